This design comes from an exercise in tuning for small area and few clock cycles per item on the open sky130 flow, not from production work.
Only simulation tests tie the RTL to the original design; equivalence was not proved.
The runs stand in the order in which they began. Some may have run side by side, so a run need not build on the results above it, and the first need not be the original design.
Not every run is shown, and edits may drop behaviour that the tests do not exercise.

[flow/design.v]
package fp_pkg;
  typedef enum logic [2:0] {
    ZERO, NORM, INF, QNAN, SNAN
  } fp_cls_e;
  localparam int FLG_NX = 0;
  localparam int FLG_UF = 1;
  localparam int FLG_OF = 2;
  localparam int FLG_NV = 3;
  function automatic logic f_sign(
    input logic [63:0] x, input int exp_w, input int man_w);
    logic [63:0] t;
    t = x >> (exp_w + man_w);
    f_sign = t[0];
  endfunction
  function automatic logic [63:0] f_exp(
    input logic [63:0] x, input int exp_w, input int man_w);
    f_exp = (x >> man_w) & ((64'd1 << exp_w) - 64'd1);
  endfunction
  function automatic logic [63:0] f_man(
    input logic [63:0] x, input int man_w);
    f_man = x & ((64'd1 << man_w) - 64'd1);
  endfunction
  function automatic int f_bias(input int exp_w);
    f_bias = (1 << (exp_w - 1)) - 1;
  endfunction
  function automatic logic [63:0] f_qnan(
    input int exp_w, input int man_w);
    f_qnan = (((64'd1 << exp_w) - 64'd1) << man_w)
      | (64'd1 << (man_w - 1));
  endfunction
  function automatic fp_cls_e f_class(
    input logic [63:0] x, input int exp_w, input int man_w);
    logic [63:0] e, m, t;
    e = (x >> man_w) & ((64'd1 << exp_w) - 64'd1);
    m = x & ((64'd1 << man_w) - 64'd1);
    t = m >> (man_w - 1);
    if (e == 64'd0) f_class = fp_pkg::ZERO;
    else if (e != (64'd1 << exp_w) - 64'd1) f_class = fp_pkg::NORM;
    else if (m == 64'd0) f_class = fp_pkg::INF;
    else f_class = t[0] ? fp_pkg::QNAN : fp_pkg::SNAN;
  endfunction
endpackage
module fp_round_rne #(
  parameter int EXP_W = 8,
  parameter int MAN_W = 23
) (
  input  logic [MAN_W-1:0]        man,
  input  logic                    g,
  input  logic                    s,
  input  logic signed [EXP_W+1:0] exp,
  output logic [MAN_W-1:0]        man_r,
  output logic [EXP_W-1:0]        exp_r,
  output logic                    ovf,
  output logic                    unf,
  output logic                    inx
);
  localparam int EW = EXP_W + 2;
  localparam logic signed [EW-1:0] EMAX =
    EW'((1 << EXP_W) - 1);
  logic                 up;
  logic                 carry;
  logic [MAN_W-1:0]     man_i;
  logic signed [EW-1:0] e_f;
  assign up    = g & (man[0] | s);
  assign carry = up & (&man);
  assign man_i = man + MAN_W'(up);
  assign e_f   = exp + $signed(EW'(carry));
  always_comb begin
    ovf   = !e_f[EW-1] && (e_f >= EMAX);
    unf   = e_f[EW-1] || (e_f == '0);
    inx   = g | s | ovf | unf;
    man_r = man_i;
    exp_r = e_f[EXP_W-1:0];
    if (ovf) begin
      man_r = '0;
      exp_r = '1;
    end else if (unf) begin
      man_r = '0;
      exp_r = '0;
    end
  end
endmodule
module fp_mul_pipe #(
  parameter int EXP_W = 8,
  parameter int MAN_W = 23,
  parameter int TAG_W = 4
) (
  input  logic                           clk,
  input  logic                           rst_n,
  input  logic                           in_valid,
  output logic                           in_ready,
  input  logic [EXP_W+MAN_W:0]           in_a,
  input  logic [EXP_W+MAN_W:0]           in_b,
  input  logic [TAG_W-1:0]               in_tag,
  output logic                           out_valid,
  input  logic                           out_ready,
  output logic [EXP_W+MAN_W:0]           out_y,
  output logic [TAG_W-1:0]               out_tag,
  output logic [3:0]                     out_flags
);
  localparam int W  = 1 + EXP_W + MAN_W;
  localparam int P  = MAN_W + 1;
  localparam int EW = EXP_W + 2;
  localparam logic signed [EW-1:0] BIAS =
    EW'(fp_pkg::f_bias(EXP_W));
  localparam logic [W-1:0] QNAN_W =
    W'(fp_pkg::f_qnan(EXP_W, MAN_W));
  logic adv;
  assign adv = !out_valid | out_ready;
  assign in_ready = adv;
  logic             v0;
  logic [W-1:0]     a0, b0;
  logic [TAG_W-1:0] tag0;
  always_ff @(posedge clk or negedge rst_n) begin
    if (!rst_n) begin
      v0 <= 1'b0; a0 <= '0; b0 <= '0; tag0 <= '0;
    end else if (adv) begin
      v0   <= in_valid;
      a0   <= in_a;
      b0   <= in_b;
      tag0 <= in_tag;
    end
  end
  fp_pkg::fp_cls_e              cls_a, cls_b;
  logic [EXP_W-1:0]     ea, eb;
  logic [P-1:0]         sig_a, sig_b;
  logic signed [EW-1:0] exp_s1;
  logic [2*P-1:0]       prod_s1;
  assign cls_a  = fp_pkg::f_class(64'(a0), EXP_W, MAN_W);
  assign cls_b  = fp_pkg::f_class(64'(b0), EXP_W, MAN_W);
  assign ea     = EXP_W'(fp_pkg::f_exp(64'(a0), EXP_W, MAN_W));
  assign eb     = EXP_W'(fp_pkg::f_exp(64'(b0), EXP_W, MAN_W));
  assign sig_a  = {1'b1, MAN_W'(fp_pkg::f_man(64'(a0), MAN_W))};
  assign sig_b  = {1'b1, MAN_W'(fp_pkg::f_man(64'(b0), MAN_W))};
  assign exp_s1 = $signed({2'b00, ea})
                + $signed({2'b00, eb}) - BIAS;
  assign prod_s1 = (2*P)'(sig_a) * (2*P)'(sig_b);
  logic                 v1, sgn1;
  logic [TAG_W-1:0]     tag1;
  fp_pkg::fp_cls_e              cls_a1, cls_b1;
  logic signed [EW-1:0] exp1;
  logic [2*P-1:0]       prod1;
  always_ff @(posedge clk or negedge rst_n) begin
    if (!rst_n) begin
      v1 <= 1'b0; sgn1 <= 1'b0; tag1 <= '0;
      cls_a1 <= fp_pkg::ZERO; cls_b1 <= fp_pkg::ZERO;
      exp1 <= '0; prod1 <= '0;
    end else if (adv) begin
      v1     <= v0;
      tag1   <= tag0;
      sgn1   <= fp_pkg::f_sign(64'(a0), EXP_W, MAN_W)
              ^ fp_pkg::f_sign(64'(b0), EXP_W, MAN_W);
      cls_a1 <= cls_a;
      cls_b1 <= cls_b;
      exp1   <= exp_s1;
      prod1  <= prod_s1;
    end
  end
  logic [2*P-2:0]       pn;
  logic signed [EW-1:0] exp_s2;
  logic                 nan_x, inf_x, zero_x, snan_x;
  logic                 spec_s2, nv_s2;
  logic [W-1:0]         spy_s2;
  assign pn = prod1[2*P-1] ? prod1[2*P-2:0]
                           : {prod1[2*P-3:0], 1'b0};
  assign exp_s2 = exp1 + $signed(EW'(prod1[2*P-1]));
  always_comb begin
    snan_x  = (cls_a1 == fp_pkg::SNAN) | (cls_b1 == fp_pkg::SNAN);
    nan_x   = snan_x | (cls_a1 == fp_pkg::QNAN) | (cls_b1 == fp_pkg::QNAN);
    inf_x   = (cls_a1 == fp_pkg::INF) | (cls_b1 == fp_pkg::INF);
    zero_x  = (cls_a1 == fp_pkg::ZERO) | (cls_b1 == fp_pkg::ZERO);
    spec_s2 = 1'b0;
    nv_s2   = 1'b0;
    spy_s2  = '0;
    if (nan_x || (inf_x && zero_x)) begin
      spec_s2 = 1'b1;
      spy_s2  = QNAN_W;
      nv_s2   = snan_x | (inf_x & zero_x);
    end else if (inf_x) begin
      spec_s2 = 1'b1;
      spy_s2  = {sgn1, {EXP_W{1'b1}}, {MAN_W{1'b0}}};
    end else if (zero_x) begin
      spec_s2 = 1'b1;
      spy_s2  = {sgn1, {(W-1){1'b0}}};
    end
  end
  logic                 v2, sgn2, spec2, nv2, g2, s2;
  logic [TAG_W-1:0]     tag2;
  logic [W-1:0]         spy2;
  logic [MAN_W-1:0]     man2;
  logic signed [EW-1:0] exp2;
  always_ff @(posedge clk or negedge rst_n) begin
    if (!rst_n) begin
      v2 <= 1'b0; sgn2 <= 1'b0; spec2 <= 1'b0;
      nv2 <= 1'b0; g2 <= 1'b0; s2 <= 1'b0;
      tag2 <= '0; spy2 <= '0; man2 <= '0; exp2 <= '0;
    end else if (adv) begin
      v2    <= v1;
      tag2  <= tag1;
      sgn2  <= sgn1;
      spec2 <= spec_s2;
      nv2   <= nv_s2;
      spy2  <= spy_s2;
      man2  <= pn[2*P-2:P];
      g2    <= pn[P-1];
      s2    <= |pn[P-2:0];
      exp2  <= exp_s2;
    end
  end
  logic [MAN_W-1:0] man_r;
  logic [EXP_W-1:0] exp_r;
  logic             ovf, unf, inx;
  logic [W-1:0]     y_s3;
  logic [3:0]       fl_s3;
  fp_round_rne #(.EXP_W(EXP_W), .MAN_W(MAN_W)) u_round (
    .man   (man2),
    .g     (g2),
    .s     (s2),
    .exp   (exp2),
    .man_r (man_r),
    .exp_r (exp_r),
    .ovf   (ovf),
    .unf   (unf),
    .inx   (inx)
  );
  always_comb begin
    y_s3  = {sgn2, exp_r, man_r};
    fl_s3 = '0;
    if (spec2) begin
      y_s3 = spy2;
      fl_s3[fp_pkg::FLG_NV] = nv2;
    end else begin
      fl_s3[fp_pkg::FLG_OF] = ovf;
      fl_s3[fp_pkg::FLG_UF] = unf;
      fl_s3[fp_pkg::FLG_NX] = inx;
    end
  end
  always_ff @(posedge clk or negedge rst_n) begin
    if (!rst_n) begin
      out_valid <= 1'b0;
      out_y     <= '0;
      out_tag   <= '0;
      out_flags <= '0;
    end else if (adv) begin
      out_valid <= v2;
      out_y     <= v2 ? y_s3 : '0;
      out_tag   <= v2 ? tag2 : '0;
      out_flags <= v2 ? fl_s3 : '0;
    end
  end
endmodule
[flow/config.mk]
export PLATFORM = sky130hd
export DESIGN_NAME = fp_mul_pipe
export DESIGN_NICKNAME = fp_mul_pipe
export VERILOG_FILES = /design/flow/design.v
export SDC_FILE = /design/flow/constraint.sdc
export NUM_CORES = 4
export LEC_CHECK = 0
export CAP_MARGIN = 20
export CORE_MARGIN = 2
export CORE_UTILIZATION = 40
export SLEW_MARGIN = 20
[flow/constraint.sdc]
create_clock -name core_clock -period 7.5 [get_ports {clk}]
set_input_delay 1.5000 -clock core_clock [delete_from_list [all_inputs] [get_ports {clk}]]
set_output_delay 1.5000 -clock core_clock [all_outputs]
set_load 0.01 [all_outputs]
[flow/run.sh]
#!/bin/bash
# synth_recipe.tcl (not shown) runs the flow's synth.tcl, then flattens the netlist and writes it again
# the make line also repeats each setting of config.mk as NAME=value (left out here)
make -C /OpenROAD-flow-scripts/flow DESIGN_CONFIG=/design/flow/config.mk WORK_HOME=/design/flow/orfs CLKGATE_MAP_FILE= SYNTH_SCRIPT=/design/flow/synth_recipe.tcl finish
==> summary.txt, run 1 <==
Status
  – Outcome: timing/DRC/antenna clean

Logic synthesis
  – Complex-gate fraction of the synthesized area: 6.697%
  – XOR/XNOR share of the synthesized area: 2.474%
  – Largest family of logic cells by synthesized area: adder cells
  – Mux contribution to synthesized area: 1.016%
  – Simple-Gate Fraction of Synth Area: 18.20%
  – Yosys reg bits: roughly 230
  – YS warnings: 2
  – Area of the mapped netlist: 0.02868 mm^2
  – Fraction of registers with async set/reset: 100.0%
  – Top_reg_cell synth: dfrtp_1
  – Adder-cell share of the synthesized area: between 40% and 50%
  – Sequential area share after synthesis: approximately 20%
  – Synth cell types: 60
  – Gate Count Post-Synth: 3206
  – EDFF count, synth: 0
  – Synth Area per Inst: 8.946 um^2

Worst setup path
  – CP Capture Type: flip-flop
  – Cells along the critical path: buf_4, nand2_1, fa_1, inv_1, fa_1, inv_1, fa_1, inv_1, fa_1, fa_1, fa_1, inv_1, fa_1, inv_1, ha_1, buf_4, o211a_1, or4_1, o31ai_4, a21oi_2, o41ai_2, xor2_1, o21ai_1
  – Flop2flop setup slack: ~0.31 ns
  – CP Class: reg2reg
  – CP max FO: 16
  – CP max-delay cell: dfrtp_1
  – WP data arrival: approximately 7.6 ns
  – Critical Path RT: 7.89 ns
  – Crit. Startpoint: b0[5]
  – Reg-to-reg startpoint: b0[5]
  – FF-to-FF End: prod1[41]
  – Worst setup SP type: flip-flop
  – Most used cell, CP: fa_1
  – CP endpoint: prod1[41]
  – Worst reg2reg path depth: 23
  – CP max stage delay: 0.74 ns

Cells and area
  – Final std cells w/o fill: 4289
  – Final nets: 4063
  – Finished Cell Area: 0.03237 mm^2
  – Multi-input logic area: 0.02023 mm^2
  – Share of layout cells above drive strength 1: under 10%
  – Register area: 0.005657 mm^2
  – Layout area overhead: 12.86%
  – Filler instances: 6899

Die
  – Initial Util: 40.26%
  – Core area: 0.07124 mm^2
  – Row cnt: 98
  – IO Pins: roughly 110
  – Die extent in y: 271.8 um
  – Die width: between 200 and 300 um
  – Full die area: approximately 0.074 mm^2

Clock tree
  – Clk sinks: between 200 and 250
  – Worst-skew pair later-pin latency: just under 0.6 ns
  – Clock root cell: clkbuf_16
  – CTS tree: built
  – TritonCTS Buffers: 29
  – Bufs on Longest Clock Path: 3
  – Hold_buf cts: 0
  – H-tree Lvls: 1
  – Clock transition at path regs: 0.07 ns

Route
  – Wire per inst: about 18 um
  – DR iter-0 viols: about 1300
  – Post-DRT Antenna Nets: 0
  – Routed vias/inst: ~5
  – Detailed Routing Iterations Pass 1: 5
  – Residual DRC: 0
  – Via count: 21489
  – Final WL: 77810 um

STA
  – Final Critical Period: 7.194 ns
  – Max Transition Viols Final: 0
  – Layout Skew: 0.05027 ns
  – Setup_tns: 0 ns
  – Fmax: 139.0 MHz
  – Setup ws final: 0.3061 ns
  – RSZ-0062 raised after global routing: false
  – Slew HR: 23.24%
  – Final hold vios: 0
  – Final setup vio count: 0
  – Worst slew pin tran: 1.151 ns
  – Final worst-path cycle share: 95.92%

Place
  – DP Cell Count: approximately 4200
  – Port Buffer Count: 113
  – Placement Setup Slack: 0.3470 ns
  – HPWL Detailed: 62120 um
  – Post-DP Area: 0.03138 mm^2
  – Routability Congestion: 0.8839

Global route
  – All-Layer GR Usage: between 20% and 30%
  – Initial antenna violation count: 1
  – Number of global-route vias before repair: 22387
  – Global route total overflow: 0
  – Largest net degree at the start of global routing: 230
  – First-pass GRT wire length: 124600 um

Hold path
  – HP Class: reg2reg

Flow run
  – Max-Cap Viols: 0
-- cell usage in the layout (no fill, tap or decap), drive strengths merged, types with 5 or more instances in the layout --
cell | synthesis | layout
a211oi | 8 | 8
fa | 483 | 483
nor3 | 12 | 12
nor2b | 14 | 14
o21a | 6 | 6
a21o | 32 | 32
a31oi | 12 | 12
nor2 | 113 | 113
and2 | 245 | 245
ha | 193 | 193
nor4 | 21 | 21
nand3 | 38 | 38
clkinv | 5 | 12
nor3b | 5 | 5
o31ai | 8 | 8
dfrtp | 226 | 226
xor2 | 42 | 42
buf | 6 | 122
mux2i | 28 | 28
nand2 | 638 | 638
nand4 | 15 | 15
and3 | 20 | 20
a21oi | 79 | 79
o21ai | 122 | 122
o21bai | 6 | 6
inv | 582 | 586
clkdlybuf4s50 | 0 | 112
xnor2 | 39 | 39
clkbuf | 150 | 34
o211ai | 9 | 9
-- synth_stat cells (13+ instances only) --
cell type    n  share of area, %
a21o_1      32              0.84
a21oi_1     76               1.3
and2_1     245               5.3
and3_1      20              0.44
clkbuf_1   150               2.0
dfrtp_1    226                20
fa_1       483                34
ha_1       193               8.4
inv_1      582               7.6
mux2i_1     28              0.98
nand2_1    638               8.4
nand3_1     38              0.66
nand4_1     15              0.33
nor2_1     113               1.5
nor2b_1     13              0.28
nor4_1      21              0.46
o21ai_0    120               2.1
xnor2_1     39               1.2
xor2_1      42               1.3
-- critical path: cells and delay by family, from the launching register on --
kind / cells / cell delay, ns
adders and majority gates: 8 / 3.70
AOI/OAI and AO/OA: 5 / 1.05
DFF: 1 / 0.74
buffers and inverters: 7 / 0.71
and+or+nand+nor: 2 / 0.61
xor gates and xnor gates: 1 / 0.17
-- area by class of cell --
type                            count  share of cell area, %
Inverter                          587                  6.823
Timing Repair Buffer              234                  6.471
Multi-Input combinational cell   2237                  62.51
Sequential cell                   226                  17.48
Antenna cell                        3                0.02319
Tap cell                          950                  3.672
Clock inverter                     18                 0.5992
Clock buffer                       34                  2.424
-- registers in the layout (all words and copies together), names as in the netlist, 3 cells and up --
name and flops:
a0 32, b0 32, cls_a1 3, cls_b1 3
exp1 10, exp2 10, man2 23, out_flags 4
out_tag 4, out_y 32, prod1 48, spy2 3
tag0 4, tag1 4, tag2 4
-- worst min path at each step --
stage	start	to	slack [ns]	cells after the start
after floorplan	tag0[0]	tag0[0]	0.44	2
after global placement	tag1[1]	tag1[1]	0.45	2
after detailed placement	out_tag[2]	out_tag[2]	0.46	2
after CTS	tag1[2]	tag2[2]	0.42	2
after global routing	v0	v0	0.49	2
final	tag1[2]	tag2[2]	0.45	2
-- repair_timing --
item | in CTS | in global routing
setup buffers | 0 | 0
resized for setup | 0 | 1
endpoints found under the setup margin | 0 | 6
-- metal layers --
| metal | GRT usage (%) | vias up | share of wire (%) |
|---|---|---|---|
| li1 | - | 9983 | - |
| met1 | 29.68 | 10799 | 44 |
| met2 | 35.21 | 567 | 47 |
| met3 | 3.291 | 140 | 5.7 |
| met4 | 6.593 | 0 | 3.3 |
| met5 | 0 | - | 0 |
-- through the flow --
stage	util [%]	hold slack, ns
2_1_floorplan	-	0.4386
6_report	45.43	0.4464
3_3_place_gp	44.05	0.4486
3_5_place_dp	44.05	0.4554
5_1_grt	45.42	0.4859
4_1_cts	45.42	0.4222
-- cell families (layout without fill, tap and decap cells) --
| family | Yosys count | in the layout |
|---|---|---|
| and+or+nand+nor | 1139 | 1139 |
| buffers and inverters | 743 | 873 |
| adders and majority gates | 676 | 676 |
| AOI/OAI and AO/OA | 312 | 312 |
| DFF | 226 | 226 |
| xor gates and xnor gates | 81 | 81 |
| muxes | 29 | 29 |
| other | 0 | 3 |
Testbench counts, summed over its fixed seeds: cycles 24,032, items 24,000.
Power of run 1 is not shown: default switching activity piles up to over one toggle a cycle in this logic, so the estimate is an artifact.
==> run 2, diff against run 1 <==
==> flow/design.v (replaced) <==
package fp_pkg;
  typedef enum logic [2:0] {
    ZERO, NORM, INF, QNAN, SNAN
  } fp_cls_e;
  localparam int FLG_NX = 0;
  localparam int FLG_UF = 1;
  localparam int FLG_OF = 2;
  localparam int FLG_NV = 3;
  function automatic logic f_sign(
    input logic [63:0] x, input int exp_w, input int man_w);
    logic [63:0] t;
    t = x >> (exp_w + man_w);
    f_sign = t[0];
  endfunction
  function automatic logic [63:0] f_exp(
    input logic [63:0] x, input int exp_w, input int man_w);
    f_exp = (x >> man_w) & ((64'd1 << exp_w) - 64'd1);
  endfunction
  function automatic logic [63:0] f_man(
    input logic [63:0] x, input int man_w);
    f_man = x & ((64'd1 << man_w) - 64'd1);
  endfunction
  function automatic int f_bias(input int exp_w);
    f_bias = (1 << (exp_w - 1)) - 1;
  endfunction
  function automatic logic [63:0] f_qnan(
    input int exp_w, input int man_w);
    f_qnan = (((64'd1 << exp_w) - 64'd1) << man_w)
      | (64'd1 << (man_w - 1));
  endfunction
  function automatic fp_cls_e f_class(
    input logic [63:0] x, input int exp_w, input int man_w);
    logic [63:0] e, m, t;
    e = (x >> man_w) & ((64'd1 << exp_w) - 64'd1);
    m = x & ((64'd1 << man_w) - 64'd1);
    t = m >> (man_w - 1);
    if (e == 64'd0) f_class = fp_pkg::ZERO;
    else if (e != (64'd1 << exp_w) - 64'd1) f_class = fp_pkg::NORM;
    else if (m == 64'd0) f_class = fp_pkg::INF;
    else f_class = t[0] ? fp_pkg::QNAN : fp_pkg::SNAN;
  endfunction
endpackage
module fp_round_rne #(
  parameter int EXP_W = 8,
  parameter int MAN_W = 23
) (
  input  logic [MAN_W-1:0]        man,
  input  logic                    g,
  input  logic                    s,
  input  logic signed [EXP_W+1:0] exp,
  output logic [MAN_W-1:0]        man_r,
  output logic [EXP_W-1:0]        exp_r,
  output logic                    ovf,
  output logic                    unf,
  output logic                    inx
);
  localparam int EW = EXP_W + 2;
  localparam logic signed [EW-1:0] EMAX =
    EW'((1 << EXP_W) - 1);
  logic                 up;
  logic                 carry;
  logic [MAN_W-1:0]     man_i;
  logic signed [EW-1:0] e_f;
  assign up    = g & (man[0] | s);
  assign carry = up & (&man);
  assign man_i = man + MAN_W'(up);
  assign e_f   = exp + $signed(EW'(carry));
  always_comb begin
    ovf   = !e_f[EW-1] && (e_f >= EMAX);
    unf   = e_f[EW-1] || (e_f == '0);
    inx   = g | s | ovf | unf;
    man_r = man_i;
    exp_r = e_f[EXP_W-1:0];
    if (ovf) begin
      man_r = '0;
      exp_r = '1;
    end else if (unf) begin
      man_r = '0;
      exp_r = '0;
    end
  end
endmodule
module fp_mul_pipe #(
  parameter int EXP_W = 8,
  parameter int MAN_W = 23,
  parameter int TAG_W = 4
) (
  input  logic                           clk,
  input  logic                           rst_n,
  input  logic                           in_valid,
  output logic                           in_ready,
  input  logic [EXP_W+MAN_W:0]           in_a,
  input  logic [EXP_W+MAN_W:0]           in_b,
  input  logic [TAG_W-1:0]               in_tag,
  output logic                           out_valid,
  input  logic                           out_ready,
  output logic [EXP_W+MAN_W:0]           out_y,
  output logic [TAG_W-1:0]               out_tag,
  output logic [3:0]                     out_flags
);
  localparam int W  = 1 + EXP_W + MAN_W;
  localparam int P  = MAN_W + 1;
  localparam int EW = EXP_W + 2;
  localparam logic signed [EW-1:0] BIAS =
    EW'(fp_pkg::f_bias(EXP_W));
  localparam logic [W-1:0] QNAN_W =
    W'(fp_pkg::f_qnan(EXP_W, MAN_W));
  logic adv;
  assign adv = !out_valid | out_ready;
  assign in_ready = adv;
  fp_pkg::fp_cls_e      cls_a, cls_b;
  logic [EXP_W-1:0]     ea, eb;
  logic [P-1:0]         sig_a, sig_b;
  logic                 sgn;
  assign cls_a = fp_pkg::f_class(64'(in_a), EXP_W, MAN_W);
  assign cls_b = fp_pkg::f_class(64'(in_b), EXP_W, MAN_W);
  assign ea    = in_a[W-2:MAN_W];
  assign eb    = in_b[W-2:MAN_W];
  assign sig_a = {1'b1, in_a[MAN_W-1:0]};
  assign sig_b = {1'b1, in_b[MAN_W-1:0]};
  assign sgn   = in_a[W-1] ^ in_b[W-1];
  logic [2*P-1:0]       prod;
  logic [2*P-2:0]       pn;
  logic signed [EW-1:0] exp_n;
  assign prod  = sig_a * sig_b;
  assign pn    = prod[2*P-1] ? prod[2*P-2:0] : {prod[2*P-3:0], 1'b0};
  assign exp_n = $signed({2'b00, ea}) + $signed({2'b00, eb}) - BIAS
               + $signed(EW'(prod[2*P-1]));
  logic [MAN_W-1:0] man_r;
  logic [EXP_W-1:0] exp_r;
  logic             ovf, unf, inx;
  fp_round_rne #(.EXP_W(EXP_W), .MAN_W(MAN_W)) u_round (
    .man   (pn[2*P-2:P]),
    .g     (pn[P-1]),
    .s     (|pn[P-2:0]),
    .exp   (exp_n),
    .man_r (man_r),
    .exp_r (exp_r),
    .ovf   (ovf),
    .unf   (unf),
    .inx   (inx)
  );
  logic             nan_x, inf_x, zero_x, snan_x;
  logic [W-1:0]     y_n;
  logic [3:0]       fl_n;
  always_comb begin
    snan_x = (cls_a == fp_pkg::SNAN) | (cls_b == fp_pkg::SNAN);
    nan_x  = snan_x | (cls_a == fp_pkg::QNAN) | (cls_b == fp_pkg::QNAN);
    inf_x  = (cls_a == fp_pkg::INF) | (cls_b == fp_pkg::INF);
    zero_x = (cls_a == fp_pkg::ZERO) | (cls_b == fp_pkg::ZERO);
    y_n    = {sgn, exp_r, man_r};
    fl_n   = '0;
    fl_n[fp_pkg::FLG_OF] = ovf;
    fl_n[fp_pkg::FLG_UF] = unf;
    fl_n[fp_pkg::FLG_NX] = inx;
    if (nan_x || (inf_x && zero_x)) begin
      y_n  = QNAN_W;
      fl_n = '0;
      fl_n[fp_pkg::FLG_NV] = snan_x | (inf_x & zero_x);
    end else if (inf_x) begin
      y_n  = {sgn, {EXP_W{1'b1}}, {MAN_W{1'b0}}};
      fl_n = '0;
    end else if (zero_x) begin
      y_n  = {sgn, {(W-1){1'b0}}};
      fl_n = '0;
    end
  end
  always_ff @(posedge clk or negedge rst_n) begin
    if (!rst_n) out_valid <= 1'b0;
    else if (adv) out_valid <= in_valid;
  end
  always_ff @(posedge clk) begin
    if (adv) begin
      out_y     <= y_n;
      out_tag   <= in_tag;
      out_flags <= fl_n;
    end
  end
endmodule
==> run 2 against run 1 <==
  * The layout now fails its checks (setup timing)
  * Wire length rose by 0.12%
  * Cell count is 9.2% lower
  * Clock skew fell by 0.043 ns
  * Core utilization increased by 11 points
  * Hold slack improved by 0.78 ns
  * Synthesized cell count down 21%
  * Highest routed layer unchanged
==> summary.txt, run 2 <==
STA
  – Layout Skew: 0.007367 ns
  – Fmax: ~90 MHz
  – Setup ws final: -3.670 ns
  – Final setup vio count: 34
  – Final worst-path cycle share: 148.9%
  – Slew HR: 31.70%
  – Max Transition Viols Final: 0
  – Final Critical Period: about 11 ns
  – RSZ-0062 raised after global routing: true
  – Worst slew pin tran: 1.024 ns
  – Final hold vios: 0

Route
  – Wire per inst: 20.01 um
  – Final WL: roughly 78000 um
  – Residual DRC: 0
  – Routed vias/inst: 5.176
  – Via count: 20154
  – Detailed Routing Iterations Pass 1: 5
  – Post-DRT Antenna Nets: 0
  – DR iter-0 viols: 1476

Logic synthesis
  – Most frequent cell after synthesis: inv_1
  – Synth Area per Inst: about 9 um^2
  – Fraction of registers with async set/reset: 2.439%
  – YS warnings: 2
  – Synth cell types: slightly below 100
  – Cell accounting for the most synthesized area: fa_1
  – Yosys reg bits: 41
  – Sequential area share after synthesis: under 10%
  – Gate Count Post-Synth: 2546
  – Synth top area cells: fa_1 43%, ha_1 11%, inv_1 9.6%
  – Top_reg_cell synth: edfxtp_1
  – EDFF count, synth: 40
  – Area of the mapped netlist: 0.02236 mm^2
  – Top post-synthesis cells by count: 572 x inv_1, 484 x fa_1, 336 x nand2_1
  – Area share of the largest cell type after synthesis: 43.34%

Clock tree
  – Hold_buf cts: 0
  – Bufs on Longest Clock Path: 2
  – Clk sinks: 41
  – Clock transition at path regs: 0.06 ns
  – H-tree Lvls: 2
  – CTS tree: built
  – TritonCTS Buffers: 5
  – Clock root cell: clkbuf_16
  – Worst-skew pair later-pin latency: about 0.29 ns

Cells and area
  – Most common cell after layout, fill and taps aside: inv_1
  – Final nets: 3889
  – Most frequent cells in the layout: 534 x inv_1, 483 x buf_4, 453 x fa_1, 315 x nand2_1, 203 x and2_1
  – Register with the most flip-flops: out_y
  – Layout area overhead: 39.00%
  – Largest register FFs: 32
  – Top Registers: out_y (32), out_flags (4), out_tag (4)
  – Finished Core Util: 56.30%
  – Share of layout cells above drive strength 1: between 20% and 30%

Die
  – IO Pins: around 110
  – Initial Util: 40.51%
  – Die width: 240.4 um
  – Die extent in y: around 240 um
  – Full die area: just under 0.06 mm^2
  – Row cnt: 86
  – Core area: 0.05520 mm^2

Worst setup path
  – Worst reg2reg path depth: 1
  – CP max stage delay: 0.63 ns
  – Reg-to-reg startpoint: out_valid
  – Most used cell, CP: fa_1
  – CP Class: in2reg
  – Critical Path RT: between 7 and 8 ns
  – Worst setup SP type: input port
  – FF-to-FF End: out_y[19]
  – WP data arrival: between 10 and 15 ns
  – CP max FO: 8
  – CP max-delay cell: fa_2
  – Flop2flop setup slack: 6.00 ns
  – CP Capture Type: flip-flop
  – Crit. Startpoint: in_b[11]

Status
  – Outcome: complete, but fails checks
  – Layout violations: setup timing

Hold path
  – HP Class: reg2reg
  – Worst Hold Depth: 2
  – Min-Delay Endpoint: out_valid
  – Hold_sp: out_valid

Place
  – Port Buffer Count: 113
  – HPWL Detailed: slightly above 60000 um
  – Routability Congestion: 0.9352

Global route
  – Largest net degree at the start of global routing: between 40 and 50
  – First-pass GRT wire length: 124400 um
  – All-Layer GR Usage: roughly 28%
  – Global route total overflow: 0
  – Number of global-route vias before repair: roughly 22000
  – Initial antenna violation count: 2

Flow run
  – Max-Cap Viols: 0
==> run 2: how the worst max path moves through the flow <==
stage	depth (start not counted)	end
floorplan	44	out_y[15]
global placement	43	out_y[5]
detailed placement	43	out_y[5]
CTS	44	out_y[15]
global route	46	out_y[15]
finish	42	out_y[12]
==> run 2: timing repair <==
item,in CTS,in global routing
resized for setup,456,62
pin swaps,142,33
endpoints found under the setup margin,34,34
cloned,21,0
setup buffers,126,16
==> run 2: final cells by class <==
type | instances | area [um^2]
antenna | 1 | 2.502
clock buffer | 5 | 125.1
clock inverter | 3 | 16.27
fill | 4762 | 24120
inverter | 575 | 2191
multi-input combinational | 1814 | 19710
sequential | 41 | 1226
tap | 748 | 935.9
timing repair buffer | 707 | 6872
==> run 2: routing by layer <==
layer / track usage [%] / part of all wire [%] / vias to the layer above
met4: 12.40 / 5.5 / 0
met2: 46.69 / 47 / 818
met1: 36.18 / 40 / 10129
li1: - / - / 8990
met5: 0 / 0 / -
met3: 4.225 / 7.3 / 217
==> run 2: worst max-delay path, delay by kind of cell <==
family                   cells  cell delay, ns
XOR/XNOR                     2            0.40
buffers and inverters        9            1.00
AND/OR/NAND/NOR              8            1.86
AO/OA/AOI/OAI               13            2.17
adder cells (fa/ha/maj)     10            4.40
==> run 2: through the flow <==
stage	area [um^2]	setup TNS (ns)	setup WS [ns]	hold WS, ns	std cells
4_1_cts	30760	-118.05	-3.606	1.249	3879
5_1_grt	31080	-132.26	-4.017	1.343	3893
3_3_place_gp	28080	-143.86	-4.479	1.186	3727
3_5_place_dp	28080	-144.63	-4.445	1.263	3727
2_1_floorplan	22980	-103.61	-3.296	1.204	2546
6_report	31080	-121.00	-3.670	1.225	3894
==> run 2: cell families (layout without fill, tap and decap cells) <==
kind of cell	after synthesis	in the layout	share of synthesized area [%]
AOI/OAI and AO/OA	237	237	7.113
adders and majority gates	673	673	53.91
muxes	6	6	0.2686
and+or+nand+nor	833	833	18.90
other	0	1	0
xor gates and xnor gates	65	65	2.580
buffers and inverters	691	1290	11.74
DFF	41	41	5.484
Testbench counts for the RTL of run 2, summed over its fixed seeds: cycles 24,008, items 24,000.
Power of run 2 is left out for the same reason.
==> run 3, diff against run 2 <==
==> flow/design.v (replaced) <==
package fp_pkg;
  typedef enum logic [2:0] {
    ZERO, NORM, INF, QNAN, SNAN
  } fp_cls_e;
  localparam int FLG_NX = 0;
  localparam int FLG_UF = 1;
  localparam int FLG_OF = 2;
  localparam int FLG_NV = 3;
  function automatic logic f_sign(
    input logic [63:0] x, input int exp_w, input int man_w);
    logic [63:0] t;
    t = x >> (exp_w + man_w);
    f_sign = t[0];
  endfunction
  function automatic logic [63:0] f_exp(
    input logic [63:0] x, input int exp_w, input int man_w);
    f_exp = (x >> man_w) & ((64'd1 << exp_w) - 64'd1);
  endfunction
  function automatic logic [63:0] f_man(
    input logic [63:0] x, input int man_w);
    f_man = x & ((64'd1 << man_w) - 64'd1);
  endfunction
  function automatic int f_bias(input int exp_w);
    f_bias = (1 << (exp_w - 1)) - 1;
  endfunction
  function automatic logic [63:0] f_qnan(
    input int exp_w, input int man_w);
    f_qnan = (((64'd1 << exp_w) - 64'd1) << man_w)
      | (64'd1 << (man_w - 1));
  endfunction
  function automatic fp_cls_e f_class(
    input logic [63:0] x, input int exp_w, input int man_w);
    logic [63:0] e, m, t;
    e = (x >> man_w) & ((64'd1 << exp_w) - 64'd1);
    m = x & ((64'd1 << man_w) - 64'd1);
    t = m >> (man_w - 1);
    if (e == 64'd0) f_class = fp_pkg::ZERO;
    else if (e != (64'd1 << exp_w) - 64'd1) f_class = fp_pkg::NORM;
    else if (m == 64'd0) f_class = fp_pkg::INF;
    else f_class = t[0] ? fp_pkg::QNAN : fp_pkg::SNAN;
  endfunction
endpackage
module fp_round_rne #(
  parameter int EXP_W = 8,
  parameter int MAN_W = 23
) (
  input  logic [MAN_W-1:0]        man,
  input  logic                    g,
  input  logic                    s,
  input  logic signed [EXP_W+1:0] exp,
  output logic [MAN_W-1:0]        man_r,
  output logic [EXP_W-1:0]        exp_r,
  output logic                    ovf,
  output logic                    unf,
  output logic                    inx
);
  localparam int EW = EXP_W + 2;
  localparam logic signed [EW-1:0] EMAX =
    EW'((1 << EXP_W) - 1);
  logic                 up;
  logic                 carry;
  logic [MAN_W-1:0]     man_i;
  logic signed [EW-1:0] e_f;
  assign up    = g & (man[0] | s);
  assign carry = up & (&man);
  assign man_i = man + MAN_W'(up);
  assign e_f   = exp + $signed(EW'(carry));
  always_comb begin
    ovf   = !e_f[EW-1] && (e_f >= EMAX);
    unf   = e_f[EW-1] || (e_f == '0);
    inx   = g | s | ovf | unf;
    man_r = man_i;
    exp_r = e_f[EXP_W-1:0];
    if (ovf) begin
      man_r = '0;
      exp_r = '1;
    end else if (unf) begin
      man_r = '0;
      exp_r = '0;
    end
  end
endmodule
module fp_mul_pipe #(
  parameter int EXP_W = 8,
  parameter int MAN_W = 23,
  parameter int TAG_W = 4
) (
  input  logic                           clk,
  input  logic                           rst_n,
  input  logic                           in_valid,
  output logic                           in_ready,
  input  logic [EXP_W+MAN_W:0]           in_a,
  input  logic [EXP_W+MAN_W:0]           in_b,
  input  logic [TAG_W-1:0]               in_tag,
  output logic                           out_valid,
  input  logic                           out_ready,
  output logic [EXP_W+MAN_W:0]           out_y,
  output logic [TAG_W-1:0]               out_tag,
  output logic [3:0]                     out_flags
);
  logic adv;
  assign adv = !out_valid | out_ready;
  assign in_ready = adv;
  logic [7:0]  ea, eb;
  logic [22:0] ma, mb;
  logic        za, zb, ia, ib, na, nb, sna, snb;
  assign ea = in_a[30:23];
  assign eb = in_b[30:23];
  assign ma = in_a[22:0];
  assign mb = in_b[22:0];
  assign za  = (ea == 8'd0);
  assign zb  = (eb == 8'd0);
  assign ia  = (&ea) & (ma == 23'd0);
  assign ib  = (&eb) & (mb == 23'd0);
  assign na  = (&ea) & (ma != 23'd0);
  assign nb  = (&eb) & (mb != 23'd0);
  assign sna = na & !ma[22];
  assign snb = nb & !mb[22];
  logic [1:0]  kind_d;
  logic        nv_d;
  always_comb begin
    nv_d = 1'b0;
    if (na | nb | ((ia | ib) & (za | zb))) begin
      kind_d = 2'd3;
      nv_d   = sna | snb | ((ia | ib) & (za | zb));
    end else if (ia | ib) kind_d = 2'd2;
    else if (za | zb)     kind_d = 2'd1;
    else                  kind_d = 2'd0;
  end
  logic [47:0] r0, r1;
  fp_mul_tree u_tree (
    .a  (ma),
    .b  (mb),
    .r0 (r0),
    .r1 (r1)
  );
  logic [47:0] lo;
  logic        lo_c;
  assign {lo_c, lo} = {1'b0, r0[47:0]} + {1'b0, r1[47:0]};
  logic        v_q;
  logic        sgn_q, nv_q, st_q;
  logic [1:0]  kind_q;
  logic [8:0]  es_q;
  logic [47:22] lo_q;
  logic [TAG_W-1:0] tag_q;
  always_ff @(posedge clk or negedge rst_n) begin
    if (!rst_n) v_q <= 1'b0;
    else if (adv) v_q <= in_valid;
  end
  always_ff @(posedge clk) begin
    if (adv) begin
      sgn_q  <= in_a[31] ^ in_b[31];
      kind_q <= kind_d;
      nv_q   <= nv_d;
      es_q   <= {1'b0, ea} + {1'b0, eb};
      lo_q   <= lo[47:22];
      st_q   <= |lo[21:0];
      tag_q  <= in_tag;
    end
  end
  logic [47:0] prod;
  assign prod[47:22] = lo_q;
  assign prod[21:0] = '0;
  logic        nsh, g, s, up, carry, ovf, unf;
  logic [22:0] man, man_i;
  logic signed [9:0] e;
  assign nsh   = prod[47];
  assign man   = nsh ? prod[46:24] : prod[45:23];
  assign g     = nsh ? prod[23] : prod[22];
  assign s     = st_q | (nsh & prod[22]);
  assign up    = g & (man[0] | s);
  assign carry = up & (&man);
  assign man_i = man + {22'd0, up};
  assign e     = $signed({1'b0, es_q}) - 10'sd127 + $signed({9'd0, nsh})
               + $signed({9'd0, carry});
  assign ovf   = (e >= 10'sd255);
  assign unf   = (e <= 10'sd0);
  always_comb begin
    out_flags = '0;
    case (kind_q)
      2'd3: begin
        out_y = 32'h7fc00000;
        out_flags[3] = nv_q;
      end
      2'd2: out_y = {sgn_q, 8'hff, 23'd0};
      2'd1: out_y = {sgn_q, 31'd0};
      default: begin
        if (ovf)      out_y = {sgn_q, 8'hff, 23'd0};
        else if (unf) out_y = {sgn_q, 31'd0};
        else          out_y = {sgn_q, e[7:0], man_i};
        out_flags = {1'b0, ovf, unf, g | s | ovf | unf};
      end
    endcase
  end
  assign out_valid = v_q;
  assign out_tag   = tag_q;
endmodule
module fp_mul_tree (
  input  logic [22:0] a,
  input  logic [22:0] b,
  output logic [47:0] r0,
  output logic [47:0] r1
);
  wire one0 = b[0] ^ 1'b0;
  wire two0 = (b[1] & ~b[0] & ~1'b0) | (~b[1] & b[0] & 1'b0);
  wire neg0 = b[1];
  wire pp0_0 = ((a[0] & one0) | (1'b0 & two0)) ^ neg0;
  wire pp0_1 = ((a[1] & one0) | (a[0] & two0)) ^ neg0;
  wire pp0_2 = ((a[2] & one0) | (a[1] & two0)) ^ neg0;
  wire pp0_3 = ((a[3] & one0) | (a[2] & two0)) ^ neg0;
  wire pp0_4 = ((a[4] & one0) | (a[3] & two0)) ^ neg0;
  wire pp0_5 = ((a[5] & one0) | (a[4] & two0)) ^ neg0;
  wire pp0_6 = ((a[6] & one0) | (a[5] & two0)) ^ neg0;
  wire pp0_7 = ((a[7] & one0) | (a[6] & two0)) ^ neg0;
  wire pp0_8 = ((a[8] & one0) | (a[7] & two0)) ^ neg0;
  wire pp0_9 = ((a[9] & one0) | (a[8] & two0)) ^ neg0;
  wire pp0_10 = ((a[10] & one0) | (a[9] & two0)) ^ neg0;
  wire pp0_11 = ((a[11] & one0) | (a[10] & two0)) ^ neg0;
  wire pp0_12 = ((a[12] & one0) | (a[11] & two0)) ^ neg0;
  wire pp0_13 = ((a[13] & one0) | (a[12] & two0)) ^ neg0;
  wire pp0_14 = ((a[14] & one0) | (a[13] & two0)) ^ neg0;
  wire pp0_15 = ((a[15] & one0) | (a[14] & two0)) ^ neg0;
  wire pp0_16 = ((a[16] & one0) | (a[15] & two0)) ^ neg0;
  wire pp0_17 = ((a[17] & one0) | (a[16] & two0)) ^ neg0;
  wire pp0_18 = ((a[18] & one0) | (a[17] & two0)) ^ neg0;
  wire pp0_19 = ((a[19] & one0) | (a[18] & two0)) ^ neg0;
  wire pp0_20 = ((a[20] & one0) | (a[19] & two0)) ^ neg0;
  wire pp0_21 = ((a[21] & one0) | (a[20] & two0)) ^ neg0;
  wire pp0_22 = ((a[22] & one0) | (a[21] & two0)) ^ neg0;
  wire pp0_23 = ((1'b1 & one0) | (a[22] & two0)) ^ neg0;
  wire pp0_24 = ((1'b0 & one0) | (1'b1 & two0)) ^ neg0;
  wire one1 = b[2] ^ b[1];
  wire two1 = (b[3] & ~b[2] & ~b[1]) | (~b[3] & b[2] & b[1]);
  wire neg1 = b[3];
  wire pp1_0 = ((a[0] & one1) | (1'b0 & two1)) ^ neg1;
  wire pp1_1 = ((a[1] & one1) | (a[0] & two1)) ^ neg1;
  wire pp1_2 = ((a[2] & one1) | (a[1] & two1)) ^ neg1;
  wire pp1_3 = ((a[3] & one1) | (a[2] & two1)) ^ neg1;
  wire pp1_4 = ((a[4] & one1) | (a[3] & two1)) ^ neg1;
  wire pp1_5 = ((a[5] & one1) | (a[4] & two1)) ^ neg1;
  wire pp1_6 = ((a[6] & one1) | (a[5] & two1)) ^ neg1;
  wire pp1_7 = ((a[7] & one1) | (a[6] & two1)) ^ neg1;
  wire pp1_8 = ((a[8] & one1) | (a[7] & two1)) ^ neg1;
  wire pp1_9 = ((a[9] & one1) | (a[8] & two1)) ^ neg1;
  wire pp1_10 = ((a[10] & one1) | (a[9] & two1)) ^ neg1;
  wire pp1_11 = ((a[11] & one1) | (a[10] & two1)) ^ neg1;
  wire pp1_12 = ((a[12] & one1) | (a[11] & two1)) ^ neg1;
  wire pp1_13 = ((a[13] & one1) | (a[12] & two1)) ^ neg1;
  wire pp1_14 = ((a[14] & one1) | (a[13] & two1)) ^ neg1;
  wire pp1_15 = ((a[15] & one1) | (a[14] & two1)) ^ neg1;
  wire pp1_16 = ((a[16] & one1) | (a[15] & two1)) ^ neg1;
  wire pp1_17 = ((a[17] & one1) | (a[16] & two1)) ^ neg1;
  wire pp1_18 = ((a[18] & one1) | (a[17] & two1)) ^ neg1;
  wire pp1_19 = ((a[19] & one1) | (a[18] & two1)) ^ neg1;
  wire pp1_20 = ((a[20] & one1) | (a[19] & two1)) ^ neg1;
  wire pp1_21 = ((a[21] & one1) | (a[20] & two1)) ^ neg1;
  wire pp1_22 = ((a[22] & one1) | (a[21] & two1)) ^ neg1;
  wire pp1_23 = ((1'b1 & one1) | (a[22] & two1)) ^ neg1;
  wire pp1_24 = ((1'b0 & one1) | (1'b1 & two1)) ^ neg1;
  wire one2 = b[4] ^ b[3];
  wire two2 = (b[5] & ~b[4] & ~b[3]) | (~b[5] & b[4] & b[3]);
  wire neg2 = b[5];
  wire pp2_0 = ((a[0] & one2) | (1'b0 & two2)) ^ neg2;
  wire pp2_1 = ((a[1] & one2) | (a[0] & two2)) ^ neg2;
  wire pp2_2 = ((a[2] & one2) | (a[1] & two2)) ^ neg2;
  wire pp2_3 = ((a[3] & one2) | (a[2] & two2)) ^ neg2;
  wire pp2_4 = ((a[4] & one2) | (a[3] & two2)) ^ neg2;
  wire pp2_5 = ((a[5] & one2) | (a[4] & two2)) ^ neg2;
  wire pp2_6 = ((a[6] & one2) | (a[5] & two2)) ^ neg2;
  wire pp2_7 = ((a[7] & one2) | (a[6] & two2)) ^ neg2;
  wire pp2_8 = ((a[8] & one2) | (a[7] & two2)) ^ neg2;
  wire pp2_9 = ((a[9] & one2) | (a[8] & two2)) ^ neg2;
  wire pp2_10 = ((a[10] & one2) | (a[9] & two2)) ^ neg2;
  wire pp2_11 = ((a[11] & one2) | (a[10] & two2)) ^ neg2;
  wire pp2_12 = ((a[12] & one2) | (a[11] & two2)) ^ neg2;
  wire pp2_13 = ((a[13] & one2) | (a[12] & two2)) ^ neg2;
  wire pp2_14 = ((a[14] & one2) | (a[13] & two2)) ^ neg2;
  wire pp2_15 = ((a[15] & one2) | (a[14] & two2)) ^ neg2;
  wire pp2_16 = ((a[16] & one2) | (a[15] & two2)) ^ neg2;
  wire pp2_17 = ((a[17] & one2) | (a[16] & two2)) ^ neg2;
  wire pp2_18 = ((a[18] & one2) | (a[17] & two2)) ^ neg2;
  wire pp2_19 = ((a[19] & one2) | (a[18] & two2)) ^ neg2;
  wire pp2_20 = ((a[20] & one2) | (a[19] & two2)) ^ neg2;
  wire pp2_21 = ((a[21] & one2) | (a[20] & two2)) ^ neg2;
  wire pp2_22 = ((a[22] & one2) | (a[21] & two2)) ^ neg2;
  wire pp2_23 = ((1'b1 & one2) | (a[22] & two2)) ^ neg2;
  wire pp2_24 = ((1'b0 & one2) | (1'b1 & two2)) ^ neg2;
  wire one3 = b[6] ^ b[5];
  wire two3 = (b[7] & ~b[6] & ~b[5]) | (~b[7] & b[6] & b[5]);
  wire neg3 = b[7];
  wire pp3_0 = ((a[0] & one3) | (1'b0 & two3)) ^ neg3;
  wire pp3_1 = ((a[1] & one3) | (a[0] & two3)) ^ neg3;
  wire pp3_2 = ((a[2] & one3) | (a[1] & two3)) ^ neg3;
  wire pp3_3 = ((a[3] & one3) | (a[2] & two3)) ^ neg3;
  wire pp3_4 = ((a[4] & one3) | (a[3] & two3)) ^ neg3;
  wire pp3_5 = ((a[5] & one3) | (a[4] & two3)) ^ neg3;
  wire pp3_6 = ((a[6] & one3) | (a[5] & two3)) ^ neg3;
  wire pp3_7 = ((a[7] & one3) | (a[6] & two3)) ^ neg3;
  wire pp3_8 = ((a[8] & one3) | (a[7] & two3)) ^ neg3;
  wire pp3_9 = ((a[9] & one3) | (a[8] & two3)) ^ neg3;
  wire pp3_10 = ((a[10] & one3) | (a[9] & two3)) ^ neg3;
  wire pp3_11 = ((a[11] & one3) | (a[10] & two3)) ^ neg3;
  wire pp3_12 = ((a[12] & one3) | (a[11] & two3)) ^ neg3;
  wire pp3_13 = ((a[13] & one3) | (a[12] & two3)) ^ neg3;
  wire pp3_14 = ((a[14] & one3) | (a[13] & two3)) ^ neg3;
  wire pp3_15 = ((a[15] & one3) | (a[14] & two3)) ^ neg3;
  wire pp3_16 = ((a[16] & one3) | (a[15] & two3)) ^ neg3;
  wire pp3_17 = ((a[17] & one3) | (a[16] & two3)) ^ neg3;
  wire pp3_18 = ((a[18] & one3) | (a[17] & two3)) ^ neg3;
  wire pp3_19 = ((a[19] & one3) | (a[18] & two3)) ^ neg3;
  wire pp3_20 = ((a[20] & one3) | (a[19] & two3)) ^ neg3;
  wire pp3_21 = ((a[21] & one3) | (a[20] & two3)) ^ neg3;
  wire pp3_22 = ((a[22] & one3) | (a[21] & two3)) ^ neg3;
  wire pp3_23 = ((1'b1 & one3) | (a[22] & two3)) ^ neg3;
  wire pp3_24 = ((1'b0 & one3) | (1'b1 & two3)) ^ neg3;
  wire one4 = b[8] ^ b[7];
  wire two4 = (b[9] & ~b[8] & ~b[7]) | (~b[9] & b[8] & b[7]);
  wire neg4 = b[9];
  wire pp4_0 = ((a[0] & one4) | (1'b0 & two4)) ^ neg4;
  wire pp4_1 = ((a[1] & one4) | (a[0] & two4)) ^ neg4;
  wire pp4_2 = ((a[2] & one4) | (a[1] & two4)) ^ neg4;
  wire pp4_3 = ((a[3] & one4) | (a[2] & two4)) ^ neg4;
  wire pp4_4 = ((a[4] & one4) | (a[3] & two4)) ^ neg4;
  wire pp4_5 = ((a[5] & one4) | (a[4] & two4)) ^ neg4;
  wire pp4_6 = ((a[6] & one4) | (a[5] & two4)) ^ neg4;
  wire pp4_7 = ((a[7] & one4) | (a[6] & two4)) ^ neg4;
  wire pp4_8 = ((a[8] & one4) | (a[7] & two4)) ^ neg4;
  wire pp4_9 = ((a[9] & one4) | (a[8] & two4)) ^ neg4;
  wire pp4_10 = ((a[10] & one4) | (a[9] & two4)) ^ neg4;
  wire pp4_11 = ((a[11] & one4) | (a[10] & two4)) ^ neg4;
  wire pp4_12 = ((a[12] & one4) | (a[11] & two4)) ^ neg4;
  wire pp4_13 = ((a[13] & one4) | (a[12] & two4)) ^ neg4;
  wire pp4_14 = ((a[14] & one4) | (a[13] & two4)) ^ neg4;
  wire pp4_15 = ((a[15] & one4) | (a[14] & two4)) ^ neg4;
  wire pp4_16 = ((a[16] & one4) | (a[15] & two4)) ^ neg4;
  wire pp4_17 = ((a[17] & one4) | (a[16] & two4)) ^ neg4;
  wire pp4_18 = ((a[18] & one4) | (a[17] & two4)) ^ neg4;
  wire pp4_19 = ((a[19] & one4) | (a[18] & two4)) ^ neg4;
  wire pp4_20 = ((a[20] & one4) | (a[19] & two4)) ^ neg4;
  wire pp4_21 = ((a[21] & one4) | (a[20] & two4)) ^ neg4;
  wire pp4_22 = ((a[22] & one4) | (a[21] & two4)) ^ neg4;
  wire pp4_23 = ((1'b1 & one4) | (a[22] & two4)) ^ neg4;
  wire pp4_24 = ((1'b0 & one4) | (1'b1 & two4)) ^ neg4;
  wire one5 = b[10] ^ b[9];
  wire two5 = (b[11] & ~b[10] & ~b[9]) | (~b[11] & b[10] & b[9]);
  wire neg5 = b[11];
  wire pp5_0 = ((a[0] & one5) | (1'b0 & two5)) ^ neg5;
  wire pp5_1 = ((a[1] & one5) | (a[0] & two5)) ^ neg5;
  wire pp5_2 = ((a[2] & one5) | (a[1] & two5)) ^ neg5;
  wire pp5_3 = ((a[3] & one5) | (a[2] & two5)) ^ neg5;
  wire pp5_4 = ((a[4] & one5) | (a[3] & two5)) ^ neg5;
  wire pp5_5 = ((a[5] & one5) | (a[4] & two5)) ^ neg5;
  wire pp5_6 = ((a[6] & one5) | (a[5] & two5)) ^ neg5;
  wire pp5_7 = ((a[7] & one5) | (a[6] & two5)) ^ neg5;
  wire pp5_8 = ((a[8] & one5) | (a[7] & two5)) ^ neg5;
  wire pp5_9 = ((a[9] & one5) | (a[8] & two5)) ^ neg5;
  wire pp5_10 = ((a[10] & one5) | (a[9] & two5)) ^ neg5;
  wire pp5_11 = ((a[11] & one5) | (a[10] & two5)) ^ neg5;
  wire pp5_12 = ((a[12] & one5) | (a[11] & two5)) ^ neg5;
  wire pp5_13 = ((a[13] & one5) | (a[12] & two5)) ^ neg5;
  wire pp5_14 = ((a[14] & one5) | (a[13] & two5)) ^ neg5;
  wire pp5_15 = ((a[15] & one5) | (a[14] & two5)) ^ neg5;
  wire pp5_16 = ((a[16] & one5) | (a[15] & two5)) ^ neg5;
  wire pp5_17 = ((a[17] & one5) | (a[16] & two5)) ^ neg5;
  wire pp5_18 = ((a[18] & one5) | (a[17] & two5)) ^ neg5;
  wire pp5_19 = ((a[19] & one5) | (a[18] & two5)) ^ neg5;
  wire pp5_20 = ((a[20] & one5) | (a[19] & two5)) ^ neg5;
  wire pp5_21 = ((a[21] & one5) | (a[20] & two5)) ^ neg5;
  wire pp5_22 = ((a[22] & one5) | (a[21] & two5)) ^ neg5;
  wire pp5_23 = ((1'b1 & one5) | (a[22] & two5)) ^ neg5;
  wire pp5_24 = ((1'b0 & one5) | (1'b1 & two5)) ^ neg5;
  wire one6 = b[12] ^ b[11];
  wire two6 = (b[13] & ~b[12] & ~b[11]) | (~b[13] & b[12] & b[11]);
  wire neg6 = b[13];
  wire pp6_0 = ((a[0] & one6) | (1'b0 & two6)) ^ neg6;
  wire pp6_1 = ((a[1] & one6) | (a[0] & two6)) ^ neg6;
  wire pp6_2 = ((a[2] & one6) | (a[1] & two6)) ^ neg6;
  wire pp6_3 = ((a[3] & one6) | (a[2] & two6)) ^ neg6;
  wire pp6_4 = ((a[4] & one6) | (a[3] & two6)) ^ neg6;
  wire pp6_5 = ((a[5] & one6) | (a[4] & two6)) ^ neg6;
  wire pp6_6 = ((a[6] & one6) | (a[5] & two6)) ^ neg6;
  wire pp6_7 = ((a[7] & one6) | (a[6] & two6)) ^ neg6;
  wire pp6_8 = ((a[8] & one6) | (a[7] & two6)) ^ neg6;
  wire pp6_9 = ((a[9] & one6) | (a[8] & two6)) ^ neg6;
  wire pp6_10 = ((a[10] & one6) | (a[9] & two6)) ^ neg6;
  wire pp6_11 = ((a[11] & one6) | (a[10] & two6)) ^ neg6;
  wire pp6_12 = ((a[12] & one6) | (a[11] & two6)) ^ neg6;
  wire pp6_13 = ((a[13] & one6) | (a[12] & two6)) ^ neg6;
  wire pp6_14 = ((a[14] & one6) | (a[13] & two6)) ^ neg6;
  wire pp6_15 = ((a[15] & one6) | (a[14] & two6)) ^ neg6;
  wire pp6_16 = ((a[16] & one6) | (a[15] & two6)) ^ neg6;
  wire pp6_17 = ((a[17] & one6) | (a[16] & two6)) ^ neg6;
  wire pp6_18 = ((a[18] & one6) | (a[17] & two6)) ^ neg6;
  wire pp6_19 = ((a[19] & one6) | (a[18] & two6)) ^ neg6;
  wire pp6_20 = ((a[20] & one6) | (a[19] & two6)) ^ neg6;
  wire pp6_21 = ((a[21] & one6) | (a[20] & two6)) ^ neg6;
  wire pp6_22 = ((a[22] & one6) | (a[21] & two6)) ^ neg6;
  wire pp6_23 = ((1'b1 & one6) | (a[22] & two6)) ^ neg6;
  wire pp6_24 = ((1'b0 & one6) | (1'b1 & two6)) ^ neg6;
  wire one7 = b[14] ^ b[13];
  wire two7 = (b[15] & ~b[14] & ~b[13]) | (~b[15] & b[14] & b[13]);
  wire neg7 = b[15];
  wire pp7_0 = ((a[0] & one7) | (1'b0 & two7)) ^ neg7;
  wire pp7_1 = ((a[1] & one7) | (a[0] & two7)) ^ neg7;
  wire pp7_2 = ((a[2] & one7) | (a[1] & two7)) ^ neg7;
  wire pp7_3 = ((a[3] & one7) | (a[2] & two7)) ^ neg7;
  wire pp7_4 = ((a[4] & one7) | (a[3] & two7)) ^ neg7;
  wire pp7_5 = ((a[5] & one7) | (a[4] & two7)) ^ neg7;
  wire pp7_6 = ((a[6] & one7) | (a[5] & two7)) ^ neg7;
  wire pp7_7 = ((a[7] & one7) | (a[6] & two7)) ^ neg7;
  wire pp7_8 = ((a[8] & one7) | (a[7] & two7)) ^ neg7;
  wire pp7_9 = ((a[9] & one7) | (a[8] & two7)) ^ neg7;
  wire pp7_10 = ((a[10] & one7) | (a[9] & two7)) ^ neg7;
  wire pp7_11 = ((a[11] & one7) | (a[10] & two7)) ^ neg7;
  wire pp7_12 = ((a[12] & one7) | (a[11] & two7)) ^ neg7;
  wire pp7_13 = ((a[13] & one7) | (a[12] & two7)) ^ neg7;
  wire pp7_14 = ((a[14] & one7) | (a[13] & two7)) ^ neg7;
  wire pp7_15 = ((a[15] & one7) | (a[14] & two7)) ^ neg7;
  wire pp7_16 = ((a[16] & one7) | (a[15] & two7)) ^ neg7;
  wire pp7_17 = ((a[17] & one7) | (a[16] & two7)) ^ neg7;
  wire pp7_18 = ((a[18] & one7) | (a[17] & two7)) ^ neg7;
  wire pp7_19 = ((a[19] & one7) | (a[18] & two7)) ^ neg7;
  wire pp7_20 = ((a[20] & one7) | (a[19] & two7)) ^ neg7;
  wire pp7_21 = ((a[21] & one7) | (a[20] & two7)) ^ neg7;
  wire pp7_22 = ((a[22] & one7) | (a[21] & two7)) ^ neg7;
  wire pp7_23 = ((1'b1 & one7) | (a[22] & two7)) ^ neg7;
  wire pp7_24 = ((1'b0 & one7) | (1'b1 & two7)) ^ neg7;
  wire one8 = b[16] ^ b[15];
  wire two8 = (b[17] & ~b[16] & ~b[15]) | (~b[17] & b[16] & b[15]);
  wire neg8 = b[17];
  wire pp8_0 = ((a[0] & one8) | (1'b0 & two8)) ^ neg8;
  wire pp8_1 = ((a[1] & one8) | (a[0] & two8)) ^ neg8;
  wire pp8_2 = ((a[2] & one8) | (a[1] & two8)) ^ neg8;
  wire pp8_3 = ((a[3] & one8) | (a[2] & two8)) ^ neg8;
  wire pp8_4 = ((a[4] & one8) | (a[3] & two8)) ^ neg8;
  wire pp8_5 = ((a[5] & one8) | (a[4] & two8)) ^ neg8;
  wire pp8_6 = ((a[6] & one8) | (a[5] & two8)) ^ neg8;
  wire pp8_7 = ((a[7] & one8) | (a[6] & two8)) ^ neg8;
  wire pp8_8 = ((a[8] & one8) | (a[7] & two8)) ^ neg8;
  wire pp8_9 = ((a[9] & one8) | (a[8] & two8)) ^ neg8;
  wire pp8_10 = ((a[10] & one8) | (a[9] & two8)) ^ neg8;
  wire pp8_11 = ((a[11] & one8) | (a[10] & two8)) ^ neg8;
  wire pp8_12 = ((a[12] & one8) | (a[11] & two8)) ^ neg8;
  wire pp8_13 = ((a[13] & one8) | (a[12] & two8)) ^ neg8;
  wire pp8_14 = ((a[14] & one8) | (a[13] & two8)) ^ neg8;
  wire pp8_15 = ((a[15] & one8) | (a[14] & two8)) ^ neg8;
  wire pp8_16 = ((a[16] & one8) | (a[15] & two8)) ^ neg8;
  wire pp8_17 = ((a[17] & one8) | (a[16] & two8)) ^ neg8;
  wire pp8_18 = ((a[18] & one8) | (a[17] & two8)) ^ neg8;
  wire pp8_19 = ((a[19] & one8) | (a[18] & two8)) ^ neg8;
  wire pp8_20 = ((a[20] & one8) | (a[19] & two8)) ^ neg8;
  wire pp8_21 = ((a[21] & one8) | (a[20] & two8)) ^ neg8;
  wire pp8_22 = ((a[22] & one8) | (a[21] & two8)) ^ neg8;
  wire pp8_23 = ((1'b1 & one8) | (a[22] & two8)) ^ neg8;
  wire pp8_24 = ((1'b0 & one8) | (1'b1 & two8)) ^ neg8;
  wire one9 = b[18] ^ b[17];
  wire two9 = (b[19] & ~b[18] & ~b[17]) | (~b[19] & b[18] & b[17]);
  wire neg9 = b[19];
  wire pp9_0 = ((a[0] & one9) | (1'b0 & two9)) ^ neg9;
  wire pp9_1 = ((a[1] & one9) | (a[0] & two9)) ^ neg9;
  wire pp9_2 = ((a[2] & one9) | (a[1] & two9)) ^ neg9;
  wire pp9_3 = ((a[3] & one9) | (a[2] & two9)) ^ neg9;
  wire pp9_4 = ((a[4] & one9) | (a[3] & two9)) ^ neg9;
  wire pp9_5 = ((a[5] & one9) | (a[4] & two9)) ^ neg9;
  wire pp9_6 = ((a[6] & one9) | (a[5] & two9)) ^ neg9;
  wire pp9_7 = ((a[7] & one9) | (a[6] & two9)) ^ neg9;
  wire pp9_8 = ((a[8] & one9) | (a[7] & two9)) ^ neg9;
  wire pp9_9 = ((a[9] & one9) | (a[8] & two9)) ^ neg9;
  wire pp9_10 = ((a[10] & one9) | (a[9] & two9)) ^ neg9;
  wire pp9_11 = ((a[11] & one9) | (a[10] & two9)) ^ neg9;
  wire pp9_12 = ((a[12] & one9) | (a[11] & two9)) ^ neg9;
  wire pp9_13 = ((a[13] & one9) | (a[12] & two9)) ^ neg9;
  wire pp9_14 = ((a[14] & one9) | (a[13] & two9)) ^ neg9;
  wire pp9_15 = ((a[15] & one9) | (a[14] & two9)) ^ neg9;
  wire pp9_16 = ((a[16] & one9) | (a[15] & two9)) ^ neg9;
  wire pp9_17 = ((a[17] & one9) | (a[16] & two9)) ^ neg9;
  wire pp9_18 = ((a[18] & one9) | (a[17] & two9)) ^ neg9;
  wire pp9_19 = ((a[19] & one9) | (a[18] & two9)) ^ neg9;
  wire pp9_20 = ((a[20] & one9) | (a[19] & two9)) ^ neg9;
  wire pp9_21 = ((a[21] & one9) | (a[20] & two9)) ^ neg9;
  wire pp9_22 = ((a[22] & one9) | (a[21] & two9)) ^ neg9;
  wire pp9_23 = ((1'b1 & one9) | (a[22] & two9)) ^ neg9;
  wire pp9_24 = ((1'b0 & one9) | (1'b1 & two9)) ^ neg9;
  wire one10 = b[20] ^ b[19];
  wire two10 = (b[21] & ~b[20] & ~b[19]) | (~b[21] & b[20] & b[19]);
  wire neg10 = b[21];
  wire pp10_0 = ((a[0] & one10) | (1'b0 & two10)) ^ neg10;
  wire pp10_1 = ((a[1] & one10) | (a[0] & two10)) ^ neg10;
  wire pp10_2 = ((a[2] & one10) | (a[1] & two10)) ^ neg10;
  wire pp10_3 = ((a[3] & one10) | (a[2] & two10)) ^ neg10;
  wire pp10_4 = ((a[4] & one10) | (a[3] & two10)) ^ neg10;
  wire pp10_5 = ((a[5] & one10) | (a[4] & two10)) ^ neg10;
  wire pp10_6 = ((a[6] & one10) | (a[5] & two10)) ^ neg10;
  wire pp10_7 = ((a[7] & one10) | (a[6] & two10)) ^ neg10;
  wire pp10_8 = ((a[8] & one10) | (a[7] & two10)) ^ neg10;
  wire pp10_9 = ((a[9] & one10) | (a[8] & two10)) ^ neg10;
  wire pp10_10 = ((a[10] & one10) | (a[9] & two10)) ^ neg10;
  wire pp10_11 = ((a[11] & one10) | (a[10] & two10)) ^ neg10;
  wire pp10_12 = ((a[12] & one10) | (a[11] & two10)) ^ neg10;
  wire pp10_13 = ((a[13] & one10) | (a[12] & two10)) ^ neg10;
  wire pp10_14 = ((a[14] & one10) | (a[13] & two10)) ^ neg10;
  wire pp10_15 = ((a[15] & one10) | (a[14] & two10)) ^ neg10;
  wire pp10_16 = ((a[16] & one10) | (a[15] & two10)) ^ neg10;
  wire pp10_17 = ((a[17] & one10) | (a[16] & two10)) ^ neg10;
  wire pp10_18 = ((a[18] & one10) | (a[17] & two10)) ^ neg10;
  wire pp10_19 = ((a[19] & one10) | (a[18] & two10)) ^ neg10;
  wire pp10_20 = ((a[20] & one10) | (a[19] & two10)) ^ neg10;
  wire pp10_21 = ((a[21] & one10) | (a[20] & two10)) ^ neg10;
  wire pp10_22 = ((a[22] & one10) | (a[21] & two10)) ^ neg10;
  wire pp10_23 = ((1'b1 & one10) | (a[22] & two10)) ^ neg10;
  wire pp10_24 = ((1'b0 & one10) | (1'b1 & two10)) ^ neg10;
  wire one11 = b[22] ^ b[21];
  wire two11 = (1'b1 & ~b[22] & ~b[21]) | (~1'b1 & b[22] & b[21]);
  wire neg11 = 1'b1;
  wire pp11_0 = ((a[0] & one11) | (1'b0 & two11)) ^ neg11;
  wire pp11_1 = ((a[1] & one11) | (a[0] & two11)) ^ neg11;
  wire pp11_2 = ((a[2] & one11) | (a[1] & two11)) ^ neg11;
  wire pp11_3 = ((a[3] & one11) | (a[2] & two11)) ^ neg11;
  wire pp11_4 = ((a[4] & one11) | (a[3] & two11)) ^ neg11;
  wire pp11_5 = ((a[5] & one11) | (a[4] & two11)) ^ neg11;
  wire pp11_6 = ((a[6] & one11) | (a[5] & two11)) ^ neg11;
  wire pp11_7 = ((a[7] & one11) | (a[6] & two11)) ^ neg11;
  wire pp11_8 = ((a[8] & one11) | (a[7] & two11)) ^ neg11;
  wire pp11_9 = ((a[9] & one11) | (a[8] & two11)) ^ neg11;
  wire pp11_10 = ((a[10] & one11) | (a[9] & two11)) ^ neg11;
  wire pp11_11 = ((a[11] & one11) | (a[10] & two11)) ^ neg11;
  wire pp11_12 = ((a[12] & one11) | (a[11] & two11)) ^ neg11;
  wire pp11_13 = ((a[13] & one11) | (a[12] & two11)) ^ neg11;
  wire pp11_14 = ((a[14] & one11) | (a[13] & two11)) ^ neg11;
  wire pp11_15 = ((a[15] & one11) | (a[14] & two11)) ^ neg11;
  wire pp11_16 = ((a[16] & one11) | (a[15] & two11)) ^ neg11;
  wire pp11_17 = ((a[17] & one11) | (a[16] & two11)) ^ neg11;
  wire pp11_18 = ((a[18] & one11) | (a[17] & two11)) ^ neg11;
  wire pp11_19 = ((a[19] & one11) | (a[18] & two11)) ^ neg11;
  wire pp11_20 = ((a[20] & one11) | (a[19] & two11)) ^ neg11;
  wire pp11_21 = ((a[21] & one11) | (a[20] & two11)) ^ neg11;
  wire pp11_22 = ((a[22] & one11) | (a[21] & two11)) ^ neg11;
  wire pp11_23 = ((1'b1 & one11) | (a[22] & two11)) ^ neg11;
  wire pp11_24 = ((1'b0 & one11) | (1'b1 & two11)) ^ neg11;
  wire s1 = ~a[1];
  wire c2 = a[1];
  wire s3 = ~a[2];
  wire c4 = a[2];
  wire s5, c6;
  fp_mul_ha u_s5 (.a(neg8), .b(pp0_16), .s(s5), .co(c6));
  wire s7, c8;
  fp_mul_ha u_s7 (.a(pp0_17), .b(pp1_15), .s(s7), .co(c8));
  wire s9, c10;
  fp_mul_fa u_s9 (.a(neg9), .b(pp0_18), .c(pp1_16), .s(s9), .co(c10));
  wire s11, c12;
  fp_mul_ha u_s11 (.a(pp2_14), .b(pp3_12), .s(s11), .co(c12));
  wire s13, c14;
  fp_mul_fa u_s13 (.a(pp0_19), .b(pp1_17), .c(pp2_15), .s(s13), .co(c14));
  wire s15, c16;
  fp_mul_ha u_s15 (.a(pp3_13), .b(pp4_11), .s(s15), .co(c16));
  wire s17, c18;
  fp_mul_fa u_s17 (.a(neg10), .b(pp0_20), .c(pp1_18), .s(s17), .co(c18));
  wire s19, c20;
  fp_mul_fa u_s19 (.a(pp2_16), .b(pp3_14), .c(pp4_12), .s(s19), .co(c20));
  wire s21, c22;
  fp_mul_ha u_s21 (.a(pp5_10), .b(pp6_8), .s(s21), .co(c22));
  wire s23, c24;
  fp_mul_fa u_s23 (.a(pp0_21), .b(pp1_19), .c(pp2_17), .s(s23), .co(c24));
  wire s25, c26;
  fp_mul_fa u_s25 (.a(pp3_15), .b(pp4_13), .c(pp5_11), .s(s25), .co(c26));
  wire s27, c28;
  fp_mul_ha u_s27 (.a(pp6_9), .b(pp7_7), .s(s27), .co(c28));
  wire s29 = ~(pp0_22 ^ pp1_20);
  wire c30 = pp0_22 | pp1_20;
  wire s31, c32;
  fp_mul_fa u_s31 (.a(pp2_18), .b(pp3_16), .c(pp4_14), .s(s31), .co(c32));
  wire s33, c34;
  fp_mul_fa u_s33 (.a(pp5_12), .b(pp6_10), .c(pp7_8), .s(s33), .co(c34));
  wire s35, c36;
  fp_mul_ha u_s35 (.a(pp8_6), .b(pp9_4), .s(s35), .co(c36));
  wire s37, c38;
  fp_mul_fa u_s37 (.a(pp0_23), .b(pp1_21), .c(pp2_19), .s(s37), .co(c38));
  wire s39, c40;
  fp_mul_fa u_s39 (.a(pp3_17), .b(pp4_15), .c(pp5_13), .s(s39), .co(c40));
  wire s41, c42;
  fp_mul_fa u_s41 (.a(pp6_11), .b(pp7_9), .c(pp8_7), .s(s41), .co(c42));
  wire s43, c44;
  fp_mul_ha u_s43 (.a(pp9_5), .b(pp10_3), .s(s43), .co(c44));
  wire s45, c46;
  fp_mul_fa u_s45 (.a(a[0]), .b(pp0_24), .c(pp1_22), .s(s45), .co(c46));
  wire s47, c48;
  fp_mul_fa u_s47 (.a(pp2_20), .b(pp3_18), .c(pp4_16), .s(s47), .co(c48));
  wire s49, c50;
  fp_mul_fa u_s49 (.a(pp5_14), .b(pp6_12), .c(pp7_10), .s(s49), .co(c50));
  wire s51, c52;
  fp_mul_fa u_s51 (.a(pp8_8), .b(pp9_6), .c(pp10_4), .s(s51), .co(c52));
  wire s53, c54;
  fp_mul_fa u_s53 (.a(~neg0), .b(s1), .c(pp1_23), .s(s53), .co(c54));
  wire s55, c56;
  fp_mul_fa u_s55 (.a(pp2_21), .b(pp3_19), .c(pp4_17), .s(s55), .co(c56));
  wire s57, c58;
  fp_mul_fa u_s57 (.a(pp5_15), .b(pp6_13), .c(pp7_11), .s(s57), .co(c58));
  wire s59, c60;
  fp_mul_fa u_s59 (.a(pp8_9), .b(pp9_7), .c(pp10_5), .s(s59), .co(c60));
  wire s61, c62;
  fp_mul_fa u_s61 (.a(c2), .b(s3), .c(pp1_24), .s(s61), .co(c62));
  wire s63, c64;
  fp_mul_fa u_s63 (.a(pp2_22), .b(pp3_20), .c(pp4_18), .s(s63), .co(c64));
  wire s65, c66;
  fp_mul_fa u_s65 (.a(pp5_16), .b(pp6_14), .c(pp7_12), .s(s65), .co(c66));
  wire s67, c68;
  fp_mul_fa u_s67 (.a(pp8_10), .b(pp9_8), .c(pp10_6), .s(s67), .co(c68));
  wire s69, c70;
  fp_mul_fa u_s69 (.a(a[3]), .b(~neg1), .c(c4), .s(s69), .co(c70));
  wire s71, c72;
  fp_mul_fa u_s71 (.a(pp2_23), .b(pp3_21), .c(pp4_19), .s(s71), .co(c72));
  wire s73, c74;
  fp_mul_fa u_s73 (.a(pp5_17), .b(pp6_15), .c(pp7_13), .s(s73), .co(c74));
  wire s75, c76;
  fp_mul_fa u_s75 (.a(pp8_11), .b(pp9_9), .c(pp10_7), .s(s75), .co(c76));
  wire s77 = ~(a[4] ^ pp2_24);
  wire c78 = a[4] | pp2_24;
  wire s79, c80;
  fp_mul_fa u_s79 (.a(pp3_22), .b(pp4_20), .c(pp5_18), .s(s79), .co(c80));
  wire s81, c82;
  fp_mul_fa u_s81 (.a(pp6_16), .b(pp7_14), .c(pp8_12), .s(s81), .co(c82));
  wire s83, c84;
  fp_mul_ha u_s83 (.a(pp9_10), .b(pp10_8), .s(s83), .co(c84));
  wire s85, c86;
  fp_mul_fa u_s85 (.a(a[5]), .b(~neg2), .c(pp3_23), .s(s85), .co(c86));
  wire s87, c88;
  fp_mul_fa u_s87 (.a(pp4_21), .b(pp5_19), .c(pp6_17), .s(s87), .co(c88));
  wire s89, c90;
  fp_mul_fa u_s89 (.a(pp7_15), .b(pp8_13), .c(pp9_11), .s(s89), .co(c90));
  wire s91 = ~(a[6] ^ pp3_24);
  wire c92 = a[6] | pp3_24;
  wire s93, c94;
  fp_mul_fa u_s93 (.a(pp4_22), .b(pp5_20), .c(pp6_18), .s(s93), .co(c94));
  wire s95, c96;
  fp_mul_ha u_s95 (.a(pp7_16), .b(pp8_14), .s(s95), .co(c96));
  wire s97, c98;
  fp_mul_fa u_s97 (.a(a[7]), .b(~neg3), .c(pp4_23), .s(s97), .co(c98));
  wire s99, c100;
  fp_mul_fa u_s99 (.a(pp5_21), .b(pp6_19), .c(pp7_17), .s(s99), .co(c100));
  wire s101 = ~(a[8] ^ pp4_24);
  wire c102 = a[8] | pp4_24;
  wire s103, c104;
  fp_mul_ha u_s103 (.a(pp5_22), .b(pp6_20), .s(s103), .co(c104));
  wire s105, c106;
  fp_mul_fa u_s105 (.a(a[9]), .b(~neg4), .c(pp5_23), .s(s105), .co(c106));
  wire s107 = ~a[10];
  wire c108 = a[10];
  wire s109, c110;
  fp_mul_ha u_s109 (.a(neg5), .b(pp0_10), .s(s109), .co(c110));
  wire s111, c112;
  fp_mul_ha u_s111 (.a(pp0_11), .b(pp1_9), .s(s111), .co(c112));
  wire s113, c114;
  fp_mul_fa u_s113 (.a(neg6), .b(pp0_12), .c(pp1_10), .s(s113), .co(c114));
  wire s115, c116;
  fp_mul_ha u_s115 (.a(pp2_8), .b(pp3_6), .s(s115), .co(c116));
  wire s117, c118;
  fp_mul_fa u_s117 (.a(pp0_13), .b(pp1_11), .c(pp2_9), .s(s117), .co(c118));
  wire s119, c120;
  fp_mul_ha u_s119 (.a(pp3_7), .b(pp4_5), .s(s119), .co(c120));
  wire s121, c122;
  fp_mul_fa u_s121 (.a(neg7), .b(pp0_14), .c(pp1_12), .s(s121), .co(c122));
  wire s123, c124;
  fp_mul_fa u_s123 (.a(pp2_10), .b(pp3_8), .c(pp4_6), .s(s123), .co(c124));
  wire s125, c126;
  fp_mul_ha u_s125 (.a(pp5_4), .b(pp6_2), .s(s125), .co(c126));
  wire s127, c128;
  fp_mul_fa u_s127 (.a(pp0_15), .b(pp1_13), .c(pp2_11), .s(s127), .co(c128));
  wire s129, c130;
  fp_mul_fa u_s129 (.a(pp3_9), .b(pp4_7), .c(pp5_5), .s(s129), .co(c130));
  wire s131, c132;
  fp_mul_ha u_s131 (.a(pp6_3), .b(pp7_1), .s(s131), .co(c132));
  wire s133, c134;
  fp_mul_fa u_s133 (.a(pp1_14), .b(pp2_12), .c(pp3_10), .s(s133), .co(c134));
  wire s135, c136;
  fp_mul_fa u_s135 (.a(pp4_8), .b(pp5_6), .c(pp6_4), .s(s135), .co(c136));
  wire s137, c138;
  fp_mul_fa u_s137 (.a(pp7_2), .b(pp8_0), .c(s5), .s(s137), .co(c138));
  wire s139, c140;
  fp_mul_fa u_s139 (.a(pp2_13), .b(pp3_11), .c(pp4_9), .s(s139), .co(c140));
  wire s141, c142;
  fp_mul_fa u_s141 (.a(pp5_7), .b(pp6_5), .c(pp7_3), .s(s141), .co(c142));
  wire s143, c144;
  fp_mul_fa u_s143 (.a(pp8_1), .b(c6), .c(s7), .s(s143), .co(c144));
  wire s145, c146;
  fp_mul_fa u_s145 (.a(pp4_10), .b(pp5_8), .c(pp6_6), .s(s145), .co(c146));
  wire s147, c148;
  fp_mul_fa u_s147 (.a(pp7_4), .b(pp8_2), .c(pp9_0), .s(s147), .co(c148));
  wire s149, c150;
  fp_mul_fa u_s149 (.a(c8), .b(s11), .c(s9), .s(s149), .co(c150));
  wire s151, c152;
  fp_mul_fa u_s151 (.a(pp5_9), .b(pp6_7), .c(pp7_5), .s(s151), .co(c152));
  wire s153, c154;
  fp_mul_fa u_s153 (.a(pp8_3), .b(pp9_1), .c(c12), .s(s153), .co(c154));
  wire s155, c156;
  fp_mul_fa u_s155 (.a(s15), .b(c10), .c(s13), .s(s155), .co(c156));
  wire s157, c158;
  fp_mul_fa u_s157 (.a(pp7_6), .b(pp8_4), .c(pp9_2), .s(s157), .co(c158));
  wire s159, c160;
  fp_mul_fa u_s159 (.a(pp10_0), .b(c16), .c(s21), .s(s159), .co(c160));
  wire s161, c162;
  fp_mul_fa u_s161 (.a(c14), .b(s17), .c(s19), .s(s161), .co(c162));
  wire s163, c164;
  fp_mul_fa u_s163 (.a(pp8_5), .b(pp9_3), .c(pp10_1), .s(s163), .co(c164));
  wire s165, c166;
  fp_mul_fa u_s165 (.a(c22), .b(s27), .c(c18), .s(s165), .co(c166));
  wire s167, c168;
  fp_mul_fa u_s167 (.a(c20), .b(s23), .c(s25), .s(s167), .co(c168));
  wire s169, c170;
  fp_mul_fa u_s169 (.a(pp10_2), .b(pp11_0), .c(c28), .s(s169), .co(c170));
  wire s171, c172;
  fp_mul_fa u_s171 (.a(s35), .b(c24), .c(c26), .s(s171), .co(c172));
  wire s173, c174;
  fp_mul_fa u_s173 (.a(s29), .b(s31), .c(s33), .s(s173), .co(c174));
  wire s175, c176;
  fp_mul_fa u_s175 (.a(pp11_1), .b(c36), .c(s43), .s(s175), .co(c176));
  wire s177, c178;
  fp_mul_fa u_s177 (.a(c30), .b(c32), .c(c34), .s(s177), .co(c178));
  wire s179, c180;
  fp_mul_fa u_s179 (.a(s37), .b(s39), .c(s41), .s(s179), .co(c180));
  wire s181, c182;
  fp_mul_fa u_s181 (.a(pp11_2), .b(c44), .c(c38), .s(s181), .co(c182));
  wire s183, c184;
  fp_mul_fa u_s183 (.a(c40), .b(c42), .c(s45), .s(s183), .co(c184));
  wire s185, c186;
  fp_mul_fa u_s185 (.a(s47), .b(s49), .c(s51), .s(s185), .co(c186));
  wire s187, c188;
  fp_mul_fa u_s187 (.a(pp11_3), .b(c46), .c(c48), .s(s187), .co(c188));
  wire s189, c190;
  fp_mul_fa u_s189 (.a(c50), .b(c52), .c(s53), .s(s189), .co(c190));
  wire s191, c192;
  fp_mul_fa u_s191 (.a(s55), .b(s57), .c(s59), .s(s191), .co(c192));
  wire s193, c194;
  fp_mul_fa u_s193 (.a(pp11_4), .b(c54), .c(c56), .s(s193), .co(c194));
  wire s195, c196;
  fp_mul_fa u_s195 (.a(c58), .b(c60), .c(s61), .s(s195), .co(c196));
  wire s197, c198;
  fp_mul_fa u_s197 (.a(s63), .b(s65), .c(s67), .s(s197), .co(c198));
  wire s199, c200;
  fp_mul_fa u_s199 (.a(pp11_5), .b(s69), .c(c62), .s(s199), .co(c200));
  wire s201, c202;
  fp_mul_fa u_s201 (.a(c64), .b(c66), .c(c68), .s(s201), .co(c202));
  wire s203, c204;
  fp_mul_fa u_s203 (.a(s71), .b(s73), .c(s75), .s(s203), .co(c204));
  wire s205, c206;
  fp_mul_fa u_s205 (.a(pp11_6), .b(c70), .c(s83), .s(s205), .co(c206));
  wire s207, c208;
  fp_mul_fa u_s207 (.a(c72), .b(c74), .c(c76), .s(s207), .co(c208));
  wire s209, c210;
  fp_mul_fa u_s209 (.a(s77), .b(s79), .c(s81), .s(s209), .co(c210));
  wire s211, c212;
  fp_mul_fa u_s211 (.a(pp10_9), .b(pp11_7), .c(c84), .s(s211), .co(c212));
  wire s213, c214;
  fp_mul_fa u_s213 (.a(c78), .b(c80), .c(c82), .s(s213), .co(c214));
  wire s215, c216;
  fp_mul_fa u_s215 (.a(s85), .b(s87), .c(s89), .s(s215), .co(c216));
  wire s217, c218;
  fp_mul_fa u_s217 (.a(pp9_12), .b(pp10_10), .c(pp11_8), .s(s217), .co(c218));
  wire s219, c220;
  fp_mul_fa u_s219 (.a(s95), .b(c86), .c(c88), .s(s219), .co(c220));
  wire s221, c222;
  fp_mul_fa u_s221 (.a(c90), .b(s91), .c(s93), .s(s221), .co(c222));
  wire s223, c224;
  fp_mul_fa u_s223 (.a(pp8_15), .b(pp9_13), .c(pp10_11), .s(s223), .co(c224));
  wire s225, c226;
  fp_mul_fa u_s225 (.a(pp11_9), .b(c96), .c(c92), .s(s225), .co(c226));
  wire s227, c228;
  fp_mul_fa u_s227 (.a(c94), .b(s97), .c(s99), .s(s227), .co(c228));
  wire s229, c230;
  fp_mul_fa u_s229 (.a(pp7_18), .b(pp8_16), .c(pp9_14), .s(s229), .co(c230));
  wire s231, c232;
  fp_mul_fa u_s231 (.a(pp10_12), .b(pp11_10), .c(s103), .s(s231), .co(c232));
  wire s233, c234;
  fp_mul_fa u_s233 (.a(c98), .b(c100), .c(s101), .s(s233), .co(c234));
  wire s235, c236;
  fp_mul_fa u_s235 (.a(pp6_21), .b(pp7_19), .c(pp8_17), .s(s235), .co(c236));
  wire s237, c238;
  fp_mul_fa u_s237 (.a(pp9_15), .b(pp10_13), .c(pp11_11), .s(s237), .co(c238));
  wire s239, c240;
  fp_mul_fa u_s239 (.a(c104), .b(c102), .c(s105), .s(s239), .co(c240));
  wire s241, c242;
  fp_mul_fa u_s241 (.a(s107), .b(pp5_24), .c(pp6_22), .s(s241), .co(c242));
  wire s243, c244;
  fp_mul_fa u_s243 (.a(pp7_20), .b(pp8_18), .c(pp9_16), .s(s243), .co(c244));
  wire s245, c246;
  fp_mul_fa u_s245 (.a(pp10_14), .b(pp11_12), .c(c106), .s(s245), .co(c246));
  wire s247, c248;
  fp_mul_fa u_s247 (.a(a[11]), .b(~neg5), .c(c108), .s(s247), .co(c248));
  wire s249, c250;
  fp_mul_fa u_s249 (.a(pp6_23), .b(pp7_21), .c(pp8_19), .s(s249), .co(c250));
  wire s251, c252;
  fp_mul_fa u_s251 (.a(pp9_17), .b(pp10_15), .c(pp11_13), .s(s251), .co(c252));
  wire s253 = ~(a[12] ^ pp6_24);
  wire c254 = a[12] | pp6_24;
  wire s255, c256;
  fp_mul_fa u_s255 (.a(pp7_22), .b(pp8_20), .c(pp9_18), .s(s255), .co(c256));
  wire s257, c258;
  fp_mul_ha u_s257 (.a(pp10_16), .b(pp11_14), .s(s257), .co(c258));
  wire s259, c260;
  fp_mul_fa u_s259 (.a(a[13]), .b(~neg6), .c(pp7_23), .s(s259), .co(c260));
  wire s261, c262;
  fp_mul_fa u_s261 (.a(pp8_21), .b(pp9_19), .c(pp10_17), .s(s261), .co(c262));
  wire s263 = ~(a[14] ^ pp7_24);
  wire c264 = a[14] | pp7_24;
  wire s265, c266;
  fp_mul_ha u_s265 (.a(pp8_22), .b(pp9_20), .s(s265), .co(c266));
  wire s267, c268;
  fp_mul_fa u_s267 (.a(a[15]), .b(~neg7), .c(pp8_23), .s(s267), .co(c268));
  wire s269 = ~a[16];
  wire c270 = a[16];
  wire s271, c272;
  fp_mul_ha u_s271 (.a(neg3), .b(pp0_6), .s(s271), .co(c272));
  wire s273, c274;
  fp_mul_ha u_s273 (.a(pp0_7), .b(pp1_5), .s(s273), .co(c274));
  wire s275, c276;
  fp_mul_fa u_s275 (.a(neg4), .b(pp0_8), .c(pp1_6), .s(s275), .co(c276));
  wire s277, c278;
  fp_mul_ha u_s277 (.a(pp2_4), .b(pp3_2), .s(s277), .co(c278));
  wire s279, c280;
  fp_mul_fa u_s279 (.a(pp0_9), .b(pp1_7), .c(pp2_5), .s(s279), .co(c280));
  wire s281, c282;
  fp_mul_ha u_s281 (.a(pp3_3), .b(pp4_1), .s(s281), .co(c282));
  wire s283, c284;
  fp_mul_fa u_s283 (.a(pp1_8), .b(pp2_6), .c(pp3_4), .s(s283), .co(c284));
  wire s285, c286;
  fp_mul_fa u_s285 (.a(pp4_2), .b(pp5_0), .c(s109), .s(s285), .co(c286));
  wire s287, c288;
  fp_mul_fa u_s287 (.a(pp2_7), .b(pp3_5), .c(pp4_3), .s(s287), .co(c288));
  wire s289, c290;
  fp_mul_fa u_s289 (.a(pp5_1), .b(c110), .c(s111), .s(s289), .co(c290));
  wire s291, c292;
  fp_mul_fa u_s291 (.a(pp4_4), .b(pp5_2), .c(pp6_0), .s(s291), .co(c292));
  wire s293, c294;
  fp_mul_fa u_s293 (.a(c112), .b(s115), .c(s113), .s(s293), .co(c294));
  wire s295, c296;
  fp_mul_fa u_s295 (.a(pp5_3), .b(pp6_1), .c(c116), .s(s295), .co(c296));
  wire s297, c298;
  fp_mul_fa u_s297 (.a(s119), .b(c114), .c(s117), .s(s297), .co(c298));
  wire s299, c300;
  fp_mul_fa u_s299 (.a(pp7_0), .b(c120), .c(s125), .s(s299), .co(c300));
  wire s301, c302;
  fp_mul_fa u_s301 (.a(c118), .b(s121), .c(s123), .s(s301), .co(c302));
  wire s303, c304;
  fp_mul_fa u_s303 (.a(c126), .b(s131), .c(c122), .s(s303), .co(c304));
  wire s305, c306;
  fp_mul_fa u_s305 (.a(c124), .b(s127), .c(s129), .s(s305), .co(c306));
  wire s307, c308;
  fp_mul_fa u_s307 (.a(c132), .b(c128), .c(c130), .s(s307), .co(c308));
  wire s309, c310;
  fp_mul_fa u_s309 (.a(s133), .b(s135), .c(s137), .s(s309), .co(c310));
  wire s311, c312;
  fp_mul_fa u_s311 (.a(c134), .b(c136), .c(s139), .s(s311), .co(c312));
  wire s313, c314;
  fp_mul_fa u_s313 (.a(s141), .b(c138), .c(s143), .s(s313), .co(c314));
  wire s315, c316;
  fp_mul_fa u_s315 (.a(c140), .b(c142), .c(s145), .s(s315), .co(c316));
  wire s317, c318;
  fp_mul_fa u_s317 (.a(s147), .b(c144), .c(s149), .s(s317), .co(c318));
  wire s319, c320;
  fp_mul_fa u_s319 (.a(c146), .b(c148), .c(s151), .s(s319), .co(c320));
  wire s321, c322;
  fp_mul_fa u_s321 (.a(s153), .b(c150), .c(s155), .s(s321), .co(c322));
  wire s323, c324;
  fp_mul_fa u_s323 (.a(c152), .b(s157), .c(c154), .s(s323), .co(c324));
  wire s325, c326;
  fp_mul_fa u_s325 (.a(s159), .b(c156), .c(s161), .s(s325), .co(c326));
  wire s327, c328;
  fp_mul_fa u_s327 (.a(c158), .b(s163), .c(c160), .s(s327), .co(c328));
  wire s329, c330;
  fp_mul_fa u_s329 (.a(c162), .b(s165), .c(s167), .s(s329), .co(c330));
  wire s331, c332;
  fp_mul_fa u_s331 (.a(c164), .b(s169), .c(c166), .s(s331), .co(c332));
  wire s333, c334;
  fp_mul_fa u_s333 (.a(c168), .b(s171), .c(s173), .s(s333), .co(c334));
  wire s335, c336;
  fp_mul_fa u_s335 (.a(c170), .b(s175), .c(c172), .s(s335), .co(c336));
  wire s337, c338;
  fp_mul_fa u_s337 (.a(c174), .b(s177), .c(s179), .s(s337), .co(c338));
  wire s339, c340;
  fp_mul_fa u_s339 (.a(c176), .b(c178), .c(c180), .s(s339), .co(c340));
  wire s341, c342;
  fp_mul_fa u_s341 (.a(s181), .b(s183), .c(s185), .s(s341), .co(c342));
  wire s343, c344;
  fp_mul_fa u_s343 (.a(c182), .b(c184), .c(c186), .s(s343), .co(c344));
  wire s345, c346;
  fp_mul_fa u_s345 (.a(s187), .b(s189), .c(s191), .s(s345), .co(c346));
  wire s347, c348;
  fp_mul_fa u_s347 (.a(c188), .b(c190), .c(c192), .s(s347), .co(c348));
  wire s349, c350;
  fp_mul_fa u_s349 (.a(s193), .b(s195), .c(s197), .s(s349), .co(c350));
  wire s351, c352;
  fp_mul_fa u_s351 (.a(c194), .b(c196), .c(c198), .s(s351), .co(c352));
  wire s353, c354;
  fp_mul_fa u_s353 (.a(s199), .b(s201), .c(s203), .s(s353), .co(c354));
  wire s355, c356;
  fp_mul_fa u_s355 (.a(s205), .b(c200), .c(c202), .s(s355), .co(c356));
  wire s357, c358;
  fp_mul_fa u_s357 (.a(c204), .b(s207), .c(s209), .s(s357), .co(c358));
  wire s359, c360;
  fp_mul_fa u_s359 (.a(c206), .b(s211), .c(c208), .s(s359), .co(c360));
  wire s361, c362;
  fp_mul_fa u_s361 (.a(c210), .b(s213), .c(s215), .s(s361), .co(c362));
  wire s363, c364;
  fp_mul_fa u_s363 (.a(s217), .b(c212), .c(c214), .s(s363), .co(c364));
  wire s365, c366;
  fp_mul_fa u_s365 (.a(c216), .b(s219), .c(s221), .s(s365), .co(c366));
  wire s367, c368;
  fp_mul_fa u_s367 (.a(c218), .b(s223), .c(c220), .s(s367), .co(c368));
  wire s369, c370;
  fp_mul_fa u_s369 (.a(c222), .b(s225), .c(s227), .s(s369), .co(c370));
  wire s371, c372;
  fp_mul_fa u_s371 (.a(c224), .b(s229), .c(s231), .s(s371), .co(c372));
  wire s373, c374;
  fp_mul_fa u_s373 (.a(c226), .b(c228), .c(s233), .s(s373), .co(c374));
  wire s375, c376;
  fp_mul_fa u_s375 (.a(c230), .b(s235), .c(s237), .s(s375), .co(c376));
  wire s377, c378;
  fp_mul_fa u_s377 (.a(c232), .b(c234), .c(s239), .s(s377), .co(c378));
  wire s379, c380;
  fp_mul_fa u_s379 (.a(c236), .b(c238), .c(s241), .s(s379), .co(c380));
  wire s381, c382;
  fp_mul_fa u_s381 (.a(s243), .b(c240), .c(s245), .s(s381), .co(c382));
  wire s383, c384;
  fp_mul_fa u_s383 (.a(s247), .b(c242), .c(c244), .s(s383), .co(c384));
  wire s385, c386;
  fp_mul_fa u_s385 (.a(s249), .b(s251), .c(c246), .s(s385), .co(c386));
  wire s387, c388;
  fp_mul_fa u_s387 (.a(c248), .b(s257), .c(c250), .s(s387), .co(c388));
  wire s389, c390;
  fp_mul_fa u_s389 (.a(c252), .b(s253), .c(s255), .s(s389), .co(c390));
  wire s391, c392;
  fp_mul_fa u_s391 (.a(pp11_15), .b(c258), .c(c254), .s(s391), .co(c392));
  wire s393, c394;
  fp_mul_fa u_s393 (.a(c256), .b(s259), .c(s261), .s(s393), .co(c394));
  wire s395, c396;
  fp_mul_fa u_s395 (.a(pp10_18), .b(pp11_16), .c(s265), .s(s395), .co(c396));
  wire s397, c398;
  fp_mul_fa u_s397 (.a(c260), .b(c262), .c(s263), .s(s397), .co(c398));
  wire s399, c400;
  fp_mul_fa u_s399 (.a(pp9_21), .b(pp10_19), .c(pp11_17), .s(s399), .co(c400));
  wire s401, c402;
  fp_mul_fa u_s401 (.a(c266), .b(c264), .c(s267), .s(s401), .co(c402));
  wire s403, c404;
  fp_mul_fa u_s403 (.a(s269), .b(pp8_24), .c(pp9_22), .s(s403), .co(c404));
  wire s405, c406;
  fp_mul_fa u_s405 (.a(pp10_20), .b(pp11_18), .c(c268), .s(s405), .co(c406));
  wire s407, c408;
  fp_mul_fa u_s407 (.a(a[17]), .b(~neg8), .c(c270), .s(s407), .co(c408));
  wire s409, c410;
  fp_mul_fa u_s409 (.a(pp9_23), .b(pp10_21), .c(pp11_19), .s(s409), .co(c410));
  wire s411 = ~(a[18] ^ pp9_24);
  wire c412 = a[18] | pp9_24;
  wire s413, c414;
  fp_mul_ha u_s413 (.a(pp10_22), .b(pp11_20), .s(s413), .co(c414));
  wire s415, c416;
  fp_mul_fa u_s415 (.a(a[19]), .b(~neg9), .c(pp10_23), .s(s415), .co(c416));
  wire s417 = ~a[20];
  wire c418 = a[20];
  wire s419, c420;
  fp_mul_ha u_s419 (.a(neg2), .b(pp0_4), .s(s419), .co(c420));
  wire s421, c422;
  fp_mul_ha u_s421 (.a(pp0_5), .b(pp1_3), .s(s421), .co(c422));
  wire s423, c424;
  fp_mul_fa u_s423 (.a(pp1_4), .b(pp2_2), .c(pp3_0), .s(s423), .co(c424));
  wire s425, c426;
  fp_mul_fa u_s425 (.a(pp2_3), .b(pp3_1), .c(c272), .s(s425), .co(c426));
  wire s427, c428;
  fp_mul_fa u_s427 (.a(pp4_0), .b(c274), .c(s277), .s(s427), .co(c428));
  wire s429, c430;
  fp_mul_fa u_s429 (.a(c278), .b(s281), .c(c276), .s(s429), .co(c430));
  wire s431, c432;
  fp_mul_fa u_s431 (.a(c282), .b(c280), .c(s283), .s(s431), .co(c432));
  wire s433, c434;
  fp_mul_fa u_s433 (.a(c284), .b(s287), .c(c286), .s(s433), .co(c434));
  wire s435, c436;
  fp_mul_fa u_s435 (.a(c288), .b(s291), .c(c290), .s(s435), .co(c436));
  wire s437, c438;
  fp_mul_fa u_s437 (.a(c292), .b(s295), .c(c294), .s(s437), .co(c438));
  wire s439, c440;
  fp_mul_fa u_s439 (.a(c296), .b(s299), .c(c298), .s(s439), .co(c440));
  wire s441, c442;
  fp_mul_fa u_s441 (.a(c300), .b(c302), .c(s303), .s(s441), .co(c442));
  wire s443, c444;
  fp_mul_fa u_s443 (.a(c304), .b(c306), .c(s307), .s(s443), .co(c444));
  wire s445, c446;
  fp_mul_fa u_s445 (.a(c308), .b(s311), .c(c310), .s(s445), .co(c446));
  wire s447, c448;
  fp_mul_fa u_s447 (.a(c312), .b(s315), .c(c314), .s(s447), .co(c448));
  wire s449, c450;
  fp_mul_fa u_s449 (.a(c316), .b(s319), .c(c318), .s(s449), .co(c450));
  wire s451, c452;
  fp_mul_fa u_s451 (.a(c320), .b(s323), .c(c322), .s(s451), .co(c452));
  wire s453, c454;
  fp_mul_fa u_s453 (.a(c324), .b(s327), .c(c326), .s(s453), .co(c454));
  wire s455, c456;
  fp_mul_fa u_s455 (.a(c328), .b(s331), .c(c330), .s(s455), .co(c456));
  wire s457, c458;
  fp_mul_fa u_s457 (.a(c332), .b(s335), .c(c334), .s(s457), .co(c458));
  wire s459, c460;
  fp_mul_fa u_s459 (.a(c336), .b(c338), .c(s339), .s(s459), .co(c460));
  wire s461, c462;
  fp_mul_fa u_s461 (.a(c340), .b(c342), .c(s343), .s(s461), .co(c462));
  wire s463, c464;
  fp_mul_fa u_s463 (.a(c344), .b(c346), .c(s347), .s(s463), .co(c464));
  wire s465, c466;
  fp_mul_fa u_s465 (.a(c348), .b(c350), .c(s351), .s(s465), .co(c466));
  wire s467, c468;
  fp_mul_fa u_s467 (.a(c352), .b(s355), .c(c354), .s(s467), .co(c468));
  wire s469, c470;
  fp_mul_fa u_s469 (.a(c356), .b(s359), .c(c358), .s(s469), .co(c470));
  wire s471, c472;
  fp_mul_fa u_s471 (.a(c360), .b(s363), .c(c362), .s(s471), .co(c472));
  wire s473, c474;
  fp_mul_fa u_s473 (.a(c364), .b(s367), .c(c366), .s(s473), .co(c474));
  wire s475, c476;
  fp_mul_fa u_s475 (.a(c368), .b(s371), .c(c370), .s(s475), .co(c476));
  wire s477, c478;
  fp_mul_fa u_s477 (.a(s375), .b(c372), .c(c374), .s(s477), .co(c478));
  wire s479, c480;
  fp_mul_fa u_s479 (.a(c376), .b(s379), .c(c378), .s(s479), .co(c480));
  wire s481, c482;
  fp_mul_fa u_s481 (.a(c380), .b(s383), .c(c382), .s(s481), .co(c482));
  wire s483, c484;
  fp_mul_fa u_s483 (.a(c384), .b(s387), .c(s389), .s(s483), .co(c484));
  wire s485, c486;
  fp_mul_fa u_s485 (.a(c388), .b(c390), .c(s391), .s(s485), .co(c486));
  wire s487, c488;
  fp_mul_fa u_s487 (.a(s395), .b(c392), .c(c394), .s(s487), .co(c488));
  wire s489, c490;
  fp_mul_fa u_s489 (.a(s399), .b(c396), .c(c398), .s(s489), .co(c490));
  wire s491, c492;
  fp_mul_fa u_s491 (.a(c400), .b(s403), .c(c402), .s(s491), .co(c492));
  wire s493, c494;
  fp_mul_fa u_s493 (.a(s407), .b(c404), .c(s409), .s(s493), .co(c494));
  wire s495, c496;
  fp_mul_fa u_s495 (.a(c408), .b(s413), .c(c410), .s(s495), .co(c496));
  wire s497, c498;
  fp_mul_fa u_s497 (.a(pp11_21), .b(c414), .c(c412), .s(s497), .co(c498));
  wire s499, c500;
  fp_mul_fa u_s499 (.a(s417), .b(pp10_24), .c(pp11_22), .s(s499), .co(c500));
  wire s501, c502;
  fp_mul_fa u_s501 (.a(a[21]), .b(~neg10), .c(c418), .s(s501), .co(c502));
  wire s503 = ~a[22];
  wire c504 = a[22];
  wire s505, c506;
  fp_mul_ha u_s505 (.a(neg1), .b(pp0_2), .s(s505), .co(c506));
  wire s507, c508;
  fp_mul_ha u_s507 (.a(pp0_3), .b(pp1_1), .s(s507), .co(c508));
  wire s509, c510;
  fp_mul_fa u_s509 (.a(pp1_2), .b(pp2_0), .c(s419), .s(s509), .co(c510));
  wire s511, c512;
  fp_mul_fa u_s511 (.a(pp2_1), .b(c420), .c(s421), .s(s511), .co(c512));
  wire s513, c514;
  fp_mul_fa u_s513 (.a(c422), .b(s271), .c(s423), .s(s513), .co(c514));
  wire s515, c516;
  fp_mul_fa u_s515 (.a(s273), .b(c424), .c(s425), .s(s515), .co(c516));
  wire s517, c518;
  fp_mul_fa u_s517 (.a(s275), .b(c426), .c(s427), .s(s517), .co(c518));
  wire s519, c520;
  fp_mul_fa u_s519 (.a(s279), .b(c428), .c(s429), .s(s519), .co(c520));
  wire s521, c522;
  fp_mul_fa u_s521 (.a(s285), .b(c430), .c(s431), .s(s521), .co(c522));
  wire s523, c524;
  fp_mul_fa u_s523 (.a(s289), .b(c432), .c(s433), .s(s523), .co(c524));
  wire s525, c526;
  fp_mul_fa u_s525 (.a(s293), .b(c434), .c(s435), .s(s525), .co(c526));
  wire s527, c528;
  fp_mul_fa u_s527 (.a(s297), .b(c436), .c(s437), .s(s527), .co(c528));
  wire s529, c530;
  fp_mul_fa u_s529 (.a(s301), .b(c438), .c(s439), .s(s529), .co(c530));
  wire s531, c532;
  fp_mul_fa u_s531 (.a(s305), .b(c440), .c(s441), .s(s531), .co(c532));
  wire s533, c534;
  fp_mul_fa u_s533 (.a(s309), .b(c442), .c(s443), .s(s533), .co(c534));
  wire s535, c536;
  fp_mul_fa u_s535 (.a(s313), .b(c444), .c(s445), .s(s535), .co(c536));
  wire s537, c538;
  fp_mul_fa u_s537 (.a(s317), .b(c446), .c(s447), .s(s537), .co(c538));
  wire s539, c540;
  fp_mul_fa u_s539 (.a(s321), .b(c448), .c(s449), .s(s539), .co(c540));
  wire s541, c542;
  fp_mul_fa u_s541 (.a(s325), .b(c450), .c(s451), .s(s541), .co(c542));
  wire s543, c544;
  fp_mul_fa u_s543 (.a(s329), .b(c452), .c(s453), .s(s543), .co(c544));
  wire s545, c546;
  fp_mul_fa u_s545 (.a(s333), .b(c454), .c(s455), .s(s545), .co(c546));
  wire s547, c548;
  fp_mul_fa u_s547 (.a(s337), .b(c456), .c(s457), .s(s547), .co(c548));
  wire s549, c550;
  fp_mul_fa u_s549 (.a(s341), .b(c458), .c(s459), .s(s549), .co(c550));
  wire s551, c552;
  fp_mul_fa u_s551 (.a(s345), .b(c460), .c(s461), .s(s551), .co(c552));
  wire s553, c554;
  fp_mul_fa u_s553 (.a(s349), .b(c462), .c(s463), .s(s553), .co(c554));
  wire s555, c556;
  fp_mul_fa u_s555 (.a(s353), .b(c464), .c(s465), .s(s555), .co(c556));
  wire s557, c558;
  fp_mul_fa u_s557 (.a(s357), .b(c466), .c(s467), .s(s557), .co(c558));
  wire s559, c560;
  fp_mul_fa u_s559 (.a(s361), .b(c468), .c(s469), .s(s559), .co(c560));
  wire s561, c562;
  fp_mul_fa u_s561 (.a(s365), .b(c470), .c(s471), .s(s561), .co(c562));
  wire s563, c564;
  fp_mul_fa u_s563 (.a(s369), .b(c472), .c(s473), .s(s563), .co(c564));
  wire s565, c566;
  fp_mul_fa u_s565 (.a(s373), .b(c474), .c(s475), .s(s565), .co(c566));
  wire s567, c568;
  fp_mul_fa u_s567 (.a(s377), .b(c476), .c(s477), .s(s567), .co(c568));
  wire s569, c570;
  fp_mul_fa u_s569 (.a(s381), .b(c478), .c(s479), .s(s569), .co(c570));
  wire s571, c572;
  fp_mul_fa u_s571 (.a(s385), .b(c480), .c(s481), .s(s571), .co(c572));
  wire s573, c574;
  fp_mul_fa u_s573 (.a(c386), .b(s483), .c(c482), .s(s573), .co(c574));
  wire s575, c576;
  fp_mul_fa u_s575 (.a(s393), .b(c484), .c(s485), .s(s575), .co(c576));
  wire s577, c578;
  fp_mul_fa u_s577 (.a(s397), .b(c486), .c(s487), .s(s577), .co(c578));
  wire s579, c580;
  fp_mul_fa u_s579 (.a(s401), .b(c488), .c(s489), .s(s579), .co(c580));
  wire s581, c582;
  fp_mul_fa u_s581 (.a(s405), .b(c490), .c(s491), .s(s581), .co(c582));
  wire s583, c584;
  fp_mul_fa u_s583 (.a(c406), .b(s493), .c(c492), .s(s583), .co(c584));
  wire s585, c586;
  fp_mul_fa u_s585 (.a(s411), .b(c494), .c(s495), .s(s585), .co(c586));
  wire s587, c588;
  fp_mul_fa u_s587 (.a(s415), .b(c496), .c(s497), .s(s587), .co(c588));
  wire s589, c590;
  fp_mul_fa u_s589 (.a(c416), .b(s499), .c(c498), .s(s589), .co(c590));
  wire s591, c592;
  fp_mul_fa u_s591 (.a(pp11_23), .b(s501), .c(c500), .s(s591), .co(c592));
  wire s593, c594;
  fp_mul_fa u_s593 (.a(s503), .b(pp11_24), .c(c502), .s(s593), .co(c594));
  wire s595 = ~c504;
  wire c596 = c504;
  assign r0 = {c594, c592, c590, c588, c586, c584, c582, c580, c578, c576, c574, c572, c570, c568, c566, c564, c562, c560, c558, c556, c554, c552, c550, c548, c546, c544, c542, c540, c538, c536, c534, c532, c530, c528, c526, c524, c522, c520, c518, c516, c514, c512, c510, c508, c506, s505, pp0_1, neg0};
  assign r1 = {s595, s593, s591, s589, s587, s585, s583, s581, s579, s577, s575, s573, s571, s569, s567, s565, s563, s561, s559, s557, s555, s553, s551, s549, s547, s545, s543, s541, s539, s537, s535, s533, s531, s529, s527, s525, s523, s521, s519, s517, s515, s513, s511, s509, s507, pp1_0, 1'b0, pp0_0};
endmodule
module fp_mul_fa (input logic a, input logic b, input logic c,
                  output logic s, output logic co);
  assign s  = a ^ b ^ c;
  assign co = (a & b) | (a & c) | (b & c);
endmodule
module fp_mul_ha (input logic a, input logic b, output logic s, output logic co);
  assign s  = a ^ b;
  assign co = a & b;
endmodule
--- a/flow/config.mk
+++ b/flow/config.mk
@@ -5,6 +5,7 @@
 export SDC_FILE = /design/flow/constraint.sdc
 export NUM_CORES = 4
 export LEC_CHECK = 0
+export ABC_AREA = 1
 export CAP_MARGIN = 20
 export CORE_MARGIN = 2
 export CORE_UTILIZATION = 40
==> run 3 against run 2 <==
  * Via count fell by 15%
  * Hold slack lost 0.36 ns
  * Non-clock buffer count down 415
  * Critical endpoint is now lo_q[42]
  * Count of clock-buffer cells in the layout is the same
  * Maximum frequency rose by 55%
  * Core utilization shrank 9.3 points
  * Sequential share of layout area rose by 2.4 points
  * Now clean on timing, DRC and antenna
  * Synthesized cell count is 6.0% lower
==> summary.txt, run 3 <==
Logic synthesis
  – Most frequent cell after synthesis: inv_1
  – Area of the mapped netlist: between 0.015 and 0.02 mm^2
  – Top post-synthesis cells by count: 477 x inv_1, 301 x xor2_1, 266 x o22ai_1
  – Fraction of registers with async set/reset: under 10%
  – XOR/XNOR share of the synthesized area: 15.01%
  – Mux contribution to synthesized area: 0.06145%
  – Synth cell types: 52
  – Synth Area per Inst: 7.654 um^2
  – Complex-gate fraction of the synthesized area: 15.88%
  – Largest family of logic cells by synthesized area: adder cells
  – EDFF count, synth: 44
  – Cell accounting for the most synthesized area: fa_1
  – YS warnings: 1
  – Simple-Gate Fraction of Synth Area: 13.42%
  – Gate Count Post-Synth: 2394
  – Yosys reg bits: 45
  – Synth top area cells: fa_1 28%, xor2_1 14%, inv_1 9.8%
  – Adder-cell share of the synthesized area: 34.84%
  – Top_reg_cell synth: edfxtp_1
  – Sequential area share after synthesis: 7.347%
  – Area share of the largest cell type after synthesis: 28.08%

Place
  – Port Buffer Count: 113
  – Routability Congestion: just under 1
  – Post-DP Area: 0.02106 mm^2
  – HPWL Detailed: 53870 um

Clock tree
  – TritonCTS Buffers: 5
  – H-tree Lvls: 2
  – Clock transition at path regs: 0.07 ns
  – Clock root cell: clkbuf_16
  – Bufs on Longest Clock Path: 2
  – Worst-skew pair later-pin latency: slightly below 0.3 ns
  – CTS tree: built
  – Clk sinks: 45
  – Hold_buf cts: 0

Worst setup path
  – Critical Path RT: 7.54 ns
  – CP Class: in2reg
  – CP max FO: 13
  – Flop2flop setup slack: a little over 6 ns
  – WP data arrival: 7.26 ns
  – CP Capture Type: flip-flop
  – Worst setup SP type: input port

Die
  – Full die area: 0.04754 mm^2
  – Die extent in y: 218.0 um
  – Core area: 0.04528 mm^2
  – Row cnt: 78
  – Die width: 218.0 um
  – IO Pins: 114
  – Initial Util: 40.46%

STA
  – Final Critical Period: 7.217 ns
  – Worst slew pin tran: between 0.8 and 0.9 ns
  – Layout Skew: 0.009511 ns
  – Final hold vios: 0
  – Max Transition Viols Final: 0
  – Fmax: 138.6 MHz
  – Final setup vio count: 0
  – Setup_tns: 0 ns
  – Final worst-path cycle share: 96.23%
  – Slew HR: 44.04%

Route
  – Post-DRT Antenna Nets: 0
  – Via count: 17203
  – Wire per inst: 20.41 um
  – DR iter-0 viols: 1632
  – Detailed Routing Iterations Pass 1: 6
  – Routed vias/inst: 5.434
  – Final WL: approximately 65000 um
  – Residual DRC: 0

Cells and area
  – Top Registers: lo_q (26), es_q (9), tag_q (4)
  – Most frequent cells in the layout: 477 x inv_1, 301 x xor2_1, 266 x o22ai_1, 262 x nand2_1, 257 x fa_1
  – Multi-input logic area: 0.01453 mm^2
  – Final nets: between 2000 and 3000
  – Layout area overhead: 16.07%
  – Register area: approximately 0.0013 mm^2
  – Most common cell after layout, fill and taps aside: inv_1
  – Finished Cell Area: roughly 0.021 mm^2
  – Filler instances: 4589
  – Largest register FFs: 26
  – Antenna diode count: 0
  – Register with the most flip-flops: lo_q
  – Share of layout cells above drive strength 1: 10.25%

Global route
  – Initial antenna violation count: 0
  – Largest net degree at the start of global routing: 47
  – Global route total overflow: 0
  – Number of global-route vias before repair: 17477
  – All-Layer GR Usage: 27.20%
  – First-pass GRT wire length: 100400 um

Status
  – Outcome: timing/DRC/antenna clean

Hold path
  – HP Class: reg2reg

Flow run
  – Max-Cap Viols: 0
[run 3: cell types whose count changed after synthesis, sizes merged, moves of 65 or more]
cell,previous run,this run
nand2,339,274
inv,573,496
nor2,98,169
ha,189,99
o22ai,4,266
and2,234,2
xor2,28,301
fa,484,257
[run 3: repair_timing]
action | CTS | global route
setup buffers | 0 | 1
resized for setup | 0 | 8
endpoints found under the setup margin | 0 | 35
endpoints found under the hold margin | 0 | 0
[run 3: final timing paths]
kind                          start       end  depth (start not counted)
max in group asynchronous     rst_n       v_q                          1
min                             v_q       v_q                          3
min in group asynchronous     rst_n       v_q                          1
max reg2reg                     v_q  lo_q[41]                          2
max                        in_b[11]  lo_q[42]                         24
min reg2reg                     v_q       v_q                          3
[run 3: final cells by class]
| class | count | share of cell area [%] |
|---|---|---|
| clock buffers | 5 | 0.5883 |
| inverters | 507 | 8.959 |
| flip-flops and latches | 45 | 6.330 |
| clock inverters | 3 | 0.2235 |
| well taps | 600 | 3.530 |
| multi-input cells | 1714 | 68.33 |
| repair buffers | 292 | 12.04 |
[run 3: kinds of logic (layout without fill, tap and decap cells)]
| kind of cell | after synthesis | in the layout |
|---|---|---|
| buf+inv | 635 | 807 |
| simple gates | 560 | 560 |
| compound gates | 483 | 483 |
| fa+ha+maj | 356 | 356 |
| xor+xnor | 314 | 314 |
| flops | 45 | 45 |
| mux | 1 | 1 |
[run 3: critical path, cell delays in order]
cell and delay [ns]:
clkdlybuf4s50_1 0.63, nor2_1 0.12, nor2_1 0.15, inv_1 0.11, buf_4 0.19, o22ai_1 0.18, xor2_1 0.41, fa_1 0.49
fa_1 0.41, fa_1 0.49, inv_1 0.05, fa_1 0.47, inv_1 0.05, fa_1 0.47, inv_1 0.04, ha_1 0.35
nand2_1 0.10, nor2_1 0.23, buf_4 0.17, nand2_1 0.06, o21ai_1 0.29, nand2_1 0.09, nand3_1 0.12, xor2_1 0.07
[run 3: metrics by stage]
stage,cells,hold WS (ns),util (%),setup slack [ns]
floorplan,2394,1.204,-,0.6579
global placement,3157,0.8489,46.51,-0.2228
detailed placement,3157,0.8667,46.51,-0.2593
CTS,3165,0.8819,46.89,0.03920
global route,3166,0.9349,46.97,-0.04142
finish,3166,0.8617,46.97,0.2826
[run 3: metal layers]
layer  part of all wire, %  global-route usage [%]  up-vias  wire [um]
li1                      -                       -     8014          -
met1                    43                   36.56     8329      27710
met2                    46                   45.68      760      29960
met3                   7.9                   3.696      100       5090
met4                   2.9                   7.619        0       1848
met5                     0                       0        -          0
Testbench counts for the RTL of run 3, summed over its fixed seeds: cycles 24,008, items 24,000.
Power of run 3 is left out for the same reason.
--- run 4: outline of the changes from run 3 ---
flow/design.v: 1147 -> 1374 lines; modules unchanged: 3
  fp_mul_pipe: edited, 115 -> 1048 lines, shown in part
  fp_mul_add: new, 235 lines
  removed: fp_mul_tree
==> module fp_mul_pipe, changes in run 4, first 40 of 956 lines <==
@@ -46,15 +46,948 @@
     else                  kind_d = 2'd0;
   end
   logic [47:0] r0, r1;
-  fp_mul_tree u_tree (
-    .a  (ma),
-    .b  (mb),
-    .r0 (r0),
-    .r1 (r1)
-  );
+  logic [22:0] a, b;
+  assign a = ma;
+  assign b = mb;
+  if (1) begin : g_tree
+    wire one0 = b[0] ^ 1'b0;
+    wire two0 = (b[1] & ~b[0] & ~1'b0) | (~b[1] & b[0] & 1'b0);
+    wire neg0 = b[1];
+    wire pp0_0 = ((a[0] & one0) | (1'b0 & two0)) ^ neg0;
+    wire pp0_1 = ((a[1] & one0) | (a[0] & two0)) ^ neg0;
+    wire pp0_2 = ((a[2] & one0) | (a[1] & two0)) ^ neg0;
+    wire pp0_3 = ((a[3] & one0) | (a[2] & two0)) ^ neg0;
+    wire pp0_4 = ((a[4] & one0) | (a[3] & two0)) ^ neg0;
+    wire pp0_5 = ((a[5] & one0) | (a[4] & two0)) ^ neg0;
+    wire pp0_6 = ((a[6] & one0) | (a[5] & two0)) ^ neg0;
+    wire pp0_7 = ((a[7] & one0) | (a[6] & two0)) ^ neg0;
+    wire pp0_8 = ((a[8] & one0) | (a[7] & two0)) ^ neg0;
+    wire pp0_9 = ((a[9] & one0) | (a[8] & two0)) ^ neg0;
+    wire pp0_10 = ((a[10] & one0) | (a[9] & two0)) ^ neg0;
+    wire pp0_11 = ((a[11] & one0) | (a[10] & two0)) ^ neg0;
+    wire pp0_12 = ((a[12] & one0) | (a[11] & two0)) ^ neg0;
+    wire pp0_13 = ((a[13] & one0) | (a[12] & two0)) ^ neg0;
+    wire pp0_14 = ((a[14] & one0) | (a[13] & two0)) ^ neg0;
+    wire pp0_15 = ((a[15] & one0) | (a[14] & two0)) ^ neg0;
+    wire pp0_16 = ((a[16] & one0) | (a[15] & two0)) ^ neg0;
+    wire pp0_17 = ((a[17] & one0) | (a[16] & two0)) ^ neg0;
+    wire pp0_18 = ((a[18] & one0) | (a[17] & two0)) ^ neg0;
+    wire pp0_19 = ((a[19] & one0) | (a[18] & two0)) ^ neg0;
+    wire pp0_20 = ((a[20] & one0) | (a[19] & two0)) ^ neg0;
+    wire pp0_21 = ((a[21] & one0) | (a[20] & two0)) ^ neg0;
+    wire pp0_22 = ((a[22] & one0) | (a[21] & two0)) ^ neg0;
==> module fp_mul_add as of run 4 <==
module fp_mul_add (input logic [47:0] x, input logic [47:0] y, input logic ci,
  output logic [47:0] s, output logic co);
  logic [47:0] p, g;
  assign p = x ^ y;
  assign g = x & y;
  logic [48:0] c;
  assign c[0] = ci;
  wire G0_0 = g[0] | (p[0] & c[0]);
  wire G0_1 = g[1];
  wire G0_2 = g[2];
  wire G0_3 = g[3];
  wire G0_4 = g[4];
  wire G0_5 = g[5];
  wire G0_6 = g[6];
  wire G0_7 = g[7];
  wire G0_8 = g[8];
  wire G0_9 = g[9];
  wire G0_10 = g[10];
  wire G0_11 = g[11];
  wire G0_12 = g[12];
  wire G0_13 = g[13];
  wire G0_14 = g[14];
  wire G0_15 = g[15];
  wire G0_16 = g[16];
  wire G0_17 = g[17];
  wire G0_18 = g[18];
  wire G0_19 = g[19];
  wire G0_20 = g[20];
  wire G0_21 = g[21];
  wire G0_22 = g[22];
  wire G0_23 = g[23];
  wire G0_24 = g[24];
  wire G0_25 = g[25];
  wire G0_26 = g[26];
  wire G0_27 = g[27];
  wire G0_28 = g[28];
  wire G0_29 = g[29];
  wire G0_30 = g[30];
  wire G0_31 = g[31];
  wire G0_32 = g[32];
  wire G0_33 = g[33];
  wire G0_34 = g[34];
  wire G0_35 = g[35];
  wire G0_36 = g[36];
  wire G0_37 = g[37];
  wire G0_38 = g[38];
  wire G0_39 = g[39];
  wire G0_40 = g[40];
  wire G0_41 = g[41];
  wire G0_42 = g[42];
  wire G0_43 = g[43];
  wire G0_44 = g[44];
  wire G0_45 = g[45];
  wire G0_46 = g[46];
  wire G0_47 = g[47];
  wire G_0_1 = G0_1 | (p[1] & G0_0);
  wire G_2_3 = G0_3 | (p[3] & G0_2);
  wire P_2_3 = p[3] & p[2];
  wire G_4_5 = G0_5 | (p[5] & G0_4);
  wire P_4_5 = p[5] & p[4];
  wire G_6_7 = G0_7 | (p[7] & G0_6);
  wire P_6_7 = p[7] & p[6];
  wire G_8_9 = G0_9 | (p[9] & G0_8);
  wire P_8_9 = p[9] & p[8];
  wire G_10_11 = G0_11 | (p[11] & G0_10);
  wire P_10_11 = p[11] & p[10];
  wire G_12_13 = G0_13 | (p[13] & G0_12);
  wire P_12_13 = p[13] & p[12];
  wire G_14_15 = G0_15 | (p[15] & G0_14);
  wire P_14_15 = p[15] & p[14];
  wire G_16_17 = G0_17 | (p[17] & G0_16);
  wire P_16_17 = p[17] & p[16];
  wire G_18_19 = G0_19 | (p[19] & G0_18);
  wire P_18_19 = p[19] & p[18];
  wire G_20_21 = G0_21 | (p[21] & G0_20);
  wire P_20_21 = p[21] & p[20];
  wire G_22_23 = G0_23 | (p[23] & G0_22);
  wire P_22_23 = p[23] & p[22];
  wire G_24_25 = G0_25 | (p[25] & G0_24);
  wire P_24_25 = p[25] & p[24];
  wire G_26_27 = G0_27 | (p[27] & G0_26);
  wire P_26_27 = p[27] & p[26];
  wire G_28_29 = G0_29 | (p[29] & G0_28);
  wire P_28_29 = p[29] & p[28];
  wire G_30_31 = G0_31 | (p[31] & G0_30);
  wire P_30_31 = p[31] & p[30];
  wire G_32_33 = G0_33 | (p[33] & G0_32);
  wire P_32_33 = p[33] & p[32];
  wire G_34_35 = G0_35 | (p[35] & G0_34);
  wire P_34_35 = p[35] & p[34];
  wire G_36_37 = G0_37 | (p[37] & G0_36);
  wire P_36_37 = p[37] & p[36];
  wire G_38_39 = G0_39 | (p[39] & G0_38);
  wire P_38_39 = p[39] & p[38];
  wire G_40_41 = G0_41 | (p[41] & G0_40);
  wire P_40_41 = p[41] & p[40];
  wire G_42_43 = G0_43 | (p[43] & G0_42);
  wire P_42_43 = p[43] & p[42];
  wire G_44_45 = G0_45 | (p[45] & G0_44);
  wire P_44_45 = p[45] & p[44];
  wire G_46_47 = G0_47 | (p[47] & G0_46);
  wire P_46_47 = p[47] & p[46];
  wire G_0_3 = G_2_3 | (P_2_3 & G_0_1);
  wire G_4_7 = G_6_7 | (P_6_7 & G_4_5);
  wire P_4_7 = P_6_7 & P_4_5;
  wire G_8_11 = G_10_11 | (P_10_11 & G_8_9);
  wire P_8_11 = P_10_11 & P_8_9;
  wire G_12_15 = G_14_15 | (P_14_15 & G_12_13);
  wire P_12_15 = P_14_15 & P_12_13;
  wire G_16_19 = G_18_19 | (P_18_19 & G_16_17);
  wire P_16_19 = P_18_19 & P_16_17;
  wire G_20_23 = G_22_23 | (P_22_23 & G_20_21);
  wire P_20_23 = P_22_23 & P_20_21;
  wire G_24_27 = G_26_27 | (P_26_27 & G_24_25);
  wire P_24_27 = P_26_27 & P_24_25;
  wire G_28_31 = G_30_31 | (P_30_31 & G_28_29);
  wire P_28_31 = P_30_31 & P_28_29;
  wire G_32_35 = G_34_35 | (P_34_35 & G_32_33);
  wire P_32_35 = P_34_35 & P_32_33;
  wire G_36_39 = G_38_39 | (P_38_39 & G_36_37);
  wire P_36_39 = P_38_39 & P_36_37;
  wire G_40_43 = G_42_43 | (P_42_43 & G_40_41);
  wire P_40_43 = P_42_43 & P_40_41;
  wire G_44_47 = G_46_47 | (P_46_47 & G_44_45);
  wire P_44_47 = P_46_47 & P_44_45;
  wire G_0_7 = G_4_7 | (P_4_7 & G_0_3);
  wire G_8_15 = G_12_15 | (P_12_15 & G_8_11);
  wire P_8_15 = P_12_15 & P_8_11;
  wire G_16_23 = G_20_23 | (P_20_23 & G_16_19);
  wire P_16_23 = P_20_23 & P_16_19;
  wire G_24_31 = G_28_31 | (P_28_31 & G_24_27);
  wire P_24_31 = P_28_31 & P_24_27;
  wire G_32_39 = G_36_39 | (P_36_39 & G_32_35);
  wire P_32_39 = P_36_39 & P_32_35;
  wire G_40_47 = G_44_47 | (P_44_47 & G_40_43);
  wire P_40_47 = P_44_47 & P_40_43;
  wire G_0_15 = G_8_15 | (P_8_15 & G_0_7);
  wire G_16_31 = G_24_31 | (P_24_31 & G_16_23);
  wire P_16_31 = P_24_31 & P_16_23;
  wire G_32_47 = G_40_47 | (P_40_47 & G_32_39);
  wire P_32_47 = P_40_47 & P_32_39;
  wire G_0_31 = G_16_31 | (P_16_31 & G_0_15);
  wire G_0_47 = G_32_47 | (P_32_47 & G_0_31);
  wire G_0_23 = G_16_23 | (P_16_23 & G_0_15);
  wire G_0_39 = G_32_39 | (P_32_39 & G_0_31);
  wire G_0_11 = G_8_11 | (P_8_11 & G_0_7);
  wire G_0_19 = G_16_19 | (P_16_19 & G_0_15);
  wire G_0_27 = G_24_27 | (P_24_27 & G_0_23);
  wire G_0_35 = G_32_35 | (P_32_35 & G_0_31);
  wire G_0_43 = G_40_43 | (P_40_43 & G_0_39);
  wire G_0_5 = G_4_5 | (P_4_5 & G_0_3);
  wire G_0_9 = G_8_9 | (P_8_9 & G_0_7);
  wire G_0_13 = G_12_13 | (P_12_13 & G_0_11);
  wire G_0_17 = G_16_17 | (P_16_17 & G_0_15);
  wire G_0_21 = G_20_21 | (P_20_21 & G_0_19);
  wire G_0_25 = G_24_25 | (P_24_25 & G_0_23);
  wire G_0_29 = G_28_29 | (P_28_29 & G_0_27);
  wire G_0_33 = G_32_33 | (P_32_33 & G_0_31);
  wire G_0_37 = G_36_37 | (P_36_37 & G_0_35);
  wire G_0_41 = G_40_41 | (P_40_41 & G_0_39);
  wire G_0_45 = G_44_45 | (P_44_45 & G_0_43);
  wire G_0_2 = G0_2 | (p[2] & G_0_1);
  wire G_0_4 = G0_4 | (p[4] & G_0_3);
  wire G_0_6 = G0_6 | (p[6] & G_0_5);
  wire G_0_8 = G0_8 | (p[8] & G_0_7);
  wire G_0_10 = G0_10 | (p[10] & G_0_9);
  wire G_0_12 = G0_12 | (p[12] & G_0_11);
  wire G_0_14 = G0_14 | (p[14] & G_0_13);
  wire G_0_16 = G0_16 | (p[16] & G_0_15);
  wire G_0_18 = G0_18 | (p[18] & G_0_17);
  wire G_0_20 = G0_20 | (p[20] & G_0_19);
  wire G_0_22 = G0_22 | (p[22] & G_0_21);
  wire G_0_24 = G0_24 | (p[24] & G_0_23);
  wire G_0_26 = G0_26 | (p[26] & G_0_25);
  wire G_0_28 = G0_28 | (p[28] & G_0_27);
  wire G_0_30 = G0_30 | (p[30] & G_0_29);
  wire G_0_32 = G0_32 | (p[32] & G_0_31);
  wire G_0_34 = G0_34 | (p[34] & G_0_33);
  wire G_0_36 = G0_36 | (p[36] & G_0_35);
  wire G_0_38 = G0_38 | (p[38] & G_0_37);
  wire G_0_40 = G0_40 | (p[40] & G_0_39);
  wire G_0_42 = G0_42 | (p[42] & G_0_41);
  wire G_0_44 = G0_44 | (p[44] & G_0_43);
  wire G_0_46 = G0_46 | (p[46] & G_0_45);
  assign c[1] = G0_0;
  assign c[2] = G_0_1;
  assign c[3] = G_0_2;
  assign c[4] = G_0_3;
  assign c[5] = G_0_4;
  assign c[6] = G_0_5;
  assign c[7] = G_0_6;
  assign c[8] = G_0_7;
  assign c[9] = G_0_8;
  assign c[10] = G_0_9;
  assign c[11] = G_0_10;
  assign c[12] = G_0_11;
  assign c[13] = G_0_12;
  assign c[14] = G_0_13;
  assign c[15] = G_0_14;
  assign c[16] = G_0_15;
  assign c[17] = G_0_16;
  assign c[18] = G_0_17;
  assign c[19] = G_0_18;
  assign c[20] = G_0_19;
  assign c[21] = G_0_20;
  assign c[22] = G_0_21;
  assign c[23] = G_0_22;
  assign c[24] = G_0_23;
  assign c[25] = G_0_24;
  assign c[26] = G_0_25;
  assign c[27] = G_0_26;
  assign c[28] = G_0_27;
  assign c[29] = G_0_28;
  assign c[30] = G_0_29;
  assign c[31] = G_0_30;
  assign c[32] = G_0_31;
  assign c[33] = G_0_32;
  assign c[34] = G_0_33;
  assign c[35] = G_0_34;
  assign c[36] = G_0_35;
  assign c[37] = G_0_36;
  assign c[38] = G_0_37;
  assign c[39] = G_0_38;
  assign c[40] = G_0_39;
  assign c[41] = G_0_40;
  assign c[42] = G_0_41;
  assign c[43] = G_0_42;
  assign c[44] = G_0_43;
  assign c[45] = G_0_44;
  assign c[46] = G_0_45;
  assign c[47] = G_0_46;
  assign c[48] = G_0_47;
  assign s = p ^ c[47:0];
  assign co = c[48];
endmodule
--- a/flow/config.mk
+++ b/flow/config.mk
@@ -10,3 +10,4 @@
 export CORE_MARGIN = 2
 export CORE_UTILIZATION = 40
 export SLEW_MARGIN = 20
+export SYNTH_HIERARCHICAL = 1
==> run 4 against run 3 <==
  * Via count is 17% lower
  * Hold slack improved by 0.014 ns
  * Clock skew increased by 0.00057 ns
  * Die area is 9.6% lower
  * Register-to-register slack worse by 0.03 ns
  * Wire length down 17%
  * Count of clock-buffer cells in the layout is the same
  * Synthesized cell count shrank 21%
  * Critical endpoint is now st_q
  * Largest cell class unchanged
  * Highest routed layer unchanged
==> summary.txt, run 4 <==
Clock tree
  – Worst-skew pair later-pin latency: 0.30 ns
  – Clock transition at path regs: about 0.070 ns
  – Bufs on Longest Clock Path: 2
  – Clk sinks: 45
  – CTS tree: built
  – Clock root cell: clkbuf_16
  – H-tree Lvls: 2
  – TritonCTS Buffers: 5

Die
  – Row cnt: 74
  – Die extent in y: slightly above 200 um
  – Initial Util: between 40% and 50%
  – Die width: 207.3 um
  – Full die area: 0.04299 mm^2
  – Core area: just over 0.04 mm^2
  – IO Pins: approximately 110

STA
  – Fmax: 138.7 MHz
  – Layout Skew: 0.01008 ns
  – Final Critical Period: between 7 and 8 ns
  – Worst slew pin tran: 0.9410 ns
  – Setup_tns: 0 ns
  – Slew HR: 36.69%
  – Final setup vio count: 0
  – Max Transition Viols Final: 0
  – RSZ-0062 raised after global routing: false
  – Final worst-path cycle share: 96.16%
  – Final hold vios: 0

Logic synthesis
  – Synth Area per Inst: a little under 9 um^2
  – Area of the mapped netlist: 0.01654 mm^2
  – YS warnings: 7
  – Gate Count Post-Synth: 1895

Route
  – Post-DRT Antenna Nets: 0
  – Detailed Routing Iterations Pass 1: 5
  – Routed vias/inst: 5.561
  – Final WL: 53940 um
  – Via count: 14336
  – Residual DRC: 0
  – DR iter-0 viols: 1077
  – Wire per inst: 20.92 um

Global route
  – Largest net degree at the start of global routing: 46
  – Met3 usage: just over 3%
  – Initial antenna violation count: 0
  – All-Layer GR Usage: 25.01%
  – First-pass GRT wire length: roughly 85000 um
  – Met2 Track Usage GR: 41.05%
  – Met1 Use GR: 34.28%
  – Number of global-route vias before repair: 15140
  – Global route total overflow: 0
  – GRT busiest layer: met2

Worst setup path
  – Worst setup SP type: input port
  – Flop2flop setup slack: 6.13 ns
  – CP Class: in2reg
  – Critical Path RT: 7.50 ns
  – WP data arrival: 7.22 ns
  – CP Capture Type: flip-flop
  – CP max FO: 11

Cells and area
  – Top Registers: lo_q (26), es_q (9), tag_q (4)
  – Antenna diode count: 0
  – Share of layout cells above drive strength 1: 12.32%
  – Most frequent cells in the layout: 293 x xor2_1, 277 x fa_1, 262 x o22ai_1, 223 x nand2_1, 206 x inv_1
  – Final nets: about 2500
  – Most common cell after layout, fill and taps aside: xor2_1
  – Register with the most flip-flops: lo_q
  – Largest register FFs: 26
  – Layout area overhead: 17.82%

Place
  – HPWL Detailed: between 40000 and 50000 um
  – Routability Congestion: between 0.9 and 1
  – Port Buffer Count: 113

Status
  – Outcome: timing/DRC/antenna clean

Hold path
  – HP Class: reg2reg

Flow run
  – Max-Cap Viols: 0
run 4: metal layers:
metal / part of all wire (%) / up-vias
met5: 0 / -
met4: 3.2 / 0
met3: 7.1 / 111
met2: 46 / 667
met1: 43 / 7018
li1: - / 6540
run 4: worst paths after layout:
kind / cells after the start / end / start
setup / recovery: 23 / st_q / in_b[0]
hold / removal: 3 / v_q / v_q
setup reg to reg: 2 / st_q / v_q
hold reg to reg: 3 / v_q / v_q
max in group asynchronous: 1 / v_q / rst_n
min in group asynchronous: 1 / v_q / rst_n
run 4: worst max-delay path, stage by stage:
cell and delay, ns:
clkdlybuf4s50_1 0.50, clkinv_1 0.13, nand2_1 0.40, buf_4 0.29
o22ai_1 0.10, xor2_1 0.15, ha_1 0.30, fa_1 0.38
fa_1 0.53, fa_1 0.43, ha_1 0.35, nand2_1 0.06
inv_1 0.07, nand3_1 0.09, nor2_1 0.12, nor2_1 0.07
fa_1 0.48, inv_1 0.04, nor4_1 0.55, buf_4 0.22
nand2_1 0.05, nor4_1 0.25, nand3_1 0.13
run 4: what timing repair did:
| action | 4_1_cts | 5_1_grt |
|---|---|---|
| gates resized for setup | 0 | 16 |
| setup buffers | 0 | 1 |
| hold buffers | 0 | 0 |
| setup endpoints to repair | 0 | 4 |
run 4: layout make-up:
cell class / count / area (um^2)
clock inverter: 3 / 68.82
tap: 532 / 665.6
timing repair buffer: 276 / 2613
fill: 3915 / 21350
inverter: 228 / 859.6
sequential: 45 / 1346
multi-input combinational: 1489 / 13810
clock buffer: 5 / 125.1
run 4: stage by stage:
step | utilization [%] | instances | hold slack, ns | cell area, um^2 | worst slack [ns]
finish | 47.72 | 2578 | 0.8760 | 19480 | 0.2879
global route | 47.72 | 2578 | 0.9776 | 19480 | 0.0008793
CTS | 47.53 | 2576 | 0.9331 | 19410 | 0.2591
detailed placement | 47.05 | 2568 | 0.9112 | 19210 | -0.04225
global placement | 47.05 | 2568 | 0.8960 | 19210 | 0.0001319
floorplan | - | 1896 | 1.204 | 16540 | 0.6255
Testbench counts for the RTL of run 4, summed over its fixed seeds: cycles 24,008, items 24,000.
Power of run 4 is left out for the same reason.
==> run 5, diff against run 4 <==
--- a/flow/config.mk
+++ b/flow/config.mk
@@ -6,8 +6,8 @@
 export NUM_CORES = 4
 export LEC_CHECK = 0
 export ABC_AREA = 1
-export CAP_MARGIN = 20
+export CAP_MARGIN = 0
 export CORE_MARGIN = 2
-export CORE_UTILIZATION = 40
-export SLEW_MARGIN = 20
+export CORE_UTILIZATION = 55
+export SLEW_MARGIN = 0
 export SYNTH_HIERARCHICAL = 1
==> run 5 against run 4 <==
  * Hold slack worse by 0.032 ns
  * Cell area is 1.0% higher
  * Critical endpoint unchanged
  * Synthesized area stayed put
==> summary.txt, run 5 <==
Status
  – Outcome: timing/DRC/antenna clean

Worst setup path
  – Critical Path RT: 7.52 ns
  – CP Capture Type: flip-flop
  – CP Class: in2reg
  – Worst reg2reg path depth: 2
  – Worst setup SP type: input port
  – Reg-to-reg startpoint: v_q
  – Flop2flop setup slack: 6.18 ns
  – WP data arrival: 7.35 ns
  – FF-to-FF End: es_q[4]
  – CP max FO: 7

Logic synthesis
  – Gate Count Post-Synth: between 1500 and 2000
  – Synth Area per Inst: 8.727 um^2
  – YS warnings: 7
  – Area of the mapped netlist: 0.01654 mm^2

Route
  – Detailed Routing Iterations Pass 1: 5
  – Via count: 14503
  – Post-DRT Antenna Nets: 0
  – DR iter-0 viols: 1173
  – Final WL: 51300 um
  – Residual DRC: 0
  – Wire per inst: 20.85 um
  – Routed vias/inst: around 5.9

Clock tree
  – Hold_buf cts: 0
  – Clk sinks: between 40 and 50
  – Clock root cell: clkbuf_16
  – H-tree Lvls: 2
  – TritonCTS Buffers: 5
  – Bufs on Longest Clock Path: 2
  – CTS tree: built
  – Clock transition at path regs: 0.07 ns
  – Worst-skew pair later-pin latency: approximately 0.29 ns

Cells and area
  – Top Registers: lo_q (26), es_q (9), tag_q (4)
  – Antenna diode count: 0
  – Finished Cell Area: 0.01969 mm^2
  – Finished Core Util: between 60% and 70%
  – Register area: 0.001346 mm^2
  – Share of layout cells above drive strength 1: 15.07%
  – Filler instances: 2538
  – Most common cell after layout, fill and taps aside: xor2_1
  – Register with the most flip-flops: lo_q
  – Final nets: 2519
  – Layout area overhead: 19.04%
  – Final std cells w/o fill: 2460
  – Most frequent cells in the layout: 290 x xor2_1, 275 x fa_1, 253 x o22ai_1, 214 x nand2_1, 203 x inv_1
  – Largest register FFs: 26
  – Multi-input logic area: 0.01403 mm^2

Place
  – Post-DP Area: 0.01911 mm^2
  – DP Cell Count: 2443
  – HPWL Detailed: 41480 um
  – Routability Congestion: 0.9637
  – Port Buffer Count: 113

Hold path
  – HP Class: reg2reg
  – Hold_sp: v_q
  – Min-Delay Endpoint: v_q
  – Worst Hold Depth: 3

STA
  – Worst slew pin tran: 0.9170 ns
  – Slew HR: 38.30%
  – Layout Skew: 0.006093 ns
  – Final Critical Period: 7.328 ns
  – Final setup vio count: 0
  – Max Transition Viols Final: 0
  – Fmax: 136.5 MHz
  – Final hold vios: 0
  – Final worst-path cycle share: 97.71%
  – Setup_tns: 0 ns

Die
  – IO Pins: about 110
  – Core area: slightly below 0.03 mm^2
  – Full die area: ~0.031 mm^2
  – Die extent in y: ~180 um
  – Initial Util: 55.80%
  – Die width: 177.4 um
  – Row cnt: 63

Flow run
  – Max-Cap Viols: 0

Global route
  – Largest net degree at the start of global routing: 47
  – First-pass GRT wire length: 79750 um
  – Number of global-route vias before repair: around 15000
  – All-Layer GR Usage: 32.84%
  – Global route total overflow: 0
  – Initial antenna violation count: 1
## run 5: worst max-delay path: stages
cell,delay (ns)
clkdlybuf4s50_1,0.51
clkinvlp_4,0.22
o22ai_2,0.21
xor2_1,0.23
fa_1,0.48
fa_1,0.52
fa_1,0.40
fa_1,0.52
fa_1,0.46
ha_4,0.30
nand2_1,0.07
inv_1,0.06
nand2_1,0.05
nand2_1,0.09
a21oi_1,0.08
fa_2,0.38
xnor2_2,0.17
nor4_4,0.32
nand2_1,0.17
nor4_4,0.46
nand3_1,0.14
## run 5: through the flow
| step | setup slack, ns | hold slack [ns] |
|---|---|---|
| floorplan | 0.6255 | 1.204 |
| global placement | -1.180 | 0.8280 |
| detailed placement | -1.298 | 0.8529 |
| CTS | 0.001014 | 0.8690 |
| global route | -0.05118 | 0.9421 |
| finish | 0.1716 | 0.8440 |
## run 5: layer usage
layer	wire, um	track usage (%)
met2	23830	53.02
met3	4570	6.170
met4	1406	9.051
met1	21480	45.37
met5	18	0
## run 5: how the worst max path moves through the flow
stage / start / to / slack, ns
after detailed placement: in_b[4] / st_q / -1.30
after floorplan: in_b[1] / lo_q[47] / 0.63
after CTS: in_b[3] / st_q / 0.001
final: in_a[18] / st_q / 0.17
after global placement: in_b[4] / st_q / -1.18
after global routing: in_a[18] / st_q / -0.05
## run 5: timing repair
item / 4_1_cts / 5_1_grt
setup endpoints to repair: 1 / 3
gates resized for setup: 10 / 85
pin swaps: 3 / 29
setup buffers: 1 / 8
cloned: 0 / 0
## run 5: layout make-up
cell class / instances / share of cell area [%]
repair buffers: 300 / 14.13
clock inverters: 3 / 0.1335
well taps: 390 / 2.479
multi-input cells: 1489 / 71.27
inverters: 228 / 4.519
clock buffers: 5 / 0.6355
flip-flops and latches: 45 / 6.838
Power of run 5 is left out for the same reason.
==> run 6, diff against run 5 <==
--- a/flow/config.mk
+++ b/flow/config.mk
@@ -6,8 +6,8 @@
 export NUM_CORES = 4
 export LEC_CHECK = 0
 export ABC_AREA = 1
-export CAP_MARGIN = 0
+export CAP_MARGIN = 20
 export CORE_MARGIN = 2
-export CORE_UTILIZATION = 55
-export SLEW_MARGIN = 0
+export CORE_UTILIZATION = 30
+export SLEW_MARGIN = 20
 export SYNTH_HIERARCHICAL = 1
==> run 6 against run 5 <==
  * Die area increased by 81%
  * Sequential cell count did not move
  * Synthesized cell count did not move
  * Non-clock buffer count is 45 lower
  * First-iteration DRC count is 2.6% lower
  * Count of clock-buffer cells in the layout unchanged
  * Critical path type unchanged
  * Register-to-register slack got worse by 0.07 ns
  * Maximum frequency about the same
  * Wire length is 8.1% higher
  * Via count fell by 0.48%
  * Clock skew is 0.0065 ns higher
==> summary.txt, run 6 <==
Route
  – Via count: 14433
  – Post-DRT Antenna Nets: 0
  – DR iter-0 viols: 1143
  – Routed vias/inst: ~5.3
  – Residual DRC: 0
  – Wire per inst: 20.31 um
  – Detailed Routing Iterations Pass 1: 5
  – Final WL: 55470 um

Hold path
  – HP Class: reg2reg
  – Worst Hold Depth: 3
  – Hold_sp: v_q
  – Min-Delay Endpoint: v_q

Die
  – IO Pins: 114
  – Row cnt: 86
  – Core area: 0.05477 mm^2
  – Initial Util: 30.20%
  – Full die area: 0.05702 mm^2
  – Die width: 238.8 um
  – Die extent in y: about 240 um

STA
  – Final setup vio count: 0
  – Fmax: between 100 and 150 MHz
  – Final hold vios: 0
  – Setup ws final: 0.1739 ns
  – Max Transition Viols Final: 0
  – Slew HR: 44.92%
  – Final worst-path cycle share: a little over nine tenths
  – Hold WS: 0.8944 ns
  – Worst slew pin tran: 0.8187 ns
  – Final Critical Period: approximately 7.3 ns
  – Layout Skew: 0.01261 ns
  – RSZ-0062 raised after global routing: true

Logic synthesis
  – Synth Area per Inst: 8.727 um^2
  – Gate Count Post-Synth: 1895
  – Area of the mapped netlist: 0.01654 mm^2
  – YS warnings: 7

Global route
  – Number of global-route vias before repair: about 15000
  – Global route total overflow: 0
  – All-Layer GR Usage: approximately a fifth
  – First-pass GRT wire length: 85680 um
  – Largest net degree at the start of global routing: 46
  – Initial antenna violation count: 4

Worst setup path
  – Worst reg2reg path depth: 2
  – Critical Path RT: 7.55 ns
  – WP data arrival: approximately 7.4 ns
  – Reg-to-reg startpoint: v_q
  – CP Class: in2reg
  – FF-to-FF End: es_q[8]
  – Worst setup SP type: input port
  – Flop2flop setup slack: 6.11 ns
  – CP max FO: 5
  – CP Capture Type: flip-flop

Cells and area
  – Register with the most flip-flops: lo_q
  – Final nets: about 2500
  – Largest register FFs: 26
  – Most frequent cells in the layout: 293 x xor2_1, 279 x fa_1, 263 x o22ai_1, 221 x nand2_1, 204 x inv_1
  – Finished Cell Area: 0.01949 mm^2
  – Share of layout cells above drive strength 1: a little under an eighth
  – Top Registers: lo_q (26), es_q (9), tag_q (4)
  – Layout area overhead: 17.82%
  – Filler instances: 5526
  – Most common cell after layout, fill and taps aside: xor2_1
  – Finished Core Util: between 30% and 40%

Clock tree
  – Bufs on Longest Clock Path: 2
  – Clock transition at path regs: 0.08 ns
  – Clock root cell: clkbuf_16
  – Clk sinks: 45
  – Hold_buf cts: 0
  – CTS tree: built
  – TritonCTS Buffers: 5
  – Worst-skew pair later-pin latency: 0.31 ns
  – H-tree Lvls: 2

Place
  – Placement Setup Slack: -0.1370 ns
  – HPWL Detailed: roughly 44000 um
  – Post-DP Area: 0.01919 mm^2
  – Routability Congestion: 0.9471
  – Port Buffer Count: 113

Flow run
  – Max-Cap Viols: 0

Status
  – Outcome: timing/DRC/antenna clean
run 6: cell types whose count changed in the layout (fill, tap and decap cells not counted), sizes merged, moves of 2 or more:
| cell | before | now |
|---|---|---|
| clkbuf | 7 | 5 |
| clkinv | 8 | 11 |
| clkdlybuf4s50 | 95 | 105 |
| clkinvlp | 5 | 2 |
| dlymetal6s2s | 14 | 0 |
| buf | 188 | 150 |
run 6: layer usage:
layer	routed length [um]	GRT usage, %	share of wire (%)
met4	1870	6.553	3.4
met2	26020	32.03	47
met3	4627	3.187	8.3
met5	0	0	0
met1	22950	25.31	41
run 6: how the worst max path moves through the flow:
stage                          end  slack (ns)     from  cells past startpoint
after global routing      lo_q[47]       -0.04  in_b[8]                     28
final                     lo_q[47]        0.17  in_b[4]                     26
after detailed placement  lo_q[47]       -0.14  in_b[5]                     26
after floorplan           lo_q[47]        0.63  in_b[1]                     27
after global placement    lo_q[46]       -0.08  in_b[5]                     25
after CTS                 lo_q[47]        0.17  in_b[5]                     26
run 6: what timing repair did:
action | 4_1_cts | 5_1_grt
endpoints found under the setup margin | 0 | 24
hold endpoints to repair | 0 | 0
gates resized for setup | 0 | 23
setup buffers | 0 | 5
run 6: per-stage QoR:
stage | setup TNS [ns] | std cells
6_report | 0 | 2731
5_1_grt | -0.07173 | 2731
4_1_cts | 0 | 2724
3_5_place_dp | -0.6524 | 2716
3_3_place_gp | -0.1875 | 2716
2_1_floorplan | 0 | 1896
run 6: critical path: stages:
cell and delay (ns):
clkdlybuf4s50_1 0.55, inv_1 0.10, o21ai_2 0.26, nand2_1 0.26
o22ai_1 0.20, xor2_1 0.22, fa_1 0.50, fa_1 0.52
fa_1 0.40, fa_1 0.54, fa_1 0.42, ha_1 0.34
nand2_1 0.10, nor2_1 0.06, nand2_1 0.14, inv_1 0.07
a21oi_2 0.17, nand2_4 0.10, nand2_4 0.07, nand2_4 0.05
nand2_2 0.06, nand2_2 0.06, nand2_1 0.07, nand2_1 0.06
fa_1 0.38, xor2_1 0.17
run 6: final cells by class:
class | instances | area (um^2) | share of cell area (%)
timing repair buffer | 255 | 2399 | 12.31
sequential | 45 | 1346 | 6.909
inverter | 228 | 863.3 | 4.430
multi-input combinational | 1490 | 13820 | 70.92
antenna | 1 | 2.502 | 0.01284
clock inverter | 3 | 50.05 | 0.2568
clock buffer | 5 | 125.1 | 0.6421
tap | 704 | 880.8 | 4.520
Power of run 6 is left out for the same reason.
==> run 7, diff against run 6 <==
--- a/flow/config.mk
+++ b/flow/config.mk
@@ -8,6 +8,7 @@
 export ABC_AREA = 1
 export CAP_MARGIN = 20
 export CORE_MARGIN = 2
-export CORE_UTILIZATION = 30
+export CORE_UTILIZATION = 40
+export GPL_TIMING_DRIVEN = 0
 export SLEW_MARGIN = 20
 export SYNTH_HIERARCHICAL = 1
==> run 7 against run 6 <==
  * Clock skew down 0.0055 ns
  * First-iteration DRC count up 0.96%
  * Global-route usage up 8.8 points
  * Cell count down 4.3%
  * Critical endpoint is now st_q
  * Highest routed layer unchanged
==> summary.txt, run 7 <==
Worst setup path
  – CP max FO: 10
  – Worst reg2reg path depth: 2
  – FF-to-FF End: es_q[5]
  – Reg-to-reg startpoint: v_q
  – CP endpoint: st_q
  – Flop2flop setup slack: 6.20 ns
  – Critical Path RT: 7.46 ns
  – Worst setup SP type: input port
  – Crit. Startpoint: in_a[7]
  – CP Class: in2reg
  – WP data arrival: between 7 and 8 ns
  – CP Capture Type: flip-flop

STA
  – Max Transition Viols Final: 0
  – Final hold vios: 0
  – Layout Skew: 0.007153 ns
  – Slew HR: 38.78%
  – Final setup vio count: 0
  – Final Critical Period: 7.368 ns
  – Hold WS: approximately 0.8 ns
  – Worst slew pin tran: 0.9183 ns
  – Fmax: 135.7 MHz
  – Final worst-path cycle share: between 90 and 100%

Die
  – IO Pins: about 110
  – Core area: just over 0.04 mm^2
  – Die width: 207.3 um
  – Row cnt: 74
  – Die extent in y: 207.3 um
  – Full die area: about 0.043 mm^2
  – Initial Util: 40.50%

Cells and area
  – Top Registers: lo_q (26), es_q (9), tag_q (4)
  – Layout area overhead: 23.10%
  – Most frequent cells in the layout: 278 x xor2_1, 248 x fa_1, 237 x o22ai_1, 198 x nand2_1, 192 x inv_1
  – Register with the most flip-flops: lo_q
  – Final nets: 2531
  – Antenna diode count: 0
  – Finished Core Util: between 40% and 50%
  – Finished Cell Area: 0.02036 mm^2
  – Most common cell after layout, fill and taps aside: xor2_1
  – Largest register FFs: 26
  – Share of layout cells above drive strength 1: roughly a fifth

Route
  – Routed vias/inst: 5.725
  – Residual DRC: 0
  – Wire per inst: 23.63 um
  – Detailed Routing Iterations Pass 1: 5
  – Final WL: 61770 um
  – DR iter-0 viols: between 1000 and 1500
  – Post-DRT Antenna Nets: 0
  – Via count: 14965

Clock tree
  – Clk sinks: 45
  – Clock transition at path regs: around 0.070 ns
  – TritonCTS Buffers: 5
  – H-tree Lvls: 2
  – Clock root cell: clkbuf_16
  – Worst-skew pair later-pin latency: 0.30 ns
  – CTS tree: built
  – Bufs on Longest Clock Path: 2

Logic synthesis
  – Area of the mapped netlist: 0.01654 mm^2
  – Gate Count Post-Synth: about 1900
  – Synth Area per Inst: 8.727 um^2
  – YS warnings: 7

Hold path
  – Hold_sp: v_q
  – HP Class: reg2reg

Place
  – HPWL Detailed: 49750 um
  – Port Buffer Count: around 110
  – Post-DP Area: 0.01836 mm^2
  – Routability Congestion: 1.014

Flow run
  – Max-Cap Viols: 0

Global route
  – Initial antenna violation count: 1
  – Largest net degree at the start of global routing: 35
  – All-Layer GR Usage: 28.00%
  – First-pass GRT wire length: 92320 um
  – Global route total overflow: 0
  – Number of global-route vias before repair: around 15000

Status
  – Outcome: timing/DRC/antenna clean
## run 7: final cells by class
class	count	area [um^2]
repair buffers	179	1678
fillers	3867	20470
flip-flops and latches	45	1346
inverters	228	927.1
clock buffers	5	125.1
multi-input cells	1489	14460
clock inverters	3	47.55
plain buffers	133	1110
well taps	532	665.6
## run 7: worst min-delay path by stage
stage                     endpoint  depth (start not counted)
after CTS                      v_q                          2
after global placement         v_q                          1
after global routing           v_q                          2
after detailed placement       v_q                          2
after floorplan                v_q                          0
final                          v_q                          2
## run 7: critical path, cell delays in order
cell	delay (ns)
clkdlybuf4s50_1	0.49
inv_2	0.23
buf_6	0.24
o22ai_2	0.11
xor2_1	0.18
fa_1	0.47
fa_2	0.37
fa_1	0.52
fa_1	0.56
ha_4	0.32
nand2_4	0.07
nor2_4	0.10
inv_1	0.04
nor2_1	0.09
nand2_1	0.09
nand2_4	0.15
inv_2	0.08
fa_1	0.48
inv_1	0.06
nor4_4	0.48
nand2_2	0.15
nor4_4	0.30
nand3_2	0.21
## run 7: stage by stage
stage / std cells / setup WS, ns / setup TNS, ns
detailed placement: 2542 / -1.653 / -22.13
global route: 2614 / -0.01128 / -0.02041
finish: 2614 / 0.1316 / 0
floorplan: 1896 / 0.6255 / 0
CTS: 2571 / -0.02258 / -0.02258
global placement: 2541 / -1.658 / -21.16
## run 7: metal layers
metal  track usage [%]  up-vias  share of wire, %
li1                  -     6619                 -
met1             37.65     7454                42
met2             45.92      739                46
met3             3.858      153               7.7
met4             10.59        0               4.4
met5                 0        -                 0
## run 7: what timing repair did
action,CTS,global route
gates cloned,0,1
pin swaps,46,52
endpoints found under the setup margin,25,16
hold buffers,0,0
setup buffers,22,42
resized for setup,228,306
hold endpoints to repair,0,0
Power of run 7 is left out for the same reason.
==> run 8, diff against run 7 <==
==> flow/flow/run.sh (new file) <==
#!/bin/bash
# Own flow: the standard layout (standard.sh, which runs the standard
# synthesis unchanged and ORFS from floorplan to finish), except that the
# input and output ports are buffered with the smallest buffer cell
# (sky130_fd_sc_hd__buf_1) instead of the cell buffer_ports picks by default.
# Repair may still resize these buffers where timing or slew needs it.
set -euo pipefail
export BUFFER_PORTS_ARGS="-buffer_cell sky130_fd_sc_hd__buf_1"
bash standard.sh finish > standard_flow.log 2>&1
==> flow/standard.sh (new file) <==
#!/bin/bash
# synth_recipe.tcl (not shown) runs the flow's synth.tcl, then flattens the netlist and writes it again
# the make line also repeats each setting of config.mk as NAME=value (left out here)
make -C /OpenROAD-flow-scripts/flow DESIGN_CONFIG=/design/flow/config.mk WORK_HOME=/design/flow/orfs CLKGATE_MAP_FILE= SYNTH_SCRIPT=/design/flow/synth_recipe.tcl "${@:-finish}"
--- a/flow/config.mk
+++ b/flow/config.mk
@@ -9,6 +9,5 @@
 export CAP_MARGIN = 20
 export CORE_MARGIN = 2
 export CORE_UTILIZATION = 40
-export GPL_TIMING_DRIVEN = 0
 export SLEW_MARGIN = 20
 export SYNTH_HIERARCHICAL = 1
removed: flow/run.sh
==> run 8 against run 7 <==
  * Still clean
  * Non-clock buffer count is 101 lower
  * Die area did not move
  * Wire length is 16% lower
  * Critical path type unchanged
==> summary.txt, run 8 <==
Status
  – Outcome: timing/DRC/antenna clean

Clock tree
  – TritonCTS Buffers: 5
  – Clock root cell: clkbuf_16
  – Clk sinks: 45
  – CTS tree: built
  – Bufs on Longest Clock Path: 2
  – Hold_buf cts: 0
  – H-tree Lvls: 2
  – Worst-skew pair later-pin latency: ~0.30 ns
  – Clock transition at path regs: 0.08 ns

Cells and area
  – Layout area overhead: 9.040%
  – Filler instances: between 4000 and 5000
  – Most frequent cells in the layout: 293 x xor2_1, 283 x fa_1, 263 x o22ai_1, 219 x nand2_1, 207 x inv_1
  – Share of layout cells above drive strength 1: about a tenth
  – Finished Cell Area: 0.01803 mm^2
  – Largest register FFs: 26
  – Register with the most flip-flops: lo_q
  – Most common cell after layout, fill and taps aside: xor2_1
  – Top Registers: lo_q (26), es_q (9), tag_q (4)
  – Final nets: ~2400

Worst setup path
  – CP max FO: 12
  – Worst setup SP type: input port
  – Critical Path RT: 7.55 ns
  – CP Capture Type: flip-flop
  – CP Class: in2reg
  – WP data arrival: 7.32 ns
  – CP max stage delay: 0.52 ns
  – Worst reg2reg path depth: 2
  – CP max-delay cell: fa_1
  – Most used cell, CP: nand2_1

Global route
  – First-pass GRT wire length: 81900 um
  – Global route total overflow: 0
  – Number of global-route vias before repair: 14331
  – Largest net degree at the start of global routing: 46
  – Initial antenna violation count: 1
  – All-Layer GR Usage: between 20% and 30%

Route
  – Residual DRC: 0
  – Via count: 14023
  – Detailed Routing Iterations Pass 1: 5
  – Final WL: slightly above 50000 um
  – DR iter-0 viols: ~1300
  – Wire per inst: 20.68 um
  – Post-DRT Antenna Nets: 0
  – Met2 wire length: 23970 um
  – Routed vias/inst: 5.578
  – Top routing layer in use: met4
  – Met1 WL: between 20000 and 25000 um
  – Met3 WL: between 3000 and 4000 um

Die
  – Die extent in y: a little over 200 um
  – Die width: 207.3 um
  – Core area: 0.04083 mm^2
  – Initial Util: 40.50%
  – Full die area: 0.04299 mm^2
  – IO Pins: 114
  – Row cnt: 74

Place
  – Routability Congestion: 0.9168
  – Post-DP Area: 0.01785 mm^2
  – HPWL Detailed: 42000 um
  – Port Buffer Count: 113

STA
  – Layout Skew: about 0.0095 ns
  – Final hold vios: 0
  – Final worst-path cycle share: a little over nine tenths
  – Setup_tns: 0 ns
  – Worst slew pin tran: a little over 0.8 ns
  – Fmax: 137.4 MHz
  – Max Transition Viols Final: 0
  – RSZ-0062 raised after global routing: false
  – Slew HR: ~44%
  – Final Critical Period: roughly 7.3 ns
  – Final setup vio count: 0

Logic synthesis
  – Gate Count Post-Synth: 1895
  – Area of the mapped netlist: 0.01654 mm^2
  – YS warnings: 7
  – Synth Area per Inst: a little under 9 um^2

Hold path
  – Worst Hold Depth: 3
  – HP Class: reg2reg

Flow run
  – Max-Cap Viols: 0
-- run 8: cell type report --
| type | count | area (um^2) | share of cell area (%) |
|---|---|---|---|
| Multi-Input combinational cell | 1489 | 13760 | 76.33 |
| Inverter | 228 | 855.8 | 4.746 |
| Clock buffer | 5 | 125.1 | 0.6938 |
| Tap cell | 532 | 665.6 | 3.691 |
| Antenna cell | 1 | 2.502 | 0.01388 |
| Sequential cell | 45 | 1346 | 7.465 |
| Timing Repair Buffer | 211 | 1224 | 6.786 |
| Clock inverter | 3 | 50.05 | 0.2775 |
-- run 8: path summary, 6_finish.rpt --
| path | start | to | slack, ns |
|---|---|---|---|
| worst max register to register | v_q | es_q[8] | 6.13 |
| worst min register to register | v_q | v_q | 0.88 |
| min in group asynchronous | rst_n | v_q | 0.95 |
| max in group asynchronous | rst_n | v_q | 6.45 |
| worst min-delay path | v_q | v_q | 0.88 |
| worst max-delay path | in_b[9] | lo_q[47] | 0.22 |
-- run 8: per-layer routing --
layer / track usage [%] / vias to the layer above
met5: 0 / -
met4: 7.020 / 0
met3: 3.177 / 80
met2: 39.07 / 652
met1: 33.45 / 6874
li1: - / 6417
-- run 8: critical path, delay by kind of cell --
family	cells	cell delay, ns
AO/OA/AOI/OAI	2	0.47
XOR/XNOR	2	0.39
adder cells (fa/ha/maj)	7	3.12
buffers and inverters	3	0.39
AND/OR/NAND/NOR	15	1.45
-- run 8: metrics by stage --
step	hold slack (ns)	std cells	util [%]	setup WS, ns
floorplan	1.204	1896	-	0.6255
global placement	0.8869	2505	43.71	0.04630
detailed placement	0.9115	2505	43.71	-0.07175
CTS	0.9287	2513	44.14	0.2316
global route	0.9509	2514	44.17	0.003658
finish	0.8847	2514	44.17	0.2223
-- run 8: timing repair --
| action | in CTS | in global routing |
|---|---|---|
| setup buffers | 0 | 0 |
| endpoints found under the setup margin | 0 | 3 |
| gates resized for setup | 0 | 5 |
Power of run 8 is left out for the same reason.
==> run 9, diff against run 8 <==
--- a/flow/design.v
+++ b/flow/design.v
@@ -1069,9 +1069,249 @@
   end
   logic [47:0] lo;
   logic        lo_c;
-  fp_mul_add u_add (.x(r0[47:0]), .y(r1[47:0]), .ci(1'b0), .s(lo), .co(lo_c));
+  if (1) begin : g_add
+    logic [47:0] x, y, s;
+    logic ci, co;
+    assign x = r0[47:0];
+    assign y = r1[47:0];
+    assign ci = 1'b0;
+    logic [47:0] p, g;
+    assign p = x ^ y;
+    assign g = x & y;
+    logic [48:0] c;
+    assign c[0] = ci;
+    wire G0_0 = g[0] | (p[0] & c[0]);
+    wire G0_1 = g[1];
+    wire G0_2 = g[2];
+    wire G0_3 = g[3];
+    wire G0_4 = g[4];
+    wire G0_5 = g[5];
+    wire G0_6 = g[6];
+    wire G0_7 = g[7];
+    wire G0_8 = g[8];
+    wire G0_9 = g[9];
+    wire G0_10 = g[10];
+    wire G0_11 = g[11];
+    wire G0_12 = g[12];
+    wire G0_13 = g[13];
+    wire G0_14 = g[14];
+    wire G0_15 = g[15];
+    wire G0_16 = g[16];
+    wire G0_17 = g[17];
+    wire G0_18 = g[18];
+    wire G0_19 = g[19];
+    wire G0_20 = g[20];
+    wire G0_21 = g[21];
+    wire G0_22 = g[22];
+    wire G0_23 = g[23];
+    wire G0_24 = g[24];
+    wire G0_25 = g[25];
+    wire G0_26 = g[26];
+    wire G0_27 = g[27];
+    wire G0_28 = g[28];
+    wire G0_29 = g[29];
+    wire G0_30 = g[30];
+    wire G0_31 = g[31];
+    wire G0_32 = g[32];
+    wire G0_33 = g[33];
+    wire G0_34 = g[34];
+    wire G0_35 = g[35];
+    wire G0_36 = g[36];
+    wire G0_37 = g[37];
+    wire G0_38 = g[38];
+    wire G0_39 = g[39];
+    wire G0_40 = g[40];
+    wire G0_41 = g[41];
+    wire G0_42 = g[42];
+    wire G0_43 = g[43];
+    wire G0_44 = g[44];
+    wire G0_45 = g[45];
+    wire G0_46 = g[46];
+    wire G0_47 = g[47];
+    wire G_0_1 = G0_1 | (p[1] & G0_0);
+    wire G_2_3 = G0_3 | (p[3] & G0_2);
+    wire P_2_3 = p[3] & p[2];
+    wire G_4_5 = G0_5 | (p[5] & G0_4);
+    wire P_4_5 = p[5] & p[4];
+    wire G_6_7 = G0_7 | (p[7] & G0_6);
+    wire P_6_7 = p[7] & p[6];
+    wire G_8_9 = G0_9 | (p[9] & G0_8);
+    wire P_8_9 = p[9] & p[8];
+    wire G_10_11 = G0_11 | (p[11] & G0_10);
+    wire P_10_11 = p[11] & p[10];
+    wire G_12_13 = G0_13 | (p[13] & G0_12);
+    wire P_12_13 = p[13] & p[12];
+    wire G_14_15 = G0_15 | (p[15] & G0_14);
+    wire P_14_15 = p[15] & p[14];
+    wire G_16_17 = G0_17 | (p[17] & G0_16);
+    wire P_16_17 = p[17] & p[16];
+    wire G_18_19 = G0_19 | (p[19] & G0_18);
+    wire P_18_19 = p[19] & p[18];
+    wire G_20_21 = G0_21 | (p[21] & G0_20);
+    wire P_20_21 = p[21] & p[20];
+    wire G_22_23 = G0_23 | (p[23] & G0_22);
+    wire P_22_23 = p[23] & p[22];
+    wire G_24_25 = G0_25 | (p[25] & G0_24);
+    wire P_24_25 = p[25] & p[24];
+    wire G_26_27 = G0_27 | (p[27] & G0_26);
+    wire P_26_27 = p[27] & p[26];
+    wire G_28_29 = G0_29 | (p[29] & G0_28);
+    wire P_28_29 = p[29] & p[28];
+    wire G_30_31 = G0_31 | (p[31] & G0_30);
+    wire P_30_31 = p[31] & p[30];
+    wire G_32_33 = G0_33 | (p[33] & G0_32);
+    wire P_32_33 = p[33] & p[32];
+    wire G_34_35 = G0_35 | (p[35] & G0_34);
+    wire P_34_35 = p[35] & p[34];
+    wire G_36_37 = G0_37 | (p[37] & G0_36);
+    wire P_36_37 = p[37] & p[36];
+    wire G_38_39 = G0_39 | (p[39] & G0_38);
+    wire P_38_39 = p[39] & p[38];
+    wire G_40_41 = G0_41 | (p[41] & G0_40);
+    wire P_40_41 = p[41] & p[40];
+    wire G_42_43 = G0_43 | (p[43] & G0_42);
+    wire P_42_43 = p[43] & p[42];
+    wire G_44_45 = G0_45 | (p[45] & G0_44);
+    wire P_44_45 = p[45] & p[44];
+    wire G_46_47 = G0_47 | (p[47] & G0_46);
+    wire P_46_47 = p[47] & p[46];
+    wire G_0_3 = G_2_3 | (P_2_3 & G_0_1);
+    wire G_4_7 = G_6_7 | (P_6_7 & G_4_5);
+    wire P_4_7 = P_6_7 & P_4_5;
+    wire G_8_11 = G_10_11 | (P_10_11 & G_8_9);
+    wire P_8_11 = P_10_11 & P_8_9;
+    wire G_12_15 = G_14_15 | (P_14_15 & G_12_13);
+    wire P_12_15 = P_14_15 & P_12_13;
+    wire G_16_19 = G_18_19 | (P_18_19 & G_16_17);
+    wire P_16_19 = P_18_19 & P_16_17;
+    wire G_20_23 = G_22_23 | (P_22_23 & G_20_21);
+    wire P_20_23 = P_22_23 & P_20_21;
+    wire G_24_27 = G_26_27 | (P_26_27 & G_24_25);
+    wire P_24_27 = P_26_27 & P_24_25;
+    wire G_28_31 = G_30_31 | (P_30_31 & G_28_29);
+    wire P_28_31 = P_30_31 & P_28_29;
+    wire G_32_35 = G_34_35 | (P_34_35 & G_32_33);
+    wire P_32_35 = P_34_35 & P_32_33;
+    wire G_36_39 = G_38_39 | (P_38_39 & G_36_37);
+    wire P_36_39 = P_38_39 & P_36_37;
+    wire G_40_43 = G_42_43 | (P_42_43 & G_40_41);
+    wire P_40_43 = P_42_43 & P_40_41;
+    wire G_44_47 = G_46_47 | (P_46_47 & G_44_45);
+    wire P_44_47 = P_46_47 & P_44_45;
+    wire G_0_7 = G_4_7 | (P_4_7 & G_0_3);
+    wire G_8_15 = G_12_15 | (P_12_15 & G_8_11);
+    wire P_8_15 = P_12_15 & P_8_11;
+    wire G_16_23 = G_20_23 | (P_20_23 & G_16_19);
+    wire P_16_23 = P_20_23 & P_16_19;
+    wire G_24_31 = G_28_31 | (P_28_31 & G_24_27);
+    wire P_24_31 = P_28_31 & P_24_27;
+    wire G_32_39 = G_36_39 | (P_36_39 & G_32_35);
+    wire P_32_39 = P_36_39 & P_32_35;
+    wire G_40_47 = G_44_47 | (P_44_47 & G_40_43);
+    wire P_40_47 = P_44_47 & P_40_43;
+    wire G_0_15 = G_8_15 | (P_8_15 & G_0_7);
+    wire G_16_31 = G_24_31 | (P_24_31 & G_16_23);
+    wire P_16_31 = P_24_31 & P_16_23;
+    wire G_32_47 = G_40_47 | (P_40_47 & G_32_39);
+    wire P_32_47 = P_40_47 & P_32_39;
+    wire G_0_31 = G_16_31 | (P_16_31 & G_0_15);
+    wire G_0_47 = G_32_47 | (P_32_47 & G_0_31);
+    wire G_0_23 = G_16_23 | (P_16_23 & G_0_15);
+    wire G_0_39 = G_32_39 | (P_32_39 & G_0_31);
+    wire G_0_11 = G_8_11 | (P_8_11 & G_0_7);
+    wire G_0_19 = G_16_19 | (P_16_19 & G_0_15);
+    wire G_0_27 = G_24_27 | (P_24_27 & G_0_23);
+    wire G_0_35 = G_32_35 | (P_32_35 & G_0_31);
+    wire G_0_43 = G_40_43 | (P_40_43 & G_0_39);
+    wire G_0_5 = G_4_5 | (P_4_5 & G_0_3);
+    wire G_0_9 = G_8_9 | (P_8_9 & G_0_7);
+    wire G_0_13 = G_12_13 | (P_12_13 & G_0_11);
+    wire G_0_17 = G_16_17 | (P_16_17 & G_0_15);
+    wire G_0_21 = G_20_21 | (P_20_21 & G_0_19);
+    wire G_0_25 = G_24_25 | (P_24_25 & G_0_23);
+    wire G_0_29 = G_28_29 | (P_28_29 & G_0_27);
+    wire G_0_33 = G_32_33 | (P_32_33 & G_0_31);
+    wire G_0_37 = G_36_37 | (P_36_37 & G_0_35);
+    wire G_0_41 = G_40_41 | (P_40_41 & G_0_39);
+    wire G_0_45 = G_44_45 | (P_44_45 & G_0_43);
+    wire G_0_2 = G0_2 | (p[2] & G_0_1);
+    wire G_0_4 = G0_4 | (p[4] & G_0_3);
+    wire G_0_6 = G0_6 | (p[6] & G_0_5);
+    wire G_0_8 = G0_8 | (p[8] & G_0_7);
+    wire G_0_10 = G0_10 | (p[10] & G_0_9);
+    wire G_0_12 = G0_12 | (p[12] & G_0_11);
+    wire G_0_14 = G0_14 | (p[14] & G_0_13);
+    wire G_0_16 = G0_16 | (p[16] & G_0_15);
+    wire G_0_18 = G0_18 | (p[18] & G_0_17);
+    wire G_0_20 = G0_20 | (p[20] & G_0_19);
+    wire G_0_22 = G0_22 | (p[22] & G_0_21);
+    wire G_0_24 = G0_24 | (p[24] & G_0_23);
+    wire G_0_26 = G0_26 | (p[26] & G_0_25);
+    wire G_0_28 = G0_28 | (p[28] & G_0_27);
+    wire G_0_30 = G0_30 | (p[30] & G_0_29);
+    wire G_0_32 = G0_32 | (p[32] & G_0_31);
+    wire G_0_34 = G0_34 | (p[34] & G_0_33);
+    wire G_0_36 = G0_36 | (p[36] & G_0_35);
+    wire G_0_38 = G0_38 | (p[38] & G_0_37);
+    wire G_0_40 = G0_40 | (p[40] & G_0_39);
+    wire G_0_42 = G0_42 | (p[42] & G_0_41);
+    wire G_0_44 = G0_44 | (p[44] & G_0_43);
+    wire G_0_46 = G0_46 | (p[46] & G_0_45);
+    assign c[1] = G0_0;
+    assign c[2] = G_0_1;
+    assign c[3] = G_0_2;
+    assign c[4] = G_0_3;
+    assign c[5] = G_0_4;
+    assign c[6] = G_0_5;
+    assign c[7] = G_0_6;
+    assign c[8] = G_0_7;
+    assign c[9] = G_0_8;
+    assign c[10] = G_0_9;
+    assign c[11] = G_0_10;
+    assign c[12] = G_0_11;
+    assign c[13] = G_0_12;
+    assign c[14] = G_0_13;
+    assign c[15] = G_0_14;
+    assign c[16] = G_0_15;
+    assign c[17] = G_0_16;
+    assign c[18] = G_0_17;
+    assign c[19] = G_0_18;
+    assign c[20] = G_0_19;
+    assign c[21] = G_0_20;
+    assign c[22] = G_0_21;
+    assign c[23] = G_0_22;
+    assign c[24] = G_0_23;
+    assign c[25] = G_0_24;
+    assign c[26] = G_0_25;
+    assign c[27] = G_0_26;
+    assign c[28] = G_0_27;
+    assign c[29] = G_0_28;
+    assign c[30] = G_0_29;
+    assign c[31] = G_0_30;
+    assign c[32] = G_0_31;
+    assign c[33] = G_0_32;
+    assign c[34] = G_0_33;
+    assign c[35] = G_0_34;
+    assign c[36] = G_0_35;
+    assign c[37] = G_0_36;
+    assign c[38] = G_0_37;
+    assign c[39] = G_0_38;
+    assign c[40] = G_0_39;
+    assign c[41] = G_0_40;
+    assign c[42] = G_0_41;
+    assign c[43] = G_0_42;
+    assign c[44] = G_0_43;
+    assign c[45] = G_0_44;
+    assign c[46] = G_0_45;
+    assign c[47] = G_0_46;
+    assign c[48] = G_0_47;
+    assign s = p ^ c[47:0];
+    assign co = c[48];
+    assign lo = s;
+    assign lo_c = co;
+  end
   logic        v_q;
-  logic        sgn_q, nv_q, st_q;
+  logic        sgn_q, st_q, nv_q;
   logic [1:0]  kind_q;
   logic [8:0]  es_q;
   logic [47:22] lo_q;
@@ -1137,238 +1377,3 @@
   assign s  = a ^ b;
   assign co = a & b;
 endmodule
-module fp_mul_add (input logic [47:0] x, input logic [47:0] y, input logic ci,
-  output logic [47:0] s, output logic co);
-  logic [47:0] p, g;
-  assign p = x ^ y;
-  assign g = x & y;
-  logic [48:0] c;
-  assign c[0] = ci;
-  wire G0_0 = g[0] | (p[0] & c[0]);
-  wire G0_1 = g[1];
-  wire G0_2 = g[2];
-  wire G0_3 = g[3];
-  wire G0_4 = g[4];
-  wire G0_5 = g[5];
-  wire G0_6 = g[6];
-  wire G0_7 = g[7];
-  wire G0_8 = g[8];
-  wire G0_9 = g[9];
-  wire G0_10 = g[10];
-  wire G0_11 = g[11];
-  wire G0_12 = g[12];
-  wire G0_13 = g[13];
-  wire G0_14 = g[14];
-  wire G0_15 = g[15];
-  wire G0_16 = g[16];
-  wire G0_17 = g[17];
-  wire G0_18 = g[18];
-  wire G0_19 = g[19];
-  wire G0_20 = g[20];
-  wire G0_21 = g[21];
-  wire G0_22 = g[22];
-  wire G0_23 = g[23];
-  wire G0_24 = g[24];
-  wire G0_25 = g[25];
-  wire G0_26 = g[26];
-  wire G0_27 = g[27];
-  wire G0_28 = g[28];
-  wire G0_29 = g[29];
-  wire G0_30 = g[30];
-  wire G0_31 = g[31];
-  wire G0_32 = g[32];
-  wire G0_33 = g[33];
-  wire G0_34 = g[34];
-  wire G0_35 = g[35];
-  wire G0_36 = g[36];
-  wire G0_37 = g[37];
-  wire G0_38 = g[38];
-  wire G0_39 = g[39];
-  wire G0_40 = g[40];
-  wire G0_41 = g[41];
-  wire G0_42 = g[42];
-  wire G0_43 = g[43];
-  wire G0_44 = g[44];
-  wire G0_45 = g[45];
-  wire G0_46 = g[46];
-  wire G0_47 = g[47];
-  wire G_0_1 = G0_1 | (p[1] & G0_0);
-  wire G_2_3 = G0_3 | (p[3] & G0_2);
-  wire P_2_3 = p[3] & p[2];
-  wire G_4_5 = G0_5 | (p[5] & G0_4);
-  wire P_4_5 = p[5] & p[4];
-  wire G_6_7 = G0_7 | (p[7] & G0_6);
-  wire P_6_7 = p[7] & p[6];
-  wire G_8_9 = G0_9 | (p[9] & G0_8);
-  wire P_8_9 = p[9] & p[8];
-  wire G_10_11 = G0_11 | (p[11] & G0_10);
-  wire P_10_11 = p[11] & p[10];
-  wire G_12_13 = G0_13 | (p[13] & G0_12);
-  wire P_12_13 = p[13] & p[12];
-  wire G_14_15 = G0_15 | (p[15] & G0_14);
-  wire P_14_15 = p[15] & p[14];
-  wire G_16_17 = G0_17 | (p[17] & G0_16);
-  wire P_16_17 = p[17] & p[16];
-  wire G_18_19 = G0_19 | (p[19] & G0_18);
-  wire P_18_19 = p[19] & p[18];
-  wire G_20_21 = G0_21 | (p[21] & G0_20);
-  wire P_20_21 = p[21] & p[20];
-  wire G_22_23 = G0_23 | (p[23] & G0_22);
-  wire P_22_23 = p[23] & p[22];
-  wire G_24_25 = G0_25 | (p[25] & G0_24);
-  wire P_24_25 = p[25] & p[24];
-  wire G_26_27 = G0_27 | (p[27] & G0_26);
-  wire P_26_27 = p[27] & p[26];
-  wire G_28_29 = G0_29 | (p[29] & G0_28);
-  wire P_28_29 = p[29] & p[28];
-  wire G_30_31 = G0_31 | (p[31] & G0_30);
-  wire P_30_31 = p[31] & p[30];
-  wire G_32_33 = G0_33 | (p[33] & G0_32);
-  wire P_32_33 = p[33] & p[32];
-  wire G_34_35 = G0_35 | (p[35] & G0_34);
-  wire P_34_35 = p[35] & p[34];
-  wire G_36_37 = G0_37 | (p[37] & G0_36);
-  wire P_36_37 = p[37] & p[36];
-  wire G_38_39 = G0_39 | (p[39] & G0_38);
-  wire P_38_39 = p[39] & p[38];
-  wire G_40_41 = G0_41 | (p[41] & G0_40);
-  wire P_40_41 = p[41] & p[40];
-  wire G_42_43 = G0_43 | (p[43] & G0_42);
-  wire P_42_43 = p[43] & p[42];
-  wire G_44_45 = G0_45 | (p[45] & G0_44);
-  wire P_44_45 = p[45] & p[44];
-  wire G_46_47 = G0_47 | (p[47] & G0_46);
-  wire P_46_47 = p[47] & p[46];
-  wire G_0_3 = G_2_3 | (P_2_3 & G_0_1);
-  wire G_4_7 = G_6_7 | (P_6_7 & G_4_5);
-  wire P_4_7 = P_6_7 & P_4_5;
-  wire G_8_11 = G_10_11 | (P_10_11 & G_8_9);
-  wire P_8_11 = P_10_11 & P_8_9;
-  wire G_12_15 = G_14_15 | (P_14_15 & G_12_13);
-  wire P_12_15 = P_14_15 & P_12_13;
-  wire G_16_19 = G_18_19 | (P_18_19 & G_16_17);
-  wire P_16_19 = P_18_19 & P_16_17;
-  wire G_20_23 = G_22_23 | (P_22_23 & G_20_21);
-  wire P_20_23 = P_22_23 & P_20_21;
-  wire G_24_27 = G_26_27 | (P_26_27 & G_24_25);
-  wire P_24_27 = P_26_27 & P_24_25;
-  wire G_28_31 = G_30_31 | (P_30_31 & G_28_29);
-  wire P_28_31 = P_30_31 & P_28_29;
-  wire G_32_35 = G_34_35 | (P_34_35 & G_32_33);
-  wire P_32_35 = P_34_35 & P_32_33;
-  wire G_36_39 = G_38_39 | (P_38_39 & G_36_37);
-  wire P_36_39 = P_38_39 & P_36_37;
-  wire G_40_43 = G_42_43 | (P_42_43 & G_40_41);
-  wire P_40_43 = P_42_43 & P_40_41;
-  wire G_44_47 = G_46_47 | (P_46_47 & G_44_45);
-  wire P_44_47 = P_46_47 & P_44_45;
-  wire G_0_7 = G_4_7 | (P_4_7 & G_0_3);
-  wire G_8_15 = G_12_15 | (P_12_15 & G_8_11);
-  wire P_8_15 = P_12_15 & P_8_11;
-  wire G_16_23 = G_20_23 | (P_20_23 & G_16_19);
-  wire P_16_23 = P_20_23 & P_16_19;
-  wire G_24_31 = G_28_31 | (P_28_31 & G_24_27);
-  wire P_24_31 = P_28_31 & P_24_27;
-  wire G_32_39 = G_36_39 | (P_36_39 & G_32_35);
-  wire P_32_39 = P_36_39 & P_32_35;
-  wire G_40_47 = G_44_47 | (P_44_47 & G_40_43);
-  wire P_40_47 = P_44_47 & P_40_43;
-  wire G_0_15 = G_8_15 | (P_8_15 & G_0_7);
-  wire G_16_31 = G_24_31 | (P_24_31 & G_16_23);
-  wire P_16_31 = P_24_31 & P_16_23;
-  wire G_32_47 = G_40_47 | (P_40_47 & G_32_39);
-  wire P_32_47 = P_40_47 & P_32_39;
-  wire G_0_31 = G_16_31 | (P_16_31 & G_0_15);
-  wire G_0_47 = G_32_47 | (P_32_47 & G_0_31);
-  wire G_0_23 = G_16_23 | (P_16_23 & G_0_15);
-  wire G_0_39 = G_32_39 | (P_32_39 & G_0_31);
-  wire G_0_11 = G_8_11 | (P_8_11 & G_0_7);
-  wire G_0_19 = G_16_19 | (P_16_19 & G_0_15);
-  wire G_0_27 = G_24_27 | (P_24_27 & G_0_23);
-  wire G_0_35 = G_32_35 | (P_32_35 & G_0_31);
-  wire G_0_43 = G_40_43 | (P_40_43 & G_0_39);
-  wire G_0_5 = G_4_5 | (P_4_5 & G_0_3);
-  wire G_0_9 = G_8_9 | (P_8_9 & G_0_7);
-  wire G_0_13 = G_12_13 | (P_12_13 & G_0_11);
-  wire G_0_17 = G_16_17 | (P_16_17 & G_0_15);
-  wire G_0_21 = G_20_21 | (P_20_21 & G_0_19);
-  wire G_0_25 = G_24_25 | (P_24_25 & G_0_23);
-  wire G_0_29 = G_28_29 | (P_28_29 & G_0_27);
-  wire G_0_33 = G_32_33 | (P_32_33 & G_0_31);
-  wire G_0_37 = G_36_37 | (P_36_37 & G_0_35);
-  wire G_0_41 = G_40_41 | (P_40_41 & G_0_39);
-  wire G_0_45 = G_44_45 | (P_44_45 & G_0_43);
-  wire G_0_2 = G0_2 | (p[2] & G_0_1);
-  wire G_0_4 = G0_4 | (p[4] & G_0_3);
-  wire G_0_6 = G0_6 | (p[6] & G_0_5);
-  wire G_0_8 = G0_8 | (p[8] & G_0_7);
-  wire G_0_10 = G0_10 | (p[10] & G_0_9);
-  wire G_0_12 = G0_12 | (p[12] & G_0_11);
-  wire G_0_14 = G0_14 | (p[14] & G_0_13);
-  wire G_0_16 = G0_16 | (p[16] & G_0_15);
-  wire G_0_18 = G0_18 | (p[18] & G_0_17);
-  wire G_0_20 = G0_20 | (p[20] & G_0_19);
-  wire G_0_22 = G0_22 | (p[22] & G_0_21);
-  wire G_0_24 = G0_24 | (p[24] & G_0_23);
-  wire G_0_26 = G0_26 | (p[26] & G_0_25);
-  wire G_0_28 = G0_28 | (p[28] & G_0_27);
-  wire G_0_30 = G0_30 | (p[30] & G_0_29);
-  wire G_0_32 = G0_32 | (p[32] & G_0_31);
-  wire G_0_34 = G0_34 | (p[34] & G_0_33);
-  wire G_0_36 = G0_36 | (p[36] & G_0_35);
-  wire G_0_38 = G0_38 | (p[38] & G_0_37);
-  wire G_0_40 = G0_40 | (p[40] & G_0_39);
-  wire G_0_42 = G0_42 | (p[42] & G_0_41);
-  wire G_0_44 = G0_44 | (p[44] & G_0_43);
-  wire G_0_46 = G0_46 | (p[46] & G_0_45);
-  assign c[1] = G0_0;
-  assign c[2] = G_0_1;
-  assign c[3] = G_0_2;
-  assign c[4] = G_0_3;
-  assign c[5] = G_0_4;
-  assign c[6] = G_0_5;
-  assign c[7] = G_0_6;
-  assign c[8] = G_0_7;
-  assign c[9] = G_0_8;
-  assign c[10] = G_0_9;
-  assign c[11] = G_0_10;
-  assign c[12] = G_0_11;
-  assign c[13] = G_0_12;
-  assign c[14] = G_0_13;
-  assign c[15] = G_0_14;
-  assign c[16] = G_0_15;
-  assign c[17] = G_0_16;
-  assign c[18] = G_0_17;
-  assign c[19] = G_0_18;
-  assign c[20] = G_0_19;
-  assign c[21] = G_0_20;
-  assign c[22] = G_0_21;
-  assign c[23] = G_0_22;
-  assign c[24] = G_0_23;
-  assign c[25] = G_0_24;
-  assign c[26] = G_0_25;
-  assign c[27] = G_0_26;
-  assign c[28] = G_0_27;
-  assign c[29] = G_0_28;
-  assign c[30] = G_0_29;
-  assign c[31] = G_0_30;
-  assign c[32] = G_0_31;
-  assign c[33] = G_0_32;
-  assign c[34] = G_0_33;
-  assign c[35] = G_0_34;
-  assign c[36] = G_0_35;
-  assign c[37] = G_0_36;
-  assign c[38] = G_0_37;
-  assign c[39] = G_0_38;
-  assign c[40] = G_0_39;
-  assign c[41] = G_0_40;
-  assign c[42] = G_0_41;
-  assign c[43] = G_0_42;
-  assign c[44] = G_0_43;
-  assign c[45] = G_0_44;
-  assign c[46] = G_0_45;
-  assign c[47] = G_0_46;
-  assign c[48] = G_0_47;
-  assign s = p ^ c[47:0];
-  assign co = c[48];
-endmodule
==> flow/run.sh (new file) <==
#!/bin/bash
# synth_recipe.tcl (not shown) runs the flow's synth.tcl, then flattens the netlist and writes it again
# the make line also repeats each setting of config.mk as NAME=value (left out here)
make -C /OpenROAD-flow-scripts/flow DESIGN_CONFIG=/design/flow/config.mk WORK_HOME=/design/flow/orfs CLKGATE_MAP_FILE= SYNTH_SCRIPT=/design/flow/synth_recipe.tcl finish
--- a/flow/config.mk
+++ b/flow/config.mk
@@ -8,6 +8,6 @@
 export ABC_AREA = 1
 export CAP_MARGIN = 20
 export CORE_MARGIN = 2
-export CORE_UTILIZATION = 40
+export CORE_UTILIZATION = 30
 export SLEW_MARGIN = 20
 export SYNTH_HIERARCHICAL = 1
removed: flow/flow/run.sh
removed: flow/standard.sh
==> run 9 against run 8 <==
  * Sequential share of layout area is 0.88 points lower
  * Critical path depth down 2
  * Non-clock buffer count increased by 174
  * Hold slack improved by 0.057 ns
  * Synthesized area shrank 2.0%
  * Count of clock-buffer cells in the layout stayed put
  * Synthesized cell count decreased by 2.8%
  * Sequential cell count unchanged
  * Cell count up 11%
  * Wire length grew 11%
  * Core utilization shrank 6.0 points
  * Still clean on timing, DRC and antenna
  * Cell area up 13%
==> summary.txt, run 9 <==
Cells and area
  – Finished Core Util: roughly two fifths
  – Final std cells w/o fill: 2797
  – Layout area overhead: 26.24%
  – Final nets: between 2000 and 3000
  – Top Registers: lo_q (26), es_q (9), tag_q (4)
  – Antenna diode count: 0
  – Register with the most flip-flops: lo_q
  – Share of layout cells above drive strength 1: 17.94%
  – Most frequent cells in the layout: 300 x xor2_1, 271 x fa_1, 252 x o22ai_1, 242 x buf_4, 222 x nand2_1
  – Most common cell after layout, fill and taps aside: xor2_1
  – Largest register FFs: 26

Global route
  – Number of global-route vias before repair: 15141
  – Initial antenna violation count: 0
  – Largest net degree at the start of global routing: 46
  – All-Layer GR Usage: 20.48%
  – First-pass GRT wire length: 88860 um
  – Global route total overflow: 0

Worst setup path
  – Most used cell, CP: nand2_1
  – CP Class: in2reg
  – Critical Path RT: 7.55 ns
  – CP Capture Type: flip-flop
  – CP max FO: 13
  – Crit. Startpoint: in_b[17]
  – CP max stage delay: 0.64 ns
  – Reg-to-reg startpoint: v_q
  – Flop2flop setup slack: 6.08 ns
  – Worst setup SP type: input port
  – CP endpoint: lo_q[43]
  – Worst reg2reg path depth: 2
  – FF-to-FF End: lo_q[43]
  – CP max-delay cell: fa_1
  – WP data arrival: 7.25 ns

STA
  – Fmax: 138.9 MHz
  – Max Transition Viols Final: 0
  – Layout Skew: 0.01100 ns
  – Final hold vios: 0
  – Final setup vio count: 0
  – Slew HR: between 30% and 40%
  – Worst slew pin tran: 0.9386 ns
  – Final Critical Period: around 7.2 ns
  – Final worst-path cycle share: 95.99%
  – RSZ-0062 raised after global routing: true
  – Setup_tns: 0 ns

Route
  – Via count: around 15000
  – Residual DRC: 0
  – Final WL: 57560 um
  – DR iter-0 viols: around 1400
  – Detailed Routing Iterations Pass 1: 5
  – Routed vias/inst: 5.251
  – Post-DRT Antenna Nets: 0
  – Wire per inst: roughly 20 um

Flow run
  – Max-Cap Viols: 0

Clock tree
  – Clk sinks: 45
  – Worst-skew pair later-pin latency: 0.30 ns
  – TritonCTS Buffers: 5
  – H-tree Lvls: 2
  – Clock root cell: clkbuf_16
  – Clock transition at path regs: 0.07 ns
  – CTS tree: built
  – Bufs on Longest Clock Path: 2

Logic synthesis
  – Area of the mapped netlist: roughly 0.016 mm^2
  – Synth cell types: 46
  – Top post-synthesis cells by count: 301 x xor2_1, 281 x fa_1, 266 x o22ai_1
  – EDFF count, synth: between 40 and 50
  – Synth top area cells: fa_1 35%, xor2_1 16%, o22ai_1 10%
  – Cell accounting for the most synthesized area: fa_1
  – Area share of the largest cell type after synthesis: 34.71%
  – Gate Count Post-Synth: ~1800
  – Fraction of registers with async set/reset: under 10%
  – Sequential area share after synthesis: 8.308%
  – Top_reg_cell synth: edfxtp_1
  – Yosys reg bits: 45
  – Most frequent cell after synthesis: xor2_1
  – Synth Area per Inst: 8.803 um^2
  – YS warnings: 7

Die
  – Die extent in y: 236.4 um
  – Die width: between 200 and 250 um
  – Core area: 0.05360 mm^2
  – IO Pins: 114
  – Full die area: 0.05589 mm^2
  – Row cnt: 85
  – Initial Util: 30.23%

Place
  – HPWL Detailed: ~47000 um
  – Routability Congestion: 0.9580
  – Port Buffer Count: 113
  – DP Cell Count: 2788

Hold path
  – HP Class: reg2reg

Status
  – Outcome: timing/DRC/antenna clean
[run 9: cell count changes in the layout (fill, tap and decap cells not counted), sizes merged, moves of 9 or more]
cell           before  now
buf               200  276
xor2              293  302
nand2             240  230
clkbuf             16    5
inv               218  180
nand3              34   43
clkdlybuf4s50       0  105
nor2              113  101
xnor2              17    5
[run 9: how the worst min path moves through the flow]
stage	from	endpoint	slack (ns)	cells after the start
after floorplan	rst_n	v_q	1.20	0
after global routing	v_q	v_q	1.03	3
final	v_q	v_q	0.94	3
after global placement	v_q	v_q	0.98	3
after detailed placement	v_q	v_q	0.99	3
after CTS	v_q	v_q	1.01	3
[run 9: cell type report]
type,instances,area (um^2)
timing repair buffer,385,3538
tap,696,870.8
fill,5416,33140
clock buffer,5,125.1
clock inverter,3,48.80
inverter,189,709.4
multi-input combinational,1474,13820
sequential,45,1346
[run 9: modules after synthesis (local to each module, per instance)]
module,times used,area (um^2),cells inside
fp_mul_pipe,1,10730,1557
fp_mul_fa,256,20.02,1
fp_mul_ha,28,12.51,1
[run 9: per-stage QoR]
| stage | worst slack (ns) | hold slack [ns] | instance area (um^2) |
|---|---|---|---|
| after floorplan | 0.4302 | 1.204 | 16210 |
| after global placement | -0.1448 | 0.9795 | 20060 |
| after detailed placement | -0.2383 | 0.9926 | 20060 |
| after CTS | 0.09164 | 1.012 | 20230 |
| after global routing | -0.03093 | 1.034 | 20460 |
| final | 0.3008 | 0.9418 | 20460 |
[run 9: kinds of logic (layout without fill, tap and decap cells)]
logic type | Yosys count | after routing | synth area share [%]
XOR/XNOR | 307 | 307 | 16.64
AO/OA/AOI/OAI | 367 | 367 | 13.91
buffers and inverters | 322 | 582 | 7.659
flip-flops | 45 | 45 | 8.308
AND/OR/NAND/NOR | 423 | 423 | 11.36
adder cells (fa/ha/maj) | 377 | 377 | 42.12
[run 9: critical path, delay by kind of cell]
family | cells | cell delay, ns
AO/OA/AOI/OAI | 3 | 0.41
XOR/XNOR | 2 | 0.41
adder cells (fa/ha/maj) | 7 | 3.09
buffers and inverters | 6 | 1.16
AND/OR/NAND/NOR | 9 | 0.66
[run 9: metal layers]
layer  track usage (%)  vias up  wire length (um)
met3             2.914      115              4521
met2             32.00      752             25720
met4             8.439        0              2257
met5                 0        -                 0
met1             28.41     7160             25060
li1                  -     6660                 -
[run 9: timing repair]
item,4_1_cts,5_1_grt
hold buffers,0,0
setup buffers,0,1
endpoints found under the setup margin,0,16
hold endpoints to repair,0,0
gates resized for setup,0,50
Testbench counts for the RTL of run 9, summed over its fixed seeds: cycles 24,008, items 24,000.
Power of run 9 is left out for the same reason.
==> run 10, diff against run 9 <==
==> flow/design.v: back to that of run 4 <==
==> flow/flow/run.sh (new file) <==
#!/bin/bash
# Own flow: the standard layout (standard.sh, which runs the standard
# synthesis unchanged and ORFS from floorplan to finish), except that the
# input and output ports are buffered with the smallest buffer cell
# (sky130_fd_sc_hd__buf_1) instead of the cell buffer_ports picks by default.
# Repair may still resize these buffers where timing or slew needs it.
set -euo pipefail
export BUFFER_PORTS_ARGS="-buffer_cell sky130_fd_sc_hd__buf_1"
bash standard.sh finish > standard_flow.log 2>&1
==> flow/standard.sh (new file) <==
#!/bin/bash
# synth_recipe.tcl (not shown) runs the flow's synth.tcl, then flattens the netlist and writes it again
# the make line also repeats each setting of config.mk as NAME=value (left out here)
make -C /OpenROAD-flow-scripts/flow DESIGN_CONFIG=/design/flow/config.mk WORK_HOME=/design/flow/orfs CLKGATE_MAP_FILE= SYNTH_SCRIPT=/design/flow/synth_recipe.tcl "${@:-finish}"
removed: flow/run.sh
==> run 10 against run 9 <==
  * Non-clock buffer count shrank 176
  * Via count shrank 3.1%
  * Sequential share of layout area grew 0.81 points
  * Global-route usage shrank 1.6 points
  * Count of clock-buffer cells in the layout is the same
  * Worst setup slack gained 0.0060 ns
  * Hold slack lost 0.058 ns
  * Maximum frequency is essentially flat
  * Die area grew 2.0%
==> summary.txt, run 10 <==
Status
  – Outcome: timing/DRC/antenna clean

Place
  – Port Buffer Count: around 110
  – Routability Congestion: a little over 0.9
  – DP Cell Count: 2675
  – HPWL Detailed: 44080 um

Cells and area
  – Register with the most flip-flops: lo_q
  – Layout area overhead: 10.13%
  – Top Registers: lo_q (26), es_q (9), tag_q (4)
  – Largest register FFs: 26
  – Most frequent cells in the layout: 293 x xor2_1, 283 x fa_1, 263 x o22ai_1, 222 x nand2_1, 207 x inv_1
  – Share of layout cells above drive strength 1: under 10%
  – Final nets: 2428
  – Most common cell after layout, fill and taps aside: xor2_1
  – Final std cells w/o fill: 2685

Route
  – Detailed Routing Iterations Pass 1: 5
  – Routed vias/inst: 5.302
  – Via count: about 14000
  – Residual DRC: 0
  – Post-DRT Antenna Nets: 0
  – DR iter-0 viols: 1348
  – Wire per inst: 20.26 um
  – Final WL: about 54000 um

Clock tree
  – CTS tree: built
  – TritonCTS Buffers: 5
  – Clock transition at path regs: 0.07 ns
  – Hold_buf cts: 0
  – H-tree Lvls: 2
  – Setup Fix Bufs, Post-CTS: 0
  – Clock root cell: clkbuf_16
  – Clk sinks: 45
  – Worst-skew pair later-pin latency: 0.31 ns
  – Post-cts sizing count: 0
  – Bufs on Longest Clock Path: 2

STA
  – Final worst-path cycle share: 95.91%
  – Worst slew pin tran: 0.8279 ns
  – Setup_tns: 0 ns
  – Final setup vio count: 0
  – Layout Skew: 0.006016 ns
  – RSZ-0062 raised after global routing: false
  – Slew HR: around 45%
  – Hold WS: a little under 0.9 ns
  – Fmax: 139.0 MHz
  – Final Critical Period: 7.193 ns
  – Final hold vios: 0
  – Max Transition Viols Final: 0

Worst setup path
  – CP max FO: 12
  – WP data arrival: 7.25 ns
  – Worst setup SP type: input port
  – CP Class: in2reg
  – CP Capture Type: flip-flop
  – Flop2flop setup slack: 6.13 ns
  – Critical Path RT: between 7 and 8 ns

Logic synthesis
  – Area of the mapped netlist: 0.01654 mm^2
  – Synth Area per Inst: 8.727 um^2
  – YS warnings: 7
  – Gate Count Post-Synth: between 1500 and 2000

Die
  – Full die area: roughly 0.057 mm^2
  – Die extent in y: approximately 240 um
  – Row cnt: 86
  – Die width: 238.8 um
  – IO Pins: 114
  – Core area: around 0.055 mm^2
  – Initial Util: 30.20%

Hold path
  – HP Class: reg2reg

Global route
  – First-pass GRT wire length: 84020 um
  – Number of global-route vias before repair: 14449
  – Global route total overflow: 0
  – Initial antenna violation count: 6
  – All-Layer GR Usage: between 10% and 20%
  – Largest net degree at the start of global routing: 46

Flow run
  – Max-Cap Viols: 0
## run 10: path summary, 6_finish.rpt
| path | startpoint | end | cells past startpoint |
|---|---|---|---|
| max | in_a[16] | lo_q[47] | 27 |
| min | v_q | v_q | 3 |
| max reg2reg | v_q | es_q[7] | 2 |
| min reg2reg | v_q | v_q | 3 |
| max in group asynchronous | rst_n | v_q | 1 |
| min in group asynchronous | rst_n | v_q | 1 |
## run 10: critical path, stage by stage
cell and delay, ns:
buf_1 0.20, clkinv_1 0.46, buf_4 0.31, o22ai_1 0.20, xor2_1 0.20, fa_1 0.53, fa_1 0.52, fa_1 0.40
fa_1 0.53, fa_1 0.42, ha_1 0.35, nand2_1 0.07, nand2_1 0.06, nand2_1 0.05, nand2_1 0.06, nand2_1 0.06
nand2_1 0.11, a21oi_2 0.18, nand2_4 0.12, nand2_4 0.08, nand2_4 0.05, nand2_2 0.06, nand2_2 0.05, nand2_1 0.06
nand2_1 0.06, fa_1 0.37, xor2_1 0.17
## run 10: cell type report
| cell class | count | area, um^2 |
|---|---|---|
| Inverter | 228 | 855.8 |
| Multi-Input combinational cell | 1489 | 13760 |
| Sequential cell | 45 | 1346 |
| Timing Repair Buffer | 209 | 1196 |
| Antenna cell | 2 | 5.005 |
| Tap cell | 704 | 880.8 |
| Clock inverter | 3 | 47.55 |
| Clock buffer | 5 | 125.1 |
| Fill cell | 5645 | 36560 |
## run 10: per-stage QoR
step / setup slack, ns / util [%] / area (um^2)
2_1_floorplan: 0.6255 / - / 16540
3_3_place_gp: 0.09111 / 32.93 / 18030
3_5_place_dp: 0.02092 / 32.93 / 18030
4_1_cts: 0.3299 / 33.24 / 18210
5_1_grt: 0.02832 / 33.25 / 18210
6_report: 0.3068 / 33.25 / 18210
## run 10: routing by layer
metal	track usage, %	part of all wire (%)	wire length (um)
met1	25.08	42	22880
met4	6.326	3.3	1775
met3	4.111	9.3	5043
met5	0	0.063	34
met2	30.56	45	24650
Testbench counts for the RTL of run 10, summed over its fixed seeds: cycles 24,008, items 24,000.
Power of run 10 is left out for the same reason.
==> run 11, diff against run 10 <==
--- a/flow/design.v
+++ b/flow/design.v
@@ -1069,9 +1069,249 @@
   end
   logic [47:0] lo;
   logic        lo_c;
-  fp_mul_add u_add (.x(r0[47:0]), .y(r1[47:0]), .ci(1'b0), .s(lo), .co(lo_c));
+  if (1) begin : g_add
+    logic [47:0] x, y, s;
+    logic ci, co;
+    assign x = r0[47:0];
+    assign y = r1[47:0];
+    assign ci = 1'b0;
+    logic [47:0] p, g;
+    assign p = x ^ y;
+    assign g = x & y;
+    logic [48:0] c;
+    assign c[0] = ci;
+    wire G0_0 = g[0] | (p[0] & c[0]);
+    wire G0_1 = g[1];
+    wire G0_2 = g[2];
+    wire G0_3 = g[3];
+    wire G0_4 = g[4];
+    wire G0_5 = g[5];
+    wire G0_6 = g[6];
+    wire G0_7 = g[7];
+    wire G0_8 = g[8];
+    wire G0_9 = g[9];
+    wire G0_10 = g[10];
+    wire G0_11 = g[11];
+    wire G0_12 = g[12];
+    wire G0_13 = g[13];
+    wire G0_14 = g[14];
+    wire G0_15 = g[15];
+    wire G0_16 = g[16];
+    wire G0_17 = g[17];
+    wire G0_18 = g[18];
+    wire G0_19 = g[19];
+    wire G0_20 = g[20];
+    wire G0_21 = g[21];
+    wire G0_22 = g[22];
+    wire G0_23 = g[23];
+    wire G0_24 = g[24];
+    wire G0_25 = g[25];
+    wire G0_26 = g[26];
+    wire G0_27 = g[27];
+    wire G0_28 = g[28];
+    wire G0_29 = g[29];
+    wire G0_30 = g[30];
+    wire G0_31 = g[31];
+    wire G0_32 = g[32];
+    wire G0_33 = g[33];
+    wire G0_34 = g[34];
+    wire G0_35 = g[35];
+    wire G0_36 = g[36];
+    wire G0_37 = g[37];
+    wire G0_38 = g[38];
+    wire G0_39 = g[39];
+    wire G0_40 = g[40];
+    wire G0_41 = g[41];
+    wire G0_42 = g[42];
+    wire G0_43 = g[43];
+    wire G0_44 = g[44];
+    wire G0_45 = g[45];
+    wire G0_46 = g[46];
+    wire G0_47 = g[47];
+    wire G_0_1 = G0_1 | (p[1] & G0_0);
+    wire G_2_3 = G0_3 | (p[3] & G0_2);
+    wire P_2_3 = p[3] & p[2];
+    wire G_4_5 = G0_5 | (p[5] & G0_4);
+    wire P_4_5 = p[5] & p[4];
+    wire G_6_7 = G0_7 | (p[7] & G0_6);
+    wire P_6_7 = p[7] & p[6];
+    wire G_8_9 = G0_9 | (p[9] & G0_8);
+    wire P_8_9 = p[9] & p[8];
+    wire G_10_11 = G0_11 | (p[11] & G0_10);
+    wire P_10_11 = p[11] & p[10];
+    wire G_12_13 = G0_13 | (p[13] & G0_12);
+    wire P_12_13 = p[13] & p[12];
+    wire G_14_15 = G0_15 | (p[15] & G0_14);
+    wire P_14_15 = p[15] & p[14];
+    wire G_16_17 = G0_17 | (p[17] & G0_16);
+    wire P_16_17 = p[17] & p[16];
+    wire G_18_19 = G0_19 | (p[19] & G0_18);
+    wire P_18_19 = p[19] & p[18];
+    wire G_20_21 = G0_21 | (p[21] & G0_20);
+    wire P_20_21 = p[21] & p[20];
+    wire G_22_23 = G0_23 | (p[23] & G0_22);
+    wire P_22_23 = p[23] & p[22];
+    wire G_24_25 = G0_25 | (p[25] & G0_24);
+    wire P_24_25 = p[25] & p[24];
+    wire G_26_27 = G0_27 | (p[27] & G0_26);
+    wire P_26_27 = p[27] & p[26];
+    wire G_28_29 = G0_29 | (p[29] & G0_28);
+    wire P_28_29 = p[29] & p[28];
+    wire G_30_31 = G0_31 | (p[31] & G0_30);
+    wire P_30_31 = p[31] & p[30];
+    wire G_32_33 = G0_33 | (p[33] & G0_32);
+    wire P_32_33 = p[33] & p[32];
+    wire G_34_35 = G0_35 | (p[35] & G0_34);
+    wire P_34_35 = p[35] & p[34];
+    wire G_36_37 = G0_37 | (p[37] & G0_36);
+    wire P_36_37 = p[37] & p[36];
+    wire G_38_39 = G0_39 | (p[39] & G0_38);
+    wire P_38_39 = p[39] & p[38];
+    wire G_40_41 = G0_41 | (p[41] & G0_40);
+    wire P_40_41 = p[41] & p[40];
+    wire G_42_43 = G0_43 | (p[43] & G0_42);
+    wire P_42_43 = p[43] & p[42];
+    wire G_44_45 = G0_45 | (p[45] & G0_44);
+    wire P_44_45 = p[45] & p[44];
+    wire G_46_47 = G0_47 | (p[47] & G0_46);
+    wire P_46_47 = p[47] & p[46];
+    wire G_0_3 = G_2_3 | (P_2_3 & G_0_1);
+    wire G_4_7 = G_6_7 | (P_6_7 & G_4_5);
+    wire P_4_7 = P_6_7 & P_4_5;
+    wire G_8_11 = G_10_11 | (P_10_11 & G_8_9);
+    wire P_8_11 = P_10_11 & P_8_9;
+    wire G_12_15 = G_14_15 | (P_14_15 & G_12_13);
+    wire P_12_15 = P_14_15 & P_12_13;
+    wire G_16_19 = G_18_19 | (P_18_19 & G_16_17);
+    wire P_16_19 = P_18_19 & P_16_17;
+    wire G_20_23 = G_22_23 | (P_22_23 & G_20_21);
+    wire P_20_23 = P_22_23 & P_20_21;
+    wire G_24_27 = G_26_27 | (P_26_27 & G_24_25);
+    wire P_24_27 = P_26_27 & P_24_25;
+    wire G_28_31 = G_30_31 | (P_30_31 & G_28_29);
+    wire P_28_31 = P_30_31 & P_28_29;
+    wire G_32_35 = G_34_35 | (P_34_35 & G_32_33);
+    wire P_32_35 = P_34_35 & P_32_33;
+    wire G_36_39 = G_38_39 | (P_38_39 & G_36_37);
+    wire P_36_39 = P_38_39 & P_36_37;
+    wire G_40_43 = G_42_43 | (P_42_43 & G_40_41);
+    wire P_40_43 = P_42_43 & P_40_41;
+    wire G_44_47 = G_46_47 | (P_46_47 & G_44_45);
+    wire P_44_47 = P_46_47 & P_44_45;
+    wire G_0_7 = G_4_7 | (P_4_7 & G_0_3);
+    wire G_8_15 = G_12_15 | (P_12_15 & G_8_11);
+    wire P_8_15 = P_12_15 & P_8_11;
+    wire G_16_23 = G_20_23 | (P_20_23 & G_16_19);
+    wire P_16_23 = P_20_23 & P_16_19;
+    wire G_24_31 = G_28_31 | (P_28_31 & G_24_27);
+    wire P_24_31 = P_28_31 & P_24_27;
+    wire G_32_39 = G_36_39 | (P_36_39 & G_32_35);
+    wire P_32_39 = P_36_39 & P_32_35;
+    wire G_40_47 = G_44_47 | (P_44_47 & G_40_43);
+    wire P_40_47 = P_44_47 & P_40_43;
+    wire G_0_15 = G_8_15 | (P_8_15 & G_0_7);
+    wire G_16_31 = G_24_31 | (P_24_31 & G_16_23);
+    wire P_16_31 = P_24_31 & P_16_23;
+    wire G_32_47 = G_40_47 | (P_40_47 & G_32_39);
+    wire P_32_47 = P_40_47 & P_32_39;
+    wire G_0_31 = G_16_31 | (P_16_31 & G_0_15);
+    wire G_0_47 = G_32_47 | (P_32_47 & G_0_31);
+    wire G_0_23 = G_16_23 | (P_16_23 & G_0_15);
+    wire G_0_39 = G_32_39 | (P_32_39 & G_0_31);
+    wire G_0_11 = G_8_11 | (P_8_11 & G_0_7);
+    wire G_0_19 = G_16_19 | (P_16_19 & G_0_15);
+    wire G_0_27 = G_24_27 | (P_24_27 & G_0_23);
+    wire G_0_35 = G_32_35 | (P_32_35 & G_0_31);
+    wire G_0_43 = G_40_43 | (P_40_43 & G_0_39);
+    wire G_0_5 = G_4_5 | (P_4_5 & G_0_3);
+    wire G_0_9 = G_8_9 | (P_8_9 & G_0_7);
+    wire G_0_13 = G_12_13 | (P_12_13 & G_0_11);
+    wire G_0_17 = G_16_17 | (P_16_17 & G_0_15);
+    wire G_0_21 = G_20_21 | (P_20_21 & G_0_19);
+    wire G_0_25 = G_24_25 | (P_24_25 & G_0_23);
+    wire G_0_29 = G_28_29 | (P_28_29 & G_0_27);
+    wire G_0_33 = G_32_33 | (P_32_33 & G_0_31);
+    wire G_0_37 = G_36_37 | (P_36_37 & G_0_35);
+    wire G_0_41 = G_40_41 | (P_40_41 & G_0_39);
+    wire G_0_45 = G_44_45 | (P_44_45 & G_0_43);
+    wire G_0_2 = G0_2 | (p[2] & G_0_1);
+    wire G_0_4 = G0_4 | (p[4] & G_0_3);
+    wire G_0_6 = G0_6 | (p[6] & G_0_5);
+    wire G_0_8 = G0_8 | (p[8] & G_0_7);
+    wire G_0_10 = G0_10 | (p[10] & G_0_9);
+    wire G_0_12 = G0_12 | (p[12] & G_0_11);
+    wire G_0_14 = G0_14 | (p[14] & G_0_13);
+    wire G_0_16 = G0_16 | (p[16] & G_0_15);
+    wire G_0_18 = G0_18 | (p[18] & G_0_17);
+    wire G_0_20 = G0_20 | (p[20] & G_0_19);
+    wire G_0_22 = G0_22 | (p[22] & G_0_21);
+    wire G_0_24 = G0_24 | (p[24] & G_0_23);
+    wire G_0_26 = G0_26 | (p[26] & G_0_25);
+    wire G_0_28 = G0_28 | (p[28] & G_0_27);
+    wire G_0_30 = G0_30 | (p[30] & G_0_29);
+    wire G_0_32 = G0_32 | (p[32] & G_0_31);
+    wire G_0_34 = G0_34 | (p[34] & G_0_33);
+    wire G_0_36 = G0_36 | (p[36] & G_0_35);
+    wire G_0_38 = G0_38 | (p[38] & G_0_37);
+    wire G_0_40 = G0_40 | (p[40] & G_0_39);
+    wire G_0_42 = G0_42 | (p[42] & G_0_41);
+    wire G_0_44 = G0_44 | (p[44] & G_0_43);
+    wire G_0_46 = G0_46 | (p[46] & G_0_45);
+    assign c[1] = G0_0;
+    assign c[2] = G_0_1;
+    assign c[3] = G_0_2;
+    assign c[4] = G_0_3;
+    assign c[5] = G_0_4;
+    assign c[6] = G_0_5;
+    assign c[7] = G_0_6;
+    assign c[8] = G_0_7;
+    assign c[9] = G_0_8;
+    assign c[10] = G_0_9;
+    assign c[11] = G_0_10;
+    assign c[12] = G_0_11;
+    assign c[13] = G_0_12;
+    assign c[14] = G_0_13;
+    assign c[15] = G_0_14;
+    assign c[16] = G_0_15;
+    assign c[17] = G_0_16;
+    assign c[18] = G_0_17;
+    assign c[19] = G_0_18;
+    assign c[20] = G_0_19;
+    assign c[21] = G_0_20;
+    assign c[22] = G_0_21;
+    assign c[23] = G_0_22;
+    assign c[24] = G_0_23;
+    assign c[25] = G_0_24;
+    assign c[26] = G_0_25;
+    assign c[27] = G_0_26;
+    assign c[28] = G_0_27;
+    assign c[29] = G_0_28;
+    assign c[30] = G_0_29;
+    assign c[31] = G_0_30;
+    assign c[32] = G_0_31;
+    assign c[33] = G_0_32;
+    assign c[34] = G_0_33;
+    assign c[35] = G_0_34;
+    assign c[36] = G_0_35;
+    assign c[37] = G_0_36;
+    assign c[38] = G_0_37;
+    assign c[39] = G_0_38;
+    assign c[40] = G_0_39;
+    assign c[41] = G_0_40;
+    assign c[42] = G_0_41;
+    assign c[43] = G_0_42;
+    assign c[44] = G_0_43;
+    assign c[45] = G_0_44;
+    assign c[46] = G_0_45;
+    assign c[47] = G_0_46;
+    assign c[48] = G_0_47;
+    assign s = p ^ c[47:0];
+    assign co = c[48];
+    assign lo = s;
+    assign lo_c = co;
+  end
   logic        v_q;
-  logic        sgn_q, nv_q, st_q;
+  logic        sgn_q, st_q, nv_q;
   logic [1:0]  kind_q;
   logic [8:0]  es_q;
   logic [47:22] lo_q;
@@ -1102,8 +1342,21 @@
   assign g     = nsh ? prod[23] : prod[22];
   assign s     = st_q | (nsh & prod[22]);
   assign up    = g & (man[0] | s);
-  assign carry = up & (&man);
-  assign man_i = man + {22'd0, up};
+  logic [22:0] ic;
+  logic [4:0] bc;
+  assign bc[0] = up;
+  for (genvar k = 0; k < 23; k++) begin : g_inc
+    if (k % 6 == 0) begin : g_first
+      assign ic[k] = bc[k / 6];
+    end else begin : g_next
+      assign ic[k] = ic[k-1] & man[k-1];
+    end
+    if (k % 6 == 5 || k == 22) begin : g_blk
+      assign bc[k / 6 + 1] = bc[k / 6] & (&man[k:k - (k % 6)]);
+    end
+  end
+  assign man_i = man ^ ic;
+  assign carry = bc[4];
   assign e     = $signed({1'b0, es_q}) - 10'sd127 + $signed({9'd0, nsh})
                + $signed({9'd0, carry});
   assign ovf   = (e >= 10'sd255);
@@ -1137,238 +1390,3 @@
   assign s  = a ^ b;
   assign co = a & b;
 endmodule
-module fp_mul_add (input logic [47:0] x, input logic [47:0] y, input logic ci,
-  output logic [47:0] s, output logic co);
-  logic [47:0] p, g;
-  assign p = x ^ y;
-  assign g = x & y;
-  logic [48:0] c;
-  assign c[0] = ci;
-  wire G0_0 = g[0] | (p[0] & c[0]);
-  wire G0_1 = g[1];
-  wire G0_2 = g[2];
-  wire G0_3 = g[3];
-  wire G0_4 = g[4];
-  wire G0_5 = g[5];
-  wire G0_6 = g[6];
-  wire G0_7 = g[7];
-  wire G0_8 = g[8];
-  wire G0_9 = g[9];
-  wire G0_10 = g[10];
-  wire G0_11 = g[11];
-  wire G0_12 = g[12];
-  wire G0_13 = g[13];
-  wire G0_14 = g[14];
-  wire G0_15 = g[15];
-  wire G0_16 = g[16];
-  wire G0_17 = g[17];
-  wire G0_18 = g[18];
-  wire G0_19 = g[19];
-  wire G0_20 = g[20];
-  wire G0_21 = g[21];
-  wire G0_22 = g[22];
-  wire G0_23 = g[23];
-  wire G0_24 = g[24];
-  wire G0_25 = g[25];
-  wire G0_26 = g[26];
-  wire G0_27 = g[27];
-  wire G0_28 = g[28];
-  wire G0_29 = g[29];
-  wire G0_30 = g[30];
-  wire G0_31 = g[31];
-  wire G0_32 = g[32];
-  wire G0_33 = g[33];
-  wire G0_34 = g[34];
-  wire G0_35 = g[35];
-  wire G0_36 = g[36];
-  wire G0_37 = g[37];
-  wire G0_38 = g[38];
-  wire G0_39 = g[39];
-  wire G0_40 = g[40];
-  wire G0_41 = g[41];
-  wire G0_42 = g[42];
-  wire G0_43 = g[43];
-  wire G0_44 = g[44];
-  wire G0_45 = g[45];
-  wire G0_46 = g[46];
-  wire G0_47 = g[47];
-  wire G_0_1 = G0_1 | (p[1] & G0_0);
-  wire G_2_3 = G0_3 | (p[3] & G0_2);
-  wire P_2_3 = p[3] & p[2];
-  wire G_4_5 = G0_5 | (p[5] & G0_4);
-  wire P_4_5 = p[5] & p[4];
-  wire G_6_7 = G0_7 | (p[7] & G0_6);
-  wire P_6_7 = p[7] & p[6];
-  wire G_8_9 = G0_9 | (p[9] & G0_8);
-  wire P_8_9 = p[9] & p[8];
-  wire G_10_11 = G0_11 | (p[11] & G0_10);
-  wire P_10_11 = p[11] & p[10];
-  wire G_12_13 = G0_13 | (p[13] & G0_12);
-  wire P_12_13 = p[13] & p[12];
-  wire G_14_15 = G0_15 | (p[15] & G0_14);
-  wire P_14_15 = p[15] & p[14];
-  wire G_16_17 = G0_17 | (p[17] & G0_16);
-  wire P_16_17 = p[17] & p[16];
-  wire G_18_19 = G0_19 | (p[19] & G0_18);
-  wire P_18_19 = p[19] & p[18];
-  wire G_20_21 = G0_21 | (p[21] & G0_20);
-  wire P_20_21 = p[21] & p[20];
-  wire G_22_23 = G0_23 | (p[23] & G0_22);
-  wire P_22_23 = p[23] & p[22];
-  wire G_24_25 = G0_25 | (p[25] & G0_24);
-  wire P_24_25 = p[25] & p[24];
-  wire G_26_27 = G0_27 | (p[27] & G0_26);
-  wire P_26_27 = p[27] & p[26];
-  wire G_28_29 = G0_29 | (p[29] & G0_28);
-  wire P_28_29 = p[29] & p[28];
-  wire G_30_31 = G0_31 | (p[31] & G0_30);
-  wire P_30_31 = p[31] & p[30];
-  wire G_32_33 = G0_33 | (p[33] & G0_32);
-  wire P_32_33 = p[33] & p[32];
-  wire G_34_35 = G0_35 | (p[35] & G0_34);
-  wire P_34_35 = p[35] & p[34];
-  wire G_36_37 = G0_37 | (p[37] & G0_36);
-  wire P_36_37 = p[37] & p[36];
-  wire G_38_39 = G0_39 | (p[39] & G0_38);
-  wire P_38_39 = p[39] & p[38];
-  wire G_40_41 = G0_41 | (p[41] & G0_40);
-  wire P_40_41 = p[41] & p[40];
-  wire G_42_43 = G0_43 | (p[43] & G0_42);
-  wire P_42_43 = p[43] & p[42];
-  wire G_44_45 = G0_45 | (p[45] & G0_44);
-  wire P_44_45 = p[45] & p[44];
-  wire G_46_47 = G0_47 | (p[47] & G0_46);
-  wire P_46_47 = p[47] & p[46];
-  wire G_0_3 = G_2_3 | (P_2_3 & G_0_1);
-  wire G_4_7 = G_6_7 | (P_6_7 & G_4_5);
-  wire P_4_7 = P_6_7 & P_4_5;
-  wire G_8_11 = G_10_11 | (P_10_11 & G_8_9);
-  wire P_8_11 = P_10_11 & P_8_9;
-  wire G_12_15 = G_14_15 | (P_14_15 & G_12_13);
-  wire P_12_15 = P_14_15 & P_12_13;
-  wire G_16_19 = G_18_19 | (P_18_19 & G_16_17);
-  wire P_16_19 = P_18_19 & P_16_17;
-  wire G_20_23 = G_22_23 | (P_22_23 & G_20_21);
-  wire P_20_23 = P_22_23 & P_20_21;
-  wire G_24_27 = G_26_27 | (P_26_27 & G_24_25);
-  wire P_24_27 = P_26_27 & P_24_25;
-  wire G_28_31 = G_30_31 | (P_30_31 & G_28_29);
-  wire P_28_31 = P_30_31 & P_28_29;
-  wire G_32_35 = G_34_35 | (P_34_35 & G_32_33);
-  wire P_32_35 = P_34_35 & P_32_33;
-  wire G_36_39 = G_38_39 | (P_38_39 & G_36_37);
-  wire P_36_39 = P_38_39 & P_36_37;
-  wire G_40_43 = G_42_43 | (P_42_43 & G_40_41);
-  wire P_40_43 = P_42_43 & P_40_41;
-  wire G_44_47 = G_46_47 | (P_46_47 & G_44_45);
-  wire P_44_47 = P_46_47 & P_44_45;
-  wire G_0_7 = G_4_7 | (P_4_7 & G_0_3);
-  wire G_8_15 = G_12_15 | (P_12_15 & G_8_11);
-  wire P_8_15 = P_12_15 & P_8_11;
-  wire G_16_23 = G_20_23 | (P_20_23 & G_16_19);
-  wire P_16_23 = P_20_23 & P_16_19;
-  wire G_24_31 = G_28_31 | (P_28_31 & G_24_27);
-  wire P_24_31 = P_28_31 & P_24_27;
-  wire G_32_39 = G_36_39 | (P_36_39 & G_32_35);
-  wire P_32_39 = P_36_39 & P_32_35;
-  wire G_40_47 = G_44_47 | (P_44_47 & G_40_43);
-  wire P_40_47 = P_44_47 & P_40_43;
-  wire G_0_15 = G_8_15 | (P_8_15 & G_0_7);
-  wire G_16_31 = G_24_31 | (P_24_31 & G_16_23);
-  wire P_16_31 = P_24_31 & P_16_23;
-  wire G_32_47 = G_40_47 | (P_40_47 & G_32_39);
-  wire P_32_47 = P_40_47 & P_32_39;
-  wire G_0_31 = G_16_31 | (P_16_31 & G_0_15);
-  wire G_0_47 = G_32_47 | (P_32_47 & G_0_31);
-  wire G_0_23 = G_16_23 | (P_16_23 & G_0_15);
-  wire G_0_39 = G_32_39 | (P_32_39 & G_0_31);
-  wire G_0_11 = G_8_11 | (P_8_11 & G_0_7);
-  wire G_0_19 = G_16_19 | (P_16_19 & G_0_15);
-  wire G_0_27 = G_24_27 | (P_24_27 & G_0_23);
-  wire G_0_35 = G_32_35 | (P_32_35 & G_0_31);
-  wire G_0_43 = G_40_43 | (P_40_43 & G_0_39);
-  wire G_0_5 = G_4_5 | (P_4_5 & G_0_3);
-  wire G_0_9 = G_8_9 | (P_8_9 & G_0_7);
-  wire G_0_13 = G_12_13 | (P_12_13 & G_0_11);
-  wire G_0_17 = G_16_17 | (P_16_17 & G_0_15);
-  wire G_0_21 = G_20_21 | (P_20_21 & G_0_19);
-  wire G_0_25 = G_24_25 | (P_24_25 & G_0_23);
-  wire G_0_29 = G_28_29 | (P_28_29 & G_0_27);
-  wire G_0_33 = G_32_33 | (P_32_33 & G_0_31);
-  wire G_0_37 = G_36_37 | (P_36_37 & G_0_35);
-  wire G_0_41 = G_40_41 | (P_40_41 & G_0_39);
-  wire G_0_45 = G_44_45 | (P_44_45 & G_0_43);
-  wire G_0_2 = G0_2 | (p[2] & G_0_1);
-  wire G_0_4 = G0_4 | (p[4] & G_0_3);
-  wire G_0_6 = G0_6 | (p[6] & G_0_5);
-  wire G_0_8 = G0_8 | (p[8] & G_0_7);
-  wire G_0_10 = G0_10 | (p[10] & G_0_9);
-  wire G_0_12 = G0_12 | (p[12] & G_0_11);
-  wire G_0_14 = G0_14 | (p[14] & G_0_13);
-  wire G_0_16 = G0_16 | (p[16] & G_0_15);
-  wire G_0_18 = G0_18 | (p[18] & G_0_17);
-  wire G_0_20 = G0_20 | (p[20] & G_0_19);
-  wire G_0_22 = G0_22 | (p[22] & G_0_21);
-  wire G_0_24 = G0_24 | (p[24] & G_0_23);
-  wire G_0_26 = G0_26 | (p[26] & G_0_25);
-  wire G_0_28 = G0_28 | (p[28] & G_0_27);
-  wire G_0_30 = G0_30 | (p[30] & G_0_29);
-  wire G_0_32 = G0_32 | (p[32] & G_0_31);
-  wire G_0_34 = G0_34 | (p[34] & G_0_33);
-  wire G_0_36 = G0_36 | (p[36] & G_0_35);
-  wire G_0_38 = G0_38 | (p[38] & G_0_37);
-  wire G_0_40 = G0_40 | (p[40] & G_0_39);
-  wire G_0_42 = G0_42 | (p[42] & G_0_41);
-  wire G_0_44 = G0_44 | (p[44] & G_0_43);
-  wire G_0_46 = G0_46 | (p[46] & G_0_45);
-  assign c[1] = G0_0;
-  assign c[2] = G_0_1;
-  assign c[3] = G_0_2;
-  assign c[4] = G_0_3;
-  assign c[5] = G_0_4;
-  assign c[6] = G_0_5;
-  assign c[7] = G_0_6;
-  assign c[8] = G_0_7;
-  assign c[9] = G_0_8;
-  assign c[10] = G_0_9;
-  assign c[11] = G_0_10;
-  assign c[12] = G_0_11;
-  assign c[13] = G_0_12;
-  assign c[14] = G_0_13;
-  assign c[15] = G_0_14;
-  assign c[16] = G_0_15;
-  assign c[17] = G_0_16;
-  assign c[18] = G_0_17;
-  assign c[19] = G_0_18;
-  assign c[20] = G_0_19;
-  assign c[21] = G_0_20;
-  assign c[22] = G_0_21;
-  assign c[23] = G_0_22;
-  assign c[24] = G_0_23;
-  assign c[25] = G_0_24;
-  assign c[26] = G_0_25;
-  assign c[27] = G_0_26;
-  assign c[28] = G_0_27;
-  assign c[29] = G_0_28;
-  assign c[30] = G_0_29;
-  assign c[31] = G_0_30;
-  assign c[32] = G_0_31;
-  assign c[33] = G_0_32;
-  assign c[34] = G_0_33;
-  assign c[35] = G_0_34;
-  assign c[36] = G_0_35;
-  assign c[37] = G_0_36;
-  assign c[38] = G_0_37;
-  assign c[39] = G_0_38;
-  assign c[40] = G_0_39;
-  assign c[41] = G_0_40;
-  assign c[42] = G_0_41;
-  assign c[43] = G_0_42;
-  assign c[44] = G_0_43;
-  assign c[45] = G_0_44;
-  assign c[46] = G_0_45;
-  assign c[47] = G_0_46;
-  assign c[48] = G_0_47;
-  assign s = p ^ c[47:0];
-  assign co = c[48];
-endmodule
--- a/flow/config.mk
+++ b/flow/config.mk
@@ -8,6 +8,6 @@
 export ABC_AREA = 1
 export CAP_MARGIN = 20
 export CORE_MARGIN = 2
-export CORE_UTILIZATION = 30
+export CORE_UTILIZATION = 40
 export SLEW_MARGIN = 20
 export SYNTH_HIERARCHICAL = 1
==> run 11 against run 10 <==
  * Sequential cell count unchanged
  * Die area decreased by 27%
  * Synthesized area decreased by 2.9%
  * Critical path depth decreased by 1
  * Highest routed layer unchanged
  * Hold slack improved by 0.0079 ns
  * Still clean on timing, DRC and antenna
  * Largest cell class unchanged
  * Cell area decreased by 2.7%
  * Cell count decreased by 10%
  * Wire length decreased by 4.0%
  * Maximum frequency increased by 1.8%
  * Critical endpoint is now lo_q[46]
  * Sequential share of layout area increased by 0.20 points
  * Synthesized cell count decreased by 6.0%
==> summary.txt, run 11 <==
Clock tree
  – Setup Fix Bufs, Post-CTS: 0
  – Hold_buf cts: 0
  – H-tree Lvls: 2
  – Clk sinks: 45
  – Post-cts sizing count: 0
  – Clock transition at path regs: 0.07 ns
  – Worst-skew pair later-pin latency: about 0.30 ns
  – CTS tree: built
  – Bufs on Longest Clock Path: 2
  – Clock root cell: clkbuf_16
  – TritonCTS Buffers: 5

Route
  – DR iter-0 viols: 1300
  – Residual DRC: 0
  – Via count: 13796
  – Routed vias/inst: 5.724
  – Final WL: about 52000 um
  – Detailed Routing Iterations Pass 1: 5
  – Wire per inst: between 20 and 25 um
  – Post-DRT Antenna Nets: 0

Global route
  – Number of global-route vias before repair: 14161
  – Largest net degree at the start of global routing: 46
  – All-Layer GR Usage: ~25%
  – Initial antenna violation count: 2
  – First-pass GRT wire length: 81850 um
  – Global route total overflow: 0

Cells and area
  – Top Registers: lo_q (26), es_q (9), tag_q (4)
  – Register with the most flip-flops: lo_q
  – Largest register FFs: 26
  – Antenna diode count: 0
  – Final std cells w/o fill: approximately 2400
  – Filler instances: 3878
  – Finished Core Util: between 40% and 50%
  – Final nets: approximately 2400
  – Most common cell after layout, fill and taps aside: xor2_1
  – Share of layout cells above drive strength 1: 10.03%
  – Layout area overhead: 10.40%
  – Multi-input logic area: 0.01348 mm^2
  – Most frequent cells in the layout: 286 x xor2_1, 281 x fa_1, 265 x o22ai_1, 209 x nand2_1, 161 x inv_1
  – Register area: 0.001346 mm^2

Flow run
  – Max-Cap Viols: 0

Place
  – Port Buffer Count: 113
  – HPWL Detailed: approximately 41000 um
  – DP Cell Count: about 2400
  – Routability Congestion: 0.9717

STA
  – Slew HR: 53.29%
  – Final hold vios: 0
  – Max Transition Viols Final: 0
  – Hold WS: ~0.89 ns
  – Fmax: between 100 and 150 MHz
  – Final worst-path cycle share: 94.24%
  – Final setup vio count: 0
  – Worst slew pin tran: about 0.7 ns
  – Layout Skew: 0.004565 ns
  – Final Critical Period: just over 7 ns
  – RSZ-0062 raised after global routing: false

Logic synthesis
  – Fraction of registers with async set/reset: 2.222%
  – Top_reg_cell synth: edfxtp_1
  – Sequential area share after synthesis: 8.385%
  – Area share of the largest cell type after synthesis: between 30% and 40%
  – Area of the mapped netlist: 0.01606 mm^2
  – Yosys reg bits: 45
  – Synth top area cells: fa_1 35%, xor2_1 16%, o22ai_1 10%
  – EDFF count, synth: 44
  – Cell accounting for the most synthesized area: fa_1
  – Top post-synthesis cells by count: 286 x xor2_1, 281 x fa_1, 265 x o22ai_1
  – Synth Area per Inst: 9.010 um^2
  – Synth cell types: 47
  – YS warnings: 7
  – Most frequent cell after synthesis: xor2_1
  – Gate Count Post-Synth: 1782

Die
  – Full die area: 0.04176 mm^2
  – Die extent in y: 204.4 um
  – Core area: between 0.03 and 0.04 mm^2
  – Die width: 204.4 um
  – Initial Util: 40.51%
  – IO Pins: 114
  – Row cnt: 73

Worst setup path
  – CP max stage delay: between 0.5 and 0.6 ns
  – Critical Path RT: 7.54 ns
  – CP max FO: 12
  – Most used cell, CP: nand2_1
  – CP Class: in2reg
  – CP max-delay cell: fa_1
  – Worst setup SP type: input port
  – WP data arrival: a little over 7 ns
  – CP Capture Type: flip-flop

Hold path
  – HP Class: reg2reg

Status
  – Outcome: timing/DRC/antenna clean
run 11: changes by cell type in the layout (fill, tap and decap cells not counted), sizes merged, moves of 4 or more:
cell    previous run  this run
nand2            240       216
o21ai             56        48
xor2             293       287
ha                95       113
a21oi             28        23
o21bai             6         2
xnor2             17         7
a31o               1         5
buf              198       216
inv              219       177
nor2             113        72
run 11: layout make-up:
class | instances | area share, %
Multi-Input combinational cell | 1417 | 76.02
Timing Repair Buffer | 228 | 7.842
Sequential cell | 45 | 7.595
Inverter | 187 | 3.988
Tap cell | 525 | 3.706
Clock buffer | 5 | 0.7059
Clock inverter | 3 | 0.1412
run 11: worst max-delay path: cells and delay by family:
family	cells	cell delay (ns)
AOI/OAI and AO/OA	2	0.31
xor gates and xnor gates	1	0.18
adders and majority gates	7	3.00
buffers and inverters	3	0.64
and+or+nand+nor	13	1.48
run 11: layer usage:
metal	GRT usage (%)	vias up	routed length [um]
li1	-	6174	-
met5	0	-	13
met2	39.49	777	23070
met4	8.592	2	1739
met3	4.974	106	5240
met1	35.34	6737	22150
run 11: logic make-up after synthesis:
group / synth area share, %
flip-flops: 8.385
AND/OR/NAND/NOR: 10.27
adder cells (fa/ha/maj): 43.84
XOR/XNOR: 16.15
AO/OA/AOI/OAI: 13.60
buffers and inverters: 7.753
run 11: final timing paths:
kind | startpoint | to | slack (ns) | depth (start not counted)
max | in_b[15] | lo_q[46] | 0.43 | 26
min | v_q | v_q | 0.89 | 3
max reg2reg | v_q | st_q | 6.17 | 2
min reg2reg | v_q | v_q | 0.89 | 3
max in group asynchronous | rst_n | v_q | 6.44 | 1
min in group asynchronous | rst_n | v_q | 0.96 | 1
run 11: stage by stage:
stage          setup WS (ns)  area (um^2)  setup TNS [ns]
2_1_floorplan         0.5224        16060               0
3_3_place_gp         0.09132        17560               0
3_5_place_dp        -0.05620        17560        -0.05620
4_1_cts               0.2374        17710               0
5_1_grt              0.01351        17730               0
6_report              0.4324        17730               0
run 11: modules after synthesis, one instance, submodules excluded:
module       flip-flops and latches  cell area (um^2)  copies in the design  cells inside
fp_mul_fa                         0             20.02                   256             1
fp_mul_ha                         0             12.51                    28             1
fp_mul_pipe                      45             10580                     1          1498
Testbench counts for the RTL of run 11, summed over its fixed seeds: cycles 24,008, items 24,000.
Power of run 11 is left out for the same reason.
==> run 12, diff against run 11 <==
==> flow/flow/run.sh (replaced) <==
#!/bin/bash
# Own flow: the standard layout (standard.sh, which runs the standard
# synthesis unchanged and ORFS from floorplan to finish), with two changes:
# - the input and output ports are buffered with the smallest buffer cell
#   (sky130_fd_sc_hd__buf_1) instead of the cell buffer_ports picks by
#   default; repair may still resize them where timing or slew needs it;
# - after global routing, ORFS's power recovery (repair_timing
#   -recover_power) downsizes gates on paths that have slack to spare.
set -euo pipefail
export BUFFER_PORTS_ARGS="-buffer_cell sky130_fd_sc_hd__buf_1"
export RECOVER_POWER=100
bash standard.sh finish > standard_flow.log 2>&1
==> run 12 against run 11 <==
  * Now fails the layout checks on capacitance limit, slew limit
  * Via count fell by 0.17%
  * Cell area fell by 0.30%
  * Synthesized area did not move
  * Clock skew barely moved
  * Wire length barely moved
  * Critical path depth did not move
  * Register-to-register slack got worse by 1.3 ns
  * Synthesized cell count did not move
  * Sequential cell count did not move
  * Cell count did not move
==> summary.txt, run 12 <==
Cells and area
  – Final nets: ~2400
  – Most common cell after layout, fill and taps aside: xor2_1
  – Most frequent cells in the layout: 286 x xor2_1, 281 x fa_1, 265 x o22ai_1, 210 x nand2_1, 161 x inv_1
  – Share of layout cells above drive strength 1: 9.231%
  – Register area: 0.001346 mm^2
  – Finished Core Util: 44.58%
  – Largest register FFs: 26
  – Filler instances: 3894
  – Layout area overhead: 10.07%
  – Antenna diode count: 0
  – Top Registers: lo_q (26), es_q (9), tag_q (4)
  – Multi-input logic area: 0.01344 mm^2
  – Register with the most flip-flops: lo_q

Place
  – Routability Congestion: between 0.9 and 1
  – HPWL Detailed: 41440 um
  – Port Buffer Count: ~110

Clock tree
  – Worst-skew pair later-pin latency: 0.30 ns
  – Bufs on Longest Clock Path: 2
  – H-tree Lvls: 2
  – CTS tree: built
  – Setup Fix Bufs, Post-CTS: 0
  – TritonCTS Buffers: 5
  – Clk sinks: 45
  – Clock transition at path regs: 0.07 ns
  – Clock root cell: clkbuf_16
  – Hold_buf cts: 0

Die
  – Core area: 0.03964 mm^2
  – Die width: between 200 and 250 um
  – Full die area: ~0.042 mm^2
  – IO Pins: 114
  – Initial Util: 40.51%
  – Die extent in y: approximately 200 um
  – Row cnt: 73

Logic synthesis
  – Fraction of registers with async set/reset: 2.222%
  – Gate Count Post-Synth: 1782
  – Yosys reg bits: 45
  – Synth top area cells: fa_1 35%, xor2_1 16%, o22ai_1 10%
  – YS warnings: 7
  – EDFF count, synth: 44
  – Area of the mapped netlist: 0.01606 mm^2
  – Synth cell types: 47
  – Most frequent cell after synthesis: xor2_1
  – Top_reg_cell synth: edfxtp_1
  – Synth Area per Inst: 9.010 um^2
  – Sequential area share after synthesis: under 10%
  – Area share of the largest cell type after synthesis: between 30% and 40%
  – Top post-synthesis cells by count: 286 x xor2_1, 281 x fa_1, 265 x o22ai_1
  – Cell accounting for the most synthesized area: fa_1

Route
  – Detailed Routing Iterations Pass 1: 6
  – Final WL: 52170 um
  – Post-DRT Antenna Nets: 0
  – DR iter-0 viols: 1402
  – Wire per inst: around 22 um
  – Routed vias/inst: around 5.7
  – Via count: 13772
  – Residual DRC: 0

Worst setup path
  – Critical Path RT: 7.54 ns
  – WP data arrival: 7.14 ns
  – CP Capture Type: flip-flop
  – Worst setup SP type: input port
  – CP max FO: 12
  – CP Class: in2reg

Global route
  – Initial antenna violation count: 2
  – Global route total overflow: 0
  – First-pass GRT wire length: 81850 um
  – All-Layer GR Usage: 25.38%
  – Number of global-route vias before repair: ~14000
  – Largest net degree at the start of global routing: 46

STA
  – Worst slew pin tran: between 2 and 2.5 ns
  – Final worst-path cycle share: 94.74%
  – Final setup vio count: 0
  – Max Transition Viols Final: 46
  – Slew HR: -59.16%
  – Final Critical Period: 7.105 ns
  – Fmax: around 140 MHz
  – Layout Skew: 0.004817 ns
  – RSZ-0062 raised after global routing: false
  – Final hold vios: 0

Status
  – Layout violations: capacitance limit, slew limit
  – Outcome: complete, but fails checks

Flow run
  – Max-Cap Viols: 1

Hold path
  – HP Class: in2async
-- run 12: cell counts after synthesis --
No cell type changed its count.
-- run 12: critical path, stage by stage --
cell      delay [ns]
clkbuf_2        0.22
clkbuf_1        0.22
o21ai_0         0.11
nand2_1         0.39
buf_4           0.24
o22ai_1         0.08
xor2_1          0.17
ha_1            0.35
fa_1            0.46
fa_1            0.47
fa_1            0.54
fa_1            0.49
ha_1            0.37
nand2_1         0.09
nor2_1          0.14
nand2_1         0.13
nor2_1          0.12
nand2_1         0.11
nand2_1         0.13
nand2_1         0.06
nand2_1         0.09
nand2_1         0.06
nand2_1         0.09
nand2_1         0.06
nand2_1         0.07
fa_1            0.40
-- run 12: Yosys stat by module, one instance, submodules excluded --
| module | cell area [um^2] | flip-flops and latches | times used |
|---|---|---|---|
| fp_mul_pipe | 10580 | 45 | 1 |
| fp_mul_fa | 20.02 | 0 | 256 |
| fp_mul_ha | 12.51 | 0 | 28 |
-- run 12: worst paths after layout --
kind | startpoint | end | slack (ns) | cells past startpoint
setup / recovery | in_b[15] | lo_q[46] | 0.39 | 26
min in group core_clock | in_tag[2] | tag_q[2] | 1.37 | 1
hold reg to reg | v_q | v_q | 1.63 | 3
max in group asynchronous | rst_n | v_q | 6.44 | 1
setup reg to reg | v_q | st_q | 4.88 | 2
hold / removal | rst_n | v_q | 0.96 | 1
-- run 12: cells by family after synthesis --
group	share of synthesized area, %
xor+xnor	16.15
fa+ha+maj	43.84
flops	8.385
compound gates	13.60
simple gates	10.27
buf+inv	7.753
-- run 12: what timing repair did --
action | 4_1_cts | 5_1_grt
gates resized for setup | 0 | 6
setup endpoints to repair | 0 | 2
hold endpoints to repair | 0 | 0
-- run 12: metrics by stage --
stage / hold slack [ns] / worst slack [ns] / cells / cell area, um^2 / TNS [ns]
2_1_floorplan: 1.204 / 0.5224 / 1782 / 16060 / 0
3_3_place_gp: 0.8787 / 0.09132 / 2402 / 17560 / 0
3_5_place_dp: 0.8991 / -0.05620 / 2402 / 17560 / -0.05620
4_1_cts: 0.9191 / 0.2374 / 2410 / 17710 / 0
5_1_grt: 0.9519 / 0.008659 / 2410 / 17670 / 0
6_report: 0.9570 / 0.3947 / 2410 / 17670 / 0
-- run 12: final cells by class --
type,instances,area share (%)
clock buffers,5,0.7080
clock inverters,3,0.1416
well taps,525,3.717
flip-flops and latches,45,7.618
repair buffers,228,7.766
multi-input cells,1417,76.05
inverters,187,4.000
-- run 12: layer usage --
| layer | wire (um) | GRT usage [%] |
|---|---|---|
| met1 | 22320 | 35.34 |
| met2 | 22900 | 39.49 |
| met3 | 5098 | 4.974 |
| met4 | 1838 | 8.592 |
| met5 | 13 | 0 |
Power of run 12 is left out for the same reason.
==> run 13, diff against run 12 <==
==> flow/flow/run.sh (replaced) <==
#!/bin/bash
# Own flow: the standard layout (standard.sh, which runs the standard
# synthesis unchanged and ORFS from floorplan to finish), except that the
# input and output ports are buffered with the smallest buffer cell
# (sky130_fd_sc_hd__buf_1) instead of the cell buffer_ports picks by default.
# Repair may still resize these buffers where timing or slew needs it.
set -euo pipefail
export BUFFER_PORTS_ARGS="-buffer_cell sky130_fd_sc_hd__buf_1"
bash standard.sh finish > standard_flow.log 2>&1
--- a/flow/config.mk
+++ b/flow/config.mk
@@ -6,8 +6,8 @@
 export NUM_CORES = 4
 export LEC_CHECK = 0
 export ABC_AREA = 1
-export CAP_MARGIN = 20
+export CAP_MARGIN = 0
 export CORE_MARGIN = 2
 export CORE_UTILIZATION = 40
-export SLEW_MARGIN = 20
+export SLEW_MARGIN = 0
 export SYNTH_HIERARCHICAL = 1
==> run 13 against run 12 <==
  * Now clean on timing, DRC and antenna
  * Highest routed layer unchanged
  * Critical path depth unchanged
  * Cell count unchanged
  * Maximum frequency rose by 0.53%
  * Synthesized area did not move
  * Wire length about the same
  * Critical path type unchanged
==> summary.txt, run 13 <==
Status
  – Outcome: timing/DRC/antenna clean

Worst setup path
  – Flop2flop setup slack: between 6 and 7 ns
  – CP Class: in2reg
  – Worst reg2reg path depth: 2
  – CP Capture Type: flip-flop
  – Worst setup SP type: input port
  – CP max FO: 12
  – WP data arrival: 7.11 ns
  – Reg-to-reg startpoint: v_q
  – FF-to-FF End: st_q
  – Critical Path RT: 7.54 ns

STA
  – Slew HR: between 50% and 60%
  – RSZ-0062 raised after global routing: false
  – Setup ws final: approximately 0.43 ns
  – Final hold vios: 0
  – Layout Skew: around 0.0046 ns
  – Final Critical Period: 7.068 ns
  – Max Transition Viols Final: 0
  – Hold WS: roughly 0.9 ns
  – Worst slew pin tran: approximately 0.70 ns
  – Final worst-path cycle share: 94.24%
  – Fmax: 141.5 MHz
  – Final setup vio count: 0

Logic synthesis
  – Sequential area share after synthesis: 8.385%
  – Top post-synthesis cells by count: 286 x xor2_1, 281 x fa_1, 265 x o22ai_1
  – Most frequent cell after synthesis: xor2_1
  – Gate Count Post-Synth: around 1800
  – Synth top area cells: fa_1 35%, xor2_1 16%, o22ai_1 10%
  – Area of the mapped netlist: 0.01606 mm^2
  – Area share of the largest cell type after synthesis: 35.03%
  – Top_reg_cell synth: edfxtp_1
  – Fraction of registers with async set/reset: 2.222%
  – Yosys reg bits: 45
  – YS warnings: 7
  – Synth Area per Inst: 9.010 um^2
  – Cell accounting for the most synthesized area: fa_1
  – EDFF count, synth: 44
  – Synth cell types: 47

Die
  – IO Pins: between 100 and 150
  – Row cnt: 73
  – Initial Util: 40.51%
  – Core area: 0.03964 mm^2
  – Die extent in y: 204.4 um
  – Die width: 204.4 um
  – Full die area: roughly 0.042 mm^2

Cells and area
  – Antenna diode count: 0
  – Share of layout cells above drive strength 1: 10.03%
  – Most frequent cells in the layout: 286 x xor2_1, 281 x fa_1, 265 x o22ai_1, 209 x nand2_1, 161 x inv_1
  – Final nets: roughly 2400
  – Layout area overhead: 10.40%
  – Most common cell after layout, fill and taps aside: xor2_1
  – Top Registers: lo_q (26), es_q (9), tag_q (4)
  – Largest register FFs: 26
  – Register with the most flip-flops: lo_q
  – Filler instances: between 3000 and 4000

Clock tree
  – Clock root cell: clkbuf_16
  – Clk sinks: 45
  – Clock transition at path regs: 0.07 ns
  – Hold_buf cts: 0
  – H-tree Lvls: 2
  – CTS tree: built
  – Worst-skew pair later-pin latency: 0.30 ns
  – Bufs on Longest Clock Path: 2
  – TritonCTS Buffers: 5

Hold path
  – Min-Delay Endpoint: v_q
  – HP Class: reg2reg
  – Hold_sp: v_q
  – Worst Hold Depth: 3

Place
  – HPWL Detailed: slightly above 40000 um
  – Placement Setup Slack: -0.05620 ns
  – Routability Congestion: 0.9717
  – Port Buffer Count: 113

Global route
  – First-pass GRT wire length: approximately 80000 um
  – Largest net degree at the start of global routing: 46
  – Initial antenna violation count: 2
  – All-Layer GR Usage: 25.38%
  – GRT busiest layer: met2
  – Met1 Use GR: 35.34%
  – Met3 usage: 4.974%
  – Global route total overflow: 0
  – Met2 Track Usage GR: 39.49%
  – Number of global-route vias before repair: 14161

Route
  – Residual DRC: 0
  – Post-DRT Antenna Nets: 0
  – Detailed Routing Iterations Pass 1: 5
  – DR iter-0 viols: 1300
  – Wire per inst: 21.67 um
  – Via count: 13796
  – Final WL: about 52000 um
  – Routed vias/inst: approximately 5.7

Flow run
  – Max-Cap Viols: 0
[run 13: critical path, stage by stage]
cell	delay (ns)
clkbuf_2	0.22
inv_1	0.13
o21ai_0	0.18
nand2_1	0.33
buf_4	0.29
o22ai_1	0.13
xor2_1	0.18
ha_1	0.28
fa_1	0.45
fa_1	0.47
fa_1	0.54
fa_1	0.49
ha_1	0.37
nand2_1	0.09
nor2_1	0.14
nand2_1	0.13
nor2_1	0.12
nand2_1	0.11
nand2_1	0.13
nand2_1	0.06
nand2_1	0.09
nand2_1	0.06
nand2_1	0.09
nand2_1	0.06
nand2_1	0.07
fa_1	0.40
[run 13: worst max path at each step]
stage                  start       end
finish              in_b[15]  lo_q[46]
global route        in_b[12]      st_q
CTS                  in_b[5]      st_q
detailed placement   in_b[5]      st_q
global placement     in_b[5]      st_q
floorplan            in_b[5]  lo_q[47]
[run 13: what timing repair did]
action                                  in CTS  in global routing
resized for setup                            0                  6
endpoints found under the setup margin       0                  2
setup buffers                                0                  0
[run 13: kinds of logic after synthesis]
logic type | synth area share (%)
AOI/OAI and AO/OA | 13.60
xor gates and xnor gates | 16.15
adders and majority gates | 43.84
buffers and inverters | 7.753
DFF | 8.385
and+or+nand+nor | 10.27
[run 13: through the flow]
stage                     utilization [%]  instances  setup TNS (ns)  cell area (um^2)
after floorplan                         -       1782               0             16060
after global placement              44.31       2402               0             17560
after detailed placement            44.31       2402        -0.05620             17560
after CTS                           44.68       2410               0             17710
after global routing                44.72       2410               0             17730
final                               44.72       2410               0             17730
[run 13: layout make-up]
cell class / instances / area [um^2] / area share [%]
clock buffers: 5 / 125.1 / 0.7059
clock inverters: 3 / 25.02 / 0.1412
inverters: 187 / 706.9 / 3.988
multi-input cells: 1417 / 13480 / 76.02
flip-flops and latches: 45 / 1346 / 7.595
well taps: 525 / 656.9 / 3.706
repair buffers: 228 / 1390 / 7.842
[run 13: layer usage]
metal | wire length (um) | vias to the layer above
li1 | - | 6174
met1 | 22150 | 6737
met2 | 23070 | 777
met3 | 5240 | 106
met4 | 1739 | 2
met5 | 13 | -
[run 13: per-module statistics from Yosys, one instance, submodules excluded]
module,area (um^2),copies in the design,cells inside,flip-flops and latches
fp_mul_pipe,10580,1,1498,45
fp_mul_ha,12.51,28,1,0
fp_mul_fa,20.02,256,1,0
Power of run 13 is left out for the same reason.
==> run 14, diff against run 13 <==
--- a/flow/config.mk
+++ b/flow/config.mk
@@ -6,8 +6,9 @@
 export NUM_CORES = 4
 export LEC_CHECK = 0
 export ABC_AREA = 1
-export CAP_MARGIN = 0
+export CAP_MARGIN = 20
 export CORE_MARGIN = 2
 export CORE_UTILIZATION = 40
-export SLEW_MARGIN = 0
+export SLEW_MARGIN = 20
 export SYNTH_HIERARCHICAL = 1
+export TNS_END_PERCENT = 0
==> run 14 against run 13 <==
  * Clock skew unchanged
  * Cell area is the same
  * Global-route usage is the same
  * Hold slack unchanged
  * Die area did not move
  * Sequential share of layout area stayed put
  * Sequential cell count stayed put
  * Wire length is the same
  * Critical path type unchanged
==> summary.txt, run 14 <==
Place
  – Routability Congestion: approximately 0.97
  – DP Cell Count: between 2000 and 2500
  – Port Buffer Count: 113
  – HPWL Detailed: 41440 um

Clock tree
  – H-tree Lvls: 2
  – Post-cts sizing count: 0
  – Clock root cell: clkbuf_16
  – Worst-skew pair later-pin latency: 0.30 ns
  – CTS tree: built
  – Clk sinks: 45
  – Setup Fix Bufs, Post-CTS: 0
  – Hold_buf cts: 0
  – Clock transition at path regs: 0.07 ns
  – Bufs on Longest Clock Path: 2
  – TritonCTS Buffers: 5

Status
  – Outcome: timing/DRC/antenna clean

Cells and area
  – Layout area overhead: 10.40%
  – Most frequent cells in the layout: 286 x xor2_1, 281 x fa_1, 265 x o22ai_1, 209 x nand2_1, 161 x inv_1
  – Share of layout cells above drive strength 1: between 10% and 20%
  – Register with the most flip-flops: lo_q
  – Antenna diode count: 0
  – Top Registers: lo_q (26), es_q (9), tag_q (4)
  – Final nets: 2350
  – Final std cells w/o fill: between 2000 and 2500
  – Filler instances: between 3000 and 4000
  – Most common cell after layout, fill and taps aside: xor2_1
  – Largest register FFs: 26

Worst setup path
  – CP max FO: 12
  – WP data arrival: 7.11 ns
  – CP Class: in2reg
  – Critical Path RT: 7.54 ns
  – Worst setup SP type: input port
  – CP Capture Type: flip-flop

STA
  – RSZ-0062 raised after global routing: false
  – Fmax: between 100 and 150 MHz
  – Final worst-path cycle share: 94.24%
  – Worst slew pin tran: 0.6997 ns
  – Max Transition Viols Final: 0
  – Final Critical Period: 7.068 ns
  – Slew HR: a little over half
  – Final hold vios: 0
  – Final setup vio count: 0
  – Layout Skew: around 0.0046 ns

Logic synthesis
  – Area of the mapped netlist: 0.01606 mm^2
  – Yosys reg bits: 45
  – Synth Area per Inst: between 9 and 10 um^2
  – EDFF count, synth: 44
  – Synth top area cells: fa_1 35%, xor2_1 16%, o22ai_1 10%
  – Sequential area share after synthesis: 8.385%
  – Synth cell types: 47
  – Top_reg_cell synth: edfxtp_1
  – Cell accounting for the most synthesized area: fa_1
  – Gate Count Post-Synth: 1782
  – Area share of the largest cell type after synthesis: between 30% and 40%
  – YS warnings: 7
  – Top post-synthesis cells by count: 286 x xor2_1, 281 x fa_1, 265 x o22ai_1
  – Fraction of registers with async set/reset: 2.222%
  – Most frequent cell after synthesis: xor2_1

Route
  – Detailed Routing Iterations Pass 1: 5
  – Post-DRT Antenna Nets: 0
  – Routed vias/inst: 5.724
  – DR iter-0 viols: 1300
  – Residual DRC: 0
  – Final WL: 52220 um
  – Via count: 13796
  – Wire per inst: 21.67 um

Global route
  – Number of global-route vias before repair: 14161
  – All-Layer GR Usage: 25.38%
  – Initial antenna violation count: 2
  – Global route total overflow: 0
  – Largest net degree at the start of global routing: 46
  – First-pass GRT wire length: 81850 um

Die
  – Die width: 204.4 um
  – Core area: 0.03964 mm^2
  – Die extent in y: 204.4 um
  – Initial Util: 40.51%
  – IO Pins: 114
  – Row cnt: 73
  – Full die area: about 0.042 mm^2

Hold path
  – HP Class: reg2reg

Flow run
  – Max-Cap Viols: 0
-- run 14: cell counts in the layout (fill, tap and decap cells not counted) --
No cell type changed its count.
-- run 14: kinds of logic after synthesis --
| group | after synthesis | share of synthesized area (%) |
|---|---|---|
| AOI/OAI and AO/OA | 356 | 13.60 |
| adders and majority gates | 394 | 43.84 |
| buffers and inverters | 320 | 7.753 |
| DFF | 45 | 8.385 |
| xor gates and xnor gates | 294 | 16.15 |
| and+or+nand+nor | 373 | 10.27 |
-- run 14: worst paths after layout --
kind,from,to,slack [ns],depth (start not counted)
worst max-delay path,in_b[15],lo_q[46],0.43,26
worst min-delay path,v_q,v_q,0.89,3
worst max register to register,v_q,st_q,6.17,2
worst min register to register,v_q,v_q,0.89,3
max in group asynchronous,rst_n,v_q,6.44,1
min in group asynchronous,rst_n,v_q,0.96,1
-- run 14: worst max-delay path, stage by stage --
cell      delay, ns
clkbuf_2       0.22
inv_1          0.13
o21ai_0        0.18
nand2_1        0.33
buf_4          0.29
o22ai_1        0.13
xor2_1         0.18
ha_1           0.28
fa_1           0.45
fa_1           0.47
fa_1           0.54
fa_1           0.49
ha_1           0.37
nand2_1        0.09
nor2_1         0.14
nand2_1        0.13
nor2_1         0.12
nand2_1        0.11
nand2_1        0.13
nand2_1        0.06
nand2_1        0.09
nand2_1        0.06
nand2_1        0.09
nand2_1        0.06
nand2_1        0.07
fa_1           0.40
-- run 14: layer usage --
layer / wire (um) / vias up / global-route usage [%]
li1: - / 6174 / -
met1: 22150 / 6737 / 35.34
met2: 23070 / 777 / 39.49
met3: 5240 / 106 / 4.974
met4: 1739 / 2 / 8.592
met5: 13 / - / 0
-- run 14: layout make-up --
cell class	instances	area [um^2]	share of cell area, %
multi-input combinational	1417	13480	76.02
timing repair buffer	228	1390	7.842
sequential	45	1346	7.595
inverter	187	706.9	3.988
tap	525	656.9	3.706
clock buffer	5	125.1	0.7059
clock inverter	3	25.02	0.1412
-- run 14: per-module statistics from Yosys (local to each module, per instance) --
module / cells inside / area [um^2] / copies in the design / flip-flops and latches
fp_mul_fa: 1 / 20.02 / 256 / 0
fp_mul_pipe: 1498 / 10580 / 1 / 45
fp_mul_ha: 1 / 12.51 / 28 / 0
-- run 14: through the flow --
step           setup WS (ns)  util (%)  instance area (um^2)  hold slack [ns]   TNS, ns
6_report              0.4324     44.72                 17730           0.8922         0
5_1_grt              0.01351     44.72                 17730           0.9519         0
4_1_cts               0.2374     44.68                 17710           0.9191         0
3_5_place_dp        -0.05620     44.31                 17560           0.8991  -0.05620
3_3_place_gp         0.09132     44.31                 17560           0.8787         0
2_1_floorplan         0.5224         -                 16060            1.204         0
Power of run 14 is left out for the same reason.
==> run 15, diff against run 14 <==
==> flow/flow/run.sh (replaced) <==
#!/bin/bash
# Own flow: the standard layout (standard.sh, which runs the standard
# synthesis unchanged and ORFS from floorplan to finish), with two changes:
# - the input and output ports are buffered with the smallest buffer cell
#   (sky130_fd_sc_hd__buf_1) instead of the cell buffer_ports picks by
#   default; repair may still resize them where timing or slew needs it;
# - timing-driven global placement does not keep the buffers and resizing
#   of its internal repair passes (GPL_KEEP_OVERFLOW=0); the later repair
#   steps of the flow add only what the placed design still needs.
set -euo pipefail
export BUFFER_PORTS_ARGS="-buffer_cell sky130_fd_sc_hd__buf_1"
export GPL_KEEP_OVERFLOW=0
bash standard.sh finish > standard_flow.log 2>&1
--- a/flow/config.mk
+++ b/flow/config.mk
@@ -11,4 +11,3 @@
 export CORE_UTILIZATION = 40
 export SLEW_MARGIN = 20
 export SYNTH_HIERARCHICAL = 1
-export TNS_END_PERCENT = 0
==> run 15 against run 14 <==
  * Still clean
  * Maximum frequency decreased by 3.0%
  * Worst setup slack got worse by 0.22 ns
  * Cell area increased by 1.0%
  * Sequential cell count unchanged
  * Critical endpoint is now st_q
  * Highest routed layer is now met4
==> summary.txt, run 15 <==
Status
  – Outcome: timing/DRC/antenna clean

Flow run
  – Max-Cap Viols: 0

STA
  – Slew HR: about 37%
  – RSZ-0062 raised after global routing: true
  – Final setup vio count: 0
  – Final Critical Period: 7.290 ns
  – Hold WS: 0.8461 ns
  – Worst slew pin tran: 0.9376 ns
  – Final worst-path cycle share: a little over nine tenths
  – Layout Skew: between 0.005 and 0.006 ns
  – Max Transition Viols Final: 0
  – Fmax: approximately 140 MHz
  – Final hold vios: 0

Clock tree
  – Worst-skew pair later-pin latency: about 0.30 ns
  – Clock transition at path regs: 0.07 ns
  – Clk sinks: 45
  – Bufs on Longest Clock Path: 2
  – H-tree Lvls: 2
  – CTS tree: built
  – TritonCTS Buffers: 5
  – Clock root cell: clkbuf_16

Cells and area
  – Final nets: 2283
  – Top Registers: lo_q (26), es_q (9), tag_q (4)
  – Largest register FFs: 26
  – Register with the most flip-flops: lo_q
  – Multi-input logic area: 0.01391 mm^2
  – Filler instances: 3881
  – Finished Cell Area: 0.01790 mm^2
  – Most common cell after layout, fill and taps aside: xor2_1
  – Layout area overhead: 11.50%
  – Most frequent cells in the layout: 282 x xor2_1, 280 x fa_1, 263 x o22ai_1, 186 x nand2_1, 154 x inv_1
  – Register area: 0.001346 mm^2
  – Share of layout cells above drive strength 1: between 10% and 20%

Route
  – DR iter-0 viols: 1521
  – Final WL: 53880 um
  – Routed vias/inst: 5.905
  – Met3 WL: between 5000 and 6000 um
  – Met1 WL: 21930 um
  – Detailed Routing Iterations Pass 1: 5
  – Met2 wire length: ~24000 um
  – Via count: 13841
  – Residual DRC: 0
  – Top routing layer in use: met4
  – Post-DRT Antenna Nets: 0
  – Wire per inst: 22.99 um

Logic synthesis
  – Synth Area per Inst: between 9 and 10 um^2
  – Top post-synthesis cells by count: 286 x xor2_1, 281 x fa_1, 265 x o22ai_1
  – YS warnings: 7
  – Top_reg_cell synth: edfxtp_1
  – Cell accounting for the most synthesized area: fa_1
  – Area share of the largest cell type after synthesis: between 30% and 40%
  – Sequential area share after synthesis: approximately 8.4%
  – Area of the mapped netlist: between 0.015 and 0.02 mm^2
  – Fraction of registers with async set/reset: under 10%
  – EDFF count, synth: 44
  – Yosys reg bits: 45
  – Gate Count Post-Synth: 1782
  – Most frequent cell after synthesis: xor2_1
  – Synth top area cells: fa_1 35%, xor2_1 16%, o22ai_1 10%
  – Synth cell types: 47

Hold path
  – HP Class: reg2reg

Global route
  – Number of global-route vias before repair: approximately 14000
  – Initial antenna violation count: 1
  – Largest net degree at the start of global routing: 32
  – Global route total overflow: 0
  – First-pass GRT wire length: 80700 um
  – All-Layer GR Usage: 24.95%

Worst setup path
  – CP max FO: 19
  – WP data arrival: 7.30 ns
  – Worst setup SP type: input port
  – CP max-delay cell: fa_1
  – WP buf/inv: 5
  – CP Capture Type: flip-flop
  – Delay-heaviest family, CP: adder cells
  – Flop2flop setup slack: 6.15 ns
  – Most used cell, CP: fa_1
  – CP max stage delay: roughly 0.56 ns
  – Critical Path RT: between 7 and 8 ns
  – CP Class: in2reg

Die
  – Die width: 204.4 um
  – Core area: 0.03964 mm^2
  – Row cnt: 73
  – Die extent in y: between 200 and 250 um
  – Full die area: 0.04176 mm^2
  – IO Pins: 114
  – Initial Util: 40.51%

Place
  – Post-DP Area: 0.01686 mm^2
  – Routability Congestion: around 0.92
  – HPWL Detailed: 37560 um
  – Port Buffer Count: 113
==> run 15: cell counts after synthesis <==
No cell type changed its count.
==> run 15: worst paths after layout <==
check	start	endpoint	cells after the start
hold reg to reg	v_q	v_q	2
max in group asynchronous	rst_n	v_q	1
hold / removal	v_q	v_q	2
min in group asynchronous	rst_n	v_q	1
setup reg to reg	v_q	lo_q[22]	2
setup / recovery	in_b[7]	st_q	25
==> run 15: cell type report <==
| type | instances | share of cell area [%] |
|---|---|---|
| sequential | 45 | 7.520 |
| antenna | 1 | 0.01398 |
| inverter | 187 | 4.193 |
| multi-input combinational | 1423 | 77.69 |
| clock inverter | 3 | 0.2795 |
| clock buffer | 5 | 0.6989 |
| timing repair buffer | 150 | 5.752 |
| tap | 525 | 3.669 |
| timing repair inverter | 5 | 0.1817 |
==> run 15: layer usage <==
metal	track usage, %	up-vias
li1	-	6051
met1	34.40	6817
met2	39.73	834
met3	5.086	139
met4	7.039	0
met5	0	-
==> run 15: logic make-up (layout without fill, tap and decap cells) <==
group                      count (synthesis)  count (layout)  synth area share, %
adders and majority gates                394             394                43.84
and+or+nand+nor                          373             379                10.27
AOI/OAI and AO/OA                        356             356                13.60
buffers and inverters                    320             350                7.753
xor gates and xnor gates                 294             294                16.15
DFF                                       45              45                8.385
other                                      0               1                    0
==> run 15: modules after synthesis, one instance, submodules excluded <==
module | cells inside | times used | cell area, um^2
fp_mul_ha | 1 | 28 | 12.51
fp_mul_pipe | 1498 | 1 | 10580
fp_mul_fa | 1 | 256 | 20.02
==> run 15: metrics by stage <==
stage	setup WS, ns	setup TNS (ns)	utilization, %	cells
after detailed placement	-1.659	-26.51	42.54	2298
after floorplan	0.5224	0	-	1782
after CTS	0.01672	0	43.60	2315
after global placement	-2.646	-55.48	41.87	2287
final	0.2102	0	45.16	2344
after global routing	-0.03457	-0.03457	45.16	2344
==> run 15: tightest hold or removal path: cells and delay by family, from the launching register on <==
kind          cells  cell delay [ns]
flops             1             0.37
simple gates      2             0.43
==> run 15: timing repair <==
item	CTS	global route
setup buffers	5	17
hold endpoints to repair	0	0
gates resized for setup	65	74
hold buffers	0	0
gates cloned	4	11
pin swaps	1	15
endpoints found under the setup margin	27	29
Power of run 15 is left out for the same reason.
==> run 16, diff against run 15 <==
==> flow/flow/run.sh (replaced) <==
#!/bin/bash
# Own flow: the standard layout (standard.sh, which runs the standard
# synthesis unchanged and ORFS from floorplan to finish), except that the
# input and output ports are buffered with the smallest buffer cell
# (sky130_fd_sc_hd__buf_1) instead of the cell buffer_ports picks by default.
# Repair may still resize these buffers where timing or slew needs it.
set -euo pipefail
export BUFFER_PORTS_ARGS="-buffer_cell sky130_fd_sc_hd__buf_1"
bash standard.sh finish > standard_flow.log 2>&1
--- a/flow/config.mk
+++ b/flow/config.mk
@@ -9,5 +9,6 @@
 export CAP_MARGIN = 20
 export CORE_MARGIN = 2
 export CORE_UTILIZATION = 40
+export PLACE_DENSITY = 0.8
 export SLEW_MARGIN = 20
 export SYNTH_HIERARCHICAL = 1
==> run 16 against run 15 <==
  * Still clean on timing, DRC and antenna
  * Hold slack improved by 0.027 ns
  * Highest routed layer is now met5
  * Sequential share of layout area rose by 0.14 points
  * Critical path type unchanged
  * Critical path depth rose by 3
  * Count of clock-buffer cells in the layout did not move
==> summary.txt, run 16 <==
Status
  – Outcome: timing/DRC/antenna clean

Route
  – Routed vias/inst: between 5 and 6
  – Residual DRC: 0
  – Wire per inst: around 21 um
  – Via count: 13945
  – Post-DRT Antenna Nets: 0
  – Final WL: just over 50000 um
  – DR iter-0 viols: 1898
  – Detailed Routing Iterations Pass 1: 9

Logic synthesis
  – Top post-synthesis cells by count: 286 x xor2_1, 281 x fa_1, 265 x o22ai_1
  – Largest family of logic cells by synthesized area: adder cells
  – Adder-cell share of the synthesized area: 43.84%
  – YS warnings: 7
  – XOR/XNOR share of the synthesized area: 16.15%
  – Synth top area cells: fa_1 35%, xor2_1 16%, o22ai_1 10%
  – Complex-gate fraction of the synthesized area: 13.60%
  – Area share of the largest cell type after synthesis: 35.03%
  – Synth Area per Inst: 9.010 um^2
  – Fraction of registers with async set/reset: between 2 and 2.5%
  – Synth cell types: 47
  – Top_reg_cell synth: edfxtp_1
  – Most frequent cell after synthesis: xor2_1
  – Cell accounting for the most synthesized area: fa_1
  – Yosys reg bits: 45
  – Simple-Gate Fraction of Synth Area: 10.27%
  – Gate Count Post-Synth: 1782
  – EDFF count, synth: 44
  – Sequential area share after synthesis: 8.385%
  – Area of the mapped netlist: 0.01606 mm^2
  – Mux contribution to synthesized area: 0%

Die
  – IO Pins: between 100 and 150
  – Initial Util: 40.51%
  – Die extent in y: 204.4 um
  – Full die area: 0.04176 mm^2
  – Die width: 204.4 um
  – Core area: 0.03964 mm^2
  – Row cnt: 73

Global route
  – First-pass GRT wire length: 79120 um
  – Number of global-route vias before repair: 14446
  – Initial antenna violation count: 2
  – Largest net degree at the start of global routing: 47
  – All-Layer GR Usage: around a quarter
  – Global route total overflow: 0

Flow run
  – Max-Cap Viols: 0

Clock tree
  – Worst-skew pair later-pin latency: approximately 0.29 ns
  – Bufs on Longest Clock Path: 2
  – TritonCTS Buffers: 5
  – Clock transition at path regs: around 0.07 ns
  – Clock root cell: clkbuf_16
  – CTS tree: built
  – H-tree Lvls: 2
  – Clk sinks: 45

Place
  – Port Buffer Count: 113
  – Routability Congestion: 0.9839
  – HPWL Detailed: 40030 um

Cells and area
  – Largest register FFs: 26
  – Most frequent cells in the layout: 285 x xor2_1, 281 x fa_1, 265 x o22ai_1, 204 x nand2_1, 161 x inv_1
  – Layout area overhead: 9.515%
  – Multi-input logic area: between 0.01 and 0.015 mm^2
  – Final nets: approximately 2300
  – Top Registers: lo_q (26), es_q (9), tag_q (4)
  – Register with the most flip-flops: lo_q
  – Finished Core Util: between 40% and 50%
  – Most common cell after layout, fill and taps aside: xor2_1
  – Filler instances: 3802
  – Register area: between 0.001 and 0.0015 mm^2
  – Share of layout cells above drive strength 1: 9.529%

Worst setup path
  – WP buf/inv: 2
  – CP max stage delay: 0.56 ns
  – Worst setup SP type: input port
  – Most used cell, CP: nand2_1
  – CP max FO: 14
  – CP max-delay cell: fa_1
  – Delay-heaviest family, CP: adder cells
  – CP Capture Type: flip-flop
  – CP Class: in2reg
  – WP data arrival: 7.29 ns
  – Critical Path RT: 7.54 ns

STA
  – Final setup vio count: 0
  – Hold WS: roughly 0.87 ns
  – Max Transition Viols Final: 0
  – Final hold vios: 0
  – Fmax: 137.9 MHz
  – Final worst-path cycle share: 96.67%
  – Layout Skew: between 0.005 and 0.006 ns
  – Worst slew pin tran: 0.7578 ns
  – RSZ-0062 raised after global routing: false
  – Slew HR: between 40% and 50%
  – Final Critical Period: 7.250 ns

Hold path
  – HP Class: reg2reg
## run 16: per-stage QoR
| step | setup slack, ns | setup TNS (ns) | std cells | area, um^2 |
|---|---|---|---|---|
| after global placement | 0.05230 | 0 | 2382 | 17350 |
| after detailed placement | -0.1339 | -0.2170 | 2382 | 17350 |
| after floorplan | 0.5224 | 0 | 1782 | 16060 |
| after CTS | 0.1656 | 0 | 2390 | 17520 |
| final | 0.2501 | 0 | 2394 | 17580 |
| after global routing | 0.0004166 | 0 | 2394 | 17580 |
## run 16: metal layers
| layer | track usage [%] | part of all wire, % | vias up |
|---|---|---|---|
| met4 | 10.56 | 5.3 | 2 |
| met2 | 38.20 | 44 | 922 |
| met5 | 0 | 0.022 | - |
| li1 | - | - | 6136 |
| met1 | 31.32 | 38 | 6675 |
| met3 | 6.362 | 12 | 210 |
## run 16: kinds of logic (layout without fill, tap and decap cells)
family / Yosys count / in the layout
other: 0 / 1
and+or+nand+nor: 373 / 373
xor gates and xnor gates: 294 / 294
AOI/OAI and AO/OA: 356 / 356
DFF: 45 / 45
adders and majority gates: 394 / 394
buffers and inverters: 320 / 406
## run 16: area by class of cell
cell class	instances	share of cell area (%)
flip-flops and latches	45	7.656
inverters	187	4.020
well taps	525	3.736
repair buffers	211	6.817
diodes	1	0.01423
multi-input cells	1417	76.77
clock buffers	5	0.7115
clock inverters	3	0.2704
## run 16: worst paths after layout
path | cells after the start | slack, ns | endpoint | start
min in group asynchronous | 1 | 0.96 | v_q | rst_n
setup / recovery | 28 | 0.25 | lo_q[47] | in_b[8]
max in group asynchronous | 1 | 6.43 | v_q | rst_n
hold / removal | 3 | 0.87 | v_q | v_q
setup reg to reg | 2 | 6.17 | es_q[5] | v_q
hold reg to reg | 3 | 0.87 | v_q | v_q
## run 16: worst reg2reg max path, stage by stage (launching register included)
cell	delay, ns
dfrtp_1	0.39
nand2_2	0.07
buf_4	0.47
## run 16: per-module statistics from Yosys, one instance, submodules excluded
module       cells inside  area [um^2]
fp_mul_ha               1        12.51
fp_mul_pipe          1498        10580
fp_mul_fa               1        20.02
## run 16: repair_timing
action / CTS / global route
resized for setup: 0 / 14
setup endpoints to repair: 0 / 6
setup buffers: 0 / 3
hold buffers: 0 / 0
Power of run 16 is left out for the same reason.
==> run 17, diff against run 16 <==
--- a/flow/design.v
+++ b/flow/design.v
@@ -1310,6 +1310,13 @@
     assign lo = s;
     assign lo_c = co;
   end
+  logic [8:0] es_d;
+  logic [8:1] ec;
+  fp_mul_ha u_e0 (.a(ea[0]), .b(eb[0]), .s(es_d[0]), .co(ec[1]));
+  for (genvar k = 1; k < 8; k++) begin : g_es
+    fp_mul_fa u_e (.a(ea[k]), .b(eb[k]), .c(ec[k]), .s(es_d[k]), .co(ec[k+1]));
+  end
+  assign es_d[8] = ec[8];
   logic        v_q;
   logic        sgn_q, st_q, nv_q;
   logic [1:0]  kind_q;
@@ -1325,7 +1332,7 @@
       sgn_q  <= in_a[31] ^ in_b[31];
       kind_q <= kind_d;
       nv_q   <= nv_d;
-      es_q   <= {1'b0, ea} + {1'b0, eb};
+      es_q   <= es_d;
       lo_q   <= lo[47:22];
       st_q   <= |lo[21:0];
       tag_q  <= in_tag;
@@ -1336,7 +1343,7 @@
   assign prod[21:0] = '0;
   logic        nsh, g, s, up, carry, ovf, unf;
   logic [22:0] man, man_i;
-  logic signed [9:0] e;
+  logic [9:0] e;
   assign nsh   = prod[47];
   assign man   = nsh ? prod[46:24] : prod[45:23];
   assign g     = nsh ? prod[23] : prod[22];
@@ -1357,10 +1364,26 @@
   end
   assign man_i = man ^ ic;
   assign carry = bc[4];
-  assign e     = $signed({1'b0, es_q}) - 10'sd127 + $signed({9'd0, nsh})
-               + $signed({9'd0, carry});
-  assign ovf   = (e >= 10'sd255);
-  assign unf   = (e <= 10'sd0);
+  logic [9:0] v, vc, pv;
+  assign v[0]  = ~(es_q[0] ^ nsh);
+  assign vc[1] = es_q[0] | nsh;
+  for (genvar k = 1; k < 7; k++) begin : g_v
+    assign v[k]    = es_q[k] ^ vc[k];
+    assign vc[k+1] = es_q[k] & vc[k];
+  end
+  assign v[7]  = ~(es_q[7] ^ vc[7]);
+  assign vc[8] = es_q[7] | vc[7];
+  assign v[8]  = ~(es_q[8] ^ vc[8]);
+  assign vc[9] = es_q[8] | vc[8];
+  assign v[9]  = ~vc[9];
+  assign pv[0] = 1'b1;
+  for (genvar k = 1; k < 10; k++) begin : g_pv
+    assign pv[k] = pv[k-1] & v[k-1];
+  end
+  assign e   = v ^ ({10{carry}} & pv);
+  assign ovf = (!v[9] & (v[8] | (&v[7:0])))
+             | (carry & !v[9] & !v[8] & (v[7:0] == 8'hfe));
+  assign unf = v[9] | (!carry & (v == 10'd0));
   always_comb begin
     out_flags = '0;
     case (kind_q)
==> run 17 against run 16 <==
  * Global-route usage grew 0.35 points
  * Sequential share of layout area grew 0.066 points
  * Worst setup slack worse by 0.0019 ns
  * Core utilization down 0.38 points
==> summary.txt, run 17 <==
Status
  – Outcome: timing/DRC/antenna clean

Cells and area
  – Finished Cell Area: between 0.015 and 0.02 mm^2
  – Share of layout cells above drive strength 1: 9.047%
  – Filler instances: 3782
  – Final nets: around 2300
  – Largest register FFs: 26
  – Top Registers: lo_q (26), es_q (9), tag_q (4)
  – Layout area overhead: 8.953%
  – Final std cells w/o fill: 2374
  – Most common cell after layout, fill and taps aside: fa_1
  – Most frequent cells in the layout: 286 x fa_1, 280 x xor2_1, 266 x o22ai_1, 203 x nand2_1, 173 x inv_1
  – Register with the most flip-flops: lo_q

Die
  – IO Pins: 114
  – Die width: 204.0 um
  – Die extent in y: 204.0 um
  – Full die area: 0.04162 mm^2
  – Row cnt: 73
  – Initial Util: 40.37%
  – Core area: 0.03964 mm^2

Clock tree
  – Clock transition at path regs: around 0.060 ns
  – Clk sinks: 45
  – TritonCTS Buffers: 5
  – Bufs on Longest Clock Path: 2
  – Worst-skew pair later-pin latency: 0.28 ns
  – Clock root cell: clkbuf_16
  – Setup Fix Bufs, Post-CTS: 0
  – CTS tree: built
  – H-tree Lvls: 2

Worst setup path
  – Reg-to-reg startpoint: v_q
  – CP Capture Type: flip-flop
  – CP Class: in2reg
  – Flop2flop setup slack: 5.98 ns
  – Worst reg2reg path depth: 1
  – Most used cell, CP: nand2_1
  – FF-to-FF End: lo_q[47]
  – Worst setup SP type: input port
  – Critical path depth in cells: 26
  – Delay-heaviest family, CP: adder cells
  – CP max-delay cell: fa_1
  – WP buf/inv: 3
  – Critical Path RT: 7.53 ns
  – WP data arrival: 7.28 ns
  – CP max stage delay: 0.52 ns
  – CP max FO: 12

STA
  – Final Critical Period: 7.252 ns
  – Layout Skew: 0.004962 ns
  – Final hold vios: 0
  – Final setup vio count: 0
  – Max Transition Viols Final: 0
  – Worst slew pin tran: 1.008 ns
  – RSZ-0062 raised after global routing: false
  – Hold WS: 0.9656 ns
  – Fmax: 137.9 MHz
  – Slew HR: 32.59%
  – Final worst-path cycle share: approximately 97%
  – Setup ws final: 0.2482 ns

Logic synthesis
  – Synth Area per Inst: around 9 um^2
  – Largest family of logic cells by synthesized area: adder cells
  – Fraction of registers with async set/reset: 2.222%
  – Top post-synthesis cells by count: 286 x fa_1, 280 x xor2_1, 266 x o22ai_1
  – EDFF count, synth: between 40 and 50
  – Simple-Gate Fraction of Synth Area: between 10% and 20%
  – Area of the mapped netlist: 0.01600 mm^2
  – Gate Count Post-Synth: 1772
  – Synth top area cells: fa_1 36%, xor2_1 15%, o22ai_1 10%
  – Yosys reg bits: 45
  – Mux contribution to synthesized area: 0.06255%
  – Synth cell types: 48
  – YS warnings: 7
  – Complex-gate fraction of the synthesized area: 13.31%
  – Area share of the largest cell type after synthesis: 35.78%
  – Most frequent cell after synthesis: fa_1
  – Adder-cell share of the synthesized area: 44.46%
  – XOR/XNOR share of the synthesized area: 15.71%
  – Top_reg_cell synth: edfxtp_1
  – Sequential area share after synthesis: about 8.4%
  – Cell accounting for the most synthesized area: fa_1

Route
  – Detailed Routing Iterations Pass 1: 6
  – Residual DRC: 0
  – DR iter-0 viols: between 1500 and 2000
  – Post-DRT Antenna Nets: 0
  – Routed vias/inst: between 5 and 6
  – Wire per inst: 21.32 um
  – Via count: approximately 14000
  – Final WL: 50620 um

Place
  – Port Buffer Count: 113
  – Post-DP Area: 0.01724 mm^2
  – DP Cell Count: 2363
  – HPWL Detailed: 40340 um
  – Routability Congestion: just under 1
  – Placement Setup Slack: -0.06247 ns

Global route
  – All-Layer GR Usage: between 20% and 30%
  – Global route total overflow: 0
  – Number of global-route vias before repair: ~14000
  – Initial antenna violation count: 2
  – Largest net degree at the start of global routing: 47
  – First-pass GRT wire length: 80300 um

Flow run
  – Max-Cap Viols: 0

Hold path
  – HP Class: in2async
-- run 17: cell count changes after synthesis, sizes merged, moves of 6 or more --
| cell | before | now |
|---|---|---|
| nor2 | 72 | 79 |
| xor2 | 287 | 280 |
| clkinv | 12 | 6 |
| o21ai | 48 | 34 |
| inv | 175 | 195 |
| buf | 49 | 29 |
| clkbuf | 84 | 103 |
-- run 17: worst max path at each step --
stage,start,end,slack (ns)
2_1_floorplan,in_b[5],lo_q[47],0.31
3_3_place_gp,in_b[5],st_q,-0.01
3_5_place_dp,in_b[5],st_q,-0.06
4_1_cts,in_b[5],st_q,0.22
5_1_grt,in_b[1],st_q,0.02
6_report,in_b[19],lo_q[47],0.25
-- run 17: what timing repair did --
item	4_1_cts	5_1_grt
resized for setup	0	10
endpoints found under the setup margin	0	3
hold buffers	0	0
hold endpoints to repair	0	0
-- run 17: logic make-up after synthesis --
group           after synthesis
mux                           1
compound gates              345
flops                        45
buf+inv                     333
fa+ha+maj                   397
simple gates                364
xor+xnor                    287
-- run 17: area by class of cell --
cell class / instances / area [um^2] / area share (%)
sequential: 45 / 1346 / 7.722
inverter: 201 / 754.5 / 4.328
multi-input combinational: 1394 / 13400 / 76.84
antenna: 3 / 7.507 / 0.04306
timing repair buffer: 198 / 1101 / 6.316
tap: 525 / 656.9 / 3.768
clock buffer: 5 / 125.1 / 0.7177
clock inverter: 3 / 46.29 / 0.2655
-- run 17: modules after synthesis (local to each module, per instance) --
module | flops+latches | times used
fp_mul_pipe | 45 | 1
fp_mul_ha | 0 | 29
fp_mul_fa | 0 | 263
-- run 17: per-stage QoR --
| stage | setup TNS [ns] | utilization (%) |
|---|---|---|
| finish | 0 | 43.98 |
| global route | 0 | 43.97 |
| CTS | 0 | 43.92 |
| detailed placement | -0.1236 | 43.49 |
| global placement | -0.009770 | 43.49 |
| floorplan | 0 | - |
-- run 17: per-layer routing --
layer / track usage [%] / part of all wire (%) / vias up
met5: 0 / 0 / -
met4: 9.420 / 4.6 / 0
met2: 38.63 / 44 / 995
li1: - / - / 6048
met1: 33.01 / 39 / 6715
met3: 5.580 / 12 / 171
Testbench counts for the RTL of run 17, summed over its fixed seeds: cycles 24,008, items 24,000.
Power of run 17 is left out for the same reason.
==> run 18, diff against run 17 <==
--- a/flow/design.v
+++ b/flow/design.v
@@ -1310,13 +1310,6 @@
     assign lo = s;
     assign lo_c = co;
   end
-  logic [8:0] es_d;
-  logic [8:1] ec;
-  fp_mul_ha u_e0 (.a(ea[0]), .b(eb[0]), .s(es_d[0]), .co(ec[1]));
-  for (genvar k = 1; k < 8; k++) begin : g_es
-    fp_mul_fa u_e (.a(ea[k]), .b(eb[k]), .c(ec[k]), .s(es_d[k]), .co(ec[k+1]));
-  end
-  assign es_d[8] = ec[8];
   logic        v_q;
   logic        sgn_q, st_q, nv_q;
   logic [1:0]  kind_q;
@@ -1332,7 +1325,7 @@
       sgn_q  <= in_a[31] ^ in_b[31];
       kind_q <= kind_d;
       nv_q   <= nv_d;
-      es_q   <= es_d;
+      es_q   <= {1'b0, ea} + {1'b0, eb};
       lo_q   <= lo[47:22];
       st_q   <= |lo[21:0];
       tag_q  <= in_tag;
@@ -1343,7 +1336,7 @@
   assign prod[21:0] = '0;
   logic        nsh, g, s, up, carry, ovf, unf;
   logic [22:0] man, man_i;
-  logic [9:0] e;
+  logic signed [9:0] e;
   assign nsh   = prod[47];
   assign man   = nsh ? prod[46:24] : prod[45:23];
   assign g     = nsh ? prod[23] : prod[22];
@@ -1364,26 +1357,10 @@
   end
   assign man_i = man ^ ic;
   assign carry = bc[4];
-  logic [9:0] v, vc, pv;
-  assign v[0]  = ~(es_q[0] ^ nsh);
-  assign vc[1] = es_q[0] | nsh;
-  for (genvar k = 1; k < 7; k++) begin : g_v
-    assign v[k]    = es_q[k] ^ vc[k];
-    assign vc[k+1] = es_q[k] & vc[k];
-  end
-  assign v[7]  = ~(es_q[7] ^ vc[7]);
-  assign vc[8] = es_q[7] | vc[7];
-  assign v[8]  = ~(es_q[8] ^ vc[8]);
-  assign vc[9] = es_q[8] | vc[8];
-  assign v[9]  = ~vc[9];
-  assign pv[0] = 1'b1;
-  for (genvar k = 1; k < 10; k++) begin : g_pv
-    assign pv[k] = pv[k-1] & v[k-1];
-  end
-  assign e   = v ^ ({10{carry}} & pv);
-  assign ovf = (!v[9] & (v[8] | (&v[7:0])))
-             | (carry & !v[9] & !v[8] & (v[7:0] == 8'hfe));
-  assign unf = v[9] | (!carry & (v == 10'd0));
+  assign e     = $signed({1'b0, es_q}) - 10'sd127 + $signed({9'd0, nsh})
+               + $signed({9'd0, carry});
+  assign ovf   = (e >= 10'sd255);
+  assign unf   = (e <= 10'sd0);
   always_comb begin
     out_flags = '0;
     case (kind_q)
--- a/flow/config.mk
+++ b/flow/config.mk
@@ -9,6 +9,6 @@
 export CAP_MARGIN = 20
 export CORE_MARGIN = 2
 export CORE_UTILIZATION = 40
-export PLACE_DENSITY = 0.8
+export PLACE_DENSITY = 0.9
 export SLEW_MARGIN = 20
 export SYNTH_HIERARCHICAL = 1
==> run 18 against run 17 <==
  * Cell area up 0.55%
  * Synthesized area up 0.34%
  * Cell count up 0.55%
  * Maximum frequency down 0.80%
==> summary.txt, run 18 <==
Status
  – Outcome: timing/DRC/antenna clean

Worst setup path
  – Flop2flop setup slack: 6.16 ns
  – WP data arrival: 7.34 ns
  – Worst setup SP type: input port
  – CP Class: in2reg
  – CP max FO: 16
  – CP Capture Type: flip-flop
  – Critical Path RT: 7.53 ns

Die
  – Full die area: 0.04176 mm^2
  – Die width: 204.4 um
  – IO Pins: about 110
  – Core area: 0.03964 mm^2
  – Die extent in y: 204.4 um
  – Row cnt: between 70 and 80
  – Initial Util: about two fifths

Cells and area
  – Final std cells w/o fill: 2387
  – Largest register FFs: 26
  – Most frequent cells in the layout: 286 x xor2_1, 281 x fa_1, 265 x o22ai_1, 205 x nand2_1, 159 x inv_1
  – Final nets: 2325
  – Share of layout cells above drive strength 1: a little under a tenth
  – Layout area overhead: 9.180%
  – Most common cell after layout, fill and taps aside: xor2_1
  – Register with the most flip-flops: lo_q
  – Top Registers: lo_q (26), es_q (9), tag_q (4)

Logic synthesis
  – Gate Count Post-Synth: ~1800
  – Area of the mapped netlist: 0.01606 mm^2
  – Cell accounting for the most synthesized area: fa_1
  – Most frequent cell after synthesis: xor2_1
  – Synth Area per Inst: 9.010 um^2
  – Synth top area cells: fa_1 35%, xor2_1 16%, o22ai_1 10%
  – Area share of the largest cell type after synthesis: between 30% and 40%
  – Fraction of registers with async set/reset: 2.222%
  – Top_reg_cell synth: edfxtp_1
  – Synth cell types: 47
  – Sequential area share after synthesis: 8.385%
  – YS warnings: 7
  – EDFF count, synth: between 40 and 50
  – Yosys reg bits: 45
  – Top post-synthesis cells by count: 286 x xor2_1, 281 x fa_1, 265 x o22ai_1

STA
  – Layout Skew: 0.002312 ns
  – Final worst-path cycle share: 97.47%
  – Max Transition Viols Final: 0
  – Slew HR: 50.06%
  – Final setup vio count: 0
  – Fmax: 136.8 MHz
  – Worst slew pin tran: 0.7422 ns
  – Setup_tns: 0 ns
  – Final hold vios: 0
  – Final Critical Period: approximately 7.3 ns

Route
  – Post-DRT Antenna Nets: 0
  – DR iter-0 viols: 1664
  – Wire per inst: 21.42 um
  – Detailed Routing Iterations Pass 1: 6
  – Routed vias/inst: 5.989
  – Via count: 14295
  – Residual DRC: 0
  – Final WL: 51120 um

Global route
  – First-pass GRT wire length: between 70000 and 80000 um
  – Largest net degree at the start of global routing: 46
  – All-Layer GR Usage: 24.38%
  – Initial antenna violation count: 4
  – Global route total overflow: 0
  – Number of global-route vias before repair: roughly 15000

Place
  – HPWL Detailed: 40350 um
  – Port Buffer Count: 113
  – DP Cell Count: 2375
  – Routability Congestion: 0.9883

Clock tree
  – Bufs on Longest Clock Path: 2
  – Clock root cell: clkbuf_16
  – TritonCTS Buffers: 5
  – Clock transition at path regs: 0.06 ns
  – H-tree Lvls: 2
  – Clk sinks: 45
  – CTS tree: built
  – Worst-skew pair later-pin latency: 0.29 ns

Flow run
  – Max-Cap Viols: 0

Hold path
  – HP Class: reg2reg
-- run 18: cell type report --
cell class	instances	area (um^2)
Sequential cell	45	1346
Multi-Input combinational cell	1417	13490
Clock buffer	5	125.1
Fill cell	3706	22110
Antenna cell	2	5.005
Timing Repair Buffer	203	1176
Clock inverter	3	25.02
Inverter	187	710.7
Tap cell	525	656.9
-- run 18: metal layers --
metal / wire length [um] / part of all wire, % / vias to the layer above / GRT usage (%)
li1: - / - / 6119 / -
met1: 18150 / 35 / 6799 / 30.23
met2: 23050 / 45 / 1110 / 39.36
met3: 7117 / 14 / 265 / 6.840
met4: 2792 / 5.5 / 2 / 11.34
met5: 11 / 0.022 / - / 0
-- run 18: worst paths after layout --
kind,start,end,depth (start not counted)
hold reg to reg,v_q,v_q,3
max in group asynchronous,rst_n,v_q,1
hold / removal,v_q,v_q,3
setup / recovery,in_b[3],lo_q[47],27
setup reg to reg,v_q,es_q[6],2
min in group asynchronous,rst_n,v_q,1
-- run 18: worst max-delay path, cell delays in order --
cell	delay, ns
clkbuf_2	0.24
nor2_1	0.11
nor2_1	0.25
clkinvlp_4	0.16
buf_12	0.17
o22ai_1	0.18
xor2_1	0.24
fa_1	0.49
fa_1	0.45
fa_1	0.51
fa_1	0.54
fa_1	0.42
ha_1	0.34
nand2_1	0.10
inv_1	0.04
a21oi_1	0.13
nand2_1	0.12
a21oi_1	0.15
nand2_1	0.14
nand2_1	0.10
nand2_1	0.10
nand2_1	0.08
nand2_1	0.07
nand2_1	0.07
nand2_1	0.06
fa_1	0.38
xor2_1	0.17
-- run 18: cells by family (layout without fill, tap and decap cells) --
group,count (synthesis),in the layout,synth area share [%]
compound gates,356,356,13.60
xor+xnor,294,294,16.15
fa+ha+maj,394,394,43.84
buf+inv,320,398,7.753
flops,45,45,8.385
other cells,0,2,0
simple gates,373,373,10.27
-- run 18: per-module statistics from Yosys (local to each module, per instance) --
module,cells,times used
fp_mul_ha,1,28
fp_mul_pipe,1498,1
fp_mul_fa,1,256
-- run 18: timing repair --
item / in CTS / in global routing
endpoints found under the hold margin: 0 / 0
setup endpoints to repair: 0 / 8
hold buffers: 0 / 0
setup buffers: 0 / 2
gates resized for setup: 0 / 10
-- run 18: stage by stage --
stage | setup WS, ns | hold WS [ns] | cell area (um^2) | util (%)
5_1_grt | -0.02268 | 0.9696 | 17530 | 44.22
4_1_cts | 0.1324 | 0.9331 | 17470 | 44.08
3_3_place_gp | -0.009131 | 0.8730 | 17320 | 43.70
2_1_floorplan | 0.5224 | 1.204 | 16060 | -
3_5_place_dp | -0.1609 | 0.9161 | 17320 | 43.70
6_report | 0.1896 | 0.8985 | 17530 | 44.22
Testbench counts for the RTL of run 18, summed over its fixed seeds: cycles 24,008, items 24,000.
Power of run 18 is left out for the same reason.
==> run 19, diff against run 18 <==
--- a/flow/design.v
+++ b/flow/design.v
@@ -1310,6 +1310,13 @@
     assign lo = s;
     assign lo_c = co;
   end
+  logic [8:0] es_d;
+  logic [8:1] ec;
+  fp_mul_ha u_e0 (.a(ea[0]), .b(eb[0]), .s(es_d[0]), .co(ec[1]));
+  for (genvar k = 1; k < 8; k++) begin : g_es
+    fp_mul_fa u_e (.a(ea[k]), .b(eb[k]), .c(ec[k]), .s(es_d[k]), .co(ec[k+1]));
+  end
+  assign es_d[8] = ec[8];
   logic        v_q;
   logic        sgn_q, st_q, nv_q;
   logic [1:0]  kind_q;
@@ -1325,7 +1332,7 @@
       sgn_q  <= in_a[31] ^ in_b[31];
       kind_q <= kind_d;
       nv_q   <= nv_d;
-      es_q   <= {1'b0, ea} + {1'b0, eb};
+      es_q   <= es_d;
       lo_q   <= lo[47:22];
       st_q   <= |lo[21:0];
       tag_q  <= in_tag;
@@ -1336,7 +1343,7 @@
   assign prod[21:0] = '0;
   logic        nsh, g, s, up, carry, ovf, unf;
   logic [22:0] man, man_i;
-  logic signed [9:0] e;
+  logic [9:0] e;
   assign nsh   = prod[47];
   assign man   = nsh ? prod[46:24] : prod[45:23];
   assign g     = nsh ? prod[23] : prod[22];
@@ -1357,10 +1364,26 @@
   end
   assign man_i = man ^ ic;
   assign carry = bc[4];
-  assign e     = $signed({1'b0, es_q}) - 10'sd127 + $signed({9'd0, nsh})
-               + $signed({9'd0, carry});
-  assign ovf   = (e >= 10'sd255);
-  assign unf   = (e <= 10'sd0);
+  logic [9:0] v, vc, pv;
+  assign v[0]  = ~(es_q[0] ^ nsh);
+  assign vc[1] = es_q[0] | nsh;
+  for (genvar k = 1; k < 7; k++) begin : g_v
+    assign v[k]    = es_q[k] ^ vc[k];
+    assign vc[k+1] = es_q[k] & vc[k];
+  end
+  assign v[7]  = ~(es_q[7] ^ vc[7]);
+  assign vc[8] = es_q[7] | vc[7];
+  assign v[8]  = ~(es_q[8] ^ vc[8]);
+  assign vc[9] = es_q[8] | vc[8];
+  assign v[9]  = ~vc[9];
+  assign pv[0] = 1'b1;
+  for (genvar k = 1; k < 10; k++) begin : g_pv
+    assign pv[k] = pv[k-1] & v[k-1];
+  end
+  assign e   = v ^ ({10{carry}} & pv);
+  assign ovf = (!v[9] & (v[8] | (&v[7:0])))
+             | (carry & !v[9] & !v[8] & (v[7:0] == 8'hfe));
+  assign unf = v[9] | (!carry & (v == 10'd0));
   always_comb begin
     out_flags = '0;
     case (kind_q)
--- a/flow/config.mk
+++ b/flow/config.mk
@@ -9,6 +9,7 @@
 export CAP_MARGIN = 20
 export CORE_MARGIN = 2
 export CORE_UTILIZATION = 40
+export CTS_BUF_LIST = sky130_fd_sc_hd__clkbuf_8
 export PLACE_DENSITY = 0.9
 export SLEW_MARGIN = 20
 export SYNTH_HIERARCHICAL = 1
==> run 19 against run 18 <==
  * Non-clock buffer count rose by 3
  * Die area fell by 0.34%
  * Critical path depth fell by 1
  * First-iteration DRC count fell by 3.2%
  * Sequential share of layout area barely moved
  * Core utilization fell by 0.14 points
  * Register-to-register slack got worse by 0.16 ns
  * Synthesized cell count fell by 0.56%
  * Synthesized area fell by 0.34%
  * Critical path type unchanged
  * Global-route usage fell by 0.43 points
  * Critical endpoint is now lo_q[46]
  * Cell area fell by 0.32%
==> summary.txt, run 19 <==
Status
  – Outcome: timing/DRC/antenna clean

Logic synthesis
  – Most frequent cell after synthesis: fa_1
  – Synth top area cells: fa_1 36%, xor2_1 15%, o22ai_1 10%
  – Synth Area per Inst: 9.030 um^2
  – Yosys reg bits: 45
  – Top_reg_cell synth: edfxtp_1
  – Synth cell types: 48
  – YS warnings: 7
  – Top post-synthesis cells by count: 286 x fa_1, 280 x xor2_1, 266 x o22ai_1
  – Fraction of registers with async set/reset: 2.222%
  – Area share of the largest cell type after synthesis: ~36%
  – EDFF count, synth: 44
  – Sequential area share after synthesis: 8.413%
  – Cell accounting for the most synthesized area: fa_1
  – Area of the mapped netlist: 0.01600 mm^2
  – Gate Count Post-Synth: 1772

STA
  – Final Critical Period: 7.244 ns
  – Final hold vios: 0
  – Fmax: 138.1 MHz
  – Layout Skew: 0.007974 ns
  – Slew HR: 35.56%
  – Final setup vio count: 0
  – Worst slew pin tran: between 0.9 and 1 ns
  – Setup_tns: 0 ns
  – Max Transition Viols Final: 0
  – Final worst-path cycle share: 96.58%

Clock tree
  – H-tree Lvls: 2
  – Clock transition at path regs: 0.08 ns
  – Bufs on Longest Clock Path: 2
  – Clk sinks: 45
  – CTS tree: built
  – Clock root cell: clkbuf_8
  – TritonCTS Buffers: 5
  – Worst-skew pair later-pin latency: 0.30 ns

Worst setup path
  – CP Class: in2reg
  – CP max-delay cell: fa_1
  – Most used cell, CP: nand2_1
  – Worst setup SP type: input port
  – CP max FO: 15
  – Delay-heaviest family, CP: adder cells
  – CP max stage delay: 0.55 ns
  – Critical Path RT: ~7.5 ns
  – CP Capture Type: flip-flop
  – WP buf/inv: 3
  – WP data arrival: 7.29 ns

Die
  – Row cnt: 73
  – Initial Util: 40.37%
  – Core area: 0.03964 mm^2
  – Die width: 204.0 um
  – IO Pins: around 110
  – Die extent in y: roughly 200 um
  – Full die area: 0.04162 mm^2

Cells and area
  – Top Registers: lo_q (26), es_q (9), tag_q (4)
  – Share of layout cells above drive strength 1: 9.763%
  – Register with the most flip-flops: lo_q
  – Layout area overhead: 9.203%
  – Final std cells w/o fill: 2381
  – Finished Cell Area: 0.01747 mm^2
  – Final nets: 2322
  – Most frequent cells in the layout: 286 x fa_1, 280 x xor2_1, 266 x o22ai_1, 198 x nand2_1, 174 x inv_1
  – Finished Core Util: 44.08%
  – Most common cell after layout, fill and taps aside: fa_1
  – Largest register FFs: 26

Global route
  – Largest net degree at the start of global routing: 47
  – All-Layer GR Usage: 23.96%
  – Initial antenna violation count: 4
  – Global route total overflow: 0
  – Number of global-route vias before repair: 14291
  – First-pass GRT wire length: 78430 um

Route
  – Routed vias/inst: between 5 and 6
  – Via count: 13967
  – Post-DRT Antenna Nets: 0
  – Detailed Routing Iterations Pass 1: 8
  – DR iter-0 viols: ~1600
  – Final WL: between 50000 and 60000 um
  – Wire per inst: 21.18 um
  – Residual DRC: 0

Flow run
  – Max-Cap Viols: 0

Place
  – DP Cell Count: 2371
  – Port Buffer Count: 113
  – Post-DP Area: around 0.017 mm^2
  – HPWL Detailed: 40730 um
  – Routability Congestion: 1.024

Hold path
  – HP Class: in2async
run 19: cell types whose count changed in the layout (fill, tap and decap cells not counted), moves of 7 or more:
cell / delta
inv_1: +15
o21ai_0: -20
nand2_1: -7
nor2_2: +9
run 19: layout make-up:
type / instances / area (um^2)
fill: 3723 / 22170
multi-input combinational: 1394 / 13410
sequential: 45 / 1346
timing repair buffer: 206 / 1189
inverter: 201 / 758.2
tap: 525 / 656.9
clock buffer: 5 / 68.82
clock inverter: 3 / 41.29
antenna: 2 / 5.005
run 19: cells by family (layout without fill, tap and decap cells):
| kind of cell | count (synthesis) | count (layout) | share of synthesized area (%) |
|---|---|---|---|
| AOI/OAI and AO/OA | 345 | 345 | 13.31 |
| xor gates and xnor gates | 287 | 287 | 15.71 |
| DFF | 45 | 45 | 8.413 |
| and+or+nand+nor | 364 | 364 | 10.06 |
| adders and majority gates | 397 | 397 | 44.46 |
| buffers and inverters | 333 | 415 | 7.991 |
| muxes | 1 | 1 | 0.06256 |
| other | 0 | 2 | 0 |
run 19: timing repair:
action	4_1_cts	5_1_grt
setup buffers	0	0
hold buffers	0	0
setup endpoints to repair	0	4
resized for setup	0	15
run 19: modules after synthesis, one instance, submodules excluded:
module	cells inside	area, um^2	flops+latches
fp_mul_ha	1	12.51	0
fp_mul_fa	1	20.02	0
fp_mul_pipe	1480	10370	45
run 19: through the flow:
step                      worst slack, ns  hold WS, ns
final                              0.2564       0.9525
after global routing            -0.008363       0.9456
after floorplan                    0.3108        1.204
after global placement            0.02946        1.107
after detailed placement         -0.08393        1.160
after CTS                          0.2373       0.9409
run 19: final timing paths:
| kind | from | endpoint | slack, ns | cells past startpoint |
|---|---|---|---|---|
| max | in_b[11] | lo_q[46] | 0.26 | 26 |
| min | rst_n | v_q | 0.95 | 1 |
| max reg2reg | v_q | lo_q[25] | 6.00 | 1 |
| min reg2reg | v_q | v_q | 1.15 | 2 |
| max in group asynchronous | rst_n | v_q | 6.44 | 1 |
| min in group core_clock | v_q | v_q | 1.15 | 2 |
run 19: routing by layer:
layer	track usage (%)	up-vias	part of all wire, %
li1	-	6065	-
met1	31.02	6637	38
met2	37.35	1026	44
met3	5.405	239	12
met4	12.89	0	6.1
met5	0	-	0
Testbench counts for the RTL of run 19, summed over its fixed seeds: cycles 24,008, items 24,000.
Power of run 19 is left out for the same reason.
==> run 20, diff against run 19 <==
--- a/flow/design.v
+++ b/flow/design.v
@@ -468,604 +468,600 @@
     wire pp11_22 = ((a[22] & one11) | (a[21] & two11)) ^ neg11;
     wire pp11_23 = ((1'b1 & one11) | (a[22] & two11)) ^ neg11;
     wire pp11_24 = ((1'b0 & one11) | (1'b1 & two11)) ^ neg11;
-    wire s1 = ~a[1];
-    wire c2 = a[1];
-    wire s3 = ~a[2];
-    wire c4 = a[2];
+    wire s1, c2;
+    fp_mul_ha u_s1 (.a(neg8), .b(pp0_16), .s(s1), .co(c2));
+    wire s3, c4;
+    fp_mul_ha u_s3 (.a(pp0_17), .b(pp1_15), .s(s3), .co(c4));
     wire s5, c6;
-    fp_mul_ha u_s5 (.a(neg8), .b(pp0_16), .s(s5), .co(c6));
+    fp_mul_fa u_s5 (.a(neg9), .b(pp0_18), .c(pp1_16), .s(s5), .co(c6));
     wire s7, c8;
-    fp_mul_ha u_s7 (.a(pp0_17), .b(pp1_15), .s(s7), .co(c8));
+    fp_mul_ha u_s7 (.a(pp2_14), .b(pp3_12), .s(s7), .co(c8));
     wire s9, c10;
-    fp_mul_fa u_s9 (.a(neg9), .b(pp0_18), .c(pp1_16), .s(s9), .co(c10));
+    fp_mul_fa u_s9 (.a(pp0_19), .b(pp1_17), .c(pp2_15), .s(s9), .co(c10));
     wire s11, c12;
-    fp_mul_ha u_s11 (.a(pp2_14), .b(pp3_12), .s(s11), .co(c12));
+    fp_mul_ha u_s11 (.a(pp3_13), .b(pp4_11), .s(s11), .co(c12));
     wire s13, c14;
-    fp_mul_fa u_s13 (.a(pp0_19), .b(pp1_17), .c(pp2_15), .s(s13), .co(c14));
+    fp_mul_fa u_s13 (.a(neg10), .b(pp0_20), .c(pp1_18), .s(s13), .co(c14));
     wire s15, c16;
-    fp_mul_ha u_s15 (.a(pp3_13), .b(pp4_11), .s(s15), .co(c16));
+    fp_mul_fa u_s15 (.a(pp2_16), .b(pp3_14), .c(pp4_12), .s(s15), .co(c16));
     wire s17, c18;
-    fp_mul_fa u_s17 (.a(neg10), .b(pp0_20), .c(pp1_18), .s(s17), .co(c18));
+    fp_mul_ha u_s17 (.a(pp5_10), .b(pp6_8), .s(s17), .co(c18));
     wire s19, c20;
-    fp_mul_fa u_s19 (.a(pp2_16), .b(pp3_14), .c(pp4_12), .s(s19), .co(c20));
+    fp_mul_fa u_s19 (.a(pp0_21), .b(pp1_19), .c(pp2_17), .s(s19), .co(c20));
     wire s21, c22;
-    fp_mul_ha u_s21 (.a(pp5_10), .b(pp6_8), .s(s21), .co(c22));
+    fp_mul_fa u_s21 (.a(pp3_15), .b(pp4_13), .c(pp5_11), .s(s21), .co(c22));
     wire s23, c24;
-    fp_mul_fa u_s23 (.a(pp0_21), .b(pp1_19), .c(pp2_17), .s(s23), .co(c24));
-    wire s25, c26;
-    fp_mul_fa u_s25 (.a(pp3_15), .b(pp4_13), .c(pp5_11), .s(s25), .co(c26));
+    fp_mul_ha u_s23 (.a(pp6_9), .b(pp7_7), .s(s23), .co(c24));
+    wire s25 = ~(pp0_22 ^ pp1_20);
+    wire c26 = pp0_22 | pp1_20;
     wire s27, c28;
-    fp_mul_ha u_s27 (.a(pp6_9), .b(pp7_7), .s(s27), .co(c28));
-    wire s29 = ~(pp0_22 ^ pp1_20);
-    wire c30 = pp0_22 | pp1_20;
+    fp_mul_fa u_s27 (.a(pp2_18), .b(pp3_16), .c(pp4_14), .s(s27), .co(c28));
+    wire s29, c30;
+    fp_mul_fa u_s29 (.a(pp5_12), .b(pp6_10), .c(pp7_8), .s(s29), .co(c30));
     wire s31, c32;
-    fp_mul_fa u_s31 (.a(pp2_18), .b(pp3_16), .c(pp4_14), .s(s31), .co(c32));
+    fp_mul_ha u_s31 (.a(pp8_6), .b(pp9_4), .s(s31), .co(c32));
     wire s33, c34;
-    fp_mul_fa u_s33 (.a(pp5_12), .b(pp6_10), .c(pp7_8), .s(s33), .co(c34));
+    fp_mul_fa u_s33 (.a(pp0_23), .b(pp1_21), .c(pp2_19), .s(s33), .co(c34));
     wire s35, c36;
-    fp_mul_ha u_s35 (.a(pp8_6), .b(pp9_4), .s(s35), .co(c36));
+    fp_mul_fa u_s35 (.a(pp3_17), .b(pp4_15), .c(pp5_13), .s(s35), .co(c36));
     wire s37, c38;
-    fp_mul_fa u_s37 (.a(pp0_23), .b(pp1_21), .c(pp2_19), .s(s37), .co(c38));
+    fp_mul_fa u_s37 (.a(pp6_11), .b(pp7_9), .c(pp8_7), .s(s37), .co(c38));
     wire s39, c40;
-    fp_mul_fa u_s39 (.a(pp3_17), .b(pp4_15), .c(pp5_13), .s(s39), .co(c40));
+    fp_mul_ha u_s39 (.a(pp9_5), .b(pp10_3), .s(s39), .co(c40));
     wire s41, c42;
-    fp_mul_fa u_s41 (.a(pp6_11), .b(pp7_9), .c(pp8_7), .s(s41), .co(c42));
+    fp_mul_fa u_s41 (.a(a[0]), .b(pp0_24), .c(pp1_22), .s(s41), .co(c42));
     wire s43, c44;
-    fp_mul_ha u_s43 (.a(pp9_5), .b(pp10_3), .s(s43), .co(c44));
+    fp_mul_fa u_s43 (.a(pp2_20), .b(pp3_18), .c(pp4_16), .s(s43), .co(c44));
     wire s45, c46;
-    fp_mul_fa u_s45 (.a(a[0]), .b(pp0_24), .c(pp1_22), .s(s45), .co(c46));
+    fp_mul_fa u_s45 (.a(pp5_14), .b(pp6_12), .c(pp7_10), .s(s45), .co(c46));
     wire s47, c48;
-    fp_mul_fa u_s47 (.a(pp2_20), .b(pp3_18), .c(pp4_16), .s(s47), .co(c48));
+    fp_mul_fa u_s47 (.a(pp8_8), .b(pp9_6), .c(pp10_4), .s(s47), .co(c48));
     wire s49, c50;
-    fp_mul_fa u_s49 (.a(pp5_14), .b(pp6_12), .c(pp7_10), .s(s49), .co(c50));
+    fp_mul_fa u_s49 (.a(a[1]), .b(neg0), .c(pp1_23), .s(s49), .co(c50));
     wire s51, c52;
-    fp_mul_fa u_s51 (.a(pp8_8), .b(pp9_6), .c(pp10_4), .s(s51), .co(c52));
+    fp_mul_fa u_s51 (.a(pp2_21), .b(pp3_19), .c(pp4_17), .s(s51), .co(c52));
     wire s53, c54;
-    fp_mul_fa u_s53 (.a(~neg0), .b(s1), .c(pp1_23), .s(s53), .co(c54));
+    fp_mul_fa u_s53 (.a(pp5_15), .b(pp6_13), .c(pp7_11), .s(s53), .co(c54));
     wire s55, c56;
-    fp_mul_fa u_s55 (.a(pp2_21), .b(pp3_19), .c(pp4_17), .s(s55), .co(c56));
+    fp_mul_fa u_s55 (.a(pp8_9), .b(pp9_7), .c(pp10_5), .s(s55), .co(c56));
     wire s57, c58;
-    fp_mul_fa u_s57 (.a(pp5_15), .b(pp6_13), .c(pp7_11), .s(s57), .co(c58));
+    fp_mul_fa u_s57 (.a(a[2]), .b(neg0), .c(pp1_24), .s(s57), .co(c58));
     wire s59, c60;
-    fp_mul_fa u_s59 (.a(pp8_9), .b(pp9_7), .c(pp10_5), .s(s59), .co(c60));
+    fp_mul_fa u_s59 (.a(pp2_22), .b(pp3_20), .c(pp4_18), .s(s59), .co(c60));
     wire s61, c62;
-    fp_mul_fa u_s61 (.a(c2), .b(s3), .c(pp1_24), .s(s61), .co(c62));
+    fp_mul_fa u_s61 (.a(pp5_16), .b(pp6_14), .c(pp7_12), .s(s61), .co(c62));
     wire s63, c64;
-    fp_mul_fa u_s63 (.a(pp2_22), .b(pp3_20), .c(pp4_18), .s(s63), .co(c64));
+    fp_mul_fa u_s63 (.a(pp8_10), .b(pp9_8), .c(pp10_6), .s(s63), .co(c64));
     wire s65, c66;
-    fp_mul_fa u_s65 (.a(pp5_16), .b(pp6_14), .c(pp7_12), .s(s65), .co(c66));
+    fp_mul_fa u_s65 (.a(a[3]), .b(~neg0), .c(~neg1), .s(s65), .co(c66));
     wire s67, c68;
-    fp_mul_fa u_s67 (.a(pp8_10), .b(pp9_8), .c(pp10_6), .s(s67), .co(c68));
+    fp_mul_fa u_s67 (.a(pp2_23), .b(pp3_21), .c(pp4_19), .s(s67), .co(c68));
     wire s69, c70;
-    fp_mul_fa u_s69 (.a(a[3]), .b(~neg1), .c(c4), .s(s69), .co(c70));
+    fp_mul_fa u_s69 (.a(pp5_17), .b(pp6_15), .c(pp7_13), .s(s69), .co(c70));
     wire s71, c72;
-    fp_mul_fa u_s71 (.a(pp2_23), .b(pp3_21), .c(pp4_19), .s(s71), .co(c72));
-    wire s73, c74;
-    fp_mul_fa u_s73 (.a(pp5_17), .b(pp6_15), .c(pp7_13), .s(s73), .co(c74));
+    fp_mul_fa u_s71 (.a(pp8_11), .b(pp9_9), .c(pp10_7), .s(s71), .co(c72));
+    wire s73 = ~(a[4] ^ pp2_24);
+    wire c74 = a[4] | pp2_24;
     wire s75, c76;
-    fp_mul_fa u_s75 (.a(pp8_11), .b(pp9_9), .c(pp10_7), .s(s75), .co(c76));
-    wire s77 = ~(a[4] ^ pp2_24);
-    wire c78 = a[4] | pp2_24;
+    fp_mul_fa u_s75 (.a(pp3_22), .b(pp4_20), .c(pp5_18), .s(s75), .co(c76));
+    wire s77, c78;
+    fp_mul_fa u_s77 (.a(pp6_16), .b(pp7_14), .c(pp8_12), .s(s77), .co(c78));
     wire s79, c80;
-    fp_mul_fa u_s79 (.a(pp3_22), .b(pp4_20), .c(pp5_18), .s(s79), .co(c80));
+    fp_mul_ha u_s79 (.a(pp9_10), .b(pp10_8), .s(s79), .co(c80));
     wire s81, c82;
-    fp_mul_fa u_s81 (.a(pp6_16), .b(pp7_14), .c(pp8_12), .s(s81), .co(c82));
+    fp_mul_fa u_s81 (.a(a[5]), .b(~neg2), .c(pp3_23), .s(s81), .co(c82));
     wire s83, c84;
-    fp_mul_ha u_s83 (.a(pp9_10), .b(pp10_8), .s(s83), .co(c84));
+    fp_mul_fa u_s83 (.a(pp4_21), .b(pp5_19), .c(pp6_17), .s(s83), .co(c84));
     wire s85, c86;
-    fp_mul_fa u_s85 (.a(a[5]), .b(~neg2), .c(pp3_23), .s(s85), .co(c86));
-    wire s87, c88;
-    fp_mul_fa u_s87 (.a(pp4_21), .b(pp5_19), .c(pp6_17), .s(s87), .co(c88));
+    fp_mul_fa u_s85 (.a(pp7_15), .b(pp8_13), .c(pp9_11), .s(s85), .co(c86));
+    wire s87 = ~(a[6] ^ pp3_24);
+    wire c88 = a[6] | pp3_24;
     wire s89, c90;
-    fp_mul_fa u_s89 (.a(pp7_15), .b(pp8_13), .c(pp9_11), .s(s89), .co(c90));
-    wire s91 = ~(a[6] ^ pp3_24);
-    wire c92 = a[6] | pp3_24;
+    fp_mul_fa u_s89 (.a(pp4_22), .b(pp5_20), .c(pp6_18), .s(s89), .co(c90));
+    wire s91, c92;
+    fp_mul_ha u_s91 (.a(pp7_16), .b(pp8_14), .s(s91), .co(c92));
     wire s93, c94;
-    fp_mul_fa u_s93 (.a(pp4_22), .b(pp5_20), .c(pp6_18), .s(s93), .co(c94));
+    fp_mul_fa u_s93 (.a(a[7]), .b(~neg3), .c(pp4_23), .s(s93), .co(c94));
     wire s95, c96;
-    fp_mul_ha u_s95 (.a(pp7_16), .b(pp8_14), .s(s95), .co(c96));
-    wire s97, c98;
-    fp_mul_fa u_s97 (.a(a[7]), .b(~neg3), .c(pp4_23), .s(s97), .co(c98));
+    fp_mul_fa u_s95 (.a(pp5_21), .b(pp6_19), .c(pp7_17), .s(s95), .co(c96));
+    wire s97 = ~(a[8] ^ pp4_24);
+    wire c98 = a[8] | pp4_24;
     wire s99, c100;
-    fp_mul_fa u_s99 (.a(pp5_21), .b(pp6_19), .c(pp7_17), .s(s99), .co(c100));
-    wire s101 = ~(a[8] ^ pp4_24);
-    wire c102 = a[8] | pp4_24;
-    wire s103, c104;
-    fp_mul_ha u_s103 (.a(pp5_22), .b(pp6_20), .s(s103), .co(c104));
+    fp_mul_ha u_s99 (.a(pp5_22), .b(pp6_20), .s(s99), .co(c100));
+    wire s101, c102;
+    fp_mul_fa u_s101 (.a(a[9]), .b(~neg4), .c(pp5_23), .s(s101), .co(c102));
+    wire s103 = ~a[10];
+    wire c104 = a[10];
     wire s105, c106;
-    fp_mul_fa u_s105 (.a(a[9]), .b(~neg4), .c(pp5_23), .s(s105), .co(c106));
-    wire s107 = ~a[10];
-    wire c108 = a[10];
+    fp_mul_ha u_s105 (.a(neg5), .b(pp0_10), .s(s105), .co(c106));
+    wire s107, c108;
+    fp_mul_ha u_s107 (.a(pp0_11), .b(pp1_9), .s(s107), .co(c108));
     wire s109, c110;
-    fp_mul_ha u_s109 (.a(neg5), .b(pp0_10), .s(s109), .co(c110));
+    fp_mul_fa u_s109 (.a(neg6), .b(pp0_12), .c(pp1_10), .s(s109), .co(c110));
     wire s111, c112;
-    fp_mul_ha u_s111 (.a(pp0_11), .b(pp1_9), .s(s111), .co(c112));
+    fp_mul_ha u_s111 (.a(pp2_8), .b(pp3_6), .s(s111), .co(c112));
     wire s113, c114;
-    fp_mul_fa u_s113 (.a(neg6), .b(pp0_12), .c(pp1_10), .s(s113), .co(c114));
+    fp_mul_fa u_s113 (.a(pp0_13), .b(pp1_11), .c(pp2_9), .s(s113), .co(c114));
     wire s115, c116;
-    fp_mul_ha u_s115 (.a(pp2_8), .b(pp3_6), .s(s115), .co(c116));
+    fp_mul_ha u_s115 (.a(pp3_7), .b(pp4_5), .s(s115), .co(c116));
     wire s117, c118;
-    fp_mul_fa u_s117 (.a(pp0_13), .b(pp1_11), .c(pp2_9), .s(s117), .co(c118));
+    fp_mul_fa u_s117 (.a(neg7), .b(pp0_14), .c(pp1_12), .s(s117), .co(c118));
     wire s119, c120;
-    fp_mul_ha u_s119 (.a(pp3_7), .b(pp4_5), .s(s119), .co(c120));
+    fp_mul_fa u_s119 (.a(pp2_10), .b(pp3_8), .c(pp4_6), .s(s119), .co(c120));
     wire s121, c122;
-    fp_mul_fa u_s121 (.a(neg7), .b(pp0_14), .c(pp1_12), .s(s121), .co(c122));
+    fp_mul_ha u_s121 (.a(pp5_4), .b(pp6_2), .s(s121), .co(c122));
     wire s123, c124;
-    fp_mul_fa u_s123 (.a(pp2_10), .b(pp3_8), .c(pp4_6), .s(s123), .co(c124));
+    fp_mul_fa u_s123 (.a(pp0_15), .b(pp1_13), .c(pp2_11), .s(s123), .co(c124));
     wire s125, c126;
-    fp_mul_ha u_s125 (.a(pp5_4), .b(pp6_2), .s(s125), .co(c126));
+    fp_mul_fa u_s125 (.a(pp3_9), .b(pp4_7), .c(pp5_5), .s(s125), .co(c126));
     wire s127, c128;
-    fp_mul_fa u_s127 (.a(pp0_15), .b(pp1_13), .c(pp2_11), .s(s127), .co(c128));
+    fp_mul_ha u_s127 (.a(pp6_3), .b(pp7_1), .s(s127), .co(c128));
     wire s129, c130;
-    fp_mul_fa u_s129 (.a(pp3_9), .b(pp4_7), .c(pp5_5), .s(s129), .co(c130));
+    fp_mul_fa u_s129 (.a(pp1_14), .b(pp2_12), .c(pp3_10), .s(s129), .co(c130));
     wire s131, c132;
-    fp_mul_ha u_s131 (.a(pp6_3), .b(pp7_1), .s(s131), .co(c132));
+    fp_mul_fa u_s131 (.a(pp4_8), .b(pp5_6), .c(pp6_4), .s(s131), .co(c132));
     wire s133, c134;
-    fp_mul_fa u_s133 (.a(pp1_14), .b(pp2_12), .c(pp3_10), .s(s133), .co(c134));
+    fp_mul_fa u_s133 (.a(pp7_2), .b(pp8_0), .c(s1), .s(s133), .co(c134));
     wire s135, c136;
-    fp_mul_fa u_s135 (.a(pp4_8), .b(pp5_6), .c(pp6_4), .s(s135), .co(c136));
+    fp_mul_fa u_s135 (.a(pp2_13), .b(pp3_11), .c(pp4_9), .s(s135), .co(c136));
     wire s137, c138;
-    fp_mul_fa u_s137 (.a(pp7_2), .b(pp8_0), .c(s5), .s(s137), .co(c138));
+    fp_mul_fa u_s137 (.a(pp5_7), .b(pp6_5), .c(pp7_3), .s(s137), .co(c138));
     wire s139, c140;
-    fp_mul_fa u_s139 (.a(pp2_13), .b(pp3_11), .c(pp4_9), .s(s139), .co(c140));
+    fp_mul_fa u_s139 (.a(pp8_1), .b(c2), .c(s3), .s(s139), .co(c140));
     wire s141, c142;
-    fp_mul_fa u_s141 (.a(pp5_7), .b(pp6_5), .c(pp7_3), .s(s141), .co(c142));
+    fp_mul_fa u_s141 (.a(pp4_10), .b(pp5_8), .c(pp6_6), .s(s141), .co(c142));
     wire s143, c144;
-    fp_mul_fa u_s143 (.a(pp8_1), .b(c6), .c(s7), .s(s143), .co(c144));
+    fp_mul_fa u_s143 (.a(pp7_4), .b(pp8_2), .c(pp9_0), .s(s143), .co(c144));
     wire s145, c146;
-    fp_mul_fa u_s145 (.a(pp4_10), .b(pp5_8), .c(pp6_6), .s(s145), .co(c146));
+    fp_mul_fa u_s145 (.a(c4), .b(s7), .c(s5), .s(s145), .co(c146));
     wire s147, c148;
-    fp_mul_fa u_s147 (.a(pp7_4), .b(pp8_2), .c(pp9_0), .s(s147), .co(c148));
+    fp_mul_fa u_s147 (.a(pp5_9), .b(pp6_7), .c(pp7_5), .s(s147), .co(c148));
     wire s149, c150;
-    fp_mul_fa u_s149 (.a(c8), .b(s11), .c(s9), .s(s149), .co(c150));
+    fp_mul_fa u_s149 (.a(pp8_3), .b(pp9_1), .c(c8), .s(s149), .co(c150));
     wire s151, c152;
-    fp_mul_fa u_s151 (.a(pp5_9), .b(pp6_7), .c(pp7_5), .s(s151), .co(c152));
+    fp_mul_fa u_s151 (.a(s11), .b(c6), .c(s9), .s(s151), .co(c152));
     wire s153, c154;
-    fp_mul_fa u_s153 (.a(pp8_3), .b(pp9_1), .c(c12), .s(s153), .co(c154));
+    fp_mul_fa u_s153 (.a(pp7_6), .b(pp8_4), .c(pp9_2), .s(s153), .co(c154));
     wire s155, c156;
-    fp_mul_fa u_s155 (.a(s15), .b(c10), .c(s13), .s(s155), .co(c156));
+    fp_mul_fa u_s155 (.a(pp10_0), .b(c12), .c(s17), .s(s155), .co(c156));
     wire s157, c158;
-    fp_mul_fa u_s157 (.a(pp7_6), .b(pp8_4), .c(pp9_2), .s(s157), .co(c158));
+    fp_mul_fa u_s157 (.a(c10), .b(s13), .c(s15), .s(s157), .co(c158));
     wire s159, c160;
-    fp_mul_fa u_s159 (.a(pp10_0), .b(c16), .c(s21), .s(s159), .co(c160));
+    fp_mul_fa u_s159 (.a(pp8_5), .b(pp9_3), .c(pp10_1), .s(s159), .co(c160));
     wire s161, c162;
-    fp_mul_fa u_s161 (.a(c14), .b(s17), .c(s19), .s(s161), .co(c162));
+    fp_mul_fa u_s161 (.a(c18), .b(s23), .c(c14), .s(s161), .co(c162));
     wire s163, c164;
-    fp_mul_fa u_s163 (.a(pp8_5), .b(pp9_3), .c(pp10_1), .s(s163), .co(c164));
+    fp_mul_fa u_s163 (.a(c16), .b(s19), .c(s21), .s(s163), .co(c164));
     wire s165, c166;
-    fp_mul_fa u_s165 (.a(c22), .b(s27), .c(c18), .s(s165), .co(c166));
+    fp_mul_fa u_s165 (.a(pp10_2), .b(pp11_0), .c(c24), .s(s165), .co(c166));
     wire s167, c168;
-    fp_mul_fa u_s167 (.a(c20), .b(s23), .c(s25), .s(s167), .co(c168));
+    fp_mul_fa u_s167 (.a(s31), .b(c20), .c(c22), .s(s167), .co(c168));
     wire s169, c170;
-    fp_mul_fa u_s169 (.a(pp10_2), .b(pp11_0), .c(c28), .s(s169), .co(c170));
+    fp_mul_fa u_s169 (.a(s25), .b(s27), .c(s29), .s(s169), .co(c170));
     wire s171, c172;
-    fp_mul_fa u_s171 (.a(s35), .b(c24), .c(c26), .s(s171), .co(c172));
+    fp_mul_fa u_s171 (.a(pp11_1), .b(c32), .c(s39), .s(s171), .co(c172));
     wire s173, c174;
-    fp_mul_fa u_s173 (.a(s29), .b(s31), .c(s33), .s(s173), .co(c174));
+    fp_mul_fa u_s173 (.a(c26), .b(c28), .c(c30), .s(s173), .co(c174));
     wire s175, c176;
-    fp_mul_fa u_s175 (.a(pp11_1), .b(c36), .c(s43), .s(s175), .co(c176));
+    fp_mul_fa u_s175 (.a(s33), .b(s35), .c(s37), .s(s175), .co(c176));
     wire s177, c178;
-    fp_mul_fa u_s177 (.a(c30), .b(c32), .c(c34), .s(s177), .co(c178));
+    fp_mul_fa u_s177 (.a(pp11_2), .b(c40), .c(c34), .s(s177), .co(c178));
     wire s179, c180;
-    fp_mul_fa u_s179 (.a(s37), .b(s39), .c(s41), .s(s179), .co(c180));
+    fp_mul_fa u_s179 (.a(c36), .b(c38), .c(s41), .s(s179), .co(c180));
     wire s181, c182;
-    fp_mul_fa u_s181 (.a(pp11_2), .b(c44), .c(c38), .s(s181), .co(c182));
+    fp_mul_fa u_s181 (.a(s43), .b(s45), .c(s47), .s(s181), .co(c182));
     wire s183, c184;
-    fp_mul_fa u_s183 (.a(c40), .b(c42), .c(s45), .s(s183), .co(c184));
+    fp_mul_fa u_s183 (.a(pp11_3), .b(c42), .c(c44), .s(s183), .co(c184));
     wire s185, c186;
-    fp_mul_fa u_s185 (.a(s47), .b(s49), .c(s51), .s(s185), .co(c186));
+    fp_mul_fa u_s185 (.a(c46), .b(c48), .c(s49), .s(s185), .co(c186));
     wire s187, c188;
-    fp_mul_fa u_s187 (.a(pp11_3), .b(c46), .c(c48), .s(s187), .co(c188));
+    fp_mul_fa u_s187 (.a(s51), .b(s53), .c(s55), .s(s187), .co(c188));
     wire s189, c190;
-    fp_mul_fa u_s189 (.a(c50), .b(c52), .c(s53), .s(s189), .co(c190));
+    fp_mul_fa u_s189 (.a(pp11_4), .b(c50), .c(c52), .s(s189), .co(c190));
     wire s191, c192;
-    fp_mul_fa u_s191 (.a(s55), .b(s57), .c(s59), .s(s191), .co(c192));
+    fp_mul_fa u_s191 (.a(c54), .b(c56), .c(s57), .s(s191), .co(c192));
     wire s193, c194;
-    fp_mul_fa u_s193 (.a(pp11_4), .b(c54), .c(c56), .s(s193), .co(c194));
+    fp_mul_fa u_s193 (.a(s59), .b(s61), .c(s63), .s(s193), .co(c194));
     wire s195, c196;
-    fp_mul_fa u_s195 (.a(c58), .b(c60), .c(s61), .s(s195), .co(c196));
+    fp_mul_fa u_s195 (.a(pp11_5), .b(s65), .c(c58), .s(s195), .co(c196));
     wire s197, c198;
-    fp_mul_fa u_s197 (.a(s63), .b(s65), .c(s67), .s(s197), .co(c198));
+    fp_mul_fa u_s197 (.a(c60), .b(c62), .c(c64), .s(s197), .co(c198));
     wire s199, c200;
-    fp_mul_fa u_s199 (.a(pp11_5), .b(s69), .c(c62), .s(s199), .co(c200));
+    fp_mul_fa u_s199 (.a(s67), .b(s69), .c(s71), .s(s199), .co(c200));
     wire s201, c202;
-    fp_mul_fa u_s201 (.a(c64), .b(c66), .c(c68), .s(s201), .co(c202));
+    fp_mul_fa u_s201 (.a(pp11_6), .b(c66), .c(s79), .s(s201), .co(c202));
     wire s203, c204;
-    fp_mul_fa u_s203 (.a(s71), .b(s73), .c(s75), .s(s203), .co(c204));
+    fp_mul_fa u_s203 (.a(c68), .b(c70), .c(c72), .s(s203), .co(c204));
     wire s205, c206;
-    fp_mul_fa u_s205 (.a(pp11_6), .b(c70), .c(s83), .s(s205), .co(c206));
+    fp_mul_fa u_s205 (.a(s73), .b(s75), .c(s77), .s(s205), .co(c206));
     wire s207, c208;
-    fp_mul_fa u_s207 (.a(c72), .b(c74), .c(c76), .s(s207), .co(c208));
+    fp_mul_fa u_s207 (.a(pp10_9), .b(pp11_7), .c(c80), .s(s207), .co(c208));
     wire s209, c210;
-    fp_mul_fa u_s209 (.a(s77), .b(s79), .c(s81), .s(s209), .co(c210));
+    fp_mul_fa u_s209 (.a(c74), .b(c76), .c(c78), .s(s209), .co(c210));
     wire s211, c212;
-    fp_mul_fa u_s211 (.a(pp10_9), .b(pp11_7), .c(c84), .s(s211), .co(c212));
+    fp_mul_fa u_s211 (.a(s81), .b(s83), .c(s85), .s(s211), .co(c212));
     wire s213, c214;
-    fp_mul_fa u_s213 (.a(c78), .b(c80), .c(c82), .s(s213), .co(c214));
+    fp_mul_fa u_s213 (.a(pp9_12), .b(pp10_10), .c(pp11_8), .s(s213), .co(c214));
     wire s215, c216;
-    fp_mul_fa u_s215 (.a(s85), .b(s87), .c(s89), .s(s215), .co(c216));
+    fp_mul_fa u_s215 (.a(s91), .b(c82), .c(c84), .s(s215), .co(c216));
     wire s217, c218;
-    fp_mul_fa u_s217 (.a(pp9_12), .b(pp10_10), .c(pp11_8), .s(s217), .co(c218));
+    fp_mul_fa u_s217 (.a(c86), .b(s87), .c(s89), .s(s217), .co(c218));
     wire s219, c220;
-    fp_mul_fa u_s219 (.a(s95), .b(c86), .c(c88), .s(s219), .co(c220));
+    fp_mul_fa u_s219 (.a(pp8_15), .b(pp9_13), .c(pp10_11), .s(s219), .co(c220));
     wire s221, c222;
-    fp_mul_fa u_s221 (.a(c90), .b(s91), .c(s93), .s(s221), .co(c222));
+    fp_mul_fa u_s221 (.a(pp11_9), .b(c92), .c(c88), .s(s221), .co(c222));
     wire s223, c224;
-    fp_mul_fa u_s223 (.a(pp8_15), .b(pp9_13), .c(pp10_11), .s(s223), .co(c224));
+    fp_mul_fa u_s223 (.a(c90), .b(s93), .c(s95), .s(s223), .co(c224));
     wire s225, c226;
-    fp_mul_fa u_s225 (.a(pp11_9), .b(c96), .c(c92), .s(s225), .co(c226));
+    fp_mul_fa u_s225 (.a(pp7_18), .b(pp8_16), .c(pp9_14), .s(s225), .co(c226));
     wire s227, c228;
-    fp_mul_fa u_s227 (.a(c94), .b(s97), .c(s99), .s(s227), .co(c228));
+    fp_mul_fa u_s227 (.a(pp10_12), .b(pp11_10), .c(s99), .s(s227), .co(c228));
     wire s229, c230;
-    fp_mul_fa u_s229 (.a(pp7_18), .b(pp8_16), .c(pp9_14), .s(s229), .co(c230));
+    fp_mul_fa u_s229 (.a(c94), .b(c96), .c(s97), .s(s229), .co(c230));
     wire s231, c232;
-    fp_mul_fa u_s231 (.a(pp10_12), .b(pp11_10), .c(s103), .s(s231), .co(c232));
+    fp_mul_fa u_s231 (.a(pp6_21), .b(pp7_19), .c(pp8_17), .s(s231), .co(c232));
     wire s233, c234;
-    fp_mul_fa u_s233 (.a(c98), .b(c100), .c(s101), .s(s233), .co(c234));
+    fp_mul_fa u_s233 (.a(pp9_15), .b(pp10_13), .c(pp11_11), .s(s233), .co(c234));
     wire s235, c236;
-    fp_mul_fa u_s235 (.a(pp6_21), .b(pp7_19), .c(pp8_17), .s(s235), .co(c236));
+    fp_mul_fa u_s235 (.a(c100), .b(c98), .c(s101), .s(s235), .co(c236));
     wire s237, c238;
-    fp_mul_fa u_s237 (.a(pp9_15), .b(pp10_13), .c(pp11_11), .s(s237), .co(c238));
+    fp_mul_fa u_s237 (.a(s103), .b(pp5_24), .c(pp6_22), .s(s237), .co(c238));
     wire s239, c240;
-    fp_mul_fa u_s239 (.a(c104), .b(c102), .c(s105), .s(s239), .co(c240));
+    fp_mul_fa u_s239 (.a(pp7_20), .b(pp8_18), .c(pp9_16), .s(s239), .co(c240));
     wire s241, c242;
-    fp_mul_fa u_s241 (.a(s107), .b(pp5_24), .c(pp6_22), .s(s241), .co(c242));
+    fp_mul_fa u_s241 (.a(pp10_14), .b(pp11_12), .c(c102), .s(s241), .co(c242));
     wire s243, c244;
-    fp_mul_fa u_s243 (.a(pp7_20), .b(pp8_18), .c(pp9_16), .s(s243), .co(c244));
+    fp_mul_fa u_s243 (.a(a[11]), .b(~neg5), .c(c104), .s(s243), .co(c244));
     wire s245, c246;
-    fp_mul_fa u_s245 (.a(pp10_14), .b(pp11_12), .c(c106), .s(s245), .co(c246));
+    fp_mul_fa u_s245 (.a(pp6_23), .b(pp7_21), .c(pp8_19), .s(s245), .co(c246));
     wire s247, c248;
-    fp_mul_fa u_s247 (.a(a[11]), .b(~neg5), .c(c108), .s(s247), .co(c248));
-    wire s249, c250;
-    fp_mul_fa u_s249 (.a(pp6_23), .b(pp7_21), .c(pp8_19), .s(s249), .co(c250));
+    fp_mul_fa u_s247 (.a(pp9_17), .b(pp10_15), .c(pp11_13), .s(s247), .co(c248));
+    wire s249 = ~(a[12] ^ pp6_24);
+    wire c250 = a[12] | pp6_24;
     wire s251, c252;
-    fp_mul_fa u_s251 (.a(pp9_17), .b(pp10_15), .c(pp11_13), .s(s251), .co(c252));
-    wire s253 = ~(a[12] ^ pp6_24);
-    wire c254 = a[12] | pp6_24;
+    fp_mul_fa u_s251 (.a(pp7_22), .b(pp8_20), .c(pp9_18), .s(s251), .co(c252));
+    wire s253, c254;
+    fp_mul_ha u_s253 (.a(pp10_16), .b(pp11_14), .s(s253), .co(c254));
     wire s255, c256;
-    fp_mul_fa u_s255 (.a(pp7_22), .b(pp8_20), .c(pp9_18), .s(s255), .co(c256));
+    fp_mul_fa u_s255 (.a(a[13]), .b(~neg6), .c(pp7_23), .s(s255), .co(c256));
     wire s257, c258;
-    fp_mul_ha u_s257 (.a(pp10_16), .b(pp11_14), .s(s257), .co(c258));
-    wire s259, c260;
-    fp_mul_fa u_s259 (.a(a[13]), .b(~neg6), .c(pp7_23), .s(s259), .co(c260));
+    fp_mul_fa u_s257 (.a(pp8_21), .b(pp9_19), .c(pp10_17), .s(s257), .co(c258));
+    wire s259 = ~(a[14] ^ pp7_24);
+    wire c260 = a[14] | pp7_24;
     wire s261, c262;
-    fp_mul_fa u_s261 (.a(pp8_21), .b(pp9_19), .c(pp10_17), .s(s261), .co(c262));
-    wire s263 = ~(a[14] ^ pp7_24);
-    wire c264 = a[14] | pp7_24;
-    wire s265, c266;
-    fp_mul_ha u_s265 (.a(pp8_22), .b(pp9_20), .s(s265), .co(c266));
+    fp_mul_ha u_s261 (.a(pp8_22), .b(pp9_20), .s(s261), .co(c262));
+    wire s263, c264;
+    fp_mul_fa u_s263 (.a(a[15]), .b(~neg7), .c(pp8_23), .s(s263), .co(c264));
+    wire s265 = ~a[16];
+    wire c266 = a[16];
     wire s267, c268;
-    fp_mul_fa u_s267 (.a(a[15]), .b(~neg7), .c(pp8_23), .s(s267), .co(c268));
-    wire s269 = ~a[16];
-    wire c270 = a[16];
+    fp_mul_ha u_s267 (.a(neg3), .b(pp0_6), .s(s267), .co(c268));
+    wire s269, c270;
+    fp_mul_ha u_s269 (.a(pp0_7), .b(pp1_5), .s(s269), .co(c270));
     wire s271, c272;
-    fp_mul_ha u_s271 (.a(neg3), .b(pp0_6), .s(s271), .co(c272));
+    fp_mul_fa u_s271 (.a(neg4), .b(pp0_8), .c(pp1_6), .s(s271), .co(c272));
     wire s273, c274;
-    fp_mul_ha u_s273 (.a(pp0_7), .b(pp1_5), .s(s273), .co(c274));
+    fp_mul_ha u_s273 (.a(pp2_4), .b(pp3_2), .s(s273), .co(c274));
     wire s275, c276;
-    fp_mul_fa u_s275 (.a(neg4), .b(pp0_8), .c(pp1_6), .s(s275), .co(c276));
+    fp_mul_fa u_s275 (.a(pp0_9), .b(pp1_7), .c(pp2_5), .s(s275), .co(c276));
     wire s277, c278;
-    fp_mul_ha u_s277 (.a(pp2_4), .b(pp3_2), .s(s277), .co(c278));
+    fp_mul_ha u_s277 (.a(pp3_3), .b(pp4_1), .s(s277), .co(c278));
     wire s279, c280;
-    fp_mul_fa u_s279 (.a(pp0_9), .b(pp1_7), .c(pp2_5), .s(s279), .co(c280));
+    fp_mul_fa u_s279 (.a(pp1_8), .b(pp2_6), .c(pp3_4), .s(s279), .co(c280));
     wire s281, c282;
-    fp_mul_ha u_s281 (.a(pp3_3), .b(pp4_1), .s(s281), .co(c282));
+    fp_mul_fa u_s281 (.a(pp4_2), .b(pp5_0), .c(s105), .s(s281), .co(c282));
     wire s283, c284;
-    fp_mul_fa u_s283 (.a(pp1_8), .b(pp2_6), .c(pp3_4), .s(s283), .co(c284));
+    fp_mul_fa u_s283 (.a(pp2_7), .b(pp3_5), .c(pp4_3), .s(s283), .co(c284));
     wire s285, c286;
-    fp_mul_fa u_s285 (.a(pp4_2), .b(pp5_0), .c(s109), .s(s285), .co(c286));
+    fp_mul_fa u_s285 (.a(pp5_1), .b(c106), .c(s107), .s(s285), .co(c286));
     wire s287, c288;
-    fp_mul_fa u_s287 (.a(pp2_7), .b(pp3_5), .c(pp4_3), .s(s287), .co(c288));
+    fp_mul_fa u_s287 (.a(pp4_4), .b(pp5_2), .c(pp6_0), .s(s287), .co(c288));
     wire s289, c290;
-    fp_mul_fa u_s289 (.a(pp5_1), .b(c110), .c(s111), .s(s289), .co(c290));
+    fp_mul_fa u_s289 (.a(c108), .b(s111), .c(s109), .s(s289), .co(c290));
     wire s291, c292;
-    fp_mul_fa u_s291 (.a(pp4_4), .b(pp5_2), .c(pp6_0), .s(s291), .co(c292));
+    fp_mul_fa u_s291 (.a(pp5_3), .b(pp6_1), .c(c112), .s(s291), .co(c292));
     wire s293, c294;
-    fp_mul_fa u_s293 (.a(c112), .b(s115), .c(s113), .s(s293), .co(c294));
+    fp_mul_fa u_s293 (.a(s115), .b(c110), .c(s113), .s(s293), .co(c294));
     wire s295, c296;
-    fp_mul_fa u_s295 (.a(pp5_3), .b(pp6_1), .c(c116), .s(s295), .co(c296));
+    fp_mul_fa u_s295 (.a(pp7_0), .b(c116), .c(s121), .s(s295), .co(c296));
     wire s297, c298;
-    fp_mul_fa u_s297 (.a(s119), .b(c114), .c(s117), .s(s297), .co(c298));
+    fp_mul_fa u_s297 (.a(c114), .b(s117), .c(s119), .s(s297), .co(c298));
     wire s299, c300;
-    fp_mul_fa u_s299 (.a(pp7_0), .b(c120), .c(s125), .s(s299), .co(c300));
+    fp_mul_fa u_s299 (.a(c122), .b(s127), .c(c118), .s(s299), .co(c300));
     wire s301, c302;
-    fp_mul_fa u_s301 (.a(c118), .b(s121), .c(s123), .s(s301), .co(c302));
+    fp_mul_fa u_s301 (.a(c120), .b(s123), .c(s125), .s(s301), .co(c302));
     wire s303, c304;
-    fp_mul_fa u_s303 (.a(c126), .b(s131), .c(c122), .s(s303), .co(c304));
+    fp_mul_fa u_s303 (.a(c128), .b(c124), .c(c126), .s(s303), .co(c304));
     wire s305, c306;
-    fp_mul_fa u_s305 (.a(c124), .b(s127), .c(s129), .s(s305), .co(c306));
+    fp_mul_fa u_s305 (.a(s129), .b(s131), .c(s133), .s(s305), .co(c306));
     wire s307, c308;
-    fp_mul_fa u_s307 (.a(c132), .b(c128), .c(c130), .s(s307), .co(c308));
+    fp_mul_fa u_s307 (.a(c130), .b(c132), .c(s135), .s(s307), .co(c308));
     wire s309, c310;
-    fp_mul_fa u_s309 (.a(s133), .b(s135), .c(s137), .s(s309), .co(c310));
+    fp_mul_fa u_s309 (.a(s137), .b(c134), .c(s139), .s(s309), .co(c310));
     wire s311, c312;
-    fp_mul_fa u_s311 (.a(c134), .b(c136), .c(s139), .s(s311), .co(c312));
+    fp_mul_fa u_s311 (.a(c136), .b(c138), .c(s141), .s(s311), .co(c312));
     wire s313, c314;
-    fp_mul_fa u_s313 (.a(s141), .b(c138), .c(s143), .s(s313), .co(c314));
+    fp_mul_fa u_s313 (.a(s143), .b(c140), .c(s145), .s(s313), .co(c314));
     wire s315, c316;
-    fp_mul_fa u_s315 (.a(c140), .b(c142), .c(s145), .s(s315), .co(c316));
+    fp_mul_fa u_s315 (.a(c142), .b(c144), .c(s147), .s(s315), .co(c316));
     wire s317, c318;
-    fp_mul_fa u_s317 (.a(s147), .b(c144), .c(s149), .s(s317), .co(c318));
+    fp_mul_fa u_s317 (.a(s149), .b(c146), .c(s151), .s(s317), .co(c318));
     wire s319, c320;
-    fp_mul_fa u_s319 (.a(c146), .b(c148), .c(s151), .s(s319), .co(c320));
+    fp_mul_fa u_s319 (.a(c148), .b(s153), .c(c150), .s(s319), .co(c320));
     wire s321, c322;
-    fp_mul_fa u_s321 (.a(s153), .b(c150), .c(s155), .s(s321), .co(c322));
+    fp_mul_fa u_s321 (.a(s155), .b(c152), .c(s157), .s(s321), .co(c322));
     wire s323, c324;
-    fp_mul_fa u_s323 (.a(c152), .b(s157), .c(c154), .s(s323), .co(c324));
+    fp_mul_fa u_s323 (.a(c154), .b(s159), .c(c156), .s(s323), .co(c324));
     wire s325, c326;
-    fp_mul_fa u_s325 (.a(s159), .b(c156), .c(s161), .s(s325), .co(c326));
+    fp_mul_fa u_s325 (.a(c158), .b(s161), .c(s163), .s(s325), .co(c326));
     wire s327, c328;
-    fp_mul_fa u_s327 (.a(c158), .b(s163), .c(c160), .s(s327), .co(c328));
+    fp_mul_fa u_s327 (.a(c160), .b(s165), .c(c162), .s(s327), .co(c328));
     wire s329, c330;
-    fp_mul_fa u_s329 (.a(c162), .b(s165), .c(s167), .s(s329), .co(c330));
+    fp_mul_fa u_s329 (.a(c164), .b(s167), .c(s169), .s(s329), .co(c330));
     wire s331, c332;
-    fp_mul_fa u_s331 (.a(c164), .b(s169), .c(c166), .s(s331), .co(c332));
+    fp_mul_fa u_s331 (.a(c166), .b(s171), .c(c168), .s(s331), .co(c332));
     wire s333, c334;
-    fp_mul_fa u_s333 (.a(c168), .b(s171), .c(s173), .s(s333), .co(c334));
+    fp_mul_fa u_s333 (.a(c170), .b(s173), .c(s175), .s(s333), .co(c334));
     wire s335, c336;
-    fp_mul_fa u_s335 (.a(c170), .b(s175), .c(c172), .s(s335), .co(c336));
+    fp_mul_fa u_s335 (.a(c172), .b(c174), .c(c176), .s(s335), .co(c336));
     wire s337, c338;
-    fp_mul_fa u_s337 (.a(c174), .b(s177), .c(s179), .s(s337), .co(c338));
+    fp_mul_fa u_s337 (.a(s177), .b(s179), .c(s181), .s(s337), .co(c338));
     wire s339, c340;
-    fp_mul_fa u_s339 (.a(c176), .b(c178), .c(c180), .s(s339), .co(c340));
+    fp_mul_fa u_s339 (.a(c178), .b(c180), .c(c182), .s(s339), .co(c340));
     wire s341, c342;
-    fp_mul_fa u_s341 (.a(s181), .b(s183), .c(s185), .s(s341), .co(c342));
+    fp_mul_fa u_s341 (.a(s183), .b(s185), .c(s187), .s(s341), .co(c342));
     wire s343, c344;
-    fp_mul_fa u_s343 (.a(c182), .b(c184), .c(c186), .s(s343), .co(c344));
+    fp_mul_fa u_s343 (.a(c184), .b(c186), .c(c188), .s(s343), .co(c344));
     wire s345, c346;
-    fp_mul_fa u_s345 (.a(s187), .b(s189), .c(s191), .s(s345), .co(c346));
+    fp_mul_fa u_s345 (.a(s189), .b(s191), .c(s193), .s(s345), .co(c346));
     wire s347, c348;
-    fp_mul_fa u_s347 (.a(c188), .b(c190), .c(c192), .s(s347), .co(c348));
+    fp_mul_fa u_s347 (.a(c190), .b(c192), .c(c194), .s(s347), .co(c348));
     wire s349, c350;
-    fp_mul_fa u_s349 (.a(s193), .b(s195), .c(s197), .s(s349), .co(c350));
+    fp_mul_fa u_s349 (.a(s195), .b(s197), .c(s199), .s(s349), .co(c350));
     wire s351, c352;
-    fp_mul_fa u_s351 (.a(c194), .b(c196), .c(c198), .s(s351), .co(c352));
+    fp_mul_fa u_s351 (.a(s201), .b(c196), .c(c198), .s(s351), .co(c352));
     wire s353, c354;
-    fp_mul_fa u_s353 (.a(s199), .b(s201), .c(s203), .s(s353), .co(c354));
+    fp_mul_fa u_s353 (.a(c200), .b(s203), .c(s205), .s(s353), .co(c354));
     wire s355, c356;
-    fp_mul_fa u_s355 (.a(s205), .b(c200), .c(c202), .s(s355), .co(c356));
+    fp_mul_fa u_s355 (.a(c202), .b(s207), .c(c204), .s(s355), .co(c356));
     wire s357, c358;
-    fp_mul_fa u_s357 (.a(c204), .b(s207), .c(s209), .s(s357), .co(c358));
+    fp_mul_fa u_s357 (.a(c206), .b(s209), .c(s211), .s(s357), .co(c358));
     wire s359, c360;
-    fp_mul_fa u_s359 (.a(c206), .b(s211), .c(c208), .s(s359), .co(c360));
+    fp_mul_fa u_s359 (.a(s213), .b(c208), .c(c210), .s(s359), .co(c360));
     wire s361, c362;
-    fp_mul_fa u_s361 (.a(c210), .b(s213), .c(s215), .s(s361), .co(c362));
+    fp_mul_fa u_s361 (.a(c212), .b(s215), .c(s217), .s(s361), .co(c362));
     wire s363, c364;
-    fp_mul_fa u_s363 (.a(s217), .b(c212), .c(c214), .s(s363), .co(c364));
+    fp_mul_fa u_s363 (.a(c214), .b(s219), .c(c216), .s(s363), .co(c364));
     wire s365, c366;
-    fp_mul_fa u_s365 (.a(c216), .b(s219), .c(s221), .s(s365), .co(c366));
+    fp_mul_fa u_s365 (.a(c218), .b(s221), .c(s223), .s(s365), .co(c366));
     wire s367, c368;
-    fp_mul_fa u_s367 (.a(c218), .b(s223), .c(c220), .s(s367), .co(c368));
+    fp_mul_fa u_s367 (.a(c220), .b(s225), .c(s227), .s(s367), .co(c368));
     wire s369, c370;
-    fp_mul_fa u_s369 (.a(c222), .b(s225), .c(s227), .s(s369), .co(c370));
+    fp_mul_fa u_s369 (.a(c222), .b(c224), .c(s229), .s(s369), .co(c370));
     wire s371, c372;
-    fp_mul_fa u_s371 (.a(c224), .b(s229), .c(s231), .s(s371), .co(c372));
+    fp_mul_fa u_s371 (.a(c226), .b(s231), .c(s233), .s(s371), .co(c372));
     wire s373, c374;
-    fp_mul_fa u_s373 (.a(c226), .b(c228), .c(s233), .s(s373), .co(c374));
+    fp_mul_fa u_s373 (.a(c228), .b(c230), .c(s235), .s(s373), .co(c374));
     wire s375, c376;
-    fp_mul_fa u_s375 (.a(c230), .b(s235), .c(s237), .s(s375), .co(c376));
+    fp_mul_fa u_s375 (.a(c232), .b(c234), .c(s237), .s(s375), .co(c376));
     wire s377, c378;
-    fp_mul_fa u_s377 (.a(c232), .b(c234), .c(s239), .s(s377), .co(c378));
+    fp_mul_fa u_s377 (.a(s239), .b(c236), .c(s241), .s(s377), .co(c378));
     wire s379, c380;
-    fp_mul_fa u_s379 (.a(c236), .b(c238), .c(s241), .s(s379), .co(c380));
+    fp_mul_fa u_s379 (.a(s243), .b(c238), .c(c240), .s(s379), .co(c380));
     wire s381, c382;
-    fp_mul_fa u_s381 (.a(s243), .b(c240), .c(s245), .s(s381), .co(c382));
+    fp_mul_fa u_s381 (.a(s245), .b(s247), .c(c242), .s(s381), .co(c382));
     wire s383, c384;
-    fp_mul_fa u_s383 (.a(s247), .b(c242), .c(c244), .s(s383), .co(c384));
+    fp_mul_fa u_s383 (.a(c244), .b(s253), .c(c246), .s(s383), .co(c384));
     wire s385, c386;
-    fp_mul_fa u_s385 (.a(s249), .b(s251), .c(c246), .s(s385), .co(c386));
+    fp_mul_fa u_s385 (.a(c248), .b(s249), .c(s251), .s(s385), .co(c386));
     wire s387, c388;
-    fp_mul_fa u_s387 (.a(c248), .b(s257), .c(c250), .s(s387), .co(c388));
+    fp_mul_fa u_s387 (.a(pp11_15), .b(c254), .c(c250), .s(s387), .co(c388));
     wire s389, c390;
-    fp_mul_fa u_s389 (.a(c252), .b(s253), .c(s255), .s(s389), .co(c390));
+    fp_mul_fa u_s389 (.a(c252), .b(s255), .c(s257), .s(s389), .co(c390));
     wire s391, c392;
-    fp_mul_fa u_s391 (.a(pp11_15), .b(c258), .c(c254), .s(s391), .co(c392));
+    fp_mul_fa u_s391 (.a(pp10_18), .b(pp11_16), .c(s261), .s(s391), .co(c392));
     wire s393, c394;
-    fp_mul_fa u_s393 (.a(c256), .b(s259), .c(s261), .s(s393), .co(c394));
+    fp_mul_fa u_s393 (.a(c256), .b(c258), .c(s259), .s(s393), .co(c394));
     wire s395, c396;
-    fp_mul_fa u_s395 (.a(pp10_18), .b(pp11_16), .c(s265), .s(s395), .co(c396));
+    fp_mul_fa u_s395 (.a(pp9_21), .b(pp10_19), .c(pp11_17), .s(s395), .co(c396));
     wire s397, c398;
-    fp_mul_fa u_s397 (.a(c260), .b(c262), .c(s263), .s(s397), .co(c398));
+    fp_mul_fa u_s397 (.a(c262), .b(c260), .c(s263), .s(s397), .co(c398));
     wire s399, c400;
-    fp_mul_fa u_s399 (.a(pp9_21), .b(pp10_19), .c(pp11_17), .s(s399), .co(c400));
+    fp_mul_fa u_s399 (.a(s265), .b(pp8_24), .c(pp9_22), .s(s399), .co(c400));
     wire s401, c402;
-    fp_mul_fa u_s401 (.a(c266), .b(c264), .c(s267), .s(s401), .co(c402));
+    fp_mul_fa u_s401 (.a(pp10_20), .b(pp11_18), .c(c264), .s(s401), .co(c402));
     wire s403, c404;
-    fp_mul_fa u_s403 (.a(s269), .b(pp8_24), .c(pp9_22), .s(s403), .co(c404));
+    fp_mul_fa u_s403 (.a(a[17]), .b(~neg8), .c(c266), .s(s403), .co(c404));
     wire s405, c406;
-    fp_mul_fa u_s405 (.a(pp10_20), .b(pp11_18), .c(c268), .s(s405), .co(c406));
-    wire s407, c408;
-    fp_mul_fa u_s407 (.a(a[17]), .b(~neg8), .c(c270), .s(s407), .co(c408));
+    fp_mul_fa u_s405 (.a(pp9_23), .b(pp10_21), .c(pp11_19), .s(s405), .co(c406));
+    wire s407 = ~(a[18] ^ pp9_24);
+    wire c408 = a[18] | pp9_24;
     wire s409, c410;
-    fp_mul_fa u_s409 (.a(pp9_23), .b(pp10_21), .c(pp11_19), .s(s409), .co(c410));
-    wire s411 = ~(a[18] ^ pp9_24);
-    wire c412 = a[18] | pp9_24;
-    wire s413, c414;
-    fp_mul_ha u_s413 (.a(pp10_22), .b(pp11_20), .s(s413), .co(c414));
+    fp_mul_ha u_s409 (.a(pp10_22), .b(pp11_20), .s(s409), .co(c410));
+    wire s411, c412;
+    fp_mul_fa u_s411 (.a(a[19]), .b(~neg9), .c(pp10_23), .s(s411), .co(c412));
+    wire s413 = ~a[20];
+    wire c414 = a[20];
     wire s415, c416;
-    fp_mul_fa u_s415 (.a(a[19]), .b(~neg9), .c(pp10_23), .s(s415), .co(c416));
-    wire s417 = ~a[20];
-    wire c418 = a[20];
+    fp_mul_ha u_s415 (.a(neg2), .b(pp0_4), .s(s415), .co(c416));
+    wire s417, c418;
+    fp_mul_ha u_s417 (.a(pp0_5), .b(pp1_3), .s(s417), .co(c418));
     wire s419, c420;
-    fp_mul_ha u_s419 (.a(neg2), .b(pp0_4), .s(s419), .co(c420));
+    fp_mul_fa u_s419 (.a(pp1_4), .b(pp2_2), .c(pp3_0), .s(s419), .co(c420));
     wire s421, c422;
-    fp_mul_ha u_s421 (.a(pp0_5), .b(pp1_3), .s(s421), .co(c422));
+    fp_mul_fa u_s421 (.a(pp2_3), .b(pp3_1), .c(c268), .s(s421), .co(c422));
     wire s423, c424;
-    fp_mul_fa u_s423 (.a(pp1_4), .b(pp2_2), .c(pp3_0), .s(s423), .co(c424));
+    fp_mul_fa u_s423 (.a(pp4_0), .b(c270), .c(s273), .s(s423), .co(c424));
     wire s425, c426;
-    fp_mul_fa u_s425 (.a(pp2_3), .b(pp3_1), .c(c272), .s(s425), .co(c426));
+    fp_mul_fa u_s425 (.a(c274), .b(s277), .c(c272), .s(s425), .co(c426));
     wire s427, c428;
-    fp_mul_fa u_s427 (.a(pp4_0), .b(c274), .c(s277), .s(s427), .co(c428));
+    fp_mul_fa u_s427 (.a(c278), .b(c276), .c(s279), .s(s427), .co(c428));
     wire s429, c430;
-    fp_mul_fa u_s429 (.a(c278), .b(s281), .c(c276), .s(s429), .co(c430));
+    fp_mul_fa u_s429 (.a(c280), .b(s283), .c(c282), .s(s429), .co(c430));
     wire s431, c432;
-    fp_mul_fa u_s431 (.a(c282), .b(c280), .c(s283), .s(s431), .co(c432));
+    fp_mul_fa u_s431 (.a(c284), .b(s287), .c(c286), .s(s431), .co(c432));
     wire s433, c434;
-    fp_mul_fa u_s433 (.a(c284), .b(s287), .c(c286), .s(s433), .co(c434));
+    fp_mul_fa u_s433 (.a(c288), .b(s291), .c(c290), .s(s433), .co(c434));
     wire s435, c436;
-    fp_mul_fa u_s435 (.a(c288), .b(s291), .c(c290), .s(s435), .co(c436));
+    fp_mul_fa u_s435 (.a(c292), .b(s295), .c(c294), .s(s435), .co(c436));
     wire s437, c438;
-    fp_mul_fa u_s437 (.a(c292), .b(s295), .c(c294), .s(s437), .co(c438));
+    fp_mul_fa u_s437 (.a(c296), .b(c298), .c(s299), .s(s437), .co(c438));
     wire s439, c440;
-    fp_mul_fa u_s439 (.a(c296), .b(s299), .c(c298), .s(s439), .co(c440));
+    fp_mul_fa u_s439 (.a(c300), .b(c302), .c(s303), .s(s439), .co(c440));
     wire s441, c442;
-    fp_mul_fa u_s441 (.a(c300), .b(c302), .c(s303), .s(s441), .co(c442));
+    fp_mul_fa u_s441 (.a(c304), .b(s307), .c(c306), .s(s441), .co(c442));
     wire s443, c444;
-    fp_mul_fa u_s443 (.a(c304), .b(c306), .c(s307), .s(s443), .co(c444));
+    fp_mul_fa u_s443 (.a(c308), .b(s311), .c(c310), .s(s443), .co(c444));
     wire s445, c446;
-    fp_mul_fa u_s445 (.a(c308), .b(s311), .c(c310), .s(s445), .co(c446));
+    fp_mul_fa u_s445 (.a(c312), .b(s315), .c(c314), .s(s445), .co(c446));
     wire s447, c448;
-    fp_mul_fa u_s447 (.a(c312), .b(s315), .c(c314), .s(s447), .co(c448));
+    fp_mul_fa u_s447 (.a(c316), .b(s319), .c(c318), .s(s447), .co(c448));
     wire s449, c450;
-    fp_mul_fa u_s449 (.a(c316), .b(s319), .c(c318), .s(s449), .co(c450));
+    fp_mul_fa u_s449 (.a(c320), .b(s323), .c(c322), .s(s449), .co(c450));
     wire s451, c452;
-    fp_mul_fa u_s451 (.a(c320), .b(s323), .c(c322), .s(s451), .co(c452));
+    fp_mul_fa u_s451 (.a(c324), .b(s327), .c(c326), .s(s451), .co(c452));
     wire s453, c454;
-    fp_mul_fa u_s453 (.a(c324), .b(s327), .c(c326), .s(s453), .co(c454));
+    fp_mul_fa u_s453 (.a(c328), .b(s331), .c(c330), .s(s453), .co(c454));
     wire s455, c456;
-    fp_mul_fa u_s455 (.a(c328), .b(s331), .c(c330), .s(s455), .co(c456));
+    fp_mul_fa u_s455 (.a(c332), .b(c334), .c(s335), .s(s455), .co(c456));
     wire s457, c458;
-    fp_mul_fa u_s457 (.a(c332), .b(s335), .c(c334), .s(s457), .co(c458));
+    fp_mul_fa u_s457 (.a(c336), .b(c338), .c(s339), .s(s457), .co(c458));
     wire s459, c460;
-    fp_mul_fa u_s459 (.a(c336), .b(c338), .c(s339), .s(s459), .co(c460));
+    fp_mul_fa u_s459 (.a(c340), .b(c342), .c(s343), .s(s459), .co(c460));
     wire s461, c462;
-    fp_mul_fa u_s461 (.a(c340), .b(c342), .c(s343), .s(s461), .co(c462));
+    fp_mul_fa u_s461 (.a(c344), .b(c346), .c(s347), .s(s461), .co(c462));
     wire s463, c464;
-    fp_mul_fa u_s463 (.a(c344), .b(c346), .c(s347), .s(s463), .co(c464));
+    fp_mul_fa u_s463 (.a(c348), .b(s351), .c(c350), .s(s463), .co(c464));
     wire s465, c466;
-    fp_mul_fa u_s465 (.a(c348), .b(c350), .c(s351), .s(s465), .co(c466));
+    fp_mul_fa u_s465 (.a(c352), .b(s355), .c(c354), .s(s465), .co(c466));
     wire s467, c468;
-    fp_mul_fa u_s467 (.a(c352), .b(s355), .c(c354), .s(s467), .co(c468));
+    fp_mul_fa u_s467 (.a(c356), .b(s359), .c(c358), .s(s467), .co(c468));
     wire s469, c470;
-    fp_mul_fa u_s469 (.a(c356), .b(s359), .c(c358), .s(s469), .co(c470));
+    fp_mul_fa u_s469 (.a(c360), .b(s363), .c(c362), .s(s469), .co(c470));
     wire s471, c472;
-    fp_mul_fa u_s471 (.a(c360), .b(s363), .c(c362), .s(s471), .co(c472));
+    fp_mul_fa u_s471 (.a(c364), .b(s367), .c(c366), .s(s471), .co(c472));
     wire s473, c474;
-    fp_mul_fa u_s473 (.a(c364), .b(s367), .c(c366), .s(s473), .co(c474));
+    fp_mul_fa u_s473 (.a(s371), .b(c368), .c(c370), .s(s473), .co(c474));
     wire s475, c476;
-    fp_mul_fa u_s475 (.a(c368), .b(s371), .c(c370), .s(s475), .co(c476));
+    fp_mul_fa u_s475 (.a(c372), .b(s375), .c(c374), .s(s475), .co(c476));
     wire s477, c478;
-    fp_mul_fa u_s477 (.a(s375), .b(c372), .c(c374), .s(s477), .co(c478));
+    fp_mul_fa u_s477 (.a(c376), .b(s379), .c(c378), .s(s477), .co(c478));
     wire s479, c480;
-    fp_mul_fa u_s479 (.a(c376), .b(s379), .c(c378), .s(s479), .co(c480));
+    fp_mul_fa u_s479 (.a(c380), .b(s383), .c(s385), .s(s479), .co(c480));
     wire s481, c482;
-    fp_mul_fa u_s481 (.a(c380), .b(s383), .c(c382), .s(s481), .co(c482));
+    fp_mul_fa u_s481 (.a(c384), .b(c386), .c(s387), .s(s481), .co(c482));
     wire s483, c484;
-    fp_mul_fa u_s483 (.a(c384), .b(s387), .c(s389), .s(s483), .co(c484));
+    fp_mul_fa u_s483 (.a(s391), .b(c388), .c(c390), .s(s483), .co(c484));
     wire s485, c486;
-    fp_mul_fa u_s485 (.a(c388), .b(c390), .c(s391), .s(s485), .co(c486));
+    fp_mul_fa u_s485 (.a(s395), .b(c392), .c(c394), .s(s485), .co(c486));
     wire s487, c488;
-    fp_mul_fa u_s487 (.a(s395), .b(c392), .c(c394), .s(s487), .co(c488));
+    fp_mul_fa u_s487 (.a(c396), .b(s399), .c(c398), .s(s487), .co(c488));
     wire s489, c490;
-    fp_mul_fa u_s489 (.a(s399), .b(c396), .c(c398), .s(s489), .co(c490));
+    fp_mul_fa u_s489 (.a(s403), .b(c400), .c(s405), .s(s489), .co(c490));
     wire s491, c492;
-    fp_mul_fa u_s491 (.a(c400), .b(s403), .c(c402), .s(s491), .co(c492));
+    fp_mul_fa u_s491 (.a(c404), .b(s409), .c(c406), .s(s491), .co(c492));
     wire s493, c494;
-    fp_mul_fa u_s493 (.a(s407), .b(c404), .c(s409), .s(s493), .co(c494));
+    fp_mul_fa u_s493 (.a(pp11_21), .b(c410), .c(c408), .s(s493), .co(c494));
     wire s495, c496;
-    fp_mul_fa u_s495 (.a(c408), .b(s413), .c(c410), .s(s495), .co(c496));
+    fp_mul_fa u_s495 (.a(s413), .b(pp10_24), .c(pp11_22), .s(s495), .co(c496));
     wire s497, c498;
-    fp_mul_fa u_s497 (.a(pp11_21), .b(c414), .c(c412), .s(s497), .co(c498));
-    wire s499, c500;
-    fp_mul_fa u_s499 (.a(s417), .b(pp10_24), .c(pp11_22), .s(s499), .co(c500));
+    fp_mul_fa u_s497 (.a(a[21]), .b(~neg10), .c(c414), .s(s497), .co(c498));
+    wire s499 = ~a[22];
+    wire c500 = a[22];
     wire s501, c502;
-    fp_mul_fa u_s501 (.a(a[21]), .b(~neg10), .c(c418), .s(s501), .co(c502));
-    wire s503 = ~a[22];
-    wire c504 = a[22];
+    fp_mul_ha u_s501 (.a(neg1), .b(pp0_2), .s(s501), .co(c502));
+    wire s503, c504;
+    fp_mul_ha u_s503 (.a(pp0_3), .b(pp1_1), .s(s503), .co(c504));
     wire s505, c506;
-    fp_mul_ha u_s505 (.a(neg1), .b(pp0_2), .s(s505), .co(c506));
+    fp_mul_fa u_s505 (.a(pp1_2), .b(pp2_0), .c(s415), .s(s505), .co(c506));
     wire s507, c508;
-    fp_mul_ha u_s507 (.a(pp0_3), .b(pp1_1), .s(s507), .co(c508));
+    fp_mul_fa u_s507 (.a(pp2_1), .b(c416), .c(s417), .s(s507), .co(c508));
     wire s509, c510;
-    fp_mul_fa u_s509 (.a(pp1_2), .b(pp2_0), .c(s419), .s(s509), .co(c510));
+    fp_mul_fa u_s509 (.a(c418), .b(s267), .c(s419), .s(s509), .co(c510));
     wire s511, c512;
-    fp_mul_fa u_s511 (.a(pp2_1), .b(c420), .c(s421), .s(s511), .co(c512));
+    fp_mul_fa u_s511 (.a(s269), .b(c420), .c(s421), .s(s511), .co(c512));
     wire s513, c514;
-    fp_mul_fa u_s513 (.a(c422), .b(s271), .c(s423), .s(s513), .co(c514));
+    fp_mul_fa u_s513 (.a(s271), .b(c422), .c(s423), .s(s513), .co(c514));
     wire s515, c516;
-    fp_mul_fa u_s515 (.a(s273), .b(c424), .c(s425), .s(s515), .co(c516));
+    fp_mul_fa u_s515 (.a(s275), .b(c424), .c(s425), .s(s515), .co(c516));
     wire s517, c518;
-    fp_mul_fa u_s517 (.a(s275), .b(c426), .c(s427), .s(s517), .co(c518));
+    fp_mul_fa u_s517 (.a(s281), .b(c426), .c(s427), .s(s517), .co(c518));
     wire s519, c520;
-    fp_mul_fa u_s519 (.a(s279), .b(c428), .c(s429), .s(s519), .co(c520));
+    fp_mul_fa u_s519 (.a(s285), .b(c428), .c(s429), .s(s519), .co(c520));
     wire s521, c522;
-    fp_mul_fa u_s521 (.a(s285), .b(c430), .c(s431), .s(s521), .co(c522));
+    fp_mul_fa u_s521 (.a(s289), .b(c430), .c(s431), .s(s521), .co(c522));
     wire s523, c524;
-    fp_mul_fa u_s523 (.a(s289), .b(c432), .c(s433), .s(s523), .co(c524));
+    fp_mul_fa u_s523 (.a(s293), .b(c432), .c(s433), .s(s523), .co(c524));
     wire s525, c526;
-    fp_mul_fa u_s525 (.a(s293), .b(c434), .c(s435), .s(s525), .co(c526));
+    fp_mul_fa u_s525 (.a(s297), .b(c434), .c(s435), .s(s525), .co(c526));
     wire s527, c528;
-    fp_mul_fa u_s527 (.a(s297), .b(c436), .c(s437), .s(s527), .co(c528));
+    fp_mul_fa u_s527 (.a(s301), .b(c436), .c(s437), .s(s527), .co(c528));
     wire s529, c530;
-    fp_mul_fa u_s529 (.a(s301), .b(c438), .c(s439), .s(s529), .co(c530));
+    fp_mul_fa u_s529 (.a(s305), .b(c438), .c(s439), .s(s529), .co(c530));
     wire s531, c532;
-    fp_mul_fa u_s531 (.a(s305), .b(c440), .c(s441), .s(s531), .co(c532));
+    fp_mul_fa u_s531 (.a(s309), .b(c440), .c(s441), .s(s531), .co(c532));
     wire s533, c534;
-    fp_mul_fa u_s533 (.a(s309), .b(c442), .c(s443), .s(s533), .co(c534));
+    fp_mul_fa u_s533 (.a(s313), .b(c442), .c(s443), .s(s533), .co(c534));
     wire s535, c536;
-    fp_mul_fa u_s535 (.a(s313), .b(c444), .c(s445), .s(s535), .co(c536));
+    fp_mul_fa u_s535 (.a(s317), .b(c444), .c(s445), .s(s535), .co(c536));
     wire s537, c538;
-    fp_mul_fa u_s537 (.a(s317), .b(c446), .c(s447), .s(s537), .co(c538));
+    fp_mul_fa u_s537 (.a(s321), .b(c446), .c(s447), .s(s537), .co(c538));
     wire s539, c540;
-    fp_mul_fa u_s539 (.a(s321), .b(c448), .c(s449), .s(s539), .co(c540));
+    fp_mul_fa u_s539 (.a(s325), .b(c448), .c(s449), .s(s539), .co(c540));
     wire s541, c542;
-    fp_mul_fa u_s541 (.a(s325), .b(c450), .c(s451), .s(s541), .co(c542));
+    fp_mul_fa u_s541 (.a(s329), .b(c450), .c(s451), .s(s541), .co(c542));
     wire s543, c544;
-    fp_mul_fa u_s543 (.a(s329), .b(c452), .c(s453), .s(s543), .co(c544));
+    fp_mul_fa u_s543 (.a(s333), .b(c452), .c(s453), .s(s543), .co(c544));
     wire s545, c546;
-    fp_mul_fa u_s545 (.a(s333), .b(c454), .c(s455), .s(s545), .co(c546));
+    fp_mul_fa u_s545 (.a(s337), .b(c454), .c(s455), .s(s545), .co(c546));
     wire s547, c548;
-    fp_mul_fa u_s547 (.a(s337), .b(c456), .c(s457), .s(s547), .co(c548));
+    fp_mul_fa u_s547 (.a(s341), .b(c456), .c(s457), .s(s547), .co(c548));
     wire s549, c550;
-    fp_mul_fa u_s549 (.a(s341), .b(c458), .c(s459), .s(s549), .co(c550));
+    fp_mul_fa u_s549 (.a(s345), .b(c458), .c(s459), .s(s549), .co(c550));
     wire s551, c552;
-    fp_mul_fa u_s551 (.a(s345), .b(c460), .c(s461), .s(s551), .co(c552));
+    fp_mul_fa u_s551 (.a(s349), .b(c460), .c(s461), .s(s551), .co(c552));
     wire s553, c554;
-    fp_mul_fa u_s553 (.a(s349), .b(c462), .c(s463), .s(s553), .co(c554));
+    fp_mul_fa u_s553 (.a(s353), .b(c462), .c(s463), .s(s553), .co(c554));
     wire s555, c556;
-    fp_mul_fa u_s555 (.a(s353), .b(c464), .c(s465), .s(s555), .co(c556));
+    fp_mul_fa u_s555 (.a(s357), .b(c464), .c(s465), .s(s555), .co(c556));
     wire s557, c558;
-    fp_mul_fa u_s557 (.a(s357), .b(c466), .c(s467), .s(s557), .co(c558));
+    fp_mul_fa u_s557 (.a(s361), .b(c466), .c(s467), .s(s557), .co(c558));
     wire s559, c560;
-    fp_mul_fa u_s559 (.a(s361), .b(c468), .c(s469), .s(s559), .co(c560));
+    fp_mul_fa u_s559 (.a(s365), .b(c468), .c(s469), .s(s559), .co(c560));
     wire s561, c562;
-    fp_mul_fa u_s561 (.a(s365), .b(c470), .c(s471), .s(s561), .co(c562));
+    fp_mul_fa u_s561 (.a(s369), .b(c470), .c(s471), .s(s561), .co(c562));
     wire s563, c564;
-    fp_mul_fa u_s563 (.a(s369), .b(c472), .c(s473), .s(s563), .co(c564));
+    fp_mul_fa u_s563 (.a(s373), .b(c472), .c(s473), .s(s563), .co(c564));
     wire s565, c566;
-    fp_mul_fa u_s565 (.a(s373), .b(c474), .c(s475), .s(s565), .co(c566));
+    fp_mul_fa u_s565 (.a(s377), .b(c474), .c(s475), .s(s565), .co(c566));
     wire s567, c568;
-    fp_mul_fa u_s567 (.a(s377), .b(c476), .c(s477), .s(s567), .co(c568));
+    fp_mul_fa u_s567 (.a(s381), .b(c476), .c(s477), .s(s567), .co(c568));
     wire s569, c570;
-    fp_mul_fa u_s569 (.a(s381), .b(c478), .c(s479), .s(s569), .co(c570));
+    fp_mul_fa u_s569 (.a(c382), .b(s479), .c(c478), .s(s569), .co(c570));
     wire s571, c572;
-    fp_mul_fa u_s571 (.a(s385), .b(c480), .c(s481), .s(s571), .co(c572));
+    fp_mul_fa u_s571 (.a(s389), .b(c480), .c(s481), .s(s571), .co(c572));
     wire s573, c574;
-    fp_mul_fa u_s573 (.a(c386), .b(s483), .c(c482), .s(s573), .co(c574));
+    fp_mul_fa u_s573 (.a(s393), .b(c482), .c(s483), .s(s573), .co(c574));
     wire s575, c576;
-    fp_mul_fa u_s575 (.a(s393), .b(c484), .c(s485), .s(s575), .co(c576));
+    fp_mul_fa u_s575 (.a(s397), .b(c484), .c(s485), .s(s575), .co(c576));
     wire s577, c578;
-    fp_mul_fa u_s577 (.a(s397), .b(c486), .c(s487), .s(s577), .co(c578));
+    fp_mul_fa u_s577 (.a(s401), .b(c486), .c(s487), .s(s577), .co(c578));
     wire s579, c580;
-    fp_mul_fa u_s579 (.a(s401), .b(c488), .c(s489), .s(s579), .co(c580));
+    fp_mul_fa u_s579 (.a(c402), .b(s489), .c(c488), .s(s579), .co(c580));
     wire s581, c582;
-    fp_mul_fa u_s581 (.a(s405), .b(c490), .c(s491), .s(s581), .co(c582));
+    fp_mul_fa u_s581 (.a(s407), .b(c490), .c(s491), .s(s581), .co(c582));
     wire s583, c584;
-    fp_mul_fa u_s583 (.a(c406), .b(s493), .c(c492), .s(s583), .co(c584));
+    fp_mul_fa u_s583 (.a(s411), .b(c492), .c(s493), .s(s583), .co(c584));
     wire s585, c586;
-    fp_mul_fa u_s585 (.a(s411), .b(c494), .c(s495), .s(s585), .co(c586));
+    fp_mul_fa u_s585 (.a(c412), .b(s495), .c(c494), .s(s585), .co(c586));
     wire s587, c588;
-    fp_mul_fa u_s587 (.a(s415), .b(c496), .c(s497), .s(s587), .co(c588));
+    fp_mul_fa u_s587 (.a(pp11_23), .b(s497), .c(c496), .s(s587), .co(c588));
     wire s589, c590;
-    fp_mul_fa u_s589 (.a(c416), .b(s499), .c(c498), .s(s589), .co(c590));
-    wire s591, c592;
-    fp_mul_fa u_s591 (.a(pp11_23), .b(s501), .c(c500), .s(s591), .co(c592));
-    wire s593, c594;
-    fp_mul_fa u_s593 (.a(s503), .b(pp11_24), .c(c502), .s(s593), .co(c594));
-    wire s595 = ~c504;
-    wire c596 = c504;
-    assign r0 = {c594, c592, c590, c588, c586, c584, c582, c580, c578, c576, c574, c572, c570, c568, c566, c564, c562, c560, c558, c556, c554, c552, c550, c548, c546, c544, c542, c540, c538, c536, c534, c532, c530, c528, c526, c524, c522, c520, c518, c516, c514, c512, c510, c508, c506, s505, pp0_1, neg0};
-    assign r1 = {s595, s593, s591, s589, s587, s585, s583, s581, s579, s577, s575, s573, s571, s569, s567, s565, s563, s561, s559, s557, s555, s553, s551, s549, s547, s545, s543, s541, s539, s537, s535, s533, s531, s529, s527, s525, s523, s521, s519, s517, s515, s513, s511, s509, s507, pp1_0, 1'b0, pp0_0};
+    fp_mul_fa u_s589 (.a(s499), .b(pp11_24), .c(c498), .s(s589), .co(c590));
+    wire s591 = ~c500;
+    wire c592 = c500;
+    assign r0 = {c590, c588, c586, c584, c582, c580, c578, c576, c574, c572, c570, c568, c566, c564, c562, c560, c558, c556, c554, c552, c550, c548, c546, c544, c542, c540, c538, c536, c534, c532, c530, c528, c526, c524, c522, c520, c518, c516, c514, c512, c510, c508, c506, c504, c502, s501, pp0_1, neg0};
+    assign r1 = {s591, s589, s587, s585, s583, s581, s579, s577, s575, s573, s571, s569, s567, s565, s563, s561, s559, s557, s555, s553, s551, s549, s547, s545, s543, s541, s539, s537, s535, s533, s531, s529, s527, s525, s523, s521, s519, s517, s515, s513, s511, s509, s507, s505, s503, pp1_0, 1'b0, pp0_0};
   end
   logic [47:0] lo;
   logic        lo_c;
@@ -1318,7 +1314,7 @@
   end
   assign es_d[8] = ec[8];
   logic        v_q;
-  logic        sgn_q, st_q, nv_q;
+  logic        sgn_q, st_q;
   logic [1:0]  kind_q;
   logic [8:0]  es_q;
   logic [47:22] lo_q;
@@ -1331,8 +1327,7 @@
     if (adv) begin
       sgn_q  <= in_a[31] ^ in_b[31];
       kind_q <= kind_d;
-      nv_q   <= nv_d;
-      es_q   <= es_d;
+      es_q   <= (kind_d == 2'd3) ? {8'd0, nv_d} : es_d;
       lo_q   <= lo[47:22];
       st_q   <= |lo[21:0];
       tag_q  <= in_tag;
@@ -1389,7 +1384,7 @@
     case (kind_q)
       2'd3: begin
         out_y = 32'h7fc00000;
-        out_flags[3] = nv_q;
+        out_flags[3] = es_q[0];
       end
       2'd2: out_y = {sgn_q, 8'hff, 23'd0};
       2'd1: out_y = {sgn_q, 31'd0};
--- a/flow/config.mk
+++ b/flow/config.mk
@@ -9,7 +9,6 @@
 export CAP_MARGIN = 20
 export CORE_MARGIN = 2
 export CORE_UTILIZATION = 40
-export CTS_BUF_LIST = sky130_fd_sc_hd__clkbuf_8
 export PLACE_DENSITY = 0.9
 export SLEW_MARGIN = 20
 export SYNTH_HIERARCHICAL = 1
==> run 20 against run 19 <==
  * Sequential share of layout area shrank 0.25 points
  * Core utilization increased by 0.33 points
  * Worst setup slack got worse by 0.011 ns
  * Hold slack worse by 0.078 ns
  * Synthesized area grew 0.82%
  * Cell area up 0.98%
  * First-iteration DRC count shrank 5.6%
  * Clock skew down 0.0020 ns
  * Die area grew 0.81%
  * Count of clock-buffer cells in the layout increased by 1
  * Global-route usage grew 0.57 points
  * Critical path depth is 1 lower
  * Critical endpoint is now st_q
==> summary.txt, run 20 <==
Die
  – Row cnt: 73
  – Initial Util: 40.60%
  – Core area: 0.03973 mm^2
  – IO Pins: 114
  – Full die area: 0.04196 mm^2
  – Die extent in y: 204.8 um
  – Die width: 204.8 um

Place
  – Port Buffer Count: 113
  – DP Cell Count: around 2400
  – Routability Congestion: 1.071
  – HPWL Detailed: just over 40000 um

Cells and area
  – Most frequent cells in the layout: 285 x fa_1, 281 x xor2_1, 263 x o22ai_1, 185 x nand2_1, 155 x inv_1
  – Finished Core Util: 44.41%
  – Final std cells w/o fill: 2373
  – Largest register FFs: 26
  – Register with the most flip-flops: lo_q
  – Layout area overhead: 9.377%
  – Final nets: 2312
  – Register area: ~0.0013 mm^2
  – Filler instances: 3580
  – Multi-input logic area: 0.01364 mm^2
  – Most common cell after layout, fill and taps aside: fa_1
  – Share of layout cells above drive strength 1: 10.63%
  – Top Registers: lo_q (26), es_q (9), tag_q (4)

Logic synthesis
  – Top_reg_cell synth: edfxtp_1
  – YS warnings: 7
  – Synth cell types: 53
  – Synth Area per Inst: about 9.2 um^2
  – Sequential area share after synthesis: 8.159%
  – Yosys reg bits: between 40 and 50
  – Top post-synthesis cells by count: 286 x fa_1, 282 x xor2_1, 264 x o22ai_1
  – Most frequent cell after synthesis: fa_1
  – Area of the mapped netlist: about 0.016 mm^2
  – Cell accounting for the most synthesized area: fa_1
  – Synth top area cells: fa_1 35%, xor2_1 15%, o22ai_1 10%
  – Gate Count Post-Synth: between 1500 and 2000
  – EDFF count, synth: 43
  – Fraction of registers with async set/reset: 2.273%
  – Area share of the largest cell type after synthesis: between 30% and 40%

Clock tree
  – CTS tree: built
  – Hold_buf cts: 0
  – Worst-skew pair later-pin latency: ~0.29 ns
  – Bufs on Longest Clock Path: 2
  – H-tree Lvls: 2
  – Clock transition at path regs: 0.06 ns
  – Clock root cell: clkbuf_16
  – Clk sinks: 44
  – TritonCTS Buffers: 5

Route
  – Detailed Routing Iterations Pass 1: 6
  – DR iter-0 viols: between 1500 and 2000
  – Wire per inst: 21.81 um
  – Residual DRC: 0
  – Final WL: ~52000 um
  – Routed vias/inst: 6.031
  – Post-DRT Antenna Nets: 0
  – Via count: 14312

STA
  – Layout Skew: between 0.005 and 0.006 ns
  – Final setup vio count: 0
  – Final Critical Period: slightly above 7 ns
  – Slew HR: 33.09%
  – Fmax: roughly 140 MHz
  – Final worst-path cycle share: 96.72%
  – Max Transition Viols Final: 0
  – Worst slew pin tran: approximately 0.99 ns
  – Final hold vios: 0

Global route
  – Number of global-route vias before repair: 14913
  – Initial antenna violation count: 8
  – All-Layer GR Usage: 24.52%
  – Largest net degree at the start of global routing: 46
  – First-pass GRT wire length: about 80000 um
  – Global route total overflow: 0

Worst setup path
  – CP Class: in2reg
  – CP Capture Type: flip-flop
  – CP max FO: 15
  – Critical Path RT: approximately 7.5 ns
  – Worst setup SP type: input port
  – WP data arrival: between 7 and 8 ns

Status
  – Outcome: timing/DRC/antenna clean

Flow run
  – Max-Cap Viols: 0

Hold path
  – HP Class: reg2reg
[run 20: cell count changes after synthesis, sizes merged, moves of 3 or more]
| cell | before | now |
|---|---|---|
| inv | 195 | 172 |
| nand2 | 214 | 206 |
| nand3 | 31 | 26 |
| o21ai | 34 | 41 |
| buf | 29 | 44 |
| nor3b | 1 | 15 |
| a21oi | 20 | 24 |
| nor2 | 79 | 66 |
| xnor2 | 7 | 4 |
| clkbuf | 103 | 92 |
| nor3 | 6 | 9 |
| nand4 | 15 | 20 |
[run 20: path summary, 6_finish.rpt]
kind	startpoint	end	slack (ns)	cells after the start
min	v_q	v_q	0.87	3
min reg2reg	v_q	v_q	0.87	3
max reg2reg	v_q	lo_q[40]	6.17	2
max	in_b[1]	st_q	0.25	25
max in group asynchronous	rst_n	v_q	6.44	1
min in group asynchronous	rst_n	v_q	0.96	1
[run 20: area by class of cell]
class	count	share of cell area, %
clock inverter	2	0.06382
tap	525	3.723
antenna	4	0.05673
multi-input combinational	1402	77.31
clock buffer	6	0.7303
sequential	44	7.459
timing repair buffer	210	6.757
inverter	180	3.900
[run 20: worst max-delay path, stage by stage]
cell	delay, ns
clkbuf_2	0.15
or2_2	0.37
nand2_1	0.12
nand2_2	0.15
buf_4	0.24
o22ai_1	0.15
xor2_1	0.21
fa_1	0.47
fa_1	0.40
fa_1	0.51
fa_1	0.45
ha_1	0.38
nand2_1	0.11
nor2_1	0.16
inv_1	0.07
nor2_1	0.12
nand2_1	0.10
nand2_4	0.13
a31oi_1	0.11
fa_1	0.49
nand2_1	0.06
nor4b_2	0.25
nand3_1	0.10
nor2_1	0.13
nand4_1	0.24
[run 20: stage by stage]
| stage | hold WS (ns) | worst slack [ns] | instance area, um^2 | setup TNS, ns |
|---|---|---|---|---|
| detailed placement | 0.8775 | -0.2744 | 17340 | -0.3769 |
| floorplan | 1.204 | 0.4823 | 16130 | 0 |
| CTS | 0.8918 | 0.02419 | 17480 | 0 |
| global placement | 0.8293 | -0.08558 | 17340 | -0.08558 |
| finish | 0.8742 | 0.2457 | 17650 | 0 |
| global route | 0.9369 | -0.0008615 | 17640 | -0.0008615 |
[run 20: cell families after synthesis]
kind of cell / count (synthesis) / share of synthesized area [%]
adders and majority gates: 397 / 44.10
AOI/OAI and AO/OA: 359 / 13.82
and+or+nand+nor: 359 / 10.56
buffers and inverters: 316 / 7.841
xor gates and xnor gates: 286 / 15.53
DFF: 44 / 8.159
[run 20: per-module statistics from Yosys (local to each module, per instance)]
module,flops+latches,cells inside,copies in the design,area (um^2)
fp_mul_ha,0,1,29,12.51
fp_mul_pipe,44,1469,1,10510
fp_mul_fa,0,1,263,20.02
[run 20: metal layers]
metal  track usage (%)  share of wire (%)
met4             11.36                5.0
met2             39.64                 46
met1             30.22                 36
met5                 0               0.11
met3             7.063                 13
[run 20: timing repair]
item,4_1_cts,5_1_grt
resized for setup,0,32
endpoints found under the setup margin,0,6
setup buffers,0,6
Testbench counts for the RTL of run 20, summed over its fixed seeds: cycles 24,008, items 24,000.
Power of run 20 is left out for the same reason.
==> run 21, diff against run 20 <==
==> flow/design.v: back to that of run 17 <==
==> run 21 against run 20 <==
  * Global-route usage fell by 0.42 points
  * Core utilization fell by 0.17 points
  * Cell count rose by 0.38%
  * Via count fell by 2.1%
  * Critical path type unchanged
  * Critical endpoint is now lo_q[46]
  * Synthesized area fell by 0.81%
  * Cell area fell by 0.61%
  * Clock skew fell by 0.0014 ns
  * Maximum frequency barely moved
  * Synthesized cell count rose by 0.62%
  * Sequential share of layout area rose by 0.22 points
==> summary.txt, run 21 <==
Place
  – Placement Setup Slack: -0.08393 ns
  – HPWL Detailed: 40730 um
  – Port Buffer Count: 113
  – Post-DP Area: 0.01732 mm^2
  – Routability Congestion: 1.024

Logic synthesis
  – Gate Count Post-Synth: 1772
  – Top post-synthesis cells by count: 286 x fa_1, 280 x xor2_1, 266 x o22ai_1
  – Cell accounting for the most synthesized area: fa_1
  – Synth top area cells: fa_1 36%, xor2_1 15%, o22ai_1 10%
  – Synth Area per Inst: ~9.0 um^2
  – Fraction of registers with async set/reset: 2.222%
  – Sequential area share after synthesis: 8.413%
  – Area share of the largest cell type after synthesis: a little over a third
  – Area of the mapped netlist: 0.01600 mm^2
  – Most frequent cell after synthesis: fa_1
  – Synth cell types: 48
  – EDFF count, synth: 44
  – Top_reg_cell synth: edfxtp_1
  – YS warnings: 7
  – Yosys reg bits: between 40 and 50

STA
  – Fmax: 137.8 MHz
  – Max Transition Viols Final: 0
  – Setup ws final: 0.2426 ns
  – RSZ-0062 raised after global routing: false
  – Final Critical Period: 7.257 ns
  – Hold WS: 0.9697 ns
  – Setup_tns: 0 ns
  – Layout Skew: between 0.004 and 0.005 ns
  – Worst slew pin tran: 0.9752 ns
  – Final hold vios: 0
  – Final worst-path cycle share: 96.77%
  – Slew HR: 34.76%
  – Final setup vio count: 0

Route
  – Post-DRT Antenna Nets: 0
  – Residual DRC: 0
  – Via count: between 10000 and 15000
  – Final WL: 50640 um
  – DR iter-0 viols: 1558
  – Detailed Routing Iterations Pass 1: 6
  – Wire per inst: 21.26 um
  – Routed vias/inst: 5.881

Die
  – Full die area: 0.04162 mm^2
  – Die width: just over 200 um
  – IO Pins: around 110
  – Die extent in y: 204.0 um
  – Row cnt: 73
  – Core area: roughly 0.040 mm^2
  – Initial Util: 40.37%

Cells and area
  – Finished Cell Area: around 0.018 mm^2
  – Register with the most flip-flops: lo_q
  – Most frequent cells in the layout: 286 x fa_1, 280 x xor2_1, 266 x o22ai_1, 196 x nand2_1, 172 x inv_1
  – Top Registers: lo_q (26), es_q (9), tag_q (4)
  – Layout area overhead: 9.602%
  – Most common cell after layout, fill and taps aside: fa_1
  – Final nets: 2322
  – Largest register FFs: 26
  – Register area: 0.001346 mm^2
  – Share of layout cells above drive strength 1: 9.978%
  – Multi-input logic area: 0.01341 mm^2
  – Filler instances: roughly 3700

Clock tree
  – TritonCTS Buffers: 5
  – Hold_buf cts: 0
  – Clock transition at path regs: ~0.060 ns
  – Bufs on Longest Clock Path: 2
  – Setup Fix Bufs, Post-CTS: 0
  – Post-cts sizing count: 0
  – CTS tree: built
  – Worst-skew pair later-pin latency: about 0.29 ns
  – Clk sinks: 45
  – H-tree Lvls: 2
  – Clock root cell: clkbuf_16

Worst setup path
  – Critical Path RT: between 7 and 8 ns
  – WP data arrival: about 7.3 ns
  – Reg-to-reg startpoint: v_q
  – CP Capture Type: flip-flop
  – Crit. Startpoint: in_b[3]
  – Worst setup SP type: input port
  – CP Class: in2reg
  – CP max FO: 8

Hold path
  – HP Class: in2async

Global route
  – Initial antenna violation count: 3
  – All-Layer GR Usage: 24.10%
  – Global route total overflow: 0
  – First-pass GRT wire length: 78790 um
  – Largest net degree at the start of global routing: 47
  – Number of global-route vias before repair: 14341

Flow run
  – Max-Cap Viols: 0

Status
  – Outcome: timing/DRC/antenna clean
-- run 21: per-layer routing --
| metal | routed length [um] | GRT usage, % |
|---|---|---|
| met1 | 18990 | 31.30 |
| met2 | 22420 | 37.83 |
| met3 | 6124 | 5.389 |
| met4 | 3091 | 12.29 |
| met5 | 11 | 0 |
-- run 21: final timing paths --
| path | end | slack (ns) | cells past startpoint |
|---|---|---|---|
| worst min-delay path | v_q | 0.97 | 1 |
| worst min register to register | v_q | 1.15 | 2 |
| worst max-delay path | lo_q[46] | 0.24 | 26 |
| min in group core_clock | v_q | 1.15 | 2 |
| worst max register to register | lo_q[26] | 6.00 | 1 |
| max in group asynchronous | v_q | 6.42 | 1 |
-- run 21: final cells by class --
cell class | count | area share [%]
antenna | 3 | 0.04281
clock buffer | 5 | 0.7134
clock inverter | 3 | 0.2354
inverter | 201 | 4.323
multi-input combinational | 1394 | 76.49
sequential | 45 | 7.676
tap | 525 | 3.745
timing repair buffer | 206 | 6.777
-- run 21: through the flow --
stage / util [%] / std cells
global placement: 43.70 / 2371
CTS: 44.12 / 2379
finish: 44.24 / 2382
global route: 44.22 / 2379
floorplan: - / 1772
detailed placement: 43.70 / 2371
-- run 21: kinds of logic (layout without fill, tap and decap cells) --
kind of cell               after synthesis  after routing  synth area share (%)
adders and majority gates              397            397                 44.46
and+or+nand+nor                        364            364                 10.06
AOI/OAI and AO/OA                      345            345                 13.31
buffers and inverters                  333            415                 7.991
xor gates and xnor gates               287            287                 15.71
DFF                                     45             45                 8.413
muxes                                    1              1               0.06256
other                                    0              3                     0
-- run 21: worst max-delay path, cell delays in order --
cell and delay (ns):
clkbuf_2 0.25, inv_1 0.23, o21ai_0 0.12, nand2_1 0.12, buf_4 0.20, o22ai_1 0.17
xor2_1 0.30, fa_1 0.51, fa_1 0.46, fa_1 0.40, fa_1 0.56, fa_1 0.41
ha_1 0.36, nand2_1 0.07, inv_1 0.07, nand3_1 0.12, nor3b_1 0.28, nand2_1 0.10
nand2_1 0.16, nand2_1 0.07, nand2_1 0.10, nand2_1 0.06, nand2_1 0.09, nand2_1 0.06
nand2_1 0.07, fa_1 0.41
-- run 21: modules after synthesis (local to each module, per instance) --
module,cell area [um^2],times used
fp_mul_ha,12.51,29
fp_mul_fa,20.02,263
fp_mul_pipe,10370,1
Testbench counts for the RTL of run 21, summed over its fixed seeds: cycles 24,008, items 24,000.
Power of run 21 is left out for the same reason.
==> run 22, diff against run 21 <==
--- a/flow/config.mk
+++ b/flow/config.mk
@@ -8,7 +8,7 @@
 export ABC_AREA = 1
 export CAP_MARGIN = 20
 export CORE_MARGIN = 2
-export CORE_UTILIZATION = 40
-export PLACE_DENSITY = 0.9
+export CORE_UTILIZATION = 50
+export PLACE_DENSITY = 0.8
 export SLEW_MARGIN = 20
 export SYNTH_HIERARCHICAL = 1
==> run 22 against run 21 <==
  * Still clean
  * Synthesized cell count is the same
  * First-iteration DRC count up 26%
  * Critical path depth grew 1
  * Sequential share of layout area about the same
  * Clock skew is 0.0027 ns lower
  * Maximum frequency increased by 0.19%
  * Core utilization is 11 points higher
  * Register-to-register slack is essentially flat
  * Worst setup slack gained 0.014 ns
  * Wire length decreased by 1.1%
  * Critical endpoint is now lo_q[35]
==> summary.txt, run 22 <==
Cells and area
  – Final nets: between 2000 and 2500
  – Most common cell after layout, fill and taps aside: fa_1
  – Layout area overhead: 9.438%
  – Most frequent cells in the layout: 285 x fa_1, 278 x xor2_1, 264 x o22ai_1, 197 x nand2_1, 169 x inv_1
  – Finished Core Util: about 55%
  – Finished Cell Area: 0.01751 mm^2
  – Largest register FFs: 26
  – Register with the most flip-flops: lo_q
  – Share of layout cells above drive strength 1: 11.28%
  – Top Registers: lo_q (26), es_q (9), tag_q (4)

Die
  – IO Pins: 114
  – Row cnt: 65
  – Die extent in y: 182.9 um
  – Initial Util: between 50% and 60%
  – Core area: 0.03156 mm^2
  – Die width: 182.9 um
  – Full die area: between 0.03 and 0.04 mm^2

Global route
  – Global route total overflow: 0
  – All-Layer GR Usage: 30.34%
  – First-pass GRT wire length: 79010 um
  – Initial antenna violation count: 1
  – Number of global-route vias before repair: 14435
  – Largest net degree at the start of global routing: 47

Worst setup path
  – Critical Path RT: 7.50 ns
  – CP max FO: 15
  – FF-to-FF End: lo_q[29]
  – Crit. Startpoint: in_b[1]
  – Worst setup SP type: input port
  – WP data arrival: 7.25 ns
  – CP Capture Type: flip-flop
  – CP endpoint: lo_q[35]
  – CP Class: in2reg
  – Reg-to-reg startpoint: v_q
  – Flop2flop setup slack: 5.99 ns
  – Worst reg2reg path depth: 1

Logic synthesis
  – Yosys reg bits: 45
  – Area share of the largest cell type after synthesis: 35.78%
  – Most frequent cell after synthesis: fa_1
  – Gate Count Post-Synth: 1772
  – Synth Area per Inst: 9.030 um^2
  – Synth cell types: 48
  – Fraction of registers with async set/reset: about 2.2%
  – Area of the mapped netlist: 0.01600 mm^2
  – Top post-synthesis cells by count: 286 x fa_1, 280 x xor2_1, 266 x o22ai_1
  – YS warnings: 7
  – Synth top area cells: fa_1 36%, xor2_1 15%, o22ai_1 10%
  – Sequential area share after synthesis: under 10%
  – Cell accounting for the most synthesized area: fa_1
  – Top_reg_cell synth: edfxtp_1
  – EDFF count, synth: 44

STA
  – Worst slew pin tran: roughly 1 ns
  – Max Transition Viols Final: 0
  – Slew HR: about 33%
  – Final Critical Period: 7.244 ns
  – Layout Skew: 0.001892 ns
  – Fmax: 138.1 MHz
  – Final worst-path cycle share: 96.58%
  – Final hold vios: 0
  – Setup_tns: 0 ns
  – Final setup vio count: 0

Route
  – Final WL: 50100 um
  – Routed vias/inst: 6.186
  – Detailed Routing Iterations Pass 1: 6
  – Via count: around 14000
  – Wire per inst: around 22 um
  – Post-DRT Antenna Nets: 0
  – Residual DRC: 0
  – DR iter-0 viols: 1967

Place
  – Port Buffer Count: 113
  – Routability Congestion: 1.010
  – HPWL Detailed: 40000 um
  – Post-DP Area: 0.01719 mm^2

Hold path
  – HP Class: in2async

Clock tree
  – TritonCTS Buffers: 5
  – Hold_buf cts: 0
  – CTS tree: built
  – H-tree Lvls: 2
  – Worst-skew pair later-pin latency: 0.28 ns
  – Clock transition at path regs: 0.06 ns
  – Clock root cell: clkbuf_16
  – Bufs on Longest Clock Path: 2
  – Clk sinks: 45

Flow run
  – Max-Cap Viols: 0

Status
  – Outcome: timing/DRC/antenna clean
run 22: repair_timing:
item | CTS | global route
hold endpoints to repair | 0 | 0
gates resized for setup | 0 | 34
setup endpoints to repair | 0 | 9
setup buffers | 0 | 10
run 22: Yosys stat by module (local to each module, per instance):
module / times used / area (um^2) / cells
fp_mul_fa: 263 / 20.02 / 1
fp_mul_ha: 29 / 12.51 / 1
fp_mul_pipe: 1 / 10370 / 1480
run 22: layout make-up:
class	instances	area, um^2
fill	2725	14040
tap	402	503.0
antenna	2	5.005
clock buffer	5	125.1
sequential	45	1346
inverter	201	758.2
timing repair buffer	224	1284
clock inverter	2	35.03
multi-input combinational	1394	13460
run 22: routing by layer:
metal  up-vias  routed length (um)  part of all wire [%]  global-route usage [%]
li1       6106                   -                     -                       -
met5         -                   0                     0                       0
met1      6807               18950                    38                   40.07
met2      1003               22340                    45                   47.36
met3       157                6629                    13                   8.697
met4         0                2185                   4.4                   12.06
run 22: worst max-delay path, cell delays in order:
cell	delay (ns)
clkbuf_2	0.11
inv_1	0.14
nand2_1	0.17
nand2_1	0.14
nand2_1	0.23
buf_4	0.29
o22ai_1	0.15
xor2_1	0.22
fa_1	0.49
fa_1	0.44
fa_1	0.52
fa_1	0.48
ha_1	0.30
nand2_1	0.08
inv_1	0.04
nand2_1	0.06
nand2_1	0.05
a21oi_1	0.15
nand2_1	0.21
buf_4	0.21
nand2_1	0.05
nand2_1	0.13
buf_4	0.19
nand3_1	0.08
nand2_1	0.09
fa_1	0.44
xor2_2	0.24
run 22: cells by family (layout without fill, tap and decap cells):
group	Yosys count	count (layout)	synth area share, %
AOI/OAI and AO/OA	345	345	13.31
xor gates and xnor gates	287	287	15.71
adders and majority gates	397	397	44.46
buffers and inverters	333	432	7.991
DFF	45	45	8.413
muxes	1	1	0.06256
other	0	2	0
and+or+nand+nor	364	364	10.06
run 22: worst min path at each step:
stage / cells after the start / slack, ns / end
6_report: 1 / 0.97 / v_q
5_1_grt: 1 / 0.97 / v_q
4_1_cts: 1 / 0.96 / v_q
3_5_place_dp: 2 / 1.16 / v_q
3_3_place_gp: 2 / 1.13 / v_q
2_1_floorplan: 0 / 1.20 / v_q
run 22: through the flow:
stage,setup WS (ns),std cells,hold WS [ns]
global placement,0.06250,2256,1.132
floorplan,0.3108,1772,1.204
detailed placement,-0.1124,2256,1.155
finish,0.2562,2275,0.9695
global route,-0.05654,2274,0.9667
CTS,0.1417,2263,0.9621
Power of run 22 is left out for the same reason.
==> run 23, diff against run 22 <==
==> flow/flow/run.sh (replaced) <==
#!/bin/bash
# Own flow: the standard layout (standard.sh) with three changes:
# - after the standard synthesis (run unchanged), the combinational cells of
#   its netlist are mapped again by ABC (flow/remap.ys.in, flow/remap.abc);
#   the flip-flops (same names and cell types) and the full/half adder cells
#   are kept exactly as the standard synthesis made them;
# - the input and output ports are buffered with the smallest buffer cell
#   (sky130_fd_sc_hd__buf_1) instead of the cell buffer_ports picks by
#   default; repair may still resize them where timing or slew needs it.
# Each tool's output goes to a log file of its own in this folder.
set -euo pipefail
export BUFFER_PORTS_ARGS="-buffer_cell sky130_fd_sc_hd__buf_1"
R="$PWD/orfs/results/sky130hd/fp_mul_pipe/base"
LIB="$FLOW_HOME/platforms/sky130hd/lib/sky130_fd_sc_hd__tt_025C_1v80.lib"
bash standard.sh synth > standard_synth.log 2>&1
cp "$R/1_2_yosys.v" "$PWD/standard_netlist.v"
sed -e "s#@LIB@#$LIB#g" -e "s#@NETLIST@#$PWD/standard_netlist.v#" \
    -e "s#@OUT@#$PWD/remapped_netlist.v#" flow/remap.ys.in > remap.ys
"${YOSYS_EXE:-$FLOW_HOME/../tools/install/yosys/bin/yosys}" -q -l remap.log remap.ys > remap_stdout.log 2>&1
cp "$PWD/remapped_netlist.v" "$R/1_2_yosys.v"
touch "$R/1_2_yosys.v"
bash standard.sh finish > standard_flow.log 2>&1
==> flow/flow/remap.abc (new file) <==
strash
dch
map -B 0.9
topo
stime -c
buffer -c
upsize -c
dnsize -c
strash
dch
map -B 0.9
topo
stime -c
buffer -c
upsize -c
dnsize -c
==> flow/flow/remap.ys.in (new file) <==
# Re-map the combinational logic of the standard synthesis netlist with ABC.
# Flip-flops and the full/half adder cells are kept as they are (black boxes);
# every other cell is read back as its liberty function and mapped again.
read_liberty -ignore_miss_func @LIB@
read_verilog @NETLIST@
hierarchy -top fp_mul_pipe
setattr -mod -set blackbox 1 sky130_fd_sc_hd__fa_1 sky130_fd_sc_hd__ha_1 sky130_fd_sc_hd__edfxtp_1 sky130_fd_sc_hd__dfrtp_1 sky130_fd_sc_hd__dfxtp_1 sky130_fd_sc_hd__conb_1
flatten
hierarchy -top fp_mul_pipe
opt_clean -purge
abc -liberty @LIB@ -dont_use sky130_fd_sc_hd__fill_1 -dont_use sky130_fd_sc_hd__fill_2 -dont_use sky130_fd_sc_hd__fill_4 -dont_use sky130_fd_sc_hd__fill_8 -dont_use sky130_fd_sc_hd__lpflow_bleeder_1 -dont_use sky130_fd_sc_hd__lpflow_clkbufkapwr_1 -dont_use sky130_fd_sc_hd__lpflow_clkbufkapwr_16 -dont_use sky130_fd_sc_hd__lpflow_clkbufkapwr_2 -dont_use sky130_fd_sc_hd__lpflow_clkbufkapwr_4 -dont_use sky130_fd_sc_hd__lpflow_clkbufkapwr_8 -dont_use sky130_fd_sc_hd__lpflow_clkinvkapwr_1 -dont_use sky130_fd_sc_hd__lpflow_clkinvkapwr_16 -dont_use sky130_fd_sc_hd__lpflow_clkinvkapwr_2 -dont_use sky130_fd_sc_hd__lpflow_clkinvkapwr_4 -dont_use sky130_fd_sc_hd__lpflow_clkinvkapwr_8 -dont_use sky130_fd_sc_hd__lpflow_decapkapwr_12 -dont_use sky130_fd_sc_hd__lpflow_decapkapwr_3 -dont_use sky130_fd_sc_hd__lpflow_decapkapwr_4 -dont_use sky130_fd_sc_hd__lpflow_decapkapwr_6 -dont_use sky130_fd_sc_hd__lpflow_decapkapwr_8 -dont_use sky130_fd_sc_hd__lpflow_inputiso0n_1 -dont_use sky130_fd_sc_hd__lpflow_inputiso0p_1 -dont_use sky130_fd_sc_hd__lpflow_inputiso1n_1 -dont_use sky130_fd_sc_hd__lpflow_inputiso1p_1 -dont_use sky130_fd_sc_hd__lpflow_inputisolatch_1 -dont_use sky130_fd_sc_hd__lpflow_isobufsrc_1 -dont_use sky130_fd_sc_hd__lpflow_isobufsrc_16 -dont_use sky130_fd_sc_hd__lpflow_isobufsrc_2 -dont_use sky130_fd_sc_hd__lpflow_isobufsrc_4 -dont_use sky130_fd_sc_hd__lpflow_isobufsrc_8 -dont_use sky130_fd_sc_hd__lpflow_isobufsrckapwr_16 -dont_use sky130_fd_sc_hd__lpflow_lsbuf_lh_hl_isowell_tap_1 -dont_use sky130_fd_sc_hd__lpflow_lsbuf_lh_hl_isowell_tap_2 -dont_use sky130_fd_sc_hd__lpflow_lsbuf_lh_hl_isowell_tap_4 -dont_use sky130_fd_sc_hd__lpflow_lsbuf_lh_isowell_4 -dont_use sky130_fd_sc_hd__lpflow_lsbuf_lh_isowell_tap_1 -dont_use sky130_fd_sc_hd__lpflow_lsbuf_lh_isowell_tap_2 -dont_use sky130_fd_sc_hd__lpflow_lsbuf_lh_isowell_tap_4 -dont_use sky130_fd_sc_hd__probe_p_8 -dont_use sky130_fd_sc_hd__probec_p_8  -script flow/remap.abc -D 7500
opt_clean -purge
hilomap -singleton -hicell sky130_fd_sc_hd__conb_1 HI -locell sky130_fd_sc_hd__conb_1 LO
splitnets
opt_clean -purge
insbuf -buf sky130_fd_sc_hd__buf_4 A X
stat -liberty @LIB@
write_verilog -noattr -nohex -nodec @OUT@
--- a/flow/config.mk
+++ b/flow/config.mk
@@ -8,7 +8,7 @@
 export ABC_AREA = 1
 export CAP_MARGIN = 20
 export CORE_MARGIN = 2
-export CORE_UTILIZATION = 50
+export CORE_UTILIZATION = 40
 export PLACE_DENSITY = 0.8
 export SLEW_MARGIN = 20
 export SYNTH_HIERARCHICAL = 1
==> run 23 against run 22 <==
  * Still clean
  * Via count fell by 1.1%
  * Cell area fell by 1.3%
  * Global-route usage fell by 6.1 points
  * Count of clock-buffer cells in the layout rose by 2
  * Critical endpoint is now lo_q[47]
==> summary.txt, run 23 <==
Status
  – Outcome: timing/DRC/antenna clean

STA
  – Slew HR: a little under half
  – Layout Skew: roughly 0.0028 ns
  – RSZ-0062 raised after global routing: false
  – Final hold vios: 0
  – Fmax: 138.3 MHz
  – Setup_tns: 0 ns
  – Final setup vio count: 0
  – Setup ws final: 0.2670 ns
  – Worst slew pin tran: 0.7921 ns
  – Max Transition Viols Final: 0
  – Final Critical Period: between 7 and 8 ns
  – Final worst-path cycle share: 96.44%

Logic synthesis
  – Synth Area per Inst: 9.159 um^2
  – Area of the mapped netlist: 0.01575 mm^2
  – Gate Count Post-Synth: 1719
  – YS warnings: 7

Cells and area
  – Top Registers: lo_q (26), es_q (9), tag_q (4)
  – Layout area overhead: 9.774%
  – Most frequent cells in the layout: 286 x fa_1, 279 x xor2_1, 267 x o22ai_1, 197 x nand2_1, 174 x inv_1
  – Most common cell after layout, fill and taps aside: fa_1
  – Largest register FFs: 26
  – Final nets: 2293
  – Register with the most flip-flops: lo_q
  – Finished Cell Area: 0.01728 mm^2
  – Share of layout cells above drive strength 1: 7.781%

Place
  – Post-DP Area: 0.01709 mm^2
  – Port Buffer Count: 113
  – Placement Setup Slack: -0.03538 ns
  – Routability Congestion: between 0.9 and 1
  – HPWL Detailed: 39790 um

Clock tree
  – H-tree Lvls: 2
  – Worst-skew pair later-pin latency: a little under 0.3 ns
  – Clock root cell: clkbuf_16
  – CTS tree: built
  – Setup Fix Bufs, Post-CTS: 0
  – Clk sinks: 45
  – TritonCTS Buffers: 5
  – Clock transition at path regs: roughly 0.06 ns
  – Bufs on Longest Clock Path: 2

Worst setup path
  – Most used cell, CP: nand2_1
  – CP max-delay cell: fa_1
  – Delay-heaviest family, CP: adder cells
  – CP max FO: 13
  – Critical Path RT: 7.54 ns
  – Worst setup SP type: input port
  – FF-to-FF End: es_q[0]
  – Flop2flop setup slack: 6.16 ns
  – CP Class: in2reg
  – CP Capture Type: flip-flop
  – Reg-to-reg startpoint: v_q
  – WP buf/inv: 2
  – WP data arrival: just over 7 ns
  – Worst reg2reg path depth: 2
  – CP max stage delay: 0.55 ns

Global route
  – Number of global-route vias before repair: 14416
  – Largest net degree at the start of global routing: 46
  – Initial antenna violation count: 1
  – Global route total overflow: 0
  – First-pass GRT wire length: 78490 um
  – All-Layer GR Usage: 24.23%

Hold path
  – Min-Delay Endpoint: v_q
  – Hold_sp: v_q
  – Worst Hold Depth: 3
  – HP Class: reg2reg

Route
  – Detailed Routing Iterations Pass 1: 8
  – Wire per inst: 21.37 um
  – Final WL: 50090 um
  – Via count: 13917
  – Routed vias/inst: around 5.9
  – DR iter-0 viols: 1741
  – Residual DRC: 0
  – Post-DRT Antenna Nets: 0

Die
  – Full die area: ~0.041 mm^2
  – Core area: a little under 0.04 mm^2
  – IO Pins: 114
  – Initial Util: 40.65%
  – Row cnt: 72
  – Die extent in y: 202.4 um
  – Die width: 202.4 um

Flow run
  – Max-Cap Viols: 0
[run 23: worst min-delay path, delay by kind of cell (launching register included)]
kind | cells | cell delay [ns]
buffers and inverters | 1 | 0.31
and+or+nand+nor | 2 | 0.19
DFF | 1 | 0.35
[run 23: how the worst max path moves through the flow]
stage	start	endpoint	slack, ns	cells past startpoint
floorplan	in_b[15]	lo_q[47]	0.67	27
global placement	in_b[12]	lo_q[47]	-0.18	26
detailed placement	in_b[15]	lo_q[47]	-0.04	28
CTS	in_b[15]	lo_q[47]	0.26	28
global route	in_b[11]	lo_q[47]	0.005	30
finish	in_b[5]	lo_q[47]	0.27	25
[run 23: per-stage QoR]
stage	hold WS, ns	instances	util [%]
after floorplan	1.204	1719	-
after global placement	0.8913	2334	44.11
after detailed placement	0.8965	2335	44.12
after CTS	0.9107	2343	44.57
after global routing	0.9594	2344	44.62
final	0.8910	2344	44.62
[run 23: per-layer routing]
metal  routed length [um]  GRT usage (%)
met2                22620          38.67
met3                 6762          6.756
met4                 2019          9.098
met1                18690          31.34
met5                    0              0
[run 23: layout make-up]
cell class	instances	area, um^2
antenna	1	2.502
timing repair buffer	195	1095
sequential	45	1346
inverter	195	747.0
multi-input combinational	1382	13270
clock inverter	1	30.03
tap	518	648.1
clock buffer	7	142.6
fill	3669	21450
[run 23: repair_timing]
action,CTS,global route
setup endpoints to repair,0,4
gates resized for setup,0,6
hold buffers,0,0
Power of run 23 is left out for the same reason.
==> run 24, diff against run 23 <==
==> flow/flow/remap.abc (replaced) <==
strash
dc2
dch -f
map -B 0.9
topo
stime -c
buffer -c
upsize -c
dnsize -c
==> run 24 against run 23 <==
  * The layout now fails its checks (setup timing)
  * Via count increased by 7.0%
  * Core utilization increased by 7.6 points
  * Non-clock buffer count increased by 251
  * Highest routed layer unchanged
==> summary.txt, run 24 <==
STA
  – Worst slew pin tran: 0.9014 ns
  – Hold WS: 0.8660 ns
  – RSZ-0062 raised after global routing: true
  – Setup ws final: -0.1850 ns
  – Final Critical Period: approximately 7.7 ns
  – Max Transition Viols Final: 0
  – Final setup vio count: 2
  – Layout Skew: 0.005601 ns
  – Final hold vios: 0
  – Final worst-path cycle share: 102.5%
  – Slew HR: 39.91%
  – Fmax: about 130 MHz

Die
  – Initial Util: a little over 40%
  – Core area: 0.03847 mm^2
  – Die width: 201.2 um
  – IO Pins: 114
  – Full die area: ~0.040 mm^2
  – Die extent in y: about 200 um
  – Row cnt: 72

Place
  – Placement Setup Slack: -0.7723 ns
  – Routability Congestion: 1.038
  – HPWL Detailed: 43820 um
  – DP Cell Count: 2522
  – Port Buffer Count: ~110

Route
  – Residual DRC: 0
  – Routed vias/inst: 5.798
  – Via count: 14888
  – DR iter-0 viols: approximately 1700
  – Post-DRT Antenna Nets: 0
  – Wire per inst: around 22 um
  – Detailed Routing Iterations Pass 1: 5
  – Final WL: 55270 um

Worst setup path
  – CP max-delay cell: fa_1
  – CP max FO: 6
  – Critical Path RT: 7.54 ns
  – CP Capture Type: flip-flop
  – WP data arrival: between 7 and 8 ns
  – CP Class: in2reg
  – Most used cell, CP: nand2_1
  – Worst setup SP type: input port
  – CP max stage delay: approximately 0.6 ns

Global route
  – Initial antenna violation count: 0
  – First-pass GRT wire length: 84460 um
  – All-Layer GR Usage: 26.61%
  – Global route total overflow: 0
  – Largest net degree at the start of global routing: 47
  – Number of global-route vias before repair: 15356

Cells and area
  – Largest register FFs: 26
  – Layout area overhead: 29.10%
  – Share of layout cells above drive strength 1: 27.02%
  – Top Registers: lo_q (26), es_q (9), tag_q (4)
  – Final nets: 2518
  – Most frequent cells in the layout: 303 x buf_4, 263 x fa_1, 247 x xor2_1, 207 x o22ai_1, 160 x inv_1
  – Antenna diode count: 0
  – Final std cells w/o fill: 2568
  – Register area: 0.001346 mm^2
  – Register with the most flip-flops: lo_q
  – Most common cell after layout, fill and taps aside: buf_4
  – Multi-input logic area: 0.01372 mm^2
  – Filler instances: 3390
  – Finished Core Util: a little over half

Clock tree
  – Clock transition at path regs: roughly 0.07 ns
  – Bufs on Longest Clock Path: 2
  – TritonCTS Buffers: 5
  – Worst-skew pair later-pin latency: 0.29 ns
  – Clk sinks: 45
  – CTS tree: built
  – H-tree Lvls: 2
  – Clock root cell: clkbuf_16

Logic synthesis
  – Area of the mapped netlist: 0.01555 mm^2
  – Synth Area per Inst: 9.190 um^2
  – YS warnings: 7
  – Gate Count Post-Synth: roughly 1700

Flow run
  – Max-Cap Viols: 0

Status
  – Layout violations: setup timing
  – Outcome: complete, but fails checks

Hold path
  – HP Class: reg2reg
-- run 24: cell count changes in the layout (fill, tap and decap cells not counted), sizes merged, moves of 5 or more --
cell / change
o21bai: -6
a31oi: +18
o22ai: -21
o21ai: +28
xor2: -23
buf: +245
nand2: -26
nand3: -16
a21oi: +19
nor2: -14
clkbuf: +5
inv: +15
-- run 24: area by class of cell --
type / instances / area share [%]
Timing Repair Buffer: 446 / 16.60
Clock inverter: 2 / 0.06857
Sequential cell: 45 / 6.707
Clock buffer: 6 / 0.6919
Inverter: 208 / 4.363
Tap cell: 518 / 3.229
Multi-Input combinational cell: 1343 / 68.34
-- run 24: critical path: cells and delay by family --
family,cells,cell delay [ns]
AOI/OAI and AO/OA,2,0.20
xor gates and xnor gates,3,0.48
adders and majority gates,6,2.69
and+or+nand+nor,39,2.36
buffers and inverters,3,0.45
-- run 24: timing repair --
action | in CTS | in global routing
endpoints found under the setup margin | 5 | 7
gates resized for setup | 82 | 131
hold buffers | 0 | 0
pin swaps | 28 | 48
setup buffers | 14 | 21
gates cloned | 2 | 1
-- run 24: metrics by stage --
step	cell area (um^2)	setup TNS [ns]
5_1_grt	20070	-1.383
2_1_floorplan	15600	-0.1189
3_5_place_dp	18770	-3.449
6_report	20070	-0.2194
3_3_place_gp	18770	-2.032
4_1_cts	19360	-0.1303
-- run 24: path summary, 6_finish.rpt --
path	slack, ns	to	from	cells past startpoint
min reg2reg	0.87	v_q	v_q	3
min in group asynchronous	0.96	v_q	rst_n	1
max in group asynchronous	6.45	v_q	rst_n	1
max	-0.19	lo_q[47]	in_b[3]	53
max reg2reg	6.16	lo_q[22]	v_q	2
min	0.87	v_q	v_q	3
-- run 24: metal layers --
layer,vias to the layer above,share of wire (%),track usage [%]
li1,6420,-,-
met1,7187,38,35.49
met2,1082,45,42.57
met3,199,11,4.697
met4,0,5.3,11.67
met5,-,0,0
Power of run 24 is left out for the same reason.
==> run 25, diff against run 24 <==
--- a/flow/flow/run.sh
+++ b/flow/flow/run.sh
@@ -1,7 +1,10 @@
 #!/bin/bash
 # Own flow: the standard layout (standard.sh) with three changes:
 # - after the standard synthesis (run unchanged), the combinational cells of
-#   its netlist are mapped again by ABC (flow/remap.ys.in, flow/remap.abc);
+#   its netlist are mapped again by ABC (flow/remap.ys.in): the logic from
+#   the register to the outputs, which has time to spare, for area
+#   (flow/remap_area.abc), the rest with the standard script run twice
+#   (flow/remap.abc);
 #   the flip-flops (same names and cell types) and the full/half adder cells
 #   are kept exactly as the standard synthesis made them;
 # - the input and output ports are buffered with the smallest buffer cell
==> flow/flow/remap.abc (replaced) <==
strash
dch
map -B 0.9
topo
stime -c
buffer -c
upsize -c
dnsize -c
strash
dch
map -B 0.9
topo
stime -c
buffer -c
upsize -c
dnsize -c
--- a/flow/flow/remap.ys.in
+++ b/flow/flow/remap.ys.in
@@ -8,6 +8,11 @@
 flatten
 hierarchy -top fp_mul_pipe
 opt_clean -purge
+# the logic from the register to the outputs has time to spare: map it for area
+select -set p2 o:* %ci*:-sky130_fd_sc_hd__edfxtp_1,sky130_fd_sc_hd__dfrtp_1
+abc -liberty @LIB@ -dont_use sky130_fd_sc_hd__fill_1 -dont_use sky130_fd_sc_hd__fill_2 -dont_use sky130_fd_sc_hd__fill_4 -dont_use sky130_fd_sc_hd__fill_8 -dont_use sky130_fd_sc_hd__lpflow_bleeder_1 -dont_use sky130_fd_sc_hd__lpflow_clkbufkapwr_1 -dont_use sky130_fd_sc_hd__lpflow_clkbufkapwr_16 -dont_use sky130_fd_sc_hd__lpflow_clkbufkapwr_2 -dont_use sky130_fd_sc_hd__lpflow_clkbufkapwr_4 -dont_use sky130_fd_sc_hd__lpflow_clkbufkapwr_8 -dont_use sky130_fd_sc_hd__lpflow_clkinvkapwr_1 -dont_use sky130_fd_sc_hd__lpflow_clkinvkapwr_16 -dont_use sky130_fd_sc_hd__lpflow_clkinvkapwr_2 -dont_use sky130_fd_sc_hd__lpflow_clkinvkapwr_4 -dont_use sky130_fd_sc_hd__lpflow_clkinvkapwr_8 -dont_use sky130_fd_sc_hd__lpflow_decapkapwr_12 -dont_use sky130_fd_sc_hd__lpflow_decapkapwr_3 -dont_use sky130_fd_sc_hd__lpflow_decapkapwr_4 -dont_use sky130_fd_sc_hd__lpflow_decapkapwr_6 -dont_use sky130_fd_sc_hd__lpflow_decapkapwr_8 -dont_use sky130_fd_sc_hd__lpflow_inputiso0n_1 -dont_use sky130_fd_sc_hd__lpflow_inputiso0p_1 -dont_use sky130_fd_sc_hd__lpflow_inputiso1n_1 -dont_use sky130_fd_sc_hd__lpflow_inputiso1p_1 -dont_use sky130_fd_sc_hd__lpflow_inputisolatch_1 -dont_use sky130_fd_sc_hd__lpflow_isobufsrc_1 -dont_use sky130_fd_sc_hd__lpflow_isobufsrc_16 -dont_use sky130_fd_sc_hd__lpflow_isobufsrc_2 -dont_use sky130_fd_sc_hd__lpflow_isobufsrc_4 -dont_use sky130_fd_sc_hd__lpflow_isobufsrc_8 -dont_use sky130_fd_sc_hd__lpflow_isobufsrckapwr_16 -dont_use sky130_fd_sc_hd__lpflow_lsbuf_lh_hl_isowell_tap_1 -dont_use sky130_fd_sc_hd__lpflow_lsbuf_lh_hl_isowell_tap_2 -dont_use sky130_fd_sc_hd__lpflow_lsbuf_lh_hl_isowell_tap_4 -dont_use sky130_fd_sc_hd__lpflow_lsbuf_lh_isowell_4 -dont_use sky130_fd_sc_hd__lpflow_lsbuf_lh_isowell_tap_1 -dont_use sky130_fd_sc_hd__lpflow_lsbuf_lh_isowell_tap_2 -dont_use sky130_fd_sc_hd__lpflow_lsbuf_lh_isowell_tap_4 -dont_use sky130_fd_sc_hd__probe_p_8 -dont_use sky130_fd_sc_hd__probec_p_8  -script flow/remap_area.abc -D 7500 @p2
+select -clear
+# the rest as the standard synthesis maps it, run twice
 abc -liberty @LIB@ -dont_use sky130_fd_sc_hd__fill_1 -dont_use sky130_fd_sc_hd__fill_2 -dont_use sky130_fd_sc_hd__fill_4 -dont_use sky130_fd_sc_hd__fill_8 -dont_use sky130_fd_sc_hd__lpflow_bleeder_1 -dont_use sky130_fd_sc_hd__lpflow_clkbufkapwr_1 -dont_use sky130_fd_sc_hd__lpflow_clkbufkapwr_16 -dont_use sky130_fd_sc_hd__lpflow_clkbufkapwr_2 -dont_use sky130_fd_sc_hd__lpflow_clkbufkapwr_4 -dont_use sky130_fd_sc_hd__lpflow_clkbufkapwr_8 -dont_use sky130_fd_sc_hd__lpflow_clkinvkapwr_1 -dont_use sky130_fd_sc_hd__lpflow_clkinvkapwr_16 -dont_use sky130_fd_sc_hd__lpflow_clkinvkapwr_2 -dont_use sky130_fd_sc_hd__lpflow_clkinvkapwr_4 -dont_use sky130_fd_sc_hd__lpflow_clkinvkapwr_8 -dont_use sky130_fd_sc_hd__lpflow_decapkapwr_12 -dont_use sky130_fd_sc_hd__lpflow_decapkapwr_3 -dont_use sky130_fd_sc_hd__lpflow_decapkapwr_4 -dont_use sky130_fd_sc_hd__lpflow_decapkapwr_6 -dont_use sky130_fd_sc_hd__lpflow_decapkapwr_8 -dont_use sky130_fd_sc_hd__lpflow_inputiso0n_1 -dont_use sky130_fd_sc_hd__lpflow_inputiso0p_1 -dont_use sky130_fd_sc_hd__lpflow_inputiso1n_1 -dont_use sky130_fd_sc_hd__lpflow_inputiso1p_1 -dont_use sky130_fd_sc_hd__lpflow_inputisolatch_1 -dont_use sky130_fd_sc_hd__lpflow_isobufsrc_1 -dont_use sky130_fd_sc_hd__lpflow_isobufsrc_16 -dont_use sky130_fd_sc_hd__lpflow_isobufsrc_2 -dont_use sky130_fd_sc_hd__lpflow_isobufsrc_4 -dont_use sky130_fd_sc_hd__lpflow_isobufsrc_8 -dont_use sky130_fd_sc_hd__lpflow_isobufsrckapwr_16 -dont_use sky130_fd_sc_hd__lpflow_lsbuf_lh_hl_isowell_tap_1 -dont_use sky130_fd_sc_hd__lpflow_lsbuf_lh_hl_isowell_tap_2 -dont_use sky130_fd_sc_hd__lpflow_lsbuf_lh_hl_isowell_tap_4 -dont_use sky130_fd_sc_hd__lpflow_lsbuf_lh_isowell_4 -dont_use sky130_fd_sc_hd__lpflow_lsbuf_lh_isowell_tap_1 -dont_use sky130_fd_sc_hd__lpflow_lsbuf_lh_isowell_tap_2 -dont_use sky130_fd_sc_hd__lpflow_lsbuf_lh_isowell_tap_4 -dont_use sky130_fd_sc_hd__probe_p_8 -dont_use sky130_fd_sc_hd__probec_p_8  -script flow/remap.abc -D 7500
 opt_clean -purge
 hilomap -singleton -hicell sky130_fd_sc_hd__conb_1 HI -locell sky130_fd_sc_hd__conb_1 LO
==> flow/flow/remap_area.abc (new file) <==
strash
dc2
dch -f
map -a
topo
stime -c
buffer -c
upsize -c
dnsize -c
==> run 25 against run 24 <==
  * The run now finishes clean
  * Non-clock buffer count is 243 lower
  * First-iteration DRC count is 0.23% higher
  * Critical path type unchanged
  * Die area is 1.1% higher
  * Highest routed layer is now met5
  * Global-route usage is 1.7 points lower
  * Wire length is 8.0% lower
==> summary.txt, run 25 <==
Die
  – Row cnt: between 70 and 80
  – Die extent in y: 202.2 um
  – Full die area: 0.04090 mm^2
  – IO Pins: 114
  – Initial Util: 40.58%
  – Core area: ~0.039 mm^2
  – Die width: 202.2 um

Status
  – Outcome: timing/DRC/antenna clean

STA
  – Final hold vios: 0
  – Fmax: 138.0 MHz
  – Worst slew pin tran: roughly 0.85 ns
  – Final Critical Period: 7.245 ns
  – Final setup vio count: 0
  – Setup ws final: between 0.2 and 0.3 ns
  – Max Transition Viols Final: 0
  – RSZ-0062 raised after global routing: false
  – Final worst-path cycle share: 96.60%
  – Slew HR: 43.21%
  – Setup_tns: 0 ns
  – Layout Skew: 0.009268 ns

Route
  – Routed vias/inst: around 6.0
  – Wire per inst: about 22 um
  – Post-DRT Antenna Nets: 0
  – Final WL: 50870 um
  – Via count: 13979
  – Detailed Routing Iterations Pass 1: 6
  – DR iter-0 viols: between 1500 and 2000
  – Residual DRC: 0

Global route
  – Number of global-route vias before repair: ~15000
  – Initial antenna violation count: 1
  – Global route total overflow: 0
  – All-Layer GR Usage: 24.92%
  – First-pass GRT wire length: 80500 um
  – Largest net degree at the start of global routing: 47

Worst setup path
  – CP Capture Type: flip-flop
  – CP max stage delay: 0.59 ns
  – CP Class: in2reg
  – CP max FO: 9
  – Most used cell, CP: nand2_1
  – Worst setup SP type: input port
  – CP max-delay cell: fa_1
  – WP data arrival: just over 7 ns
  – Critical Path RT: 7.51 ns

Cells and area
  – Largest register FFs: 26
  – Final nets: 2278
  – Most frequent cells in the layout: 286 x fa_1, 276 x xor2_1, 265 x o22ai_1, 188 x nand2_1, 144 x inv_1
  – Most common cell after layout, fill and taps aside: fa_1
  – Layout area overhead: 10.10%
  – Top Registers: lo_q (26), es_q (9), tag_q (4)
  – Antenna diode count: 0
  – Register with the most flip-flops: lo_q
  – Finished Core Util: between 40% and 50%
  – Final std cells w/o fill: between 2000 and 2500
  – Filler instances: 3646
  – Share of layout cells above drive strength 1: 9.834%

Hold path
  – HP Class: in2async

Clock tree
  – H-tree Lvls: 2
  – Hold_buf cts: 0
  – Clock transition at path regs: about 0.07 ns
  – Bufs on Longest Clock Path: 2
  – CTS tree: built
  – TritonCTS Buffers: 5
  – Clock root cell: clkbuf_16
  – Worst-skew pair later-pin latency: approximately 0.29 ns
  – Clk sinks: 45

Logic synthesis
  – Synth Area per Inst: 9.263 um^2
  – Gate Count Post-Synth: 1697
  – Area of the mapped netlist: 0.01572 mm^2
  – YS warnings: 7

Place
  – Routability Congestion: approximately 0.96
  – DP Cell Count: roughly 2300
  – Placement Setup Slack: -0.09630 ns
  – Port Buffer Count: 113
  – HPWL Detailed: 40410 um

Flow run
  – Max-Cap Viols: 0
[run 25: what timing repair did]
item / 4_1_cts / 5_1_grt
hold endpoints to repair: 0 / 0
setup endpoints to repair: 0 / 2
gates resized for setup: 0 / 13
setup buffers: 0 / 0
[run 25: final timing paths]
check | from | endpoint | slack (ns) | depth (start not counted)
worst min-delay path | rst_n | v_q | 0.96 | 1
worst max register to register | v_q | es_q[5] | 6.21 | 1
worst min register to register | v_q | v_q | 0.96 | 2
worst max-delay path | in_b[13] | lo_q[46] | 0.26 | 25
min in group core_clock | v_q | v_q | 0.96 | 2
max in group asynchronous | rst_n | v_q | 6.44 | 1
[run 25: final cells by class]
cell class              instances  area [um^2]  area share [%]
well taps                     518        648.1           3.745
repair buffers                203         1161           6.709
inverters                     186        698.2           4.034
clock inverters                 2        37.54          0.2169
clock buffers                   6        138.9          0.8025
flip-flops and latches         45         1346           7.779
multi-input cells            1368        13280           76.71
[run 25: stage by stage]
step / instance area [um^2] / hold WS (ns)
2_1_floorplan: 15720 / 1.204
3_3_place_gp: 17060 / 1.237
3_5_place_dp: 17060 / 1.263
4_1_cts: 17240 / 0.9582
5_1_grt: 17310 / 0.9567
6_report: 17310 / 0.9569
[run 25: metal layers]
layer | GRT usage, % | share of wire [%] | vias up
met2 | 38.75 | 45 | 1018
met4 | 13.97 | 6.7 | 2
met1 | 31.35 | 37 | 6759
li1 | - | - | 5944
met5 | 0 | 0.026 | -
met3 | 6.901 | 12 | 256
[run 25: worst max-delay path: cells and delay by family]
family,cells,cell delay [ns]
buffers and inverters,2,0.44
AOI/OAI and AO/OA,1,0.11
adders and majority gates,7,3.19
and+or+nand+nor,14,1.80
xor gates and xnor gates,1,0.20
Power of run 25 is left out for the same reason.
==> run 26, diff against run 25 <==
--- a/flow/config.mk
+++ b/flow/config.mk
@@ -8,7 +8,7 @@
 export ABC_AREA = 1
 export CAP_MARGIN = 20
 export CORE_MARGIN = 2
-export CORE_UTILIZATION = 40
-export PLACE_DENSITY = 0.8
+export CORE_UTILIZATION = 45
+export PLACE_DENSITY = 0.85
 export SLEW_MARGIN = 20
 export SYNTH_HIERARCHICAL = 1
==> run 26 against run 25 <==
  * Non-clock buffer count fell by 12
  * Synthesized area unchanged
  * Sequential share of layout area rose by 0.053 points
  * Highest routed layer is now met4
  * Wire length grew 0.78%
  * Maximum frequency is 0.97% lower
  * Die area decreased by 11%
  * Worst setup slack lost 0.071 ns
  * Critical path type unchanged
  * Clock skew shrank 0.0046 ns
  * Cell count is 3.2% lower
  * Still clean
  * Hold slack improved by 0.017 ns
==> summary.txt, run 26 <==
Die
  – Initial Util: around 46%
  – Die width: between 150 and 200 um
  – Core area: 0.03446 mm^2
  – Full die area: 0.03644 mm^2
  – Row cnt: 68
  – IO Pins: 114
  – Die extent in y: about 190 um

Route
  – Routed vias/inst: 6.318
  – DR iter-0 viols: 2135
  – Via count: 14234
  – Post-DRT Antenna Nets: 0
  – Detailed Routing Iterations Pass 1: 9
  – Residual DRC: 0
  – Final WL: 51270 um
  – Wire per inst: 22.76 um

STA
  – Final setup vio count: 0
  – Layout Skew: ~0.0046 ns
  – Slew HR: 43.54%
  – Hold WS: approximately 0.97 ns
  – Final worst-path cycle share: approximately 100%
  – Final hold vios: 0
  – Fmax: 136.7 MHz
  – Max Transition Viols Final: 0
  – Final Critical Period: 7.315 ns
  – Worst slew pin tran: 0.8460 ns

Clock tree
  – Clk sinks: 45
  – TritonCTS Buffers: 5
  – Clock transition at path regs: 0.07 ns
  – Setup Fix Bufs, Post-CTS: 0
  – Bufs on Longest Clock Path: 2
  – Clock root cell: clkbuf_16
  – H-tree Lvls: 2
  – Worst-skew pair later-pin latency: roughly 0.29 ns
  – CTS tree: built

Cells and area
  – Top Registers: lo_q (26), es_q (9), tag_q (4)
  – Final std cells w/o fill: ~2300
  – Most common cell after layout, fill and taps aside: fa_1
  – Largest register FFs: 26
  – Share of layout cells above drive strength 1: under 10%
  – Most frequent cells in the layout: 286 x fa_1, 276 x xor2_1, 266 x o22ai_1, 187 x nand2_1, 144 x inv_1
  – Finished Cell Area: 0.01719 mm^2
  – Antenna diode count: 0
  – Register with the most flip-flops: lo_q
  – Layout area overhead: 9.353%
  – Final nets: 2266

Status
  – Outcome: timing/DRC/antenna clean

Worst setup path
  – CP Class: in2reg
  – WP data arrival: between 7 and 8 ns
  – CP Capture Type: flip-flop
  – Worst setup SP type: input port
  – CP max FO: 12
  – Critical Path RT: ~7.5 ns

Global route
  – All-Layer GR Usage: 28.31%
  – Global route total overflow: 0
  – Largest net degree at the start of global routing: 47
  – First-pass GRT wire length: 80290 um
  – Number of global-route vias before repair: between 10000 and 15000
  – Initial antenna violation count: 0

Hold path
  – HP Class: in2async

Logic synthesis
  – Synth Area per Inst: 9.263 um^2
  – Gate Count Post-Synth: 1697
  – Area of the mapped netlist: between 0.015 and 0.02 mm^2
  – YS warnings: 7

Place
  – Port Buffer Count: 113
  – Routability Congestion: just under 1
  – HPWL Detailed: 39570 um
  – DP Cell Count: 2244
  – Post-DP Area: 0.01696 mm^2

Flow run
  – Max-Cap Viols: 0
==> run 26: timing repair <==
item                       4_1_cts  5_1_grt
hold buffers                     0        0
setup endpoints to repair        0        9
gates resized for setup          0       17
==> run 26: path summary, 6_finish.rpt <==
path                                from  endpoint  slack [ns]  depth (start not counted)
worst max-delay path            in_b[20]  lo_q[47]        0.18                         27
worst min-delay path               rst_n       v_q        0.97                          1
worst max register to register       v_q  lo_q[46]        6.21                          1
worst min register to register       v_q       v_q        1.03                          2
max in group asynchronous          rst_n       v_q        6.41                          1
min in group core_clock              v_q       v_q        1.03                          2
==> run 26: area by class of cell <==
type	count	area, um^2
multi-input cells	1368	13290
well taps	455	569.3
repair buffers	191	1121
clock buffers	6	128.9
inverters	186	698.2
flip-flops and latches	45	1346
fillers	3015	17270
clock inverters	2	38.79
==> run 26: critical path, cell delays in order <==
cell and delay [ns]:
buf_1 0.16, or2_1 0.23, nand2_1 0.40, o22ai_1 0.35, xor2_1 0.23, fa_1 0.49, fa_1 0.50, fa_1 0.42
fa_1 0.44, fa_1 0.49, ha_1 0.35, nand2_1 0.14, inv_2 0.05, nand2_1 0.06, nand2_1 0.06, nand2_1 0.06
nand2_1 0.06, a21oi_2 0.12, nand2_2 0.14, nand2_1 0.09, nand2_1 0.11, nand2_1 0.09, nand2_1 0.09, nand2_1 0.07
nand2_1 0.06, fa_1 0.40, xor2_1 0.17
==> run 26: through the flow <==
stage                     setup TNS [ns]  worst slack [ns]  util (%)
final                                  0            0.1847     49.88
after floorplan                        0            0.8139         -
after detailed placement         -0.6556           -0.2111     49.20
after global routing           -0.004049         -0.004049     49.88
after global placement           -0.1309          -0.08222     49.20
after CTS                              0           0.04482     49.69
==> run 26: layer usage <==
layer / vias to the layer above / GRT usage (%) / part of all wire, %
li1: 5920 / - / -
met3: 343 / 7.307 / 12
met1: 6804 / 34.62 / 35
met4: 0 / 17.29 / 7.4
met2: 1167 / 44.87 / 45
met5: - / 0 / 0
Power of run 26 is left out for the same reason.

## afterwards: timing with drivers on the ports
The results above use ideal ports. As a check the final layouts listed here were re-extracted and re-timed, cells and wires unchanged. Step 1 (the two cells are an assumption about what drives the block):
set clk [get_ports {clk}]
set_driving_cell -lib_cell sky130_fd_sc_hd__clkbuf_16 $clk
set_driving_cell -lib_cell sky130_fd_sc_hd__buf_2 [delete_from_list [all_inputs] $clk]
Step 2 also shifts input and output timing later by t, the mid clock arrival at the registers, as if the neighbouring blocks saw the same clock. Three values: ideal, step 1, step 2; two values: the first two.
run | shift t [ns] | setup WS [ns] | worst setup path after step 2 | latest minus earliest clock arrival (ns) | worst register clock-pin slew, ns
run 1 | 0.623 | 0.306 / 0.306 / 0.306 | register to register | 0.050 / 0.051 | 0.07 / 0.07
run 2 | 0.323 | -3.670 / -3.655 / -3.978 | input to register | 0.008 / 0.008 | 0.06 / 0.06
run 3 | 0.323 | 0.283 / 0.293 / -0.029 | input to register | 0.009 / 0.009 | 0.07 / 0.07
run 4 | 0.335 | 0.288 / 0.302 / -0.033 | input to register | 0.010 / 0.010 | 0.07 / 0.07
run 5 | 0.332 | 0.172 / 0.171 / -0.161 | input to register | 0.007 / 0.006 | 0.07 / 0.07
run 6 | 0.341 | 0.174 / 0.151 / -0.190 | input to register | 0.013 / 0.012 | 0.08 / 0.08
run 7 | 0.332 | 0.132 / 0.145 / -0.186 | input to register | 0.007 / 0.007 | 0.07 / 0.07
run 8 | 0.334 | 0.222 / 0.221 / -0.112 | input to register | 0.010 / 0.009 | 0.08 / 0.08
run 9 | 0.343 | 0.301 / 0.298 / -0.045 | input to register | 0.011 / 0.011 | 0.07 / 0.07
run 10 | 0.341 | 0.307 / 0.315 / -0.026 | input to register | 0.007 / 0.007 | 0.07 / 0.07
run 11 | 0.330 | 0.432 / 0.412 / 0.082 | input to register | 0.007 / 0.006 | 0.07 / 0.07
run 12 | 0.330 | 0.395 / 0.407 / 0.077 | input to register | 0.006 / 0.007 | 0.07 / 0.07
run 13 | 0.330 | 0.432 / 0.412 / 0.082 | input to register | 0.007 / 0.006 | 0.07 / 0.07
run 14 | 0.330 | 0.432 / 0.412 / 0.082 | input to register | 0.007 / 0.006 | 0.07 / 0.07
run 15 | 0.333 | 0.210 / 0.182 / -0.150 | input to register | 0.009 / 0.009 | 0.07 / 0.07
run 16 | 0.321 | 0.250 / 0.243 / -0.078 | input to register | 0.006 / 0.006 | 0.07 / 0.07
run 17 | 0.317 | 0.248 / 0.150 / -0.166 | input to register | 0.007 / 0.007 | 0.06 / 0.06
run 18 | 0.318 | 0.190 / 0.199 / -0.119 | input to register | 0.003 / 0.003 | 0.06 / 0.06
run 19 | 0.330 | 0.256 / 0.256 / -0.074 | input to register | 0.008 / 0.008 | 0.08 / 0.08
run 20 | 0.318 | 0.246 / 0.254 / -0.063 | input to register | 0.007 / 0.007 | 0.06 / 0.06
run 21 | 0.324 | 0.243 / 0.256 / -0.067 | input to register | 0.006 / 0.005 | 0.06 / 0.06
run 22 | 0.312 | 0.256 / 0.266 / -0.046 | input to register | 0.003 / 0.004 | 0.06 / 0.06
run 23 | 0.321 | 0.267 / 0.251 / -0.069 | input to register | 0.004 / 0.003 | 0.06 / 0.06
run 24 | 0.321 | -0.185 / -0.203 / -0.523 | input to register | 0.006 / 0.007 | 0.07 / 0.07
run 25 | 0.327 | 0.255 / 0.235 / -0.092 | input to register | 0.016 / 0.016 | 0.07 / 0.07
run 26 | 0.336 | 0.185 / 0.186 / -0.150 | input to register | 0.008 / 0.009 | 0.07 / 0.07
Met with ideal ports but missed after step 2: setup timing in 19 of these runs. The setup slack of run 17, which loses most, moves by -0.098 ns with the drivers and by -0.414 ns with both steps.
